From an optimization exercise on the open Yosys and OpenROAD flow, aimed at small area, a short achievable clock period and few clock cycles per item; shortcuts taken in it are not production practice.
At most, simulation tests tie the RTL to the original design; equivalence was not proved.
The runs stand in the order in which they began. Some may have run side by side, so a run need not build on the results above it, and the first need not be the original design.
The series may have gaps, and a smaller design here may also do less where the tests do not look.
For runs 2 to 6, 9, 29 and 30, only the layout was checked, not whether the RTL still works.
No driver is modelled on the clock port, so clocking that relies on it looks cheaper here than on a real chip.
No activity file was given, so power comes from the tool's default toggle rates.

**design.v**
```verilog
package hafir_pkg;
  localparam int MAX_LINE_WIDTH = 4096;
  localparam int COL_W = 12;
  localparam int LW_W = 13;
  localparam int CH_W = 8;
  localparam int PIX_W = 24;
endpackage
module hafir_lane (
  input  logic [1:0] filter_sel,
  input  logic [7:0] a,
  input  logic [7:0] b,
  input  logic [7:0] c,
  input  logic [7:0] d,
  input  logic [7:0] e,
  output logic [7:0] filt
);
  logic [8:0]  u;
  logic [9:0]  v;
  logic [10:0] s1;
  logic [9:0]  t;
  logic [10:0] q3;
  logic [10:0] s3;
  assign u  = b + d;
  assign v  = u + {c, 1'b0};
  assign s1 = v + {c, 2'b00};
  assign t  = u + c;
  assign q3 = {t, 1'b0} + a;
  assign s3 = q3 + e;
  always_comb begin
    case (filter_sel)
      2'd0:    filt = c;
      2'd1:    filt = s1[10:3];
      2'd2:    filt = v[9:2];
      default: filt = s3[10:3];
    endcase
  end
endmodule
module horizontal_antialias_fir_core (
  input  logic        clk,
  input  logic        rst_n,
  input  logic        in_valid,
  output logic        in_ready,
  input  logic [7:0]  red_in,
  input  logic [7:0]  green_in,
  input  logic [7:0]  blue_in,
  output logic        out_valid,
  input  logic        out_ready,
  output logic [7:0]  red_out,
  output logic [7:0]  green_out,
  output logic [7:0]  blue_out,
  output logic        line_end,
  input  logic        cfg_psel,
  input  logic        cfg_penable,
  input  logic        cfg_pwrite,
  input  logic [2:0]  cfg_paddr,
  input  logic [31:0] cfg_pwdata,
  output logic [31:0] cfg_prdata,
  output logic        cfg_pready
);
  logic [1:0]  filter_sel_r;
  logic [12:0] line_width_r;
  logic [11:0] col_r;
  logic [23:0] w0_r, w1_r, w2_r, w3_r;    
  logic        t2_r, t3_r;                
  logic [1:0]  e_r;                       
  logic [24:0] o_r;                       
  logic        ov_r;
  logic [23:0] px;
  logic [23:0] filt;
  logic        o_free;
  logic        in_acc;
  logic        cfg_wr;
  logic [12:0] col_inc;
  logic        last;
  logic        use_filt;
  logic        emit;
  logic [24:0] res;
  assign px = {red_in, green_in, blue_in};
  assign cfg_pready = 1'b1;
  assign cfg_wr     = cfg_psel && cfg_penable && cfg_pwrite;
  assign cfg_prdata = cfg_paddr[2] ? {19'd0, line_width_r} : {30'd0, filter_sel_r};
  always_ff @(posedge clk) begin
    if (!rst_n) begin
      filter_sel_r <= 2'd0;
      line_width_r <= 13'd640;
    end else if (cfg_wr) begin
      if (cfg_paddr[2]) line_width_r <= cfg_pwdata[12:0];
      else              filter_sel_r <= cfg_pwdata[1:0];
    end
  end
  assign o_free   = !ov_r || out_ready;
  assign in_ready = !e_r[1] || o_free;
  assign in_acc   = in_valid && in_ready;
  assign col_inc  = {1'b0, col_r} + 13'd1;
  assign last     = col_inc[12] || (col_inc >= line_width_r);
  assign use_filt = (col_r >= 12'd4) && (col_inc <= line_width_r);
  for (genvar l = 0; l < 3; l++) begin : g_lane
    hafir_lane u_lane (
      .filter_sel (filter_sel_r),
      .a          (w0_r[l*8 +: 8]),
      .b          (w1_r[l*8 +: 8]),
      .c          (w2_r[l*8 +: 8]),
      .d          (w3_r[l*8 +: 8]),
      .e          (px[l*8 +: 8]),
      .filt       (filt[l*8 +: 8])
    );
  end
  always_comb begin
    if (e_r[1]) begin
      emit = o_free && (in_acc || t2_r || t3_r);
      res  = {(in_acc && use_filt) ? filt : w2_r, t2_r};
    end else begin
      emit = o_free && e_r[0] && t3_r;
      res  = {w3_r, t3_r};
    end
  end
  always_ff @(posedge clk) begin
    if (!rst_n) begin
      e_r   <= 2'd0;
      col_r <= 12'd0;
    end else begin
      e_r <= e_r + {1'b0, in_acc} - {1'b0, emit};
      if (in_acc) col_r <= last ? 12'd0 : col_inc[11:0];
    end
  end
  always_ff @(posedge clk) begin
    if (in_acc) begin
      w0_r <= w1_r;
      w1_r <= w2_r;
      w2_r <= w3_r;
      w3_r <= px;
      t2_r <= t3_r;
      t3_r <= last;
    end
  end
  always_ff @(posedge clk) begin
    if (!rst_n) ov_r <= 1'b0;
    else        ov_r <= emit || (ov_r && !out_ready);
  end
  always_ff @(posedge clk) begin
    if (o_free) o_r <= res;
  end
  assign out_valid = ov_r;
  assign red_out   = o_r[24:17];
  assign green_out = o_r[16:9];
  assign blue_out  = o_r[8:1];
  assign line_end  = o_r[0];
endmodule
```
**run.sh**
```bash
#!/bin/bash
# synth_recipe.tcl (not shown) runs the flow's synth.tcl, then flattens the netlist and writes it again
# the make line also repeats each setting of config.mk as NAME=value (left out here)
make -C /OpenROAD-flow-scripts/flow DESIGN_CONFIG=/design/flow/config.mk WORK_HOME=/design/flow/orfs CLKGATE_MAP_FILE= SYNTH_SCRIPT=/design/flow/synth_recipe.tcl finish
```
**config.mk**
```make
export PLATFORM = sky130hd
export DESIGN_NAME = horizontal_antialias_fir_core
export DESIGN_NICKNAME = horizontal_antialias_fir_core
export VERILOG_FILES = /design/flow/design.v
export SDC_FILE = /design/flow/constraint.sdc
export NUM_CORES = 4
export LEC_CHECK = 0
export CAP_MARGIN = 20
export CORE_MARGIN = 2
export CORE_UTILIZATION = 40
export SLEW_MARGIN = 20
```
**constraint.sdc**
```tcl
create_clock -name core_clock -period 8.5 [get_ports {clk}]
set_input_delay 1.7000 -clock core_clock [delete_from_list [all_inputs] [get_ports {clk}]]
set_output_delay 1.7000 -clock core_clock [all_outputs]
set_load 0.01 [all_outputs]
```
==> impl_metrics.tcl, run 1 <==
set metrics [dict create \
    outcome "timing/DRC/antenna clean" \
    peakVddDrop_mv 0.169 \
    cap_violations 0 \
    ff2ff_path_depth 19 \
    drive_gt1_share_pct 6.46 \
    worst_pin_slew_ns 0.895 \
    synth_cell_types 86 \
    crit_type "reg -> reg" \
    synth_ff_type "edfxtp_1" \
    grt_pass1_wl_um 46300 \
    multiInputGateArea_um2 7230 \
    ys_seq_area_share_pct 35.3 \
    portBuffers 84 \
    nets 1539 \
    period_minus_slack_ns 5.28 \
    synth_edf_count 123 \
    cts_setup_buffers 0 \
    crit_required_ns 8.65 \
    routedWlPerCell_um 16.7 \
    setup_viol 0 \
    area_growth_pct 14.1 \
    gp_congestion 0.813 \
    synthCells 1228 \
    drt-total-wl_um 28500 \
    finalHoldViolations 0 \
    clock_skew_ns 0.0134 \
    route.vias.total 9072 \
    via_per_inst 5.32 \
    grt_pass1_vias 9085 \
    fin_ws_ns 3.22 \
    rows 63 \
    cts_sinks 153 \
    die_h_um 178 \
    cts_root_buf "clkbuf_16" \
    powerDensity_nw_per_um2 274 \
    post_synth.cell_area_avg_um2 9.90 \
    cp_max_fo 5 \
    syn_area_um2 12200 \
    fp.dieW_um 178 \
    async_reset_ff_share_pct 0 \
    antenna_found_initial 0 \
    drt_first_iter_violations 568 \
    fin_cells 1706 \
    cts_resized 0 \
    end_kind "register" \
    synth_warnings 2 \
    first_pass_iters 5 \
    ios 126 \
    r2r-start "w3_r[16]" \
    p_leak_nw 5.61 \
    synth-seq-cells 153 \
    cts_tree "built" \
    initial_core_util_pct 40.8 \
    worstHoldPathType "reg -> reg" \
    cts_buffers 17 \
    maxSlewViolCount 0 \
    critPathLaunch "w3_r[16]" \
    drtAntennaViolNets 0 \
    endpoint "o_r[23]" \
    slew_headroom_pct 40.3 \
    clk_latency_ns 0.44 \
    rsz0062_at_grt "false" \
    global_route.overflow_total 0 \
    cts_hold_buf 0 \
    final_core_util_pct 46.6 \
    r2r_slack_ns 3.22 \
    grt_usage_pct 18.7 \
    period_share_pct 62.1 \
    worstSetupStartpointType "register" \
    pre_cts_slack_ns 3.19 \
    diodes 0 \
    register_area_um2 4300 \
    critPathArrivalTime_ns 5.43 \
    dp_hpwl_um 20800 \
    setup_tns_ns 0 \
    htree_levels 4 \
    fmax_ghz 0.190 \
    clock_tree.buffer_depth 2 \
    clk_pin_slew_ns 0.07 \
    grt_max_degree 56 \
    core_area_um2 29800 \
    placed_cells 1674 \
    post-route-drc-count 0 \
    timing.rr.end "o_r[23]" \
    fin_hold_ws_ns 0.452 \
    dieArea_um2 31800 \
    num-fill-cells 2812 \
]
## metrics by stage
step	power (W)	instance area, um2
3_5_place_dp	0.00305	13300
3_3_place_gp	0.00302	13300
4_1_cts	0.00384	13900
6_report	0.00380	13900
5_1_grt	0.00411	13900
2_1_floorplan	0.00256	12200
## how the worst min path moves through the flow
| stage | startpoint | endpoint | slack (ns) | cells after the start |
|---|---|---|---|---|
| 2_1_floorplan | w1_r[0] | w0_r[0] | 0.43 | 0 |
| 3_3_place_gp | w1_r[4] | w0_r[4] | 0.43 | 0 |
| 3_5_place_dp | w1_r[14] | w0_r[14] | 0.44 | 0 |
| 4_1_cts | w1_r[4] | w0_r[4] | 0.45 | 0 |
| 5_1_grt | w1_r[12] | w0_r[12] | 0.46 | 0 |
| 6_report | w1_r[4] | w0_r[4] | 0.45 | 0 |
## layout make-up
cell class                 count  area share (%)
multi-input combinational    935            52.2
sequential                   153            31.0
timing repair buffer          90            6.39
tap                          390            3.52
clock buffer                  21            3.40
inverter                     106            2.89
clock inverter                11           0.677
## kinds of logic (layout without fill, tap and decap cells)
group | count (synthesis) | count (layout) | synth area share, %
mux | 19 | 19 | 1.81
fa+ha+maj | 170 | 170 | 19.5
xor+xnor | 91 | 91 | 6.68
flops | 153 | 153 | 35.3
simple gates | 328 | 328 | 13.4
other cells | 2 | 20 | 0.0618
buf+inv | 158 | 228 | 5.68
compound gates | 307 | 307 | 17.5
## report_power, final
part           internal [W]  switching, W
logic              0.000954       0.00111
registers          0.000926     0.0000593
clock network      0.000428      0.000328
## flip-flops by register name, indices dropped and copies added, names as in the netlist
| name | count |
|---|---|
| w2_r | 24 |
| w3_r | 24 |
| o_r | 25 |
| filter_sel_r | 2 |
| t2_r | 1 |
| col_r | 12 |
| e_r | 2 |
| w0_r | 24 |
| t3_r | 1 |
| ov_r | 1 |
| line_width_r | 13 |
| w1_r | 24 |
## worst max-delay path, stage by stage (launching register included)
cell and delay, ns:
edfxtp_1 0.39, ha_1 0.19, inv_1 0.06, fa_1 0.42, xnor2_1 0.43, ha_1 0.35, a21oi_1 0.20, nor2b_1 0.10
o31a_1 0.31, a21oi_1 0.17, fa_1 0.43, ha_1 0.36, a21o_1 0.17, a21oi_1 0.18, o21ai_2 0.11, a21oi_4 0.24
xnor2_2 0.10, xnor2_1 0.13, a2111oi_1 0.48, o22ai_1 0.18
## metal layers
| layer | part of all wire [%] | GRT usage (%) | routed length [um] |
|---|---|---|---|
| met3 | 2.9 | 3.03 | 828 |
| met1 | 48 | 24.9 | 13600 |
| met2 | 48 | 31.5 | 13700 |
| met5 | 0 | 0 | 0 |
| met4 | 1.4 | 4.78 | 392 |
## cells in the final DEF, fill, tap and decap left out, types with 33 or more instances in the layout
cell type,Yosys,layout
a21oi_1,89,89
o21ai_0,43,43
nand2_1,94,94
ha_1,137,137
fa_1,33,33
nor2_1,80,80
clkdlybuf4s50_1,0,84
edfxtp_1,123,123
inv_1,104,104
xnor2_1,61,61
## cell usage after synthesis, drive strengths merged, types with 4 or more instances
cell	count	area share, %
ha	137	14
edfxtp	123	30
inv	104	3.2
nand2	95	3.0
a21oi	92	3.9
nor2	81	2.5
xnor2	63	4.7
o21ai	47	2.0
fa	33	5.4
buf	30	1.7
dfxtp	30	4.9
xor2	28	2.0
nand3	26	1.1
or3	23	1.2
a21o	22	1.4
clkbuf	22	0.68
nor2b	19	1.0
o21a	18	1.1
nor3	17	0.70
o221ai	17	1.3
nand2b	16	0.82
o22ai	16	0.82
and2	14	0.74
a31oi	13	0.67
mux2i	13	1.1
a211oi	12	0.78
o21bai	10	0.65
o2111ai	9	0.85
o211ai	9	0.56
a31o	6	0.43
and3	6	0.31
or2	6	0.31
nand4	5	0.26
o31a	5	0.36
mux2	4	0.37
nor3b	4	0.25
nor4	4	0.26
o211a	4	0.39
Testbench counts, summed over its fixed seeds: cycles 27,321, items 27,129.
==> run 2, diff against run 1 <==
--- a/design.v
+++ b/design.v
@@ -14,24 +14,29 @@
   input  logic [7:0] e,
   output logic [7:0] filt
 );
-  logic [8:0]  u;
-  logic [9:0]  v;
-  logic [10:0] s1;
-  logic [9:0]  t;
-  logic [10:0] q3;
-  logic [10:0] s3;
-  assign u  = b + d;
-  assign v  = u + {c, 1'b0};
-  assign s1 = v + {c, 2'b00};
-  assign t  = u + c;
-  assign q3 = {t, 1'b0} + a;
-  assign s3 = q3 + e;
+  logic        s1, s3;
+  logic [11:0] o1, o2, o3, o4, o5;
+  logic [11:0] x1, y1, x2, y2, x3, y3;
+  logic [11:0] sum;
+  assign s1 = (filter_sel == 2'd1);
+  assign s3 = (filter_sel == 2'd3);
+  assign o1 = {3'd0, b, 1'b0};
+  assign o2 = {3'd0, d, 1'b0};
+  assign o3 = s3 ? {3'd0, c, 1'b0} : {2'd0, c, 2'b00};
+  assign o4 = ({12{s1}} & {1'b0, c, 3'b000}) | ({12{s3}} & {4'd0, a});
+  assign o5 = {12{s3}} & {4'd0, e};
+  assign x1 = o1 ^ o2 ^ o3;
+  assign y1 = {(o1[10:0] & o2[10:0]) | (o1[10:0] & o3[10:0]) | (o2[10:0] & o3[10:0]), 1'b0};
+  assign x2 = x1 ^ y1 ^ o4;
+  assign y2 = {(x1[10:0] & y1[10:0]) | (x1[10:0] & o4[10:0]) | (y1[10:0] & o4[10:0]), 1'b0};
+  assign x3 = x2 ^ y2 ^ o5;
+  assign y3 = {(x2[10:0] & y2[10:0]) | (x2[10:0] & o5[10:0]) | (y2[10:0] & o5[10:0]), 1'b0};
+  assign sum = x3 + y3;
   always_comb begin
     case (filter_sel)
       2'd0:    filt = c;
-      2'd1:    filt = s1[10:3];
-      2'd2:    filt = v[9:2];
-      default: filt = s3[10:3];
+      2'd1:    filt = sum[11:4];
+      default: filt = sum[10:3];
     endcase
   end
 endmodule
--- a/config.mk
+++ b/config.mk
@@ -8,4 +8,5 @@
 export CAP_MARGIN = 20
 export CORE_MARGIN = 2
 export CORE_UTILIZATION = 40
+export SETUP_SLACK_MARGIN = 4.5
 export SLEW_MARGIN = 20
==> impl_metrics.tcl, run 2 <==
set metrics [dict create \
    worstSetupStartpointType "register" \
    cts_sinks 153 \
    async_reset_ff_share_pct 0 \
    setup_viol 0 \
    cp_num_buf_inv 4 \
    drive_gt1_share_pct 18.9 \
    cts_tree "built" \
    critPathMaxStageDelay_ns 0.53 \
    die_h_um 165 \
    period_minus_slack_ns 4.47 \
    worstHoldPathType "reg -> reg" \
    slew_headroom_pct 32.7 \
    clk_latency_ns 0.44 \
    portBuffers 84 \
    yosysTopAreaCellShare_pct 35.7 \
    grt_pass1_wl_um 41000 \
    r2r_slack_ns 4.03 \
    drt-total-wl_um 26300 \
    outcome "timing/DRC/antenna clean" \
    post-route-drc-count 0 \
    cap_violations 0 \
    synth_xor_area_share_pct 2.54 \
    synthSimpleGateAreaFrac_pct 13.8 \
    muxShareOfSynthArea_pct 2.86 \
    fmax_ghz 0.224 \
    synthCells 996 \
    clock_tree.buffer_depth 2 \
    synth_ff_type "edfxtp_1" \
    end_kind "register" \
    timing.rr.end "o_r[24]" \
    grt_pass1_vias 7532 \
    ios 126 \
    p_comb_share_pct 35.2 \
    seqPwrFrac_pct 35.9 \
    ys_seq_area_share_pct 41.5 \
    route.vias.total 7603 \
    p_leak_nw 5.35 \
    hold_path_depth 0 \
    grt_max_degree 72 \
    peakVddDrop_mv 0.110 \
    synth_cell_types 76 \
    cp_max_fo 8 \
    largest_register_ffs 25 \
    power.internal_w 0.00179 \
    crit_chain "buf_12, and2_4, buf_12, nand2_2, nand2_2, fa_1, fa_1, inv_2, fa_1, inv_2, ha_4, a21o_1, a221o_1, a31o_4, a21oi_4, xnor2_2, o221a_2, a21o_1" \
    synth-seq-cells 153 \
    synth_warnings 2 \
    gp_congestion 0.788 \
    fp.dieW_um 165 \
    switching_share_pct 34.0 \
    maxSlewViolCount 0 \
    pre_cts_slack_ns 3.18 \
    synth_edf_count 123 \
    cts_buffers 17 \
    p_sw_w 0.000921 \
    area_growth_pct 26.3 \
    synth_compound_area_share_pct 11.5 \
    critical_path.top_delay_family "adder cells" \
    r2r-start "filter_sel_r[0]" \
    final_cell_mix "nand2_1 (123), edfxtp_1 (123), inv_1 (117)" \
    largest_register "o_r" \
    clock_skew_ns 0.0108 \
    nets 1293 \
    synthTopCellsByCount "nand2_1 (135), inv_1 (130), edfxtp_1 (123), fa_1 (66), ha_1 (59)" \
    fin_ws_ns 4.03 \
    worstHoldStart "w1_r[21]" \
    grt_usage_pct 20.1 \
    setup_tns_ns 0 \
    first_pass_iters 6 \
    synth.largest_area_cell "edfxtp_1" \
    crit_type "reg -> reg" \
    ff2ff_path_depth 18 \
    hold_end "w0_r[21]" \
    cp_common_cell "fa_1" \
    dp_hpwl_um 16100 \
    synth_comb_area_leader "adder cells" \
    finalHoldViolations 0 \
    worst_pin_slew_ns 1.01 \
    antenna_found_initial 0 \
    synth_area_leaders "edfxtp_1 (36%), fa_1 (13%), ha_1 (7.1%)" \
    global_route.overflow_total 0 \
    clk_pin_slew_ns 0.07 \
    synth_fa_ha_area_share_pct 19.9 \
    initial_core_util_pct 40.9 \
    routedWlPerCell_um 18.2 \
    post_synth.cell_area_avg_um2 10.4 \
    dieArea_um2 27200 \
    yosysMostFrequentCell "nand2_1" \
    period_share_pct 52.6 \
    core_area_um2 25300 \
    final_core_util_pct 51.6 \
    via_per_inst 5.26 \
    rows 58 \
    crit_required_ns 8.69 \
    critPathArrivalTime_ns 4.66 \
    power_frac_clock_pct 28.9 \
    cts_root_buf "clkbuf_16" \
    drtAntennaViolNets 0 \
    htree_levels 4 \
    powerDensity_nw_per_um2 207 \
    diodes 0 \
    drt_first_iter_violations 429 \
    crit_path_top_delay_cell "fa_1" \
    rsz0062_at_grt "true" \
    syn_area_um2 10400 \
]
-- run 2: how the worst max path moves through the flow --
stage | startpoint | endpoint | slack, ns | depth (start not counted)
final | filter_sel_r[0] | o_r[24] | 4.03 | 18
after global routing | filter_sel_r[0] | o_r[7] | 3.89 | 18
after CTS | filter_sel_r[0] | o_r[24] | 4.08 | 16
after detailed placement | filter_sel_r[0] | o_r[7] | 3.18 | 17
after global placement | filter_sel_r[0] | o_r[7] | 3.21 | 17
after floorplan | filter_sel_r[1] | o_r[24] | 4.24 | 19
-- run 2: worst register-to-register path, stage by stage (launching register included) --
cell,delay (ns)
dfxtp_4,0.35
buf_12,0.13
and2_4,0.21
buf_12,0.16
nand2_2,0.07
nand2_2,0.05
fa_1,0.46
fa_1,0.53
inv_2,0.04
fa_1,0.51
inv_2,0.04
ha_4,0.21
a21o_1,0.16
a221o_1,0.36
a31o_4,0.25
a21oi_4,0.14
xnor2_2,0.10
o221a_2,0.27
a21o_1,0.18
-- run 2: timing repair --
item	4_1_cts	5_1_grt
hold buffers	0	0
gates cloned	5	1
setup buffers	25	4
gates resized for setup	93	59
pin swaps	33	44
setup endpoints to repair	49	83
-- run 2: final cells by class --
| type | instances | area [um2] |
|---|---|---|
| multi-input combinational | 672 | 5940 |
| tap | 330 | 413 |
| clock buffer | 17 | 425 |
| fill | 2259 | 12300 |
| clock inverter | 15 | 170 |
| sequential | 153 | 4310 |
| timing repair buffer | 127 | 1320 |
| inverter | 131 | 495 |
-- run 2: metrics by stage --
step | instances | total power, W | area [um2] | hold slack (ns)
2_1_floorplan | 1014 | 0.00157 | 10700 | 0.426
3_3_place_gp | 1378 | 0.00182 | 11600 | 0.432
3_5_place_dp | 1378 | 0.00183 | 11600 | 0.432
4_1_cts | 1440 | 0.00268 | 12800 | 0.449
5_1_grt | 1445 | 0.00287 | 13100 | 0.457
6_report | 1445 | 0.00271 | 13100 | 0.448
-- run 2: metal layers --
metal	GRT usage, %	wire length, um	vias up
li1	-	-	3603
met5	0	0	-
met3	3.77	1560	33
met2	32.0	12200	248
met1	27.6	12000	3719
met4	6.88	486	0
-- run 2: power groups by stage --
stage | combinational, W | sequential [W] | clock (W)
global placement | 0.000830 | 0.000990 | 0
CTS | 0.000902 | 0.000974 | 0.000803
floorplan | 0.000569 | 0.00100 | 0
detailed placement | 0.000840 | 0.000990 | 0
finish | 0.000952 | 0.000973 | 0.000783
global route | 0.00105 | 0.000982 | 0.000835
==> run 3, diff against run 2 <==
--- a/design.v
+++ b/design.v
@@ -65,13 +65,15 @@
   logic [1:0]  filter_sel_r;
   logic [12:0] line_width_r;
   logic [11:0] col_r;
-  logic [23:0] w0_r, w1_r, w2_r, w3_r;    
-  logic        t2_r, t3_r;                
-  logic [1:0]  e_r;                       
-  logic [24:0] o_r;                       
+  logic [23:0] p0_r, p1_r, p2_r, p3_r, p4_r;    
+  logic        v2_r, v3_r, v4_r;                
+  logic        t2_r, t3_r, t4_r;                
+  logic        f_r;                             
+  logic [24:0] o_r;                             
   logic        ov_r;
   logic [23:0] px;
   logic [23:0] filt;
+  logic [1:0]  fsel;
   logic        o_free;
   logic        in_acc;
   logic        cfg_wr;
@@ -79,7 +81,10 @@
   logic        last;
   logic        use_filt;
   logic        emit;
-  logic [24:0] res;
+  logic        flush_all;
+  logic        flush_lo;
+  logic        shift_hi;
+  logic        shift_lo;
   assign px = {red_in, green_in, blue_in};
   assign cfg_pready = 1'b1;
   assign cfg_wr     = cfg_psel && cfg_penable && cfg_pwrite;
@@ -93,49 +98,59 @@
       else              filter_sel_r <= cfg_pwdata[1:0];
     end
   end
-  assign o_free   = !ov_r || out_ready;
-  assign in_ready = !e_r[1] || o_free;
-  assign in_acc   = in_valid && in_ready;
   assign col_inc  = {1'b0, col_r} + 13'd1;
   assign last     = col_inc[12] || (col_inc >= line_width_r);
   assign use_filt = (col_r >= 12'd4) && (col_inc <= line_width_r);
+  assign o_free   = !ov_r || out_ready;
+  assign in_ready = !v2_r || o_free;
+  assign in_acc   = in_valid && in_ready;
+  assign emit     = o_free && v2_r;
+  assign flush_all = v4_r && t4_r;
+  assign flush_lo  = v3_r && t3_r;
+  assign shift_hi  = in_acc || ((!v2_r || emit) && flush_all);
+  assign shift_lo  = shift_hi || ((!v2_r || emit) && flush_lo);
+  assign fsel = f_r ? filter_sel_r : 2'd0;
   for (genvar l = 0; l < 3; l++) begin : g_lane
     hafir_lane u_lane (
-      .filter_sel (filter_sel_r),
-      .a          (w0_r[l*8 +: 8]),
-      .b          (w1_r[l*8 +: 8]),
-      .c          (w2_r[l*8 +: 8]),
-      .d          (w3_r[l*8 +: 8]),
-      .e          (px[l*8 +: 8]),
+      .filter_sel (fsel),
+      .a          (p0_r[l*8 +: 8]),
+      .b          (p1_r[l*8 +: 8]),
+      .c          (p2_r[l*8 +: 8]),
+      .d          (p3_r[l*8 +: 8]),
+      .e          (p4_r[l*8 +: 8]),
       .filt       (filt[l*8 +: 8])
     );
   end
-  always_comb begin
-    if (e_r[1]) begin
-      emit = o_free && (in_acc || t2_r || t3_r);
-      res  = {(in_acc && use_filt) ? filt : w2_r, t2_r};
-    end else begin
-      emit = o_free && e_r[0] && t3_r;
-      res  = {w3_r, t3_r};
-    end
-  end
   always_ff @(posedge clk) begin
     if (!rst_n) begin
-      e_r   <= 2'd0;
+      v2_r  <= 1'b0;
+      v3_r  <= 1'b0;
+      v4_r  <= 1'b0;
       col_r <= 12'd0;
     end else begin
-      e_r <= e_r + {1'b0, in_acc} - {1'b0, emit};
+      if (shift_lo) begin
+        v2_r <= v3_r;
+        v3_r <= v4_r && shift_hi;
+      end else if (emit) begin
+        v2_r <= 1'b0;
+      end
+      if (shift_hi) v4_r <= in_acc;
       if (in_acc) col_r <= last ? 12'd0 : col_inc[11:0];
     end
   end
   always_ff @(posedge clk) begin
-    if (in_acc) begin
-      w0_r <= w1_r;
-      w1_r <= w2_r;
-      w2_r <= w3_r;
-      w3_r <= px;
+    if (shift_lo) begin
+      p0_r <= p1_r;
+      p1_r <= p2_r;
+      p2_r <= p3_r;
+      p3_r <= p4_r;
       t2_r <= t3_r;
-      t3_r <= last;
+      t3_r <= t4_r;
+      f_r  <= in_acc && use_filt;
+    end
+    if (shift_hi) begin
+      p4_r <= px;
+      t4_r <= last;
     end
   end
   always_ff @(posedge clk) begin
@@ -143,7 +158,7 @@
     else        ov_r <= emit || (ov_r && !out_ready);
   end
   always_ff @(posedge clk) begin
-    if (o_free) o_r <= res;
+    if (o_free) o_r <= {filt, t2_r};
   end
   assign out_valid = ov_r;
   assign red_out   = o_r[24:17];
==> impl_metrics.tcl, run 3 <==
set metrics [dict create \
    initial_core_util_pct 40.9 \
    htree_levels 4 \
    synth_ff_type "edfxtp_1" \
    post_synth.cell_area_avg_um2 10.8 \
    worstHoldPathType "reg -> reg" \
    crit_type "reg -> reg" \
    num-fill-cells 2445 \
    largest_register "o_r" \
    ios 126 \
    route.vias.total 7967 \
    worst_pin_slew_ns 0.845 \
    p_leak_nw 5.67 \
    end_kind "register" \
    muxShareOfSynthArea_pct 2.68 \
    clock_tree.buffer_depth 2 \
    synth_xor_area_share_pct 1.82 \
    dieArea_um2 29100 \
    pre_cts_slack_ns 2.83 \
    grtUsageMet1_pct 25.7 \
    critPathMaxStageDelay_ns 0.51 \
    routedWlPerCell_um 17.6 \
    setup_tns_ns 0 \
    synth_cell_types 70 \
    rows 60 \
    grt_max_degree 60 \
    cts_hold_buf 0 \
    largest_register_ffs 25 \
    drtAntennaViolNets 0 \
    setup_viol 0 \
    fin_hold_ws_ns 0.429 \
    fmax_ghz 0.230 \
    synthCells 1026 \
    first_pass_iters 5 \
    clock_skew_ns 0.0195 \
    cts_sinks 180 \
    drive_gt1_share_pct 18.6 \
    dp_hpwl_um 17100 \
    async_reset_ff_share_pct 0 \
    finalHoldViolations 0 \
    grt.busiest_layer "met2" \
    critical_path.top_delay_family "adder cells" \
    antenna_found_initial 0 \
    crit_path_top_delay_cell "fa_1" \
    synth_compound_area_share_pct 10.8 \
    fp.dieW_um 171 \
    yosysTopAreaCellShare_pct 40.3 \
    synth_fa_ha_area_share_pct 18.3 \
    period_minus_slack_ns 4.34 \
    diodes 0 \
    final_cell_mix "edfxtp_1 (149), nand2_1 (131), inv_1 (124)" \
    cp_max_fo 4 \
    area_growth_pct 25.3 \
    cts_root_buf "clkbuf_16" \
    core_area_um2 27100 \
    yosysMostFrequentCell "edfxtp_1" \
    via_per_inst 5.18 \
    synth-seq-cells 180 \
    drt-total-wl_um 27000 \
    grt_usage_pct 18.9 \
    design_area_um2 13900 \
    synth_edf_count 149 \
    slew_headroom_pct 43.7 \
    met2_usage_pct 31.4 \
    gp_congestion 0.857 \
    period_share_pct 51.1 \
    fin_ws_ns 4.16 \
    syn_area_um2 11100 \
    cts_tree "built" \
    post-route-drc-count 0 \
    rsz0062_at_grt "true" \
    final_core_util_pct 51.3 \
    synth_area_leaders "edfxtp_1 (40%), fa_1 (12%), ha_1 (6.4%)" \
    cp_common_cell "fa_1" \
    maxSlewViolCount 0 \
    drt_first_iter_violations 667 \
    powerDensity_nw_per_um2 198 \
    synth_comb_area_leader "adder cells" \
    grt_pass1_vias 7902 \
    synthSimpleGateAreaFrac_pct 13.3 \
    outcome "timing/DRC/antenna clean" \
    global_route.overflow_total 0 \
    portBuffers 84 \
    clk_latency_ns 0.45 \
    die_h_um 171 \
    synth.largest_area_cell "edfxtp_1" \
    cp_num_buf_inv 4 \
    grt_pass1_wl_um 41800 \
    synthTopCellsByCount "edfxtp_1 (149), nand2_1 (148), inv_1 (130), fa_1 (66), ha_1 (57)" \
    nets 1343 \
    critPathArrivalTime_ns 4.53 \
    crit_required_ns 8.68 \
    cts_buffers 17 \
    crit_chain "buf_6, and3_4, buf_6, nand2_2, nand2_2, fa_1, inv_1, fa_1, fa_1, inv_2, ha_4, nand4_1, o21ai_4, a21o_1, o21ai_2, mux2i_1, a221o_1" \
    cap_violations 0 \
    dpl-instance-area_um2 12400 \
    clk_pin_slew_ns 0.07 \
    worstSetupStartpointType "register" \
    final_common_cell "edfxtp_1" \
    synth_warnings 2 \
    peakVddDrop_mv 0.159 \
    ys_seq_area_share_pct 45.9 \
    grtUsageMet3_pct 2.71 \
]
-- run 3: final timing paths --
path | slack (ns) | start | endpoint | cells after the start
setup / recovery | 4.16 | f_r | o_r[21] | 17
hold / removal | 0.43 | t2_r | o_r[0] | 0
setup reg to reg | 4.16 | f_r | o_r[21] | 17
hold reg to reg | 0.43 | t2_r | o_r[0] | 0
-- run 3: routing by layer --
| metal | up-vias | wire [um] |
|---|---|---|
| li1 | 3768 | - |
| met1 | 3947 | 12300 |
| met2 | 207 | 13000 |
| met3 | 45 | 1120 |
| met4 | 0 | 625 |
| met5 | - | 0 |
-- run 3: repair_timing --
| item | in CTS | in global routing |
|---|---|---|
| setup buffers | 37 | 10 |
| gates cloned | 8 | 0 |
| gates resized for setup | 94 | 46 |
| pin swaps | 47 | 36 |
| endpoints found under the setup margin | 38 | 27 |
-- run 3: worst reg2reg max path: cells and delay by family, from the launching register on --
kind / cells / cell delay, ns
fa+ha+maj: 4 / 1.71
compound gates: 4 / 0.95
simple gates: 4 / 0.48
flops: 1 / 0.46
buf+inv: 4 / 0.40
mux: 1 / 0.12
-- run 3: area by class of cell --
cell class	count	area, um2	share of cell area (%)
multi-input cells	685	5870	42.2
repair buffers	140	1390	10.0
flip-flops and latches	180	5100	36.7
clock inverters	15	155	1.12
well taps	372	465	3.35
clock buffers	17	425	3.06
inverters	130	488	3.51
-- run 3: kinds of logic after synthesis --
logic type      Yosys count
simple gates            308
flops                   180
fa+ha+maj               123
buf+inv                 185
mux                      28
xor+xnor                 23
compound gates          177
other cells               2
-- run 3: power by group --
part,switching [W],internal [W]
Sequential,0.0000445,0.00103
Combinational,0.000468,0.000418
Clock,0.000362,0.000436
-- run 3: stage by stage --
stage	power (W)	std cells
after detailed placement	0.00184	1452
after CTS	0.00272	1529
final	0.00276	1539
after floorplan	0.00167	1044
after global placement	0.00183	1451
after global routing	0.00292	1539
==> run 4, diff against run 3 <==
--- a/design.v
+++ b/design.v
@@ -65,11 +65,10 @@
   logic [1:0]  filter_sel_r;
   logic [12:0] line_width_r;
   logic [11:0] col_r;
-  logic [23:0] p0_r, p1_r, p2_r, p3_r, p4_r;    
-  logic        v2_r, v3_r, v4_r;                
-  logic        t2_r, t3_r, t4_r;                
-  logic        f_r;                             
-  logic [24:0] o_r;                             
+  logic [23:0] w0_r, w1_r, w2_r, w3_r;    
+  logic        v2_r, v3_r;                
+  logic        t2_r, t3_r;                
+  logic [24:0] o_r;                       
   logic        ov_r;
   logic [23:0] px;
   logic [23:0] filt;
@@ -81,10 +80,7 @@
   logic        last;
   logic        use_filt;
   logic        emit;
-  logic        flush_all;
-  logic        flush_lo;
-  logic        shift_hi;
-  logic        shift_lo;
+  logic        shift;
   assign px = {red_in, green_in, blue_in};
   assign cfg_pready = 1'b1;
   assign cfg_wr     = cfg_psel && cfg_penable && cfg_pwrite;
@@ -104,20 +100,17 @@
   assign o_free   = !ov_r || out_ready;
   assign in_ready = !v2_r || o_free;
   assign in_acc   = in_valid && in_ready;
-  assign emit     = o_free && v2_r;
-  assign flush_all = v4_r && t4_r;
-  assign flush_lo  = v3_r && t3_r;
-  assign shift_hi  = in_acc || ((!v2_r || emit) && flush_all);
-  assign shift_lo  = shift_hi || ((!v2_r || emit) && flush_lo);
-  assign fsel = f_r ? filter_sel_r : 2'd0;
+  assign emit     = o_free && v2_r && (in_acc || t2_r || (v3_r && t3_r));
+  assign shift    = in_acc || ((!v3_r || t3_r) && (emit || (!v2_r && v3_r)));
+  assign fsel = (in_acc && use_filt) ? filter_sel_r : 2'd0;
   for (genvar l = 0; l < 3; l++) begin : g_lane
     hafir_lane u_lane (
       .filter_sel (fsel),
-      .a          (p0_r[l*8 +: 8]),
-      .b          (p1_r[l*8 +: 8]),
-      .c          (p2_r[l*8 +: 8]),
-      .d          (p3_r[l*8 +: 8]),
-      .e          (p4_r[l*8 +: 8]),
+      .a          (w0_r[l*8 +: 8]),
+      .b          (w1_r[l*8 +: 8]),
+      .c          (w2_r[l*8 +: 8]),
+      .d          (w3_r[l*8 +: 8]),
+      .e          (px[l*8 +: 8]),
       .filt       (filt[l*8 +: 8])
     );
   end
@@ -125,32 +118,25 @@
     if (!rst_n) begin
       v2_r  <= 1'b0;
       v3_r  <= 1'b0;
-      v4_r  <= 1'b0;
       col_r <= 12'd0;
     end else begin
-      if (shift_lo) begin
+      if (shift) begin
         v2_r <= v3_r;
-        v3_r <= v4_r && shift_hi;
+        v3_r <= in_acc;
       end else if (emit) begin
         v2_r <= 1'b0;
       end
-      if (shift_hi) v4_r <= in_acc;
       if (in_acc) col_r <= last ? 12'd0 : col_inc[11:0];
     end
   end
   always_ff @(posedge clk) begin
-    if (shift_lo) begin
-      p0_r <= p1_r;
-      p1_r <= p2_r;
-      p2_r <= p3_r;
-      p3_r <= p4_r;
+    if (shift) begin
+      w0_r <= w1_r;
+      w1_r <= w2_r;
+      w2_r <= w3_r;
+      w3_r <= px;
       t2_r <= t3_r;
-      t3_r <= t4_r;
-      f_r  <= in_acc && use_filt;
-    end
-    if (shift_hi) begin
-      p4_r <= px;
-      t4_r <= last;
+      t3_r <= last;
     end
   end
   always_ff @(posedge clk) begin
==> impl_metrics.tcl, run 4 <==
set metrics [dict create \
    outcome "timing/DRC/antenna clean" \
    critPathMaxStageDelay_ns 0.54 \
    post_synth.cell_area_avg_um2 10.5 \
    worstHoldStart "w1_r[16]" \
    wl_met1_um 11500 \
    global_route.overflow_total 0 \
    synthTopCellsByCount "nand2_1 (160), edfxtp_1 (123), inv_1 (121), fa_1 (66), ha_1 (57)" \
    antenna_found_initial 0 \
    end_kind "register" \
    synth_ff_type "edfxtp_1" \
    first_pass_iters 5 \
    powerDensity_nw_per_um2 182 \
    clk_pin_slew_ns 0.07 \
    cts_tree "built" \
    nets 1298 \
    route.vias.total 7382 \
    critPathArrivalTime_ns 7.07 \
    r2r-start "col_r[0]" \
    synth_warnings 2 \
    clock_skew_ns 0.0103 \
    synth_area_leaders "edfxtp_1 (36%), fa_1 (13%), ha_1 (7.0%)" \
    hold_path_depth 0 \
    dpl-instance-area_um2 11500 \
    die_h_um 164 \
    area_growth_pct 30.1 \
    synth_cell_types 71 \
    ff2ff_path_depth 28 \
    cp_max_fo 5 \
    crit_required_ns 8.74 \
    initial_core_util_pct 40.7 \
    rows 58 \
    drive_gt1_share_pct 23.5 \
    yosysTopAreaCellShare_pct 36.2 \
    fmax_ghz 0.146 \
    p_leak_nw 5.55 \
    portBuffers 84 \
    drt_first_iter_violations 470 \
    core_area_um2 25100 \
    final_common_cell "nand2_1" \
    largest_register "o_r" \
    dieArea_um2 26800 \
    ios 126 \
    yosysMostFrequentCell "nand2_1" \
    drt-total-wl_um 25400 \
    clk_latency_ns 0.43 \
    period_share_pct 80.4 \
    async_reset_ff_share_pct 0 \
    peakVddDrop_mv 0.133 \
    gp_congestion 0.794 \
    r2r_slack_ns 1.67 \
    wl_met2_um 12400 \
    crit_path_top_delay_cell "fa_1" \
    grt_usage_pct 19.5 \
    synth.largest_area_cell "edfxtp_1" \
    hold_end "w0_r[16]" \
    worst_pin_slew_ns 1.05 \
    final_core_util_pct 52.9 \
    rsz0062_at_grt "true" \
    cts_sinks 153 \
    topRoutingLayerUsed "met4" \
    routedWlPerCell_um 17.5 \
    clock_tree.buffer_depth 2 \
    synthCells 970 \
    fp.dieW_um 164 \
    worstHoldPathType "reg -> reg" \
    syn_area_um2 10200 \
    setup_tns_ns 0 \
    cp_common_cell "a21o_1" \
    synth_edf_count 123 \
    finalHoldViolations 0 \
    crit_type "reg -> reg" \
    setup_viol 0 \
    worstSetupStartpointType "register" \
    grt_max_degree 73 \
    period_minus_slack_ns 6.83 \
    htree_levels 4 \
    cts_buffers 17 \
    diodes 0 \
    met3_length_um 1140 \
    maxSlewViolCount 0 \
    largest_register_ffs 25 \
    cts_root_buf "clkbuf_16" \
    ys_seq_area_share_pct 42.0 \
    design_area_um2 13300 \
    grt_pass1_wl_um 39800 \
    synth-seq-cells 153 \
    drtAntennaViolNets 0 \
    post-route-drc-count 0 \
    cap_violations 0 \
    slew_headroom_pct 30.2 \
    dp_hpwl_um 16100 \
    grt_pass1_vias 7254 \
    via_per_inst 5.08 \
    final_cell_mix "nand2_1 (148), edfxtp_1 (123), inv_1 (113)" \
    timing.rr.end "o_r[14]" \
]
## run 4: timing repair
action | CTS | global route
gates resized for setup | 97 | 68
setup buffers | 42 | 19
hold buffers | 0 | 0
endpoints found under the setup margin | 38 | 31
cloned | 4 | 0
pin swaps | 36 | 74
## run 4: cell families (layout without fill, tap and decap cells)
kind of cell,count (synthesis),count (layout),share of synthesized area (%)
compound gates,159,159,11.3
other cells,2,20,0.0735
mux,22,22,2.35
buf+inv,176,310,7.45
flops,153,153,42.0
fa+ha+maj,123,123,19.9
simple gates,306,306,14.4
xor+xnor,29,29,2.49
## run 4: cell type report
cell class / instances / area (um2)
timing repair buffer: 157 / 1650
clock buffer: 17 / 425
clock inverter: 15 / 118
sequential: 153 / 4310
multi-input combinational: 659 / 5920
tap: 330 / 413
fill: 2227 / 11800
inverter: 121 / 454
## run 4: metrics by stage
step / cells / hold WS, ns / worst slack (ns) / total power, W
after floorplan: 988 / 0.426 / 1.73 / 0.00141
after global placement: 1355 / 0.430 / 0.957 / 0.00155
after detailed placement: 1355 / 0.432 / 0.969 / 0.00155
after CTS: 1433 / 0.450 / 1.81 / 0.00234
after global routing: 1452 / 0.456 / 1.39 / 0.00256
final: 1452 / 0.451 / 1.67 / 0.00242
## run 4: worst max-delay path: cells and delay by family (launching register included)
| kind | cells | cell delay (ns) |
|---|---|---|
| buffers and inverters | 2 | 0.09 |
| flip-flops | 1 | 0.38 |
| AO/OA/AOI/OAI | 11 | 2.85 |
| AND/OR/NAND/NOR | 7 | 0.79 |
| XOR/XNOR | 2 | 0.31 |
| adder cells (fa/ha/maj) | 6 | 2.20 |
## run 4: worst max path at each step
| stage | from | end | slack (ns) | cells after the start |
|---|---|---|---|---|
| 2_1_floorplan | col_r[2] | o_r[15] | 1.73 | 29 |
| 3_3_place_gp | out_ready | o_r[16] | 0.96 | 20 |
| 3_5_place_dp | out_ready | o_r[16] | 0.97 | 20 |
| 4_1_cts | col_r[1] | o_r[16] | 1.81 | 28 |
| 5_1_grt | col_r[0] | o_r[14] | 1.39 | 28 |
| 6_report | col_r[0] | o_r[14] | 1.67 | 28 |
## run 4: report_power, final
part	switching [W]	internal (W)
clock network	0.000341	0.000378
registers	0.0000377	0.000872
logic	0.000416	0.000380
## run 4: layer usage
metal,vias up,track usage [%]
met3,26,4.60
met4,0,4.43
met5,-,0
met1,3650,26.7
li1,3549,-
met2,157,31.4
==> run 5, diff against run 4 <==
--- a/design.v
+++ b/design.v
@@ -102,7 +102,7 @@
   assign in_acc   = in_valid && in_ready;
   assign emit     = o_free && v2_r && (in_acc || t2_r || (v3_r && t3_r));
   assign shift    = in_acc || ((!v3_r || t3_r) && (emit || (!v2_r && v3_r)));
-  assign fsel = (in_acc && use_filt) ? filter_sel_r : 2'd0;
+  assign fsel = use_filt ? filter_sel_r : 2'd0;
   for (genvar l = 0; l < 3; l++) begin : g_lane
     hafir_lane u_lane (
       .filter_sel (fsel),
==> impl_metrics.tcl, run 5 <==
set metrics [dict create \
    outcome "timing/DRC/antenna clean" \
    post_synth.cell_area_avg_um2 10.5 \
    async_reset_ff_share_pct 0 \
    cts_tree "built" \
    period_share_pct 77.4 \
    power.internal_w 0.00170 \
    synth_area_leaders "edfxtp_1 (37%), fa_1 (13%), ha_1 (7.1%)" \
    top_power_group "sequential cells" \
    dieArea_um2 26300 \
    cp_max_fo 8 \
    pg_clk_w 0.000807 \
    synth_cell_types 60 \
    route.vias.total 7323 \
    r2r-start "col_r[0]" \
    grt_pass1_vias 7440 \
    worstSetupStartpointType "register" \
    ff2ff_path_depth 29 \
    p_leak_nw 5.51 \
    cts_root_buf "clkbuf_16" \
    powerDensity_nw_per_um2 187 \
    power_frac_clock_pct 32.8 \
    post-route-drc-count 0 \
    worst_pin_slew_ns 0.984 \
    cp_num_buf_inv 2 \
    register_area_um2 4310 \
    htree_levels 4 \
    timing.rr.end "o_r[4]" \
    combinationalPower_w 0.000738 \
    final_cell_mix "nand2_1 (138), edfxtp_1 (123), inv_1 (122)" \
    fin_hold_ws_ns 0.450 \
    final_common_cell "nand2_1" \
    clk_latency_ns 0.43 \
    finalHoldViolations 0 \
    synth_warnings 2 \
    crit_type "reg -> reg" \
    drive_gt1_share_pct 23.3 \
    synth_edf_count 123 \
    fp.dieW_um 162 \
    drt-total-wl_um 24700 \
    synth_ff_type "edfxtp_1" \
    ios 126 \
    first_pass_iters 5 \
    end_kind "register" \
    maxSlewViolCount 0 \
    routedWlPerCell_um 17.1 \
    drtAntennaViolNets 0 \
    pre_cts_slack_ns 1.24 \
    critPathArrivalTime_ns 6.84 \
    yosysMostFrequentCell "nand2_1" \
    switching_share_pct 30.7 \
    multiInputGateArea_um2 5750 \
    seq_power_w 0.000913 \
    cts_hold_buf 0 \
    grt_pass1_wl_um 39800 \
    gp_congestion 0.800 \
    dpl-instance-area_um2 11300 \
    setup_viol 0 \
    rows 57 \
    setup_tns_ns 0 \
    core_area_um2 24500 \
    clk_pin_slew_ns 0.07 \
    yosysTopAreaCellShare_pct 36.8 \
    num-fill-cells 2113 \
    area_growth_pct 31.1 \
    nets 1298 \
    fin_ws_ns 1.92 \
    critical_path.top_delay_family "adder cells" \
    clock_skew_ns 0.0103 \
    global_route.overflow_total 0 \
    rsz0062_at_grt "true" \
    grt_usage_pct 19.5 \
    p_comb_share_pct 30.0 \
    largest_register "o_r" \
    cts_buffers 17 \
    diodes 0 \
    synth.largest_area_cell "edfxtp_1" \
    cap_violations 0 \
    syn_area_um2 10000 \
    critPathMaxStageDelay_ns 0.51 \
    largest_register_ffs 25 \
    die_h_um 162 \
    grt_max_degree 51 \
    slew_headroom_pct 34.2 \
    hold_end "w0_r[8]" \
    peakVddDrop_mv 0.119 \
    cts_sinks 153 \
    hold_path_depth 0 \
    worstHoldPathType "reg -> reg" \
    via_per_inst 5.06 \
    synthCells 958 \
    antenna_found_initial 0 \
    portBuffers 84 \
    seqPwrFrac_pct 37.1 \
    ys_seq_area_share_pct 42.8 \
    design_area_um2 13100 \
    p_sw_w 0.000755 \
    fmax_ghz 0.152 \
    crit_path_top_delay_cell "fa_1" \
    worstHoldStart "w1_r[8]" \
    synth-seq-cells 153 \
    crit_required_ns 8.76 \
    initial_core_util_pct 41.0 \
    r2r_slack_ns 1.92 \
    drt_first_iter_violations 528 \
    dp_hpwl_um 16300 \
    period_minus_slack_ns 6.58 \
    clock_tree.buffer_depth 2 \
    synthTopCellsByCount "nand2_1 (151), edfxtp_1 (123), inv_1 (122), fa_1 (66), ha_1 (57)" \
]
==> run 5: cell count changes after synthesis, sizes merged, moves of 5 or more <==
cell and change:
a21o -10, a21oi +5, nand2 -9, nand3 +6, nor3b +5, o21ai +8
o22ai +5, xnor2 -5, xor2 +7
==> run 5: repair_timing <==
action,4_1_cts,5_1_grt
setup buffers,64,9
resized for setup,126,42
pin swaps,59,51
cloned,3,0
hold endpoints to repair,0,0
setup endpoints to repair,38,82
==> run 5: cells by family (layout without fill, tap and decap cells) <==
logic type	after synthesis	in the layout	synth area share, %
AND/OR/NAND/NOR	301	302	14.1
buffers and inverters	176	321	7.36
flip-flops	153	153	42.8
AO/OA/AOI/OAI	148	148	9.99
adder cells (fa/ha/maj)	123	123	20.3
XOR/XNOR	31	31	2.71
multiplexers	24	24	2.61
other	2	20	0.0749
==> run 5: worst max-delay path by stage <==
stage / startpoint / endpoint / slack (ns) / depth (start not counted)
after floorplan: col_r[1] / o_r[16] / 2.24 / 28
after global placement: col_r[0] / o_r[7] / 1.23 / 28
after detailed placement: col_r[0] / o_r[7] / 1.24 / 28
after CTS: col_r[0] / o_r[7] / 2.06 / 29
after global routing: col_r[0] / o_r[4] / 1.66 / 29
final: col_r[0] / o_r[4] / 1.92 / 29
==> run 5: area by class of cell <==
type,instances,area share (%)
Multi-Input combinational cell,648,43.8
Tap cell,324,3.08
Clock inverter,12,1.27
Sequential cell,153,32.8
Clock buffer,20,3.47
Inverter,122,3.48
Timing Repair Buffer,167,12.2
==> run 5: metal layers <==
metal | vias to the layer above | track usage, % | wire [um]
li1 | 3494 | - | -
met1 | 3647 | 27.4 | 11500
met2 | 156 | 30.9 | 11800
met3 | 26 | 3.29 | 934
met4 | 0 | 5.99 | 420
met5 | - | 0 | 0
==> run 5: through the flow <==
step	power [W]	util, %	cells
4_1_cts	0.00243	52.7	1437
3_5_place_dp	0.00152	46.1	1338
6_report	0.00246	53.7	1446
5_1_grt	0.00260	53.7	1446
2_1_floorplan	0.00137	-	976
3_3_place_gp	0.00151	46.0	1337
==> run 5: worst reg2reg max path, delay by kind of cell (launching register included) <==
family | cells | cell delay, ns
AO/OA/AOI/OAI | 7 | 1.73
flip-flops | 1 | 0.38
buffers and inverters | 2 | 0.27
adder cells (fa/ha/maj) | 6 | 2.11
AND/OR/NAND/NOR | 13 | 1.76
XOR/XNOR | 1 | 0.16
==> run 6, diff against run 5 <==
==> flow/run.sh (new file) <==
#!/bin/bash
# The standard layout (standard.sh, unchanged synthesis), with the
# port buffers inserted as buf_1 cells instead of the resizer's default pick.
set -euo pipefail
bash standard.sh "BUFFER_PORTS_ARGS=-buffer_cell sky130_fd_sc_hd__buf_1" finish > flow_make.log 2>&1
==> standard.sh (new file) <==
#!/bin/bash
# synth_recipe.tcl (not shown) runs the flow's synth.tcl, then flattens the netlist and writes it again
# the make line also repeats each setting of config.mk as NAME=value (left out here)
make -C /OpenROAD-flow-scripts/flow DESIGN_CONFIG=/design/flow/config.mk WORK_HOME=/design/flow/orfs CLKGATE_MAP_FILE= SYNTH_SCRIPT=/design/flow/synth_recipe.tcl "${@:-finish}"
removed: run.sh
==> impl_metrics.tcl, run 6 <==
set metrics [dict create \
    outcome "timing/DRC/antenna clean" \
    fmax_ghz 0.154 \
    synth_xor_area_share_pct 2.71 \
    final_cell_mix "nand2_1 (139), edfxtp_1 (123), inv_1 (117)" \
    syn_area_um2 10000 \
    slew_headroom_pct 50.5 \
    via_per_inst 4.99 \
    clock_skew_ns 0.0109 \
    fin_hold_ws_ns 0.449 \
    cts_buffers 17 \
    nets 1290 \
    cap_violations 0 \
    synth.largest_area_cell "edfxtp_1" \
    critPathArrivalTime_ns 6.66 \
    cp_max_fo 7 \
    final_core_util_pct 50.9 \
    drt_first_iter_violations 456 \
    clk_pin_slew_ns 0.07 \
    setup_viol 0 \
    synth_ff_type "edfxtp_1" \
    dpl-instance-area_um2 10700 \
    cp_common_cell "fa_1" \
    fin_ws_ns 2.00 \
    dp_hpwl_um 16300 \
    hold_path_depth 0 \
    largest_register "o_r" \
    largest_register_ffs 25 \
    grt_max_degree 52 \
    cts_hold_buf 0 \
    route.vias.total 7183 \
    crit_path_top_delay_cell "fa_1" \
    peakVddDrop_mv 0.108 \
    synthSimpleGateAreaFrac_pct 14.1 \
    async_reset_ff_share_pct 0 \
    grt_usage_pct 19.1 \
    ff2ff_path_depth 30 \
    initial_core_util_pct 41.0 \
    synth_comb_area_leader "adder cells" \
    synth_warnings 2 \
    synthTopCellsByCount "nand2_1 (151), edfxtp_1 (123), inv_1 (122), fa_1 (66), ha_1 (57)" \
    yosysTopAreaCellShare_pct 36.8 \
    synth_compound_area_share_pct 9.99 \
    synth-seq-cells 153 \
    crit_type "reg -> reg" \
    pre_cts_slack_ns 1.19 \
    synth_fa_ha_area_share_pct 20.3 \
    cts_tree "built" \
    drtAntennaViolNets 0 \
    grt_pass1_vias 7285 \
    core_area_um2 24500 \
    antenna_found_initial 0 \
    gp_congestion 0.778 \
    synth_cell_types 60 \
    ys_seq_area_share_pct 42.8 \
    end_kind "register" \
    yosysMostFrequentCell "nand2_1" \
    die_h_um 162 \
    clk_latency_ns 0.43 \
    worstHoldPathType "reg -> reg" \
    critPathMaxStageDelay_ns 0.51 \
    ios 126 \
    post_synth.cell_area_avg_um2 10.5 \
    htree_levels 4 \
    period_minus_slack_ns 6.50 \
    synthCells 958 \
    fp.dieW_um 162 \
    topRoutingLayerUsed "met4" \
    synth_edf_count 123 \
    final_common_cell "nand2_1" \
    portBuffers 84 \
    rsz0062_at_grt "true" \
    rows 57 \
    design_area_um2 12500 \
    wl_met1_um 11500 \
    clock_tree.buffer_depth 2 \
    drt-total-wl_um 23900 \
    crit_required_ns 8.67 \
    finalHoldViolations 0 \
    global_route.overflow_total 0 \
    worst_pin_slew_ns 0.740 \
    wl_met2_um 11200 \
    setup_tns_ns 0 \
    area_growth_pct 24.3 \
    p_leak_nw 5.18 \
    worstSetupStartpointType "register" \
    muxShareOfSynthArea_pct 2.61 \
    drive_gt1_share_pct 21.9 \
    cts_root_buf "clkbuf_16" \
    synth_area_leaders "edfxtp_1 (37%), fa_1 (13%), ha_1 (7.1%)" \
    post-route-drc-count 0 \
    powerDensity_nw_per_um2 189 \
    period_share_pct 76.4 \
    routedWlPerCell_um 16.6 \
    maxSlewViolCount 0 \
    met3_length_um 710 \
    grt_pass1_wl_um 38700 \
    dieArea_um2 26300 \
    first_pass_iters 4 \
    cts_sinks 153 \
]
run 6: cell count changes in the layout (fill, tap and decap cells not counted), moves of 3 or more:
| cell | previous run | this run |
|---|---|---|
| o22ai_2 | 3 | 0 |
| o22ai_1 | 8 | 11 |
| buf_8 | 1 | 4 |
| buf_1 | 0 | 81 |
| bufinv_16 | 3 | 0 |
| dlygate4sd2_1 | 11 | 0 |
| ha_4 | 9 | 6 |
| inv_2 | 0 | 4 |
| clkdlybuf4s50_1 | 68 | 0 |
| inv_6 | 2 | 5 |
| clkinv_2 | 0 | 3 |
| buf_4 | 66 | 52 |
| inv_1 | 122 | 117 |
run 6: cells by family after synthesis:
logic type,Yosys count
AND/OR/NAND/NOR,301
buffers and inverters,176
flip-flops,153
AO/OA/AOI/OAI,148
adder cells (fa/ha/maj),123
XOR/XNOR,31
multiplexers,24
other,2
run 6: path summary, 6_finish.rpt:
check,from,end,slack [ns]
max,col_r[9],o_r[24],2.00
min,w1_r[8],w0_r[8],0.45
max reg2reg,col_r[9],o_r[24],2.00
min reg2reg,w1_r[8],w0_r[8],0.45
run 6: power breakdown:
part	total, W	internal [W]	switching (W)	leakage, nW
Sequential	0.000914	0.000873	0.0000412	1.49
Clock	0.000752	0.000415	0.000337	0.287
Combinational	0.000693	0.000314	0.000379	3.40
run 6: per-stage QoR:
stage | total power (W) | std cells
final | 0.00236 | 1439
after global routing | 0.00249 | 1438
after CTS | 0.00229 | 1418
after detailed placement | 0.00149 | 1337
after global placement | 0.00148 | 1337
after floorplan | 0.00137 | 976
run 6: per-layer routing:
layer | global-route usage (%) | vias up
li1 | - | 3476
met1 | 27.3 | 3531
met2 | 29.0 | 145
met3 | 3.17 | 31
met4 | 7.52 | 0
met5 | 0 | -
run 6: critical path: cells and delay by family (launching register included):
family	cells	cell delay [ns]
and+or+nand+nor	12	1.71
adders and majority gates	5	2.09
AOI/OAI and AO/OA	7	1.40
DFF	1	0.42
buffers and inverters	5	0.53
xor gates and xnor gates	1	0.07
run 6: layout make-up:
cell class / count / area (um2)
sequential: 153 / 4310
multi-input combinational: 649 / 5660
clock buffer: 19 / 475
inverter: 122 / 458
timing repair buffer: 158 / 1040
clock inverter: 13 / 104
antenna: 1 / 2.50
tap: 324 / 405
fill: 2223 / 12000
run 6: repair_timing:
action                                  4_1_cts  5_1_grt
gates resized for setup                      58       73
pin swaps                                    41       47
cloned                                        3        0
endpoints found under the setup margin       38       26
setup buffers                                46       19
==> run 7, diff against run 6 <==
--- a/design.v
+++ b/design.v
@@ -5,8 +5,12 @@
   localparam int CH_W = 8;
   localparam int PIX_W = 24;
 endpackage
-module hafir_lane (
-  input  logic [1:0] filter_sel,
+module hafir_lane #(
+  parameter int CPA = 1    
+) (
+  input  logic       k_pass,
+  input  logic       k1,
+  input  logic       k3,
   input  logic [7:0] a,
   input  logic [7:0] b,
   input  logic [7:0] c,
@@ -14,31 +18,50 @@
   input  logic [7:0] e,
   output logic [7:0] filt
 );
-  logic        s1, s3;
-  logic [11:0] o1, o2, o3, o4, o5;
+  logic [11:0] o1, o2, o3, p, q;
   logic [11:0] x1, y1, x2, y2, x3, y3;
   logic [11:0] sum;
-  assign s1 = (filter_sel == 2'd1);
-  assign s3 = (filter_sel == 2'd3);
   assign o1 = {3'd0, b, 1'b0};
   assign o2 = {3'd0, d, 1'b0};
-  assign o3 = s3 ? {3'd0, c, 1'b0} : {2'd0, c, 2'b00};
-  assign o4 = ({12{s1}} & {1'b0, c, 3'b000}) | ({12{s3}} & {4'd0, a});
-  assign o5 = {12{s3}} & {4'd0, e};
+  assign o3 = {3'd0, c, 1'b0};
+  assign p  = k3 ? {4'd0, a} : {3'd0, c, 1'b0};
+  assign q  = ({12{k1}} & {1'b0, c, 3'b000}) | ({12{k3}} & {4'd0, e});
   assign x1 = o1 ^ o2 ^ o3;
   assign y1 = {(o1[10:0] & o2[10:0]) | (o1[10:0] & o3[10:0]) | (o2[10:0] & o3[10:0]), 1'b0};
-  assign x2 = x1 ^ y1 ^ o4;
-  assign y2 = {(x1[10:0] & y1[10:0]) | (x1[10:0] & o4[10:0]) | (y1[10:0] & o4[10:0]), 1'b0};
-  assign x3 = x2 ^ y2 ^ o5;
-  assign y3 = {(x2[10:0] & y2[10:0]) | (x2[10:0] & o5[10:0]) | (y2[10:0] & o5[10:0]), 1'b0};
-  assign sum = x3 + y3;
-  always_comb begin
-    case (filter_sel)
-      2'd0:    filt = c;
-      2'd1:    filt = sum[11:4];
-      default: filt = sum[10:3];
-    endcase
+  assign x2 = x1 ^ y1 ^ p;
+  assign y2 = {(x1[10:0] & y1[10:0]) | (x1[10:0] & p[10:0]) | (y1[10:0] & p[10:0]), 1'b0};
+  assign x3 = x2 ^ y2 ^ q;
+  assign y3 = {(x2[10:0] & y2[10:0]) | (x2[10:0] & q[10:0]) | (y2[10:0] & q[10:0]), 1'b0};
+  if (CPA == 0) begin : g_add
+    assign sum = x3 + y3;
+  end else if (CPA == 1) begin : g_skl
+    logic [11:0] g [5];
+    logic [11:0] t [5];
+    always_comb begin
+      g[0] = x3 & y3;
+      t[0] = x3 ^ y3;
+      for (int l = 0; l < 4; l++) begin
+        for (int i = 0; i < 12; i++) begin
+          if (((i >> l) & 1) == 1) begin
+            g[l+1][i] = g[l][i] | (t[l][i] & g[l][((i >> l) << l) - 1]);
+            t[l+1][i] = t[l][i] & t[l][((i >> l) << l) - 1];
+          end else begin
+            g[l+1][i] = g[l][i];
+            t[l+1][i] = t[l][i];
+          end
+        end
+      end
+    end
+    assign sum = t[0] ^ {g[4][10:0], 1'b0};
+  end else begin : g_rc
+    logic [12:0] cy;
+    assign cy[0] = 1'b0;
+    for (genvar i = 0; i < 12; i++) begin : g_bit
+      assign sum[i]  = x3[i] ^ y3[i] ^ cy[i];
+      assign cy[i+1] = (x3[i] & y3[i]) | (x3[i] & cy[i]) | (y3[i] & cy[i]);
+    end
   end
+  assign filt = k_pass ? c : (k1 ? sum[11:4] : sum[10:3]);
 endmodule
 module horizontal_antialias_fir_core (
   input  logic        clk,
@@ -68,11 +91,13 @@
   logic [23:0] w0_r, w1_r, w2_r, w3_r;    
   logic        v2_r, v3_r;                
   logic        t2_r, t3_r;                
+  logic        kp_r, k1_r, k3_r;          
   logic [24:0] o_r;                       
   logic        ov_r;
   logic [23:0] px;
   logic [23:0] filt;
-  logic [1:0]  fsel;
+  logic [1:0]  sel_nx;
+  logic [12:0] lw_nx;
   logic        o_free;
   logic        in_acc;
   logic        cfg_wr;
@@ -96,16 +121,31 @@
   end
   assign col_inc  = {1'b0, col_r} + 13'd1;
   assign last     = col_inc[12] || (col_inc >= line_width_r);
-  assign use_filt = (col_r >= 12'd4) && (col_inc <= line_width_r);
+  assign sel_nx   = (cfg_wr && !cfg_paddr[2]) ? cfg_pwdata[1:0] : filter_sel_r;
+  assign lw_nx    = (cfg_wr && cfg_paddr[2]) ? cfg_pwdata[12:0] : line_width_r;
+  assign use_filt = in_acc ? (!last && (col_r >= 12'd3))
+                           : ((col_r >= 12'd4) && ({1'b0, col_r} < lw_nx));
+  always_ff @(posedge clk) begin
+    if (!rst_n) begin
+      kp_r <= 1'b1;
+      k1_r <= 1'b0;
+      k3_r <= 1'b0;
+    end else begin
+      kp_r <= !use_filt || (sel_nx == 2'd0);
+      k1_r <= sel_nx == 2'd1;
+      k3_r <= sel_nx == 2'd3;
+    end
+  end
   assign o_free   = !ov_r || out_ready;
   assign in_ready = !v2_r || o_free;
   assign in_acc   = in_valid && in_ready;
   assign emit     = o_free && v2_r && (in_acc || t2_r || (v3_r && t3_r));
   assign shift    = in_acc || ((!v3_r || t3_r) && (emit || (!v2_r && v3_r)));
-  assign fsel = use_filt ? filter_sel_r : 2'd0;
   for (genvar l = 0; l < 3; l++) begin : g_lane
     hafir_lane u_lane (
-      .filter_sel (fsel),
+      .k_pass     (kp_r),
+      .k1         (k1_r),
+      .k3         (k3_r),
       .a          (w0_r[l*8 +: 8]),
       .b          (w1_r[l*8 +: 8]),
       .c          (w2_r[l*8 +: 8]),
--- a/config.mk
+++ b/config.mk
@@ -8,5 +8,7 @@
 export CAP_MARGIN = 20
 export CORE_MARGIN = 2
 export CORE_UTILIZATION = 40
+export CTS_BUF_LIST = sky130_fd_sc_hd__clkbuf_4 sky130_fd_sc_hd__clkbuf_8
+export CTS_CLUSTER_SIZE = 25
 export SETUP_SLACK_MARGIN = 4.5
 export SLEW_MARGIN = 20
==> impl_metrics.tcl, run 7 <==
set metrics [dict create \
    worstHoldPathType "reg -> reg" \
    initial_core_util_pct 40.5 \
    ys_seq_area_share_pct 43.1 \
    peakVddDrop_mv 0.104 \
    synth.largest_area_cell "edfxtp_1" \
    cp_common_cell "inv_2" \
    worst_pin_slew_ns 0.997 \
    gp_congestion 0.773 \
    critPathLaunch "w2_r[12]" \
    largest_register "o_r" \
    cap_violations 0 \
    crit_type "reg -> reg" \
    final_common_cell "inv_1" \
    syn_area_um2 10100 \
    cts_buffers 17 \
    synthCells 942 \
    synth_warnings 4 \
    fp.dieW_um 163 \
    core_area_um2 25000 \
    grt_usage_pct 15.9 \
    drtAntennaViolNets 0 \
    synth-seq-cells 156 \
    synth_cell_types 57 \
    finalHoldViolations 0 \
    crit_required_ns 8.66 \
    global_route.overflow_total 0 \
    nets 1280 \
    rsz0062_at_grt "true" \
    cts_tree "built" \
    crit_chain "inv_2, fa_1, inv_2, fa_1, inv_2, fa_1, inv_2, ha_4, nand4_1, nor3_2, nor3_2, fa_2, nor2_2, a211oi_2, a21oi_1" \
    p_leak_nw 5.12 \
    portBuffers 84 \
    dieArea_um2 26500 \
    via_per_inst 4.83 \
    critPathMaxStageDelay_ns 0.56 \
    yosysTopAreaCellShare_pct 36.6 \
    synth_ff_type "edfxtp_1" \
    yosysMostFrequentCell "inv_1" \
    drive_gt1_share_pct 18.1 \
    route.vias.total 6872 \
    synth_edf_count 123 \
    clk_latency_ns 0.46 \
    routedWlPerCell_um 14.6 \
    cts_root_buf "clkbuf_8" \
    setup_viol 0 \
    outcome "timing/DRC/antenna clean" \
    drt-total-wl_um 20800 \
    die_h_um 163 \
    final_cell_mix "inv_1 (151), edfxtp_1 (123), buf_1 (82)" \
    drt_first_iter_violations 425 \
    synth_area_leaders "edfxtp_1 (37%), fa_1 (15%), ha_1 (7.3%)" \
    dpl-instance-area_um2 10900 \
    area_growth_pct 17.9 \
    power_frac_clock_pct 22.1 \
    critPathArrivalTime_ns 4.29 \
    powerDensity_nw_per_um2 221 \
    crit_cells 15 \
    r2r-start "w2_r[12]" \
    clock_tree.buffer_depth 2 \
    seqPwrFrac_pct 34.8 \
    htree_levels 4 \
    cp_max_fo 3 \
    clk_pin_slew_ns 0.09 \
    period_minus_slack_ns 4.12 \
    grt_pass1_wl_um 33400 \
    ff2ff_path_depth 15 \
    end_kind "register" \
    fmax_ghz 0.243 \
    power.internal_w 0.00168 \
    first_pass_iters 5 \
    critical_path.top_delay_family "adder cells" \
    grt_pass1_vias 6789 \
    period_share_pct 48.5 \
    crit_path_top_delay_cell "fa_1" \
    antenna_found_initial 1 \
    largest_register_ffs 25 \
    async_reset_ff_share_pct 0 \
    design_area_um2 11900 \
    rows 58 \
    synthTopCellsByCount "inv_1 (189), edfxtp_1 (123), fa_1 (75), nand2_1 (65), ha_1 (59)" \
    post_synth.cell_area_avg_um2 10.7 \
    p_comb_share_pct 43.1 \
    dp_hpwl_um 14600 \
    timing.rr.end "o_r[14]" \
    cp_num_buf_inv 4 \
    maxSlewViolCount 0 \
    cts_sinks 156 \
    switching_share_pct 36.2 \
    worstSetupStartpointType "register" \
    setup_tns_ns 0 \
    slew_headroom_pct 33.5 \
    endpoint "o_r[14]" \
    r2r_slack_ns 4.38 \
    grt_max_degree 77 \
    post-route-drc-count 0 \
    power.total_w 0.00263 \
    ios 126 \
    clock_skew_ns 0.0199 \
    p_sw_w 0.000952 \
]
==> run 7: per-stage QoR <==
stage | std cells | setup slack [ns] | hold slack [ns] | util, %
2_1_floorplan | 960 | 4.40 | 0.426 | -
4_1_cts | 1398 | 4.41 | 0.453 | 46.5
6_report | 1424 | 4.38 | 0.449 | 47.7
5_1_grt | 1423 | 4.21 | 0.463 | 47.7
3_3_place_gp | 1333 | 3.52 | 0.431 | 43.6
3_5_place_dp | 1333 | 3.47 | 0.432 | 43.6
==> run 7: logic make-up (layout without fill, tap and decap cells) <==
family | after synthesis | count (layout) | synth area share, %
other cells | 2 | 21 | 0.0743
compound gates | 152 | 152 | 9.82
mux | 30 | 30 | 3.00
simple gates | 205 | 205 | 9.93
buf+inv | 238 | 371 | 9.75
flops | 156 | 156 | 43.1
fa+ha+maj | 134 | 134 | 22.2
xor+xnor | 25 | 25 | 2.17
==> run 7: what timing repair did <==
action / in CTS / in global routing
resized for setup: 32 / 47
endpoints found under the setup margin: 32 / 24
hold buffers: 0 / 0
pin swaps: 35 / 33
setup buffers: 33 / 25
==> run 7: final cells by class <==
type                       instances  area [um2]
sequential                       156        4360
fill                            2342       13100
clock inverter                    14         160
clock buffer                      18         241
multi-input combinational        566        5170
antenna                            1        2.50
tap                              330         413
timing repair buffer             148         852
inverter                         191         717
==> run 7: worst min-delay path by stage <==
stage | from | to | slack [ns] | cells past startpoint
after global routing | w3_r[16] | w2_r[16] | 0.46 | 0
after detailed placement | w3_r[0] | w2_r[0] | 0.43 | 0
after CTS | w3_r[0] | w2_r[0] | 0.45 | 0
final | w3_r[16] | w2_r[16] | 0.45 | 0
after global placement | w3_r[8] | w2_r[8] | 0.43 | 0
after floorplan | w1_r[0] | w0_r[0] | 0.43 | 0
==> run 7: routing by layer <==
| layer | routed length (um) | track usage, % | part of all wire (%) |
|---|---|---|---|
| met1 | 9520 | 21.5 | 46 |
| met2 | 10200 | 26.7 | 49 |
| met3 | 836 | 3.31 | 4.0 |
| met4 | 144 | 3.06 | 0.69 |
| met5 | 0 | 0 | 0 |
==> run 7: power groups by stage <==
stage	clock network [W]	registers [W]	logic, W
global route	0.000632	0.000922	0.00128
finish	0.000582	0.000916	0.00113
global placement	0	0.000932	0.000939
CTS	0.000602	0.000916	0.00103
detailed placement	0	0.000934	0.000963
floorplan	0	0.000929	0.000775
Testbench counts for the RTL of run 7, summed over its fixed seeds: cycles 27,321, items 27,129.
==> run 8, diff against run 7 <==
--- a/config.mk
+++ b/config.mk
@@ -8,7 +8,5 @@
 export CAP_MARGIN = 20
 export CORE_MARGIN = 2
 export CORE_UTILIZATION = 40
-export CTS_BUF_LIST = sky130_fd_sc_hd__clkbuf_4 sky130_fd_sc_hd__clkbuf_8
-export CTS_CLUSTER_SIZE = 25
 export SETUP_SLACK_MARGIN = 4.5
 export SLEW_MARGIN = 20
==> impl_metrics.tcl, run 8 <==
set metrics [dict create \
    clk_pin_slew_ns 0.07 \
    cts_root_buf "clkbuf_16" \
    gp_congestion 0.773 \
    cts_buffers 17 \
    fin_hold_ws_ns 0.449 \
    crit_chain "inv_1, fa_1, inv_2, fa_1, inv_2, fa_1, inv_2, ha_4, nand4_1, nor3_2, nor3_2, fa_2, nor2_1, a211oi_2, a21oi_1" \
    p_leak_nw 5.16 \
    final_common_cell "inv_1" \
    cts_tree "built" \
    grt_max_degree 77 \
    die_h_um 163 \
    grt_pass1_vias 6781 \
    routedWlPerCell_um 14.5 \
    powerDensity_nw_per_um2 236 \
    htree_levels 4 \
    setup_tns_ns 0 \
    worstSetupStartpointType "register" \
    synth_edf_count 123 \
    rows 58 \
    drtAntennaViolNets 0 \
    critPathMaxStageDelay_ns 0.56 \
    synth_cell_types 57 \
    worst_pin_slew_ns 0.996 \
    critical_path.top_delay_family "adder cells" \
    clock_tree.buffer_depth 2 \
    drive_gt1_share_pct 17.2 \
    crit_required_ns 8.64 \
    slew_headroom_pct 33.6 \
    ios 126 \
    wl_met1_um 9370 \
    peakVddDrop_mv 0.128 \
    cp_num_buf_inv 4 \
    crit_type "reg -> reg" \
    num-fill-cells 2327 \
    async_reset_ff_share_pct 0 \
    core_area_um2 25000 \
    portBuffers 84 \
    end_kind "register" \
    drt_first_iter_violations 479 \
    setup_viol 0 \
    fp.dieW_um 163 \
    yosysTopAreaCellShare_pct 36.6 \
    met3_length_um 1010 \
    area_growth_pct 19.0 \
    synth_warnings 4 \
    cp_max_fo 3 \
    final_cell_mix "inv_1 (156), edfxtp_1 (123), buf_1 (80)" \
    syn_area_um2 10100 \
    via_per_inst 4.81 \
    post_synth.cell_area_avg_um2 10.7 \
    initial_core_util_pct 40.5 \
    dieArea_um2 26500 \
    cap_violations 0 \
    synthTopCellsByCount "inv_1 (189), edfxtp_1 (123), fa_1 (75), nand2_1 (65), ha_1 (59)" \
    rsz0062_at_grt "true" \
    post-route-drc-count 0 \
    critPathArrivalTime_ns 4.20 \
    synth_area_leaders "edfxtp_1 (37%), fa_1 (15%), ha_1 (7.3%)" \
    synth.largest_area_cell "edfxtp_1" \
    dp_hpwl_um 14600 \
    outcome "timing/DRC/antenna clean" \
    global_route.overflow_total 0 \
    synth_ff_type "edfxtp_1" \
    synthCells 942 \
    period_minus_slack_ns 4.06 \
    yosysMostFrequentCell "inv_1" \
    grt_usage_pct 15.9 \
    antenna_found_initial 1 \
    grt_pass1_wl_um 33400 \
    crit_path_top_delay_cell "fa_1" \
    largest_register "o_r" \
    cts_sinks 156 \
    worstHoldPathType "reg -> reg" \
    fmax_ghz 0.246 \
    synth-seq-cells 156 \
    finalHoldViolations 0 \
    wl_met2_um 10000 \
    register_area_um2 4360 \
    ys_seq_area_share_pct 43.1 \
    first_pass_iters 5 \
    drt-total-wl_um 20600 \
    clk_latency_ns 0.43 \
    route.vias.total 6798 \
    maxSlewViolCount 0 \
    period_share_pct 47.8 \
    clock_skew_ns 0.0134 \
    topRoutingLayerUsed "met4" \
    power.total_w 0.00283 \
    nets 1270 \
    multiInputGateArea_um2 5190 \
    largest_register_ffs 25 \
]
## run 8: per-layer routing
metal  track usage, %  vias up
li1                 -     3359
met1             21.6     3296
met2             26.6      132
met3             3.08       11
met4             3.30        0
met5                0        -
## run 8: cell families after synthesis
kind of cell | count (synthesis) | synth area share [%]
adder cells (fa/ha/maj) | 134 | 22.2
flip-flops | 156 | 43.1
AND/OR/NAND/NOR | 205 | 9.93
multiplexers | 30 | 3.00
buffers and inverters | 238 | 9.75
XOR/XNOR | 25 | 2.17
other | 2 | 0.0743
AO/OA/AOI/OAI | 152 | 9.82
## run 8: worst paths after layout
path	cells past startpoint	startpoint	slack, ns	end
max	15	w1_r[12]	4.44	o_r[13]
min	0	w1_r[20]	0.45	w0_r[20]
max reg2reg	15	w1_r[12]	4.44	o_r[13]
min reg2reg	0	w1_r[20]	0.45	w0_r[20]
## run 8: worst register-to-register path, stage by stage (launching register included)
cell	delay, ns
edfxtp_1	0.36
inv_1	0.07
fa_1	0.55
inv_2	0.04
fa_1	0.51
inv_2	0.04
fa_1	0.56
inv_2	0.05
ha_4	0.28
nand4_1	0.15
nor3_2	0.26
nor3_2	0.07
fa_2	0.54
nor2_1	0.06
a211oi_2	0.17
a21oi_1	0.06
## run 8: power by group
group	total, W	internal (W)	switching (W)
registers	0.000916	0.000887	0.0000288
logic	0.00114	0.000528	0.000615
clock network	0.000776	0.000440	0.000336
## run 8: layout make-up
class                           count  share of cell area (%)
Antenna cell                        1                  0.0208
Tap cell                          330                    3.43
Inverter                          191                    5.96
Sequential cell                   156                    36.2
Clock inverter                     14                    1.33
Clock buffer                       18                    3.57
Timing Repair Buffer              138                    6.33
Multi-Input combinational cell    566                    43.1
## run 8: repair_timing
action,in CTS,in global routing
setup buffers,33,15
endpoints found under the setup margin,32,24
gates resized for setup,34,38
hold buffers,0,0
pin swaps,32,27
## run 8: per-stage QoR
step                setup slack, ns  instance area [um2]  instances  util (%)
detailed placement             3.47                10900       1333      43.6
CTS                            4.40                11800       1398      47.2
floorplan                      4.40                10400        960         -
finish                         4.44                12000       1414      48.2
global placement               3.52                10900       1333      43.6
global route                   4.28                12000       1413      48.2
==> run 9, diff against run 8 <==
--- a/design.v
+++ b/design.v
@@ -26,12 +26,16 @@
   assign o3 = {3'd0, c, 1'b0};
   assign p  = k3 ? {4'd0, a} : {3'd0, c, 1'b0};
   assign q  = ({12{k1}} & {1'b0, c, 3'b000}) | ({12{k3}} & {4'd0, e});
-  assign x1 = o1 ^ o2 ^ o3;
-  assign y1 = {(o1[10:0] & o2[10:0]) | (o1[10:0] & o3[10:0]) | (o2[10:0] & o3[10:0]), 1'b0};
-  assign x2 = x1 ^ y1 ^ p;
-  assign y2 = {(x1[10:0] & y1[10:0]) | (x1[10:0] & p[10:0]) | (y1[10:0] & p[10:0]), 1'b0};
-  assign x3 = x2 ^ y2 ^ q;
-  assign y3 = {(x2[10:0] & y2[10:0]) | (x2[10:0] & q[10:0]) | (y2[10:0] & q[10:0]), 1'b0};
+  logic [11:0] h1, h2, h3;
+  assign h1 = o1 ^ o2;
+  assign x1 = h1 ^ o3;
+  assign y1 = {(o1[10:0] & o2[10:0]) | (h1[10:0] & o3[10:0]), 1'b0};
+  assign h2 = x1 ^ y1;
+  assign x2 = h2 ^ p;
+  assign y2 = {(x1[10:0] & y1[10:0]) | (h2[10:0] & p[10:0]), 1'b0};
+  assign h3 = x2 ^ y2;
+  assign x3 = h3 ^ q;
+  assign y3 = {(x2[10:0] & y2[10:0]) | (h3[10:0] & q[10:0]), 1'b0};
   if (CPA == 0) begin : g_add
     assign sum = x3 + y3;
   end else if (CPA == 1) begin : g_skl
==> impl_metrics.tcl, run 9 <==
set metrics [dict create \
    clk_pin_slew_ns 0.07 \
    route.vias.total 6667 \
    synthCells 866 \
    power.internal_w 0.00185 \
    synth.largest_area_cell "edfxtp_1" \
    final_core_util_pct 49.3 \
    post-route-drc-count 0 \
    grt_pass1_vias 6730 \
    synth-seq-cells 156 \
    ys_seq_area_share_pct 43.7 \
    powerDensity_nw_per_um2 237 \
    syn_area_um2 9960 \
    dieArea_um2 26200 \
    cp_max_fo 4 \
    clock_skew_ns 0.0145 \
    synth_ff_type "edfxtp_1" \
    cts_tree "built" \
    worst_pin_slew_ns 0.892 \
    largest_register "o_r" \
    outcome "timing/DRC/antenna clean" \
    peakVddDrop_mv 0.153 \
    drt_first_iter_violations 322 \
    synthTopCellsByCount "edfxtp_1 (123), inv_1 (119), fa_1 (75), ha_1 (59), nand2_1 (43)" \
    pre_cts_slack_ns 3.46 \
    synth_edf_count 123 \
    grt_max_degree 70 \
    seqPwrFrac_pct 32.4 \
    htree_levels 4 \
    fp.dieW_um 162 \
    clk_latency_ns 0.43 \
    final_common_cell "edfxtp_1" \
    p_sw_w 0.000999 \
    yosysMostFrequentCell "edfxtp_1" \
    antenna_found_initial 0 \
    die_h_um 162 \
    end_kind "register" \
    gp_congestion 0.767 \
    core_area_um2 24400 \
    setup_viol 0 \
    synth_area_leaders "edfxtp_1 (37%), fa_1 (15%), ha_1 (7.4%)" \
    period_minus_slack_ns 4.17 \
    fmax_ghz 0.240 \
    p_leak_nw 4.91 \
    async_reset_ff_share_pct 0 \
    first_pass_iters 5 \
    via_per_inst 5.00 \
    clock_tree.buffer_depth 2 \
    synth_cell_types 54 \
    cap_violations 0 \
    cts_sinks 156 \
    slew_headroom_pct 40.6 \
    rows 57 \
    fin_ws_ns 4.33 \
    largest_register_ffs 25 \
    crit_type "in -> reg" \
    rsz0062_at_grt "true" \
    portBuffers 84 \
    post_synth.cell_area_avg_um2 11.5 \
    worstSetupStartpointType "primary input" \
    dp_hpwl_um 14100 \
    worstHoldPathType "reg -> reg" \
    nets 1196 \
    global_route.overflow_total 0 \
    drive_gt1_share_pct 17.8 \
    area_growth_pct 20.7 \
    p_comb_share_pct 41.8 \
    maxSlewViolCount 0 \
    diodes 0 \
    routedWlPerCell_um 15.8 \
    ios 126 \
    final_cell_mix "edfxtp_1 (123), inv_1 (111), buf_1 (79)" \
    crit_required_ns 8.64 \
    grt_usage_pct 16.0 \
    grt_pass1_wl_um 33300 \
    drt-total-wl_um 21100 \
    power_frac_clock_pct 25.8 \
    yosysTopAreaCellShare_pct 37.1 \
    switching_share_pct 35.1 \
    cts_root_buf "clkbuf_16" \
    cts_buffers 17 \
    period_share_pct 49.1 \
    synth_warnings 4 \
    initial_core_util_pct 40.8 \
    finalHoldViolations 0 \
    drtAntennaViolNets 0 \
    critPathArrivalTime_ns 4.31 \
    setup_tns_ns 0 \
]
-- run 9: kinds of logic after synthesis --
family / count (synthesis) / synth area share (%)
AO/OA/AOI/OAI: 133 / 8.97
buffers and inverters: 169 / 7.34
flip-flops: 156 / 43.7
other: 2 / 0.0754
XOR/XNOR: 25 / 2.20
multiplexers: 48 / 4.93
AND/OR/NAND/NOR: 199 / 10.3
adder cells (fa/ha/maj): 134 / 22.5
-- run 9: metal layers --
metal	global-route usage, %	part of all wire, %	vias to the layer above
li1	-	-	3207
met1	21.5	46	3320
met2	27.1	49	122
met3	2.60	3.6	18
met4	4.47	1.3	0
met5	0	0	-
-- run 9: final timing paths --
| kind | slack (ns) | cells after the start | endpoint | startpoint |
|---|---|---|---|---|
| max | 4.33 | 12 | o_r[13] | green_in[7] |
| min | 0.45 | 0 | w0_r[16] | w1_r[16] |
| max reg2reg | 4.35 | 13 | o_r[13] | w1_r[11] |
| min reg2reg | 0.45 | 0 | w0_r[16] | w1_r[16] |
-- run 9: area by class of cell --
cell class / count / area (um2)
well taps: 324 / 405
flip-flops and latches: 156 / 4360
inverters: 120 / 450
multi-input cells: 559 / 5360
clock inverters: 15 / 141
repair buffers: 142 / 875
fillers: 2231 / 12400
clock buffers: 17 / 425
-- run 9: power by group through the flow --
stage / clock, W / sequential (W) / combinational [W]
after global routing: 0.000786 / 0.000930 / 0.00134
after global placement: 0 / 0.000943 / 0.000882
final: 0.000735 / 0.000922 / 0.00119
after detailed placement: 0 / 0.000946 / 0.000900
after floorplan: 0 / 0.000940 / 0.000722
after CTS: 0.000752 / 0.000924 / 0.00102
-- run 9: timing repair --
action                                  4_1_cts  5_1_grt
gates resized for setup                      29       56
pin swaps                                    15       47
setup buffers                                30       20
endpoints found under the setup margin       34       24
hold buffers                                  0        0
cloned                                        0        2
-- run 9: critical path, cell delays in order --
cell and delay (ns):
buf_1 0.14, a22oi_1 0.10, fa_1 0.51, inv_1 0.06
ha_4 0.29, nand4_1 0.21, o22ai_2 0.28, nor3_2 0.09
fa_2 0.54, nor2_1 0.05, a211oi_1 0.26, a21oi_1 0.10
-- run 9: metrics by stage --
step	std cells	instance area [um2]	power, W	hold slack [ns]
floorplan	884	10100	0.00166	0.426
global placement	1248	10600	0.00183	0.431
detailed placement	1248	10600	0.00185	0.443
CTS	1310	11500	0.00269	0.456
global route	1333	12000	0.00306	0.475
finish	1333	12000	0.00285	0.455
==> run 10, diff against run 9 <==
--- a/design.v
+++ b/design.v
@@ -100,8 +100,7 @@
   logic        ov_r;
   logic [23:0] px;
   logic [23:0] filt;
-  logic [1:0]  sel_nx;
-  logic [12:0] lw_nx;
+  logic        wr_d_r;
   logic        o_free;
   logic        in_acc;
   logic        cfg_wr;
@@ -125,23 +124,23 @@
   end
   assign col_inc  = {1'b0, col_r} + 13'd1;
   assign last     = col_inc[12] || (col_inc >= line_width_r);
-  assign sel_nx   = (cfg_wr && !cfg_paddr[2]) ? cfg_pwdata[1:0] : filter_sel_r;
-  assign lw_nx    = (cfg_wr && cfg_paddr[2]) ? cfg_pwdata[12:0] : line_width_r;
   assign use_filt = in_acc ? (!last && (col_r >= 12'd3))
-                           : ((col_r >= 12'd4) && ({1'b0, col_r} < lw_nx));
+                           : ((col_r >= 12'd4) && ({1'b0, col_r} < line_width_r));
   always_ff @(posedge clk) begin
     if (!rst_n) begin
-      kp_r <= 1'b1;
-      k1_r <= 1'b0;
-      k3_r <= 1'b0;
+      wr_d_r <= 1'b0;
+      kp_r   <= 1'b1;
+      k1_r   <= 1'b0;
+      k3_r   <= 1'b0;
     end else begin
-      kp_r <= !use_filt || (sel_nx == 2'd0);
-      k1_r <= sel_nx == 2'd1;
-      k3_r <= sel_nx == 2'd3;
+      wr_d_r <= cfg_wr;
+      kp_r   <= !use_filt || (filter_sel_r == 2'd0);
+      k1_r   <= filter_sel_r == 2'd1;
+      k3_r   <= filter_sel_r == 2'd3;
     end
   end
   assign o_free   = !ov_r || out_ready;
-  assign in_ready = !v2_r || o_free;
+  assign in_ready = !wr_d_r && (!v2_r || o_free);
   assign in_acc   = in_valid && in_ready;
   assign emit     = o_free && v2_r && (in_acc || t2_r || (v3_r && t3_r));
   assign shift    = in_acc || ((!v3_r || t3_r) && (emit || (!v2_r && v3_r)));
==> flow/run.sh (replaced) <==
#!/bin/bash
# The standard layout (standard.sh, unchanged synthesis), with the
# port buffers inserted as buf_1 cells instead of the resizer's default pick,
# and power recovery (downsizing of non-critical cells) after global routing.
set -euo pipefail
bash standard.sh "BUFFER_PORTS_ARGS=-buffer_cell sky130_fd_sc_hd__buf_1" RECOVER_POWER=100 finish > flow_make.log 2>&1
==> impl_metrics.tcl, run 10 <==
set metrics [dict create \
    outcome "failed layout checks" \
    failed_checks "capacitance limit, slew limit" \
    rows 57 \
    dpl-instance-area_um2 10500 \
    synth-seq-cells 157 \
    drt_first_iter_violations 351 \
    synthTopCellsByCount "edfxtp_1 (123), inv_1 (116), fa_1 (75), nand2_1 (70), ha_1 (60)" \
    htree_levels 4 \
    endpoint "w1_r[7]" \
    timing.rr.end "o_r[7]" \
    crit_chain "buf_1, nor2b_1, a21oi_1, nand2_1, o311ai_0, clkbuf_1, buf_4" \
    design_area_um2 11400 \
    crit_type "in -> reg" \
    setup_tns_ns 0 \
    cts_tree "built" \
    dp_hpwl_um 13900 \
    drt-total-wl_um 20500 \
    yosysMostFrequentCell "edfxtp_1" \
    core_area_um2 24200 \
    powerDensity_nw_per_um2 239 \
    fin_hold_ws_ns 0.448 \
    clock_tree.buffer_depth 2 \
    worstHoldStart "w3_r[0]" \
    clk_pin_slew_ns 0.06 \
    grtUsageMet3_pct 2.43 \
    fp.dieW_um 161 \
    setup_viol 0 \
    pre_cts_slack_ns 4.04 \
    fmax_ghz 0.206 \
    area_growth_pct 16.2 \
    slew_headroom_pct -44.3 \
    peakVddDrop_mv 0.152 \
    worstSetupStartpointType "primary input" \
    worstHoldPathType "reg -> reg" \
    maxSlewViolCount 66 \
    portBuffers 84 \
    critPathMaxStageDelay_ns 1.58 \
    finalHoldViolations 0 \
    p_leak_nw 4.63 \
    cp_max_fo 59 \
    synth_warnings 4 \
    cap_violations 2 \
    die_h_um 161 \
    final_cell_mix "edfxtp_1 (123), inv_1 (109), buf_1 (80)" \
    rsz0062_at_grt "true" \
    grt.busiest_layer "met2" \
    cts_buffers 17 \
    r2r-start "w1_r[2]" \
    synthCells 866 \
    gp_congestion 0.801 \
    route.vias.total 6537 \
    period_share_pct 57.0 \
    met2_usage_pct 25.8 \
    period_minus_slack_ns 4.85 \
    clock_skew_ns 0.0136 \
    r2r_slack_ns 4.34 \
    post_synth.cell_area_avg_um2 11.4 \
    fin_ws_ns 3.65 \
    crit_required_ns 8.55 \
    grt_pass1_wl_um 32600 \
    crit_path_top_delay_cell "clkbuf_1" \
    post-route-drc-count 0 \
    routedWlPerCell_um 15.4 \
    grt_pass1_vias 6479 \
    synth_cell_types 52 \
    synth_edf_count 123 \
    critPathLaunch "out_ready" \
    ff2ff_path_depth 16 \
    yosysTopAreaCellShare_pct 37.5 \
    largest_register "o_r" \
    worst_pin_slew_ns 2.16 \
    first_pass_iters 5 \
    synth_area_leaders "edfxtp_1 (38%), fa_1 (15%), ha_1 (7.6%)" \
    synth.largest_area_cell "edfxtp_1" \
    final_core_util_pct 47.2 \
    antenna_found_initial 1 \
    cts_hold_buf 0 \
    final_common_cell "edfxtp_1" \
    largest_register_ffs 25 \
    initial_core_util_pct 40.6 \
    end_kind "register" \
    ios 126 \
    drive_gt1_share_pct 10.1 \
    critPathArrivalTime_ns 4.90 \
    drtAntennaViolNets 0 \
    dieArea_um2 25900 \
    cts_sinks 157 \
    via_per_inst 4.93 \
    grt_max_degree 60 \
    grtUsageMet1_pct 21.6 \
    nets 1188 \
    global_route.overflow_total 0 \
    ys_seq_area_share_pct 44.4 \
    syn_area_um2 9850 \
    async_reset_ff_share_pct 0 \
    cts_root_buf "clkbuf_16" \
    clk_latency_ns 0.43 \
    grt_usage_pct 15.9 \
    synth_ff_type "edfxtp_1" \
]
==> run 10: worst min path at each step <==
| stage | to | cells past startpoint |
|---|---|---|
| after CTS | w2_r[0] | 0 |
| after global placement | w2_r[8] | 0 |
| after detailed placement | w2_r[0] | 0 |
| after global routing | w2_r[0] | 0 |
| final | w2_r[0] | 0 |
| after floorplan | w0_r[0] | 0 |
==> run 10: critical path, delay by kind of cell <==
family                 cells  cell delay, ns
buffers and inverters      3            2.47
AND/OR/NAND/NOR            2            0.28
AO/OA/AOI/OAI              2            0.37
==> run 10: what timing repair did <==
action | 4_1_cts | 5_1_grt
pin swaps | 18 | 22
setup buffers | 24 | 15
gates cloned | 0 | 2
gates resized for setup | 28 | 28
endpoints found under the setup margin | 31 | 21
==> run 10: cell families after synthesis <==
| group | Yosys count | share of synthesized area (%) |
|---|---|---|
| XOR/XNOR | 22 | 1.96 |
| multiplexers | 36 | 3.76 |
| flip-flops | 157 | 44.4 |
| other | 2 | 0.0763 |
| AO/OA/AOI/OAI | 142 | 9.56 |
| adder cells (fa/ha/maj) | 135 | 22.9 |
| buffers and inverters | 165 | 7.09 |
| AND/OR/NAND/NOR | 207 | 10.3 |
==> run 10: through the flow <==
stage,total power (W),instances
finish,0.00273,1325
global route,0.00294,1325
CTS,0.00270,1307
detailed placement,0.00187,1251
global placement,0.00185,1251
floorplan,0.00169,884
==> run 10: final cells by class <==
type / count / area (um2)
inverters: 119 / 447
diodes: 1 / 2.50
clock inverters: 10 / 88.8
well taps: 324 / 405
fillers: 2252 / 12800
repair buffers: 130 / 649
multi-input cells: 562 / 5020
clock buffers: 22 / 448
flip-flops and latches: 157 / 4380
==> run 10: routing by layer <==
layer  part of all wire [%]  routed length (um)
met1                     46                9500
met5                      0                   0
met2                     49                9990
met4                    1.9                 389
met3                    2.8                 580
==> run 10: power breakdown <==
| group | switching, W | internal (W) | leakage, nW |
|---|---|---|---|
| clock network | 0.000308 | 0.000406 | 0.276 |
| logic | 0.000589 | 0.000495 | 2.85 |
| registers | 0.0000337 | 0.000898 | 1.51 |
Testbench counts for the RTL of run 10, summed over its fixed seeds: cycles 27,321, items 27,129.
==> run 11, diff against run 10 <==
==> flow/run.sh (replaced) <==
#!/bin/bash
# The standard layout (standard.sh, unchanged synthesis), with the
# port buffers inserted as buf_1 cells instead of the resizer's default pick.
set -euo pipefail
bash standard.sh "BUFFER_PORTS_ARGS=-buffer_cell sky130_fd_sc_hd__buf_1"  finish > flow_make.log 2>&1
==> impl_metrics.tcl, run 11 <==
set metrics [dict create \
    outcome "timing/DRC/antenna clean" \
    crit_required_ns 8.63 \
    rsz0062_at_grt "true" \
    async_reset_ff_share_pct 0 \
    die_h_um 161 \
    maxSlewViolCount 0 \
    grt.busiest_layer "met2" \
    grt_pass1_wl_um 32600 \
    synthTopCellsByCount "edfxtp_1 (123), inv_1 (116), fa_1 (75), nand2_1 (70), ha_1 (60)" \
    post-route-drc-count 0 \
    clock_skew_ns 0.0139 \
    area_growth_pct 18.8 \
    final_core_util_pct 48.3 \
    cts_hold_buf 0 \
    dieArea_um2 25900 \
    period_share_pct 47.7 \
    crit_type "reg -> reg" \
    setup_viol 0 \
    peakVddDrop_mv 0.151 \
    period_minus_slack_ns 4.06 \
    antenna_found_initial 1 \
    drt-total-wl_um 20400 \
    slew_headroom_pct 40.1 \
    initial_core_util_pct 40.6 \
    core_area_um2 24200 \
    first_pass_iters 4 \
    nets 1188 \
    via_per_inst 4.92 \
    clk_latency_ns 0.43 \
    grtUsageMet3_pct 2.43 \
    portBuffers 84 \
    p_leak_nw 4.73 \
    drtAntennaViolNets 0 \
    final_cell_mix "edfxtp_1 (123), inv_1 (108), buf_1 (81)" \
    critPathArrivalTime_ns 4.18 \
    cts_buffers 17 \
    powerDensity_nw_per_um2 239 \
    routedWlPerCell_um 15.4 \
    end_kind "register" \
    cp_max_fo 3 \
    worstHoldPathType "reg -> reg" \
    met2_usage_pct 25.8 \
    global_route.overflow_total 0 \
    synth_warnings 4 \
    fp.dieW_um 161 \
    drt_first_iter_violations 332 \
    cts_tree "built" \
    synthCells 866 \
    rows 57 \
    post_synth.cell_area_avg_um2 11.4 \
    synth.largest_area_cell "edfxtp_1" \
    largest_register_ffs 25 \
    clock_tree.buffer_depth 2 \
    route.vias.total 6515 \
    placed_cells 1251 \
    yosysTopAreaCellShare_pct 37.5 \
    synth_cell_types 52 \
    worst_pin_slew_ns 0.899 \
    drive_gt1_share_pct 14.9 \
    fmax_ghz 0.247 \
    setup_tns_ns 0 \
    worstSetupStartpointType "register" \
    cts_root_buf "clkbuf_16" \
    synth_edf_count 123 \
    grt_pass1_vias 6479 \
    final_common_cell "edfxtp_1" \
    fin_cells 1325 \
    syn_area_um2 9850 \
    grt_max_degree 60 \
    grt_usage_pct 15.9 \
    ios 126 \
    gp_congestion 0.801 \
    ys_seq_area_share_pct 44.4 \
    cts_sinks 157 \
    clk_pin_slew_ns 0.06 \
    htree_levels 4 \
    largest_register "o_r" \
    synth_ff_type "edfxtp_1" \
    yosysMostFrequentCell "edfxtp_1" \
    synth-seq-cells 157 \
    grtUsageMet1_pct 21.6 \
    finalHoldViolations 0 \
    dp_hpwl_um 13900 \
    synth_area_leaders "edfxtp_1 (38%), fa_1 (15%), ha_1 (7.6%)" \
    cap_violations 0 \
]
run 11: cell families after synthesis:
kind of cell             share of synthesized area, %
flip-flops                                       44.4
buffers and inverters                            7.09
adder cells (fa/ha/maj)                          22.9
other                                          0.0763
AO/OA/AOI/OAI                                    9.56
XOR/XNOR                                         1.96
multiplexers                                     3.76
AND/OR/NAND/NOR                                  10.3
run 11: power by group:
group          switching [W]  internal (W)  leakage [nW]
Clock               0.000309      0.000406         0.276
Sequential         0.0000342      0.000898          1.51
Combinational       0.000615      0.000534          2.95
run 11: layout make-up:
cell class                      instances  area, um2
Antenna cell                            1       2.50
Clock buffer                           22        448
Clock inverter                         10       88.8
Fill cell                            2203      12500
Inverter                              119        447
Multi-Input combinational cell        562       5180
Sequential cell                       157       4380
Tap cell                              324        405
Timing Repair Buffer                  130        744
run 11: metrics by stage:
stage / hold slack (ns) / area [um2] / total power [W] / worst slack (ns)
floorplan: 0.426 / 10000 / 0.00169 / 3.87
global placement: 0.432 / 10500 / 0.00185 / 4.04
detailed placement: 0.434 / 10500 / 0.00187 / 4.04
CTS: 0.448 / 11400 / 0.00270 / 4.47
global route: 0.452 / 11700 / 0.00301 / 4.31
finish: 0.448 / 11700 / 0.00280 / 4.44
run 11: metal layers:
metal  vias up  part of all wire, %  wire length (um)
met5         -                    0                 0
met4         0                  2.1               427
met3        28                  2.7               554
met2        93                   49             10000
met1      3204                   46              9450
li1       3190                    -                 -
run 11: final timing paths:
check,start,to,slack (ns),cells past startpoint
worst min-delay path,w3_r[0],w2_r[0],0.45,0
worst max-delay path,w3_r[11],o_r[13],4.44,13
worst min register to register,w3_r[0],w2_r[0],0.45,0
worst max register to register,w3_r[11],o_r[13],4.44,13
run 11: worst max-delay path, cell delays in order (launching register included):
cell and delay (ns):
edfxtp_1 0.42, fa_1 0.54, inv_1 0.05, fa_1 0.53, inv_1 0.05, fa_1 0.51
ha_4 0.30, nand4_1 0.16, o22ai_2 0.19, nor3_2 0.08, fa_2 0.54, nor2_1 0.04
a211oi_1 0.26, a21oi_1 0.08
run 11: timing repair:
item                       4_1_cts  5_1_grt
pin swaps                       18       22
setup endpoints to repair       31       21
setup buffers                   24       15
resized for setup               28       28
gates cloned                     0        2
==> run 12, diff against run 11 <==
--- a/config.mk
+++ b/config.mk
@@ -8,5 +8,7 @@
 export CAP_MARGIN = 20
 export CORE_MARGIN = 2
 export CORE_UTILIZATION = 40
+export CTS_BUF_LIST = sky130_fd_sc_hd__clkbuf_4 sky130_fd_sc_hd__clkbuf_8
+export CTS_CLUSTER_SIZE = 25
 export SETUP_SLACK_MARGIN = 4.5
 export SLEW_MARGIN = 20
==> impl_metrics.tcl, run 12 <==
set metrics [dict create \
    outcome "timing/DRC/antenna clean" \
    multiInputGateArea_um2 5200 \
    antenna_found_initial 1 \
    synth_warnings 4 \
    rsz0062_at_grt "true" \
    cp_max_fo 2 \
    clock_tree.buffer_depth 2 \
    cts_tree "built" \
    cts_hold_buf 0 \
    routedWlPerCell_um 15.3 \
    worstHoldPathType "reg -> reg" \
    cp_num_buf_inv 2 \
    met3_length_um 570 \
    cts_buffers 17 \
    p_leak_nw 4.68 \
    gp_congestion 0.801 \
    synth_area_leaders "edfxtp_1 (38%), fa_1 (15%), ha_1 (7.6%)" \
    via_per_inst 4.93 \
    grt_usage_pct 15.7 \
    ys_seq_area_share_pct 44.4 \
    worstSetupStartpointType "register" \
    async_reset_ff_share_pct 0 \
    yosysMostFrequentCell "edfxtp_1" \
    drt_first_iter_violations 323 \
    first_pass_iters 6 \
    synth-seq-cells 157 \
    crit_cells 13 \
    global_route.overflow_total 0 \
    end_kind "register" \
    synth_cell_types 52 \
    largest_register "o_r" \
    maxSlewViolCount 0 \
    dieArea_um2 25900 \
    synth_edf_count 123 \
    finalHoldViolations 0 \
    route.vias.total 6537 \
    htree_levels 4 \
    dp_hpwl_um 13900 \
    cts_root_buf "clkbuf_8" \
    clk_pin_slew_ns 0.08 \
    synthCells 866 \
    clock_skew_ns 0.0249 \
    synth_ff_type "edfxtp_1" \
    r2r_slack_ns 4.43 \
    peakVddDrop_mv 0.111 \
    die_h_um 161 \
    area_growth_pct 17.2 \
    drt-total-wl_um 20300 \
    worst_pin_slew_ns 0.910 \
    setup_tns_ns 0 \
    portBuffers 84 \
    drive_gt1_share_pct 15.4 \
    ios 126 \
    crit_path_top_delay_cell "fa_1" \
    period_share_pct 47.8 \
    cp_common_cell "fa_1" \
    ff2ff_path_depth 13 \
    num-fill-cells 2238 \
    wl_met2_um 9770 \
    hold_path_depth 0 \
    yosysTopAreaCellShare_pct 37.5 \
    cap_violations 0 \
    rows 57 \
    fp.dieW_um 161 \
    post_synth.cell_area_avg_um2 11.4 \
    final_common_cell "edfxtp_1" \
    grt_max_degree 60 \
    topRoutingLayerUsed "met4" \
    powerDensity_nw_per_um2 226 \
    wl_met1_um 9530 \
    setup_viol 0 \
    register_area_um2 4380 \
    grt_pass1_vias 6462 \
    drtAntennaViolNets 0 \
    grt_pass1_wl_um 32300 \
    syn_area_um2 9850 \
    crit_type "reg -> reg" \
    synthTopCellsByCount "edfxtp_1 (123), inv_1 (116), fa_1 (75), nand2_1 (70), ha_1 (60)" \
    crit_chain "fa_1, inv_1, fa_1, inv_1, fa_1, ha_4, nand4_1, nor3_4, nor3_2, fa_2, nor2_1, a211oi_1, a21oi_1" \
    critPathMaxStageDelay_ns 0.54 \
    slew_headroom_pct 39.4 \
    final_cell_mix "edfxtp_1 (123), inv_1 (107), buf_1 (82)" \
    post-route-drc-count 0 \
    nets 1189 \
    synth.largest_area_cell "edfxtp_1" \
    cts_sinks 157 \
    period_minus_slack_ns 4.07 \
    clk_latency_ns 0.46 \
    crit_required_ns 8.65 \
    core_area_um2 24200 \
    fmax_ghz 0.246 \
    critical_path.top_delay_family "adder cells" \
    critPathArrivalTime_ns 4.21 \
    largest_register_ffs 25 \
    power.total_w 0.00261 \
    initial_core_util_pct 40.6 \
]
## run 12: cell counts after synthesis
No cell type changed its count.
## run 12: final timing paths
path,start,end
setup / recovery,w3_r[11],o_r[13]
hold / removal,w3_r[0],w2_r[0]
setup reg to reg,w3_r[11],o_r[13]
hold reg to reg,w3_r[0],w2_r[0]
## run 12: per-stage QoR
stage	util (%)	hold slack (ns)	setup WS, ns	std cells	cell area, um2
after floorplan	-	0.426	3.87	884	10000
after global placement	43.4	0.432	4.04	1251	10500
after detailed placement	43.4	0.434	4.04	1251	10500
after CTS	46.1	0.453	4.45	1305	11200
after global routing	47.6	0.457	4.27	1326	11500
final	47.6	0.450	4.43	1326	11500
## run 12: power by group
part           internal (W)  switching, W  leakage, nW  total, W
Clock              0.000248      0.000284        0.197  0.000532
Combinational      0.000531      0.000613         2.98   0.00114
Sequential         0.000896     0.0000340         1.51  0.000930
Total               0.00168      0.000931         4.68   0.00261
## run 12: cell families after synthesis
group           synth area share, %
compound gates                 9.56
xor+xnor                       1.96
fa+ha+maj                      22.9
buf+inv                        7.09
flops                          44.4
mux                            3.76
other cells                  0.0763
simple gates                   10.3
## run 12: metal layers
layer	vias up	GRT usage [%]
met4	0	5.76
met3	24	2.27
li1	3188	-
met1	3221	21.1
met5	-	0
met2	104	25.9
## run 12: area by class of cell
class	count	share of cell area, %
multi-input cells	562	45.1
diodes	1	0.0217
well taps	324	3.51
flip-flops and latches	157	37.9
inverters	119	3.87
clock buffers	22	2.35
clock inverters	10	0.769
repair buffers	131	6.46
## run 12: repair_timing
action | in CTS | in global routing
cloned | 0 | 2
resized for setup | 22 | 33
pin swaps | 5 | 32
setup buffers | 22 | 18
setup endpoints to repair | 31 | 21
==> run 13, diff against run 12 <==
--- a/config.mk
+++ b/config.mk
@@ -8,7 +8,5 @@
 export CAP_MARGIN = 20
 export CORE_MARGIN = 2
 export CORE_UTILIZATION = 40
-export CTS_BUF_LIST = sky130_fd_sc_hd__clkbuf_4 sky130_fd_sc_hd__clkbuf_8
-export CTS_CLUSTER_SIZE = 25
-export SETUP_SLACK_MARGIN = 4.5
+export SETUP_SLACK_MARGIN = 4.8
 export SLEW_MARGIN = 20
==> impl_metrics.tcl, run 13 <==
set metrics [dict create \
    core_area_um2 24200 \
    period_share_pct 47.6 \
    initial_core_util_pct 40.6 \
    synthCells 866 \
    cts_root_buf "clkbuf_16" \
    dieArea_um2 25900 \
    worst_pin_slew_ns 0.830 \
    setup_viol 0 \
    antenna_found_initial 1 \
    routedWlPerCell_um 16.3 \
    grt_pass1_wl_um 35800 \
    die_h_um 161 \
    crit_type "in -> reg" \
    end_kind "register" \
    drtAntennaViolNets 0 \
    grt_pass1_vias 6983 \
    htree_levels 4 \
    p_leak_nw 4.98 \
    final_cell_mix "edfxtp_1 (123), inv_1 (107), nand2_1 (68)" \
    grt_usage_pct 17.6 \
    cts_sinks 157 \
    cts_buffers 17 \
    largest_register_ffs 25 \
    grt_max_degree 67 \
    fin_ws_ns 4.46 \
    worstHoldPathType "reg -> reg" \
    yosysTopAreaCellShare_pct 37.5 \
    power_frac_clock_pct 24.8 \
    post-route-drc-count 0 \
    area_growth_pct 23.7 \
    critPathArrivalTime_ns 4.19 \
    synth_cell_types 52 \
    pre_cts_slack_ns 3.99 \
    outcome "timing/DRC/antenna clean" \
    r2r_slack_ns 4.47 \
    synth_warnings 4 \
    clk_pin_slew_ns 0.07 \
    power.internal_w 0.00190 \
    ys_seq_area_share_pct 44.4 \
    drt-total-wl_um 21800 \
    fp.dieW_um 161 \
    critPathLaunch "blue_in[4]" \
    async_reset_ff_share_pct 0 \
    setup_tns_ns 0 \
    synthTopCellsByCount "edfxtp_1 (123), inv_1 (116), fa_1 (75), nand2_1 (70), ha_1 (60)" \
    synth_area_leaders "edfxtp_1 (38%), fa_1 (15%), ha_1 (7.6%)" \
    peakVddDrop_mv 0.114 \
    synth-seq-cells 157 \
    rsz0062_at_grt "true" \
    clk_latency_ns 0.43 \
    clock_skew_ns 0.0155 \
    largest_register "o_r" \
    ios 126 \
    cts_hold_buf 0 \
    gp_congestion 0.792 \
    synth.largest_area_cell "edfxtp_1" \
    crit_chain "buf_1, a22o_1, fa_2, ha_4, nand4_1, nor3_2, nor3_2, fa_2, nor2_1, a211oi_2, a21oi_1" \
    final_core_util_pct 50.2 \
    maxSlewViolCount 0 \
    yosysMostFrequentCell "edfxtp_1" \
    design_area_um2 12200 \
    crit_path_top_delay_cell "fa_2" \
    cts_tree "built" \
    p_sw_w 0.00106 \
    period_minus_slack_ns 4.04 \
    portBuffers 84 \
    r2r-start "w1_r[5]" \
    slew_headroom_pct 44.5 \
    clock_tree.buffer_depth 2 \
    worstSetupStartpointType "primary input" \
    post_synth.cell_area_avg_um2 11.4 \
    dpl-instance-area_um2 10600 \
    switching_share_pct 35.7 \
    powerDensity_nw_per_um2 243 \
    dp_hpwl_um 14500 \
    via_per_inst 5.01 \
    finalHoldViolations 0 \
    rows 57 \
    seqPwrFrac_pct 31.5 \
    synth_ff_type "edfxtp_1" \
    nets 1206 \
    first_pass_iters 5 \
    p_comb_share_pct 43.7 \
    diodes 0 \
    global_route.overflow_total 0 \
    drive_gt1_share_pct 20.7 \
    worstHoldStart "w3_r[0]" \
    route.vias.total 6719 \
    drt_first_iter_violations 440 \
    fmax_ghz 0.247 \
    synth_edf_count 123 \
    final_common_cell "edfxtp_1" \
    critPathMaxStageDelay_ns 0.53 \
    crit_required_ns 8.64 \
    syn_area_um2 9850 \
    cap_violations 0 \
    cp_max_fo 3 \
    fin_hold_ws_ns 0.452 \
]
run 13: changes by cell type in the layout (fill, tap and decap cells not counted), moves of 8 or more:
cell,change
buf_6,+21
clkbuf_8,-16
buf_1,-15
clkbuf_16,+15
and2_1,-13
and2_4,+13
buf_4,+8
run 13: timing repair:
item                                    4_1_cts  5_1_grt
gates cloned                                  2        0
endpoints found under the setup margin       38       50
setup buffers                                42       14
resized for setup                            73       33
pin swaps                                    45       17
run 13: stage by stage:
step | power [W] | std cells
2_1_floorplan | 0.00170 | 884
3_3_place_gp | 0.00187 | 1252
3_5_place_dp | 0.00189 | 1252
4_1_cts | 0.00283 | 1328
5_1_grt | 0.00317 | 1342
6_report | 0.00296 | 1342
run 13: area by class of cell:
| class | count | area, um2 |
|---|---|---|
| flip-flops and latches | 157 | 4380 |
| repair buffers | 148 | 1030 |
| fillers | 2211 | 12100 |
| well taps | 324 | 405 |
| inverters | 119 | 447 |
| multi-input cells | 562 | 5350 |
| clock inverters | 14 | 121 |
| clock buffers | 18 | 439 |
run 13: worst max-delay path, delay by kind of cell:
kind	cells	cell delay (ns)
adder cells (fa/ha/maj)	3	1.34
AND/OR/NAND/NOR	4	0.54
AO/OA/AOI/OAI	3	0.50
buffers and inverters	1	0.11
run 13: worst paths after layout:
kind | endpoint | cells past startpoint
worst max register to register | o_r[6] | 13
worst min register to register | w2_r[0] | 0
worst min-delay path | w2_r[0] | 0
worst max-delay path | o_r[6] | 11
run 13: power by group through the flow:
stage	Sequential (W)	Combinational, W	Clock (W)
2_1_floorplan	0.000951	0.000753	0
3_3_place_gp	0.000953	0.000919	0
3_5_place_dp	0.000955	0.000933	0
4_1_cts	0.000933	0.00115	0.000750
5_1_grt	0.000940	0.00145	0.000787
6_report	0.000932	0.00129	0.000734
run 13: cells by family after synthesis:
family	Yosys count	share of synthesized area, %
AO/OA/AOI/OAI	142	9.56
buffers and inverters	165	7.09
flip-flops	157	44.4
multiplexers	36	3.76
XOR/XNOR	22	1.96
adder cells (fa/ha/maj)	135	22.9
other	2	0.0763
AND/OR/NAND/NOR	207	10.3
run 13: per-layer routing:
metal	wire length, um	GRT usage, %	vias to the layer above	part of all wire, %
met5	13	0	-	0.060
met4	367	4.83	2	1.7
met3	813	3.95	28	3.7
met2	10700	30.0	146	49
met1	9920	22.6	3322	45
li1	-	-	3221	-
==> run 14, diff against run 13 <==
--- a/config.mk
+++ b/config.mk
@@ -7,6 +7,6 @@
 export LEC_CHECK = 0
 export CAP_MARGIN = 20
 export CORE_MARGIN = 2
-export CORE_UTILIZATION = 40
-export SETUP_SLACK_MARGIN = 4.8
+export CORE_UTILIZATION = 60
+export SETUP_SLACK_MARGIN = 4.5
 export SLEW_MARGIN = 20
==> impl_metrics.tcl, run 14 <==
set metrics [dict create \
    crit_path_top_delay_cell "fa_2" \
    maxSlewViolCount 0 \
    outcome "timing/DRC/antenna clean" \
    critPathMaxStageDelay_ns 0.55 \
    clk_pin_slew_ns 0.06 \
    r2r_slack_ns 4.50 \
    power_frac_clock_pct 27.8 \
    portBuffers 84 \
    synth_area_leaders "edfxtp_1 (38%), fa_1 (15%), ha_1 (7.6%)" \
    drt_first_iter_violations 406 \
    cts_root_buf "clkbuf_16" \
    powerDensity_nw_per_um2 252 \
    worstHoldPathType "reg -> reg" \
    worst_pin_slew_ns 0.954 \
    largest_register_ffs 25 \
    hold_path_depth 0 \
    largest_register "o_r" \
    num-fill-cells 1143 \
    period_share_pct 47.1 \
    area_growth_pct 18.1 \
    period_minus_slack_ns 4.00 \
    async_reset_ff_share_pct 0 \
    synthCells 866 \
    setup_viol 0 \
    p_leak_nw 4.75 \
    htree_levels 4 \
    antenna_found_initial 0 \
    route.vias.total 6741 \
    grtUsageMet1_pct 32.1 \
    cp_max_fo 2 \
    pre_cts_slack_ns 4.02 \
    switching_share_pct 33.2 \
    grt_pass1_wl_um 34600 \
    synth_edf_count 123 \
    slew_headroom_pct 36.2 \
    fin_hold_ws_ns 0.461 \
    ios 126 \
    via_per_inst 5.57 \
    rows 46 \
    first_pass_iters 4 \
    crit_chain "buf_1, a22o_1, fa_1, ha_4, nand4_1, nor3_4, nor3_2, fa_2, nor2_1, a211oi_1, a21oi_1" \
    cts_hold_buf 0 \
    worstSetupStartpointType "primary input" \
    dpl-instance-area_um2 10400 \
    grt_max_degree 56 \
    yosysMostFrequentCell "edfxtp_1" \
    p_sw_w 0.000973 \
    cts_sinks 157 \
    peakVddDrop_mv 0.153 \
    routedWlPerCell_um 17.6 \
    dp_hpwl_um 14500 \
    syn_area_um2 9850 \
    clock_skew_ns 0.00890 \
    finalHoldViolations 0 \
    drtAntennaViolNets 0 \
    drt-total-wl_um 21400 \
    synth_ff_type "edfxtp_1" \
    grt.busiest_layer "met2" \
    diodes 0 \
    rsz0062_at_grt "true" \
    die_h_um 132 \
    grtUsageMet3_pct 4.58 \
    fin_cells 1211 \
    grt_pass1_vias 7161 \
    seqPwrFrac_pct 31.9 \
    crit_required_ns 8.66 \
    synth_cell_types 52 \
    met2_usage_pct 43.4 \
    cap_violations 0 \
    cts_buffers 17 \
    p_comb_share_pct 40.3 \
    initial_core_util_pct 61.8 \
    fin_ws_ns 4.50 \
    crit_type "in -> reg" \
    clock_tree.buffer_depth 2 \
    post-route-drc-count 0 \
    drive_gt1_share_pct 14.6 \
    gp_congestion 0.861 \
    synth-seq-cells 157 \
    end_kind "register" \
    clk_latency_ns 0.43 \
    synth_warnings 4 \
    placed_cells 1143 \
    grt_usage_pct 25.0 \
    r2r-start "w3_r[11]" \
    worstHoldStart "w3_r[0]" \
    fp.dieW_um 132 \
    multiInputGateArea_um2 5210 \
    synthTopCellsByCount "edfxtp_1 (123), inv_1 (116), fa_1 (75), nand2_1 (70), ha_1 (60)" \
    yosysTopAreaCellShare_pct 37.5 \
    nets 1185 \
    cts_tree "built" \
    core_area_um2 15900 \
    global_route.overflow_total 0 \
    setup_tns_ns 0 \
    final_common_cell "edfxtp_1" \
    hold_end "w2_r[0]" \
    synth.largest_area_cell "edfxtp_1" \
    post_synth.cell_area_avg_um2 11.4 \
    final_cell_mix "edfxtp_1 (123), inv_1 (111), buf_1 (81)" \
    power.internal_w 0.00196 \
    timing.rr.end "o_r[14]" \
    register_area_um2 4380 \
    fmax_ghz 0.250 \
    ys_seq_area_share_pct 44.4 \
    critPathArrivalTime_ns 4.16 \
    dieArea_um2 17500 \
    design_area_um2 11600 \
    ff2ff_path_depth 13 \
]
## run 14: logic make-up after synthesis
family	count (synthesis)	synth area share, %
and+or+nand+nor	207	10.3
buffers and inverters	165	7.09
AOI/OAI and AO/OA	142	9.56
muxes	36	3.76
DFF	157	44.4
adders and majority gates	135	22.9
other	2	0.0763
xor gates and xnor gates	22	1.96
## run 14: power groups by stage
stage / sequential, W / combinational, W / clock, W
3_5_place_dp: 0.000956 / 0.000924 / 0
4_1_cts: 0.000935 / 0.00106 / 0.000828
3_3_place_gp: 0.000953 / 0.000888 / 0
2_1_floorplan: 0.000951 / 0.000742 / 0
6_report: 0.000934 / 0.00118 / 0.000816
5_1_grt: 0.000941 / 0.00133 / 0.000861
## run 14: worst max-delay path by stage
stage | slack, ns | from | depth (start not counted) | to
6_report | 4.50 | green_in[4] | 11 | o_r[14]
5_1_grt | 4.32 | w3_r[11] | 13 | o_r[14]
4_1_cts | 4.45 | w3_r[13] | 13 | o_r[14]
3_5_place_dp | 4.02 | green_in[3] | 12 | o_r[13]
3_3_place_gp | 4.08 | blue_in[7] | 12 | o_r[5]
2_1_floorplan | 3.87 | out_ready | 2 | t2_r
## run 14: layer usage
layer | wire, um | vias up | part of all wire, %
li1 | - | 3196 | -
met1 | 9230 | 3357 | 43
met2 | 11000 | 160 | 51
met3 | 827 | 28 | 3.9
met4 | 349 | 0 | 1.6
met5 | 0 | - | 0
## run 14: critical path: cells and delay by family
family | cells | cell delay (ns)
and+or+nand+nor | 4 | 0.52
buffers and inverters | 1 | 0.10
adders and majority gates | 3 | 1.39
AOI/OAI and AO/OA | 3 | 0.44
## run 14: final cells by class
type | count | share of cell area [%]
Inverter | 119 | 3.84
Clock buffer | 18 | 3.69
Sequential cell | 157 | 37.6
Multi-Input combinational cell | 562 | 44.8
Clock inverter | 12 | 1.69
Tap cell | 216 | 2.32
Timing Repair Buffer | 127 | 6.06
## run 14: through the flow
stage	util (%)	power, W
floorplan	-	0.00169
global placement	65.1	0.00184
detailed placement	65.1	0.00188
CTS	71.3	0.00283
global route	72.9	0.00313
finish	72.9	0.00293
## run 14: timing repair
action	CTS	global route
setup endpoints to repair	31	22
setup buffers	23	13
gates cloned	0	2
gates resized for setup	26	29
pin swaps	18	30
==> run 15, diff against run 14 <==
--- a/config.mk
+++ b/config.mk
@@ -7,6 +7,9 @@
 export LEC_CHECK = 0
 export CAP_MARGIN = 20
 export CORE_MARGIN = 2
-export CORE_UTILIZATION = 60
+export CORE_UTILIZATION = 40
+export CTS_BUF_LIST = sky130_fd_sc_hd__clkbuf_8
+export CTS_CLUSTER_DIAMETER = 100
+export CTS_CLUSTER_SIZE = 50
 export SETUP_SLACK_MARGIN = 4.5
 export SLEW_MARGIN = 20
==> impl_metrics.tcl, run 15 <==
set metrics [dict create \
    drt_first_iter_violations 350 \
    nets 1183 \
    end_kind "register" \
    clock_tree.buffer_depth 2 \
    clock_skew_ns 0.0244 \
    grt_pass1_wl_um 32300 \
    crit_required_ns 8.65 \
    synth_edf_count 123 \
    critPathArrivalTime_ns 4.23 \
    antenna_found_initial 1 \
    drt-total-wl_um 20300 \
    synth_cell_types 52 \
    synth_comb_area_leader "adder cells" \
    grt_usage_pct 15.7 \
    period_share_pct 47.9 \
    cts_buffers 17 \
    largest_register_ffs 25 \
    ys_seq_area_share_pct 44.4 \
    pre_cts_slack_ns 4.04 \
    yosysMostFrequentCell "edfxtp_1" \
    drive_gt1_share_pct 14.3 \
    synth_compound_area_share_pct 9.56 \
    rsz0062_at_grt "true" \
    fin_ws_ns 4.42 \
    outcome "timing/DRC/antenna clean" \
    ios 126 \
    r2r_slack_ns 4.42 \
    peakVddDrop_mv 0.124 \
    area_growth_pct 16.4 \
    dp_hpwl_um 13900 \
    hold_path_depth 0 \
    ff2ff_path_depth 13 \
    cap_violations 0 \
    cp_max_fo 2 \
    rows 57 \
    timing.rr.end "o_r[13]" \
    syn_area_um2 9850 \
    synth_warnings 4 \
    worstSetupStartpointType "register" \
    worstHoldStart "w3_r[0]" \
    muxShareOfSynthArea_pct 3.76 \
    worst_pin_slew_ns 0.929 \
    synthCells 866 \
    drtAntennaViolNets 0 \
    finalHoldViolations 0 \
    gp_congestion 0.801 \
    die_h_um 161 \
    synth_xor_area_share_pct 1.96 \
    synthTopCellsByCount "edfxtp_1 (123), inv_1 (116), fa_1 (75), nand2_1 (70), ha_1 (60)" \
    slew_headroom_pct 38.1 \
    routedWlPerCell_um 15.4 \
    cts_sinks 157 \
    cts_hold_buf 0 \
    route.vias.total 6500 \
    synth_ff_type "edfxtp_1" \
    clk_latency_ns 0.47 \
    largest_register "o_r" \
    cts_root_buf "clkbuf_8" \
    via_per_inst 4.92 \
    dieArea_um2 25900 \
    post_synth.cell_area_avg_um2 11.4 \
    core_area_um2 24200 \
    post-route-drc-count 0 \
    setup_viol 0 \
    grt_max_degree 60 \
    synth_area_leaders "edfxtp_1 (38%), fa_1 (15%), ha_1 (7.6%)" \
    worstHoldPathType "reg -> reg" \
    portBuffers 84 \
    fp.dieW_um 161 \
    clk_pin_slew_ns 0.08 \
    synthSimpleGateAreaFrac_pct 10.3 \
    powerDensity_nw_per_um2 225 \
    crit_type "reg -> reg" \
    grt_pass1_vias 6451 \
    async_reset_ff_share_pct 0 \
    r2r-start "w3_r[11]" \
    p_leak_nw 4.64 \
    synth-seq-cells 157 \
    yosysTopAreaCellShare_pct 37.5 \
    fmax_ghz 0.245 \
    synth.largest_area_cell "edfxtp_1" \
    initial_core_util_pct 40.6 \
    global_route.overflow_total 0 \
    final_common_cell "edfxtp_1" \
    final_cell_mix "edfxtp_1 (123), inv_1 (112), buf_1 (82)" \
    cts_tree "built" \
    maxSlewViolCount 0 \
    period_minus_slack_ns 4.08 \
    setup_tns_ns 0 \
    first_pass_iters 4 \
    htree_levels 4 \
    synth_fa_ha_area_share_pct 22.9 \
    hold_end "w2_r[0]" \
]
## run 15: report_power, final
part / leakage (nW) / switching, W / total, W / internal, W
Clock: 0.201 / 0.000285 / 0.000511 / 0.000226
Sequential: 1.51 / 0.0000340 / 0.000930 / 0.000896
Combinational: 2.94 / 0.000610 / 0.00114 / 0.000529
Total: 4.64 / 0.000928 / 0.00258 / 0.00165
## run 15: repair_timing
item | 4_1_cts | 5_1_grt
setup endpoints to repair | 31 | 20
setup buffers | 21 | 13
resized for setup | 22 | 32
pin swaps | 5 | 35
gates cloned | 0 | 2
## run 15: final cells by class
type / count / area [um2]
Antenna cell: 1 / 2.50
Clock buffer: 17 / 234
Clock inverter: 15 / 108
Fill cell: 2241 / 12800
Inverter: 119 / 447
Multi-Input combinational cell: 562 / 5200
Sequential cell: 157 / 4380
Tap cell: 324 / 405
Timing Repair Buffer: 125 / 688
## run 15: per-layer routing
metal	GRT usage, %	wire [um]
met1	21.1	9550
met2	25.8	9690
met3	2.27	600
met4	5.76	466
met5	0	0
## run 15: kinds of logic (layout without fill, tap and decap cells)
kind of cell,count (synthesis),in the layout
and+or+nand+nor,207,207
other,2,21
adders and majority gates,135,135
buffers and inverters,165,276
AOI/OAI and AO/OA,142,142
xor gates and xnor gates,22,22
DFF,157,157
muxes,36,36
## run 15: how the worst max path moves through the flow
stage | start | to | slack (ns) | depth (start not counted)
floorplan | out_ready | t2_r | 3.87 | 2
global placement | green_in[3] | o_r[13] | 4.04 | 12
detailed placement | green_in[3] | o_r[14] | 4.04 | 12
CTS | w3_r[5] | o_r[6] | 4.45 | 13
global route | w1_r[12] | o_r[13] | 4.30 | 13
finish | w3_r[11] | o_r[13] | 4.42 | 13
## run 15: through the flow
step / utilization [%] / hold slack [ns] / power, W / cells / cell area (um2)
finish: 47.3 / 0.450 / 0.00258 / 1320 / 11500
detailed placement: 43.4 / 0.434 / 0.00187 / 1251 / 10500
global route: 47.3 / 0.457 / 0.00279 / 1320 / 11500
global placement: 43.4 / 0.432 / 0.00185 / 1251 / 10500
CTS: 45.9 / 0.453 / 0.00246 / 1304 / 11100
floorplan: - / 0.426 / 0.00169 / 884 / 10000
## run 15: critical path, cell delays in order, from the launching register on
cell	delay, ns
edfxtp_1	0.42
fa_1	0.54
inv_1	0.05
fa_1	0.53
inv_1	0.05
fa_1	0.51
ha_4	0.30
nand4_1	0.19
nor3_4	0.20
nor3_2	0.07
fa_2	0.53
nor2_1	0.04
a211oi_1	0.24
a21oi_1	0.08
==> run 16, diff against run 15 <==
--- a/config.mk
+++ b/config.mk
@@ -8,8 +8,5 @@
 export CAP_MARGIN = 20
 export CORE_MARGIN = 2
 export CORE_UTILIZATION = 40
-export CTS_BUF_LIST = sky130_fd_sc_hd__clkbuf_8
-export CTS_CLUSTER_DIAMETER = 100
-export CTS_CLUSTER_SIZE = 50
-export SETUP_SLACK_MARGIN = 4.5
+export SETUP_SLACK_MARGIN = 4.2
 export SLEW_MARGIN = 20
==> impl_metrics.tcl, run 16 <==
set metrics [dict create \
    outcome "timing/DRC/antenna clean" \
    worstSetupStartpointType "register" \
    largest_register "o_r" \
    critical_path.top_delay_family "adder cells" \
    clk_pin_slew_ns 0.06 \
    grt_usage_pct 15.6 \
    crit_path_top_delay_cell "fa_1" \
    worstHoldPathType "reg -> reg" \
    cts_hold_buf 0 \
    cts_buffers 17 \
    area_growth_pct 13.1 \
    ios 126 \
    clk_latency_ns 0.42 \
    drt-total-wl_um 19200 \
    dp_hpwl_um 13900 \
    clock_skew_ns 0.0111 \
    fp.dieW_um 161 \
    post-route-drc-count 0 \
    synth_edf_count 123 \
    routedWlPerCell_um 14.9 \
    worst_pin_slew_ns 0.817 \
    critPathArrivalTime_ns 4.28 \
    drt_first_iter_violations 360 \
    async_reset_ff_share_pct 0 \
    gp_congestion 0.851 \
    setup_tns_ns 0 \
    fmax_ghz 0.242 \
    synth.largest_area_cell "edfxtp_1" \
    synth-seq-cells 157 \
    die_h_um 161 \
    yosysMostFrequentCell "edfxtp_1" \
    core_area_um2 24200 \
    finalHoldViolations 0 \
    htree_levels 4 \
    num-fill-cells 2299 \
    pre_cts_slack_ns 4.01 \
    via_per_inst 4.88 \
    peakVddDrop_mv 0.157 \
    ys_seq_area_share_pct 44.4 \
    maxSlewViolCount 0 \
    critPathMaxStageDelay_ns 0.54 \
    largest_register_ffs 25 \
    syn_area_um2 9850 \
    synth_area_leaders "edfxtp_1 (38%), fa_1 (15%), ha_1 (7.6%)" \
    portBuffers 84 \
    period_minus_slack_ns 4.14 \
    yosysTopAreaCellShare_pct 37.5 \
    synthCells 866 \
    cp_common_cell "fa_1" \
    end_kind "register" \
    antenna_found_initial 1 \
    grt_pass1_vias 6238 \
    clock_tree.buffer_depth 2 \
    synth_cell_types 52 \
    final_cell_mix "edfxtp_1 (123), inv_1 (116), buf_1 (83)" \
    fin_ws_ns 4.36 \
    multiInputGateArea_um2 4900 \
    slew_headroom_pct 45.3 \
    period_share_pct 48.7 \
    drtAntennaViolNets 0 \
    cp_num_buf_inv 2 \
    first_pass_iters 4 \
    crit_chain "fa_1, inv_1, fa_1, fa_1, inv_1, ha_1, nand4_1, o22ai_1, nor3_1, fa_1, nor2_1, a211oi_1, a21oi_1" \
    cts_root_buf "clkbuf_16" \
    nets 1154 \
    route.vias.total 6305 \
    final_common_cell "edfxtp_1" \
    global_route.overflow_total 0 \
    initial_core_util_pct 40.6 \
    drive_gt1_share_pct 7.14 \
    grt_max_degree 64 \
    setup_viol 0 \
    cap_violations 0 \
    cp_max_fo 5 \
    crit_required_ns 8.64 \
    dieArea_um2 25900 \
    synthTopCellsByCount "edfxtp_1 (123), inv_1 (116), fa_1 (75), nand2_1 (70), ha_1 (60)" \
    synth_warnings 4 \
    post_synth.cell_area_avg_um2 11.4 \
    powerDensity_nw_per_um2 233 \
    p_leak_nw 4.55 \
    synth_ff_type "edfxtp_1" \
    rsz0062_at_grt "true" \
    rows 57 \
    cts_sinks 157 \
    crit_type "reg -> reg" \
    cts_tree "built" \
    register_area_um2 4380 \
    grt_pass1_wl_um 32000 \
]
## run 16: cell counts after synthesis
No cell type changed its count.
## run 16: stage by stage
step	cells	utilization, %	power (W)	cell area [um2]	hold WS [ns]
after floorplan	884	-	0.00166	9940	0.426
after global routing	1291	45.9	0.00282	11100	0.469
after detailed placement	1252	43.1	0.00184	10500	0.437
after CTS	1284	45.6	0.00261	11000	0.451
after global placement	1252	43.1	0.00182	10500	0.432
final	1291	45.9	0.00260	11100	0.451
## run 16: logic make-up after synthesis
| group | after synthesis | share of synthesized area, % |
|---|---|---|
| buffers and inverters | 165 | 7.09 |
| DFF | 157 | 44.4 |
| other | 2 | 0.0763 |
| adders and majority gates | 135 | 22.9 |
| AOI/OAI and AO/OA | 142 | 9.56 |
| muxes | 36 | 3.76 |
| and+or+nand+nor | 207 | 10.3 |
| xor gates and xnor gates | 22 | 1.96 |
## run 16: worst paths after layout
| path | from | endpoint | slack, ns | cells past startpoint |
|---|---|---|---|---|
| max | w2_r[12] | o_r[13] | 4.36 | 13 |
| min | w1_r[16] | w0_r[16] | 0.45 | 0 |
| max reg2reg | w2_r[12] | o_r[13] | 4.36 | 13 |
| min reg2reg | w1_r[16] | w0_r[16] | 0.45 | 0 |
## run 16: layout make-up
class | count | area share (%)
antenna | 1 | 0.0225
clock buffer | 21 | 4.23
clock inverter | 11 | 1.03
inverter | 119 | 4.01
multi-input combinational | 562 | 44.1
sequential | 157 | 39.3
tap | 324 | 3.64
timing repair buffer | 96 | 3.69
## run 16: what timing repair did
action / in CTS / in global routing
setup buffers: 0 / 6
gates cloned: 0 / 0
endpoints found under the setup margin: 3 / 8
gates resized for setup: 2 / 8
## run 16: report_power, final
| group | leakage, nW | internal [W] | switching (W) |
|---|---|---|---|
| combinational | 2.76 | 0.000379 | 0.000519 |
| clock | 0.283 | 0.000454 | 0.000307 |
| sequential | 1.50 | 0.000898 | 0.0000379 |
## run 16: routing by layer
layer | track usage (%) | wire [um] | up-vias
li1 | - | - | 3113
met1 | 21.4 | 9090 | 3082
met2 | 25.5 | 9360 | 94
met3 | 2.69 | 505 | 16
met4 | 4.55 | 262 | 0
met5 | 0 | 0 | -
==> run 17, diff against run 16 <==
--- a/config.mk
+++ b/config.mk
@@ -5,8 +5,9 @@
 export SDC_FILE = /design/flow/constraint.sdc
 export NUM_CORES = 4
 export LEC_CHECK = 0
+export ABC_CLOCK_PERIOD_IN_PS = 4000
 export CAP_MARGIN = 20
 export CORE_MARGIN = 2
 export CORE_UTILIZATION = 40
-export SETUP_SLACK_MARGIN = 4.2
+export SETUP_SLACK_MARGIN = 4.5
 export SLEW_MARGIN = 20
==> impl_metrics.tcl, run 17 <==
set metrics [dict create \
    outcome "timing/DRC/antenna clean" \
    initial_core_util_pct 40.6 \
    drt_first_iter_violations 332 \
    power.total_w 0.00280 \
    worst_pin_slew_ns 0.899 \
    post_synth.cell_area_avg_um2 11.4 \
    peakVddDrop_mv 0.151 \
    finalHoldViolations 0 \
    synth-seq-cells 157 \
    area_growth_pct 18.8 \
    cap_violations 0 \
    syn_area_um2 9850 \
    synthSimpleGateAreaFrac_pct 10.3 \
    first_pass_iters 4 \
    hold_end "w2_r[0]" \
    drtAntennaViolNets 0 \
    ys_seq_area_share_pct 44.4 \
    route.vias.total 6515 \
    yosysMostFrequentCell "edfxtp_1" \
    synth_warnings 4 \
    cts_buffers 17 \
    synth_cell_types 52 \
    crit_cells 13 \
    muxShareOfSynthArea_pct 3.76 \
    crit_required_ns 8.63 \
    synth_area_leaders "edfxtp_1 (38%), fa_1 (15%), ha_1 (7.6%)" \
    synthTopCellsByCount "edfxtp_1 (123), inv_1 (116), fa_1 (75), nand2_1 (70), ha_1 (60)" \
    clock_tree.buffer_depth 2 \
    routedWlPerCell_um 15.4 \
    cts_root_buf "clkbuf_16" \
    critPathMaxStageDelay_ns 0.54 \
    cts_sinks 157 \
    period_minus_slack_ns 4.06 \
    setup_tns_ns 0 \
    clk_latency_ns 0.43 \
    setup_viol 0 \
    fp.dieW_um 161 \
    slew_headroom_pct 40.1 \
    synth.largest_area_cell "edfxtp_1" \
    die_h_um 161 \
    synth_ff_type "edfxtp_1" \
    rows 57 \
    final_common_cell "edfxtp_1" \
    nets 1188 \
    worstHoldPathType "reg -> reg" \
    synth_xor_area_share_pct 1.96 \
    cp_num_buf_inv 2 \
    hold_path_depth 0 \
    critical_path.top_delay_family "adder cells" \
    worstSetupStartpointType "register" \
    synth_fa_ha_area_share_pct 22.9 \
    rsz0062_at_grt "true" \
    cp_max_fo 3 \
    cp_common_cell "fa_1" \
    synth_comb_area_leader "adder cells" \
    synth_compound_area_share_pct 9.56 \
    p_leak_nw 4.73 \
    grt_pass1_vias 6479 \
    portBuffers 84 \
    critPathArrivalTime_ns 4.18 \
    largest_register_ffs 25 \
    via_per_inst 4.92 \
    grt_pass1_wl_um 32600 \
    post-route-drc-count 0 \
    maxSlewViolCount 0 \
    yosysTopAreaCellShare_pct 37.5 \
    dieArea_um2 25900 \
    clock_skew_ns 0.0139 \
    ios 126 \
    grt_usage_pct 15.9 \
    core_area_um2 24200 \
    worstHoldStart "w3_r[0]" \
    period_share_pct 47.7 \
    r2r_slack_ns 4.44 \
    antenna_found_initial 1 \
    cts_tree "built" \
    powerDensity_nw_per_um2 239 \
    num-fill-cells 2203 \
    synth_edf_count 123 \
    cts_hold_buf 0 \
    end_kind "register" \
    clk_pin_slew_ns 0.06 \
    grt_max_degree 60 \
    global_route.overflow_total 0 \
    dp_hpwl_um 13900 \
    crit_chain "fa_1, inv_1, fa_1, inv_1, fa_1, ha_4, nand4_1, o22ai_2, nor3_2, fa_2, nor2_1, a211oi_1, a21oi_1" \
    r2r-start "w3_r[11]" \
    fin_hold_ws_ns 0.448 \
    ff2ff_path_depth 13 \
    synthCells 866 \
    crit_path_top_delay_cell "fa_1" \
    htree_levels 4 \
    crit_type "reg -> reg" \
    drive_gt1_share_pct 14.9 \
    gp_congestion 0.801 \
    largest_register "o_r" \
    fmax_ghz 0.247 \
    final_cell_mix "edfxtp_1 (123), inv_1 (108), buf_1 (81)" \
    drt-total-wl_um 20400 \
    async_reset_ff_share_pct 0 \
    timing.rr.end "o_r[13]" \
]
## run 17: changes by cell type in the layout (fill, tap and decap cells not counted), sizes merged
cell and delta:
bufinv -1, clkinvlp -3, inv +3, buf +32
clkbuf +3
## run 17: worst max-delay path by stage
| stage | startpoint | to | slack, ns |
|---|---|---|---|
| 2_1_floorplan | out_ready | t2_r | 3.87 |
| 3_3_place_gp | green_in[3] | o_r[13] | 4.04 |
| 3_5_place_dp | green_in[3] | o_r[14] | 4.04 |
| 4_1_cts | w3_r[11] | o_r[14] | 4.47 |
| 5_1_grt | w3_r[20] | o_r[22] | 4.31 |
| 6_report | w3_r[11] | o_r[13] | 4.44 |
## run 17: power by group
group	internal [W]	switching [W]	leakage [nW]	total, W
sequential	0.000898	0.0000342	1.51	0.000932
combinational	0.000534	0.000615	2.95	0.00115
clock	0.000406	0.000309	0.276	0.000716
total	0.00184	0.000959	4.73	0.00280
## run 17: metal layers
layer / up-vias / track usage [%] / routed length, um
li1: 3190 / - / -
met1: 3204 / 21.6 / 9450
met2: 93 / 25.8 / 10000
met3: 28 / 2.43 / 554
met4: 0 / 6.01 / 427
met5: - / 0 / 0
## run 17: final cells by class
class                           instances  area [um2]  share of cell area [%]
Timing Repair Buffer                  130         744                    6.36
Antenna cell                            1        2.50                  0.0214
Sequential cell                       157        4380                    37.4
Clock buffer                           22         448                    3.83
Tap cell                              324         405                    3.46
Multi-Input combinational cell        562        5180                    44.3
Inverter                              119         447                    3.82
Clock inverter                         10        88.8                   0.759
## run 17: through the flow
| step | utilization [%] | area [um2] | worst slack (ns) | std cells |
|---|---|---|---|---|
| after floorplan | - | 10000 | 3.87 | 884 |
| after global placement | 43.4 | 10500 | 4.04 | 1251 |
| after detailed placement | 43.4 | 10500 | 4.04 | 1251 |
| after CTS | 47.0 | 11400 | 4.47 | 1307 |
| after global routing | 48.3 | 11700 | 4.31 | 1325 |
| final | 48.3 | 11700 | 4.44 | 1325 |
## run 17: timing repair
item / CTS / global route
resized for setup: 28 / 28
pin swaps: 18 / 22
cloned: 0 / 2
hold endpoints to repair: 0 / 0
setup endpoints to repair: 31 / 21
setup buffers: 24 / 15
## run 17: cell families after synthesis
kind of cell / count (synthesis)
AO/OA/AOI/OAI: 142
XOR/XNOR: 22
adder cells (fa/ha/maj): 135
buffers and inverters: 165
flip-flops: 157
multiplexers: 36
other: 2
AND/OR/NAND/NOR: 207
==> run 18, diff against run 17 <==
--- a/config.mk
+++ b/config.mk
@@ -5,9 +5,11 @@
 export SDC_FILE = /design/flow/constraint.sdc
 export NUM_CORES = 4
 export LEC_CHECK = 0
-export ABC_CLOCK_PERIOD_IN_PS = 4000
 export CAP_MARGIN = 20
 export CORE_MARGIN = 2
 export CORE_UTILIZATION = 40
+export CTS_BUF_LIST = sky130_fd_sc_hd__clkbuf_4 sky130_fd_sc_hd__clkbuf_8 sky130_fd_sc_hd__clkbuf_16
+export CTS_CLUSTER_DIAMETER = 80
+export CTS_CLUSTER_SIZE = 40
 export SETUP_SLACK_MARGIN = 4.5
 export SLEW_MARGIN = 20
==> impl_metrics.tcl, run 18 <==
set metrics [dict create \
    slew_headroom_pct 40.5 \
    worst_pin_slew_ns 0.893 \
    synth_edf_count 123 \
    final_core_util_pct 48.3 \
    dieArea_um2 25900 \
    synth-seq-cells 157 \
    setup_viol 0 \
    grt_pass1_wl_um 32800 \
    grt_pass1_vias 6502 \
    critPathLaunch "w3_r[14]" \
    synth_warnings 4 \
    htree_levels 4 \
    endpoint "o_r[13]" \
    crit_type "reg -> reg" \
    via_per_inst 4.95 \
    final_common_cell "edfxtp_1" \
    cts_sinks 157 \
    fin_cells 1324 \
    clock_tree.buffer_depth 2 \
    cap_violations 0 \
    cp_max_fo 4 \
    clock_skew_ns 0.0144 \
    ff2ff_path_depth 13 \
    design_area_um2 11700 \
    syn_area_um2 9850 \
    p_leak_nw 4.73 \
    largest_register "o_r" \
    drt_first_iter_violations 354 \
    period_share_pct 47.5 \
    route.vias.total 6551 \
    synthTopCellsByCount "edfxtp_1 (123), inv_1 (116), fa_1 (75), nand2_1 (70), ha_1 (60)" \
    drt-total-wl_um 20500 \
    power.total_w 0.00281 \
    initial_core_util_pct 40.6 \
    num-fill-cells 2199 \
    timing.rr.end "o_r[13]" \
    peakVddDrop_mv 0.160 \
    crit_chain "fa_1, inv_1, fa_1, fa_1, inv_1, ha_4, nand4_1, nor3_2, nor3_2, fa_2, nor2_1, a211oi_1, a21oi_1" \
    yosysTopAreaCellShare_pct 37.5 \
    clk_latency_ns 0.43 \
    final_cell_mix "edfxtp_1 (123), inv_1 (108), buf_1 (81)" \
    fp.dieW_um 161 \
    rsz0062_at_grt "true" \
    r2r_slack_ns 4.46 \
    muxShareOfSynthArea_pct 3.76 \
    placed_cells 1251 \
    synth_ff_type "edfxtp_1" \
    yosysMostFrequentCell "edfxtp_1" \
    largest_register_ffs 25 \
    critPathArrivalTime_ns 4.16 \
    cts_tree "built" \
    dpl-instance-area_um2 10500 \
    cts_root_buf "clkbuf_16" \
    critPathMaxStageDelay_ns 0.55 \
    maxSlewViolCount 0 \
    synthSimpleGateAreaFrac_pct 10.3 \
    dp_hpwl_um 13900 \
    grt_max_degree 60 \
    core_area_um2 24200 \
    antenna_found_initial 1 \
    global_route.overflow_total 0 \
    portBuffers 84 \
    worstSetupStartpointType "register" \
    synthCells 866 \
    synth_area_leaders "edfxtp_1 (38%), fa_1 (15%), ha_1 (7.6%)" \
    r2r-start "w3_r[14]" \
    period_minus_slack_ns 4.04 \
    grt_usage_pct 16.0 \
    drtAntennaViolNets 0 \
    setup_tns_ns 0 \
    fmax_ghz 0.248 \
    crit_path_top_delay_cell "fa_1" \
    synth_xor_area_share_pct 1.96 \
    ios 126 \
    synth_comb_area_leader "adder cells" \
    routedWlPerCell_um 15.5 \
    post-route-drc-count 0 \
    synth_fa_ha_area_share_pct 22.9 \
    gp_congestion 0.801 \
    synth_compound_area_share_pct 9.56 \
    synth.largest_area_cell "edfxtp_1" \
    ys_seq_area_share_pct 44.4 \
    crit_required_ns 8.62 \
    nets 1187 \
    outcome "timing/DRC/antenna clean" \
    first_pass_iters 5 \
    area_growth_pct 18.9 \
    cp_num_buf_inv 2 \
    crit_cells 13 \
    post_synth.cell_area_avg_um2 11.4 \
    synth_cell_types 52 \
    rows 57 \
    cp_common_cell "fa_1" \
    critical_path.top_delay_family "adder cells" \
    end_kind "register" \
    cts_buffers 17 \
    worstHoldPathType "reg -> reg" \
    clk_pin_slew_ns 0.06 \
    die_h_um 161 \
    powerDensity_nw_per_um2 240 \
    async_reset_ff_share_pct 0 \
    finalHoldViolations 0 \
    drive_gt1_share_pct 15.0 \
]
[run 18: per-layer routing]
layer / routed length (um) / track usage [%] / up-vias / share of wire [%]
li1: - / - / 3189 / -
met1: 9470 / 21.6 / 3226 / 46
met2: 10000 / 26.1 / 110 / 49
met3: 602 / 2.43 / 26 / 2.9
met4: 428 / 6.01 / 0 / 2.1
met5: 0 / 0 / - / 0
[run 18: logic make-up after synthesis]
logic type,after synthesis
buffers and inverters,165
adder cells (fa/ha/maj),135
multiplexers,36
XOR/XNOR,22
AO/OA/AOI/OAI,142
other,2
flip-flops,157
AND/OR/NAND/NOR,207
[run 18: worst min path at each step]
stage	start	endpoint	slack, ns	depth (start not counted)
global route	w3_r[0]	w2_r[0]	0.45	0
CTS	w3_r[0]	w2_r[0]	0.45	0
detailed placement	w3_r[0]	w2_r[0]	0.43	0
floorplan	w1_r[0]	w0_r[0]	0.43	0
finish	w3_r[0]	w2_r[0]	0.45	0
global placement	w3_r[8]	w2_r[8]	0.43	0
[run 18: area by class of cell]
type	count	area, um2	share of cell area, %
timing repair buffer	129	737	6.29
inverter	119	447	3.82
antenna	1	2.50	0.0214
sequential	157	4380	37.4
clock inverter	10	88.8	0.759
clock buffer	22	463	3.95
tap	324	405	3.46
multi-input combinational	562	5180	44.3
[run 18: stage by stage]
stage,hold slack [ns],setup slack (ns)
final,0.448,4.46
after global routing,0.452,4.31
after CTS,0.448,4.47
after detailed placement,0.434,4.04
after global placement,0.432,4.04
after floorplan,0.426,3.87
[run 18: worst register-to-register path, cell delays in order, from the launching register on]
cell and delay (ns):
edfxtp_1 0.41, fa_1 0.54, inv_1 0.05, fa_1 0.50, fa_1 0.55, inv_1 0.06
ha_4 0.28, nand4_1 0.16, nor3_2 0.20, nor3_2 0.08, fa_2 0.54, nor2_1 0.04
a211oi_1 0.23, a21oi_1 0.08
[run 18: repair_timing]
action                     4_1_cts  5_1_grt
pin swaps                       18       21
resized for setup               28       28
setup buffers                   24       14
setup endpoints to repair       31       21
gates cloned                     0        2
hold buffers                     0        0
[run 18: report_power, final]
group / switching [W] / internal, W
clock: 0.000309 / 0.000419
sequential: 0.0000341 / 0.000898
combinational: 0.000614 / 0.000535
==> run 19, diff against run 18 <==
--- a/config.mk
+++ b/config.mk
@@ -8,8 +8,5 @@
 export CAP_MARGIN = 20
 export CORE_MARGIN = 2
 export CORE_UTILIZATION = 40
-export CTS_BUF_LIST = sky130_fd_sc_hd__clkbuf_4 sky130_fd_sc_hd__clkbuf_8 sky130_fd_sc_hd__clkbuf_16
-export CTS_CLUSTER_DIAMETER = 80
-export CTS_CLUSTER_SIZE = 40
-export SETUP_SLACK_MARGIN = 4.5
+export SETUP_SLACK_MARGIN = 5
 export SLEW_MARGIN = 20
==> impl_metrics.tcl, run 19 <==
set metrics [dict create \
    grt_usage_pct 16.9 \
    synth_comb_area_leader "adder cells" \
    rsz0062_at_grt "true" \
    clk_pin_slew_ns 0.06 \
    ff2ff_path_depth 13 \
    dieArea_um2 25900 \
    fmax_ghz 0.248 \
    grt_pass1_wl_um 34400 \
    cts_tree "built" \
    dpl-instance-area_um2 10700 \
    cap_violations 0 \
    peakVddDrop_mv 0.174 \
    drt_first_iter_violations 313 \
    synth_compound_area_share_pct 9.56 \
    fin_ws_ns 4.46 \
    ios 126 \
    nets 1204 \
    drtAntennaViolNets 0 \
    period_minus_slack_ns 4.04 \
    antenna_found_initial 0 \
    cts_root_buf "clkbuf_16" \
    global_route.overflow_total 0 \
    design_area_um2 12200 \
    largest_register_ffs 25 \
    ys_seq_area_share_pct 44.4 \
    critPathArrivalTime_ns 4.16 \
    period_share_pct 47.5 \
    drt-total-wl_um 20800 \
    cts_sinks 157 \
    finalHoldViolations 0 \
    crit_type "in -> reg" \
    htree_levels 4 \
    diodes 0 \
    p_leak_nw 4.93 \
    worst_pin_slew_ns 0.941 \
    syn_area_um2 9850 \
    gp_congestion 0.769 \
    post_synth.cell_area_avg_um2 11.4 \
    post-route-drc-count 0 \
    grt_max_degree 64 \
    synth_fa_ha_area_share_pct 22.9 \
    maxSlewViolCount 0 \
    dp_hpwl_um 14000 \
    clk_latency_ns 0.43 \
    drive_gt1_share_pct 21.7 \
    final_cell_mix "edfxtp_1 (123), inv_1 (101), nand2_1 (68)" \
    outcome "timing/DRC/antenna clean" \
    die_h_um 161 \
    hold_path_depth 0 \
    yosysMostFrequentCell "edfxtp_1" \
    final_common_cell "edfxtp_1" \
    via_per_inst 4.88 \
    crit_required_ns 8.62 \
    muxShareOfSynthArea_pct 3.76 \
    pre_cts_slack_ns 4.01 \
    routedWlPerCell_um 15.5 \
    synth_xor_area_share_pct 1.96 \
    cp_max_fo 3 \
    core_area_um2 24200 \
    route.vias.total 6545 \
    end_kind "register" \
    first_pass_iters 4 \
    synth_edf_count 123 \
    fin_hold_ws_ns 0.457 \
    synthSimpleGateAreaFrac_pct 10.3 \
    cts_hold_buf 0 \
    portBuffers 84 \
    multiInputGateArea_um2 5360 \
    worstHoldPathType "reg -> reg" \
    largest_register "o_r" \
    worstSetupStartpointType "primary input" \
    cts_buffers 17 \
    yosysTopAreaCellShare_pct 37.5 \
    synth_area_leaders "edfxtp_1 (38%), fa_1 (15%), ha_1 (7.6%)" \
    synth-seq-cells 157 \
    initial_core_util_pct 40.6 \
    setup_tns_ns 0 \
    clock_tree.buffer_depth 2 \
    synth_warnings 4 \
    clock_skew_ns 0.0103 \
    synthTopCellsByCount "edfxtp_1 (123), inv_1 (116), fa_1 (75), nand2_1 (70), ha_1 (60)" \
    powerDensity_nw_per_um2 239 \
    num-fill-cells 2178 \
    synth_cell_types 52 \
    setup_viol 0 \
    grt_pass1_vias 6852 \
    async_reset_ff_share_pct 0 \
    register_area_um2 4380 \
    fp.dieW_um 161 \
    rows 57 \
    slew_headroom_pct 37.3 \
    synth.largest_area_cell "edfxtp_1" \
    synth_ff_type "edfxtp_1" \
    synthCells 866 \
    area_growth_pct 23.4 \
]
## run 19: cell counts after synthesis
Identical to the previous run, type by type.
## run 19: layout make-up
cell class	instances	share of cell area, %
multi-input combinational	562	44.1
sequential	157	36.0
inverter	119	3.68
tap	324	3.34
clock buffer	18	3.53
clock inverter	14	0.772
timing repair buffer	146	8.56
## run 19: through the flow
| stage | utilization [%] | cells | power [W] |
|---|---|---|---|
| 4_1_cts | 49.1 | 1326 | 0.00280 |
| 5_1_grt | 50.1 | 1340 | 0.00311 |
| 3_3_place_gp | 44.0 | 1251 | 0.00192 |
| 3_5_place_dp | 44.0 | 1251 | 0.00194 |
| 6_report | 50.1 | 1340 | 0.00290 |
| 2_1_floorplan | - | 884 | 0.00176 |
## run 19: worst paths after layout
path              startpoint  slack (ns)      end
setup / recovery  blue_in[5]        4.46   o_r[6]
hold / removal       w3_r[0]        0.46  w2_r[0]
setup reg to reg     w3_r[6]        4.48   o_r[6]
hold reg to reg      w3_r[0]        0.46  w2_r[0]
## run 19: repair_timing
action | in CTS | in global routing
gates resized for setup | 59 | 45
setup buffers | 40 | 14
setup endpoints to repair | 101 | 108
cloned | 3 | 0
pin swaps | 42 | 29
## run 19: power breakdown
group | switching [W] | internal, W
clock network | 0.000314 | 0.000372
logic | 0.000674 | 0.000609
registers | 0.0000339 | 0.000897
total | 0.00102 | 0.00188
## run 19: per-layer routing
metal,GRT usage (%),up-vias,wire length (um)
li1,-,3213,-
met4,4.71,0,265
met5,0,-,0
met2,28.6,101,10400
met1,22.8,3218,9560
met3,2.27,13,595
## run 19: cell families after synthesis
group	Yosys count
compound gates	142
xor+xnor	22
fa+ha+maj	135
buf+inv	165
flops	157
mux	36
other cells	2
simple gates	207
## run 19: critical path, cell delays in order
cell and delay, ns:
buf_1 0.15, a22oi_1 0.10, fa_1 0.51, inv_1 0.06
ha_4 0.28, nand4_1 0.15, nor3_2 0.27, nor3_2 0.07
fa_2 0.54, nor2_1 0.05, a211oi_2 0.21, a21oi_1 0.07
==> run 20, diff against run 19 <==
--- a/config.mk
+++ b/config.mk
@@ -8,5 +8,8 @@
 export CAP_MARGIN = 20
 export CORE_MARGIN = 2
 export CORE_UTILIZATION = 40
-export SETUP_SLACK_MARGIN = 5
+export CTS_BUF_LIST = sky130_fd_sc_hd__clkbuf_8
+export CTS_CLUSTER_DIAMETER = 100
+export CTS_CLUSTER_SIZE = 50
+export SETUP_SLACK_MARGIN = 4.0
 export SLEW_MARGIN = 20
==> impl_metrics.tcl, run 20 <==
set metrics [dict create \
    cts_root_buf "clkbuf_8" \
    drive_gt1_share_pct 5.63 \
    area_growth_pct 10.3 \
    synth_warnings 4 \
    period_minus_slack_ns 4.35 \
    async_reset_ff_share_pct 0 \
    largest_register "o_r" \
    synth_area_leaders "edfxtp_1 (38%), fa_1 (15%), ha_1 (7.6%)" \
    htree_levels 4 \
    post_synth.cell_area_avg_um2 11.4 \
    largest_register_ffs 25 \
    portBuffers 84 \
    peakVddDrop_mv 0.115 \
    period_share_pct 51.2 \
    end_kind "output port" \
    worstSetupStartpointType "primary input" \
    power_frac_clock_pct 23.8 \
    setup_viol 0 \
    dp_hpwl_um 13900 \
    cp_max_fo 16 \
    crit_required_ns 6.80 \
    final_common_cell "edfxtp_1" \
    switching_share_pct 34.9 \
    rsz0062_at_grt "false" \
    route.vias.total 6268 \
    worstHoldPathType "reg -> reg" \
    num-fill-cells 2336 \
    p_comb_share_pct 36.8 \
    routedWlPerCell_um 14.8 \
    cts_sinks 157 \
    ios 126 \
    grt_max_degree 64 \
    cap_violations 0 \
    synthCells 866 \
    multiInputGateArea_um2 4870 \
    power.total_w 0.00238 \
    core_area_um2 24200 \
    powerDensity_nw_per_um2 219 \
    grt_usage_pct 15.4 \
    cts_tree "built" \
    global_route.overflow_total 0 \
    cts_hold_buf 0 \
    worst_pin_slew_ns 0.810 \
    synth_ff_type "edfxtp_1" \
    synth-seq-cells 157 \
    nets 1148 \
    maxSlewViolCount 0 \
    seqPwrFrac_pct 39.3 \
    via_per_inst 4.88 \
    synth_edf_count 123 \
    grt_pass1_vias 6201 \
    clk_latency_ns 0.46 \
    drt_first_iter_violations 328 \
    grt_pass1_wl_um 31700 \
    outcome "timing/DRC/antenna clean" \
    drtAntennaViolNets 0 \
    crit_type "in -> out" \
    finalHoldViolations 0 \
    slew_headroom_pct 46.0 \
    dieArea_um2 25900 \
    p_sw_w 0.000830 \
    synthTopCellsByCount "edfxtp_1 (123), inv_1 (116), fa_1 (75), nand2_1 (70), ha_1 (60)" \
    post-route-drc-count 0 \
    r2r_slack_ns 4.32 \
    p_leak_nw 4.43 \
    drt-total-wl_um 19000 \
    initial_core_util_pct 40.6 \
    yosysMostFrequentCell "edfxtp_1" \
    clk_pin_slew_ns 0.08 \
    clock_skew_ns 0.0142 \
    clock_tree.buffer_depth 2 \
    cts_buffers 17 \
    rows 57 \
    critPathArrivalTime_ns 2.65 \
    setup_tns_ns 0 \
    syn_area_um2 9850 \
    die_h_um 161 \
    register_area_um2 4380 \
    first_pass_iters 5 \
    fmax_ghz 0.230 \
    fp.dieW_um 161 \
    power.internal_w 0.00155 \
    synth.largest_area_cell "edfxtp_1" \
    synth_cell_types 52 \
    final_cell_mix "edfxtp_1 (123), inv_1 (117), buf_1 (84)" \
    ys_seq_area_share_pct 44.4 \
    antenna_found_initial 1 \
    gp_congestion 0.851 \
    yosysTopAreaCellShare_pct 37.5 \
]
-- run 20: cell counts after synthesis --
Identical to the previous run, type by type.
-- run 20: cell families (layout without fill, tap and decap cells) --
| group | count (synthesis) | in the layout | share of synthesized area, % |
|---|---|---|---|
| compound gates | 142 | 142 | 9.56 |
| xor+xnor | 22 | 22 | 1.96 |
| fa+ha+maj | 135 | 135 | 22.9 |
| buf+inv | 165 | 241 | 7.09 |
| flops | 157 | 157 | 44.4 |
| mux | 36 | 36 | 3.76 |
| other cells | 2 | 21 | 0.0763 |
| simple gates | 207 | 207 | 10.3 |
-- run 20: through the flow --
step | instances | worst slack, ns | hold slack (ns) | utilization (%) | area, um2
2_1_floorplan | 884 | 3.87 | 0.426 | - | 9940
3_3_place_gp | 1252 | 3.98 | 0.432 | 43.1 | 10500
3_5_place_dp | 1252 | 4.01 | 0.437 | 43.1 | 10500
4_1_cts | 1284 | 4.13 | 0.455 | 44.8 | 10900
5_1_grt | 1285 | 4.01 | 0.475 | 44.8 | 10900
6_report | 1285 | 4.15 | 0.453 | 44.8 | 10900
-- run 20: cell type report --
type,count,area share (%)
Multi-Input combinational cell,562,44.8
Clock inverter,12,1.09
Tap cell,324,3.73
Antenna cell,1,0.0230
Inverter,119,4.11
Timing Repair Buffer,90,3.35
Sequential cell,157,40.3
Clock buffer,20,2.54
-- run 20: layer usage --
| metal | track usage (%) | routed length, um | up-vias |
|---|---|---|---|
| met5 | 0 | 0 | - |
| met2 | 25.0 | 9090 | 86 |
| met1 | 21.3 | 9050 | 3058 |
| met4 | 4.79 | 308 | 0 |
| li1 | - | - | 3099 |
| met3 | 2.61 | 536 | 25 |
-- run 20: path summary, 6_finish.rpt --
check / startpoint / end / cells past startpoint
worst min-delay path: w1_r[0] / w0_r[0] / 0
worst max register to register: w2_r[2] / o_r[5] / 13
worst max-delay path: cfg_paddr[2] / cfg_prdata[1] / 3
worst min register to register: w1_r[0] / w0_r[0] / 0
-- run 20: repair_timing --
item / in CTS / in global routing
setup endpoints to repair: 0 / 4
gates resized for setup: 0 / 1
setup buffers: 0 / 0
-- run 20: critical path, stage by stage --
cell	delay [ns]
buf_1	0.42
mux2_2	0.40
buf_1	0.13
-- run 20: power by group through the flow --
| stage | clock network [W] | registers [W] | logic [W] |
|---|---|---|---|
| final | 0.000567 | 0.000936 | 0.000877 |
| after global routing | 0.000616 | 0.000945 | 0.00104 |
| after CTS | 0.000584 | 0.000938 | 0.000891 |
| after detailed placement | 0 | 0.000955 | 0.000881 |
| after global placement | 0 | 0.000953 | 0.000867 |
| after floorplan | 0 | 0.000951 | 0.000712 |
==> run 21, diff against run 20 <==
--- a/config.mk
+++ b/config.mk
@@ -7,9 +7,9 @@
 export LEC_CHECK = 0
 export CAP_MARGIN = 20
 export CORE_MARGIN = 2
-export CORE_UTILIZATION = 40
+export CORE_UTILIZATION = 60
 export CTS_BUF_LIST = sky130_fd_sc_hd__clkbuf_8
 export CTS_CLUSTER_DIAMETER = 100
 export CTS_CLUSTER_SIZE = 50
-export SETUP_SLACK_MARGIN = 4.0
+export SETUP_SLACK_MARGIN = 4.2
 export SLEW_MARGIN = 20
==> impl_metrics.tcl, run 21 <==
set metrics [dict create \
    first_pass_iters 5 \
    synth_cell_types 52 \
    fmax_ghz 0.241 \
    grt_pass1_wl_um 32900 \
    worst_pin_slew_ns 0.932 \
    clk_latency_ns 0.45 \
    rsz0062_at_grt "true" \
    dp_hpwl_um 14300 \
    via_per_inst 5.49 \
    routedWlPerCell_um 16.4 \
    setup_tns_ns 0 \
    portBuffers 84 \
    gp_congestion 0.861 \
    synth-seq-cells 157 \
    worstHoldPathType "reg -> reg" \
    syn_area_um2 9850 \
    largest_register "o_r" \
    clk_pin_slew_ns 0.08 \
    clock_skew_ns 0.0126 \
    synthTopCellsByCount "edfxtp_1 (123), inv_1 (116), fa_1 (75), nand2_1 (70), ha_1 (60)" \
    grt_max_degree 62 \
    nets 1162 \
    final_cell_mix "edfxtp_1 (123), inv_1 (118), buf_1 (83)" \
    grtUsageMet1_pct 30.6 \
    initial_core_util_pct 61.8 \
    cts_tree "built" \
    rows 46 \
    grt_usage_pct 23.7 \
    grtUsageMet3_pct 4.31 \
    synthCells 866 \
    end_kind "register" \
    htree_levels 4 \
    yosysTopAreaCellShare_pct 37.5 \
    dieArea_um2 17500 \
    area_growth_pct 10.7 \
    drive_gt1_share_pct 7.39 \
    global_route.overflow_total 0 \
    cts_root_buf "clkbuf_8" \
    diodes 0 \
    clock_tree.buffer_depth 2 \
    setup_viol 0 \
    ios 126 \
    die_h_um 132 \
    outcome "timing/DRC/antenna clean" \
    peakVddDrop_mv 0.140 \
    synth_ff_type "edfxtp_1" \
    slew_headroom_pct 37.6 \
    synth_edf_count 123 \
    powerDensity_nw_per_um2 227 \
    period_share_pct 48.8 \
    synth_warnings 4 \
    finalHoldViolations 0 \
    cap_violations 0 \
    p_leak_nw 4.54 \
    cts_buffers 17 \
    final_common_cell "edfxtp_1" \
    worstSetupStartpointType "register" \
    maxSlewViolCount 0 \
    route.vias.total 6532 \
    async_reset_ff_share_pct 0 \
    cts_sinks 157 \
    crit_type "reg -> reg" \
    post-route-drc-count 0 \
    grt.busiest_layer "met2" \
    ys_seq_area_share_pct 44.4 \
    drtAntennaViolNets 0 \
    placed_cells 1143 \
    fp.dieW_um 132 \
    synth.largest_area_cell "edfxtp_1" \
    crit_required_ns 8.70 \
    core_area_um2 15900 \
    drt_first_iter_violations 440 \
    cp_max_fo 3 \
    period_minus_slack_ns 4.15 \
    yosysMostFrequentCell "edfxtp_1" \
    largest_register_ffs 25 \
    drt-total-wl_um 19500 \
    post_synth.cell_area_avg_um2 11.4 \
    grt_pass1_vias 6837 \
    met2_usage_pct 42.0 \
    fin_cells 1190 \
    antenna_found_initial 0 \
    critPathArrivalTime_ns 4.35 \
    synth_area_leaders "edfxtp_1 (38%), fa_1 (15%), ha_1 (7.6%)" \
]
[run 21: changes by cell type in the layout (fill, tap and decap cells not counted), sizes merged]
cell	change
clkinv	+2
diode	-1
buf	+13
bufinv	+3
clkinvlp	-3
clkbuf	-2
inv	+1
[run 21: worst max-delay path, stage by stage (launching register included)]
cell and delay (ns):
edfxtp_1 0.44, fa_1 0.56, inv_1 0.06, fa_1 0.52
fa_1 0.55, inv_1 0.04, ha_1 0.33, nand4_1 0.15
o21a_1 0.24, fa_1 0.38, xor2_1 0.22, mux2i_1 0.13
mux2_2 0.29
[run 21: cell families after synthesis]
group                      Yosys count  share of synthesized area, %
and+or+nand+nor                    207                          10.3
buffers and inverters              165                          7.09
DFF                                157                          44.4
AOI/OAI and AO/OA                  142                          9.56
adders and majority gates          135                          22.9
muxes                               36                          3.76
xor gates and xnor gates            22                          1.96
other                                2                        0.0763
[run 21: repair_timing]
action | CTS | global route
gates resized for setup | 1 | 9
hold buffers | 0 | 0
endpoints found under the setup margin | 2 | 14
setup buffers | 0 | 15
pin swaps | 0 | 2
gates cloned | 0 | 0
[run 21: worst paths after layout]
path | startpoint | endpoint | slack [ns] | cells past startpoint
max | w3_r[2] | o_r[2] | 4.35 | 12
min | w3_r[0] | w2_r[0] | 0.45 | 0
max reg2reg | w3_r[2] | o_r[2] | 4.35 | 12
min reg2reg | w3_r[0] | w2_r[0] | 0.45 | 0
[run 21: layout make-up]
type,instances,area [um2]
Multi-Input combinational cell,562,4900
Fill cell,1248,5040
Sequential cell,157,4380
Clock buffer,17,234
Inverter,119,447
Tap cell,216,270
Timing Repair Buffer,104,473
Clock inverter,15,205
[run 21: layer usage]
layer	part of all wire, %	vias to the layer above	routed length [um]
li1	-	3131	-
met1	44	3266	8530
met2	52	122	10100
met3	3.7	13	730
met4	0.63	0	123
met5	0	-	0
[run 21: through the flow]
step	total power (W)	utilization, %	area (um2)	setup WS, ns	hold slack [ns]
floorplan	0.00166	-	9940	3.87	0.426
global placement	0.00181	64.7	10300	4.03	0.433
detailed placement	0.00185	64.7	10300	4.00	0.439
CTS	0.00247	67.4	10800	4.21	0.460
global route	0.00266	68.4	10900	4.15	0.470
finish	0.00247	68.4	10900	4.35	0.453
[run 21: report_power, final]
part / total (W) / internal, W / switching (W)
Sequential: 0.000934 / 0.000897 / 0.0000374
Combinational: 0.000923 / 0.000388 / 0.000535
Clock: 0.000613 / 0.000344 / 0.000269
==> run 22, diff against run 21 <==
--- a/config.mk
+++ b/config.mk
@@ -7,9 +7,9 @@
 export LEC_CHECK = 0
 export CAP_MARGIN = 20
 export CORE_MARGIN = 2
-export CORE_UTILIZATION = 60
+export CORE_UTILIZATION = 40
 export CTS_BUF_LIST = sky130_fd_sc_hd__clkbuf_8
 export CTS_CLUSTER_DIAMETER = 100
 export CTS_CLUSTER_SIZE = 50
-export SETUP_SLACK_MARGIN = 4.2
+export SETUP_SLACK_MARGIN = 3.8
 export SLEW_MARGIN = 20
==> impl_metrics.tcl, run 22 <==
set metrics [dict create \
    slew_headroom_pct 44.8 \
    ys_seq_area_share_pct 44.4 \
    clk_pin_slew_ns 0.07 \
    antenna_found_initial 0 \
    synth.largest_area_cell "edfxtp_1" \
    cts_resized 0 \
    yosysMostFrequentCell "edfxtp_1" \
    grt_pass1_wl_um 31200 \
    drt-total-wl_um 18800 \
    register_area_um2 4380 \
    diodes 0 \
    synth_ff_type "edfxtp_1" \
    post_synth.cell_area_avg_um2 11.4 \
    final_common_cell "edfxtp_1" \
    rsz0062_at_grt "false" \
    async_reset_ff_share_pct 0 \
    clock_skew_ns 0.0195 \
    cp_max_fo 16 \
    worstHoldPathType "reg -> reg" \
    powerDensity_nw_per_um2 223 \
    synthTopCellsByCount "edfxtp_1 (123), inv_1 (116), fa_1 (75), nand2_1 (70), ha_1 (60)" \
    worstHoldStart "w1_r[8]" \
    synthCells 866 \
    yosysTopAreaCellShare_pct 37.5 \
    p_comb_share_pct 36.0 \
    initial_core_util_pct 40.6 \
    grt_max_degree 66 \
    cts_root_buf "clkbuf_8" \
    fp.dieW_um 161 \
    crit_type "in -> out" \
    synth_area_leaders "edfxtp_1 (38%), fa_1 (15%), ha_1 (7.6%)" \
    cts_sinks 157 \
    num-fill-cells 2377 \
    final_cell_mix "edfxtp_1 (123), inv_1 (119), buf_1 (84)" \
    synth_cell_types 52 \
    die_h_um 161 \
    cp_common_cell "buf_1" \
    multiInputGateArea_um2 4860 \
    routedWlPerCell_um 14.6 \
    critPathArrivalTime_ns 2.66 \
    seqPwrFrac_pct 38.6 \
    finalHoldViolations 0 \
    route.vias.total 6299 \
    cap_violations 0 \
    global_route.overflow_total 0 \
    ios 126 \
    r2r-start "k3_r" \
    setup_viol 0 \
    switching_share_pct 34.0 \
    fmax_ghz 0.229 \
    area_growth_pct 10.5 \
    maxSlewViolCount 0 \
    critical_path.top_delay_family "buffers and inverters" \
    post-route-drc-count 0 \
    dieArea_um2 25900 \
    period_share_pct 51.3 \
    htree_levels 4 \
    syn_area_um2 9850 \
    worstSetupStartpointType "primary input" \
    cp_num_buf_inv 2 \
    crit_chain "buf_1, mux2_2, buf_1" \
    cts_tree "built" \
    synth_edf_count 123 \
    peakVddDrop_mv 0.0915 \
    setup_tns_ns 0 \
    power_frac_clock_pct 25.4 \
    grt_usage_pct 15.2 \
    drtAntennaViolNets 0 \
    crit_required_ns 6.80 \
    fin_hold_ws_ns 0.453 \
    rows 57 \
    drive_gt1_share_pct 5.42 \
    worst_pin_slew_ns 0.825 \
    critPathLaunch "cfg_paddr[2]" \
    largest_register "o_r" \
    power.internal_w 0.00160 \
    crit_path_top_delay_cell "buf_1" \
    cts_buffers 17 \
    critPathMaxStageDelay_ns 0.43 \
    first_pass_iters 4 \
    portBuffers 84 \
    synth-seq-cells 157 \
    grt_pass1_vias 6293 \
    end_kind "output port" \
    gp_congestion 0.842 \
    cts_setup_buffers 0 \
    period_minus_slack_ns 4.36 \
    cts_hold_buf 0 \
    synth_warnings 4 \
    drt_first_iter_violations 349 \
    core_area_um2 24200 \
    clock_tree.buffer_depth 2 \
    largest_register_ffs 25 \
    via_per_inst 4.91 \
    p_leak_nw 4.47 \
    p_sw_w 0.000824 \
    dp_hpwl_um 13900 \
    clk_latency_ns 0.46 \
    outcome "timing/DRC/antenna clean" \
    nets 1148 \
]
run 22: worst paths after layout:
kind              endpoint  slack [ns]  cells after the start
max reg2reg        o_r[14]        4.25                     12
max          cfg_prdata[0]        4.14                      3
min reg2reg        w0_r[8]        0.45                      0
min                w0_r[8]        0.45                      0
run 22: power groups by stage:
stage | clock network, W | logic [W] | registers, W
2_1_floorplan | 0 | 0.000712 | 0.000951
3_3_place_gp | 0 | 0.000867 | 0.000953
3_5_place_dp | 0 | 0.000880 | 0.000955
4_1_cts | 0.000638 | 0.000889 | 0.000938
5_1_grt | 0.000660 | 0.00102 | 0.000945
6_report | 0.000616 | 0.000874 | 0.000936
run 22: cells by family after synthesis:
group,count (synthesis),synth area share (%)
buffers and inverters,165,7.09
muxes,36,3.76
DFF,157,44.4
other,2,0.0763
adders and majority gates,135,22.9
AOI/OAI and AO/OA,142,9.56
xor gates and xnor gates,22,1.96
and+or+nand+nor,207,10.3
run 22: cell type report:
class | count | area share [%]
clock buffer | 19 | 2.40
clock inverter | 13 | 1.58
timing repair buffer | 90 | 3.31
sequential | 157 | 40.2
multi-input combinational | 562 | 44.7
tap | 324 | 3.73
inverter | 119 | 4.10
run 22: layer usage:
| metal | part of all wire (%) | up-vias | global-route usage, % |
|---|---|---|---|
| met2 | 48 | 83 | 24.7 |
| li1 | - | 3104 | - |
| met1 | 48 | 3098 | 21.0 |
| met3 | 2.8 | 14 | 2.97 |
| met4 | 1.1 | 0 | 4.30 |
| met5 | 0 | - | 0 |
run 22: per-stage QoR:
step | power [W] | std cells | area [um2] | util (%) | setup slack, ns
after global routing | 0.00263 | 1284 | 10900 | 44.9 | 3.94
after CTS | 0.00246 | 1284 | 10900 | 44.9 | 4.15
after detailed placement | 0.00184 | 1252 | 10500 | 43.1 | 4.01
after global placement | 0.00182 | 1252 | 10500 | 43.1 | 4.00
after floorplan | 0.00166 | 884 | 9930 | - | 3.82
final | 0.00243 | 1284 | 10900 | 44.9 | 4.14
==> run 23, diff against run 22 <==
--- a/config.mk
+++ b/config.mk
@@ -11,5 +11,5 @@
 export CTS_BUF_LIST = sky130_fd_sc_hd__clkbuf_8
 export CTS_CLUSTER_DIAMETER = 100
 export CTS_CLUSTER_SIZE = 50
-export SETUP_SLACK_MARGIN = 3.8
+export SETUP_SLACK_MARGIN = 4.2
 export SLEW_MARGIN = 20
==> impl_metrics.tcl, run 23 <==
set metrics [dict create \
    synth.largest_area_cell "edfxtp_1" \
    crit_type "reg -> reg" \
    fp.dieW_um 161 \
    grt_pass1_wl_um 31700 \
    power.total_w 0.00240 \
    gp_congestion 0.851 \
    antenna_found_initial 1 \
    synth_area_leaders "edfxtp_1 (38%), fa_1 (15%), ha_1 (7.6%)" \
    largest_register_ffs 25 \
    p_leak_nw 4.47 \
    async_reset_ff_share_pct 0 \
    period_minus_slack_ns 4.14 \
    synth_ff_type "edfxtp_1" \
    via_per_inst 4.87 \
    end_kind "register" \
    r2r-start "w2_r[3]" \
    clock_skew_ns 0.0141 \
    portBuffers 84 \
    rows 57 \
    grt_max_degree 64 \
    design_area_um2 11000 \
    syn_area_um2 9850 \
    dieArea_um2 25900 \
    clk_latency_ns 0.46 \
    cts_hold_buf 0 \
    cts_tree "built" \
    period_share_pct 48.7 \
    synth_cell_types 52 \
    first_pass_iters 5 \
    route.vias.total 6296 \
    worstHoldStart "w1_r[0]" \
    grt_usage_pct 15.4 \
    setup_tns_ns 0 \
    worstHoldPathType "reg -> reg" \
    drive_gt1_share_pct 7.34 \
    synthCells 866 \
    ys_seq_area_share_pct 44.4 \
    hold_end "w0_r[0]" \
    drt_first_iter_violations 322 \
    post_synth.cell_area_avg_um2 11.4 \
    clk_pin_slew_ns 0.09 \
    crit_required_ns 8.69 \
    yosysMostFrequentCell "edfxtp_1" \
    fmax_ghz 0.241 \
    fin_ws_ns 4.36 \
    pre_cts_slack_ns 4.01 \
    routedWlPerCell_um 14.8 \
    dpl-instance-area_um2 10500 \
    grt_pass1_vias 6201 \
    global_route.overflow_total 0 \
    cts_sinks 157 \
    core_area_um2 24200 \
    final_common_cell "edfxtp_1" \
    synth-seq-cells 157 \
    worst_pin_slew_ns 0.810 \
    yosysTopAreaCellShare_pct 37.5 \
    critPathArrivalTime_ns 4.33 \
    drtAntennaViolNets 0 \
    outcome "timing/DRC/antenna clean" \
    ff2ff_path_depth 13 \
    htree_levels 4 \
    die_h_um 161 \
    num-fill-cells 2331 \
    synthTopCellsByCount "edfxtp_1 (123), inv_1 (116), fa_1 (75), nand2_1 (70), ha_1 (60)" \
    cap_violations 0 \
    synth_edf_count 123 \
    area_growth_pct 11.3 \
    dp_hpwl_um 13900 \
    initial_core_util_pct 40.6 \
    hold_path_depth 0 \
    nets 1155 \
    post-route-drc-count 0 \
    setup_viol 0 \
    final_cell_mix "edfxtp_1 (123), inv_1 (117), buf_1 (83)" \
    slew_headroom_pct 46.0 \
    peakVddDrop_mv 0.117 \
    drt-total-wl_um 19100 \
    finalHoldViolations 0 \
    synth_warnings 4 \
    clock_tree.buffer_depth 2 \
    maxSlewViolCount 0 \
    timing.rr.end "o_r[5]" \
    largest_register "o_r" \
    cts_root_buf "clkbuf_8" \
    cts_buffers 17 \
    cp_max_fo 5 \
    powerDensity_nw_per_um2 219 \
    ios 126 \
    r2r_slack_ns 4.36 \
    worstSetupStartpointType "register" \
    rsz0062_at_grt "true" \
]
==> run 23: area by class of cell <==
| cell class | count | area (um2) | share of cell area [%] |
|---|---|---|---|
| diodes | 1 | 2.50 | 0.0228 |
| clock buffers | 20 | 275 | 2.51 |
| clock inverters | 12 | 119 | 1.08 |
| repair buffers | 97 | 420 | 3.84 |
| multi-input cells | 562 | 4910 | 44.8 |
| well taps | 324 | 405 | 3.70 |
| flip-flops and latches | 157 | 4380 | 40.0 |
| inverters | 119 | 447 | 4.08 |
==> run 23: power breakdown <==
group	switching [W]	leakage (nW)	internal, W
clock	0.000287	0.200	0.000281
sequential	0.0000377	1.50	0.000897
combinational	0.000518	2.77	0.000381
total	0.000843	4.47	0.00156
==> run 23: logic make-up after synthesis <==
logic type,after synthesis,synth area share [%]
AOI/OAI and AO/OA,142,9.56
xor gates and xnor gates,22,1.96
muxes,36,3.76
DFF,157,44.4
and+or+nand+nor,207,10.3
buffers and inverters,165,7.09
other,2,0.0763
adders and majority gates,135,22.9
==> run 23: per-layer routing <==
layer  GRT usage, %  share of wire [%]  up-vias
met2           25.0                 48       90
met3           2.61                2.8       25
met1           21.3                 48     3069
li1               -                  -     3112
met4           4.79                1.7        0
met5              0                  0        -
==> run 23: what timing repair did <==
action                                  CTS  global route
endpoints found under the setup margin    2            16
resized for setup                         1            11
setup buffers                             0             7
pin swaps                                 0             1
cloned                                    0             0
==> run 23: stage by stage <==
step | hold WS [ns] | instances | util (%)
4_1_cts | 0.455 | 1284 | 44.8
6_report | 0.453 | 1292 | 45.2
5_1_grt | 0.475 | 1292 | 45.2
3_3_place_gp | 0.432 | 1252 | 43.1
3_5_place_dp | 0.437 | 1252 | 43.1
2_1_floorplan | 0.426 | 884 | -
==> run 23: how the worst max path moves through the flow <==
stage / slack, ns / depth (start not counted) / from / endpoint
floorplan: 3.87 / 2 / out_ready / t2_r
global placement: 3.98 / 12 / green_in[5] / o_r[13]
detailed placement: 4.01 / 12 / blue_in[3] / o_r[6]
CTS: 4.22 / 13 / k3_r / o_r[6]
global route: 4.16 / 13 / w2_r[3] / o_r[5]
finish: 4.36 / 13 / w2_r[3] / o_r[5]
==> run 23: critical path, stage by stage, from the launching register on <==
cell and delay [ns]:
edfxtp_1 0.48, fa_1 0.54, inv_1 0.05, fa_1 0.52, inv_1 0.05, fa_1 0.52, ha_1 0.35, nand4_1 0.16
nor3_2 0.24, nor3_2 0.06, fa_1 0.50, nor2_1 0.04, a211oi_1 0.28, a21oi_1 0.07
==> run 24, diff against run 23 <==
==> flow/run.sh (replaced) <==
#!/bin/bash
# The standard layout (standard.sh, unchanged synthesis), with the
# port buffers inserted as buf_1 cells instead of the resizer's default pick.
set -euo pipefail
bash standard.sh "BUFFER_PORTS_ARGS=-buffer_cell sky130_fd_sc_hd__buf_1" REMOVE_ABC_BUFFERS=1 finish > flow_make.log 2>&1
==> impl_metrics.tcl, run 24 <==
set metrics [dict create \
    synthTopCellsByCount "edfxtp_1 (123), inv_1 (116), fa_1 (75), nand2_1 (70), ha_1 (60)" \
    switching_share_pct 36.0 \
    critPathMaxStageDelay_ns 0.56 \
    synthSimpleGateAreaFrac_pct 10.3 \
    rows 57 \
    dieArea_um2 25900 \
    yosysTopAreaCellShare_pct 37.5 \
    fmax_ghz 0.241 \
    muxShareOfSynthArea_pct 3.76 \
    die_h_um 161 \
    setup_tns_ns 0 \
    end_kind "register" \
    cts_buffers 17 \
    cp_max_fo 4 \
    setup_viol 0 \
    portBuffers 84 \
    cts_sinks 157 \
    dpl-instance-area_um2 10500 \
    area_growth_pct 13.6 \
    drive_gt1_share_pct 10.2 \
    powerDensity_nw_per_um2 224 \
    clk_pin_slew_ns 0.09 \
    finalHoldViolations 0 \
    worstHoldPathType "reg -> reg" \
    cp_num_buf_inv 2 \
    grt_max_degree 73 \
    synth_cell_types 52 \
    antenna_found_initial 0 \
    cts_root_buf "clkbuf_8" \
    core_area_um2 24200 \
    routedWlPerCell_um 15.1 \
    final_common_cell "edfxtp_1" \
    period_minus_slack_ns 4.15 \
    p_sw_w 0.000900 \
    ios 126 \
    ys_seq_area_share_pct 44.4 \
    worstSetupStartpointType "register" \
    grt_pass1_wl_um 32700 \
    power_frac_clock_pct 22.7 \
    period_share_pct 48.8 \
    async_reset_ff_share_pct 0 \
    num-fill-cells 2297 \
    register_area_um2 4380 \
    synth_fa_ha_area_share_pct 22.9 \
    synth_edf_count 123 \
    critical_path.top_delay_family "adder cells" \
    synth.largest_area_cell "edfxtp_1" \
    first_pass_iters 5 \
    gp_congestion 0.808 \
    synth_compound_area_share_pct 9.56 \
    cap_violations 0 \
    fp.dieW_um 161 \
    via_per_inst 4.94 \
    maxSlewViolCount 0 \
    worst_pin_slew_ns 0.949 \
    yosysMostFrequentCell "edfxtp_1" \
    slew_headroom_pct 36.8 \
    crit_type "reg -> reg" \
    grt_usage_pct 15.9 \
    route.vias.total 6429 \
    cp_common_cell "fa_1" \
    clock_skew_ns 0.0154 \
    drt_first_iter_violations 368 \
    final_cell_mix "edfxtp_1 (123), inv_1 (116), buf_1 (83)" \
    rsz0062_at_grt "true" \
    global_route.overflow_total 0 \
    grt_pass1_vias 6403 \
    synth_area_leaders "edfxtp_1 (38%), fa_1 (15%), ha_1 (7.6%)" \
    cts_tree "built" \
    p_leak_nw 4.54 \
    nets 1165 \
    synth_comb_area_leader "adder cells" \
    dp_hpwl_um 14200 \
    drt-total-wl_um 19700 \
    peakVddDrop_mv 0.112 \
    initial_core_util_pct 40.6 \
    outcome "timing/DRC/antenna clean" \
    seqPwrFrac_pct 37.4 \
    drtAntennaViolNets 0 \
    p_comb_share_pct 39.9 \
    multiInputGateArea_um2 5060 \
    htree_levels 4 \
    crit_required_ns 8.65 \
    synth-seq-cells 157 \
    post-route-drc-count 0 \
    critPathArrivalTime_ns 4.30 \
    synth_warnings 4 \
    design_area_um2 11200 \
    power.internal_w 0.00160 \
    cts_hold_buf 0 \
    clk_latency_ns 0.46 \
    clock_tree.buffer_depth 2 \
    synthCells 866 \
    syn_area_um2 9850 \
    diodes 0 \
    crit_path_top_delay_cell "fa_1" \
    synth_ff_type "edfxtp_1" \
    post_synth.cell_area_avg_um2 11.4 \
    crit_chain "fa_1, inv_1, fa_1, fa_1, inv_1, ha_4, nand4_1, nor3_4, nor3_2, fa_2, nor2_1, a211oi_2, a21oi_1" \
    largest_register "o_r" \
    synth_xor_area_share_pct 1.96 \
    largest_register_ffs 25 \
]
## run 24: cell counts after synthesis
No cell type changed its count.
## run 24: power by group through the flow
stage          logic (W)  registers (W)  clock network (W)
2_1_floorplan   0.000701       0.000958                  0
3_3_place_gp    0.000865       0.000955                  0
3_5_place_dp    0.000880       0.000957                  0
4_1_cts         0.000893       0.000940           0.000586
5_1_grt          0.00114       0.000943           0.000618
6_report        0.000999       0.000935           0.000569
## run 24: repair_timing
item,4_1_cts,5_1_grt
setup endpoints to repair,5,11
endpoints found under the hold margin,0,0
setup buffers,0,18
pin swaps,0,13
resized for setup,2,31
## run 24: cell type report
class / instances / share of cell area [%]
clock buffers: 17 / 2.09
well taps: 324 / 3.62
inverters: 119 / 3.99
flip-flops and latches: 157 / 39.1
multi-input cells: 562 / 45.2
repair buffers: 107 / 4.51
clock inverters: 15 / 1.45
## run 24: cell families (layout without fill, tap and decap cells)
kind of cell             after synthesis  after routing
multiplexers                          36             36
other                                  2             20
adder cells (fa/ha/maj)              135            135
XOR/XNOR                              22             22
flip-flops                           157            157
AND/OR/NAND/NOR                      207            207
AO/OA/AOI/OAI                        142            142
buffers and inverters                165            258
## run 24: path summary, 6_finish.rpt
path,from,cells past startpoint,to,slack (ns)
setup reg to reg,w3_r[13],13,o_r[14],4.35
hold / removal,w1_r[0],0,w0_r[0],0.45
setup / recovery,w3_r[13],13,o_r[14],4.35
hold reg to reg,w1_r[0],0,w0_r[0],0.45
## run 24: metrics by stage
stage	setup slack (ns)	hold slack, ns	util [%]	instances	power [W]
finish	4.35	0.451	46.1	1301	0.00250
global route	4.19	0.477	46.1	1301	0.00270
CTS	4.25	0.455	44.8	1283	0.00242
detailed placement	3.92	0.440	43.1	1251	0.00184
global placement	3.92	0.431	43.0	1250	0.00182
floorplan	-1.29	0.426	-	838	0.00166
## run 24: routing by layer
metal | wire, um | GRT usage (%)
met1 | 9540 | 22.6
met2 | 9140 | 24.8
met3 | 775 | 3.13
met4 | 229 | 4.63
met5 | 0 | 0
==> run 25, diff against run 24 <==
==> flow/run.sh (replaced) <==
#!/bin/bash
# The standard layout (standard.sh, unchanged synthesis), with the
# port buffers inserted as buf_1 cells instead of the resizer's default pick.
set -euo pipefail
bash standard.sh "BUFFER_PORTS_ARGS=-buffer_cell sky130_fd_sc_hd__buf_1"  finish > flow_make.log 2>&1
--- a/config.mk
+++ b/config.mk
@@ -11,5 +11,5 @@
 export CTS_BUF_LIST = sky130_fd_sc_hd__clkbuf_8
 export CTS_CLUSTER_DIAMETER = 100
 export CTS_CLUSTER_SIZE = 50
-export SETUP_SLACK_MARGIN = 4.2
+export SETUP_SLACK_MARGIN = 4.35
 export SLEW_MARGIN = 20
==> impl_metrics.tcl, run 25 <==
set metrics [dict create \
    outcome "timing/DRC/antenna clean" \
    die_h_um 161 \
    grt_usage_pct 15.5 \
    rows 57 \
    antenna_found_initial 0 \
    largest_register_ffs 25 \
    clk_latency_ns 0.47 \
    maxSlewViolCount 0 \
    yosysMostFrequentCell "edfxtp_1" \
    final_common_cell "edfxtp_1" \
    gp_congestion 0.787 \
    post_synth.cell_area_avg_um2 11.4 \
    portBuffers 84 \
    route.vias.total 6459 \
    muxShareOfSynthArea_pct 3.76 \
    num-fill-cells 2238 \
    drtAntennaViolNets 0 \
    crit_type "reg -> reg" \
    synth_compound_area_share_pct 9.56 \
    cts_tree "built" \
    dp_hpwl_um 13900 \
    diodes 0 \
    area_growth_pct 15.8 \
    p_leak_nw 4.58 \
    synth_fa_ha_area_share_pct 22.9 \
    period_minus_slack_ns 4.08 \
    grt_pass1_vias 6348 \
    first_pass_iters 4 \
    clock_skew_ns 0.0124 \
    finalHoldViolations 0 \
    ios 126 \
    powerDensity_nw_per_um2 228 \
    cts_root_buf "clkbuf_8" \
    fp.dieW_um 161 \
    post-route-drc-count 0 \
    synthSimpleGateAreaFrac_pct 10.3 \
    dieArea_um2 25900 \
    critPathArrivalTime_ns 4.25 \
    cts_sinks 157 \
    synth-seq-cells 157 \
    end_kind "register" \
    routedWlPerCell_um 15.4 \
    htree_levels 4 \
    rsz0062_at_grt "true" \
    synth_cell_types 52 \
    synth_area_leaders "edfxtp_1 (38%), fa_1 (15%), ha_1 (7.6%)" \
    global_route.overflow_total 0 \
    grt_max_degree 65 \
    initial_core_util_pct 40.6 \
    synthTopCellsByCount "edfxtp_1 (123), inv_1 (116), fa_1 (75), nand2_1 (70), ha_1 (60)" \
    grt_pass1_wl_um 31700 \
    nets 1174 \
    async_reset_ff_share_pct 0 \
    setup_viol 0 \
    cap_violations 0 \
    crit_required_ns 8.67 \
    synth.largest_area_cell "edfxtp_1" \
    yosysTopAreaCellShare_pct 37.5 \
    clock_tree.buffer_depth 2 \
    final_core_util_pct 47.0 \
    core_area_um2 24200 \
    via_per_inst 4.93 \
    worstSetupStartpointType "register" \
    slew_headroom_pct 40.2 \
    synth_warnings 4 \
    syn_area_um2 9850 \
    synth_comb_area_leader "adder cells" \
    setup_tns_ns 0 \
    worstHoldPathType "reg -> reg" \
    synth_edf_count 123 \
    period_share_pct 48.0 \
    synth_xor_area_share_pct 1.96 \
    drt-total-wl_um 20200 \
    cp_max_fo 3 \
    final_cell_mix "edfxtp_1 (123), inv_1 (110), buf_1 (83)" \
    fmax_ghz 0.245 \
    synthCells 866 \
    ys_seq_area_share_pct 44.4 \
    drive_gt1_share_pct 12.9 \
    drt_first_iter_violations 353 \
    worst_pin_slew_ns 0.897 \
    largest_register "o_r" \
    clk_pin_slew_ns 0.09 \
    synth_ff_type "edfxtp_1" \
    cts_buffers 17 \
    peakVddDrop_mv 0.110 \
]
[run 25: cell counts after synthesis]
Identical to the previous run, type by type.
[run 25: report_power, final]
part	internal, W	total (W)	switching, W
clock	0.000278	0.000580	0.000302
combinational	0.000497	0.00109	0.000590
sequential	0.000896	0.000931	0.0000346
[run 25: final cells by class]
class | count | area, um2 | area share (%)
Tap cell | 324 | 405 | 3.55
Inverter | 119 | 447 | 3.92
Timing Repair Buffer | 116 | 607 | 5.32
Clock buffer | 19 | 262 | 2.29
Sequential cell | 157 | 4380 | 38.4
Clock inverter | 13 | 140 | 1.23
Multi-Input combinational cell | 562 | 5160 | 45.3
[run 25: kinds of logic (layout without fill, tap and decap cells)]
group	after synthesis	in the layout
multiplexers	36	36
AND/OR/NAND/NOR	207	207
adder cells (fa/ha/maj)	135	135
other	2	20
flip-flops	157	157
buffers and inverters	165	267
AO/OA/AOI/OAI	142	142
XOR/XNOR	22	22
[run 25: critical path, cell delays in order, from the launching register on]
cell      delay, ns
edfxtp_1       0.46
fa_1           0.54
inv_2          0.04
fa_1           0.53
inv_1          0.05
fa_1           0.51
ha_4           0.30
nand4_1        0.16
nor3_2         0.28
nor3_2         0.07
fa_2           0.53
nor2_1         0.04
a211oi_1       0.19
a21oi_1        0.07
[run 25: final timing paths]
check        slack (ns)  cells past startpoint       to      from
max                4.42                     13  o_r[14]  w2_r[11]
min reg2reg        0.45                      0  w2_r[0]   w3_r[0]
max reg2reg        4.42                     13  o_r[14]  w2_r[11]
min                0.45                      0  w2_r[0]   w3_r[0]
[run 25: metrics by stage]
step	hold WS, ns	cells	instance area, um2	power, W	worst slack (ns)
2_1_floorplan	0.426	884	9940	0.00166	3.87
3_3_place_gp	0.433	1251	10500	0.00182	3.95
3_5_place_dp	0.441	1251	10500	0.00184	3.96
4_1_cts	0.456	1288	10900	0.00243	4.36
5_1_grt	0.453	1310	11400	0.00281	4.29
6_report	0.451	1310	11400	0.00260	4.42
[run 25: what timing repair did]
action                     CTS  global route
setup endpoints to repair   29            18
cloned                       0             2
hold buffers                 0             0
gates resized for setup      5            50
pin swaps                    0            42
setup buffers                5            20
[run 25: metal layers]
layer	track usage, %	vias up	wire length, um
li1	-	3159	-
met1	21.2	3205	9470
met2	25.2	81	9940
met3	3.36	14	567
met4	3.94	0	212
met5	0	-	0
==> run 26, diff against run 25 <==
--- a/config.mk
+++ b/config.mk
@@ -11,5 +11,6 @@
 export CTS_BUF_LIST = sky130_fd_sc_hd__clkbuf_8
 export CTS_CLUSTER_DIAMETER = 100
 export CTS_CLUSTER_SIZE = 50
-export SETUP_SLACK_MARGIN = 4.35
+export SETUP_SLACK_MARGIN = 4.2
 export SLEW_MARGIN = 20
+export TNS_END_PERCENT = 10
==> impl_metrics.tcl, run 26 <==
set metrics [dict create \
    outcome "timing/DRC/antenna clean" \
    synth_area_leaders "edfxtp_1 (38%), fa_1 (15%), ha_1 (7.6%)" \
    initial_core_util_pct 40.6 \
    fmax_ghz 0.241 \
    hold_end "w0_r[0]" \
    rows 57 \
    gp_congestion 0.851 \
    grt_pass1_vias 6201 \
    r2r-start "w2_r[12]" \
    route.vias.total 6326 \
    cts_tree "built" \
    p_leak_nw 4.47 \
    post-route-drc-count 0 \
    htree_levels 4 \
    synth_cell_types 52 \
    power_frac_clock_pct 23.7 \
    critPathArrivalTime_ns 4.33 \
    critPathMaxStageDelay_ns 0.54 \
    rsz0062_at_grt "true" \
    portBuffers 84 \
    synth_ff_type "edfxtp_1" \
    dp_hpwl_um 13900 \
    drt-total-wl_um 19100 \
    crit_type "reg -> reg" \
    worstHoldStart "w1_r[0]" \
    dieArea_um2 25900 \
    crit_path_top_delay_cell "fa_1" \
    worstHoldPathType "reg -> reg" \
    timing.rr.end "o_r[13]" \
    global_route.overflow_total 0 \
    p_sw_w 0.000841 \
    synth_edf_count 123 \
    setup_tns_ns 0 \
    clk_latency_ns 0.46 \
    hold_path_depth 0 \
    clock_skew_ns 0.0142 \
    core_area_um2 24200 \
    antenna_found_initial 1 \
    async_reset_ff_share_pct 0 \
    cts_root_buf "clkbuf_8" \
    largest_register "o_r" \
    first_pass_iters 5 \
    finalHoldViolations 0 \
    fin_hold_ws_ns 0.453 \
    setup_viol 0 \
    register_area_um2 4380 \
    final_common_cell "edfxtp_1" \
    power.internal_w 0.00156 \
    cp_common_cell "fa_1" \
    end_kind "register" \
    ff2ff_path_depth 13 \
    ios 126 \
    yosysTopAreaCellShare_pct 37.5 \
    grt_pass1_wl_um 31700 \
    largest_register_ffs 25 \
    synthTopCellsByCount "edfxtp_1 (123), inv_1 (116), fa_1 (75), nand2_1 (70), ha_1 (60)" \
    fp.dieW_um 161 \
    switching_share_pct 35.1 \
    r2r_slack_ns 4.35 \
    drt_first_iter_violations 372 \
    grt_usage_pct 15.4 \
    via_per_inst 4.90 \
    post_synth.cell_area_avg_um2 11.4 \
    synth-seq-cells 157 \
    period_share_pct 48.8 \
    slew_headroom_pct 46.0 \
    routedWlPerCell_um 14.8 \
    cp_max_fo 5 \
    worstSetupStartpointType "register" \
    maxSlewViolCount 0 \
    synthCells 866 \
    power.total_w 0.00240 \
    yosysMostFrequentCell "edfxtp_1" \
    synth_warnings 4 \
    area_growth_pct 11.2 \
    worst_pin_slew_ns 0.810 \
    num-fill-cells 2331 \
    crit_required_ns 8.68 \
    cap_violations 0 \
    cts_hold_buf 0 \
    seqPwrFrac_pct 39.0 \
    drive_gt1_share_pct 7.14 \
    drtAntennaViolNets 0 \
    powerDensity_nw_per_um2 219 \
    synth.largest_area_cell "edfxtp_1" \
    syn_area_um2 9850 \
    period_minus_slack_ns 4.15 \
    final_cell_mix "edfxtp_1 (123), inv_1 (117), buf_1 (83)" \
    die_h_um 161 \
    clock_tree.buffer_depth 2 \
    p_comb_share_pct 37.4 \
    ys_seq_area_share_pct 44.4 \
    peakVddDrop_mv 0.117 \
    multiInputGateArea_um2 4910 \
    clk_pin_slew_ns 0.09 \
    crit_chain "fa_1, inv_1, fa_1, fa_1, inv_1, ha_1, nand4_1, nor3_1, nor3_1, fa_1, nor2_1, a211oi_1, a21oi_1" \
    cts_sinks 157 \
    nets 1154 \
    grt_max_degree 64 \
    cts_buffers 17 \
]
==> run 26: per-layer routing <==
| metal | up-vias | global-route usage (%) | part of all wire [%] |
|---|---|---|---|
| li1 | 3111 | - | - |
| met1 | 3093 | 21.3 | 48 |
| met2 | 97 | 25.0 | 48 |
| met3 | 25 | 2.61 | 2.9 |
| met4 | 0 | 4.79 | 1.7 |
| met5 | - | 0 | 0 |
==> run 26: critical path, delay by kind of cell (launching register included) <==
kind / cells / cell delay, ns
adders and majority gates: 5 / 2.44
DFF: 1 / 0.49
buffers and inverters: 2 / 0.09
and+or+nand+nor: 4 / 0.52
AOI/OAI and AO/OA: 2 / 0.32
==> run 26: power by group through the flow <==
| stage | logic (W) | clock network (W) | registers (W) |
|---|---|---|---|
| 2_1_floorplan | 0.000712 | 0 | 0.000951 |
| 3_3_place_gp | 0.000867 | 0 | 0.000953 |
| 3_5_place_dp | 0.000881 | 0 | 0.000955 |
| 4_1_cts | 0.000891 | 0.000584 | 0.000938 |
| 5_1_grt | 0.00106 | 0.000616 | 0.000944 |
| 6_report | 0.000897 | 0.000567 | 0.000935 |
==> run 26: kinds of logic after synthesis <==
| logic type | Yosys count | synth area share, % |
|---|---|---|
| buffers and inverters | 165 | 7.09 |
| muxes | 36 | 3.76 |
| xor gates and xnor gates | 22 | 1.96 |
| AOI/OAI and AO/OA | 142 | 9.56 |
| other | 2 | 0.0763 |
| and+or+nand+nor | 207 | 10.3 |
| DFF | 157 | 44.4 |
| adders and majority gates | 135 | 22.9 |
==> run 26: how the worst max path moves through the flow <==
stage,start,endpoint,slack (ns),depth (start not counted)
global route,w2_r[18],o_r[21],4.15,13
detailed placement,blue_in[3],o_r[6],4.01,12
finish,w2_r[12],o_r[13],4.35,13
floorplan,out_ready,t2_r,3.87,2
global placement,green_in[5],o_r[13],3.98,12
CTS,k3_r,o_r[6],4.22,13
==> run 26: repair_timing <==
item	CTS	global route
resized for setup	1	10
gates cloned	0	0
endpoints found under the setup margin	2	16
setup buffers	0	6
endpoints found under the hold margin	0	0
pin swaps	0	1
==> run 26: cell type report <==
class,instances,area share (%)
clock inverters,12,1.09
diodes,1,0.0229
repair buffers,96,3.77
well taps,324,3.70
multi-input cells,562,44.8
inverters,119,4.08
clock buffers,20,2.51
flip-flops and latches,157,40.0
==> run 26: through the flow <==
stage,setup WS (ns),cell area (um2),instances,util (%)
floorplan,3.87,9940,884,-
global placement,3.98,10500,1252,43.1
detailed placement,4.01,10500,1252,43.1
CTS,4.22,10900,1284,44.8
global route,4.15,10900,1291,45.1
finish,4.35,10900,1291,45.1
==> run 27, diff against run 26 <==
--- a/config.mk
+++ b/config.mk
@@ -13,4 +13,4 @@
 export CTS_CLUSTER_SIZE = 50
 export SETUP_SLACK_MARGIN = 4.2
 export SLEW_MARGIN = 20
-export TNS_END_PERCENT = 10
+export TNS_END_PERCENT = 30
==> impl_metrics.tcl, run 27 <==
set metrics [dict create \
    muxShareOfSynthArea_pct 3.76 \
    die_h_um 161 \
    cts_tree "built" \
    cts_sinks 157 \
    dieArea_um2 25900 \
    global_route.overflow_total 0 \
    synth_edf_count 123 \
    powerDensity_nw_per_um2 219 \
    synthSimpleGateAreaFrac_pct 10.3 \
    topRoutingLayerUsed "met4" \
    outcome "timing/DRC/antenna clean" \
    cts_hold_buf 0 \
    gp_congestion 0.851 \
    worstHoldPathType "reg -> reg" \
    ios 126 \
    met3_length_um 594 \
    portBuffers 84 \
    num-fill-cells 2331 \
    synth_area_leaders "edfxtp_1 (38%), fa_1 (15%), ha_1 (7.6%)" \
    design_area_um2 11000 \
    grt_pass1_vias 6201 \
    drt_first_iter_violations 359 \
    synth-seq-cells 157 \
    core_area_um2 24200 \
    dp_hpwl_um 13900 \
    period_share_pct 48.8 \
    rows 57 \
    nets 1155 \
    synth_xor_area_share_pct 1.96 \
    synth_comb_area_leader "adder cells" \
    largest_register_ffs 25 \
    initial_core_util_pct 40.6 \
    async_reset_ff_share_pct 0 \
    wl_met2_um 9130 \
    clk_pin_slew_ns 0.09 \
    first_pass_iters 5 \
    synth_warnings 4 \
    fmax_ghz 0.241 \
    grt_pass1_wl_um 31700 \
    worstSetupStartpointType "register" \
    cts_root_buf "clkbuf_8" \
    post-route-drc-count 0 \
    antenna_found_initial 1 \
    via_per_inst 4.89 \
    critPathArrivalTime_ns 4.33 \
    synth_fa_ha_area_share_pct 22.9 \
    drtAntennaViolNets 0 \
    crit_required_ns 8.68 \
    clk_latency_ns 0.46 \
    synthTopCellsByCount "edfxtp_1 (123), inv_1 (116), fa_1 (75), nand2_1 (70), ha_1 (60)" \
    grt_usage_pct 15.4 \
    syn_area_um2 9850 \
    slew_headroom_pct 46.0 \
    synth.largest_area_cell "edfxtp_1" \
    p_leak_nw 4.47 \
    synth_compound_area_share_pct 9.56 \
    area_growth_pct 11.2 \
    end_kind "register" \
    wl_met1_um 9020 \
    htree_levels 4 \
    clock_tree.buffer_depth 2 \
    cp_max_fo 5 \
    rsz0062_at_grt "true" \
    final_common_cell "edfxtp_1" \
    setup_tns_ns 0 \
    cap_violations 0 \
    clock_skew_ns 0.0143 \
    peakVddDrop_mv 0.117 \
    post_synth.cell_area_avg_um2 11.4 \
    maxSlewViolCount 0 \
    synthCells 866 \
    synth_ff_type "edfxtp_1" \
    synth_cell_types 52 \
    crit_type "reg -> reg" \
    drt-total-wl_um 19100 \
    period_minus_slack_ns 4.15 \
    drive_gt1_share_pct 7.24 \
    grt_max_degree 64 \
    setup_viol 0 \
    ys_seq_area_share_pct 44.4 \
    yosysTopAreaCellShare_pct 37.5 \
    cts_buffers 17 \
    routedWlPerCell_um 14.7 \
    final_cell_mix "edfxtp_1 (123), inv_1 (117), buf_1 (83)" \
    dpl-instance-area_um2 10500 \
    largest_register "o_r" \
    yosysMostFrequentCell "edfxtp_1" \
    fp.dieW_um 161 \
    worst_pin_slew_ns 0.810 \
    finalHoldViolations 0 \
    route.vias.total 6315 \
]
run 27: cell counts after synthesis:
No cell type changed its count.
run 27: layout make-up:
type	instances	area [um2]	share of cell area [%]
Timing Repair Buffer	97	420	3.84
Antenna cell	1	2.50	0.0228
Multi-Input combinational cell	562	4910	44.8
Clock inverter	12	119	1.09
Tap cell	324	405	3.70
Clock buffer	20	275	2.51
Inverter	119	447	4.08
Sequential cell	157	4380	40.0
run 27: cell families after synthesis:
group,count (synthesis)
adder cells (fa/ha/maj),135
AO/OA/AOI/OAI,142
other,2
AND/OR/NAND/NOR,207
flip-flops,157
buffers and inverters,165
XOR/XNOR,22
multiplexers,36
run 27: worst paths after layout:
path | startpoint | end | slack [ns] | cells after the start
max | w2_r[12] | o_r[13] | 4.35 | 13
min | w1_r[0] | w0_r[0] | 0.45 | 0
max reg2reg | w2_r[12] | o_r[13] | 4.35 | 13
min reg2reg | w1_r[0] | w0_r[0] | 0.45 | 0
run 27: metrics by stage:
stage                     utilization [%]  total power [W]  worst slack, ns  hold WS, ns  std cells
final                                45.2          0.00240             4.35        0.453       1292
after global routing                 45.2          0.00262             4.16        0.475       1292
after detailed placement             43.1          0.00184             4.01        0.437       1252
after CTS                            44.8          0.00241             4.22        0.455       1284
after floorplan                         -          0.00166             3.87        0.426        884
after global placement               43.1          0.00182             3.98        0.432       1252
run 27: timing repair:
action	4_1_cts	5_1_grt
setup endpoints to repair	2	16
resized for setup	1	10
setup buffers	0	7
hold endpoints to repair	0	0
pin swaps	0	1
cloned	0	0
run 27: power by group:
part | switching (W) | total [W] | internal (W)
Clock | 0.000286 | 0.000567 | 0.000281
Combinational | 0.000517 | 0.000898 | 0.000381
Sequential | 0.0000377 | 0.000934 | 0.000897
run 27: routing by layer:
layer / vias up / GRT usage, %
met2: 92 / 25.0
met5: - / 0
li1: 3113 / -
met3: 24 / 2.61
met1: 3086 / 21.3
met4: 0 / 4.79
run 27: worst max-delay path, cell delays in order, from the launching register on:
cell	delay (ns)
edfxtp_1	0.49
fa_1	0.54
inv_1	0.05
fa_1	0.50
fa_1	0.54
inv_1	0.04
ha_1	0.35
nand4_1	0.14
nor3_1	0.24
nor3_1	0.10
fa_1	0.51
nor2_1	0.04
a211oi_1	0.24
a21oi_1	0.08
==> run 28, diff against run 27 <==
--- a/config.mk
+++ b/config.mk
@@ -11,6 +11,6 @@
 export CTS_BUF_LIST = sky130_fd_sc_hd__clkbuf_8
 export CTS_CLUSTER_DIAMETER = 100
 export CTS_CLUSTER_SIZE = 50
-export SETUP_SLACK_MARGIN = 4.2
+export SETUP_SLACK_MARGIN = 4.5
 export SLEW_MARGIN = 20
-export TNS_END_PERCENT = 30
+export TNS_END_PERCENT = 10
==> impl_metrics.tcl, run 28 <==
set metrics [dict create \
    fin_hold_ws_ns 0.453 \
    ios 126 \
    synth_ff_type "edfxtp_1" \
    crit_chain "fa_1, fa_1, fa_1, ha_1, nand4_1, o21a_1, fa_1, xor2_2, mux2i_1, mux2_2" \
    period_minus_slack_ns 4.00 \
    worstHoldStart "w1_r[0]" \
    cp_num_buf_inv 0 \
    clk_latency_ns 0.46 \
    topRoutingLayerUsed "met4" \
    synth_compound_area_share_pct 9.56 \
    critPathMaxStageDelay_ns 0.53 \
    synth_warnings 4 \
    synth_edf_count 123 \
    synth-seq-cells 157 \
    post-route-drc-count 0 \
    clock_skew_ns 0.0146 \
    gp_congestion 0.851 \
    dp_hpwl_um 13900 \
    r2r-start "w2_r[17]" \
    wl_met1_um 9210 \
    powerDensity_nw_per_um2 228 \
    worstSetupStartpointType "register" \
    die_h_um 161 \
    final_common_cell "edfxtp_1" \
    async_reset_ff_share_pct 0 \
    timing.rr.end "o_r[18]" \
    clock_tree.buffer_depth 2 \
    slew_headroom_pct 46.4 \
    muxShareOfSynthArea_pct 3.76 \
    core_area_um2 24200 \
    wl_met2_um 9610 \
    yosysTopAreaCellShare_pct 37.5 \
    critical_path.top_delay_family "adder cells" \
    synth.largest_area_cell "edfxtp_1" \
    outcome "timing/DRC/antenna clean" \
    rows 57 \
    peakVddDrop_mv 0.107 \
    routedWlPerCell_um 15.0 \
    num-fill-cells 2263 \
    design_area_um2 11400 \
    synth_cell_types 52 \
    hold_end "w0_r[0]" \
    end_kind "register" \
    cp_max_fo 5 \
    antenna_found_initial 1 \
    grt_pass1_wl_um 32900 \
    grt_pass1_vias 6457 \
    dpl-instance-area_um2 10500 \
    first_pass_iters 4 \
    critPathArrivalTime_ns 4.21 \
    met3_length_um 520 \
    cts_buffers 17 \
    synth_fa_ha_area_share_pct 22.9 \
    yosysMostFrequentCell "edfxtp_1" \
    drtAntennaViolNets 0 \
    area_growth_pct 15.7 \
    drt-total-wl_um 19700 \
    cp_common_cell "fa_1" \
    ys_seq_area_share_pct 44.4 \
    grt_max_degree 64 \
    hold_path_depth 0 \
    portBuffers 84 \
    synthCells 866 \
    route.vias.total 6417 \
    r2r_slack_ns 4.50 \
    grt_usage_pct 16.0 \
    crit_required_ns 8.71 \
    cts_sinks 157 \
    largest_register "o_r" \
    post_synth.cell_area_avg_um2 11.4 \
    cts_tree "built" \
    worstHoldPathType "reg -> reg" \
    period_share_pct 47.0 \
    cts_root_buf "clkbuf_8" \
    maxSlewViolCount 0 \
    crit_type "reg -> reg" \
    setup_tns_ns 0 \
    finalHoldViolations 0 \
    crit_path_top_delay_cell "fa_1" \
    setup_viol 0 \
    initial_core_util_pct 40.6 \
    synth_xor_area_share_pct 1.96 \
    cts_hold_buf 0 \
    drive_gt1_share_pct 12.6 \
    drt_first_iter_violations 317 \
    fmax_ghz 0.250 \
    dieArea_um2 25900 \
    via_per_inst 4.89 \
    worst_pin_slew_ns 0.801 \
    synth_area_leaders "edfxtp_1 (38%), fa_1 (15%), ha_1 (7.6%)" \
    clk_pin_slew_ns 0.08 \
    fp.dieW_um 161 \
    p_leak_nw 4.60 \
    final_cell_mix "edfxtp_1 (123), inv_1 (115), buf_1 (82)" \
    synth_comb_area_leader "adder cells" \
    largest_register_ffs 25 \
    global_route.overflow_total 0 \
    htree_levels 4 \
    synthSimpleGateAreaFrac_pct 10.3 \
    synthTopCellsByCount "edfxtp_1 (123), inv_1 (116), fa_1 (75), nand2_1 (70), ha_1 (60)" \
    syn_area_um2 9850 \
    cap_violations 0 \
    nets 1175 \
    rsz0062_at_grt "true" \
    ff2ff_path_depth 10 \
]
## run 28: cell counts after synthesis
Identical to the previous run, type by type.
## run 28: timing repair
item | CTS | global route
setup buffers | 26 | 1
endpoints found under the setup margin | 31 | 20
pin swaps | 27 | 8
gates resized for setup | 34 | 16
## run 28: per-layer routing
metal | vias to the layer above | GRT usage (%)
met5 | - | 0
met2 | 89 | 26.6
met4 | 0 | 4.79
li1 | 3154 | -
met1 | 3150 | 21.7
met3 | 24 | 2.61
## run 28: worst max path at each step
stage	start	end	slack, ns	cells after the start
2_1_floorplan	out_ready	t2_r	3.87	2
3_5_place_dp	blue_in[3]	o_r[6]	4.01	12
3_3_place_gp	green_in[5]	o_r[13]	3.98	12
4_1_cts	w3_r[11]	o_r[14]	4.47	13
5_1_grt	w3_r[11]	o_r[14]	4.32	13
6_report	w2_r[17]	o_r[18]	4.50	10
## run 28: cell families (layout without fill, tap and decap cells)
logic type | after synthesis | after routing
simple gates | 207 | 207
xor+xnor | 22 | 22
compound gates | 142 | 142
other cells | 2 | 21
flops | 157 | 157
buf+inv | 165 | 268
fa+ha+maj | 135 | 135
mux | 36 | 36
## run 28: cell type report
class / instances / area, um2 / share of cell area (%)
clock buffer: 20 / 275 / 2.42
clock inverter: 12 / 119 / 1.04
antenna: 1 / 2.50 / 0.0220
timing repair buffer: 117 / 588 / 5.16
multi-input combinational: 562 / 5170 / 45.4
sequential: 157 / 4380 / 38.4
tap: 324 / 405 / 3.56
inverter: 119 / 447 / 3.92
## run 28: where the power goes
part | total, W | internal, W | leakage (nW) | switching (W)
logic | 0.00110 | 0.000502 | 2.89 | 0.000599
clock network | 0.000567 | 0.000281 | 0.200 | 0.000286
registers | 0.000931 | 0.000897 | 1.50 | 0.0000344
## run 28: through the flow
step / total power [W] / util, % / cells / setup slack [ns]
3_5_place_dp: 0.00184 / 43.1 / 1252 / 4.01
5_1_grt: 0.00283 / 47.0 / 1312 / 4.32
6_report: 0.00260 / 47.0 / 1312 / 4.50
3_3_place_gp: 0.00182 / 43.1 / 1252 / 3.98
4_1_cts: 0.00256 / 46.6 / 1310 / 4.47
2_1_floorplan: 0.00166 / - / 884 / 3.87
==> run 29, diff against run 28 <==
--- a/design.v
+++ b/design.v
@@ -6,7 +6,7 @@
   localparam int PIX_W = 24;
 endpackage
 module hafir_lane #(
-  parameter int CPA = 1    
+  parameter int CPA = 3    
 ) (
   input  logic       k_pass,
   input  logic       k1,
@@ -57,6 +57,26 @@
       end
     end
     assign sum = t[0] ^ {g[4][10:0], 1'b0};
+  end else if (CPA == 3) begin : g_bk
+    logic [11:0] g, t, t0;
+    always_comb begin
+      g  = x3 & y3;
+      t  = x3 ^ y3;
+      t0 = t;
+      for (int l = 0; l < 4; l++)
+        for (int i = 0; i < 12; i++)
+          if ((i + 1) % (2 << l) == 0) begin
+            g[i] = g[i] | (t[i] & g[i - (1 << l)]);
+            t[i] = t[i] & t[i - (1 << l)];
+          end
+      for (int l = 2; l >= 0; l--)
+        for (int i = 0; i < 12; i++)
+          if ((i + 1) % (2 << l) == (1 << l) && i >= (2 << l)) begin
+            g[i] = g[i] | (t[i] & g[i - (1 << l)]);
+            t[i] = t[i] & t[i - (1 << l)];
+          end
+    end
+    assign sum = t0 ^ {g[10:0], 1'b0};
   end else begin : g_rc
     logic [12:0] cy;
     assign cy[0] = 1'b0;
--- a/config.mk
+++ b/config.mk
@@ -11,6 +11,5 @@
 export CTS_BUF_LIST = sky130_fd_sc_hd__clkbuf_8
 export CTS_CLUSTER_DIAMETER = 100
 export CTS_CLUSTER_SIZE = 50
-export SETUP_SLACK_MARGIN = 4.5
+export SETUP_SLACK_MARGIN = 4.2
 export SLEW_MARGIN = 20
-export TNS_END_PERCENT = 10
==> impl_metrics.tcl, run 29 <==
set metrics [dict create \
    outcome "timing/DRC/antenna clean" \
    cts_sinks 157 \
    syn_area_um2 9660 \
    timing.rr.end "o_r[16]" \
    cts_tree "built" \
    grt.busiest_layer "met2" \
    fin_cells 1251 \
    core_area_um2 23600 \
    synth_ff_type "edfxtp_1" \
    largest_register_ffs 25 \
    final_cell_mix "edfxtp_1 (123), inv_1 (97), buf_1 (82)" \
    fp.dieW_um 159 \
    yosysTopAreaCellShare_pct 38.2 \
    clock_skew_ns 0.0217 \
    synthTopCellsByCount "edfxtp_1 (123), inv_1 (99), fa_1 (81), nand2_1 (74), ha_1 (57)" \
    ys_seq_area_share_pct 45.3 \
    ff2ff_path_depth 15 \
    power.total_w 0.00258 \
    period_share_pct 50.9 \
    post-route-drc-count 0 \
    grt_usage_pct 16.0 \
    clk_latency_ns 0.46 \
    area_growth_pct 16.6 \
    drtAntennaViolNets 0 \
    setup_viol 0 \
    cap_violations 0 \
    num-fill-cells 2174 \
    initial_core_util_pct 40.9 \
    crit_required_ns 8.69 \
    synth_cell_types 49 \
    critPathLaunch "w3_r[12]" \
    worst_pin_slew_ns 0.809 \
    synth_area_leaders "edfxtp_1 (38%), fa_1 (17%), ha_1 (7.4%)" \
    synth_edf_count 123 \
    end_kind "register" \
    nets 1123 \
    clk_pin_slew_ns 0.11 \
    critPathArrivalTime_ns 4.52 \
    grtUsageMet1_pct 22.2 \
    gp_congestion 0.776 \
    r2r_slack_ns 4.17 \
    die_h_um 159 \
    yosysMostFrequentCell "edfxtp_1" \
    design_area_um2 11300 \
    grtUsageMet3_pct 2.71 \
    period_minus_slack_ns 4.33 \
    drt-total-wl_um 19800 \
    grt_pass1_vias 6239 \
    htree_levels 4 \
    met2_usage_pct 26.2 \
    slew_headroom_pct 46.0 \
    worstHoldStart "w3_r[16]" \
    portBuffers 84 \
    worstHoldPathType "reg -> reg" \
    largest_register "o_r" \
    route.vias.total 6077 \
    ios 126 \
    post_synth.cell_area_avg_um2 12.1 \
    cp_max_fo 3 \
    global_route.overflow_total 0 \
    drive_gt1_share_pct 15.1 \
    setup_tns_ns 0 \
    grt_pass1_wl_um 32300 \
    dp_hpwl_um 13700 \
    diodes 0 \
    routedWlPerCell_um 15.8 \
    rsz0062_at_grt "true" \
    antenna_found_initial 0 \
    worstSetupStartpointType "register" \
    peakVddDrop_mv 0.130 \
    async_reset_ff_share_pct 0 \
    crit_type "reg -> reg" \
    r2r-start "w3_r[12]" \
    fmax_ghz 0.231 \
    synthCells 798 \
    synth-seq-cells 157 \
    synth.largest_area_cell "edfxtp_1" \
    via_per_inst 4.86 \
    endpoint "o_r[16]" \
    drt_first_iter_violations 315 \
    dieArea_um2 25400 \
    powerDensity_nw_per_um2 229 \
    synth_warnings 2 \
    cts_root_buf "clkbuf_8" \
    clock_tree.buffer_depth 2 \
    p_leak_nw 4.61 \
    finalHoldViolations 0 \
    final_common_cell "edfxtp_1" \
    grt_max_degree 60 \
    fin_hold_ws_ns 0.452 \
    placed_cells 1179 \
    first_pass_iters 4 \
    cts_buffers 17 \
    maxSlewViolCount 0 \
    dpl-instance-area_um2 10400 \
    rows 56 \
]
[run 29: logic make-up (layout without fill, tap and decap cells)]
| group | Yosys count | after routing | synth area share [%] |
|---|---|---|---|
| xor+xnor | 21 | 21 | 1.90 |
| flops | 157 | 157 | 45.3 |
| other cells | 2 | 20 | 0.0777 |
| fa+ha+maj | 138 | 138 | 24.2 |
| simple gates | 163 | 163 | 8.26 |
| buf+inv | 146 | 262 | 6.68 |
| mux | 48 | 48 | 5.17 |
| compound gates | 123 | 123 | 8.45 |
[run 29: timing repair]
item | in CTS | in global routing
setup buffers | 25 | 14
gates resized for setup | 12 | 24
setup endpoints to repair | 23 | 12
hold buffers | 0 | 0
pin swaps | 14 | 26
endpoints found under the hold margin | 0 | 0
cloned | 1 | 0
[run 29: power by group]
group          internal [W]  switching (W)
logic              0.000498       0.000567
registers          0.000896      0.0000350
clock network      0.000249       0.000331
total               0.00164       0.000933
[run 29: critical path, stage by stage, from the launching register on]
cell and delay, ns:
edfxtp_1 0.45, fa_1 0.56, inv_1 0.06, fa_1 0.50, fa_1 0.54, inv_1 0.07
ha_4 0.26, a21oi_4 0.15, nor2_2 0.05, a21oi_2 0.15, o311ai_4 0.13, a21o_1 0.20
a21o_1 0.17, fa_1 0.49, mux2i_1 0.19, o21ai_2 0.09
[run 29: worst min path at each step]
stage               depth (start not counted)        to
floorplan                                   0   w0_r[0]
global placement                            0   w0_r[0]
detailed placement                          0   w2_r[0]
CTS                                         0  w2_r[16]
global route                                0  w2_r[16]
finish                                      0  w2_r[16]
[run 29: metrics by stage]
stage	setup slack (ns)	utilization [%]
final	4.17	47.7
after global routing	4.01	47.7
after detailed placement	3.52	43.9
after CTS	4.17	46.8
after global placement	3.53	43.9
after floorplan	4.07	-
[run 29: cell type report]
class	count	area [um2]	area share (%)
clock buffer	17	234	2.08
clock inverter	15	171	1.52
inverter	100	379	3.37
multi-input combinational	513	4990	44.3
sequential	157	4380	38.9
tap	319	399	3.54
timing repair buffer	130	708	6.29
[run 29: routing by layer]
| layer | routed length (um) | part of all wire, % |
|---|---|---|
| met5 | 0 | 0 |
| met4 | 253 | 1.3 |
| met3 | 751 | 3.8 |
| met2 | 9500 | 48 |
| met1 | 9290 | 47 |
==> run 30, diff against run 29 <==
--- a/design.v
+++ b/design.v
@@ -6,7 +6,7 @@
   localparam int PIX_W = 24;
 endpackage
 module hafir_lane #(
-  parameter int CPA = 3    
+  parameter int CPA = 0    
 ) (
   input  logic       k_pass,
   input  logic       k1,
@@ -57,26 +57,6 @@
       end
     end
     assign sum = t[0] ^ {g[4][10:0], 1'b0};
-  end else if (CPA == 3) begin : g_bk
-    logic [11:0] g, t, t0;
-    always_comb begin
-      g  = x3 & y3;
-      t  = x3 ^ y3;
-      t0 = t;
-      for (int l = 0; l < 4; l++)
-        for (int i = 0; i < 12; i++)
-          if ((i + 1) % (2 << l) == 0) begin
-            g[i] = g[i] | (t[i] & g[i - (1 << l)]);
-            t[i] = t[i] & t[i - (1 << l)];
-          end
-      for (int l = 2; l >= 0; l--)
-        for (int i = 0; i < 12; i++)
-          if ((i + 1) % (2 << l) == (1 << l) && i >= (2 << l)) begin
-            g[i] = g[i] | (t[i] & g[i - (1 << l)]);
-            t[i] = t[i] & t[i - (1 << l)];
-          end
-    end
-    assign sum = t0 ^ {g[10:0], 1'b0};
   end else begin : g_rc
     logic [12:0] cy;
     assign cy[0] = 1'b0;
==> impl_metrics.tcl, run 30 <==
set metrics [dict create \
    fin_hold_ws_ns 0.474 \
    setup_tns_ns 0 \
    slew_headroom_pct 42.7 \
    syn_area_um2 10100 \
    synth-seq-cells 157 \
    global_route.overflow_total 0 \
    post-route-drc-count 0 \
    async_reset_ff_share_pct 0 \
    p_comb_share_pct 43.2 \
    dieArea_um2 26600 \
    ys_seq_area_share_pct 43.2 \
    route.vias.total 6750 \
    crit_path_top_delay_cell "fa_1" \
    hold_path_depth 0 \
    grt_usage_pct 16.0 \
    cts_tree "built" \
    critPathMaxStageDelay_ns 0.55 \
    first_pass_iters 5 \
    synth_ff_type "edfxtp_1" \
    dp_hpwl_um 14700 \
    setup_viol 0 \
    rsz0062_at_grt "true" \
    die_h_um 163 \
    critPathArrivalTime_ns 4.42 \
    power.total_w 0.00275 \
    synthCells 924 \
    routedWlPerCell_um 15.3 \
    antenna_found_initial 1 \
    via_per_inst 5.01 \
    area_growth_pct 10.8 \
    grt_max_degree 67 \
    power.internal_w 0.00168 \
    fmax_ghz 0.239 \
    synth_area_leaders "edfxtp_1 (37%), fa_1 (14%), ha_1 (7.4%)" \
    portBuffers 84 \
    drt-total-wl_um 20600 \
    clk_pin_slew_ns 0.10 \
    register_area_um2 4380 \
    fin_ws_ns 4.31 \
    clock_tree.buffer_depth 2 \
    cts_hold_buf 0 \
    period_minus_slack_ns 4.19 \
    htree_levels 4 \
    placed_cells 1305 \
    num-fill-cells 2390 \
    period_share_pct 49.3 \
    yosysMostFrequentCell "edfxtp_1" \
    rows 58 \
    switching_share_pct 38.8 \
    power_frac_clock_pct 21.8 \
    synth_warnings 1 \
    p_leak_nw 4.57 \
    final_cell_mix "edfxtp_1 (123), inv_1 (112), nand2_1 (90)" \
    largest_register_ffs 25 \
    crit_type "reg -> reg" \
    dpl-instance-area_um2 10700 \
    design_area_um2 11200 \
    cap_violations 0 \
    cp_max_fo 8 \
    final_common_cell "edfxtp_1" \
    grt_pass1_vias 6675 \
    finalHoldViolations 0 \
    worstHoldPathType "reg -> reg" \
    initial_core_util_pct 40.4 \
    post_synth.cell_area_avg_um2 11.0 \
    ff2ff_path_depth 12 \
    maxSlewViolCount 0 \
    cp_common_cell "fa_1" \
    final_core_util_pct 44.8 \
    critical_path.top_delay_family "adder cells" \
    drt_first_iter_violations 406 \
    crit_cells 12 \
    outcome "timing/DRC/antenna clean" \
    clk_latency_ns 0.47 \
    diodes 0 \
    grt_pass1_wl_um 33700 \
    nets 1199 \
    cts_sinks 157 \
    peakVddDrop_mv 0.114 \
    powerDensity_nw_per_um2 245 \
    end_kind "register" \
    cts_buffers 17 \
    synth_cell_types 73 \
    core_area_um2 25000 \
    synthTopCellsByCount "edfxtp_1 (123), inv_1 (112), nand2_1 (90), fa_1 (69), ha_1 (60)" \
    fin_cells 1347 \
    synth_edf_count 123 \
    crit_required_ns 8.73 \
    pre_cts_slack_ns 3.81 \
    worst_pin_slew_ns 0.860 \
    multiInputGateArea_um2 5150 \
    largest_register "o_r" \
    drive_gt1_share_pct 8.36 \
    synth.largest_area_cell "edfxtp_1" \
    p_sw_w 0.00107 \
    seqPwrFrac_pct 35.0 \
    worstSetupStartpointType "register" \
    drtAntennaViolNets 0 \
    clock_skew_ns 0.0185 \
    ios 126 \
    cts_root_buf "clkbuf_8" \
    crit_chain "fa_1, inv_1, fa_1, fa_1, inv_1, ha_1, a21o_1, a31o_2, a21oi_4, or2_2, a31oi_1, o41ai_1" \
    yosysTopAreaCellShare_pct 36.5 \
    cp_num_buf_inv 2 \
    gp_congestion 0.799 \
    fp.dieW_um 163 \
]
run 30: cell count changes in the layout (fill, tap and decap cells not counted), moves of 11 or more:
cell and delta:
buf_4 -29, nand2_1 +19, inv_1 +15, fa_1 -12
nor2_1 +18, a21oi_1 +21, nand3_1 +23, mux2i_1 -11
o21ai_0 +18
run 30: worst register-to-register path, delay by kind of cell (launching register included):
kind / cells / cell delay, ns
buffers and inverters: 2 / 0.10
AOI/OAI and AO/OA: 5 / 1.27
and+or+nand+nor: 1 / 0.16
DFF: 1 / 0.51
adders and majority gates: 4 / 1.93
run 30: logic make-up after synthesis:
logic type               after synthesis  synth area share (%)
other                                  2                0.0742
adder cells (fa/ha/maj)              129                  21.1
XOR/XNOR                              20                  1.73
flip-flops                           157                  43.2
buffers and inverters                168                  7.06
AO/OA/AOI/OAI                        177                  11.8
AND/OR/NAND/NOR                      241                  12.0
multiplexers                          30                  3.07
run 30: layout make-up:
cell class,instances,share of cell area [%]
clock inverters,15,1.56
clock buffers,17,2.09
flip-flops and latches,157,39.1
inverters,112,3.75
well taps,330,3.68
multi-input cells,617,46.0
repair buffers,99,3.90
run 30: power by group through the flow:
stage | sequential, W | combinational, W | clock, W
6_report | 0.000960 | 0.00119 | 0.000599
5_1_grt | 0.000971 | 0.00137 | 0.000644
4_1_cts | 0.000964 | 0.00117 | 0.000617
3_5_place_dp | 0.000981 | 0.00116 | 0
3_3_place_gp | 0.000978 | 0.00114 | 0
2_1_floorplan | 0.000970 | 0.000941 | 0
run 30: final timing paths:
check,start,endpoint,slack (ns)
max,w2_r[18],o_r[20],4.31
min,w1_r[8],w0_r[8],0.47
max reg2reg,w2_r[18],o_r[20],4.31
min reg2reg,w1_r[8],w0_r[8],0.47
run 30: layer usage:
metal | track usage [%] | share of wire, % | vias to the layer above
met5 | 0 | 0.058 | -
met4 | 3.78 | 0.77 | 2
met3 | 3.38 | 3.7 | 17
met2 | 26.6 | 49 | 103
met1 | 21.6 | 46 | 3278
li1 | - | - | 3350
run 30: repair_timing:
action / CTS / global route
setup buffers: 0 / 10
setup endpoints to repair: 16 / 14
gates resized for setup: 5 / 6
pin swaps: 0 / 2
==> run 31, diff against run 30 <==
--- a/design.v
+++ b/design.v
@@ -6,7 +6,7 @@
   localparam int PIX_W = 24;
 endpackage
 module hafir_lane #(
-  parameter int CPA = 0    
+  parameter int CPA = 1    
 ) (
   input  logic       k_pass,
   input  logic       k1,
--- a/config.mk
+++ b/config.mk
@@ -11,5 +11,6 @@
 export CTS_BUF_LIST = sky130_fd_sc_hd__clkbuf_8
 export CTS_CLUSTER_DIAMETER = 100
 export CTS_CLUSTER_SIZE = 50
+export PLACE_DENSITY = 0.8
 export SETUP_SLACK_MARGIN = 4.2
 export SLEW_MARGIN = 20
==> impl_metrics.tcl, run 31 <==
set metrics [dict create \
    outcome "timing/DRC/antenna clean" \
    ios 126 \
    htree_levels 4 \
    dieArea_um2 25900 \
    clk_pin_slew_ns 0.09 \
    drt-total-wl_um 20100 \
    peakVddDrop_mv 0.123 \
    grt_usage_pct 16.0 \
    crit_required_ns 8.72 \
    crit_type "reg -> reg" \
    rows 57 \
    diodes 0 \
    power.total_w 0.00245 \
    final_common_cell "edfxtp_1" \
    fin_cells 1301 \
    synth_edf_count 123 \
    worstSetupStartpointType "register" \
    first_pass_iters 7 \
    powerDensity_nw_per_um2 222 \
    clock_tree.buffer_depth 2 \
    p_leak_nw 4.51 \
    grt_pass1_wl_um 32900 \
    portBuffers 84 \
    period_share_pct 48.8 \
    syn_area_um2 9850 \
    grt_pass1_vias 6637 \
    via_per_inst 5.10 \
    end_kind "register" \
    yosysMostFrequentCell "edfxtp_1" \
    drive_gt1_share_pct 8.60 \
    cts_sinks 157 \
    final_core_util_pct 45.7 \
    synth-seq-cells 157 \
    setup_viol 0 \
    synth_area_leaders "edfxtp_1 (38%), fa_1 (15%), ha_1 (7.6%)" \
    ys_seq_area_share_pct 44.4 \
    rsz0062_at_grt "true" \
    cts_buffers 17 \
    synth_ff_type "edfxtp_1" \
    gp_congestion 0.851 \
    crit_chain "fa_1, inv_1, fa_1, fa_1, inv_1, ha_4, nand4_1, o21a_1, fa_1, xor2_1, mux2i_1, mux2_2" \
    global_route.overflow_total 0 \
    cp_common_cell "fa_1" \
    maxSlewViolCount 0 \
    synthCells 866 \
    period_minus_slack_ns 4.15 \
    drtAntennaViolNets 0 \
    largest_register "o_r" \
    cts_hold_buf 0 \
    cts_root_buf "clkbuf_8" \
    cap_violations 0 \
    critPathMaxStageDelay_ns 0.58 \
    post_synth.cell_area_avg_um2 11.4 \
    final_cell_mix "edfxtp_1 (123), inv_1 (115), buf_1 (83)" \
    initial_core_util_pct 40.6 \
    critPathArrivalTime_ns 4.38 \
    antenna_found_initial 0 \
    cts_tree "built" \
    placed_cells 1250 \
    nets 1165 \
    grt_max_degree 67 \
    async_reset_ff_share_pct 0 \
    synth_cell_types 52 \
    dpl-instance-area_um2 10400 \
    crit_path_top_delay_cell "fa_1" \
    synth.largest_area_cell "edfxtp_1" \
    cp_num_buf_inv 2 \
    synth_warnings 4 \
    fp.dieW_um 161 \
    area_growth_pct 12.5 \
    largest_register_ffs 25 \
    synthTopCellsByCount "edfxtp_1 (123), inv_1 (116), fa_1 (75), nand2_1 (70), ha_1 (60)" \
    design_area_um2 11100 \
    fmax_ghz 0.241 \
    finalHoldViolations 0 \
    slew_headroom_pct 38.9 \
    cp_max_fo 3 \
    yosysTopAreaCellShare_pct 37.5 \
    core_area_um2 24200 \
    worstHoldPathType "reg -> reg" \
    critical_path.top_delay_family "adder cells" \
    worst_pin_slew_ns 0.916 \
    clock_skew_ns 0.0184 \
    setup_tns_ns 0 \
    route.vias.total 6629 \
    clk_latency_ns 0.47 \
    die_h_um 161 \
    routedWlPerCell_um 15.4 \
    dp_hpwl_um 14500 \
    post-route-drc-count 0 \
    drt_first_iter_violations 498 \
]
## run 31: cell count changes after synthesis, moves of 8 or more
cell and delta:
nand2_1 -20, a22o_1 +8, o21ai_1 +19, o21ai_0 -32
a21o_1 -9, nand3_1 -15
## run 31: layer usage
metal	vias up	global-route usage (%)	routed length, um
met4	0	4.22	225
met5	-	0	0
li1	3134	-	-
met3	20	3.38	1230
met1	3266	21.0	8680
met2	209	27.0	9930
## run 31: where the power goes
part | switching, W | internal (W)
combinational | 0.000551 | 0.000405
sequential | 0.0000390 | 0.000897
clock | 0.000319 | 0.000242
## run 31: cell families (layout without fill, tap and decap cells)
family                   Yosys count  count (layout)  share of synthesized area (%)
AND/OR/NAND/NOR                  207             207                           10.3
buffers and inverters            165             258                           7.09
flip-flops                       157             157                           44.4
AO/OA/AOI/OAI                    142             142                           9.56
adder cells (fa/ha/maj)          135             135                           22.9
multiplexers                      36              36                           3.76
XOR/XNOR                          22              22                           1.96
other                              2              20                         0.0763
## run 31: worst reg2reg max path: stages, from the launching register on
cell,delay (ns)
edfxtp_1,0.44
fa_1,0.57
inv_1,0.06
fa_1,0.50
fa_1,0.58
inv_1,0.09
ha_4,0.28
nand4_1,0.13
o21a_1,0.26
fa_1,0.38
xor2_1,0.20
mux2i_1,0.12
mux2_2,0.30
## run 31: final timing paths
| path | from | end | slack, ns | depth (start not counted) |
|---|---|---|---|---|
| worst max register to register | w3_r[2] | o_r[2] | 4.35 | 12 |
| worst min-delay path | w1_r[0] | w0_r[0] | 0.46 | 0 |
| worst max-delay path | w3_r[2] | o_r[2] | 4.35 | 12 |
| worst min register to register | w1_r[0] | w0_r[0] | 0.46 | 0 |
## run 31: repair_timing
item | CTS | global route
resized for setup | 2 | 16
setup buffers | 0 | 18
pin swaps | 0 | 10
endpoints found under the setup margin | 4 | 10
cloned | 0 | 0
## run 31: final cells by class
type / instances / area, um2
clock buffers: 17 / 234
clock inverters: 15 / 159
fillers: 2195 / 13200
inverters: 119 / 447
multi-input cells: 562 / 4950
flip-flops and latches: 157 / 4380
well taps: 324 / 405
repair buffers: 107 / 504
## run 31: metrics by stage
| step | setup slack (ns) | hold slack, ns |
|---|---|---|
| 2_1_floorplan | 3.87 | 0.426 |
| 3_3_place_gp | 3.97 | 0.433 |
| 3_5_place_dp | 3.91 | 0.437 |
| 4_1_cts | 4.21 | 0.460 |
| 5_1_grt | 4.14 | 0.480 |
| 6_report | 4.35 | 0.455 |
Testbench counts for the RTL of run 31, summed over its fixed seeds: cycles 27,321, items 27,129.
==> run 32, diff against run 31 <==
--- a/config.mk
+++ b/config.mk
@@ -7,10 +7,10 @@
 export LEC_CHECK = 0
 export CAP_MARGIN = 20
 export CORE_MARGIN = 2
-export CORE_UTILIZATION = 40
+export CORE_UTILIZATION = 50
 export CTS_BUF_LIST = sky130_fd_sc_hd__clkbuf_8
 export CTS_CLUSTER_DIAMETER = 100
 export CTS_CLUSTER_SIZE = 50
-export PLACE_DENSITY = 0.8
+export PLACE_DENSITY = 0.75
 export SETUP_SLACK_MARGIN = 4.2
 export SLEW_MARGIN = 20
==> impl_metrics.tcl, run 32 <==
set metrics [dict create \
    clock_skew_ns 0.0134 \
    synth_cell_types 52 \
    peakVddDrop_mv 0.112 \
    async_reset_ff_share_pct 0 \
    nets 1165 \
    grt_max_degree 67 \
    hold_end "w0_r[16]" \
    powerDensity_nw_per_um2 226 \
    worstHoldStart "w1_r[16]" \
    die_h_um 144 \
    seqPwrFrac_pct 37.2 \
    critPathArrivalTime_ns 2.44 \
    core_area_um2 19400 \
    rows 51 \
    cp_max_fo 16 \
    routedWlPerCell_um 15.0 \
    post-route-drc-count 0 \
    fmax_ghz 0.242 \
    cts_buffers 17 \
    finalHoldViolations 0 \
    largest_register_ffs 25 \
    p_comb_share_pct 38.7 \
    cts_root_buf "clkbuf_8" \
    r2r_slack_ns 4.38 \
    drt_first_iter_violations 355 \
    worstHoldPathType "reg -> reg" \
    timing.rr.end "o_r[6]" \
    ff2ff_path_depth 13 \
    dpl-instance-area_um2 10400 \
    first_pass_iters 6 \
    global_route.overflow_total 0 \
    power_frac_clock_pct 24.1 \
    crit_required_ns 6.80 \
    yosysTopAreaCellShare_pct 37.5 \
    cts_tree "built" \
    largest_register "o_r" \
    synthTopCellsByCount "edfxtp_1 (123), inv_1 (116), fa_1 (75), nand2_1 (70), ha_1 (60)" \
    clk_pin_slew_ns 0.09 \
    antenna_found_initial 1 \
    clk_latency_ns 0.46 \
    htree_levels 4 \
    dp_hpwl_um 13300 \
    final_core_util_pct 57.2 \
    drtAntennaViolNets 0 \
    drt-total-wl_um 18600 \
    syn_area_um2 9850 \
    dieArea_um2 20800 \
    synth.largest_area_cell "edfxtp_1" \
    worst_pin_slew_ns 0.832 \
    gp_congestion 0.834 \
    post_synth.cell_area_avg_um2 11.4 \
    design_area_um2 11100 \
    ios 126 \
    yosysMostFrequentCell "edfxtp_1" \
    synth_area_leaders "edfxtp_1 (38%), fa_1 (15%), ha_1 (7.6%)" \
    power.internal_w 0.00163 \
    fp.dieW_um 144 \
    area_growth_pct 12.6 \
    worstSetupStartpointType "primary input" \
    setup_viol 0 \
    switching_share_pct 35.1 \
    period_share_pct 48.7 \
    synth_edf_count 123 \
    setup_tns_ns 0 \
    hold_path_depth 0 \
    clock_tree.buffer_depth 2 \
    outcome "timing/DRC/antenna clean" \
    synth-seq-cells 157 \
    synthCells 866 \
    via_per_inst 5.21 \
    num-fill-cells 1632 \
    crit_type "in -> out" \
    slew_headroom_pct 44.5 \
    r2r-start "w2_r[3]" \
    portBuffers 84 \
    grt_pass1_vias 6436 \
    rsz0062_at_grt "false" \
    route.vias.total 6481 \
    p_leak_nw 4.54 \
    grt_pass1_wl_um 30400 \
    synth_warnings 4 \
    period_minus_slack_ns 4.14 \
    cts_hold_buf 0 \
    synth_ff_type "edfxtp_1" \
    ys_seq_area_share_pct 44.4 \
    end_kind "output port" \
    fin_hold_ws_ns 0.455 \
    initial_core_util_pct 50.8 \
    maxSlewViolCount 0 \
    fin_cells 1243 \
    cts_sinks 157 \
    placed_cells 1193 \
    final_cell_mix "edfxtp_1 (123), inv_1 (116), buf_1 (83)" \
    p_sw_w 0.000879 \
    final_common_cell "edfxtp_1" \
    grt_usage_pct 18.6 \
    drive_gt1_share_pct 9.01 \
    cap_violations 0 \
]
-- run 32: final cells by class --
| type | count | area (um2) | area share, % |
|---|---|---|---|
| multi-input combinational | 562 | 4980 | 44.9 |
| sequential | 157 | 4380 | 39.5 |
| timing repair buffer | 107 | 515 | 4.65 |
| inverter | 119 | 447 | 4.03 |
| tap | 265 | 332 | 2.99 |
| clock buffer | 20 | 275 | 2.48 |
| clock inverter | 12 | 161 | 1.46 |
| antenna | 1 | 2.50 | 0.0226 |
-- run 32: timing repair --
action	CTS	global route
setup endpoints to repair	2	14
hold endpoints to repair	0	0
gates resized for setup	1	18
setup buffers	0	17
pin swaps	0	6
-- run 32: power groups by stage --
stage / clock, W / combinational (W) / sequential (W)
floorplan: 0 / 0.000712 / 0.000951
global placement: 0 / 0.000853 / 0.000952
detailed placement: 0 / 0.000883 / 0.000954
CTS: 0.000620 / 0.000891 / 0.000937
global route: 0.000646 / 0.00112 / 0.000942
finish: 0.000604 / 0.000970 / 0.000933
-- run 32: metrics by stage --
step | power, W | worst slack [ns]
CTS | 0.00245 | 4.28
detailed placement | 0.00184 | 4.01
floorplan | 0.00166 | 3.87
global route | 0.00271 | 4.17
finish | 0.00251 | 4.36
global placement | 0.00181 | 4.02
-- run 32: worst max-delay path by stage --
stage,from,to
2_1_floorplan,out_ready,t2_r
3_3_place_gp,blue_in[5],o_r[6]
3_5_place_dp,blue_in[5],o_r[6]
4_1_cts,k3_r,o_r[6]
5_1_grt,w2_r[14],o_r[13]
6_report,cfg_paddr[2],cfg_prdata[1]
-- run 32: metal layers --
layer	track usage [%]	share of wire (%)	vias to the layer above
met3	3.58	3.7	34
met5	0	0	-
li1	-	-	3144
met1	25.0	46	3169
met4	7.00	2.6	0
met2	30.3	48	134
-- run 32: logic make-up after synthesis --
kind of cell    Yosys count  synth area share (%)
flops                   157                  44.4
fa+ha+maj               135                  22.9
xor+xnor                 22                  1.96
simple gates            207                  10.3
mux                      36                  3.76
compound gates          142                  9.56
other cells               2                0.0763
buf+inv                 165                  7.09
-- run 32: worst max-delay path: stages --
cell and delay, ns:
buf_2 0.23, mux2_2 0.38, buf_1 0.13
==> run 33, diff against run 32 <==
==> flow/run.sh (replaced) <==
#!/bin/bash
# The standard layout (standard.sh, unchanged synthesis), with the
# port buffers inserted as buf_1 cells instead of the resizer's default pick.
set -euo pipefail
bash standard.sh "BUFFER_PORTS_ARGS=-buffer_cell sky130_fd_sc_hd__buf_1" "CTS_ARGS=-sink_clustering_enable -repair_clock_nets -sink_clustering_size 50 -sink_clustering_max_diameter 100 -buf_list sky130_fd_sc_hd__clkbuf_8 -dont_use_dummy_load" finish > flow_make.log 2>&1
--- a/config.mk
+++ b/config.mk
@@ -7,10 +7,9 @@
 export LEC_CHECK = 0
 export CAP_MARGIN = 20
 export CORE_MARGIN = 2
-export CORE_UTILIZATION = 50
+export CORE_UTILIZATION = 40
 export CTS_BUF_LIST = sky130_fd_sc_hd__clkbuf_8
 export CTS_CLUSTER_DIAMETER = 100
 export CTS_CLUSTER_SIZE = 50
-export PLACE_DENSITY = 0.75
 export SETUP_SLACK_MARGIN = 4.2
 export SLEW_MARGIN = 20
==> impl_metrics.tcl, run 33 <==
set metrics [dict create \
    outcome "timing/DRC/antenna clean" \
    drt-total-wl_um 19000 \
    setup_tns_ns 0 \
    initial_core_util_pct 40.6 \
    core_area_um2 24200 \
    fmax_ghz 0.242 \
    htree_levels 4 \
    clock_tree.buffer_depth 2 \
    cp_max_fo 16 \
    crit_type "in -> out" \
    first_pass_iters 4 \
    synthCells 866 \
    synth.largest_area_cell "edfxtp_1" \
    critPathMaxStageDelay_ns 0.37 \
    fin_hold_ws_ns 0.447 \
    synth_area_leaders "edfxtp_1 (38%), fa_1 (15%), ha_1 (7.6%)" \
    grt_max_degree 64 \
    synth_ff_type "edfxtp_1" \
    crit_path_top_delay_cell "mux2_2" \
    yosysMostFrequentCell "edfxtp_1" \
    drive_gt1_share_pct 6.18 \
    r2r-start "w2_r[14]" \
    grt_pass1_vias 6157 \
    worstHoldPathType "reg -> reg" \
    grt_usage_pct 15.3 \
    fin_ws_ns 4.37 \
    largest_register_ffs 25 \
    grt_pass1_wl_um 31500 \
    rsz0062_at_grt "true" \
    syn_area_um2 9850 \
    maxSlewViolCount 0 \
    peakVddDrop_mv 0.108 \
    slew_headroom_pct 45.9 \
    cts_sinks 157 \
    die_h_um 161 \
    yosysTopAreaCellShare_pct 37.5 \
    synth_warnings 4 \
    synth_cell_types 52 \
    post_synth.cell_area_avg_um2 11.4 \
    antenna_found_initial 1 \
    rows 57 \
    async_reset_ff_share_pct 0 \
    p_leak_nw 4.40 \
    worstHoldStart "w1_r[16]" \
    critPathLaunch "cfg_paddr[2]" \
    synthTopCellsByCount "edfxtp_1 (123), inv_1 (116), fa_1 (75), nand2_1 (70), ha_1 (60)" \
    post-route-drc-count 0 \
    final_common_cell "edfxtp_1" \
    ios 126 \
    nets 1157 \
    placed_cells 1252 \
    largest_register "o_r" \
    period_share_pct 48.6 \
    clk_pin_slew_ns 0.07 \
    gp_congestion 0.851 \
    global_route.overflow_total 0 \
    fin_cells 1279 \
    routedWlPerCell_um 14.8 \
    synth-seq-cells 157 \
    portBuffers 84 \
    final_core_util_pct 44.6 \
    cts_buffers 17 \
    drtAntennaViolNets 0 \
    synth_edf_count 123 \
    clock_skew_ns 0.0307 \
    worst_pin_slew_ns 0.808 \
    worstSetupStartpointType "primary input" \
    dp_hpwl_um 13900 \
    period_minus_slack_ns 4.13 \
    critPathArrivalTime_ns 2.43 \
    dieArea_um2 25900 \
    ys_seq_area_share_pct 44.4 \
    finalHoldViolations 0 \
    cap_violations 0 \
    crit_chain "buf_2, mux2_2, buf_1" \
    end_kind "output port" \
    fp.dieW_um 161 \
    route.vias.total 6271 \
    via_per_inst 4.90 \
    setup_viol 0 \
    clk_latency_ns 0.45 \
    area_growth_pct 9.76 \
    cts_tree "built" \
    pre_cts_slack_ns 4.01 \
    cts_root_buf "clkbuf_8" \
    final_cell_mix "edfxtp_1 (123), inv_1 (116), buf_1 (83)" \
    powerDensity_nw_per_um2 208 \
    crit_required_ns 6.80 \
    drt_first_iter_violations 327 \
]
-- run 33: final cells by class --
type                       count  area [um2]
tap                          324         405
timing repair buffer          99         435
antenna                        1        2.50
inverter                     119         447
clock buffer                  17         234
sequential                   157        4380
fill                        2351       13400
multi-input combinational    562        4910
-- run 33: logic make-up after synthesis --
group                    share of synthesized area (%)
XOR/XNOR                                          1.96
buffers and inverters                             7.09
AO/OA/AOI/OAI                                     9.56
adder cells (fa/ha/maj)                           22.9
flip-flops                                        44.4
AND/OR/NAND/NOR                                   10.3
other                                           0.0763
multiplexers                                      3.76
-- run 33: what timing repair did --
| item | 4_1_cts | 5_1_grt |
|---|---|---|
| pin swaps | 0 | 0 |
| setup buffers | 0 | 9 |
| hold buffers | 0 | 0 |
| endpoints found under the setup margin | 2 | 16 |
| hold endpoints to repair | 0 | 0 |
| resized for setup | 1 | 10 |
-- run 33: metal layers --
layer	part of all wire, %	track usage, %
met2	48	24.9
met4	1.3	4.18
met3	2.8	2.76
met5	0	0
met1	48	21.2
-- run 33: path summary, 6_finish.rpt --
path / end / slack (ns) / cells past startpoint
setup / recovery: cfg_prdata[1] / 4.37 / 3
hold / removal: w0_r[16] / 0.45 / 0
setup reg to reg: o_r[14] / 4.38 / 13
hold reg to reg: w0_r[16] / 0.45 / 0
-- run 33: through the flow --
| stage | instance area, um2 | power [W] |
|---|---|---|
| 6_report | 10800 | 0.00225 |
| 5_1_grt | 10800 | 0.00247 |
| 4_1_cts | 10700 | 0.00226 |
| 3_5_place_dp | 10500 | 0.00184 |
| 3_3_place_gp | 10500 | 0.00182 |
| 2_1_floorplan | 9940 | 0.00166 |
-- run 33: critical path, delay by kind of cell --
| kind | cells | cell delay [ns] |
|---|---|---|
| buf+inv | 2 | 0.36 |
| mux | 1 | 0.37 |
-- run 33: report_power, final --
group / switching, W / total [W] / internal [W] / leakage, nW
logic: 0.000514 / 0.000896 / 0.000382 / 2.78
registers: 0.0000371 / 0.000934 / 0.000897 / 1.50
clock network: 0.000242 / 0.000419 / 0.000177 / 0.122
==> run 34, diff against run 33 <==
==> flow/run.sh (replaced) <==
#!/bin/bash
# The standard layout (standard.sh, unchanged synthesis), with the
# port buffers inserted as buf_1 cells instead of the resizer's default pick.
set -euo pipefail
bash standard.sh "BUFFER_PORTS_ARGS=-buffer_cell sky130_fd_sc_hd__buf_1" "CTS_ARGS=-sink_clustering_enable -repair_clock_nets -sink_clustering_size 25 -sink_clustering_max_diameter 300 -buf_list sky130_fd_sc_hd__clkbuf_8 -dont_use_dummy_load" finish > flow_make.log 2>&1
==> impl_metrics.tcl, run 34 <==
set metrics [dict create \
    fp.dieW_um 161 \
    ios 126 \
    routedWlPerCell_um 14.8 \
    yosysMostFrequentCell "edfxtp_1" \
    die_h_um 161 \
    worstSetupStartpointType "primary input" \
    post-route-drc-count 0 \
    synth_edf_count 123 \
    hold_path_depth 0 \
    area_growth_pct 9.76 \
    placed_cells 1252 \
    nets 1157 \
    power_frac_clock_pct 18.6 \
    p_leak_nw 4.40 \
    setup_tns_ns 0 \
    grt_pass1_vias 6157 \
    num-fill-cells 2351 \
    final_common_cell "edfxtp_1" \
    register_area_um2 4380 \
    cp_num_buf_inv 2 \
    antenna_found_initial 1 \
    via_per_inst 4.90 \
    crit_type "in -> out" \
    synth_ff_type "edfxtp_1" \
    cp_max_fo 16 \
    first_pass_iters 4 \
    cts_tree "built" \
    fin_cells 1279 \
    pre_cts_slack_ns 4.01 \
    maxSlewViolCount 0 \
    grt_usage_pct 15.3 \
    dp_hpwl_um 13900 \
    power.total_w 0.00225 \
    initial_core_util_pct 40.6 \
    htree_levels 4 \
    async_reset_ff_share_pct 0 \
    global_route.overflow_total 0 \
    p_comb_share_pct 39.8 \
    gp_congestion 0.851 \
    rsz0062_at_grt "true" \
    largest_register "o_r" \
    multiInputGateArea_um2 4910 \
    critical_path.top_delay_family "multiplexers" \
    seqPwrFrac_pct 41.5 \
    core_area_um2 24200 \
    worstHoldPathType "reg -> reg" \
    route.vias.total 6271 \
    slew_headroom_pct 45.9 \
    ff2ff_path_depth 13 \
    finalHoldViolations 0 \
    grt_max_degree 64 \
    fin_hold_ws_ns 0.447 \
    synthCells 866 \
    p_sw_w 0.000794 \
    cts_sinks 157 \
    period_minus_slack_ns 4.13 \
    peakVddDrop_mv 0.108 \
    synth-seq-cells 157 \
    crit_path_top_delay_cell "mux2_2" \
    powerDensity_nw_per_um2 208 \
    synth_area_leaders "edfxtp_1 (38%), fa_1 (15%), ha_1 (7.6%)" \
    crit_chain "buf_2, mux2_2, buf_1" \
    fin_ws_ns 4.37 \
    dieArea_um2 25900 \
    clk_pin_slew_ns 0.07 \
    synth.largest_area_cell "edfxtp_1" \
    drive_gt1_share_pct 6.18 \
    final_cell_mix "edfxtp_1 (123), inv_1 (116), buf_1 (83)" \
    cap_violations 0 \
    power.internal_w 0.00146 \
    cts_buffers 17 \
    setup_viol 0 \
    post_synth.cell_area_avg_um2 11.4 \
    cts_hold_buf 0 \
    synth_warnings 4 \
    synthTopCellsByCount "edfxtp_1 (123), inv_1 (116), fa_1 (75), nand2_1 (70), ha_1 (60)" \
    clock_skew_ns 0.0307 \
    crit_required_ns 6.80 \
    rows 57 \
    fmax_ghz 0.242 \
    largest_register_ffs 25 \
    portBuffers 84 \
    worst_pin_slew_ns 0.808 \
    drt-total-wl_um 19000 \
    clock_tree.buffer_depth 2 \
    critPathMaxStageDelay_ns 0.37 \
    synth_cell_types 52 \
    outcome "timing/DRC/antenna clean" \
    clk_latency_ns 0.45 \
    yosysTopAreaCellShare_pct 37.5 \
    ys_seq_area_share_pct 44.4 \
    critPathArrivalTime_ns 2.43 \
    drt_first_iter_violations 327 \
    syn_area_um2 9850 \
    crit_cells 3 \
    grt_pass1_wl_um 31500 \
    end_kind "output port" \
    switching_share_pct 35.3 \
    cts_root_buf "clkbuf_8" \
    drtAntennaViolNets 0 \
    period_share_pct 48.6 \
]
[run 34: cell counts after synthesis]
Identical to the previous run, type by type.
[run 34: metal layers]
metal	share of wire [%]	track usage [%]	routed length, um
met3	2.8	2.76	528
met5	0	0	0
met1	48	21.2	9010
met4	1.3	4.18	248
met2	48	24.9	9170
[run 34: stage by stage]
stage | area [um2] | util (%)
after floorplan | 9940 | -
after global placement | 10500 | 43.1
after detailed placement | 10500 | 43.1
after CTS | 10700 | 44.1
after global routing | 10800 | 44.6
final | 10800 | 44.6
[run 34: kinds of logic after synthesis]
family	after synthesis	synth area share, %
AND/OR/NAND/NOR	207	10.3
buffers and inverters	165	7.09
flip-flops	157	44.4
AO/OA/AOI/OAI	142	9.56
adder cells (fa/ha/maj)	135	22.9
multiplexers	36	3.76
XOR/XNOR	22	1.96
other	2	0.0763
[run 34: repair_timing]
item,CTS,global route
pin swaps,0,0
endpoints found under the setup margin,2,16
cloned,0,0
setup buffers,0,9
resized for setup,1,10
[run 34: worst paths after layout]
check,start,to,slack (ns)
max reg2reg,w2_r[14],o_r[14],4.38
min,w1_r[16],w0_r[16],0.45
min reg2reg,w1_r[16],w0_r[16],0.45
max,cfg_paddr[2],cfg_prdata[1],4.37
[run 34: area by class of cell]
type / count / area share (%)
diodes: 1 / 0.0232
clock buffers: 17 / 2.16
inverters: 119 / 4.13
multi-input cells: 562 / 45.4
flip-flops and latches: 157 / 40.5
well taps: 324 / 3.75
repair buffers: 99 / 4.03
[run 34: power groups by stage]
stage          registers, W  clock network [W]  logic (W)
2_1_floorplan      0.000951                  0   0.000712
5_1_grt            0.000943           0.000466    0.00106
6_report           0.000934           0.000419   0.000896
3_3_place_gp       0.000953                  0   0.000867
3_5_place_dp       0.000955                  0   0.000881
4_1_cts            0.000939           0.000437   0.000889
==> run 35, diff against run 34 <==
==> flow/run.sh (replaced) <==
#!/bin/bash
# The standard layout (standard.sh, unchanged synthesis), with the
# port buffers inserted as buf_1 cells instead of the resizer's default pick.
set -euo pipefail
bash standard.sh "BUFFER_PORTS_ARGS=-buffer_cell sky130_fd_sc_hd__buf_1" "CTS_ARGS=-sink_clustering_enable -repair_clock_nets -sink_clustering_size 40 -sink_clustering_max_diameter 300 -buf_list sky130_fd_sc_hd__clkbuf_8 -dont_use_dummy_load" finish > flow_make.log 2>&1
==> impl_metrics.tcl, run 35 <==
set metrics [dict create \
    r2r-start "w2_r[14]" \
    die_h_um 161 \
    fmax_ghz 0.242 \
    grt_pass1_vias 6157 \
    period_minus_slack_ns 4.13 \
    synth_edf_count 123 \
    rows 57 \
    final_common_cell "edfxtp_1" \
    r2r_slack_ns 4.38 \
    fin_hold_ws_ns 0.447 \
    worstHoldPathType "reg -> reg" \
    clk_pin_slew_ns 0.07 \
    area_growth_pct 9.76 \
    cap_violations 0 \
    synth_cell_types 52 \
    async_reset_ff_share_pct 0 \
    syn_area_um2 9850 \
    yosysTopAreaCellShare_pct 37.5 \
    synthCells 866 \
    largest_register "o_r" \
    power.internal_w 0.00146 \
    cts_buffers 17 \
    seqPwrFrac_pct 41.5 \
    largest_register_ffs 25 \
    timing.rr.end "o_r[14]" \
    maxSlewViolCount 0 \
    synthTopCellsByCount "edfxtp_1 (123), inv_1 (116), fa_1 (75), nand2_1 (70), ha_1 (60)" \
    initial_core_util_pct 40.6 \
    cts_sinks 157 \
    routedWlPerCell_um 14.8 \
    clock_tree.buffer_depth 2 \
    worstHoldStart "w1_r[16]" \
    setup_tns_ns 0 \
    ff2ff_path_depth 13 \
    end_kind "output port" \
    slew_headroom_pct 45.9 \
    worstSetupStartpointType "primary input" \
    synth-seq-cells 157 \
    clk_latency_ns 0.45 \
    final_cell_mix "edfxtp_1 (123), inv_1 (116), buf_1 (83)" \
    ios 126 \
    finalHoldViolations 0 \
    peakVddDrop_mv 0.108 \
    synth.largest_area_cell "edfxtp_1" \
    dieArea_um2 25900 \
    grt_usage_pct 15.3 \
    period_share_pct 48.6 \
    synth_warnings 4 \
    hold_end "w0_r[16]" \
    cts_root_buf "clkbuf_8" \
    cts_hold_buf 0 \
    route.vias.total 6271 \
    post-route-drc-count 0 \
    p_leak_nw 4.40 \
    crit_required_ns 6.80 \
    drive_gt1_share_pct 6.18 \
    critPathArrivalTime_ns 2.43 \
    via_per_inst 4.90 \
    outcome "timing/DRC/antenna clean" \
    critPathLaunch "cfg_paddr[2]" \
    power_frac_clock_pct 18.6 \
    antenna_found_initial 1 \
    switching_share_pct 35.3 \
    setup_viol 0 \
    hold_path_depth 0 \
    drtAntennaViolNets 0 \
    synth_area_leaders "edfxtp_1 (38%), fa_1 (15%), ha_1 (7.6%)" \
    p_sw_w 0.000794 \
    grt_pass1_wl_um 31500 \
    drt-total-wl_um 19000 \
    nets 1157 \
    worst_pin_slew_ns 0.808 \
    p_comb_share_pct 39.8 \
    first_pass_iters 4 \
    ys_seq_area_share_pct 44.4 \
    post_synth.cell_area_avg_um2 11.4 \
    crit_type "in -> out" \
    grt_max_degree 64 \
    gp_congestion 0.851 \
    dp_hpwl_um 13900 \
    cts_tree "built" \
    synth_ff_type "edfxtp_1" \
    htree_levels 4 \
    portBuffers 84 \
    core_area_um2 24200 \
    clock_skew_ns 0.0307 \
    rsz0062_at_grt "true" \
    drt_first_iter_violations 327 \
    powerDensity_nw_per_um2 208 \
    fp.dieW_um 161 \
    cp_max_fo 16 \
    yosysMostFrequentCell "edfxtp_1" \
    global_route.overflow_total 0 \
]
run 35: cell counts in the layout (fill, tap and decap cells not counted):
Identical to the previous run, type by type.
run 35: cells by family after synthesis:
logic type / after synthesis / synth area share (%)
simple gates: 207 / 10.3
compound gates: 142 / 9.56
other cells: 2 / 0.0763
fa+ha+maj: 135 / 22.9
mux: 36 / 3.76
xor+xnor: 22 / 1.96
flops: 157 / 44.4
buf+inv: 165 / 7.09
run 35: layer usage:
| metal | vias to the layer above | wire length (um) | track usage, % |
|---|---|---|---|
| met1 | 3061 | 9010 | 21.2 |
| met3 | 18 | 528 | 2.76 |
| li1 | 3100 | - | - |
| met4 | 0 | 248 | 4.18 |
| met2 | 92 | 9170 | 24.9 |
| met5 | - | 0 | 0 |
run 35: final cells by class:
class	count	area, um2
sequential	157	4380
tap	324	405
fill	2351	13400
timing repair buffer	99	435
antenna	1	2.50
clock buffer	17	234
multi-input combinational	562	4910
inverter	119	447
run 35: power by group through the flow:
| stage | Clock (W) | Combinational (W) | Sequential [W] |
|---|---|---|---|
| floorplan | 0 | 0.000712 | 0.000951 |
| finish | 0.000419 | 0.000896 | 0.000934 |
| global route | 0.000466 | 0.00106 | 0.000943 |
| CTS | 0.000437 | 0.000889 | 0.000939 |
| global placement | 0 | 0.000867 | 0.000953 |
| detailed placement | 0 | 0.000881 | 0.000955 |
run 35: per-stage QoR:
stage               instance area, um2  setup slack, ns  instances  total power [W]  utilization [%]
global placement                 10500             3.98       1252          0.00182             43.1
global route                     10800             4.16       1279          0.00247             44.6
finish                           10800             4.37       1279          0.00225             44.6
CTS                              10700             4.21       1269          0.00226             44.1
detailed placement               10500             4.01       1252          0.00184             43.1
floorplan                         9940             3.87        884          0.00166                -
run 35: timing repair:
action	in CTS	in global routing
setup endpoints to repair	2	16
setup buffers	0	9
pin swaps	0	0
gates resized for setup	1	10
run 35: worst max-delay path, stage by stage:
cell	delay, ns
buf_2	0.23
mux2_2	0.37
buf_1	0.13
run 35: how the worst max path moves through the flow:
stage	endpoint	slack [ns]
after detailed placement	o_r[6]	4.01
after floorplan	t2_r	3.87
after global placement	o_r[13]	3.98
after global routing	o_r[6]	4.16
final	cfg_prdata[1]	4.37
after CTS	o_r[22]	4.21
==> run 36, diff against run 35 <==
==> flow/run.sh (replaced) <==
#!/bin/bash
# The standard layout (standard.sh, unchanged synthesis), with the
# port buffers inserted as buf_1 cells instead of the resizer's default pick.
set -euo pipefail
bash standard.sh "BUFFER_PORTS_ARGS=-buffer_cell sky130_fd_sc_hd__buf_1" "CTS_ARGS=-sink_clustering_enable -repair_clock_nets -sink_clustering_size 50 -sink_clustering_max_diameter 100 -buf_list sky130_fd_sc_hd__clkbuf_8 -dont_use_dummy_load" finish > flow_make.log 2>&1
--- a/config.mk
+++ b/config.mk
@@ -5,11 +5,11 @@
 export SDC_FILE = /design/flow/constraint.sdc
 export NUM_CORES = 4
 export LEC_CHECK = 0
-export CAP_MARGIN = 20
+export CAP_MARGIN = 0
 export CORE_MARGIN = 2
 export CORE_UTILIZATION = 40
 export CTS_BUF_LIST = sky130_fd_sc_hd__clkbuf_8
 export CTS_CLUSTER_DIAMETER = 100
 export CTS_CLUSTER_SIZE = 50
 export SETUP_SLACK_MARGIN = 4.2
-export SLEW_MARGIN = 20
+export SLEW_MARGIN = 0
==> impl_metrics.tcl, run 36 <==
set metrics [dict create \
    outcome "timing/DRC/antenna clean" \
    nets 1157 \
    p_leak_nw 4.40 \
    cts_tree "built" \
    via_per_inst 4.90 \
    dp_hpwl_um 13900 \
    crit_type "in -> out" \
    rows 57 \
    synth_area_leaders "edfxtp_1 (38%), fa_1 (15%), ha_1 (7.6%)" \
    cts_root_buf "clkbuf_8" \
    peakVddDrop_mv 0.108 \
    fin_ws_ns 4.37 \
    powerDensity_nw_per_um2 208 \
    initial_core_util_pct 40.6 \
    clock_skew_ns 0.0307 \
    worstSetupStartpointType "primary input" \
    finalHoldViolations 0 \
    gp_congestion 0.851 \
    fp.dieW_um 161 \
    drt_first_iter_violations 327 \
    critPathArrivalTime_ns 2.43 \
    grt_max_degree 64 \
    cts_hold_buf 0 \
    drt-total-wl_um 19000 \
    end_kind "output port" \
    yosysTopAreaCellShare_pct 37.5 \
    cap_violations 0 \
    final_common_cell "edfxtp_1" \
    slew_headroom_pct 45.9 \
    seqPwrFrac_pct 41.5 \
    syn_area_um2 9850 \
    final_cell_mix "edfxtp_1 (123), inv_1 (116), buf_1 (83)" \
    p_sw_w 0.000794 \
    setup_viol 0 \
    grt_usage_pct 15.3 \
    synth_warnings 4 \
    yosysMostFrequentCell "edfxtp_1" \
    setup_tns_ns 0 \
    ys_seq_area_share_pct 44.4 \
    fin_hold_ws_ns 0.447 \
    power_frac_clock_pct 18.6 \
    post-route-drc-count 0 \
    maxSlewViolCount 0 \
    pre_cts_slack_ns 4.01 \
    fmax_ghz 0.242 \
    largest_register "o_r" \
    grt_pass1_vias 6157 \
    p_comb_share_pct 39.8 \
    async_reset_ff_share_pct 0 \
    die_h_um 161 \
    portBuffers 84 \
    cts_buffers 17 \
    synth_ff_type "edfxtp_1" \
    htree_levels 4 \
    synth-seq-cells 157 \
    global_route.overflow_total 0 \
    drtAntennaViolNets 0 \
    post_synth.cell_area_avg_um2 11.4 \
    cts_sinks 157 \
    num-fill-cells 2351 \
    clk_latency_ns 0.45 \
    grt_pass1_wl_um 31500 \
    switching_share_pct 35.3 \
    route.vias.total 6271 \
    clock_tree.buffer_depth 2 \
    clk_pin_slew_ns 0.07 \
    synth_cell_types 52 \
    drive_gt1_share_pct 6.18 \
    period_minus_slack_ns 4.13 \
    synth.largest_area_cell "edfxtp_1" \
    largest_register_ffs 25 \
    synthTopCellsByCount "edfxtp_1 (123), inv_1 (116), fa_1 (75), nand2_1 (70), ha_1 (60)" \
    core_area_um2 24200 \
    power.internal_w 0.00146 \
    antenna_found_initial 1 \
    worstHoldPathType "reg -> reg" \
    cp_max_fo 16 \
    synthCells 866 \
    first_pass_iters 4 \
    crit_required_ns 6.80 \
    placed_cells 1252 \
    dieArea_um2 25900 \
    rsz0062_at_grt "true" \
    synth_edf_count 123 \
    period_share_pct 48.6 \
    ios 126 \
    fin_cells 1279 \
    worst_pin_slew_ns 0.808 \
    routedWlPerCell_um 14.8 \
    area_growth_pct 9.76 \
]
==> run 36: metal layers <==
layer / vias up / global-route usage (%) / part of all wire [%]
li1: 3100 / - / -
met1: 3061 / 21.2 / 48
met2: 92 / 24.9 / 48
met3: 18 / 2.76 / 2.8
met4: 0 / 4.18 / 1.3
met5: - / 0 / 0
==> run 36: timing repair <==
item,4_1_cts,5_1_grt
resized for setup,1,10
setup buffers,0,9
endpoints found under the setup margin,2,16
pin swaps,0,0
==> run 36: worst max-delay path: stages <==
cell and delay (ns):
buf_2 0.23, mux2_2 0.37, buf_1 0.13
==> run 36: logic make-up (layout without fill, tap and decap cells) <==
logic type / Yosys count / after routing / share of synthesized area [%]
adder cells (fa/ha/maj): 135 / 135 / 22.9
buffers and inverters: 165 / 235 / 7.09
AND/OR/NAND/NOR: 207 / 207 / 10.3
XOR/XNOR: 22 / 22 / 1.96
multiplexers: 36 / 36 / 3.76
flip-flops: 157 / 157 / 44.4
other: 2 / 21 / 0.0763
AO/OA/AOI/OAI: 142 / 142 / 9.56
==> run 36: cell type report <==
cell class                 instances  area (um2)  area share, %
timing repair buffer              99         435           4.03
multi-input combinational        562        4910           45.4
sequential                       157        4380           40.5
inverter                         119         447           4.13
antenna                            1        2.50         0.0232
tap                              324         405           3.75
clock buffer                      17         234           2.16
==> run 36: final timing paths <==
check | cells after the start | endpoint | slack, ns | start
setup / recovery | 3 | cfg_prdata[1] | 4.37 | cfg_paddr[2]
hold / removal | 0 | w0_r[16] | 0.45 | w1_r[16]
setup reg to reg | 13 | o_r[14] | 4.38 | w2_r[14]
hold reg to reg | 0 | w0_r[16] | 0.45 | w1_r[16]
==> run 36: power groups by stage <==
stage | registers [W] | logic [W] | clock network [W]
after floorplan | 0.000951 | 0.000712 | 0
after global placement | 0.000953 | 0.000867 | 0
after detailed placement | 0.000955 | 0.000881 | 0
after CTS | 0.000939 | 0.000889 | 0.000437
after global routing | 0.000943 | 0.00106 | 0.000466
final | 0.000934 | 0.000896 | 0.000419
==> run 36: per-stage QoR <==
step | util, % | instance area, um2 | total power [W]
3_3_place_gp | 43.1 | 10500 | 0.00182
5_1_grt | 44.6 | 10800 | 0.00247
3_5_place_dp | 43.1 | 10500 | 0.00184
2_1_floorplan | - | 9940 | 0.00166
4_1_cts | 44.1 | 10700 | 0.00226
6_report | 44.6 | 10800 | 0.00225
==> run 37, diff against run 36 <==
--- a/config.mk
+++ b/config.mk
@@ -5,11 +5,11 @@
 export SDC_FILE = /design/flow/constraint.sdc
 export NUM_CORES = 4
 export LEC_CHECK = 0
-export CAP_MARGIN = 0
+export CAP_MARGIN = 20
 export CORE_MARGIN = 2
 export CORE_UTILIZATION = 40
 export CTS_BUF_LIST = sky130_fd_sc_hd__clkbuf_8
 export CTS_CLUSTER_DIAMETER = 100
 export CTS_CLUSTER_SIZE = 50
-export SETUP_SLACK_MARGIN = 4.2
-export SLEW_MARGIN = 0
+export SETUP_SLACK_MARGIN = 4.1
+export SLEW_MARGIN = 20
==> impl_metrics.tcl, run 37 <==
set metrics [dict create \
    fp.dieW_um 161 \
    synth_area_leaders "edfxtp_1 (38%), fa_1 (15%), ha_1 (7.6%)" \
    grt_pass1_wl_um 31500 \
    drt-total-wl_um 18900 \
    core_area_um2 24200 \
    power.total_w 0.00224 \
    cap_violations 0 \
    period_share_pct 48.8 \
    powerDensity_nw_per_um2 208 \
    synth.largest_area_cell "edfxtp_1" \
    first_pass_iters 4 \
    final_core_util_pct 44.3 \
    grt_pass1_vias 6157 \
    route.vias.total 6224 \
    fin_ws_ns 4.35 \
    ios 126 \
    initial_core_util_pct 40.6 \
    largest_register "o_r" \
    synthCells 866 \
    yosysTopAreaCellShare_pct 37.5 \
    rsz0062_at_grt "false" \
    clock_tree.buffer_depth 2 \
    synth_ff_type "edfxtp_1" \
    syn_area_um2 9850 \
    yosysMostFrequentCell "edfxtp_1" \
    worstSetupStartpointType "primary input" \
    cts_tree "built" \
    peakVddDrop_mv 0.103 \
    synthTopCellsByCount "edfxtp_1 (123), inv_1 (116), fa_1 (75), nand2_1 (70), ha_1 (60)" \
    cp_max_fo 16 \
    setup_viol 0 \
    final_common_cell "edfxtp_1" \
    critPathMaxStageDelay_ns 0.38 \
    finalHoldViolations 0 \
    drt_first_iter_violations 348 \
    async_reset_ff_share_pct 0 \
    worst_pin_slew_ns 0.808 \
    dp_hpwl_um 13900 \
    clock_skew_ns 0.0284 \
    synth_warnings 4 \
    clk_latency_ns 0.45 \
    clk_pin_slew_ns 0.07 \
    global_route.overflow_total 0 \
    post_synth.cell_area_avg_um2 11.4 \
    synth_cell_types 52 \
    outcome "timing/DRC/antenna clean" \
    maxSlewViolCount 0 \
    area_growth_pct 9.10 \
    synth-seq-cells 157 \
    via_per_inst 4.89 \
    pre_cts_slack_ns 4.01 \
    fmax_ghz 0.241 \
    antenna_found_initial 1 \
    crit_type "in -> out" \
    cts_root_buf "clkbuf_8" \
    period_minus_slack_ns 4.15 \
    drive_gt1_share_pct 5.16 \
    end_kind "output port" \
    die_h_um 161 \
    portBuffers 84 \
    worstHoldPathType "reg -> reg" \
    grt_usage_pct 15.3 \
    gp_congestion 0.851 \
    cts_buffers 17 \
    routedWlPerCell_um 14.8 \
    rows 57 \
    final_cell_mix "edfxtp_1 (123), inv_1 (116), buf_1 (83)" \
    setup_tns_ns 0 \
    slew_headroom_pct 45.9 \
    p_leak_nw 4.38 \
    critPathArrivalTime_ns 2.45 \
    crit_path_top_delay_cell "mux2_2" \
    largest_register_ffs 25 \
    nets 1152 \
    cts_sinks 157 \
    crit_required_ns 6.80 \
    post-route-drc-count 0 \
    synth_edf_count 123 \
    ys_seq_area_share_pct 44.4 \
    drtAntennaViolNets 0 \
    htree_levels 4 \
    crit_chain "clkbuf_2, mux2_2, buf_1" \
    grt_max_degree 64 \
    dieArea_um2 25900 \
]
==> run 37: cell counts after synthesis <==
Identical to the previous run, type by type.
==> run 37: power by group <==
group / switching, W / internal (W) / total (W)
combinational: 0.000508 / 0.000375 / 0.000882
clock: 0.000241 / 0.000176 / 0.000417
sequential: 0.0000383 / 0.000897 / 0.000936
==> run 37: metrics by stage <==
step / cell area [um2] / hold WS (ns) / cells
after global placement: 10500 / 0.432 / 1252
after CTS: 10700 / 0.447 / 1269
after floorplan: 9940 / 0.426 / 884
final: 10700 / 0.442 / 1274
after global routing: 10700 / 0.460 / 1274
after detailed placement: 10500 / 0.437 / 1252
==> run 37: path summary, 6_finish.rpt <==
kind                                    from  cells past startpoint  slack, ns       endpoint
worst max-delay path            cfg_paddr[2]                      3       4.35  cfg_prdata[1]
worst min-delay path                w1_r[16]                      0       0.44       w0_r[16]
worst max register to register      w2_r[12]                     13       4.36        o_r[14]
worst min register to register      w1_r[16]                      0       0.44       w0_r[16]
==> run 37: kinds of logic after synthesis <==
| kind of cell | after synthesis | share of synthesized area (%) |
|---|---|---|
| adder cells (fa/ha/maj) | 135 | 22.9 |
| multiplexers | 36 | 3.76 |
| buffers and inverters | 165 | 7.09 |
| flip-flops | 157 | 44.4 |
| XOR/XNOR | 22 | 1.96 |
| AO/OA/AOI/OAI | 142 | 9.56 |
| AND/OR/NAND/NOR | 207 | 10.3 |
| other | 2 | 0.0763 |
==> run 37: timing repair <==
item | in CTS | in global routing
setup endpoints to repair | 0 | 14
hold buffers | 0 | 0
setup buffers | 0 | 4
gates resized for setup | 0 | 5
==> run 37: critical path, delay by kind of cell <==
family / cells / cell delay (ns)
buffers and inverters: 2 / 0.37
muxes: 1 / 0.38
==> run 37: cell type report <==
cell class / count / area, um2
Timing Repair Buffer: 94 / 395
Inverter: 119 / 447
Multi-Input combinational cell: 562 / 4880
Sequential cell: 157 / 4380
Fill cell: 2354 / 13500
Tap cell: 324 / 405
Clock buffer: 17 / 234
Antenna cell: 1 / 2.50
==> run 37: layer usage <==
layer	up-vias	global-route usage, %	wire length, um
met5	-	0	0
met1	3035	21.2	8940
met3	14	2.76	582
li1	3092	-	-
met4	0	4.18	207
met2	83	24.9	9170
==> run 38, diff against run 37 <==
--- a/config.mk
+++ b/config.mk
@@ -11,5 +11,6 @@
 export CTS_BUF_LIST = sky130_fd_sc_hd__clkbuf_8
 export CTS_CLUSTER_DIAMETER = 100
 export CTS_CLUSTER_SIZE = 50
-export SETUP_SLACK_MARGIN = 4.1
+export GPL_ROUTABILITY_DRIVEN = 0
+export SETUP_SLACK_MARGIN = 4.2
 export SLEW_MARGIN = 20
==> impl_metrics.tcl, run 38 <==
set metrics [dict create \
    cts_tree "built" \
    final_core_util_pct 44.6 \
    dp_hpwl_um 13900 \
    ys_seq_area_share_pct 44.4 \
    crit_type "in -> out" \
    post_synth.cell_area_avg_um2 11.4 \
    end_kind "output port" \
    synth_area_leaders "edfxtp_1 (38%), fa_1 (15%), ha_1 (7.6%)" \
    final_cell_mix "edfxtp_1 (123), inv_1 (116), buf_1 (83)" \
    synth_xor_area_share_pct 1.96 \
    cts_sinks 157 \
    dieArea_um2 25900 \
    cts_hold_buf 0 \
    cap_violations 0 \
    hold_path_depth 0 \
    worstSetupStartpointType "primary input" \
    first_pass_iters 4 \
    synth_cell_types 52 \
    grt_usage_pct 15.3 \
    outcome "timing/DRC/antenna clean" \
    via_per_inst 4.90 \
    fp.dieW_um 161 \
    clock_skew_ns 0.0307 \
    grt_max_degree 64 \
    r2r-start "w2_r[14]" \
    worstHoldPathType "reg -> reg" \
    ff2ff_path_depth 13 \
    powerDensity_nw_per_um2 208 \
    cts_buffers 17 \
    synth.largest_area_cell "edfxtp_1" \
    async_reset_ff_share_pct 0 \
    critPathLaunch "cfg_paddr[2]" \
    synth_ff_type "edfxtp_1" \
    peakVddDrop_mv 0.108 \
    synthTopCellsByCount "edfxtp_1 (123), inv_1 (116), fa_1 (75), nand2_1 (70), ha_1 (60)" \
    grt_pass1_wl_um 31500 \
    antenna_found_initial 1 \
    yosysMostFrequentCell "edfxtp_1" \
    cp_max_fo 16 \
    rows 57 \
    critPathArrivalTime_ns 2.43 \
    grt_pass1_vias 6157 \
    rsz0062_at_grt "true" \
    htree_levels 4 \
    drtAntennaViolNets 0 \
    largest_register "o_r" \
    worstHoldStart "w1_r[16]" \
    routedWlPerCell_um 14.8 \
    drt_first_iter_violations 327 \
    core_area_um2 24200 \
    p_leak_nw 4.40 \
    cts_root_buf "clkbuf_8" \
    power.total_w 0.00225 \
    synth_compound_area_share_pct 9.56 \
    r2r_slack_ns 4.38 \
    synthSimpleGateAreaFrac_pct 10.3 \
    synth_fa_ha_area_share_pct 22.9 \
    hold_end "w0_r[16]" \
    muxShareOfSynthArea_pct 3.76 \
    final_common_cell "edfxtp_1" \
    area_growth_pct 9.76 \
    ios 126 \
    initial_core_util_pct 40.6 \
    maxSlewViolCount 0 \
    yosysTopAreaCellShare_pct 37.5 \
    setup_tns_ns 0 \
    drt-total-wl_um 19000 \
    global_route.overflow_total 0 \
    clock_tree.buffer_depth 2 \
    largest_register_ffs 25 \
    synth_warnings 4 \
    worst_pin_slew_ns 0.808 \
    finalHoldViolations 0 \
    route.vias.total 6271 \
    die_h_um 161 \
    synth_edf_count 123 \
    syn_area_um2 9850 \
    nets 1157 \
    fmax_ghz 0.242 \
    synth_comb_area_leader "adder cells" \
    drive_gt1_share_pct 6.18 \
    synth-seq-cells 157 \
    period_share_pct 48.6 \
    synthCells 866 \
    crit_required_ns 6.80 \
    period_minus_slack_ns 4.13 \
    post-route-drc-count 0 \
    clk_latency_ns 0.45 \
    portBuffers 84 \
    clk_pin_slew_ns 0.07 \
    setup_viol 0 \
    timing.rr.end "o_r[14]" \
    slew_headroom_pct 45.9 \
]
[run 38: cell counts after synthesis]
No cell type changed its count.
[run 38: logic make-up (layout without fill, tap and decap cells)]
kind of cell	count (synthesis)	in the layout
flip-flops	157	157
AND/OR/NAND/NOR	207	207
buffers and inverters	165	235
AO/OA/AOI/OAI	142	142
multiplexers	36	36
other	2	21
adder cells (fa/ha/maj)	135	135
XOR/XNOR	22	22
[run 38: how the worst max path moves through the flow]
stage	to	slack (ns)
after floorplan	t2_r	3.87
after global placement	o_r[13]	3.98
after detailed placement	o_r[6]	4.01
after CTS	o_r[22]	4.21
after global routing	o_r[6]	4.16
final	cfg_prdata[1]	4.37
[run 38: power breakdown]
part	switching (W)	total [W]	internal (W)
clock	0.000242	0.000419	0.000177
sequential	0.0000371	0.000934	0.000897
combinational	0.000514	0.000896	0.000382
[run 38: critical path: stages]
cell    delay, ns
buf_2        0.23
mux2_2       0.37
buf_1        0.13
[run 38: per-stage QoR]
step                std cells  hold WS, ns  worst slack [ns]  area [um2]
floorplan                 884        0.426              3.87        9940
global placement         1252        0.432              3.98       10500
detailed placement       1252        0.437              4.01       10500
CTS                      1269        0.447              4.21       10700
global route             1279        0.460              4.16       10800
finish                   1279        0.447              4.37       10800
[run 38: cell type report]
cell class / count / area [um2]
repair buffers: 99 / 435
inverters: 119 / 447
diodes: 1 / 2.50
flip-flops and latches: 157 / 4380
fillers: 2351 / 13400
clock buffers: 17 / 234
well taps: 324 / 405
multi-input cells: 562 / 4910
[run 38: routing by layer]
layer  wire, um  up-vias  global-route usage, %
li1           -     3100                      -
met1       9010     3061                   21.2
met2       9170       92                   24.9
met3        528       18                   2.76
met4        248        0                   4.18
met5          0        -                      0
[run 38: timing repair]
item                       in CTS  in global routing
setup buffers                   0                  9
setup endpoints to repair       2                 16
gates resized for setup         1                 10
==> run 39, diff against run 38 <==
--- a/config.mk
+++ b/config.mk
@@ -11,6 +11,6 @@
 export CTS_BUF_LIST = sky130_fd_sc_hd__clkbuf_8
 export CTS_CLUSTER_DIAMETER = 100
 export CTS_CLUSTER_SIZE = 50
-export GPL_ROUTABILITY_DRIVEN = 0
+export GPL_TIMING_DRIVEN = 0
 export SETUP_SLACK_MARGIN = 4.2
 export SLEW_MARGIN = 20
==> impl_metrics.tcl, run 39 <==
set metrics [dict create \
    outcome "timing/DRC/antenna clean" \
    critical_path.top_delay_family "adder cells" \
    grt.busiest_layer "met2" \
    critPathMaxStageDelay_ns 0.54 \
    area_growth_pct 14.0 \
    worst_pin_slew_ns 0.744 \
    global_route.overflow_total 0 \
    cp_common_cell "fa_1" \
    setup_tns_ns 0 \
    core_area_um2 24200 \
    setup_viol 0 \
    cts_buffers 17 \
    critPathArrivalTime_ns 4.28 \
    cap_violations 0 \
    crit_required_ns 8.67 \
    worstHoldPathType "reg -> reg" \
    hold_path_depth 0 \
    fmax_ghz 0.244 \
    crit_path_top_delay_cell "fa_1" \
    drt-total-wl_um 21000 \
    peakVddDrop_mv 0.0950 \
    worstSetupStartpointType "register" \
    synth_area_leaders "edfxtp_1 (38%), fa_1 (15%), ha_1 (7.6%)" \
    crit_type "reg -> reg" \
    routedWlPerCell_um 15.8 \
    portBuffers 83 \
    powerDensity_nw_per_um2 206 \
    largest_register_ffs 25 \
    final_common_cell "edfxtp_1" \
    grtUsageMet1_pct 23.0 \
    post_synth.cell_area_avg_um2 11.4 \
    hold_end "w0_r[16]" \
    dieArea_um2 25900 \
    drt_first_iter_violations 359 \
    initial_core_util_pct 40.6 \
    crit_chain "fa_1, inv_1, fa_1, fa_1, inv_1, ha_2, nand4_1, nor3_2, nor3_1, fa_1, xnor2_1, a211oi_1, a21oi_1" \
    rsz0062_at_grt "false" \
    grt_max_degree 27 \
    drtAntennaViolNets 0 \
    first_pass_iters 4 \
    synthTopCellsByCount "edfxtp_1 (123), inv_1 (116), fa_1 (75), nand2_1 (70), ha_1 (60)" \
    final_cell_mix "edfxtp_1 (123), inv_1 (115), buf_1 (83)" \
    met2_usage_pct 27.7 \
    post-route-drc-count 0 \
    period_minus_slack_ns 4.10 \
    finalHoldViolations 0 \
    async_reset_ff_share_pct 0 \
    r2r-start "w3_r[12]" \
    cp_max_fo 5 \
    yosysMostFrequentCell "edfxtp_1" \
    cts_hold_buf 0 \
    nets 1206 \
    ys_seq_area_share_pct 44.4 \
    grt_pass1_wl_um 34200 \
    worstHoldStart "w1_r[16]" \
    synth_cell_types 52 \
    via_per_inst 4.95 \
    syn_area_um2 9850 \
    synth-seq-cells 157 \
    route.vias.total 6573 \
    p_comb_share_pct 41.3 \
    clk_pin_slew_ns 0.08 \
    clk_latency_ns 0.46 \
    period_share_pct 48.3 \
    cts_sinks 157 \
    end_kind "register" \
    gp_congestion 0.835 \
    ios 126 \
    clock_tree.buffer_depth 2 \
    r2r_slack_ns 4.40 \
    maxSlewViolCount 0 \
    dp_hpwl_um 16000 \
    fin_hold_ws_ns 0.445 \
    synth_edf_count 123 \
    synth_warnings 4 \
    p_sw_w 0.000824 \
    switching_share_pct 35.7 \
    cts_root_buf "clkbuf_8" \
    clock_skew_ns 0.0211 \
    timing.rr.end "o_r[14]" \
    ff2ff_path_depth 13 \
    drive_gt1_share_pct 10.2 \
    cts_tree "built" \
    cp_num_buf_inv 2 \
    htree_levels 4 \
    seqPwrFrac_pct 40.4 \
    num-fill-cells 2294 \
    grtUsageMet3_pct 2.82 \
    grt_usage_pct 17.1 \
    rows 57 \
    synth.largest_area_cell "edfxtp_1" \
    grt_pass1_vias 6646 \
    antenna_found_initial 1 \
    largest_register "o_r" \
    synthCells 866 \
    synth_ff_type "edfxtp_1" \
    slew_headroom_pct 50.4 \
    power_frac_clock_pct 18.3 \
    fp.dieW_um 161 \
    die_h_um 161 \
    p_leak_nw 4.61 \
    power.internal_w 0.00148 \
    yosysTopAreaCellShare_pct 37.5 \
]
[run 39: cell types whose count changed in the layout (fill, tap and decap cells not counted), sizes merged]
cell / delta
buf: +28
clkbuf: +21
[run 39: metrics by stage]
stage	total power [W]	instances	setup WS, ns	cell area (um2)	utilization [%]
after floorplan	0.00166	884	3.87	9940	-
after global placement	0.00183	1291	2.64	10700	43.9
after detailed placement	0.00185	1298	2.92	10700	44.3
after CTS	0.00228	1315	4.23	11000	45.4
after global routing	0.00251	1328	4.20	11200	46.3
final	0.00231	1328	4.40	11200	46.3
[run 39: cells by family after synthesis]
| family | count (synthesis) | share of synthesized area, % |
|---|---|---|
| other | 2 | 0.0763 |
| buffers and inverters | 165 | 7.09 |
| multiplexers | 36 | 3.76 |
| AO/OA/AOI/OAI | 142 | 9.56 |
| XOR/XNOR | 22 | 1.96 |
| AND/OR/NAND/NOR | 207 | 10.3 |
| flip-flops | 157 | 44.4 |
| adder cells (fa/ha/maj) | 135 | 22.9 |
[run 39: timing repair]
item                       CTS  global route
gates resized for setup     16            30
setup buffers                0            12
setup endpoints to repair   32            17
pin swaps                    0             3
[run 39: worst max-delay path by stage]
stage	startpoint	to	cells after the start	slack, ns
floorplan	out_ready	t2_r	2	3.87
global placement	out_ready	w2_r[15]	3	2.64
detailed placement	k3_r	o_r[14]	15	2.92
CTS	k3_r	o_r[14]	15	4.23
global route	k3_r	o_r[18]	14	4.20
finish	w3_r[12]	o_r[14]	13	4.40
[run 39: power by group through the flow]
stage          logic (W)  clock network [W]  registers (W)
6_report        0.000953           0.000422       0.000934
5_1_grt          0.00111           0.000460       0.000942
4_1_cts         0.000906           0.000438       0.000938
3_5_place_dp    0.000898                  0       0.000954
3_3_place_gp    0.000876                  0       0.000958
2_1_floorplan   0.000712                  0       0.000951
[run 39: layer usage]
metal | up-vias | wire length [um]
met4 | 0 | 470
li1 | 3205 | -
met2 | 113 | 10200
met3 | 30 | 626
met5 | - | 0
met1 | 3225 | 9740
[run 39: layout make-up]
cell class                 instances  area, um2  share of cell area [%]
timing repair buffer             102        485                    4.33
buffer                            46        297                    2.64
clock buffer                      17        234                    2.08
sequential                       157       4370                    39.0
tap                              324        405                    3.61
inverter                         119        447                    3.98
antenna                            1       2.50                  0.0223
multi-input combinational        562       4980                    44.4
[run 39: worst register-to-register path, delay by kind of cell, from the launching register on]
| family | cells | cell delay, ns |
|---|---|---|
| flops | 1 | 0.42 |
| simple gates | 3 | 0.52 |
| xor+xnor | 1 | 0.15 |
| compound gates | 2 | 0.32 |
| buf+inv | 2 | 0.09 |
| fa+ha+maj | 5 | 2.32 |
==> run 40, diff against run 39 <==
--- a/design.v
+++ b/design.v
@@ -91,7 +91,7 @@
 );
   logic [1:0]  filter_sel_r;
   logic [12:0] line_width_r;
-  logic [11:0] col_r;
+  logic [12:0] col_r;                     
   logic [23:0] w0_r, w1_r, w2_r, w3_r;    
   logic        v2_r, v3_r;                
   logic        t2_r, t3_r;                
@@ -106,6 +106,8 @@
   logic        cfg_wr;
   logic [12:0] col_inc;
   logic        last;
+  logic        col_gt;
+  logic        col_eq;
   logic        use_filt;
   logic        emit;
   logic        shift;
@@ -122,10 +124,12 @@
       else              filter_sel_r <= cfg_pwdata[1:0];
     end
   end
-  assign col_inc  = {1'b0, col_r} + 13'd1;
-  assign last     = col_inc[12] || (col_inc >= line_width_r);
-  assign use_filt = in_acc ? (!last && (col_r >= 12'd3))
-                           : ((col_r >= 12'd4) && ({1'b0, col_r} < line_width_r));
+  assign col_gt   = col_r > line_width_r;
+  assign col_eq   = col_r == line_width_r;
+  assign last     = col_r[12] || col_gt || col_eq;
+  assign col_inc  = col_r + 13'd1;
+  assign use_filt = in_acc ? (!last && (col_r >= 13'd4))
+                           : ((col_r >= 13'd5) && !col_gt);
   always_ff @(posedge clk) begin
     if (!rst_n) begin
       wr_d_r <= 1'b0;
@@ -161,7 +165,7 @@
     if (!rst_n) begin
       v2_r  <= 1'b0;
       v3_r  <= 1'b0;
-      col_r <= 12'd0;
+      col_r <= 13'd1;
     end else begin
       if (shift) begin
         v2_r <= v3_r;
@@ -169,7 +173,7 @@
       end else if (emit) begin
         v2_r <= 1'b0;
       end
-      if (in_acc) col_r <= last ? 12'd0 : col_inc[11:0];
+      if (in_acc) col_r <= last ? 13'd1 : col_inc;
     end
   end
   always_ff @(posedge clk) begin
--- a/config.mk
+++ b/config.mk
@@ -11,6 +11,5 @@
 export CTS_BUF_LIST = sky130_fd_sc_hd__clkbuf_8
 export CTS_CLUSTER_DIAMETER = 100
 export CTS_CLUSTER_SIZE = 50
-export GPL_TIMING_DRIVEN = 0
 export SETUP_SLACK_MARGIN = 4.2
 export SLEW_MARGIN = 20
==> impl_metrics.tcl, run 40 <==
set metrics [dict create \
    outcome "timing/DRC/antenna clean" \
    initial_core_util_pct 40.6 \
    worstSetupStartpointType "primary input" \
    maxSlewViolCount 0 \
    worst_pin_slew_ns 0.902 \
    gp_congestion 0.794 \
    dp_hpwl_um 13000 \
    async_reset_ff_share_pct 0 \
    peakVddDrop_mv 0.0975 \
    setup_tns_ns 0 \
    syn_area_um2 9510 \
    synth_compound_area_share_pct 8.18 \
    drt-total-wl_um 18200 \
    post-route-drc-count 0 \
    cts_sinks 158 \
    power.total_w 0.00230 \
    largest_register_ffs 25 \
    cts_hold_buf 0 \
    end_kind "register" \
    htree_levels 4 \
    clock_tree.buffer_depth 2 \
    drive_gt1_share_pct 7.49 \
    synth_fa_ha_area_share_pct 22.2 \
    period_minus_slack_ns 4.26 \
    synth_comb_area_leader "adder cells" \
    grt_pass1_vias 5937 \
    critPathArrivalTime_ns 4.42 \
    cts_tree "built" \
    grt_max_degree 70 \
    route.vias.total 6002 \
    fin_hold_ws_ns 0.442 \
    routedWlPerCell_um 14.7 \
    final_cell_mix "edfxtp_1 (123), inv_1 (115), buf_1 (83)" \
    largest_register "o_r" \
    drt_first_iter_violations 313 \
    worstHoldPathType "reg -> reg" \
    portBuffers 84 \
    yosysTopAreaCellShare_pct 38.8 \
    rows 56 \
    crit_required_ns 8.66 \
    die_h_um 158 \
    post_synth.cell_area_avg_um2 11.5 \
    synth_area_leaders "edfxtp_1 (39%), fa_1 (16%), dfxtp_1 (7.4%)" \
    finalHoldViolations 0 \
    clk_pin_slew_ns 0.08 \
    synthSimpleGateAreaFrac_pct 9.85 \
    yosysMostFrequentCell "edfxtp_1" \
    synthCells 826 \
    grt_pass1_wl_um 29600 \
    cp_max_fo 4 \
    cap_violations 0 \
    clk_latency_ns 0.46 \
    fp.dieW_um 158 \
    synth_xor_area_share_pct 2.39 \
    first_pass_iters 6 \
    synthTopCellsByCount "edfxtp_1 (123), inv_1 (115), fa_1 (75), nand2_1 (65), ha_1 (49)" \
    ios 126 \
    via_per_inst 4.84 \
    cts_buffers 17 \
    antenna_found_initial 0 \
    pre_cts_slack_ns 3.84 \
    synth_warnings 4 \
    p_leak_nw 4.23 \
    dieArea_um2 25000 \
    ys_seq_area_share_pct 46.2 \
    core_area_um2 23400 \
    synth_ff_type "edfxtp_1" \
    drtAntennaViolNets 0 \
    crit_type "in -> reg" \
    muxShareOfSynthArea_pct 3.79 \
    nets 1113 \
    rsz0062_at_grt "false" \
    grt_usage_pct 15.2 \
    synth.largest_area_cell "edfxtp_1" \
    period_share_pct 50.1 \
    setup_viol 0 \
    cts_root_buf "clkbuf_8" \
    final_common_cell "edfxtp_1" \
    fin_ws_ns 4.24 \
    fmax_ghz 0.235 \
    diodes 0 \
    clock_skew_ns 0.0377 \
    area_growth_pct 11.2 \
    slew_headroom_pct 39.9 \
    synth-seq-cells 158 \
    synth_cell_types 46 \
    powerDensity_nw_per_um2 218 \
    global_route.overflow_total 0 \
    synth_edf_count 123 \
]
-- run 40: cell count changes after synthesis, moves of 4 or more --
cell / delta
o21ai_1: -17
o21ai_0: +15
ha_1: -11
clkbuf_1: -8
a22o_1: -6
nand2_1: -5
buf_2: +4
nand4_1: +4
o2111ai_1: -4
-- run 40: cells by family (layout without fill, tap and decap cells) --
group	count (synthesis)	after routing
AO/OA/AOI/OAI	123	123
XOR/XNOR	26	26
adder cells (fa/ha/maj)	124	124
buffers and inverters	162	239
flip-flops	158	158
multiplexers	35	35
other	2	20
AND/OR/NAND/NOR	196	196
-- run 40: critical path, cell delays in order --
cell and delay (ns):
buf_1 0.16, a22oi_1 0.12, fa_1 0.56, inv_1 0.05, ha_1 0.32, nand4_1 0.18
nor3_2 0.30, nor3_1 0.10, fa_1 0.47, xnor2_2 0.18, a211oi_2 0.21, a21oi_1 0.08
-- run 40: what timing repair did --
action,CTS,global route
setup endpoints to repair,14,10
resized for setup,5,16
pin swaps,0,7
setup buffers,0,16
-- run 40: final timing paths --
path                from       end  slack (ns)  depth (start not counted)
max          green_in[6]   o_r[14]        4.24                         12
min             w1_r[16]  w0_r[16]        0.44                          0
max reg2reg     w3_r[12]   o_r[14]        4.31                         13
min reg2reg     w1_r[16]  w0_r[16]        0.44                          0
-- run 40: final cells by class --
cell class	count	area [um2]
inverters	117	439
repair buffers	105	487
clock buffers	17	234
multi-input cells	524	4620
fillers	2261	12800
flip-flops and latches	158	4400
well taps	319	399
-- run 40: through the flow --
stage                     cells  cell area (um2)  util, %
after floorplan             844             9590        -
after global placement     1207            10100     43.1
after detailed placement   1207            10100     43.1
after CTS                  1224            10300     44.2
after global routing       1240            10600     45.2
final                      1240            10600     45.2
-- run 40: power by group --
| group | leakage, nW | total (W) | switching [W] | internal (W) |
|---|---|---|---|---|
| logic | 2.59 | 0.000940 | 0.000526 | 0.000413 |
| registers | 1.51 | 0.000951 | 0.0000444 | 0.000906 |
| clock network | 0.122 | 0.000414 | 0.000237 | 0.000177 |
-- run 40: layer usage --
layer | up-vias | GRT usage (%) | part of all wire, %
met3 | 25 | 2.98 | 3.2
li1 | 2947 | - | -
met1 | 2941 | 20.8 | 49
met5 | - | 0 | 0
met2 | 89 | 24.1 | 46
met4 | 0 | 5.79 | 2.2
Testbench counts for the RTL of run 40, summed over its fixed seeds: cycles 27,321, items 27,129.
==> run 41, diff against run 40 <==
--- a/config.mk
+++ b/config.mk
@@ -11,5 +11,5 @@
 export CTS_BUF_LIST = sky130_fd_sc_hd__clkbuf_8
 export CTS_CLUSTER_DIAMETER = 100
 export CTS_CLUSTER_SIZE = 50
-export SETUP_SLACK_MARGIN = 4.2
+export SETUP_SLACK_MARGIN = 4.1
 export SLEW_MARGIN = 20
==> impl_metrics.tcl, run 41 <==
set metrics [dict create \
    final_common_cell "edfxtp_1" \
    largest_register "o_r" \
    via_per_inst 4.84 \
    first_pass_iters 4 \
    pre_cts_slack_ns 3.84 \
    route.vias.total 5943 \
    crit_chain "fa_1, inv_1, fa_1, fa_1, inv_1, ha_1, nand2_1, nor3_2, nor3_1, fa_1, xnor2_1, a211oi_1, a21oi_1" \
    ys_seq_area_share_pct 46.2 \
    fmax_ghz 0.237 \
    synthSimpleGateAreaFrac_pct 9.85 \
    yosysTopAreaCellShare_pct 38.8 \
    r2r_slack_ns 4.29 \
    slew_headroom_pct 40.1 \
    synth_compound_area_share_pct 8.18 \
    core_area_um2 23400 \
    worstSetupStartpointType "register" \
    grt_usage_pct 15.2 \
    fin_ws_ns 4.29 \
    crit_cells 13 \
    gp_congestion 0.794 \
    period_share_pct 49.6 \
    cp_num_buf_inv 2 \
    worst_pin_slew_ns 0.898 \
    clock_tree.buffer_depth 2 \
    synth_warnings 4 \
    r2r-start "w2_r[10]" \
    crit_required_ns 8.65 \
    cts_buffers 17 \
    area_growth_pct 9.30 \
    timing.rr.end "o_r[14]" \
    synthCells 826 \
    synth_fa_ha_area_share_pct 22.2 \
    crit_path_top_delay_cell "fa_1" \
    grt_pass1_vias 5937 \
    largest_register_ffs 25 \
    drive_gt1_share_pct 5.05 \
    worstHoldStart "w1_r[16]" \
    nets 1102 \
    critPathLaunch "w2_r[10]" \
    outcome "timing/DRC/antenna clean" \
    clock_skew_ns 0.0378 \
    end_kind "register" \
    drtAntennaViolNets 0 \
    post_synth.cell_area_avg_um2 11.5 \
    routedWlPerCell_um 14.5 \
    async_reset_ff_share_pct 0 \
    dpl-instance-area_um2 10100 \
    synth_edf_count 123 \
    clk_pin_slew_ns 0.09 \
    peakVddDrop_mv 0.0973 \
    diodes 0 \
    rows 56 \
    htree_levels 4 \
    syn_area_um2 9510 \
    setup_tns_ns 0 \
    setup_viol 0 \
    synth_comb_area_leader "adder cells" \
    portBuffers 84 \
    synth.largest_area_cell "edfxtp_1" \
    cap_violations 0 \
    clk_latency_ns 0.46 \
    critical_path.top_delay_family "adder cells" \
    dp_hpwl_um 13000 \
    final_core_util_pct 44.4 \
    muxShareOfSynthArea_pct 3.79 \
    p_leak_nw 4.16 \
    ios 126 \
    multiInputGateArea_um2 4520 \
    ff2ff_path_depth 13 \
    synth-seq-cells 158 \
    cp_common_cell "fa_1" \
    cts_root_buf "clkbuf_8" \
    yosysMostFrequentCell "edfxtp_1" \
    cts_sinks 158 \
    synth_area_leaders "edfxtp_1 (39%), fa_1 (16%), dfxtp_1 (7.4%)" \
    critPathArrivalTime_ns 4.37 \
    cts_hold_buf 0 \
    period_minus_slack_ns 4.21 \
    post-route-drc-count 0 \
    drt_first_iter_violations 368 \
    crit_type "reg -> reg" \
    synth_ff_type "edfxtp_1" \
    synth_cell_types 46 \
    synthTopCellsByCount "edfxtp_1 (123), inv_1 (115), fa_1 (75), nand2_1 (65), ha_1 (49)" \
    cts_tree "built" \
    dieArea_um2 25000 \
    final_cell_mix "edfxtp_1 (123), inv_1 (115), buf_1 (83)" \
    maxSlewViolCount 0 \
    critPathMaxStageDelay_ns 0.55 \
    fp.dieW_um 158 \
    worstHoldPathType "reg -> reg" \
    rsz0062_at_grt "false" \
    num-fill-cells 2269 \
    grt_max_degree 70 \
    antenna_found_initial 0 \
    initial_core_util_pct 40.6 \
    design_area_um2 10400 \
    grt_pass1_wl_um 29600 \
    synth_xor_area_share_pct 2.39 \
    placed_cells 1207 \
    fin_cells 1229 \
    global_route.overflow_total 0 \
    drt-total-wl_um 17900 \
    powerDensity_nw_per_um2 215 \
    die_h_um 158 \
    register_area_um2 4400 \
    endpoint "o_r[14]" \
    finalHoldViolations 0 \
    cp_max_fo 5 \
]
## run 41: metal layers
metal / global-route usage, % / routed length, um / vias up
met3: 2.98 / 691 / 26
met5: 0 / 0 / -
met2: 24.1 / 8030 / 113
met1: 20.8 / 8730 / 2881
met4: 5.79 / 422 / 0
li1: - / - / 2923
## run 41: how the worst min path moves through the flow
stage	slack [ns]	end	cells past startpoint
finish	0.44	w0_r[16]	0
global route	0.46	w2_r[8]	0
CTS	0.45	w0_r[16]	0
detailed placement	0.44	w2_r[0]	0
global placement	0.43	w2_r[16]	0
floorplan	0.43	w0_r[0]	0
## run 41: layout make-up
| type | instances | area share (%) |
|---|---|---|
| inverter | 117 | 4.22 |
| timing repair buffer | 94 | 3.89 |
| clock buffer | 17 | 2.25 |
| tap | 319 | 3.84 |
| sequential | 158 | 42.3 |
| multi-input combinational | 524 | 43.5 |
## run 41: metrics by stage
stage / hold WS [ns] / total power (W)
after detailed placement: 0.442 / 0.00184
after global routing: 0.459 / 0.00245
after global placement: 0.434 / 0.00183
after floorplan: 0.426 / 0.00168
after CTS: 0.447 / 0.00227
final: 0.442 / 0.00224
## run 41: logic make-up (layout without fill, tap and decap cells)
kind of cell / count (synthesis) / after routing
AOI/OAI and AO/OA: 123 / 123
xor gates and xnor gates: 26 / 26
adders and majority gates: 124 / 124
buffers and inverters: 162 / 228
DFF: 158 / 158
muxes: 35 / 35
other: 2 / 20
and+or+nand+nor: 196 / 196
## run 41: where the power goes
part / internal, W / total [W] / switching [W]
Clock: 0.000177 / 0.000412 / 0.000236
Sequential: 0.000906 / 0.000952 / 0.0000455
Combinational: 0.000375 / 0.000872 / 0.000496
## run 41: what timing repair did
item                                    in CTS  in global routing
cloned                                       0                  0
gates resized for setup                      2                  6
endpoints found under the setup margin       8                 12
setup buffers                                0                  5
## run 41: worst register-to-register path, stage by stage, from the launching register on
cell and delay, ns:
edfxtp_1 0.50, fa_1 0.55, inv_1 0.06, fa_1 0.51, fa_1 0.55, inv_1 0.04, ha_1 0.31, nand2_1 0.09
nor3_2 0.28, nor3_1 0.10, fa_1 0.43, xnor2_1 0.16, a211oi_1 0.25, a21oi_1 0.09
==> run 42, diff against run 41 <==
--- a/config.mk
+++ b/config.mk
@@ -11,5 +11,5 @@
 export CTS_BUF_LIST = sky130_fd_sc_hd__clkbuf_8
 export CTS_CLUSTER_DIAMETER = 100
 export CTS_CLUSTER_SIZE = 50
-export SETUP_SLACK_MARGIN = 4.1
+export SETUP_SLACK_MARGIN = 4.3
 export SLEW_MARGIN = 20
==> impl_metrics.tcl, run 42 <==
set metrics [dict create \
    num-fill-cells 2248 \
    nets 1122 \
    antenna_found_initial 0 \
    dieArea_um2 25000 \
    fp.dieW_um 158 \
    yosysTopAreaCellShare_pct 38.8 \
    clk_pin_slew_ns 0.08 \
    drt-total-wl_um 18700 \
    cts_root_buf "clkbuf_8" \
    worstHoldPathType "reg -> reg" \
    synth.largest_area_cell "edfxtp_1" \
    final_common_cell "edfxtp_1" \
    slew_headroom_pct 39.8 \
    worst_pin_slew_ns 0.902 \
    crit_required_ns 8.67 \
    diodes 0 \
    largest_register_ffs 25 \
    synthCells 826 \
    synth_ff_type "edfxtp_1" \
    peakVddDrop_mv 0.105 \
    area_growth_pct 13.4 \
    register_area_um2 4400 \
    critPathArrivalTime_ns 4.35 \
    crit_type "in -> reg" \
    maxSlewViolCount 0 \
    fmax_ghz 0.239 \
    setup_viol 0 \
    clock_tree.buffer_depth 2 \
    cts_hold_buf 0 \
    syn_area_um2 9510 \
    grt_usage_pct 15.3 \
    portBuffers 84 \
    period_minus_slack_ns 4.18 \
    via_per_inst 4.86 \
    synth_area_leaders "edfxtp_1 (39%), fa_1 (16%), dfxtp_1 (7.4%)" \
    cts_buffers 17 \
    worstSetupStartpointType "primary input" \
    synth_cell_types 46 \
    clock_skew_ns 0.0362 \
    fin_hold_ws_ns 0.444 \
    clk_latency_ns 0.46 \
    routedWlPerCell_um 14.9 \
    async_reset_ff_share_pct 0 \
    ys_seq_area_share_pct 46.2 \
    grt_max_degree 70 \
    rsz0062_at_grt "true" \
    p_leak_nw 4.27 \
    synth_edf_count 123 \
    dp_hpwl_um 13000 \
    grt_pass1_wl_um 29600 \
    cp_max_fo 4 \
    outcome "timing/DRC/antenna clean" \
    drtAntennaViolNets 0 \
    yosysMostFrequentCell "edfxtp_1" \
    initial_core_util_pct 40.6 \
    drt_first_iter_violations 299 \
    core_area_um2 23400 \
    drive_gt1_share_pct 10.4 \
    gp_congestion 0.794 \
    global_route.overflow_total 0 \
    synthTopCellsByCount "edfxtp_1 (123), inv_1 (115), fa_1 (75), nand2_1 (65), ha_1 (49)" \
    cts_tree "built" \
    ios 126 \
    end_kind "register" \
    cts_sinks 158 \
    synth_warnings 4 \
    rows 56 \
    htree_levels 4 \
    period_share_pct 49.2 \
    route.vias.total 6073 \
    synth-seq-cells 158 \
    design_area_um2 10800 \
    powerDensity_nw_per_um2 223 \
    cap_violations 0 \
    post-route-drc-count 0 \
    setup_tns_ns 0 \
    dpl-instance-area_um2 10100 \
    finalHoldViolations 0 \
    post_synth.cell_area_avg_um2 11.5 \
    grt_pass1_vias 5952 \
    die_h_um 158 \
    largest_register "o_r" \
    first_pass_iters 7 \
    final_cell_mix "edfxtp_1 (123), inv_1 (115), buf_1 (81)" \
    multiInputGateArea_um2 4760 \
]
[run 42: cell counts after synthesis]
Identical to the previous run, type by type.
[run 42: worst max-delay path, cell delays in order]
cell and delay, ns:
buf_1 0.13, a22oi_1 0.11, fa_1 0.57, inv_1 0.06, ha_4 0.29, nand4_1 0.15, buf_4 0.18, o22ai_4 0.14
nor3_2 0.08, fa_2 0.57, nor2_1 0.05, a211oi_2 0.24, a21oi_1 0.08
[run 42: layout make-up]
class / count / share of cell area, %
Multi-Input combinational cell: 524 / 44.1
Timing Repair Buffer: 114 / 5.16
Clock buffer: 17 / 2.17
Tap cell: 319 / 3.70
Inverter: 117 / 4.07
Sequential cell: 158 / 40.8
[run 42: worst paths after layout]
check,cells past startpoint,endpoint,slack (ns),start
setup / recovery,13,o_r[14],4.32,green_in[7]
hold / removal,0,w0_r[16],0.44,w1_r[16]
setup reg to reg,14,o_r[14],4.34,w3_r[11]
hold reg to reg,0,w0_r[16],0.44,w1_r[16]
[run 42: power by group]
part           switching (W)  internal, W
Clock               0.000238     0.000177
Sequential         0.0000439     0.000906
Combinational       0.000569     0.000477
[run 42: layer usage]
| metal | vias up | routed length, um | GRT usage (%) |
|---|---|---|---|
| li1 | 2965 | - | - |
| met1 | 2973 | 8830 | 20.8 |
| met2 | 116 | 8730 | 24.1 |
| met3 | 19 | 759 | 2.98 |
| met4 | 0 | 345 | 5.92 |
| met5 | - | 0 | 0 |
[run 42: logic make-up (layout without fill, tap and decap cells)]
family | Yosys count | in the layout | share of synthesized area (%)
other cells | 2 | 20 | 0.0790
compound gates | 123 | 123 | 8.18
fa+ha+maj | 124 | 124 | 22.2
mux | 35 | 35 | 3.79
simple gates | 196 | 196 | 9.85
buf+inv | 162 | 248 | 7.27
xor+xnor | 26 | 26 | 2.39
flops | 158 | 158 | 46.2
[run 42: timing repair]
item,CTS,global route
pin swaps,0,22
endpoints found under the setup margin,15,16
setup buffers,1,24
endpoints found under the hold margin,0,0
gates resized for setup,7,33
[run 42: stage by stage]
stage | power (W) | util, % | worst slack (ns) | instances
CTS | 0.00227 | 44.3 | 4.28 | 1225
global route | 0.00262 | 46.1 | 4.18 | 1249
finish | 0.00241 | 46.1 | 4.32 | 1249
global placement | 0.00183 | 43.1 | 3.84 | 1207
detailed placement | 0.00184 | 43.1 | 3.84 | 1207
floorplan | 0.00168 | - | 1.18 | 844
==> run 43, diff against run 42 <==
--- a/config.mk
+++ b/config.mk
@@ -11,5 +11,5 @@
 export CTS_BUF_LIST = sky130_fd_sc_hd__clkbuf_8
 export CTS_CLUSTER_DIAMETER = 100
 export CTS_CLUSTER_SIZE = 50
-export SETUP_SLACK_MARGIN = 4.3
+export SETUP_SLACK_MARGIN = 4.0
 export SLEW_MARGIN = 20
==> impl_metrics.tcl, run 43 <==
set metrics [dict create \
    htree_levels 4 \
    grt_max_degree 70 \
    cts_root_buf "clkbuf_8" \
    largest_register_ffs 25 \
    pre_cts_slack_ns 3.84 \
    routedWlPerCell_um 14.6 \
    diodes 0 \
    synth_area_leaders "edfxtp_1 (39%), fa_1 (16%), dfxtp_1 (7.4%)" \
    maxSlewViolCount 0 \
    gp_congestion 0.794 \
    grt_pass1_wl_um 29600 \
    cap_violations 0 \
    largest_register "o_r" \
    fin_hold_ws_ns 0.442 \
    cts_setup_buffers 0 \
    peakVddDrop_mv 0.0974 \
    initial_core_util_pct 40.6 \
    yosysTopAreaCellShare_pct 38.8 \
    synthCells 826 \
    clk_pin_slew_ns 0.08 \
    dpl-instance-area_um2 10100 \
    final_common_cell "edfxtp_1" \
    portBuffers 84 \
    die_h_um 158 \
    synthTopCellsByCount "edfxtp_1 (123), inv_1 (115), fa_1 (75), nand2_1 (65), ha_1 (49)" \
    fin_ws_ns 4.14 \
    fin_cells 1224 \
    cp_max_fo 16 \
    critical_path.top_delay_family "buffers and inverters" \
    cts_sinks 158 \
    cp_num_buf_inv 2 \
    cts_hold_buf 0 \
    dieArea_um2 25000 \
    final_cell_mix "edfxtp_1 (123), inv_1 (115), buf_1 (84)" \
    synth-seq-cells 158 \
    worstSetupStartpointType "primary input" \
    dp_hpwl_um 13000 \
    slew_headroom_pct 40.0 \
    drt-total-wl_um 17800 \
    clock_tree.buffer_depth 2 \
    period_minus_slack_ns 4.36 \
    rsz0062_at_grt "false" \
    crit_type "in -> out" \
    cp_common_cell "buf_1" \
    synth_cell_types 46 \
    area_growth_pct 8.84 \
    grt_usage_pct 15.2 \
    synth.largest_area_cell "edfxtp_1" \
    nets 1097 \
    drive_gt1_share_pct 4.31 \
    first_pass_iters 4 \
    global_route.overflow_total 0 \
    synth_ff_type "edfxtp_1" \
    end_kind "output port" \
    p_leak_nw 4.13 \
    rows 56 \
    setup_tns_ns 0 \
    placed_cells 1207 \
    core_area_um2 23400 \
    worst_pin_slew_ns 0.899 \
    ios 126 \
    period_share_pct 51.3 \
    fmax_ghz 0.229 \
    critPathMaxStageDelay_ns 0.43 \
    crit_path_top_delay_cell "buf_1" \
    clock_skew_ns 0.0365 \
    yosysMostFrequentCell "edfxtp_1" \
    worstHoldPathType "reg -> reg" \
    clk_latency_ns 0.46 \
    crit_chain "buf_1, mux2_2, buf_1" \
    cts_tree "built" \
    async_reset_ff_share_pct 0 \
    route.vias.total 5927 \
    synth_edf_count 123 \
    drtAntennaViolNets 0 \
    fp.dieW_um 158 \
    antenna_found_initial 0 \
    num-fill-cells 2266 \
    grt_pass1_vias 5937 \
    synth_warnings 4 \
    drt_first_iter_violations 334 \
    syn_area_um2 9510 \
    powerDensity_nw_per_um2 216 \
    outcome "timing/DRC/antenna clean" \
    critPathArrivalTime_ns 2.66 \
    final_core_util_pct 44.2 \
    post-route-drc-count 0 \
    ys_seq_area_share_pct 46.2 \
    power.total_w 0.00223 \
    design_area_um2 10400 \
    post_synth.cell_area_avg_um2 11.5 \
    finalHoldViolations 0 \
    cts_buffers 17 \
    crit_required_ns 6.80 \
    via_per_inst 4.84 \
    setup_viol 0 \
]
==> run 43: final timing paths <==
kind                    to  slack, ns          from  cells after the start
max          cfg_prdata[0]       4.14  cfg_paddr[2]                      3
min               w0_r[16]       0.44      w1_r[16]                      0
max reg2reg        o_r[14]       4.25      w2_r[11]                     13
min reg2reg       w0_r[16]       0.44      w1_r[16]                      0
==> run 43: cells by family (layout without fill, tap and decap cells) <==
logic type               after synthesis  in the layout  share of synthesized area [%]
AO/OA/AOI/OAI                        123            123                           8.18
XOR/XNOR                              26             26                           2.39
adder cells (fa/ha/maj)              124            124                           22.2
buffers and inverters                162            223                           7.27
flip-flops                           158            158                           46.2
multiplexers                          35             35                           3.79
other                                  2             20                         0.0790
AND/OR/NAND/NOR                      196            196                           9.85
==> run 43: report_power, final <==
group	internal, W	leakage [nW]	switching [W]
registers	0.000906	1.51	0.0000459
logic	0.000374	2.50	0.000496
clock network	0.000177	0.122	0.000236
total	0.00146	4.13	0.000778
==> run 43: cell type report <==
| type | instances | area (um2) | area share (%) |
|---|---|---|---|
| Multi-Input combinational cell | 524 | 4520 | 43.6 |
| Inverter | 117 | 439 | 4.24 |
| Clock buffer | 17 | 234 | 2.26 |
| Sequential cell | 158 | 4400 | 42.5 |
| Tap cell | 319 | 399 | 3.86 |
| Timing Repair Buffer | 89 | 365 | 3.53 |
==> run 43: worst register-to-register path, cell delays in order (launching register included) <==
cell	delay, ns
edfxtp_1	0.50
fa_1	0.54
inv_1	0.05
fa_1	0.54
inv_1	0.06
fa_1	0.51
ha_1	0.34
nand4_1	0.12
nor3_1	0.25
nor3_1	0.11
fa_1	0.44
xnor2_1	0.16
a211oi_1	0.25
a21oi_1	0.09
==> run 43: repair_timing <==
item / CTS / global route
setup endpoints to repair: 5 / 10
pin swaps: 0 / 0
gates resized for setup: 1 / 5
==> run 43: routing by layer <==
| metal | share of wire (%) | track usage [%] | up-vias |
|---|---|---|---|
| met2 | 45 | 24.1 | 113 |
| met1 | 49 | 20.8 | 2874 |
| met4 | 2.2 | 5.79 | 0 |
| li1 | - | - | 2916 |
| met5 | 0 | 0 | - |
| met3 | 3.8 | 2.98 | 24 |
==> run 44, diff against run 43 <==
--- a/config.mk
+++ b/config.mk
@@ -11,5 +11,5 @@
 export CTS_BUF_LIST = sky130_fd_sc_hd__clkbuf_8
 export CTS_CLUSTER_DIAMETER = 100
 export CTS_CLUSTER_SIZE = 50
-export SETUP_SLACK_MARGIN = 4.0
+export SETUP_SLACK_MARGIN = 3.9
 export SLEW_MARGIN = 20
==> impl_metrics.tcl, run 44 <==
set metrics [dict create \
    cts_buffers 17 \
    grt_usage_pct 15.2 \
    htree_levels 4 \
    grt_max_degree 70 \
    fp.dieW_um 158 \
    drtAntennaViolNets 0 \
    dpl-instance-area_um2 10100 \
    synth_area_leaders "edfxtp_1 (39%), fa_1 (16%), dfxtp_1 (7.4%)" \
    routedWlPerCell_um 14.6 \
    setup_tns_ns 0 \
    synthCells 826 \
    drive_gt1_share_pct 4.09 \
    diodes 0 \
    rows 56 \
    worstHoldPathType "reg -> reg" \
    largest_register "o_r" \
    global_route.overflow_total 0 \
    switching_share_pct 34.8 \
    synth_warnings 4 \
    dp_hpwl_um 13000 \
    grt_pass1_vias 5937 \
    end_kind "output port" \
    crit_type "in -> out" \
    maxSlewViolCount 0 \
    drt_first_iter_violations 353 \
    gp_congestion 0.794 \
    cp_max_fo 16 \
    p_comb_share_pct 38.9 \
    setup_viol 0 \
    final_core_util_pct 44.2 \
    synth.largest_area_cell "edfxtp_1" \
    worstSetupStartpointType "primary input" \
    finalHoldViolations 0 \
    p_sw_w 0.000776 \
    synthTopCellsByCount "edfxtp_1 (123), inv_1 (115), fa_1 (75), nand2_1 (65), ha_1 (49)" \
    synth-seq-cells 158 \
    clk_pin_slew_ns 0.07 \
    period_minus_slack_ns 4.36 \
    p_leak_nw 4.13 \
    die_h_um 158 \
    cts_root_buf "clkbuf_8" \
    cts_sinks 158 \
    yosysMostFrequentCell "edfxtp_1" \
    powerDensity_nw_per_um2 216 \
    synth_ff_type "edfxtp_1" \
    ys_seq_area_share_pct 46.2 \
    clock_tree.buffer_depth 2 \
    rsz0062_at_grt "false" \
    post_synth.cell_area_avg_um2 11.5 \
    seqPwrFrac_pct 42.6 \
    slew_headroom_pct 40.1 \
    register_area_um2 4400 \
    worst_pin_slew_ns 0.899 \
    power_frac_clock_pct 18.5 \
    multiInputGateArea_um2 4510 \
    largest_register_ffs 25 \
    drt-total-wl_um 17900 \
    fmax_ghz 0.229 \
    syn_area_um2 9510 \
    design_area_um2 10300 \
    peakVddDrop_mv 0.0974 \
    num-fill-cells 2271 \
    crit_chain "buf_1, mux2_2, buf_1" \
    portBuffers 84 \
    cts_hold_buf 0 \
    period_share_pct 51.3 \
    via_per_inst 4.85 \
    crit_required_ns 6.80 \
    post-route-drc-count 0 \
    clk_latency_ns 0.46 \
    core_area_um2 23400 \
    power.internal_w 0.00146 \
    first_pass_iters 4 \
    dieArea_um2 25000 \
    final_cell_mix "edfxtp_1 (123), inv_1 (115), buf_1 (84)" \
    grt_pass1_wl_um 29600 \
    area_growth_pct 8.68 \
    critPathArrivalTime_ns 2.66 \
    clock_skew_ns 0.0365 \
    async_reset_ff_share_pct 0 \
    synth_cell_types 46 \
    nets 1097 \
    cts_tree "built" \
    outcome "timing/DRC/antenna clean" \
    cp_common_cell "buf_1" \
    antenna_found_initial 0 \
    route.vias.total 5935 \
    ios 126 \
    critPathMaxStageDelay_ns 0.43 \
    cap_violations 0 \
    final_common_cell "edfxtp_1" \
    synth_edf_count 123 \
    yosysTopAreaCellShare_pct 38.8 \
    crit_path_top_delay_cell "buf_1" \
    power.total_w 0.00223 \
    initial_core_util_pct 40.6 \
]
-- run 44: path summary, 6_finish.rpt --
kind | from | endpoint | slack [ns] | depth (start not counted)
setup / recovery | cfg_paddr[2] | cfg_prdata[0] | 4.14 | 3
hold / removal | w1_r[16] | w0_r[16] | 0.44 | 0
hold reg to reg | w1_r[16] | w0_r[16] | 0.44 | 0
setup reg to reg | w2_r[11] | o_r[13] | 4.22 | 13
-- run 44: cell families after synthesis --
kind of cell    Yosys count  synth area share [%]
mux                      35                  3.79
compound gates          123                  8.18
other cells               2                0.0790
fa+ha+maj               124                  22.2
buf+inv                 162                  7.27
xor+xnor                 26                  2.39
flops                   158                  46.2
simple gates            196                  9.85
-- run 44: routing by layer --
layer / vias up / wire length [um] / GRT usage [%]
li1: 2917 / - / -
met1: 2883 / 8740 / 20.8
met2: 112 / 8060 / 24.1
met3: 23 / 671 / 2.98
met4: 0 / 386 / 5.79
met5: - / 0 / 0
-- run 44: repair_timing --
action | 4_1_cts | 5_1_grt
hold endpoints to repair | 0 | 0
pin swaps | 0 | 0
setup buffers | 0 | 0
gates resized for setup | 1 | 2
endpoints found under the setup margin | 2 | 6
-- run 44: critical path, delay by kind of cell --
family   cells  cell delay (ns)
buf+inv      2             0.56
mux          1             0.40
-- run 44: cell type report --
class,count,share of cell area (%)
Clock buffer,17,2.26
Inverter,117,4.25
Multi-Input combinational cell,524,43.6
Sequential cell,158,42.6
Tap cell,319,3.86
Timing Repair Buffer,89,3.49
-- run 44: power groups by stage --
| stage | clock [W] | sequential [W] | combinational, W |
|---|---|---|---|
| floorplan | 0 | 0.000967 | 0.000712 |
| global placement | 0 | 0.000969 | 0.000865 |
| detailed placement | 0 | 0.000971 | 0.000872 |
| CTS | 0.000435 | 0.000954 | 0.000880 |
| global route | 0.000458 | 0.000962 | 0.00102 |
| finish | 0.000413 | 0.000952 | 0.000868 |
-- run 44: per-stage QoR --
stage,cells,hold slack (ns),setup slack [ns]
final,1224,0.443,4.14
after global routing,1224,0.459,3.93
after CTS,1224,0.447,4.00
after detailed placement,1207,0.442,3.84
after global placement,1207,0.434,3.84
after floorplan,844,0.426,1.18
==> run 45, diff against run 44 <==
==> flow/run.sh (replaced) <==
#!/bin/bash
# Layout flow: the standard layout (standard.sh, with its synthesis
# unchanged), with two changes to how the layout is made:
#  - port buffers: every input and output port still gets a buffer, as a
#    buf_1 cell instead of the resizer's default pick (clkdlybuf4s50_1,
#    which is larger and slower);
#  - clock tree: the same clock_tree_synthesis call as the standard flow
#    (clustering, clock net repair, clkbuf_8 buffers as in config.mk) but
#    without the dummy loads CTS adds to balance its leaf nets.
# All make/OpenROAD/Yosys output goes to flow_make.log here; ORFS keeps each
# step's own log under orfs/logs/.
set -euo pipefail
bash standard.sh \
  "BUFFER_PORTS_ARGS=-buffer_cell sky130_fd_sc_hd__buf_1" \
  "CTS_ARGS=-sink_clustering_enable -repair_clock_nets -sink_clustering_size 50 -sink_clustering_max_diameter 100 -buf_list sky130_fd_sc_hd__clkbuf_8 -dont_use_dummy_load" \
  finish > flow_make.log 2>&1
--- a/config.mk
+++ b/config.mk
@@ -11,5 +11,5 @@
 export CTS_BUF_LIST = sky130_fd_sc_hd__clkbuf_8
 export CTS_CLUSTER_DIAMETER = 100
 export CTS_CLUSTER_SIZE = 50
-export SETUP_SLACK_MARGIN = 3.9
+export SETUP_SLACK_MARGIN = 4.1
 export SLEW_MARGIN = 20
==> impl_metrics.tcl, run 45 <==
set metrics [dict create \
    critPathArrivalTime_ns 4.37 \
    cts_buffers 17 \
    largest_register "o_r" \
    dp_hpwl_um 13000 \
    r2r-start "w2_r[10]" \
    worstSetupStartpointType "register" \
    synth_ff_type "edfxtp_1" \
    synth_cell_types 46 \
    yosysTopAreaCellShare_pct 38.8 \
    end_kind "register" \
    fin_ws_ns 4.29 \
    powerDensity_nw_per_um2 215 \
    grt_max_degree 70 \
    finalHoldViolations 0 \
    fin_hold_ws_ns 0.442 \
    cap_violations 0 \
    route.vias.total 5943 \
    crit_type "reg -> reg" \
    ff2ff_path_depth 13 \
    drt_first_iter_violations 368 \
    r2r_slack_ns 4.29 \
    synth.largest_area_cell "edfxtp_1" \
    gp_congestion 0.794 \
    setup_viol 0 \
    synthTopCellsByCount "edfxtp_1 (123), inv_1 (115), fa_1 (75), nand2_1 (65), ha_1 (49)" \
    cp_max_fo 5 \
    design_area_um2 10400 \
    dpl-instance-area_um2 10100 \
    dieArea_um2 25000 \
    synth_area_leaders "edfxtp_1 (39%), fa_1 (16%), dfxtp_1 (7.4%)" \
    yosysMostFrequentCell "edfxtp_1" \
    synth-seq-cells 158 \
    synth_edf_count 123 \
    grtUsageMet1_pct 20.8 \
    pre_cts_slack_ns 3.84 \
    first_pass_iters 4 \
    hold_path_depth 0 \
    post-route-drc-count 0 \
    drt-total-wl_um 17900 \
    worst_pin_slew_ns 0.898 \
    antenna_found_initial 0 \
    fmax_ghz 0.237 \
    power.total_w 0.00224 \
    cts_hold_buf 0 \
    timing.rr.end "o_r[14]" \
    initial_core_util_pct 40.6 \
    portBuffers 84 \
    outcome "timing/DRC/antenna clean" \
    worstHoldPathType "reg -> reg" \
    grt_pass1_vias 5937 \
    synthCells 826 \
    cts_tree "built" \
    crit_required_ns 8.65 \
    clk_latency_ns 0.46 \
    global_route.overflow_total 0 \
    worstHoldStart "w1_r[16]" \
    area_growth_pct 9.30 \
    routedWlPerCell_um 14.5 \
    slew_headroom_pct 40.1 \
    p_leak_nw 4.16 \
    maxSlewViolCount 0 \
    grt_usage_pct 15.2 \
    nets 1102 \
    clk_pin_slew_ns 0.09 \
    setup_tns_ns 0 \
    cts_sinks 158 \
    via_per_inst 4.84 \
    diodes 0 \
    fp.dieW_um 158 \
    drive_gt1_share_pct 5.05 \
    post_synth.cell_area_avg_um2 11.5 \
    rows 56 \
    grt_pass1_wl_um 29600 \
    drtAntennaViolNets 0 \
    async_reset_ff_share_pct 0 \
    met2_usage_pct 24.1 \
    final_cell_mix "edfxtp_1 (123), inv_1 (115), buf_1 (83)" \
    period_share_pct 49.6 \
    grt.busiest_layer "met2" \
    ios 126 \
    die_h_um 158 \
    hold_end "w0_r[16]" \
    final_common_cell "edfxtp_1" \
    largest_register_ffs 25 \
    clock_skew_ns 0.0378 \
    grtUsageMet3_pct 2.98 \
    core_area_um2 23400 \
    rsz0062_at_grt "false" \
    syn_area_um2 9510 \
    peakVddDrop_mv 0.0973 \
    ys_seq_area_share_pct 46.2 \
    synth_warnings 4 \
    period_minus_slack_ns 4.21 \
]
-- run 45: kinds of logic after synthesis --
family | Yosys count | share of synthesized area, %
AOI/OAI and AO/OA | 123 | 8.18
xor gates and xnor gates | 26 | 2.39
adders and majority gates | 124 | 22.2
buffers and inverters | 162 | 7.27
DFF | 158 | 46.2
muxes | 35 | 3.79
other | 2 | 0.0790
and+or+nand+nor | 196 | 9.85
-- run 45: what timing repair did --
action,in CTS,in global routing
gates resized for setup,2,6
endpoints found under the setup margin,8,12
setup buffers,0,5
gates cloned,0,0
-- run 45: critical path, stage by stage (launching register included) --
cell,delay [ns]
edfxtp_1,0.50
fa_1,0.55
inv_1,0.06
fa_1,0.51
fa_1,0.55
inv_1,0.04
ha_1,0.31
nand2_1,0.09
nor3_2,0.28
nor3_1,0.10
fa_1,0.43
xnor2_1,0.16
a211oi_1,0.25
a21oi_1,0.09
-- run 45: metal layers --
layer / share of wire (%) / wire length, um
met1: 49 / 8730
met2: 45 / 8030
met3: 3.9 / 691
met4: 2.4 / 422
met5: 0 / 0
-- run 45: power by group --
group / internal [W] / switching [W] / total (W)
sequential: 0.000906 / 0.0000455 / 0.000952
clock: 0.000177 / 0.000236 / 0.000412
combinational: 0.000375 / 0.000496 / 0.000872
-- run 45: worst max path at each step --
stage,start,to,slack [ns],cells past startpoint
finish,w2_r[10],o_r[14],4.29,13
global route,w2_r[2],o_r[5],4.10,13
CTS,cfg_paddr[2],cfg_prdata[0],4.12,3
detailed placement,green_in[7],o_r[13],3.84,12
global placement,green_in[7],o_r[13],3.84,12
floorplan,out_ready,t2_r,1.18,3
-- run 45: area by class of cell --
class                   instances  area (um2)
fillers                      2269       13000
multi-input cells             524        4520
flip-flops and latches        158        4400
inverters                     117         439
repair buffers                 94         404
well taps                     319         399
clock buffers                  17         234
-- run 45: metrics by stage --
step	utilization (%)	instances
after floorplan	-	844
after global placement	43.1	1207
after detailed placement	43.1	1207
after CTS	44.2	1224
after global routing	44.4	1229
final	44.4	1229
==> run 46, diff against run 45 <==
==> flow/run.sh (replaced) <==
#!/bin/bash
# The standard layout (standard.sh, unchanged synthesis), with the
# port buffers inserted as buf_1 cells instead of the resizer's default pick.
set -euo pipefail
bash standard.sh "BUFFER_PORTS_ARGS=-buffer_cell sky130_fd_sc_hd__buf_1" "CTS_ARGS=-sink_clustering_enable -repair_clock_nets -sink_clustering_size 50 -sink_clustering_max_diameter 100 -buf_list sky130_fd_sc_hd__clkbuf_8 -dont_use_dummy_load" finish > flow_make.log 2>&1
--- a/config.mk
+++ b/config.mk
@@ -7,7 +7,7 @@
 export LEC_CHECK = 0
 export CAP_MARGIN = 20
 export CORE_MARGIN = 2
-export CORE_UTILIZATION = 40
+export CORE_UTILIZATION = 50
 export CTS_BUF_LIST = sky130_fd_sc_hd__clkbuf_8
 export CTS_CLUSTER_DIAMETER = 100
 export CTS_CLUSTER_SIZE = 50
==> impl_metrics.tcl, run 46 <==
set metrics [dict create \
    end_kind "register" \
    critPathArrivalTime_ns 4.34 \
    critPathLaunch "w2_r[12]" \
    clk_pin_slew_ns 0.08 \
    routedWlPerCell_um 15.7 \
    area_growth_pct 8.14 \
    p_leak_nw 4.17 \
    cts_sinks 158 \
    gp_congestion 0.791 \
    crit_required_ns 8.67 \
    drt-total-wl_um 18000 \
    yosysTopAreaCellShare_pct 38.8 \
    grt_usage_pct 19.0 \
    outcome "timing/DRC/antenna clean" \
    final_cell_mix "edfxtp_1 (123), inv_1 (115), buf_1 (83)" \
    worstHoldPathType "reg -> reg" \
    fp.dieW_um 142 \
    portBuffers 84 \
    post-route-drc-count 0 \
    peakVddDrop_mv 0.0897 \
    via_per_inst 5.26 \
    critical_path.top_delay_family "adder cells" \
    synth_edf_count 123 \
    slew_headroom_pct 44.4 \
    nets 1103 \
    synth_ff_type "edfxtp_1" \
    synthCells 826 \
    powerDensity_nw_per_um2 220 \
    drt_first_iter_violations 292 \
    period_share_pct 49.0 \
    synthSimpleGateAreaFrac_pct 9.85 \
    clock_tree.buffer_depth 2 \
    cts_root_buf "clkbuf_8" \
    drive_gt1_share_pct 4.83 \
    worstSetupStartpointType "register" \
    maxSlewViolCount 0 \
    cp_common_cell "fa_1" \
    worst_pin_slew_ns 0.834 \
    synth_comb_area_leader "adder cells" \
    cp_max_fo 5 \
    ys_seq_area_share_pct 46.2 \
    ios 126 \
    setup_tns_ns 0 \
    synth_area_leaders "edfxtp_1 (39%), fa_1 (16%), dfxtp_1 (7.4%)" \
    yosysMostFrequentCell "edfxtp_1" \
    synth_cell_types 46 \
    cts_tree "built" \
    drtAntennaViolNets 0 \
    clk_latency_ns 0.45 \
    global_route.overflow_total 0 \
    clock_skew_ns 0.0205 \
    synth_warnings 4 \
    muxShareOfSynthArea_pct 3.79 \
    grt_pass1_wl_um 30200 \
    critPathMaxStageDelay_ns 0.57 \
    syn_area_um2 9510 \
    die_h_um 142 \
    largest_register_ffs 25 \
    fmax_ghz 0.240 \
    worstHoldStart "w3_r[16]" \
    synth_compound_area_share_pct 8.18 \
    htree_levels 4 \
    design_area_um2 10300 \
    dp_hpwl_um 13300 \
    first_pass_iters 4 \
    async_reset_ff_share_pct 0 \
    final_core_util_pct 55.0 \
    dpl-instance-area_um2 9990 \
    initial_core_util_pct 50.8 \
    diodes 0 \
    post_synth.cell_area_avg_um2 11.5 \
    grt_pass1_vias 6266 \
    grt_max_degree 65 \
    synth.largest_area_cell "edfxtp_1" \
    synthTopCellsByCount "edfxtp_1 (123), inv_1 (115), fa_1 (75), nand2_1 (65), ha_1 (49)" \
    crit_path_top_delay_cell "fa_1" \
    rows 50 \
    rsz0062_at_grt "true" \
    final_common_cell "edfxtp_1" \
    cap_violations 0 \
    setup_viol 0 \
    antenna_found_initial 0 \
    synth_xor_area_share_pct 2.39 \
    synth_fa_ha_area_share_pct 22.2 \
    cts_buffers 17 \
    cp_num_buf_inv 2 \
    synth-seq-cells 158 \
    crit_chain "fa_1, inv_1, fa_1, fa_1, inv_1, ha_1, nand4_1, nor3_1, nor3_1, fa_1, nor2_1, a211oi_1, a21oi_1" \
    dieArea_um2 20100 \
    finalHoldViolations 0 \
    r2r-start "w2_r[12]" \
    period_minus_slack_ns 4.17 \
    largest_register "o_r" \
    core_area_um2 18700 \
    route.vias.total 6021 \
    crit_type "reg -> reg" \
]
-- run 46: cell types whose count changed in the layout (fill, tap and decap cells not counted) --
cell	change
dfxtp_1	+1
nor3_2	-1
buf_4	+1
nor3_1	+1
a211oi_2	-1
dfxtp_2	-1
a211oi_1	+1
-- run 46: path summary, 6_finish.rpt --
| path | cells past startpoint | endpoint | slack, ns |
|---|---|---|---|
| worst max-delay path | 13 | o_r[13] | 4.33 |
| worst min-delay path | 0 | w2_r[16] | 0.45 |
| worst max register to register | 13 | o_r[13] | 4.33 |
| worst min register to register | 0 | w2_r[16] | 0.45 |
-- run 46: worst register-to-register path, cell delays in order, from the launching register on --
cell and delay [ns]:
edfxtp_1 0.49, fa_1 0.54, inv_1 0.05, fa_1 0.48
fa_1 0.56, inv_1 0.04, ha_1 0.36, nand4_1 0.13
nor3_1 0.20, nor3_1 0.10, fa_1 0.57, nor2_1 0.05
a211oi_1 0.27, a21oi_1 0.07
-- run 46: area by class of cell --
cell class	count	area, um2
flip-flops and latches	158	4400
multi-input cells	524	4510
fillers	1637	8420
clock buffers	17	234
inverters	117	439
repair buffers	95	412
well taps	234	293
-- run 46: timing repair --
item                                    4_1_cts  5_1_grt
gates resized for setup                       2        4
hold buffers                                  0        0
endpoints found under the setup margin        9        7
setup buffers                                 0        6
-- run 46: stage by stage --
step | hold slack, ns | instances | setup slack (ns) | total power, W
after detailed placement | 0.437 | 1122 | 3.94 | 0.00186
after global routing | 0.453 | 1145 | 4.07 | 0.00246
after global placement | 0.430 | 1122 | 3.92 | 0.00183
final | 0.451 | 1145 | 4.33 | 0.00226
after floorplan | 0.426 | 844 | 1.18 | 0.00168
after CTS | 0.448 | 1139 | 4.15 | 0.00229
-- run 46: cell families (layout without fill, tap and decap cells) --
kind of cell / Yosys count / count (layout)
AND/OR/NAND/NOR: 196 / 196
flip-flops: 158 / 158
other: 2 / 20
adder cells (fa/ha/maj): 124 / 124
buffers and inverters: 162 / 229
multiplexers: 35 / 35
XOR/XNOR: 26 / 26
AO/OA/AOI/OAI: 123 / 123
-- run 46: metal layers --
| metal | GRT usage, % | up-vias | wire [um] |
|---|---|---|---|
| li1 | - | 2933 | - |
| met1 | 25.4 | 2987 | 8240 |
| met2 | 31.9 | 92 | 8970 |
| met3 | 4.18 | 9 | 628 |
| met4 | 4.68 | 0 | 149 |
| met5 | 0 | - | 0 |
-- run 46: where the power goes --
group          total, W  switching, W  internal (W)  leakage [nW]
clock          0.000417      0.000240      0.000177         0.122
sequential     0.000950     0.0000445      0.000906          1.51
combinational  0.000891      0.000510      0.000381          2.53
==> run 47, diff against run 46 <==
--- a/config.mk
+++ b/config.mk
@@ -7,9 +7,9 @@
 export LEC_CHECK = 0
 export CAP_MARGIN = 20
 export CORE_MARGIN = 2
-export CORE_UTILIZATION = 50
+export CORE_UTILIZATION = 40
 export CTS_BUF_LIST = sky130_fd_sc_hd__clkbuf_8
 export CTS_CLUSTER_DIAMETER = 100
 export CTS_CLUSTER_SIZE = 50
-export SETUP_SLACK_MARGIN = 4.1
+export SETUP_SLACK_MARGIN = 4.15
 export SLEW_MARGIN = 20
==> impl_metrics.tcl, run 47 <==
set metrics [dict create \
    outcome "timing/DRC/antenna clean" \
    drt-total-wl_um 18100 \
    gp_congestion 0.794 \
    grt_max_degree 70 \
    syn_area_um2 9510 \
    crit_required_ns 8.65 \
    synthTopCellsByCount "edfxtp_1 (123), inv_1 (115), fa_1 (75), nand2_1 (65), ha_1 (49)" \
    drive_gt1_share_pct 6.75 \
    rsz0062_at_grt "false" \
    fp.dieW_um 158 \
    period_minus_slack_ns 4.21 \
    synth_warnings 4 \
    clk_latency_ns 0.46 \
    synthCells 826 \
    clock_tree.buffer_depth 2 \
    area_growth_pct 10.6 \
    r2r_slack_ns 4.29 \
    fin_ws_ns 4.29 \
    cap_violations 0 \
    p_leak_nw 4.21 \
    powerDensity_nw_per_um2 216 \
    worstSetupStartpointType "register" \
    drtAntennaViolNets 0 \
    final_common_cell "edfxtp_1" \
    peakVddDrop_mv 0.0976 \
    antenna_found_initial 0 \
    cts_buffers 17 \
    slew_headroom_pct 39.9 \
    critPathArrivalTime_ns 4.36 \
    cp_max_fo 5 \
    largest_register "o_r" \
    worst_pin_slew_ns 0.902 \
    cts_tree "built" \
    ys_seq_area_share_pct 46.2 \
    global_route.overflow_total 0 \
    clk_pin_slew_ns 0.09 \
    synth_area_leaders "edfxtp_1 (39%), fa_1 (16%), dfxtp_1 (7.4%)" \
    ff2ff_path_depth 13 \
    synth_cell_types 46 \
    worstHoldPathType "reg -> reg" \
    routedWlPerCell_um 14.6 \
    fmax_ghz 0.238 \
    period_share_pct 49.5 \
    htree_levels 4 \
    end_kind "register" \
    core_area_um2 23400 \
    num-fill-cells 2266 \
    maxSlewViolCount 0 \
    initial_core_util_pct 40.6 \
    grt_pass1_vias 5937 \
    pre_cts_slack_ns 3.84 \
    post-route-drc-count 0 \
    async_reset_ff_share_pct 0 \
    synth.largest_area_cell "edfxtp_1" \
    finalHoldViolations 0 \
    setup_tns_ns 0 \
    synth-seq-cells 158 \
    via_per_inst 4.82 \
    crit_type "reg -> reg" \
    die_h_um 158 \
    rows 56 \
    grt_usage_pct 15.2 \
    route.vias.total 5971 \
    nets 1111 \
    grt_pass1_wl_um 29600 \
    portBuffers 84 \
    yosysTopAreaCellShare_pct 38.8 \
    ios 126 \
    setup_viol 0 \
    hold_path_depth 0 \
    clock_skew_ns 0.0357 \
    dieArea_um2 25000 \
    diodes 0 \
    synth_edf_count 123 \
    multiInputGateArea_um2 4570 \
    synth_ff_type "edfxtp_1" \
    fin_hold_ws_ns 0.445 \
    cts_root_buf "clkbuf_8" \
    post_synth.cell_area_avg_um2 11.5 \
    register_area_um2 4400 \
    drt_first_iter_violations 318 \
    largest_register_ffs 25 \
    final_core_util_pct 44.9 \
    final_cell_mix "edfxtp_1 (123), inv_1 (115), buf_1 (83)" \
    cts_sinks 158 \
    yosysMostFrequentCell "edfxtp_1" \
    dp_hpwl_um 13000 \
    first_pass_iters 4 \
]
-- run 47: cell families after synthesis --
logic type | after synthesis | share of synthesized area [%]
and+or+nand+nor | 196 | 9.85
AOI/OAI and AO/OA | 123 | 8.18
buffers and inverters | 162 | 7.27
DFF | 158 | 46.2
other | 2 | 0.0790
adders and majority gates | 124 | 22.2
muxes | 35 | 3.79
xor gates and xnor gates | 26 | 2.39
-- run 47: area by class of cell --
class                      count  share of cell area [%]
timing repair buffer         103                    4.49
clock buffer                  17                    2.23
tap                          319                    3.80
sequential                   158                    41.8
multi-input combinational    524                    43.5
inverter                     117                    4.18
-- run 47: stage by stage --
stage | area (um2) | std cells | power (W)
2_1_floorplan | 9590 | 844 | 0.00168
3_3_place_gp | 10100 | 1207 | 0.00183
3_5_place_dp | 10100 | 1207 | 0.00184
4_1_cts | 10300 | 1224 | 0.00227
5_1_grt | 10500 | 1238 | 0.00248
6_report | 10500 | 1238 | 0.00227
-- run 47: what timing repair did --
item / CTS / global route
pin swaps: 0 / 2
hold buffers: 0 / 0
endpoints found under the setup margin: 12 / 12
gates resized for setup: 3 / 12
setup buffers: 0 / 14
-- run 47: worst paths after layout --
path                  from        to
setup / recovery  w2_r[10]   o_r[14]
hold / removal    w1_r[16]  w0_r[16]
setup reg to reg  w2_r[10]   o_r[14]
hold reg to reg   w1_r[16]  w0_r[16]
-- run 47: worst max-delay path, stage by stage (launching register included) --
cell      delay (ns)
edfxtp_1        0.50
fa_1            0.55
inv_1           0.06
fa_1            0.51
fa_1            0.55
inv_1           0.04
ha_1            0.31
nand2_1         0.09
nor3_2          0.26
nor3_1          0.10
fa_1            0.43
xnor2_1         0.16
a211oi_1        0.25
a21oi_1         0.10
-- run 47: power by group --
group	internal [W]	switching (W)	total (W)
clock network	0.000177	0.000237	0.000413
registers	0.000906	0.0000446	0.000951
logic	0.000394	0.000511	0.000905
-- run 47: layer usage --
layer	share of wire, %	up-vias	GRT usage [%]
met5	0	-	0
met4	2.4	0	5.79
li1	-	2942	-
met3	3.3	24	2.98
met1	49	2913	20.8
met2	45	92	24.1
==> run 48, diff against run 47 <==
--- a/config.mk
+++ b/config.mk
@@ -7,9 +7,9 @@
 export LEC_CHECK = 0
 export CAP_MARGIN = 20
 export CORE_MARGIN = 2
-export CORE_UTILIZATION = 40
+export CORE_UTILIZATION = 55
 export CTS_BUF_LIST = sky130_fd_sc_hd__clkbuf_8
 export CTS_CLUSTER_DIAMETER = 100
 export CTS_CLUSTER_SIZE = 50
-export SETUP_SLACK_MARGIN = 4.15
+export SETUP_SLACK_MARGIN = 4.1
 export SLEW_MARGIN = 20
==> impl_metrics.tcl, run 48 <==
set metrics [dict create \
    outcome "timing/DRC/antenna clean" \
    worstHoldPathType "reg -> reg" \
    synth_edf_count 123 \
    rsz0062_at_grt "true" \
    cts_buffers 17 \
    finalHoldViolations 0 \
    worst_pin_slew_ns 0.869 \
    endpoint "o_r[14]" \
    htree_levels 4 \
    ios 126 \
    maxSlewViolCount 0 \
    cts_sinks 158 \
    drt_first_iter_violations 276 \
    first_pass_iters 7 \
    clock_skew_ns 0.0289 \
    grt_pass1_vias 6116 \
    cap_violations 0 \
    crit_path_top_delay_cell "fa_1" \
    p_comb_share_pct 39.2 \
    dp_hpwl_um 13100 \
    drive_gt1_share_pct 4.52 \
    drtAntennaViolNets 0 \
    p_leak_nw 4.14 \
    end_kind "register" \
    route.vias.total 5981 \
    routedWlPerCell_um 15.7 \
    clock_tree.buffer_depth 2 \
    dieArea_um2 18400 \
    crit_required_ns 8.66 \
    critPathLaunch "w2_r[10]" \
    yosysTopAreaCellShare_pct 38.8 \
    largest_register "o_r" \
    synth_warnings 4 \
    ff2ff_path_depth 13 \
    crit_chain "fa_1, inv_1, fa_1, fa_1, inv_1, ha_1, nand2_1, nor3_2, nor3_1, fa_1, xnor2_1, a211oi_1, a21oi_1" \
    die_h_um 136 \
    r2r_slack_ns 4.32 \
    final_core_util_pct 59.8 \
    period_share_pct 49.1 \
    p_sw_w 0.000789 \
    diodes 0 \
    setup_tns_ns 0 \
    cp_common_cell "fa_1" \
    drt-total-wl_um 17800 \
    antenna_found_initial 0 \
    r2r-start "w2_r[10]" \
    power_frac_clock_pct 18.5 \
    num-fill-cells 1442 \
    seqPwrFrac_pct 42.3 \
    nets 1099 \
    core_area_um2 17100 \
    powerDensity_nw_per_um2 220 \
    grt_max_degree 65 \
    fp.dieW_um 136 \
    grt_pass1_wl_um 29900 \
    global_route.overflow_total 0 \
    post_synth.cell_area_avg_um2 11.5 \
    grt_usage_pct 21.0 \
    fmax_ghz 0.239 \
    post-route-drc-count 0 \
    synth_cell_types 46 \
    portBuffers 84 \
    initial_core_util_pct 55.6 \
    synthTopCellsByCount "edfxtp_1 (123), inv_1 (115), fa_1 (75), nand2_1 (65), ha_1 (49)" \
    area_growth_pct 7.68 \
    synthCells 826 \
    crit_type "reg -> reg" \
    final_common_cell "edfxtp_1" \
    rows 48 \
    via_per_inst 5.28 \
    cts_root_buf "clkbuf_8" \
    switching_share_pct 35.1 \
    gp_congestion 0.846 \
    period_minus_slack_ns 4.18 \
    synth_ff_type "edfxtp_1" \
    cts_tree "built" \
    setup_viol 0 \
    synth-seq-cells 158 \
    design_area_um2 10200 \
    critPathMaxStageDelay_ns 0.55 \
    slew_headroom_pct 42.1 \
    ys_seq_area_share_pct 46.2 \
    peakVddDrop_mv 0.178 \
    syn_area_um2 9510 \
    synth_area_leaders "edfxtp_1 (39%), fa_1 (16%), dfxtp_1 (7.4%)" \
    clk_pin_slew_ns 0.07 \
    final_cell_mix "edfxtp_1 (123), inv_1 (115), buf_1 (83)" \
    dpl-instance-area_um2 9970 \
    clk_latency_ns 0.46 \
    timing.rr.end "o_r[14]" \
    cp_max_fo 5 \
    async_reset_ff_share_pct 0 \
    worstSetupStartpointType "register" \
    yosysMostFrequentCell "edfxtp_1" \
    synth.largest_area_cell "edfxtp_1" \
    largest_register_ffs 25 \
    power.internal_w 0.00146 \
    critPathArrivalTime_ns 4.34 \
]
run 48: cell types whose count changed in the layout (fill, tap and decap cells not counted), sizes merged:
cell / previous run / this run
clkbuf: 17 / 18
buf: 103 / 90
run 48: cell families (layout without fill, tap and decap cells):
logic type	after synthesis	count (layout)	synth area share, %
XOR/XNOR	26	26	2.39
adder cells (fa/ha/maj)	124	124	22.2
other	2	20	0.0790
flip-flops	158	158	46.2
multiplexers	35	35	3.79
buffers and inverters	162	225	7.27
AO/OA/AOI/OAI	123	123	8.18
AND/OR/NAND/NOR	196	196	9.85
run 48: area by class of cell:
cell class	count	area [um2]	share of cell area (%)
Multi-Input combinational cell	524	4520	44.1
Inverter	117	439	4.29
Timing Repair Buffer	91	377	3.68
Sequential cell	158	4400	42.9
Tap cell	225	282	2.75
Clock buffer	17	234	2.28
run 48: stage by stage:
step	power, W	instances	hold WS [ns]	worst slack, ns
after floorplan	0.00168	844	0.426	1.18
after global placement	0.00183	1113	0.434	3.86
after detailed placement	0.00186	1113	0.437	3.84
after CTS	0.00228	1130	0.459	4.15
after global routing	0.00246	1132	0.474	4.06
final	0.00225	1132	0.458	4.32
run 48: layer usage:
metal,track usage (%),routed length [um]
met2,35.3,8710
met5,0,0
met4,4.51,146
met1,28.2,8300
met3,4.71,628
run 48: worst max-delay path: cells and delay by family (launching register included):
family,cells,cell delay [ns]
adder cells (fa/ha/maj),5,2.37
AND/OR/NAND/NOR,3,0.41
flip-flops,1,0.48
buffers and inverters,2,0.10
XOR/XNOR,1,0.17
AO/OA/AOI/OAI,2,0.35
run 48: worst min-delay path by stage:
stage | from | to | slack (ns) | cells past startpoint
after global placement | w1_r[8] | w0_r[8] | 0.43 | 0
after CTS | w1_r[8] | w0_r[8] | 0.46 | 0
after detailed placement | w3_r[8] | w2_r[8] | 0.44 | 0
after global routing | w1_r[8] | w0_r[8] | 0.47 | 0
final | w1_r[8] | w0_r[8] | 0.46 | 0
after floorplan | w1_r[0] | w0_r[0] | 0.43 | 0
run 48: what timing repair did:
item,CTS,global route
setup endpoints to repair,1,8
setup buffers,0,2
gates resized for setup,1,5
hold endpoints to repair,0,0
hold buffers,0,0
run 48: power by group through the flow:
| stage | Combinational [W] | Clock (W) | Sequential [W] |
|---|---|---|---|
| floorplan | 0.000712 | 0 | 0.000967 |
| global placement | 0.000860 | 0 | 0.000967 |
| detailed placement | 0.000889 | 0 | 0.000971 |
| CTS | 0.000893 | 0.000429 | 0.000954 |
| global route | 0.00104 | 0.000457 | 0.000960 |
| finish | 0.000883 | 0.000416 | 0.000952 |
==> run 49, diff against run 48 <==
--- a/config.mk
+++ b/config.mk
@@ -7,7 +7,7 @@
 export LEC_CHECK = 0
 export CAP_MARGIN = 20
 export CORE_MARGIN = 2
-export CORE_UTILIZATION = 55
+export CORE_UTILIZATION = 45
 export CTS_BUF_LIST = sky130_fd_sc_hd__clkbuf_8
 export CTS_CLUSTER_DIAMETER = 100
 export CTS_CLUSTER_SIZE = 50
==> impl_metrics.tcl, run 49 <==
set metrics [dict create \
    cts_sinks 158 \
    end_kind "register" \
    worstSetupStartpointType "primary input" \
    grt_pass1_wl_um 29400 \
    maxSlewViolCount 0 \
    cp_max_fo 4 \
    final_cell_mix "edfxtp_1 (123), inv_1 (115), buf_1 (83)" \
    synth_area_leaders "edfxtp_1 (39%), fa_1 (16%), dfxtp_1 (7.4%)" \
    antenna_found_initial 0 \
    gp_congestion 0.768 \
    design_area_um2 10400 \
    finalHoldViolations 0 \
    critPathArrivalTime_ns 4.37 \
    setup_viol 0 \
    cts_hold_buf 0 \
    worst_pin_slew_ns 0.933 \
    largest_register "o_r" \
    cp_num_buf_inv 2 \
    post-route-drc-count 0 \
    crit_required_ns 8.64 \
    clk_latency_ns 0.44 \
    crit_path_top_delay_cell "fa_1" \
    via_per_inst 4.95 \
    synth_edf_count 123 \
    rows 53 \
    setup_tns_ns 0 \
    drive_gt1_share_pct 5.37 \
    cts_tree "built" \
    grt_max_degree 69 \
    first_pass_iters 5 \
    grt_usage_pct 16.8 \
    die_h_um 149 \
    final_common_cell "edfxtp_1" \
    post_synth.cell_area_avg_um2 11.5 \
    crit_chain "buf_1, a22oi_1, fa_1, inv_1, ha_1, nand4_1, o22ai_1, nor3_1, fa_1, nor2_1, a211oi_1, a21oi_1" \
    global_route.overflow_total 0 \
    synthTopCellsByCount "edfxtp_1 (123), inv_1 (115), fa_1 (75), nand2_1 (65), ha_1 (49)" \
    peakVddDrop_mv 0.108 \
    cts_root_buf "clkbuf_8" \
    async_reset_ff_share_pct 0 \
    clk_pin_slew_ns 0.07 \
    diodes 0 \
    routedWlPerCell_um 14.7 \
    drt-total-wl_um 17500 \
    dieArea_um2 22300 \
    area_growth_pct 8.93 \
    synthCells 826 \
    drtAntennaViolNets 0 \
    worstHoldPathType "reg -> reg" \
    htree_levels 4 \
    clock_skew_ns 0.0229 \
    yosysMostFrequentCell "edfxtp_1" \
    fp.dieW_um 149 \
    slew_headroom_pct 37.8 \
    nets 1105 \
    dp_hpwl_um 12600 \
    largest_register_ffs 25 \
    core_area_um2 20900 \
    seqPwrFrac_pct 42.4 \
    power_frac_clock_pct 18.5 \
    clock_tree.buffer_depth 2 \
    dpl-instance-area_um2 10000 \
    powerDensity_nw_per_um2 216 \
    period_minus_slack_ns 4.23 \
    route.vias.total 5884 \
    r2r_slack_ns 4.34 \
    cap_violations 0 \
    switching_share_pct 34.8 \
    synth_warnings 4 \
    initial_core_util_pct 45.5 \
    crit_type "in -> reg" \
    grt_pass1_vias 5926 \
    ys_seq_area_share_pct 46.2 \
    ios 126 \
    outcome "timing/DRC/antenna clean" \
    synth_cell_types 46 \
    rsz0062_at_grt "true" \
    yosysTopAreaCellShare_pct 38.8 \
    critPathMaxStageDelay_ns 0.58 \
    critical_path.top_delay_family "adder cells" \
    p_comb_share_pct 39.1 \
    fmax_ghz 0.237 \
    p_leak_nw 4.17 \
    period_share_pct 49.7 \
    synth-seq-cells 158 \
    power.internal_w 0.00146 \
    syn_area_um2 9510 \
    p_sw_w 0.000780 \
    cp_common_cell "fa_1" \
    portBuffers 84 \
    synth_ff_type "edfxtp_1" \
    cts_buffers 17 \
    drt_first_iter_violations 258 \
    synth.largest_area_cell "edfxtp_1" \
]
## run 49: cell counts after synthesis
No cell type changed its count.
## run 49: final cells by class
| class | instances | area [um2] |
|---|---|---|
| Fill cell | 1903 | 10500 |
| Multi-Input combinational cell | 524 | 4520 |
| Sequential cell | 158 | 4400 |
| Inverter | 117 | 439 |
| Timing Repair Buffer | 97 | 427 |
| Tap cell | 275 | 344 |
| Clock buffer | 17 | 234 |
## run 49: metrics by stage
stage                     utilization (%)  std cells  hold slack, ns  setup slack [ns]  total power [W]
after floorplan                         -        844           0.426              1.18          0.00168
after global placement               48.0       1162           0.432              3.80          0.00183
after detailed placement             48.0       1162           0.446              3.77          0.00184
after CTS                            49.2       1179           0.441              4.14          0.00227
after global routing                 49.6       1188           0.452              4.07          0.00245
final                                49.6       1188           0.444              4.27          0.00224
## run 49: worst paths after layout
| check | depth (start not counted) | to | start |
|---|---|---|---|
| max | 12 | o_r[14] | green_in[7] |
| min | 0 | w2_r[16] | w3_r[16] |
| max reg2reg | 13 | o_r[14] | w2_r[12] |
| min reg2reg | 0 | w2_r[16] | w3_r[16] |
## run 49: what timing repair did
item,in CTS,in global routing
gates resized for setup,1,7
setup buffers,0,9
endpoints found under the setup margin,2,6
endpoints found under the hold margin,0,0
## run 49: logic make-up after synthesis
family	count (synthesis)	synth area share, %
flip-flops	158	46.2
XOR/XNOR	26	2.39
multiplexers	35	3.79
AND/OR/NAND/NOR	196	9.85
adder cells (fa/ha/maj)	124	22.2
AO/OA/AOI/OAI	123	8.18
other	2	0.0790
buffers and inverters	162	7.27
## run 49: worst register-to-register path: cells and delay by family, from the launching register on
| family | cells | cell delay, ns |
|---|---|---|
| adder cells (fa/ha/maj) | 5 | 2.47 |
| AO/OA/AOI/OAI | 3 | 0.55 |
| flip-flops | 1 | 0.47 |
| AND/OR/NAND/NOR | 3 | 0.29 |
| buffers and inverters | 2 | 0.10 |
## run 49: power groups by stage
stage | clock network [W] | registers [W] | logic (W)
finish | 0.000415 | 0.000951 | 0.000877
global route | 0.000460 | 0.000961 | 0.00103
CTS | 0.000435 | 0.000954 | 0.000878
detailed placement | 0 | 0.000971 | 0.000871
global placement | 0 | 0.000970 | 0.000863
floorplan | 0 | 0.000967 | 0.000712
## run 49: per-layer routing
layer / wire [um] / vias up / global-route usage [%]
li1: - / 2931 / -
met1: 8580 / 2863 / 24.3
met2: 8130 / 82 / 25.9
met3: 580 / 8 / 3.82
met4: 180 / 0 / 4.19
met5: 0 / - / 0
==> run 50, diff against run 49 <==
==> flow/run.sh (replaced) <==
#!/bin/bash
# Layout flow: the standard layout (standard.sh, with its synthesis
# unchanged), with two changes to how the layout is made:
#  - port buffers: every input and output port still gets a buffer, as a
#    buf_1 cell instead of the resizer's default pick (clkdlybuf4s50_1,
#    which is larger and slower);
#  - clock tree: the same clock_tree_synthesis call as the standard flow
#    (clustering, clock net repair, clkbuf_8 buffers as in config.mk) but
#    without the dummy loads CTS adds to balance its leaf nets.
# All make/OpenROAD/Yosys output goes to flow_make.log here; ORFS keeps each
# step's own log under orfs/logs/.
set -euo pipefail
bash standard.sh \
  "BUFFER_PORTS_ARGS=-buffer_cell sky130_fd_sc_hd__buf_1" \
  "CTS_ARGS=-sink_clustering_enable -repair_clock_nets -sink_clustering_size 50 -sink_clustering_max_diameter 100 -buf_list sky130_fd_sc_hd__clkbuf_8 -dont_use_dummy_load" \
  finish > flow_make.log 2>&1
--- a/config.mk
+++ b/config.mk
@@ -7,7 +7,7 @@
 export LEC_CHECK = 0
 export CAP_MARGIN = 20
 export CORE_MARGIN = 2
-export CORE_UTILIZATION = 45
+export CORE_UTILIZATION = 50
 export CTS_BUF_LIST = sky130_fd_sc_hd__clkbuf_8
 export CTS_CLUSTER_DIAMETER = 100
 export CTS_CLUSTER_SIZE = 50
==> impl_metrics.tcl, run 50 <==
set metrics [dict create \
    antenna_found_initial 0 \
    grtUsageMet3_pct 4.18 \
    crit_required_ns 8.67 \
    cts_tree "built" \
    crit_type "reg -> reg" \
    finalHoldViolations 0 \
    post_synth.cell_area_avg_um2 11.5 \
    r2r-start "w2_r[12]" \
    grt_pass1_wl_um 30200 \
    rows 50 \
    dp_hpwl_um 13300 \
    peakVddDrop_mv 0.0897 \
    worst_pin_slew_ns 0.834 \
    r2r_slack_ns 4.33 \
    worstHoldPathType "reg -> reg" \
    grt_max_degree 65 \
    hold_path_depth 0 \
    ys_seq_area_share_pct 46.2 \
    synthCells 826 \
    nets 1103 \
    grtUsageMet1_pct 25.4 \
    end_kind "register" \
    portBuffers 84 \
    synth_cell_types 46 \
    first_pass_iters 4 \
    design_area_um2 10300 \
    synth-seq-cells 158 \
    setup_viol 0 \
    slew_headroom_pct 44.4 \
    placed_cells 1122 \
    maxSlewViolCount 0 \
    grt_pass1_vias 6266 \
    area_growth_pct 8.14 \
    outcome "timing/DRC/antenna clean" \
    clk_latency_ns 0.45 \
    power.internal_w 0.00146 \
    cts_buffers 17 \
    yosysMostFrequentCell "edfxtp_1" \
    syn_area_um2 9510 \
    p_comb_share_pct 39.5 \
    route.vias.total 6021 \
    via_per_inst 5.26 \
    initial_core_util_pct 50.8 \
    final_core_util_pct 55.0 \
    grt.busiest_layer "met2" \
    critPathArrivalTime_ns 4.34 \
    period_minus_slack_ns 4.17 \
    fmax_ghz 0.240 \
    clock_skew_ns 0.0205 \
    clk_pin_slew_ns 0.08 \
    rsz0062_at_grt "true" \
    yosysTopAreaCellShare_pct 38.8 \
    power.total_w 0.00226 \
    largest_register_ffs 25 \
    met2_usage_pct 31.9 \
    cap_violations 0 \
    fp.dieW_um 142 \
    grt_usage_pct 19.0 \
    cts_hold_buf 0 \
    period_share_pct 49.0 \
    dieArea_um2 20100 \
    synthTopCellsByCount "edfxtp_1 (123), inv_1 (115), fa_1 (75), nand2_1 (65), ha_1 (49)" \
    diodes 0 \
    synth_area_leaders "edfxtp_1 (39%), fa_1 (16%), dfxtp_1 (7.4%)" \
    p_leak_nw 4.17 \
    dpl-instance-area_um2 9990 \
    setup_tns_ns 0 \
    switching_share_pct 35.2 \
    worstHoldStart "w3_r[16]" \
    seqPwrFrac_pct 42.1 \
    drive_gt1_share_pct 4.83 \
    timing.rr.end "o_r[13]" \
    cts_sinks 158 \
    ff2ff_path_depth 13 \
    post-route-drc-count 0 \
    fin_cells 1145 \
    async_reset_ff_share_pct 0 \
    final_cell_mix "edfxtp_1 (123), inv_1 (115), buf_1 (83)" \
    synth.largest_area_cell "edfxtp_1" \
    drt_first_iter_violations 292 \
    cp_max_fo 5 \
    drt-total-wl_um 18000 \
    global_route.overflow_total 0 \
    synth_edf_count 123 \
    p_sw_w 0.000794 \
    routedWlPerCell_um 15.7 \
    power_frac_clock_pct 18.5 \
    synth_ff_type "edfxtp_1" \
    drtAntennaViolNets 0 \
    powerDensity_nw_per_um2 220 \
    largest_register "o_r" \
    worstSetupStartpointType "register" \
    hold_end "w2_r[16]" \
    die_h_um 142 \
    synth_warnings 4 \
    core_area_um2 18700 \
    ios 126 \
    gp_congestion 0.791 \
    final_common_cell "edfxtp_1" \
]
[run 50: cell counts after synthesis]
Identical to the previous run, type by type.
[run 50: per-layer routing]
metal	up-vias	wire [um]
met3	9	628
met4	0	149
met2	92	8970
met1	2987	8240
met5	-	0
li1	2933	-
[run 50: repair_timing]
action,CTS,global route
gates resized for setup,2,4
setup buffers,0,6
hold endpoints to repair,0,0
endpoints found under the setup margin,9,7
[run 50: layout make-up]
type | count | area (um2)
flip-flops and latches | 158 | 4400
repair buffers | 95 | 412
clock buffers | 17 | 234
multi-input cells | 524 | 4510
fillers | 1637 | 8420
well taps | 234 | 293
inverters | 117 | 439
[run 50: logic make-up after synthesis]
logic type | count (synthesis) | synth area share, %
AO/OA/AOI/OAI | 123 | 8.18
other | 2 | 0.0790
adder cells (fa/ha/maj) | 124 | 22.2
buffers and inverters | 162 | 7.27
XOR/XNOR | 26 | 2.39
flip-flops | 158 | 46.2
multiplexers | 35 | 3.79
AND/OR/NAND/NOR | 196 | 9.85
[run 50: power by group through the flow]
stage | clock network (W) | registers, W | logic, W
4_1_cts | 0.000435 | 0.000953 | 0.000899
6_report | 0.000417 | 0.000950 | 0.000891
3_3_place_gp | 0 | 0.000967 | 0.000861
2_1_floorplan | 0 | 0.000967 | 0.000712
5_1_grt | 0.000460 | 0.000959 | 0.00104
3_5_place_dp | 0 | 0.000970 | 0.000890
[run 50: critical path: stages (launching register included)]
cell and delay (ns):
edfxtp_1 0.49, fa_1 0.54, inv_1 0.05, fa_1 0.48, fa_1 0.56, inv_1 0.04
ha_1 0.36, nand4_1 0.13, nor3_1 0.20, nor3_1 0.10, fa_1 0.57, nor2_1 0.05
a211oi_1 0.27, a21oi_1 0.07
[run 50: how the worst max path moves through the flow]
stage	cells after the start	from	slack, ns	end
finish	13	w2_r[12]	4.33	o_r[13]
global route	13	w2_r[12]	4.07	o_r[14]
CTS	3	cfg_paddr[2]	4.15	cfg_prdata[0]
detailed placement	12	red_in[7]	3.94	o_r[22]
global placement	13	k3_r	3.92	o_r[13]
floorplan	3	out_ready	1.18	t2_r
[run 50: through the flow]
step	hold slack, ns	worst slack, ns
3_5_place_dp	0.437	3.94
3_3_place_gp	0.430	3.92
2_1_floorplan	0.426	1.18
5_1_grt	0.453	4.07
4_1_cts	0.448	4.15
6_report	0.451	4.33
==> run 51, diff against run 50 <==
==> run.sh (new file) <==
#!/bin/bash
# synth_recipe.tcl (not shown) runs the flow's synth.tcl, then flattens the netlist and writes it again
# the make line also repeats each setting of config.mk as NAME=value (left out here)
make -C /OpenROAD-flow-scripts/flow DESIGN_CONFIG=/design/flow/config.mk WORK_HOME=/design/flow/orfs CLKGATE_MAP_FILE= SYNTH_SCRIPT=/design/flow/synth_recipe.tcl finish
removed: flow/run.sh
removed: standard.sh
==> impl_metrics.tcl, run 51 <==
set metrics [dict create \
    core_area_um2 18700 \
    drtAntennaViolNets 0 \
    gp_congestion 0.776 \
    cap_violations 0 \
    p_leak_nw 4.61 \
    grt_pass1_vias 6481 \
    period_share_pct 51.2 \
    synth-seq-cells 158 \
    clock_tree.buffer_depth 2 \
    rsz0062_at_grt "true" \
    worst_pin_slew_ns 0.873 \
    final_cell_mix "edfxtp_1 (123), inv_1 (115), fa_1 (70)" \
    post-route-drc-count 0 \
    peakVddDrop_mv 0.126 \
    dp_hpwl_um 13300 \
    route.vias.total 6172 \
    cts_hold_buf 0 \
    maxSlewViolCount 0 \
    portBuffers 84 \
    cts_tree "built" \
    slew_headroom_pct 41.8 \
    p_sw_w 0.000919 \
    yosysTopAreaCellShare_pct 38.8 \
    ios 126 \
    antenna_found_initial 0 \
    initial_core_util_pct 50.8 \
    nets 1100 \
    via_per_inst 5.33 \
    synthTopCellsByCount "edfxtp_1 (123), inv_1 (115), fa_1 (75), nand2_1 (65), ha_1 (49)" \
    synth.largest_area_cell "edfxtp_1" \
    synth_warnings 4 \
    synthSimpleGateAreaFrac_pct 9.85 \
    drt-total-wl_um 18700 \
    fin_hold_ws_ns 0.459 \
    worstSetupStartpointType "primary input" \
    switching_share_pct 34.2 \
    outcome "timing/DRC/antenna clean" \
    num-fill-cells 1491 \
    grt_pass1_wl_um 31000 \
    diodes 0 \
    cts_buffers 17 \
    largest_register_ffs 25 \
    rows 50 \
    post_synth.cell_area_avg_um2 11.5 \
    synth_cell_types 46 \
    p_comb_share_pct 40.7 \
    power.internal_w 0.00177 \
    dieArea_um2 20100 \
    period_minus_slack_ns 4.35 \
    synth_ff_type "edfxtp_1" \
    synth_compound_area_share_pct 8.18 \
    largest_register "o_r" \
    critPathArrivalTime_ns 2.65 \
    seqPwrFrac_pct 35.5 \
    cts_root_buf "clkbuf_8" \
    worstHoldPathType "reg -> reg" \
    first_pass_iters 4 \
    clk_pin_slew_ns 0.08 \
    clock_skew_ns 0.00777 \
    async_reset_ff_share_pct 0 \
    synthCells 826 \
    synth_xor_area_share_pct 2.39 \
    routedWlPerCell_um 16.2 \
    setup_tns_ns 0 \
    syn_area_um2 9510 \
    grt_max_degree 67 \
    fp.dieW_um 142 \
    ys_seq_area_share_pct 46.2 \
    powerDensity_nw_per_um2 237 \
    cp_max_fo 2 \
    synth_fa_ha_area_share_pct 22.2 \
    cts_sinks 158 \
    crit_required_ns 6.80 \
    area_growth_pct 19.2 \
    power.total_w 0.00268 \
    yosysMostFrequentCell "edfxtp_1" \
    global_route.overflow_total 0 \
    synth_area_leaders "edfxtp_1 (39%), fa_1 (16%), dfxtp_1 (7.4%)" \
    hold_path_depth 0 \
    final_common_cell "edfxtp_1" \
    htree_levels 4 \
    setup_viol 0 \
    drt_first_iter_violations 270 \
    clk_latency_ns 0.45 \
    synth_comb_area_leader "adder cells" \
    end_kind "output port" \
    crit_type "in -> out" \
    power_frac_clock_pct 23.8 \
    ff2ff_path_depth 11 \
    finalHoldViolations 0 \
    drive_gt1_share_pct 10.9 \
    fmax_ghz 0.230 \
    synth_edf_count 123 \
    grt_usage_pct 19.5 \
    muxShareOfSynthArea_pct 3.79 \
    die_h_um 142 \
]
-- run 51: cell counts after synthesis --
Identical to the previous run, type by type.
-- run 51: what timing repair did --
item	CTS	global route
setup buffers	1	2
endpoints found under the setup margin	19	17
pin swaps	4	22
gates resized for setup	18	53
cloned	0	0
hold endpoints to repair	0	0
-- run 51: worst max-delay path, cell delays in order --
cell,delay [ns]
dlygate4sd2_1,0.26
nand3b_1,0.21
nor2b_2,0.20
dlygate4sd2_1,0.28
-- run 51: cells by family after synthesis --
family          after synthesis
other cells                   2
flops                       158
xor+xnor                     26
fa+ha+maj                   124
mux                          35
buf+inv                     162
simple gates                196
compound gates              123
-- run 51: per-layer routing --
metal	track usage (%)	wire [um]
met5	0	0
met4	6.05	287
met3	3.88	766
met2	33.3	9240
met1	25.2	8420
-- run 51: path summary, 6_finish.rpt --
path	from	slack (ns)	to
max	out_ready	4.15	in_ready
min	w3_r[0]	0.46	w2_r[0]
max reg2reg	k3_r	4.32	o_r[18]
min reg2reg	w3_r[0]	0.46	w2_r[0]
-- run 51: layout make-up --
cell class / instances / area [um2] / area share, %
inverters: 117 / 439 / 3.88
multi-input cells: 524 / 4830 / 42.6
repair buffers: 92 / 927 / 8.18
clock inverters: 15 / 219 / 1.93
flip-flops and latches: 158 / 4400 / 38.8
well taps: 234 / 293 / 2.58
clock buffers: 17 / 234 / 2.06
-- run 51: metrics by stage --
| stage | util, % | cells | area, um2 | setup slack, ns |
|---|---|---|---|---|
| after floorplan | - | 844 | 9590 | 1.18 |
| final | 60.6 | 1157 | 11300 | 4.15 |
| after global routing | 60.6 | 1157 | 11300 | 4.04 |
| after detailed placement | 56.2 | 1122 | 10500 | 3.44 |
| after CTS | 58.9 | 1155 | 11000 | 4.09 |
| after global placement | 56.2 | 1122 | 10500 | 3.47 |
-- run 51: power by group through the flow --
stage / Combinational [W] / Clock (W) / Sequential [W]
2_1_floorplan: 0.000712 / 0 / 0.000967
3_3_place_gp: 0.000894 / 0 / 0.000967
3_5_place_dp: 0.000921 / 0 / 0.000970
4_1_cts: 0.000956 / 0.000655 / 0.000953
5_1_grt: 0.00125 / 0.000681 / 0.000961
6_report: 0.00109 / 0.000639 / 0.000952

[what the ideal ports hide]
In the flow no input, the clock included, has a driving cell. The finished layouts below were timed again as built, in two steps.
Step 1 (the two cells are an assumption about what drives the block):
set clk [get_ports {clk}]
set_driving_cell -lib_cell sky130_fd_sc_hd__clkbuf_16 $clk
set_driving_cell -lib_cell sky130_fd_sc_hd__buf_2 [delete_from_list [all_inputs] $clk]
Step 2 adds t to the input delays and takes it off the output delays; t is the mean of the earliest and latest rising clock arrival at the registers after step 1. Input paths then give back, and output paths get back, about the clock's delay inside the block.
Slacks: no drivers / after step 1 / after step 2; pairs: no drivers / after step 1.
run	t, ns	setup WS [ns]	worst data-port slew with drivers (ns)
run 1	0.478	3.224 / 3.224 / 3.224	0.05
run 2	0.481	4.028 / 4.028 / 3.626	0.06
run 3	0.491	4.155 / 4.155 / 4.155	0.06
run 4	0.478	1.665 / 1.665 / 1.275	0.06
run 5	0.471	1.925 / 1.925 / 1.925	0.06
run 6	0.475	2.003 / 2.003 / 2.003	0.07
run 7	0.491	4.378 / 4.378 / 3.927	0.07
run 8	0.469	4.439 / 4.439 / 4.031	0.07
run 9	0.464	4.325 / 4.347 / 3.884	0.06
run 10	0.473	3.653 / 3.679 / 3.206	0.07
run 11	0.475	4.444 / 4.444 / 4.019	0.07
run 12	0.492	4.435 / 4.435 / 4.008	0.07
run 13	0.470	4.456 / 4.473 / 4.013	0.06
run 14	0.463	4.499 / 4.464 / 4.055	0.06
run 15	0.496	4.425 / 4.425 / 4.005	0.07
run 16	0.460	4.360 / 4.348 / 4.008	0.08
run 17	0.475	4.444 / 4.444 / 4.019	0.07
run 18	0.475	4.463 / 4.463 / 4.046	0.07
run 19	0.466	4.460 / 4.476 / 4.019	0.07
run 20	0.491	4.145 / 4.119 / 4.000	0.08
run 21	0.482	4.354 / 4.348 / 3.971	0.06
run 22	0.492	4.140 / 4.118 / 3.958	0.07
run 23	0.492	4.359 / 4.348 / 4.028	0.08
run 24	0.492	4.354 / 4.352 / 3.951	0.05
run 25	0.502	4.419 / 4.398 / 3.949	0.06
run 26	0.493	4.353 / 4.348 / 4.025	0.08
run 27	0.492	4.354 / 4.348 / 4.027	0.08
run 28	0.491	4.505 / 4.458 / 4.085	0.08
run 29	0.493	4.171 / 4.171 / 3.758	0.05
run 30	0.502	4.310 / 4.310 / 3.996	0.06
run 31	0.502	4.348 / 4.330 / 3.901	0.05
run 32	0.489	4.364 / 4.335 / 3.961	0.08
run 33	0.474	4.372 / 4.348 / 4.023	0.08
run 34	0.474	4.372 / 4.348 / 4.023	0.08
run 35	0.474	4.372 / 4.348 / 4.023	0.08
run 36	0.474	4.372 / 4.348 / 4.023	0.08
run 37	0.474	4.353 / 4.327 / 4.018	0.08
run 38	0.474	4.372 / 4.348 / 4.023	0.08
run 39	0.490	4.395 / 4.395 / 3.963	0.07
run 40	0.479	4.238 / 4.256 / 3.778	0.05
run 41	0.477	4.287 / 4.284 / 3.878	0.05
run 42	0.483	4.315 / 4.326 / 3.843	0.06
run 43	0.477	4.138 / 4.115 / 3.884	0.05
run 44	0.477	4.138 / 4.115 / 3.855	0.05
run 45	0.477	4.287 / 4.284 / 3.878	0.05
run 46	0.477	4.331 / 4.329 / 3.904	0.04
run 47	0.478	4.292 / 4.282 / 3.870	0.06
run 48	0.480	4.323 / 4.319 / 3.877	0.04
run 49	0.472	4.275 / 4.289 / 3.817	0.06
run 50	0.477	4.331 / 4.329 / 3.904	0.04
run 51	0.486	4.150 / 4.132 / 3.722	0.04
The setup slack of run 42, which loses most, moves by +0.011 ns with the drivers and by -0.472 ns with both steps.
